Source: an optimization exercise on an open RTL-to-GDS flow (aim: small area). Production flows keep margins and buffers that such runs may drop. Where RTL was checked, it was by simulation tests only, not by an equivalence proof against the original. Order is by start time. A run may have started before the one above it ended, and the first run may already hold edits. Some runs may be left out. An edit can pass the tests and still lose a function that they never use. For runs 11, 13, 14, 17 and 18, only the layout was checked, not whether the RTL still works.

==> flow/design.v <==
package systolic_array_4x4_pkg;
    localparam int DW      = 8;
    localparam int PSW     = 18;
    localparam int N       = 4;
    localparam int ACT_MAX = 127;
    localparam logic signed [PSW-1:0] ACT_MAX_PS = ACT_MAX;
endpackage
import systolic_array_4x4_pkg::*;
module systolic_pe
(
    input  logic  clk,
    input  logic  rst,
    input  logic  w_en,
    input  logic signed [DW-1:0]  w_in,
    input  logic signed [DW-1:0]  a_in,
    input  logic signed [PSW-1:0] ps_in,
    output logic signed [DW-1:0]  a_out,
    output logic signed [PSW-1:0] ps_out
);
    logic signed [DW-1:0]      w;
    logic signed [2*DW-1:0]    prod;
    assign prod = a_in * w;
    always_ff @(posedge clk) begin
        if (rst)
            w <= '0;
        else if (w_en)
            w <= w_in;
    end
    always_ff @(posedge clk) begin
        if (rst) begin
            a_out  <= '0;
            ps_out <= '0;
        end else begin
            a_out  <= a_in;
            ps_out <= ps_in + {{(PSW-2*DW){prod[2*DW-1]}}, prod};
        end
    end
endmodule
import systolic_array_4x4_pkg::*;
module systolic_array_4x4
(
    input  logic          clk,
    input  logic          rst,
    input  logic          start_signal,
    input  logic          wen,
    input  logic [DW-1:0] inp_north0,
    input  logic [DW-1:0] inp_north1,
    input  logic [DW-1:0] inp_north2,
    input  logic [DW-1:0] inp_north3,
    input  logic [DW-1:0] inp_west0,
    input  logic [DW-1:0] inp_west1,
    input  logic [DW-1:0] inp_west2,
    input  logic [DW-1:0] inp_west3,
    output logic [4:0]    count,
    output logic [DW-1:0] activation_result12,
    output logic [DW-1:0] activation_result13,
    output logic [DW-1:0] activation_result14,
    output logic [DW-1:0] activation_result15
);
    logic [N-1:0][DW-1:0] north;
    logic [N-1:0][DW-1:0] west;
    logic [N-1:0][DW-1:0] result;
    logic [1:0]           ptr;
    logic signed [DW-1:0]  a_grid  [N][N];
    logic signed [PSW-1:0] ps_grid [N][N];
    assign north = {inp_north3, inp_north2, inp_north1, inp_north0};
    assign west  = {inp_west3, inp_west2, inp_west1, inp_west0};
    assign activation_result12 = result[0];
    assign activation_result13 = result[1];
    assign activation_result14 = result[2];
    assign activation_result15 = result[3];
    always_ff @(posedge clk) begin
        if (rst)
            count <= '0;
        else if (start_signal)
            count <= count + 5'd1;
    end
    always_ff @(posedge clk) begin
        if (rst)
            ptr <= '0;
        else if (wen)
            ptr <= ptr + 2'd1;
        else
            ptr <= '0;
    end
    for (genvar r = 0; r < N; r++) begin : g_row
        for (genvar c = 0; c < N; c++) begin : g_col
            logic signed [DW-1:0]  a_in;
            logic signed [PSW-1:0] ps_in;
            if (c == 0) begin : g_west
                assign a_in = $signed(west[r]);
            end else begin : g_east
                assign a_in = a_grid[r][c-1];
            end
            if (r == 0) begin : g_top
                assign ps_in = '0;
            end else begin : g_below
                assign ps_in = ps_grid[r-1][c];
            end
            systolic_pe u_pe (
                .clk    (clk),
                .rst    (rst),
                .w_en   (wen && (ptr == 2'(r))),
                .w_in   ($signed(north[c])),
                .a_in   (a_in),
                .ps_in  (ps_in),
                .a_out  (a_grid[r][c]),
                .ps_out (ps_grid[r][c])
            );
        end
    end
    logic [N-1:0][DW-1:0] act;
    for (genvar c = 0; c < N; c++) begin : g_act
        assign act[c] = (ps_grid[N-1][c] < 0)          ? {DW{1'b0}} :
                        (ps_grid[N-1][c] > ACT_MAX_PS) ? DW'(ACT_MAX) :
                                                         ps_grid[N-1][c][DW-1:0];
    end
    always_ff @(posedge clk) begin
        if (rst)
            result <= '0;
        else
            result <= act;
    end
endmodule
==> flow/run.sh <==
#!/bin/bash
# synth_recipe.tcl (not shown) runs the flow's synth.tcl, then flattens the netlist and writes it again
# the make line also repeats each setting of config.mk as NAME=value (left out here)
make -C /OpenROAD-flow-scripts/flow DESIGN_CONFIG=/design/flow/config.mk WORK_HOME=/design/flow/orfs CLKGATE_MAP_FILE= SYNTH_SCRIPT=/design/flow/synth_recipe.tcl finish
==> flow/config.mk <==
export PLATFORM = sky130hd
export DESIGN_NAME = systolic_array_4x4
export DESIGN_NICKNAME = systolic_array_4x4
export VERILOG_FILES = /design/flow/design.v
export SDC_FILE = /design/flow/constraint.sdc
export NUM_CORES = 4
export LEC_CHECK = 0
export CAP_MARGIN = 20
export CORE_MARGIN = 2
export CORE_UTILIZATION = 40
export SLEW_MARGIN = 20
==> flow/constraint.sdc <==
create_clock -name core_clock -period 7.0 [get_ports {clk}]
set_input_delay 1.4000 -clock core_clock [delete_from_list [all_inputs] [get_ports {clk}]]
set_output_delay 1.4000 -clock core_clock [all_outputs]
set_load 0.01 [all_outputs]
==> results of run 1 <==
cell families (layout without fill, tap and decap cells):
family / Yosys count / count (layout) / synth area share (%)
AOI/OAI and AO/OA: 712 / 712 / 7.40
xor gates and xnor gates: 360 / 360 / 5.10
adders and majority gates: 1617 / 1617 / 44.1
buffers and inverters: 1516 / 1674 / 9.12
DFF: 539 / 539 / 17.3
muxes: 9 / 9 / 0.156
other: 1 / 4 / 0.00601
and+or+nand+nor: 2093 / 2093 / 16.8
Yosys cell counts (6+ instances only):
cell,number,area [um2]
a2111o_1,13,146
a211o_1,6,52.6
a211oi_1,22,165
a21boi_0,6,45.0
a21o_1,84,631
a21oi_1,284,1420
a311o_1,7,70.1
a31o_2,8,70.1
a31oi_1,10,62.6
a41oi_1,15,131
and2_1,606,3790
and3_1,16,100
buf_1,6,22.5
clkbuf_1,135,507
dfxtp_1,539,10800
fa_1,972,19500
ha_1,645,8070
inv_1,1375,5160
mux2_2,6,67.6
nand2_1,648,2430
nand2b_1,79,494
nand3_1,29,145
nand3b_1,8,60.1
nand4_1,6,37.5
nor2_1,386,1450
nor2b_1,177,1110
nor3_1,74,370
nor3b_1,12,90.1
nor4_1,11,68.8
o211ai_1,13,97.6
o21a_1,40,300
o21ai_0,91,455
o21ai_1,7,35.0
o21bai_1,47,353
o31ai_1,6,45.0
o41ai_1,12,105
or2_2,8,50.1
or3_1,12,75.1
xnor2_1,255,2230
xor2_1,103,902
worst register-to-register path: cells and delay by family, from the launching register on:
family | cells | cell delay, ps
compound gates | 7 | 1990
xor+xnor | 2 | 420
fa+ha+maj | 6 | 2640
buf+inv | 4 | 190
flops | 1 | 430
simple gates | 5 | 610
metal layers:
metal	up-vias	part of all wire (%)
li1	21200	-
met1	21600	48
met2	669	45
met3	176	4.7
met4	4	2.2
met5	-	0.017
registers in the layout, indices dropped and copies added (netlist names):
| name | count |
|---|---|
| g_row.g_col.u_pe.ps_out | 276 |
| ptr | 2 |
| g_row.g_col.u_pe.w | 128 |
| g_row.g_col.u_pe.a_out | 96 |
| count | 5 |
| result | 32 |
through the flow:
step,instance area [um2],setup TNS [ps],worst slack [ps],hold WS [ps]
2_1_floorplan,62400,0,559,418
3_3_place_gp,66000,0,22.7,426
3_5_place_dp,66000,-130,-49.8,424
4_1_cts,68500,0,603,440
5_1_grt,68500,0,130,460
6_report,68500,0,566,436
final timing paths:
kind	from	endpoint	slack, ps	cells after the start
hold / removal	g_row[3].g_col[2].u_pe.ps_out[0]$_SDFF_PP0_	result[16]$_SDFF_PP0_	440	1
setup / recovery	g_row[3].g_col[1].u_pe.a_out[5]$_SDFF_PP0_	g_row[3].g_col[2].u_pe.ps_out[17]$_SDFF_PP0_	570	24
setup reg to reg	g_row[3].g_col[1].u_pe.a_out[5]$_SDFF_PP0_	g_row[3].g_col[2].u_pe.ps_out[17]$_SDFF_PP0_	570	24
hold reg to reg	g_row[3].g_col[2].u_pe.ps_out[0]$_SDFF_PP0_	result[16]$_SDFF_PP0_	440	1
final cells by class:
cell class              count  share of cell area [%]
clock buffers              98                    3.01
inverters                1375                    7.54
well taps                2044                    3.73
clock inverters            31                   0.658
repair buffers            170                    2.27
flip-flops and latches    539                    15.8
multi-input cells        4795                    67.0
==> impl_summary.log, run 1 <==
INFO  metric clock_sink_count = 539
INFO  metric worstSetupPathType = reg -> reg
INFO  metric cts_tree = done
INFO  metric final-hold-violation-count = 0
INFO  metric max_freq = 155 MHz
INFO  metric critical_path.cell_chain = and2_1 > fa_1 > inv_1 > fa_1 > inv_1 > fa_1 > inv_1 > fa_1 > inv_1 > ha_1 > o21ai_0 > nor2_1 > o41ai_1 > o21ai_0 > xor2_1 > ha_1 > nand4_1 > nor2_1 > o21a_1 > a41o_1 > o41ai_1 > o21ai_0 > xnor2_1 > nor2_1
INFO  metric postCtsSetupRepairBufs = 0
INFO  metric cp-start-kind = flip-flop
INFO  metric ys_async_sr_fraction = 0%
INFO  metric antenna_violations_before_repair = 5
INFO  metric worst_ep_required_time = 7520 ps
INFO  metric met1_usage = 25.8%
INFO  metric die-height = 399 um
INFO  metric worst_path_max_delay_cell = o41ai_1
INFO  metric antenna_cells = 0
INFO  metric met3_use_gr = 2.75%
INFO  metric synth_cell_types = 72
INFO  metric dr.pass1.iters = 5
INFO  metric worst-path-buf-inv = 4
INFO  metric initial_utilization = 40.4%
INFO  metric syn_to_final_growth = 9.79%
INFO  metric pin_count_of_the_biggest_net_entering_global_routing = 166
INFO  metric placed_cells = 8923
INFO  metric worst_clock_skew = 42.9 ps
INFO  metric fin_cells = 9052
INFO  metric critPathMaxStageDelay = 660 ps
INFO  metric place.gp.congestion = 0.864
INFO  metric clock_path_buffers = 3
INFO  metric vias_per_cell = 4.83
INFO  metric finish.net_count = 8637
INFO  metric grt_util_met2 = 29.3%
INFO  metric syn_area_per_cell = 9.11 um2
INFO  metric layout.cells.most_common_list = inv_1 (1375), fa_1 (972), nand2_1 (648)
INFO  metric synthesis_warnings = 4
INFO  metric utilization = 44.3%
INFO  metric layout.area.seq = 10800 um2
INFO  metric detailedRoute.firstIterationViolations = 2159
INFO  metric site_rows = 144
INFO  metric antenna_left = 0
INFO  metric routedWlPerCell = 15.4 um
INFO  metric detailedPlacementHpwl = 116000 um
INFO  metric cts_made_buffers = 71
INFO  metric cts.reportedPaths.clkPinSlew = 60 ps
INFO  metric status = complete, no violations
INFO  metric syn-cell-area = 62400 um2
INFO  metric post_cts.resized_instances = 0
INFO  metric timing.final.crit_share = 91.9%
INFO  metric design.portCount = 105
INFO  metric worst-slew-pin-transition = 887 ps
INFO  metric clock_tree.root_cell = clkbuf_16
INFO  metric sequential_to_total_area_share_from_yosys_stat = 17.3%
INFO  metric synthesis.instances = 6847
INFO  metric cts-hold-fix-buffers = 0
INFO  metric grt_most_used_layer = met2
INFO  metric synth_top_flop_cell = dfxtp_1
INFO  metric numPortBuffers = 104
INFO  metric htreeDepth = 3
INFO  metric design.core.area = 154000 um2
INFO  metric synth_edf_count = 0
INFO  metric postSynthRegisterBits = 539
INFO  metric maxSlewHeadroom = 40.8%
INFO  metric via_count = 43700
INFO  metric dieArea = 159000 um2
INFO  metric maxCapViolations = 0
INFO  metric post_route_cells_drive_above_1_share = 3.20%
INFO  metric endpoint_kind = flip-flop
INFO  metric worstHoldPathType = reg -> reg
INFO  metric die-width = 399 um
INFO  metric period_minus_slack = 6430 ps
INFO  metric global_route_wire_length_before_repair = 235000 um
INFO  metric routed_wl = 139000 um
INFO  metric critical_path.top_delay_family = adder cells
INFO  metric maxSlewViolCount = 0
INFO  metric rsz0062_at_grt = false
INFO  metric remaining_drc_errors = 0
INFO  metric filler_cell_count = 15000
INFO  metric timing.critical_path.fanout_max = 9
INFO  metric clk-insertion-delay-late = 690 ps
INFO  metric cp.arrival = 6950 ps
INFO  metric finalSetupViolCount = 0
INFO  metric gr-usage-all-layers = 18.3%
INFO  metric gr-total-overflow = 0
INFO  metric multiInputGateArea = 45900 um2
INFO  metric mostFrequentLayoutCell = inv_1
INFO  metric grt_pass1_vias = 46000
Power of run 1 is not shown: the default activity estimate is doubtful for this run.
==> run 2: too many edits to list; what changed since run 1 <==
flow/design.v: 124 -> 4659 lines; modules unchanged: 0
  sa_fa: new, 11 lines
  sa_ha: new, 10 lines
  systolic_array_4x4: edited, 85 -> 4631 lines, shown in part
  removed: systolic_pe
  code outside the modules changed too, not shown
==> module sa_fa as of run 2 <==
module sa_fa
(
    input  logic a,
    input  logic b,
    input  logic ci,
    output logic s,
    output logic co
);
    assign s  = a ^ b ^ ci;
    assign co = (a & b) | (a & ci) | (b & ci);
endmodule
==> module sa_ha as of run 2 <==
module sa_ha
(
    input  logic a,
    input  logic b,
    output logic s,
    output logic co
);
    assign s  = a ^ b;
    assign co = a & b;
endmodule
==> module systolic_array_4x4, changes in run 2, first 48 of 4709 lines <==
@@ -1,85 +1,4631 @@
 module systolic_array_4x4
 (
-    input  logic          clk,
-    input  logic          rst,
-    input  logic          start_signal,
-    input  logic          wen,
-    input  logic [DW-1:0] inp_north0,
-    input  logic [DW-1:0] inp_north1,
-    input  logic [DW-1:0] inp_north2,
-    input  logic [DW-1:0] inp_north3,
-    input  logic [DW-1:0] inp_west0,
-    input  logic [DW-1:0] inp_west1,
-    input  logic [DW-1:0] inp_west2,
-    input  logic [DW-1:0] inp_west3,
-    output logic [4:0]    count,
-    output logic [DW-1:0] activation_result12,
-    output logic [DW-1:0] activation_result13,
-    output logic [DW-1:0] activation_result14,
-    output logic [DW-1:0] activation_result15
+    input  logic       clk,
+    input  logic       rst,
+    input  logic       start_signal,
+    input  logic       wen,
+    input  logic [7:0] inp_north0,
+    input  logic [7:0] inp_north1,
+    input  logic [7:0] inp_north2,
+    input  logic [7:0] inp_north3,
+    input  logic [7:0] inp_west0,
+    input  logic [7:0] inp_west1,
+    input  logic [7:0] inp_west2,
+    input  logic [7:0] inp_west3,
+    output logic [4:0] count,
+    output logic [7:0] activation_result12,
+    output logic [7:0] activation_result13,
+    output logic [7:0] activation_result14,
+    output logic [7:0] activation_result15
 );
-    logic [N-1:0][DW-1:0] north;
-    logic [N-1:0][DW-1:0] west;
-    logic [N-1:0][DW-1:0] result;
-    logic [1:0]           ptr;
-    logic signed [DW-1:0]  a_grid  [N][N];
-    logic signed [PSW-1:0] ps_grid [N][N];
-    assign north = {inp_north3, inp_north2, inp_north1, inp_north0};
-    assign west  = {inp_west3, inp_west2, inp_west1, inp_west0};
-    assign activation_result12 = result[0];
-    assign activation_result13 = result[1];
--- a/flow/config.mk
+++ b/flow/config.mk
@@ -9,3 +9,5 @@
 export CORE_MARGIN = 2
 export CORE_UTILIZATION = 40
 export SLEW_MARGIN = 20
+export SYNTH_HIERARCHICAL = 1
+export SYNTH_MINIMUM_KEEP_SIZE = 0
==> impl_summary.log, run 2 <==
INFO  metric filler_cell_count = 9415
INFO  metric detailedRoute.firstIterationViolations = 1091
INFO  metric syn_to_final_growth = 13.5%
INFO  metric layout.area.seq = 12000 um2
INFO  metric post-place-ws = -1330 ps
INFO  metric worst-slew-pin-transition = 885 ps
INFO  metric detailedPlacementHpwl = 67200 um
INFO  metric routedWlPerCell = 16.9 um
INFO  metric maxCapViolations = 0
INFO  metric worst_ep_required_time = 7520 ps
INFO  metric max_freq = 141 MHz
INFO  metric numPortBuffers = 100
INFO  metric synthesized_area_fraction_occupied_by_ao_oa_aoi_and_oai_cells = 0.491%
INFO  metric clock_path_buffers = 3
INFO  metric synth_edf_count = 128
INFO  metric checkFailReasons = negative setup slack
INFO  metric ys_async_sr_fraction = 0%
INFO  metric mostFrequentLayoutCell = fa_1
INFO  metric synth_top_flop_cell = dfxtp_1
INFO  metric placed_cells = 4855
INFO  metric gr-usage-all-layers = 16.6%
INFO  metric die-width = 327 um
INFO  metric gr-total-overflow = 0
INFO  metric yosys.cell_count.top_type = fa_1
INFO  metric combinational_family_with_the_most_area_after_synthesis = adder cells
INFO  metric postPlaceCellArea = 44900 um2
INFO  metric clock_tree.root_cell = clkbuf_16
INFO  metric rsz0062_at_grt = true
INFO  metric design.portCount = 105
INFO  metric critical_path_cell_count = 19
INFO  metric synth_cell_types = 32
INFO  metric routed_wl = 84100 um
INFO  metric fin_cells = 4988
INFO  metric netlist.top_cell.by_area = fa_1
INFO  metric final-hold-violation-count = 0
INFO  metric cts.reportedPaths.clkPinSlew = 60 ps
INFO  metric clk-insertion-delay-late = 620 ps
INFO  metric worst-path-buf-inv = 1
INFO  metric timing.final.crit_share = 101%
INFO  metric synthesis_warnings = 7
INFO  metric via_count = 23600
INFO  metric worstHoldPathType = reg -> reg
INFO  metric initial_utilization = 40.3%
INFO  metric global_route_wire_length_before_repair = 143000 um
INFO  metric endpoint_kind = flip-flop
INFO  metric cp-start-kind = input pin
INFO  metric synth.top_cell.area_share = 45.4%
INFO  metric die-height = 327 um
INFO  metric maxSlewViolCount = 0
INFO  metric multiInputGateArea = 29000 um2
INFO  metric worstSetupPathType = in -> reg
INFO  metric setup_ws = -79.3 ps
INFO  metric post_synth_mux_area_share = 0.0240%
INFO  metric synthesis.instances = 3482
INFO  metric syn-cell-area = 41800 um2
INFO  metric cts_made_buffers = 66
INFO  metric antenna_left = 0
INFO  metric critPathMaxStageDelay = 560 ps
INFO  metric htreeDepth = 3
INFO  metric critical_path.most_common_cell = fa_2
INFO  metric finalSetupViolCount = 1
INFO  metric site_rows = 118
INFO  metric grt_pass1_vias = 27200
INFO  metric place.gp.congestion = 0.857
INFO  metric sequential_to_total_area_share_from_yosys_stat = 28.7%
INFO  metric critical_path.cell_chain = dlygate4sd2_1 > nand2_2 > fa_1 > fa_2 > fa_2 > fa_2 > fa_2 > fa_2 > fa_1 > ha_2 > fa_2 > fa_2 > fa_2 > fa_2 > fa_2 > fa_2 > fa_2 > ha_4 > or2_4
INFO  metric synthSimpleGateAreaFrac = 16.8%
INFO  metric synth_area_leaders = fa_1 (45%), dfxtp_1 (19%), edfxtp_1 (9.2%)
INFO  metric utilization = 45.8%
INFO  metric clock_sink_count = 535
INFO  metric finish.net_count = 4745
INFO  metric post_route_cells_drive_above_1_share = 18.6%
INFO  metric remaining_drc_errors = 0
INFO  metric cts_tree = done
INFO  metric period_minus_slack = 7080 ps
INFO  metric syn_area_per_cell = 12.0 um2
INFO  metric pin_count_of_the_biggest_net_entering_global_routing = 124
INFO  metric maxSlewHeadroom = 40.9%
INFO  metric synth_commonest_cells = fa_1 (948), nor2_1 (441), dfxtp_1 (407), nand2_1 (395)
INFO  metric critical_path.top_delay_family = adder cells
INFO  metric postSynthRegisterBits = 535
INFO  metric design.core.area = 104000 um2
INFO  metric synthAdderAreaFrac = 50.8%
INFO  metric status = finished with violations
INFO  metric vias_per_cell = 4.73
INFO  metric dr.pass1.iters = 5
INFO  metric post_synth_xor_area_fraction = 0.168%
INFO  metric worst_clock_skew = 34.9 ps
INFO  metric timing.critical_path.fanout_max = 2
INFO  metric antenna_violations_before_repair = 5
INFO  metric hold-path-cell-count = 1
INFO  metric post-route-cell-area = 47400 um2
INFO  metric worst_path_max_delay_cell = fa_1
INFO  metric layout.cells.most_common_list = fa_1 (819), nor2_1 (426), dfxtp_1 (402)
INFO  metric cts-hold-fix-buffers = 0
INFO  metric cp.arrival = 7600 ps
INFO  metric dieArea = 107000 um2
INFO  metric rr_worst_depth = 19
run 2: cell type report:
cell class | instances | area share (%)
Tap cell | 1380 | 3.64
Sequential cell | 535 | 25.3
Multi-Input combinational cell | 2626 | 61.1
Antenna cell | 4 | 0.0211
Timing Repair Buffer | 261 | 4.75
Clock inverter | 40 | 0.868
Inverter | 60 | 0.475
Clock buffer | 82 | 3.85
run 2: per-stage QoR:
stage	hold WS, ps	setup TNS, ps
floorplan	385	-2690
global placement	394	-12620
detailed placement	390	-13100
CTS	394	-198
global route	402	-390
finish	395	-79.3
run 2: per-module statistics from Yosys (local to each module, per instance):
module / flops+latches / area [um2] / copies in the design
sa_fa: 0 / 20.0 / 948
systolic_array_4x4: 535 / 20900 / 1
sa_ha: 0 / 12.5 / 154
run 2: cell families after synthesis:
| group | Yosys count |
|---|---|
| adder cells (fa/ha/maj) | 1127 |
| multiplexers | 1 |
| XOR/XNOR | 8 |
| other | 1 |
| buffers and inverters | 324 |
| flip-flops | 535 |
| AND/OR/NAND/NOR | 1454 |
| AO/OA/AOI/OAI | 32 |
run 2: path summary, 6_finish.rpt:
| kind | from | endpoint | slack [ps] |
|---|---|---|---|
| max | inp_west2[4] | ps20[16]$_SDFF_PP1_ | -80 |
| min | ps32[1]$_SDFF_PP1_ | res2[1]$_SDFF_PP0_ | 390 |
| max reg2reg | w22[1]$_DFFE_PP_ | ps22[16]$_SDFF_PP1_ | 180 |
| min reg2reg | ps32[1]$_SDFF_PP1_ | res2[1]$_SDFF_PP0_ | 390 |
run 2: per-layer routing:
metal  track usage, %  vias up  routed length, um
met5                0        -                 27
met4             4.55        4               1630
met3             2.45      106               3830
met2             26.8      479              38600
met1             23.4    12300              40000
li1                 -    10700                  -
run 2: what timing repair did:
action	CTS	global route
setup buffers	4	3
resized for setup	69	64
pin swaps	14	40
gates cloned	0	0
setup endpoints to repair	18	15
Power of run 2 is not shown: the default activity estimate is doubtful for this run.
==> run 3: changes to the inputs <==
--- a/flow/design.v
+++ b/flow/design.v
@@ -253,6 +253,7 @@
     logic t00_c112;
     logic [15:0] sum00;
     logic [15:0] ps00;
+    logic px00_0;
     logic [63:0] pp10;
     logic t10_s1;
     logic t10_c2;
@@ -398,8 +399,14 @@
     logic t10_c142;
     logic t10_s143;
     logic t10_c144;
+    logic t10_s145;
+    logic t10_c146;
+    logic t10_s147;
+    logic t10_c148;
+    logic t10_s149;
     logic [16:0] sum10;
     logic [16:0] ps10;
+    logic px10_0;
     logic [63:0] pp20;
     logic t20_s1;
     logic t20_c2;
@@ -549,6 +556,7 @@
     logic t20_c146;
     logic [17:0] sum20;
     logic [17:0] ps20;
+    logic px20_0;
     logic [63:0] pp30;
     logic t30_s1;
     logic t30_c2;
@@ -713,6 +721,7 @@
     logic t30_s161;
     logic [17:0] sum30;
     logic [17:0] ps30;
+    logic px30_0;
     logic [63:0] pp01;
     logic t01_s1;
     logic t01_c2;
@@ -2553,9 +2562,10 @@
     sa_fa t00_s105_u (.a(t00_s103), .b(t00_c98), .ci(t00_c100), .s(t00_s105), .co(t00_c106));
     sa_fa t00_s107_u (.a(pp00[55]), .b(pp00[62]), .ci(t00_c102), .s(t00_s107), .co(t00_c108));
     sa_fa t00_s109_u (.a(t00_s107), .b(t00_c104), .ci(t00_c106), .s(t00_s109), .co(t00_c110));
-    sa_fa t00_s111_u (.a(pp00[63]), .b(t00_c108), .ci(t00_c110), .s(t00_s111), .co(t00_c112));
+    sa_ha t00_s111_u (.a(pp00[63]), .b(t00_c108), .s(t00_s111), .co(t00_c112));
     assign sum00 = {t00_c112, t00_s111, t00_s109, t00_s105, t00_s99, t00_s91, t00_s81, t00_s69, t00_s55, t00_s41, t00_s29, t00_s19, t00_s11, t00_s5, t00_s1, pp00[0]};
     always_ff @(posedge clk) ps00 <= rst ? 16'd32513 : sum00;
+    always_ff @(posedge clk) px00_0 <= rst ? 1'b0 : t00_c110;
     assign pp10[0] = ~(a10[0] & w10[0]);
     assign pp10[1] = ~(a10[0] & w10[1]);
     assign pp10[2] = ~(a10[0] & w10[2]);
@@ -2676,7 +2686,7 @@
     sa_fa t10_s107_u (.a(t10_c90), .b(t10_c92), .ci(t10_s103), .s(t10_s107), .co(t10_c108));
     sa_fa t10_s109_u (.a(t10_s105), .b(t10_c94), .ci(t10_s107), .s(t10_s109), .co(t10_c110));
     sa_fa t10_s111_u (.a(t10_c96), .b(t10_s109), .ci(t10_c98), .s(t10_s111), .co(t10_c112));
-    sa_fa t10_s113_u (.a(t10_s111), .b(t10_c100), .ci(t10_c102), .s(t10_s113), .co(t10_c114));
+    sa_fa t10_s113_u (.a(t10_c100), .b(t10_s111), .ci(t10_c102), .s(t10_s113), .co(t10_c114));
     sa_fa t10_s115_u (.a(ps00[11]), .b(pp10[39]), .ci(pp10[46]), .s(t10_s115), .co(t10_c116));
     sa_fa t10_s117_u (.a(pp10[53]), .b(pp10[60]), .ci(t10_c104), .s(t10_s117), .co(t10_c118));
     sa_fa t10_s119_u (.a(t10_c106), .b(t10_s115), .ci(t10_c108), .s(t10_s119), .co(t10_c120));
@@ -2688,12 +2698,16 @@
     sa_fa t10_s131_u (.a(t10_c122), .b(t10_s129), .ci(t10_c124), .s(t10_s131), .co(t10_c132));
     sa_fa t10_s133_u (.a(ps00[13]), .b(pp10[55]), .ci(pp10[62]), .s(t10_s133), .co(t10_c134));
     sa_fa t10_s135_u (.a(t10_c126), .b(t10_s133), .ci(t10_c128), .s(t10_s135), .co(t10_c136));
-    sa_fa t10_s137_u (.a(t10_s135), .b(t10_c130), .ci(t10_c132), .s(t10_s137), .co(t10_c138));
-    sa_fa t10_s139_u (.a(ps00[14]), .b(pp10[63]), .ci(t10_c134), .s(t10_s139), .co(t10_c140));
-    sa_fa t10_s141_u (.a(t10_s139), .b(t10_c136), .ci(t10_c138), .s(t10_s141), .co(t10_c142));
-    sa_fa t10_s143_u (.a(ps00[15]), .b(t10_c140), .ci(t10_c142), .s(t10_s143), .co(t10_c144));
-    assign sum10 = {t10_c144, t10_s143, t10_s141, t10_s137, t10_s131, t10_s123, t10_s113, t10_s101, t10_s87, t10_s71, t10_s55, t10_s41, t10_s29, t10_s19, t10_s11, t10_s5, t10_s1};
+    sa_ha t10_s137_u (.a(t10_s135), .b(t10_c130), .s(t10_s137), .co(t10_c138));
+    sa_fa t10_s139_u (.a(ps00[14]), .b(px00_0), .ci(pp10[63]), .s(t10_s139), .co(t10_c140));
+    sa_fa t10_s141_u (.a(t10_c134), .b(t10_s139), .ci(t10_c136), .s(t10_s141), .co(t10_c142));
+    sa_ha t10_s143_u (.a(t10_s141), .b(t10_c138), .s(t10_s143), .co(t10_c144));
+    sa_fa t10_s145_u (.a(ps00[15]), .b(t10_c140), .ci(t10_c142), .s(t10_s145), .co(t10_c146));
+    sa_ha t10_s147_u (.a(t10_c144), .b(t10_s145), .s(t10_s147), .co(t10_c148));
+    assign t10_s149 = t10_c146 ^ t10_c148;
+    assign sum10 = {t10_s149, t10_s147, t10_s143, t10_s137, t10_s131, t10_s123, t10_s113, t10_s101, t10_s87, t10_s71, t10_s55, t10_s41, t10_s29, t10_s19, t10_s11, t10_s5, t10_s1};
     always_ff @(posedge clk) ps10 <= rst ? 17'd65026 : sum10;
+    always_ff @(posedge clk) px10_0 <= rst ? 1'b0 : t10_c132;
     assign pp20[0] = ~(a20[0] & w20[0]);
     assign pp20[1] = ~(a20[0] & w20[1]);
     assign pp20[2] = ~(a20[0] & w20[2]);
@@ -2814,7 +2828,7 @@
     sa_fa t20_s107_u (.a(t20_c90), .b(t20_c92), .ci(t20_s103), .s(t20_s107), .co(t20_c108));
     sa_fa t20_s109_u (.a(t20_s105), .b(t20_c94), .ci(t20_s107), .s(t20_s109), .co(t20_c110));
     sa_fa t20_s111_u (.a(t20_c96), .b(t20_s109), .ci(t20_c98), .s(t20_s111), .co(t20_c112));
-    sa_fa t20_s113_u (.a(t20_s111), .b(t20_c100), .ci(t20_c102), .s(t20_s113), .co(t20_c114));
+    sa_fa t20_s113_u (.a(t20_c100), .b(t20_s111), .ci(t20_c102), .s(t20_s113), .co(t20_c114));
     sa_fa t20_s115_u (.a(ps10[11]), .b(pp20[39]), .ci(pp20[46]), .s(t20_s115), .co(t20_c116));
     sa_fa t20_s117_u (.a(pp20[53]), .b(pp20[60]), .ci(t20_c104), .s(t20_s117), .co(t20_c118));
     sa_fa t20_s119_u (.a(t20_c106), .b(t20_s115), .ci(t20_c108), .s(t20_s119), .co(t20_c120));
@@ -2824,15 +2838,16 @@
     sa_fa t20_s127_u (.a(pp20[61]), .b(t20_c116), .ci(t20_s125), .s(t20_s127), .co(t20_c128));
     sa_fa t20_s129_u (.a(t20_c118), .b(t20_s127), .ci(t20_c120), .s(t20_s129), .co(t20_c130));
     sa_fa t20_s131_u (.a(t20_c122), .b(t20_s129), .ci(t20_c124), .s(t20_s131), .co(t20_c132));
-    sa_fa t20_s133_u (.a(ps10[13]), .b(pp20[55]), .ci(pp20[62]), .s(t20_s133), .co(t20_c134));
-    sa_fa t20_s135_u (.a(t20_c126), .b(t20_s133), .ci(t20_c128), .s(t20_s135), .co(t20_c136));
-    sa_fa t20_s137_u (.a(t20_s135), .b(t20_c130), .ci(t20_c132), .s(t20_s137), .co(t20_c138));
+    sa_fa t20_s133_u (.a(ps10[13]), .b(px10_0), .ci(pp20[55]), .s(t20_s133), .co(t20_c134));
+    sa_fa t20_s135_u (.a(pp20[62]), .b(t20_c126), .ci(t20_s133), .s(t20_s135), .co(t20_c136));
+    sa_fa t20_s137_u (.a(t20_c128), .b(t20_s135), .ci(t20_c130), .s(t20_s137), .co(t20_c138));
     sa_fa t20_s139_u (.a(ps10[14]), .b(pp20[63]), .ci(t20_c134), .s(t20_s139), .co(t20_c140));
-    sa_fa t20_s141_u (.a(t20_s139), .b(t20_c136), .ci(t20_c138), .s(t20_s141), .co(t20_c142));
+    sa_fa t20_s141_u (.a(t20_c136), .b(t20_s139), .ci(t20_c138), .s(t20_s141), .co(t20_c142));
     sa_fa t20_s143_u (.a(ps10[15]), .b(t20_c140), .ci(t20_c142), .s(t20_s143), .co(t20_c144));
     sa_ha t20_s145_u (.a(ps10[16]), .b(t20_c144), .s(t20_s145), .co(t20_c146));
     assign sum20 = {t20_c146, t20_s145, t20_s143, t20_s141, t20_s137, t20_s131, t20_s123, t20_s113, t20_s101, t20_s87, t20_s71, t20_s55, t20_s41, t20_s29, t20_s19, t20_s11, t20_s5, t20_s1};
     always_ff @(posedge clk) ps20 <= rst ? 18'd97539 : sum20;
+    always_ff @(posedge clk) px20_0 <= rst ? 1'b0 : t20_c132;
     assign pp30[0] = ~(a30[0] & w30[0]);
     assign pp30[1] = ~(a30[0] & w30[1]);
     assign pp30[2] = ~(a30[0] & w30[2]);
@@ -2976,19 +2991,20 @@
     sa_fa t30_s135_u (.a(t30_c122), .b(t30_s133), .ci(t30_c124), .s(t30_s135), .co(t30_c136));
     sa_fa t30_s137_u (.a(t30_c126), .b(t30_s135), .ci(t30_c128), .s(t30_s137), .co(t30_c138));
     sa_ha t30_s139_u (.a(t30_s137), .b(t30_c130), .s(t30_s139), .co(t30_c140));
-    sa_fa t30_s141_u (.a(ps20[13]), .b(pp30[55]), .ci(pp30[62]), .s(t30_s141), .co(t30_c142));
-    sa_fa t30_s143_u (.a(t30_c132), .b(t30_s141), .ci(t30_c134), .s(t30_s143), .co(t30_c144));
-    sa_fa t30_s145_u (.a(t30_s143), .b(t30_c136), .ci(t30_c138), .s(t30_s145), .co(t30_c146));
-    sa_ha t30_s147_u (.a(t30_s145), .b(t30_c140), .s(t30_s147), .co(t30_c148));
+    sa_fa t30_s141_u (.a(ps20[13]), .b(px20_0), .ci(pp30[55]), .s(t30_s141), .co(t30_c142));
+    sa_fa t30_s143_u (.a(pp30[62]), .b(t30_c132), .ci(t30_s141), .s(t30_s143), .co(t30_c144));
+    sa_fa t30_s145_u (.a(t30_c134), .b(t30_s143), .ci(t30_c136), .s(t30_s145), .co(t30_c146));
+    sa_fa t30_s147_u (.a(t30_s145), .b(t30_c138), .ci(t30_c140), .s(t30_s147), .co(t30_c148));
     sa_fa t30_s149_u (.a(ps20[14]), .b(pp30[63]), .ci(t30_c142), .s(t30_s149), .co(t30_c150));
-    sa_fa t30_s151_u (.a(t30_s149), .b(t30_c144), .ci(t30_c146), .s(t30_s151), .co(t30_c152));
+    sa_fa t30_s151_u (.a(t30_c144), .b(t30_s149), .ci(t30_c146), .s(t30_s151), .co(t30_c152));
     sa_ha t30_s153_u (.a(t30_s151), .b(t30_c148), .s(t30_s153), .co(t30_c154));
     sa_fa t30_s155_u (.a(ps20[15]), .b(t30_c150), .ci(t30_c152), .s(t30_s155), .co(t30_c156));
     sa_ha t30_s157_u (.a(t30_s155), .b(t30_c154), .s(t30_s157), .co(t30_c158));
-    sa_fa t30_s159_u (.a(ps20[16]), .b(t30_c156), .ci(t30_c158), .s(t30_s159), .co(t30_c160));
+    sa_ha t30_s159_u (.a(ps20[16]), .b(t30_c156), .s(t30_s159), .co(t30_c160));
     assign t30_s161 = ps20[17] ^ t30_c160;
     assign sum30 = {t30_s161, t30_s159, t30_s157, t30_s153, t30_s147, t30_s139, t30_s129, t30_s117, t30_s103, t30_s87, t30_s71, t30_s55, t30_s41, t30_s29, t30_s19, t30_s11, t30_s5, t30_s1};
     always_ff @(posedge clk) ps30 <= rst ? 18'd131071 : sum30;
+    always_ff @(posedge clk) px30_0 <= rst ? 1'b0 : t30_c158;
     assign pp01[0] = ~(a01[0] | w01[0]);
     assign pp01[1] = ~(a01[0] | w01[1]);
     assign pp01[2] = ~(a01[0] | w01[2]);
@@ -3097,7 +3113,7 @@
     sa_fa t01_s83_u (.a(pp01[31]), .b(pp01[38]), .ci(pp01[45]), .s(t01_s83), .co(t01_c84));
     sa_fa t01_s85_u (.a(pp01[52]), .b(pp01[59]), .ci(t01_c72), .s(t01_s85), .co(t01_c86));
     sa_fa t01_s87_u (.a(t01_c74), .b(t01_s83), .ci(t01_c76), .s(t01_s87), .co(t01_c88));
-    sa_fa t01_s89_u (.a(t01_s85), .b(t01_s87), .ci(t01_c78), .s(t01_s89), .co(t01_c90));
+    sa_fa t01_s89_u (.a(t01_s85), .b(t01_c78), .ci(t01_s87), .s(t01_s89), .co(t01_c90));
     sa_fa t01_s91_u (.a(t01_s89), .b(t01_c80), .ci(t01_c82), .s(t01_s91), .co(t01_c92));
     sa_fa t01_s93_u (.a(pp01[39]), .b(pp01[46]), .ci(pp01[53]), .s(t01_s93), .co(t01_c94));
     sa_fa t01_s95_u (.a(pp01[60]), .b(t01_c84), .ci(t01_s93), .s(t01_s95), .co(t01_c96));
@@ -3235,7 +3251,7 @@
     sa_fa t11_s115_u (.a(ps01[11]), .b(pp11[39]), .ci(pp11[46]), .s(t11_s115), .co(t11_c116));
     sa_fa t11_s117_u (.a(pp11[53]), .b(pp11[60]), .ci(t11_c104), .s(t11_s117), .co(t11_c118));
     sa_fa t11_s119_u (.a(t11_c106), .b(t11_s115), .ci(t11_c108), .s(t11_s119), .co(t11_c120));
-    sa_fa t11_s121_u (.a(t11_s117), .b(t11_s119), .ci(t11_c110), .s(t11_s121), .co(t11_c122));
+    sa_fa t11_s121_u (.a(t11_s117), .b(t11_c110), .ci(t11_s119), .s(t11_s121), .co(t11_c122));
     sa_fa t11_s123_u (.a(t11_s121), .b(t11_c112), .ci(t11_c114), .s(t11_s123), .co(t11_c124));
     sa_fa t11_s125_u (.a(ps01[12]), .b(pp11[47]), .ci(pp11[54]), .s(t11_s125), .co(t11_c126));
     sa_fa t11_s127_u (.a(pp11[61]), .b(t11_c116), .ci(t11_s125), .s(t11_s127), .co(t11_c128));
@@ -3373,7 +3389,7 @@
     sa_fa t21_s115_u (.a(ps11[11]), .b(pp21[39]), .ci(pp21[46]), .s(t21_s115), .co(t21_c116));
     sa_fa t21_s117_u (.a(pp21[53]), .b(pp21[60]), .ci(t21_c104), .s(t21_s117), .co(t21_c118));
     sa_fa t21_s119_u (.a(t21_c106), .b(t21_s115), .ci(t21_c108), .s(t21_s119), .co(t21_c120));
-    sa_fa t21_s121_u (.a(t21_s117), .b(t21_s119), .ci(t21_c110), .s(t21_s121), .co(t21_c122));
+    sa_fa t21_s121_u (.a(t21_s117), .b(t21_c110), .ci(t21_s119), .s(t21_s121), .co(t21_c122));
     sa_fa t21_s123_u (.a(t21_s121), .b(t21_c112), .ci(t21_c114), .s(t21_s123), .co(t21_c124));
     sa_fa t21_s125_u (.a(ps11[12]), .b(pp21[47]), .ci(pp21[54]), .s(t21_s125), .co(t21_c126));
     sa_fa t21_s127_u (.a(pp21[61]), .b(t21_c116), .ci(t21_s125), .s(t21_s127), .co(t21_c128));
@@ -3643,7 +3659,7 @@
     sa_fa t02_s83_u (.a(pp02[31]), .b(pp02[38]), .ci(pp02[45]), .s(t02_s83), .co(t02_c84));
     sa_fa t02_s85_u (.a(pp02[52]), .b(pp02[59]), .ci(t02_c72), .s(t02_s85), .co(t02_c86));
     sa_fa t02_s87_u (.a(t02_c74), .b(t02_s83), .ci(t02_c76), .s(t02_s87), .co(t02_c88));
-    sa_fa t02_s89_u (.a(t02_s85), .b(t02_s87), .ci(t02_c78), .s(t02_s89), .co(t02_c90));
+    sa_fa t02_s89_u (.a(t02_s85), .b(t02_c78), .ci(t02_s87), .s(t02_s89), .co(t02_c90));
     sa_fa t02_s91_u (.a(t02_s89), .b(t02_c80), .ci(t02_c82), .s(t02_s91), .co(t02_c92));
     sa_fa t02_s93_u (.a(pp02[39]), .b(pp02[46]), .ci(pp02[53]), .s(t02_s93), .co(t02_c94));
     sa_fa t02_s95_u (.a(pp02[60]), .b(t02_c84), .ci(t02_s93), .s(t02_s95), .co(t02_c96));
@@ -3781,7 +3797,7 @@
     sa_fa t12_s115_u (.a(ps02[11]), .b(pp12[39]), .ci(pp12[46]), .s(t12_s115), .co(t12_c116));
     sa_fa t12_s117_u (.a(pp12[53]), .b(pp12[60]), .ci(t12_c104), .s(t12_s117), .co(t12_c118));
     sa_fa t12_s119_u (.a(t12_c106), .b(t12_s115), .ci(t12_c108), .s(t12_s119), .co(t12_c120));
-    sa_fa t12_s121_u (.a(t12_s117), .b(t12_s119), .ci(t12_c110), .s(t12_s121), .co(t12_c122));
+    sa_fa t12_s121_u (.a(t12_s117), .b(t12_c110), .ci(t12_s119), .s(t12_s121), .co(t12_c122));
     sa_fa t12_s123_u (.a(t12_s121), .b(t12_c112), .ci(t12_c114), .s(t12_s123), .co(t12_c124));
     sa_fa t12_s125_u (.a(ps02[12]), .b(pp12[47]), .ci(pp12[54]), .s(t12_s125), .co(t12_c126));
     sa_fa t12_s127_u (.a(pp12[61]), .b(t12_c116), .ci(t12_s125), .s(t12_s127), .co(t12_c128));
@@ -3919,7 +3935,7 @@
     sa_fa t22_s115_u (.a(ps12[11]), .b(pp22[39]), .ci(pp22[46]), .s(t22_s115), .co(t22_c116));
     sa_fa t22_s117_u (.a(pp22[53]), .b(pp22[60]), .ci(t22_c104), .s(t22_s117), .co(t22_c118));
     sa_fa t22_s119_u (.a(t22_c106), .b(t22_s115), .ci(t22_c108), .s(t22_s119), .co(t22_c120));
-    sa_fa t22_s121_u (.a(t22_s117), .b(t22_s119), .ci(t22_c110), .s(t22_s121), .co(t22_c122));
+    sa_fa t22_s121_u (.a(t22_s117), .b(t22_c110), .ci(t22_s119), .s(t22_s121), .co(t22_c122));
     sa_fa t22_s123_u (.a(t22_s121), .b(t22_c112), .ci(t22_c114), .s(t22_s123), .co(t22_c124));
     sa_fa t22_s125_u (.a(ps12[12]), .b(pp22[47]), .ci(pp22[54]), .s(t22_s125), .co(t22_c126));
     sa_fa t22_s127_u (.a(pp22[61]), .b(t22_c116), .ci(t22_s125), .s(t22_s127), .co(t22_c128));
@@ -4198,7 +4214,7 @@
     sa_fa t03_s83_u (.a(pp03[31]), .b(pp03[38]), .ci(pp03[45]), .s(t03_s83), .co(t03_c84));
     sa_fa t03_s85_u (.a(pp03[52]), .b(pp03[59]), .ci(t03_c72), .s(t03_s85), .co(t03_c86));
     sa_fa t03_s87_u (.a(t03_c74), .b(t03_s83), .ci(t03_c76), .s(t03_s87), .co(t03_c88));
-    sa_fa t03_s89_u (.a(t03_s85), .b(t03_s87), .ci(t03_c78), .s(t03_s89), .co(t03_c90));
+    sa_fa t03_s89_u (.a(t03_s85), .b(t03_c78), .ci(t03_s87), .s(t03_s89), .co(t03_c90));
     sa_fa t03_s91_u (.a(t03_s89), .b(t03_c80), .ci(t03_c82), .s(t03_s91), .co(t03_c92));
     sa_fa t03_s93_u (.a(pp03[39]), .b(pp03[46]), .ci(pp03[53]), .s(t03_s93), .co(t03_c94));
     sa_fa t03_s95_u (.a(pp03[60]), .b(t03_c84), .ci(t03_s93), .s(t03_s95), .co(t03_c96));
@@ -4336,7 +4352,7 @@
     sa_fa t13_s115_u (.a(ps03[11]), .b(pp13[39]), .ci(pp13[46]), .s(t13_s115), .co(t13_c116));
     sa_fa t13_s117_u (.a(pp13[53]), .b(pp13[60]), .ci(t13_c104), .s(t13_s117), .co(t13_c118));
     sa_fa t13_s119_u (.a(t13_c106), .b(t13_s115), .ci(t13_c108), .s(t13_s119), .co(t13_c120));
-    sa_fa t13_s121_u (.a(t13_s117), .b(t13_s119), .ci(t13_c110), .s(t13_s121), .co(t13_c122));
+    sa_fa t13_s121_u (.a(t13_s117), .b(t13_c110), .ci(t13_s119), .s(t13_s121), .co(t13_c122));
     sa_fa t13_s123_u (.a(t13_s121), .b(t13_c112), .ci(t13_c114), .s(t13_s123), .co(t13_c124));
     sa_fa t13_s125_u (.a(ps03[12]), .b(pp13[47]), .ci(pp13[54]), .s(t13_s125), .co(t13_c126));
     sa_fa t13_s127_u (.a(pp13[61]), .b(t13_c116), .ci(t13_s125), .s(t13_s127), .co(t13_c128));
@@ -4474,7 +4490,7 @@
     sa_fa t23_s115_u (.a(ps13[11]), .b(pp23[39]), .ci(pp23[46]), .s(t23_s115), .co(t23_c116));
     sa_fa t23_s117_u (.a(pp23[53]), .b(pp23[60]), .ci(t23_c104), .s(t23_s117), .co(t23_c118));
     sa_fa t23_s119_u (.a(t23_c106), .b(t23_s115), .ci(t23_c108), .s(t23_s119), .co(t23_c120));
-    sa_fa t23_s121_u (.a(t23_s117), .b(t23_s119), .ci(t23_c110), .s(t23_s121), .co(t23_c122));
+    sa_fa t23_s121_u (.a(t23_s117), .b(t23_c110), .ci(t23_s119), .s(t23_s121), .co(t23_c122));
     sa_fa t23_s123_u (.a(t23_s121), .b(t23_c112), .ci(t23_c114), .s(t23_s123), .co(t23_c124));
     sa_fa t23_s125_u (.a(ps13[12]), .b(pp23[47]), .ci(pp23[54]), .s(t23_s125), .co(t23_c126));
     sa_fa t23_s127_u (.a(pp23[61]), .b(t23_c116), .ci(t23_s125), .s(t23_s127), .co(t23_c128));
@@ -4636,24 +4652,32 @@
     assign t33_s159 = ps23[17] ^ t33_c158;
     assign sum33 = {t33_s159, t33_s157, t33_s155, t33_s151, t33_s145, t33_s137, t33_s127, t33_s115, t33_s101, t33_s87, t33_s71, t33_s55, t33_s41, t33_s29, t33_s19, t33_s11, t33_s5, t33_s1};
     always_ff @(posedge clk) ps33 <= rst ? 18'd131072 : sum33;
+    logic [17:0] u0;
+    assign u0 = ps30 + ((18'd1 << 16) & {18{px30_0}});
     logic [7:0] act0;
     logic [7:0] res0;
-    assign act0 = ps30[17] ? 8'd0 : (&ps30[16:7]) ? {1'b0, ~ps30[6:0]} : 8'd127;
+    assign act0 = u0[17] ? 8'd0 : (&u0[16:7]) ? {1'b0, ~u0[6:0]} : 8'd127;
     always_ff @(posedge clk) res0 <= rst ? 8'd0 : act0;
     assign activation_result12 = res0;
+    logic [17:0] u1;
+    assign u1 = ps31;
     logic [7:0] act1;
     logic [7:0] res1;
-    assign act1 = !ps31[17] ? 8'd0 : (|ps31[16:7]) ? 8'd127 : {1'b0, ps31[6:0]};
+    assign act1 = !u1[17] ? 8'd0 : (|u1[16:7]) ? 8'd127 : {1'b0, u1[6:0]};
     always_ff @(posedge clk) res1 <= rst ? 8'd0 : act1;
     assign activation_result13 = res1;
+    logic [17:0] u2;
+    assign u2 = ps32;
     logic [7:0] act2;
     logic [7:0] res2;
-    assign act2 = ps32[17] ? 8'd0 : (&ps32[16:7]) ? {1'b0, ~ps32[6:0]} : 8'd127;
+    assign act2 = u2[17] ? 8'd0 : (&u2[16:7]) ? {1'b0, ~u2[6:0]} : 8'd127;
     always_ff @(posedge clk) res2 <= rst ? 8'd0 : act2;
     assign activation_result14 = res2;
+    logic [17:0] u3;
+    assign u3 = ps33;
     logic [7:0] act3;
     logic [7:0] res3;
-    assign act3 = !ps33[17] ? 8'd0 : (|ps33[16:7]) ? 8'd127 : {1'b0, ps33[6:0]};
+    assign act3 = !u3[17] ? 8'd0 : (|u3[16:7]) ? 8'd127 : {1'b0, u3[6:0]};
     always_ff @(posedge clk) res3 <= rst ? 8'd0 : act3;
     assign activation_result15 = res3;
 endmodule
==> impl_summary.log, run 3 <==
INFO  metric status = complete, no violations
INFO  metric place.gp.congestion = 0.845
INFO  metric initial_utilization = 40.2%
INFO  metric remaining_drc_errors = 0
INFO  metric synth.top_cell.area_share = 45.0%
INFO  metric utilization = 45.1%
INFO  metric cts_made_buffers = 69
INFO  metric maxSlewHeadroom = 33.4%
INFO  metric period_minus_slack = 6820 ps
INFO  metric finalSetupViolCount = 0
INFO  metric final-hold-violation-count = 0
INFO  metric site_rows = 119
INFO  metric routedWlPerCell = 16.7 um
INFO  metric sequential_to_total_area_share_from_yosys_stat = 28.7%
INFO  metric detailedPlacementHpwl = 66500 um
INFO  metric critical_path.cell_chain = clkdlybuf4s50_1 > nand2_1 > fa_1 > fa_1 > fa_1 > fa_1 > fa_1 > fa_1 > fa_1 > fa_1 > ha_1 > fa_1 > fa_1 > fa_1 > fa_1 > or2_1
INFO  metric clock_sink_count = 539
INFO  metric clk-insertion-delay-late = 630 ps
INFO  metric cp-start-kind = input pin
INFO  metric postSynthRegisterBits = 539
INFO  metric grt_pass1_vias = 26600
INFO  metric timing.critical_path.fanout_max = 3
INFO  metric syn_area_per_cell = 12.1 um2
INFO  metric worst-slew-pin-transition = 999 ps
INFO  metric yosys.cell_count.top_type = fa_1
INFO  metric htreeDepth = 3
INFO  metric synth_edf_count = 128
INFO  metric synth_commonest_cells = fa_1 (946), nor2_1 (442), dfxtp_1 (411), nand2_1 (395), clkbuf_1 (211)
INFO  metric layout.cells.most_common_list = fa_1 (884), nor2_1 (427), dfxtp_1 (405)
INFO  metric clock_tree.root_cell = clkbuf_16
INFO  metric gr-usage-all-layers = 16.2%
INFO  metric global_route_wire_length_before_repair = 140000 um
INFO  metric worst_ep_required_time = 7500 ps
INFO  metric rsz0062_at_grt = false
INFO  metric dr.pass1.iters = 5
INFO  metric clock_path_buffers = 3
INFO  metric finish.net_count = 4726
INFO  metric worst_path_max_delay_cell = clkdlybuf4s50_1
INFO  metric die-width = 329 um
INFO  metric endpoint_kind = flip-flop
INFO  metric netlist.top_cell.by_area = fa_1
INFO  metric cts_tree = done
INFO  metric synth_area_leaders = fa_1 (45%), dfxtp_1 (20%), edfxtp_1 (9.1%)
INFO  metric post-place-ws = -554 ps
INFO  metric syn_to_final_growth = 12.1%
INFO  metric critical_path.most_common_cell = fa_1
INFO  metric design.core.area = 105000 um2
INFO  metric routed_wl = 83000 um
INFO  metric cp.arrival = 7320 ps
INFO  metric via_count = 23400
INFO  metric cts.reportedPaths.clkPinSlew = 60 ps
INFO  metric max_freq = 147 MHz
INFO  metric synth_top_flop_cell = dfxtp_1
INFO  metric pin_count_of_the_biggest_net_entering_global_routing = 101
INFO  metric antenna_left = 0
INFO  metric dieArea = 108000 um2
INFO  metric numPortBuffers = 100
INFO  metric detailedRoute.firstIterationViolations = 977
INFO  metric synthesis_warnings = 7
INFO  metric timing.final.crit_share = 97.4%
INFO  metric design.portCount = 105
INFO  metric antenna_violations_before_repair = 8
INFO  metric setup_ws = 180 ps
INFO  metric synth_cell_types = 36
INFO  metric ys_async_sr_fraction = 0%
INFO  metric vias_per_cell = 4.70
INFO  metric gr-total-overflow = 0
INFO  metric synthesis.instances = 3495
INFO  metric maxCapViolations = 0
INFO  metric critPathMaxStageDelay = 500 ps
INFO  metric die-height = 329 um
INFO  metric worst-path-buf-inv = 1
INFO  metric maxSlewViolCount = 0
INFO  metric worstSetupPathType = in -> reg
INFO  metric critical_path.top_delay_family = adder cells
INFO  metric syn-cell-area = 42100 um2
INFO  metric post_route_cells_drive_above_1_share = 12.4%
INFO  metric worstHoldPathType = reg -> reg
INFO  metric mostFrequentLayoutCell = fa_1
INFO  metric worst_clock_skew = 26.5 ps
==> run 3: stage by stage <==
step                TNS [ps]  hold WS (ps)  cell area [um2]  cells
floorplan                  0           383            42200   3498
global placement       -3940           392            44700   4847
detailed placement     -4690           394            44700   4847
CTS                    -16.7           403            47100   4975
global route               0           413            47200   4976
finish                     0           401            47200   4982
==> run 3: cell families (layout without fill, tap and decap cells) <==
family / after synthesis / in the layout / share of synthesized area [%]
other: 1 / 10 / 0.00890
xor gates and xnor gates: 10 / 10 / 0.208
buffers and inverters: 324 / 411 / 3.34
muxes: 1 / 1 / 0.0238
and+or+nand+nor: 1458 / 1458 / 16.8
DFF: 539 / 539 / 28.7
AOI/OAI and AO/OA: 32 / 32 / 0.487
adders and majority gates: 1130 / 1130 / 50.4
==> run 3: final cells by class <==
class                      instances  area, um2
antenna                            6       15.0
tap                             1391       1740
clock inverter                    34        379
clock buffer                      94       1990
inverter                          60        225
timing repair buffer             223       1950
sequential                       539      12100
fill                            9560      57600
multi-input combinational       2635      28900
==> run 3: worst reg2reg max path: stages, from the launching register on <==
cell and delay (ps):
edfxtp_1 430, nor2_2 130, fa_1 460, fa_2 390, fa_2 370, fa_2 340, fa_2 350, fa_2 350
fa_2 350, fa_1 440, ha_2 190, fa_2 330, fa_2 350, fa_2 340, fa_2 340, fa_2 340
fa_2 340, fa_1 380, ha_1 280, or2_1 200
==> run 3: what timing repair did <==
item	4_1_cts	5_1_grt
endpoints found under the setup margin	11	16
hold buffers	0	0
resized for setup	20	51
setup buffers	0	1
pin swaps	6	18
==> run 3: path summary, 6_finish.rpt <==
path / start / to / slack, ps / cells after the start
worst min-delay path: ps30[5]$_SDFF_PP1_ / res0[5]$_SDFF_PP0_ / 400 / 1
worst max-delay path: inp_west1[1] / ps10[12]$_SDFF_PP1_ / 180 / 16
worst max register to register: w21[1]$_DFFE_PP_ / ps21[16]$_SDFF_PP1_ / 190 / 19
worst min register to register: ps30[5]$_SDFF_PP1_ / res0[5]$_SDFF_PP0_ / 400 / 1
==> run 3: modules after synthesis, one instance, submodules excluded <==
module | area (um2) | copies in the design | flip-flops and latches | cells
sa_ha | 12.5 | 158 | 0 | 1
systolic_array_4x4 | 21200 | 1 | 539 | 2391
sa_fa | 20.0 | 946 | 0 | 1
==> run 3: layer usage <==
layer | track usage (%) | vias up | share of wire [%]
met5 | 0 | - | 0.034
met4 | 4.44 | 6 | 1.9
met3 | 2.65 | 116 | 4.8
met2 | 25.8 | 526 | 45
met1 | 23.0 | 12100 | 48
li1 | - | 10700 | -
Power of run 3 is not shown: the default activity estimate is doubtful for this run.
==> run 4: changes to the inputs <==
--- a/flow/config.mk
+++ b/flow/config.mk
@@ -8,6 +8,8 @@
 export CAP_MARGIN = 20
 export CORE_MARGIN = 2
 export CORE_UTILIZATION = 40
+export CTS_BUF_LIST = sky130_fd_sc_hd__clkbuf_4
+export CTS_CLUSTER_SIZE = 20
 export SLEW_MARGIN = 20
 export SYNTH_HIERARCHICAL = 1
 export SYNTH_MINIMUM_KEEP_SIZE = 0
==> impl_summary.log, run 4 <==
INFO  metric status = complete, no violations
INFO  metric finish.net_count = 4806
INFO  metric maxSlewViolCount = 0
INFO  metric netlist.top_cell.by_area = fa_1
INFO  metric remaining_drc_errors = 0
INFO  metric post-route-cell-area = 47000 um2
INFO  metric cp.arrival = 7690 ps
INFO  metric synth.top_cell.area_share = 45.0%
INFO  metric rr_worst_depth = 19
INFO  metric syn_to_final_growth = 11.6%
INFO  metric initial_utilization = 40.2%
INFO  metric synth_cell_types = 36
INFO  metric final-hold-violation-count = 0
INFO  metric regToRegEndpoint = ps21[16]$_SDFF_PP1_
INFO  metric r2r_setup_slack = 200 ps
INFO  metric hold-worst-slack = 387 ps
INFO  metric endpoint = ps21[16]$_SDFF_PP1_
INFO  metric vias_per_cell = 4.66
INFO  metric die-width = 329 um
INFO  metric cts_tree = done
INFO  metric postPlaceCellArea = 44700 um2
INFO  metric htreeDepth = 4
INFO  metric postCtsSetupRepairBufs = 0
INFO  metric layout.cells.most_common_list = fa_1 (886), nor2_1 (427), dfxtp_1 (405)
INFO  metric cts_made_buffers = 150
INFO  metric worst-slew-pin-transition = 1010 ps
INFO  metric gr-total-overflow = 0
INFO  metric clk-insertion-delay-late = 1040 ps
INFO  metric worstHoldPathType = reg -> reg
INFO  metric detailedPlacementHpwl = 66500 um
INFO  metric post_route_cells_drive_above_1_share = 15.5%
INFO  metric routed_wl = 83500 um
INFO  metric max_freq = 147 MHz
INFO  metric rsz0062_at_grt = false
INFO  metric maxSlewHeadroom = 32.7%
INFO  metric timing.final.crit_share = 97.1%
INFO  metric setup_ws = 204 ps
INFO  metric worstSetupStartpoint = w21[1]$_DFFE_PP_
INFO  metric gr-usage-all-layers = 16.4%
INFO  metric synthesis.instances = 3495
INFO  metric syn_area_per_cell = 12.1 um2
INFO  metric dr.pass1.iters = 6
INFO  metric syn-cell-area = 42100 um2
INFO  metric finalSetupViolCount = 0
INFO  metric postSynthRegisterBits = 539
INFO  metric synth_area_leaders = fa_1 (45%), dfxtp_1 (20%), edfxtp_1 (9.1%)
INFO  metric pin_count_of_the_biggest_net_entering_global_routing = 101
INFO  metric ys_async_sr_fraction = 0%
INFO  metric numPortBuffers = 100
INFO  metric worstSetupPathType = reg -> reg
INFO  metric synth_commonest_cells = fa_1 (946), nor2_1 (442), dfxtp_1 (411), nand2_1 (395), clkbuf_1 (211)
INFO  metric sequential_to_total_area_share_from_yosys_stat = 28.7%
INFO  metric maxCapViolations = 0
INFO  metric timing.critical_path.fanout_max = 3
INFO  metric site_rows = 119
INFO  metric routedWlPerCell = 16.3 um
INFO  metric setup_total_negative_slack = 0 ps
INFO  metric endpoint_kind = flip-flop
INFO  metric dieArea = 108000 um2
INFO  metric startpoint_of_the_lowest_slack_register_to_register_path = w21[1]$_DFFE_PP_
INFO  metric die-height = 329 um
INFO  metric cts.reportedPaths.clkPinSlew = 70 ps
INFO  metric worst_ep_required_time = 7890 ps
INFO  metric clock_sink_count = 539
INFO  metric antenna_left = 0
INFO  metric global_route_wire_length_before_repair = 141000 um
INFO  metric mostFrequentLayoutCell = fa_1
INFO  metric cp-start-kind = flip-flop
INFO  metric grt_pass1_vias = 27200
INFO  metric via_count = 23900
INFO  metric design.portCount = 105
INFO  metric post-place-ws = -554 ps
INFO  metric synthesis_warnings = 7
INFO  metric yosys.cell_count.top_type = fa_1
INFO  metric antenna_violations_before_repair = 9
INFO  metric detailedRoute.firstIterationViolations = 988
INFO  metric clock_path_buffers = 3
INFO  metric design.core.area = 105000 um2
INFO  metric synth_top_flop_cell = dfxtp_1
INFO  metric period_minus_slack = 6800 ps
INFO  metric synth_edf_count = 128
INFO  metric clock_tree.root_cell = clkbuf_4
INFO  metric worst_clock_skew = 65.6 ps
INFO  metric place.gp.congestion = 0.845
[run 4: timing repair]
item / in CTS / in global routing
gates resized for setup: 20 / 45
endpoints found under the hold margin: 0 / 0
setup endpoints to repair: 10 / 12
hold buffers: 0 / 0
pin swaps: 5 / 19
gates cloned: 0 / 0
[run 4: how the worst min path moves through the flow]
stage,startpoint,end,slack (ps),cells after the start
after floorplan,ps30[0]$_SDFF_PP1_,res0[0]$_SDFF_PP0_,380,1
after global placement,ps30[5]$_SDFF_PP1_,res0[5]$_SDFF_PP0_,390,1
after detailed placement,ps30[5]$_SDFF_PP1_,res0[5]$_SDFF_PP0_,390,1
after CTS,ps30[5]$_SDFF_PP1_,res0[5]$_SDFF_PP0_,380,1
after global routing,ps30[5]$_SDFF_PP1_,res0[5]$_SDFF_PP0_,400,1
final,ps30[5]$_SDFF_PP1_,res0[5]$_SDFF_PP0_,390,1
[run 4: routing by layer]
metal	wire (um)	vias to the layer above	track usage, %
met5	34	-	0
met4	1760	6	5.27
met3	4300	136	3.50
met2	37900	530	25.9
met1	39600	12300	22.7
li1	-	10900	-
[run 4: area by class of cell]
class	instances	area [um2]
timing repair buffer	222	1930
tap	1391	1740
clock buffer	220	1650
antenna	3	7.51
multi-input combinational	2635	28900
clock inverter	57	507
sequential	539	12100
inverter	60	225
fill	9713	57800
[run 4: kinds of logic after synthesis]
family,after synthesis,share of synthesized area [%]
multiplexers,1,0.0238
XOR/XNOR,10,0.208
adder cells (fa/ha/maj),1130,50.4
flip-flops,539,28.7
other,1,0.00890
AO/OA/AOI/OAI,32,0.487
AND/OR/NAND/NOR,1458,16.8
buffers and inverters,324,3.34
[run 4: Yosys stat by module, one instance, submodules excluded]
module              flops+latches  cell area [um2]  times used  cells
sa_ha                           0             12.5         158      1
sa_fa                           0             20.0         946      1
systolic_array_4x4            539            21200           1   2391
[run 4: through the flow]
step | utilization (%) | instances
2_1_floorplan | - | 3498
3_3_place_gp | 42.6 | 4847
3_5_place_dp | 42.6 | 4847
4_1_cts | 44.7 | 5124
5_1_grt | 44.8 | 5125
6_report | 44.8 | 5127
[run 4: worst max-delay path: stages, from the launching register on]
cell and delay [ps]:
edfxtp_1 430, nor2_2 130, fa_1 410, fa_2 360, fa_1 410, fa_2 350, fa_2 350, fa_2 350
fa_2 350, fa_1 440, ha_2 190, fa_2 330, fa_2 350, fa_2 340, fa_2 340, fa_2 340
fa_2 340, fa_1 380, ha_1 280, or2_1 200
Power of run 4 is not shown: the default activity estimate is doubtful for this run.
--- run 5: outline of the changes from run 4 ---
flow/design.v: 4683 -> 4519 lines; modules unchanged: 2
  systolic_array_4x4: edited, 4655 -> 4491 lines, shown in part
==> module systolic_array_4x4 as of run 5, first 59 of 4491 lines <==
module systolic_array_4x4
(
    input  logic       clk,
    input  logic       rst,
    input  logic       start_signal,
    input  logic       wen,
    input  logic [7:0] inp_north0,
    input  logic [7:0] inp_north1,
    input  logic [7:0] inp_north2,
    input  logic [7:0] inp_north3,
    input  logic [7:0] inp_west0,
    input  logic [7:0] inp_west1,
    input  logic [7:0] inp_west2,
    input  logic [7:0] inp_west3,
    output logic [4:0] count,
    output logic [7:0] activation_result12,
    output logic [7:0] activation_result13,
    output logic [7:0] activation_result14,
    output logic [7:0] activation_result15
);
    logic [1:0] ptr;
    logic       rst_n;
    assign rst_n = ~rst;
    always_ff @(posedge clk) begin
        if (rst)               count <= 5'd0;
        else if (start_signal) count <= count + 5'd1;
    end
    always_ff @(posedge clk) begin
        if (rst)      ptr <= 2'd0;
        else if (wen) ptr <= ptr + 2'd1;
        else          ptr <= 2'd0;
    end
    logic [3:0] e1t;
    logic [7:0] e1d0;
    logic [7:0] e1d1;
    logic [7:0] e1d2;
    logic [7:0] e1d3;
    logic [2:0] e2t;
    logic [7:0] e2d0;
    logic [7:0] e2d1;
    logic [7:0] e2d2;
    logic [7:0] e2d3;
    logic [1:0] e3t;
    logic [7:0] e3d0;
    logic [7:0] e3d1;
    logic [7:0] e3d2;
    logic [7:0] e3d3;
    logic [0:0] e4t;
    logic [7:0] e4d0;
    logic [7:0] e4d1;
    logic [7:0] e4d2;
    logic [7:0] e4d3;
    always_ff @(posedge clk) begin
        e1t <= {rst | (wen & (ptr == 2'd3)), rst | (wen & (ptr == 2'd2)), rst | (wen & (ptr == 2'd1)), rst | (wen & (ptr == 2'd0))};
        e1d0 <= inp_north0 & {8{rst_n}};
        e1d1 <= ~(inp_north1 & {8{rst_n}});
        e1d2 <= inp_north2 & {8{rst_n}};
        e1d3 <= ~(inp_north3 & {8{rst_n}});
        e2t <= e1t[2:0];
--- a/flow/config.mk
+++ b/flow/config.mk
@@ -8,8 +8,6 @@
 export CAP_MARGIN = 20
 export CORE_MARGIN = 2
 export CORE_UTILIZATION = 40
-export CTS_BUF_LIST = sky130_fd_sc_hd__clkbuf_4
-export CTS_CLUSTER_SIZE = 20
 export SLEW_MARGIN = 20
 export SYNTH_HIERARCHICAL = 1
 export SYNTH_MINIMUM_KEEP_SIZE = 0
==> impl_summary.log, run 5 <==
INFO  metric syn_to_final_growth = 14.6%
INFO  metric maxSlewHeadroom = 52.6%
INFO  metric setup_ws = 168 ps
INFO  metric post_route_cells_drive_above_1_share = 16.3%
INFO  metric postSynthRegisterBits = 477
INFO  metric syn-cell-area = 37900 um2
INFO  metric clk-insertion-delay-late = 620 ps
INFO  metric site_rows = 112
INFO  metric status = complete, no violations
INFO  metric maxSlewViolCount = 0
INFO  metric rsz0062_at_grt = true
INFO  metric worst-path-buf-inv = 1
INFO  metric endpoint_kind = flip-flop
INFO  metric fin_cells = 4586
INFO  metric post-route-cell-area = 43400 um2
INFO  metric layout.cells.most_common_list = fa_1 (889), nor2_1 (453), nand2_1 (381)
INFO  metric sequential_to_total_area_share_from_yosys_stat = 28.6%
INFO  metric placed_cells = 4482
INFO  metric die-height = 312 um
INFO  metric routed_wl = 105000 um
INFO  metric finalSetupViolCount = 0
INFO  metric synth_top_flop_cell = dfxtp_1
INFO  metric filler_cell_count = 8585
INFO  metric initial_utilization = 40.5%
INFO  metric netlist.top_cell.by_area = fa_1
INFO  metric startpoint_of_the_lowest_slack_register_to_register_path = wl13[1]$_DFFE_PP_
INFO  metric hold-worst-slack = 326 ps
INFO  metric regToRegEndpoint = res3[3]$_SDFF_PP0_
INFO  metric yosys.cell_count.top_type = fa_1
INFO  metric post-place-ws = -180 ps
INFO  metric antenna_cells = 0
INFO  metric synth_cell_types = 39
INFO  metric remaining_drc_errors = 0
INFO  metric rr_worst_depth = 19
INFO  metric critPathMaxStageDelay = 590 ps
INFO  metric synthesis_warnings = 7
INFO  metric dieArea = 97200 um2
INFO  metric numPortBuffers = 100
INFO  metric syn_area_per_cell = 12.2 um2
INFO  metric cp-start-kind = flip-flop
INFO  metric antenna_left = 0
INFO  metric die-width = 312 um
INFO  metric cts_tree = done
INFO  metric cp.arrival = 7320 ps
INFO  metric pin_count_of_the_biggest_net_entering_global_routing = 182
INFO  metric worst_hold_path_endpoint = e2t[2]$_DFF_P_
INFO  metric place.gp.congestion = 0.979
INFO  metric synth_commonest_cells = fa_1 (928), nor2_1 (481), nand2_1 (381), dfxtp_1 (349), clkbuf_1 (222)
INFO  metric hold-path-cell-count = 0
INFO  metric antenna_violations_before_repair = 3
INFO  metric critical_path.cell_chain = buf_4 > nor2_2 > fa_1 > fa_2 > fa_2 > fa_2 > fa_2 > fa_2 > fa_2 > fa_2 > fa_2 > fa_1 > ha_2 > fa_2 > ha_1 > or4_4 > nor3_4 > o211ai_4 > o21a_1
INFO  metric synth_edf_count = 128
INFO  metric detailedRoute.firstIterationViolations = 1718
INFO  metric min-delay-start = e1t[2]$_DFF_P_
INFO  metric via_count = 23100
INFO  metric synth_area_leaders = fa_1 (49%), dfxtp_1 (18%), edfxtp_1 (10%)
INFO  metric synth.top_cell.area_share = 49.0%
INFO  metric critical_path.most_common_cell = fa_2
INFO  metric mostFrequentLayoutCell = fa_1
INFO  metric gr-usage-all-layers = 22.2%
INFO  metric worst_ep_required_time = 7490 ps
INFO  metric worst_clock_skew = 25.9 ps
INFO  metric design.core.area = 93600 um2
INFO  metric clock_sink_count = 477
INFO  metric postPlaceCellArea = 41500 um2
INFO  metric detailedPlacementHpwl = 87200 um
INFO  metric final-hold-violation-count = 0
INFO  metric htreeDepth = 2
INFO  metric grt_pass1_vias = 26300
INFO  metric vias_per_cell = 5.04
INFO  metric worst-slew-pin-transition = 712 ps
INFO  metric global_route_wire_length_before_repair = 161000 um
INFO  metric r2r_setup_slack = 170 ps
INFO  metric maxCapViolations = 0
INFO  metric synthesis.instances = 3111
INFO  metric finish.net_count = 4362
INFO  metric cts_made_buffers = 48
INFO  metric dr.pass1.iters = 5
INFO  metric gr-total-overflow = 0
INFO  metric clock_path_buffers = 3
INFO  metric cts.reportedPaths.clkPinSlew = 60 ps
INFO  metric design.portCount = 105
INFO  metric clock_tree.root_cell = clkbuf_16
INFO  metric worst_path_max_delay_cell = fa_2
INFO  metric ys_async_sr_fraction = 0%
INFO  metric worstHoldPathType = reg -> reg
INFO  metric worstSetupPathType = reg -> reg
INFO  metric critical_path.top_delay_family = adder cells
INFO  metric max_freq = 146 MHz
INFO  metric period_minus_slack = 6830 ps
INFO  metric routedWlPerCell = 22.9 um
INFO  metric timing.final.crit_share = 97.6%
INFO  metric timing.critical_path.fanout_max = 7
-- run 5: changes by cell type after synthesis, sizes merged, moves of 9 or more --
cell / previous run / this run
and2: 118 / 136
clkbuf: 213 / 222
ha: 184 / 73
nor2b: 164 / 34
dfxtp: 411 / 349
fa: 946 / 928
nand2b: 85 / 114
inv: 60 / 44
nand2: 395 / 381
or2: 233 / 112
nor2: 442 / 481
buf: 51 / 7
-- run 5: area by class of cell --
class	instances	area (um2)	share of cell area (%)
clock inverter	19	193	0.444
inverter	44	165	0.380
clock buffer	70	1440	3.31
multi-input combinational	2364	26200	60.4
tap	1254	1570	3.61
timing repair buffer	358	3000	6.91
sequential	477	10800	25.0
-- run 5: worst register-to-register path, cell delays in order (launching register included) --
cell	delay, ps
edfxtp_1	400
buf_4	160
nor2_2	120
fa_1	480
fa_2	400
fa_2	590
fa_2	440
fa_2	360
fa_2	380
fa_2	360
fa_2	370
fa_2	350
fa_1	440
ha_2	200
fa_2	330
ha_1	300
or4_4	500
nor3_4	200
o211ai_4	140
o21a_1	220
-- run 5: logic make-up after synthesis --
| logic type | Yosys count | share of synthesized area (%) |
|---|---|---|
| and+or+nand+nor | 1280 | 15.6 |
| adders and majority gates | 1001 | 51.4 |
| DFF | 477 | 28.6 |
| buffers and inverters | 273 | 2.74 |
| AOI/OAI and AO/OA | 58 | 1.10 |
| xor gates and xnor gates | 18 | 0.416 |
| muxes | 3 | 0.0792 |
| other | 1 | 0.00990 |
-- run 5: per-module statistics from Yosys (local to each module, per instance) --
module	cell area, um2	cells inside	flip-flops and latches
sa_fa	20.0	1	0
sa_ha	12.5	1	0
systolic_array_4x4	18800	2139	477
-- run 5: worst max path at each step --
stage | start | endpoint | slack [ps] | cells past startpoint
5_1_grt | wl10[0]$_DFFE_PP_ | res0[2]$_SDFF_PP0_ | -20 | 22
6_report | wl13[1]$_DFFE_PP_ | res3[3]$_SDFF_PP0_ | 170 | 19
3_3_place_gp | wl03[0]$_DFFE_PP_ | res3[2]$_SDFF_PP0_ | -120 | 19
4_1_cts | wl23[1]$_DFFE_PP_ | res3[3]$_SDFF_PP0_ | 3 | 19
2_1_floorplan | wl03[0]$_DFFE_PP_ | res3[0]$_SDFF_PP0_ | 50 | 19
3_5_place_dp | wl03[0]$_DFFE_PP_ | res3[5]$_SDFF_PP0_ | -180 | 19
-- run 5: repair_timing --
action	4_1_cts	5_1_grt
setup endpoints to repair	7	28
resized for setup	30	50
pin swaps	15	29
setup buffers	3	12
hold buffers	0	0
-- run 5: per-stage QoR --
step | utilization, % | TNS, ps
final | 46.4 | 0
after CTS | 46.2 | 0
after global routing | 46.4 | -27.4
after global placement | 44.3 | -802
after floorplan | - | 0
after detailed placement | 44.3 | -1220
-- run 5: metal layers --
layer / vias to the layer above / GRT usage, % / wire length [um]
met5: - / 0 / 27
met4: 4 / 5.83 / 3300
met3: 214 / 5.70 / 9330
met2: 1008 / 36.7 / 50000
met1: 12100 / 29.3 / 42300
li1: 9773 / - / -
Power of run 5 is not shown: the default activity estimate is doubtful for this run.
==> run 6: changes to the inputs <==
--- a/flow/config.mk
+++ b/flow/config.mk
@@ -8,6 +8,9 @@
 export CAP_MARGIN = 20
 export CORE_MARGIN = 2
 export CORE_UTILIZATION = 40
+export CTS_BUF_LIST = sky130_fd_sc_hd__clkbuf_8
+export CTS_CLUSTER_DIAMETER = 60
+export CTS_CLUSTER_SIZE = 18
 export SLEW_MARGIN = 20
 export SYNTH_HIERARCHICAL = 1
 export SYNTH_MINIMUM_KEEP_SIZE = 0
==> impl_summary.log, run 6 <==
INFO  metric status = complete, no violations
INFO  metric gr-usage-all-layers = 22.3%
INFO  metric antenna_left = 0
INFO  metric htreeDepth = 2
INFO  metric site_rows = 112
INFO  metric clk-insertion-delay-late = 710 ps
INFO  metric startpoint_of_the_lowest_slack_register_to_register_path = wl23[0]$_DFFE_PP_
INFO  metric finalSetupViolCount = 0
INFO  metric synth_area_leaders = fa_1 (49%), dfxtp_1 (18%), edfxtp_1 (10%)
INFO  metric routed_wl = 105000 um
INFO  metric critPathMaxStageDelay = 620 ps
INFO  metric synth_top_flop_cell = dfxtp_1
INFO  metric min-delay-start = e3t[0]$_DFF_P_
INFO  metric cp.arrival = 7390 ps
INFO  metric synth_edf_count = 128
INFO  metric synth_commonest_cells = fa_1 (928), nor2_1 (481), nand2_1 (381), dfxtp_1 (349), clkbuf_1 (222)
INFO  metric detailedPlacementHpwl = 87200 um
INFO  metric grt_pass1_vias = 26200
INFO  metric worst_ep_required_time = 7600 ps
INFO  metric dieArea = 97200 um2
INFO  metric rr_worst_depth = 18
INFO  metric ys_async_sr_fraction = 0%
INFO  metric sequential_to_total_area_share_from_yosys_stat = 28.6%
INFO  metric die-height = 312 um
INFO  metric endpoint_kind = flip-flop
INFO  metric finish.net_count = 4350
INFO  metric antenna_violations_before_repair = 4
INFO  metric synthesis_warnings = 7
INFO  metric worst_clock_skew = 63.3 ps
INFO  metric layout.cells.most_common_list = fa_1 (894), nor2_1 (459), nand2_1 (381)
INFO  metric hold-worst-slack = 334 ps
INFO  metric detailedRoute.firstIterationViolations = 1711
INFO  metric setup_total_negative_slack = 0 ps
INFO  metric post_route_cells_drive_above_1_share = 15.5%
INFO  metric worstSetupPathType = reg -> reg
INFO  metric period_minus_slack = 6790 ps
INFO  metric max_freq = 147 MHz
INFO  metric syn_to_final_growth = 12.6%
INFO  metric cts.reportedPaths.clkPinSlew = 100 ps
INFO  metric clock_sink_count = 477
INFO  metric yosys.cell_count.top_type = fa_1
INFO  metric design.core.area = 93600 um2
INFO  metric worst-path-buf-inv = 1
INFO  metric global_route_wire_length_before_repair = 161000 um
INFO  metric postSynthRegisterBits = 477
INFO  metric routedWlPerCell = 23.0 um
INFO  metric cts_tree = done
INFO  metric worstSetupStartpoint = wl23[0]$_DFFE_PP_
INFO  metric design.portCount = 105
INFO  metric maxSlewHeadroom = 51.9%
INFO  metric clock_path_buffers = 3
INFO  metric syn_area_per_cell = 12.2 um2
INFO  metric netlist.top_cell.by_area = fa_1
INFO  metric die-width = 312 um
INFO  metric critical_path.cell_chain = buf_4 > nor2_2 > fa_1 > fa_2 > fa_1 > fa_1 > fa_1 > fa_1 > fa_2 > fa_2 > fa_1 > ha_2 > fa_2 > ha_4 > or4_4 > nor3_4 > o211ai_4 > o21a_1
INFO  metric worstHoldPathType = reg -> reg
INFO  metric maxCapViolations = 0
INFO  metric synthesis.instances = 3111
INFO  metric critical_path.most_common_cell = fa_1
INFO  metric critical_path_cell_count = 18
INFO  metric remaining_drc_errors = 0
INFO  metric clock_tree.root_cell = clkbuf_8
INFO  metric gr-total-overflow = 0
INFO  metric via_count = 23100
INFO  metric final-hold-violation-count = 0
INFO  metric place.gp.congestion = 0.979
INFO  metric vias_per_cell = 5.05
INFO  metric cts-hold-fix-buffers = 0
INFO  metric syn-cell-area = 37900 um2
INFO  metric cp-start-kind = flip-flop
INFO  metric timing.final.crit_share = 97.0%
INFO  metric worst-slew-pin-transition = 720 ps
INFO  metric worst_path_max_delay_cell = fa_1
INFO  metric maxSlewViolCount = 0
INFO  metric synth.top_cell.area_share = 49.0%
INFO  metric initial_utilization = 40.5%
INFO  metric hold-path-cell-count = 0
INFO  metric mostFrequentLayoutCell = fa_1
INFO  metric numPortBuffers = 100
INFO  metric synth_cell_types = 39
INFO  metric timing.critical_path.fanout_max = 7
INFO  metric dr.pass1.iters = 6
INFO  metric pin_count_of_the_biggest_net_entering_global_routing = 182
INFO  metric critical_path.top_delay_family = adder cells
INFO  metric cts_made_buffers = 40
## run 6: per-layer routing
layer  global-route usage (%)  vias up  wire length [um]
met5                        0        -                27
met4                     6.45        4              3010
met3                     5.47      165              8770
met2                     36.6      954             50500
met1                     29.3    12200             42900
li1                         -     9752                 -
## run 6: worst register-to-register path, delay by kind of cell (launching register included)
kind            cells  cell delay [ps]
simple gates        3              760
compound gates      2              350
flops               1              480
buf+inv             1              200
fa+ha+maj          12             4910
## run 6: modules after synthesis (local to each module, per instance)
module,cell area (um2),cells inside
sa_ha,12.5,1
systolic_array_4x4,18800,2139
sa_fa,20.0,1
## run 6: final cells by class
type	instances	area, um2
inverter	44	165
clock inverter	32	304
sequential	477	10800
clock buffer	42	578
tap	1254	1570
fill	8679	50900
timing repair buffer	354	2990
antenna	2	5.00
multi-input combinational	2364	26200
## run 6: repair_timing
action                     in CTS  in global routing
setup endpoints to repair       7                 28
setup buffers                   0                 11
pin swaps                       9                 40
resized for setup              21                 53
## run 6: cells by family after synthesis
kind of cell | share of synthesized area (%)
flip-flops | 28.6
multiplexers | 0.0792
AND/OR/NAND/NOR | 15.6
AO/OA/AOI/OAI | 1.10
XOR/XNOR | 0.416
other | 0.00990
adder cells (fa/ha/maj) | 51.4
buffers and inverters | 2.74
## run 6: stage by stage
step,std cells,instance area [um2],utilization (%),setup slack (ps)
after detailed placement,4482,41500,44.3,-180
after floorplan,3114,37900,-,50.2
after CTS,4556,42400,45.3,4.33
after global placement,4482,41500,44.3,-116
after global routing,4568,42700,45.6,-23.0
final,4569,42700,45.6,210
## run 6: final timing paths
| kind | endpoint | slack (ps) |
|---|---|---|
| min reg2reg | e4t$_DFF_P_ | 330 |
| max | res3[0]$_SDFF_PP0_ | 210 |
| min | e4t$_DFF_P_ | 330 |
| max reg2reg | res3[0]$_SDFF_PP0_ | 210 |
Power of run 6 is not shown: the default activity estimate is doubtful for this run.
==> run 7: changes to the inputs <==
--- a/flow/config.mk
+++ b/flow/config.mk
@@ -8,9 +8,9 @@
 export CAP_MARGIN = 20
 export CORE_MARGIN = 2
 export CORE_UTILIZATION = 40
-export CTS_BUF_LIST = sky130_fd_sc_hd__clkbuf_8
-export CTS_CLUSTER_DIAMETER = 60
-export CTS_CLUSTER_SIZE = 18
+export CTS_BUF_LIST = sky130_fd_sc_hd__clkbuf_16
+export CTS_CLUSTER_DIAMETER = 100
+export CTS_CLUSTER_SIZE = 30
 export SLEW_MARGIN = 20
 export SYNTH_HIERARCHICAL = 1
 export SYNTH_MINIMUM_KEEP_SIZE = 0
==> impl_summary.log, run 7 <==
INFO  metric timing.final.crit_share = 97.6%
INFO  metric die-width = 312 um
INFO  metric syn_to_final_growth = 12.3%
INFO  metric worst_ep_required_time = 7470 ps
INFO  metric cts_made_buffers = 22
INFO  metric ys_async_sr_fraction = 0%
INFO  metric remaining_drc_errors = 0
INFO  metric via_count = 23000
INFO  metric gr-total-overflow = 0
INFO  metric place.gp.congestion = 0.979
INFO  metric cts.reportedPaths.clkPinSlew = 110 ps
INFO  metric design.portCount = 105
INFO  metric synthSimpleGateAreaFrac = 15.6%
INFO  metric final-hold-violation-count = 0
INFO  metric design.core.area = 93600 um2
INFO  metric postSynthRegisterBits = 477
INFO  metric status = complete, no violations
INFO  metric yosys.cell_count.top_type = fa_1
INFO  metric clock_tree.root_cell = clkbuf_16
INFO  metric rsz0062_at_grt = true
INFO  metric clock_sink_count = 477
INFO  metric synth_edf_count = 128
INFO  metric synth_area_leaders = fa_1 (49%), dfxtp_1 (18%), edfxtp_1 (10%)
INFO  metric cp.arrival = 7310 ps
INFO  metric layout.cells.most_common_list = fa_1 (885), nor2_1 (455), nand2_1 (381)
INFO  metric netlist.top_cell.by_area = fa_1
INFO  metric max_freq = 146 MHz
INFO  metric combinational_family_with_the_most_area_after_synthesis = adder cells
INFO  metric die-height = 312 um
INFO  metric finalSetupViolCount = 0
INFO  metric detailedRoute.firstIterationViolations = 1763
INFO  metric maxSlewHeadroom = 51.3%
INFO  metric sequential_to_total_area_share_from_yosys_stat = 28.6%
INFO  metric routedWlPerCell = 23.0 um
INFO  metric synthesis_warnings = 7
INFO  metric global_route_wire_length_before_repair = 160000 um
INFO  metric site_rows = 112
INFO  metric setup_total_negative_slack = 0 ps
INFO  metric cts_tree = done
INFO  metric antenna_violations_before_repair = 3
INFO  metric routed_wl = 104000 um
INFO  metric filler_cell_count = 8664
INFO  metric clock_path_buffers = 3
INFO  metric dieArea = 97200 um2
INFO  metric r2r_setup_slack = 170 ps
INFO  metric synthAdderAreaFrac = 51.4%
INFO  metric synthesis.instances = 3111
INFO  metric post_synth_xor_area_fraction = 0.416%
INFO  metric dr.pass1.iters = 5
INFO  metric syn_area_per_cell = 12.2 um2
INFO  metric layout.area.seq = 10800 um2
INFO  metric maxCapViolations = 0
INFO  metric synth_top_flop_cell = dfxtp_1
INFO  metric pin_count_of_the_biggest_net_entering_global_routing = 182
INFO  metric post_synth_mux_area_share = 0.0792%
INFO  metric grt_pass1_vias = 26000
INFO  metric critical_path.cell_chain = buf_4 > nor2_4 > fa_2 > fa_2 > fa_2 > fa_1 > fa_2 > fa_2 > fa_2 > fa_2 > fa_2 > fa_1 > ha_1 > fa_2 > ha_1 > or4_4 > nor3_4 > o211ai_4 > o21a_1
INFO  metric critPathMaxStageDelay = 580 ps
INFO  metric cts-hold-fix-buffers = 0
INFO  metric numPortBuffers = 100
INFO  metric worstSetupPathType = reg -> reg
INFO  metric multiInputGateArea = 26200 um2
INFO  metric maxSlewViolCount = 0
INFO  metric antenna_left = 0
INFO  metric mostFrequentLayoutCell = fa_1
INFO  metric finish.net_count = 4337
INFO  metric critical_path.most_common_cell = fa_2
INFO  metric worst_path_max_delay_cell = fa_1
INFO  metric gr-usage-all-layers = 22.0%
INFO  metric synth.top_cell.area_share = 49.0%
INFO  metric endpoint_kind = flip-flop
INFO  metric timing.critical_path.fanout_max = 7
INFO  metric synthesized_area_fraction_occupied_by_ao_oa_aoi_and_oai_cells = 1.10%
INFO  metric initial_utilization = 40.5%
INFO  metric cp-start-kind = flip-flop
INFO  metric antenna_cells = 0
INFO  metric period_minus_slack = 6830 ps
INFO  metric worst-slew-pin-transition = 730 ps
INFO  metric worst_clock_skew = 37.7 ps
INFO  metric worstHoldPathType = reg -> reg
INFO  metric synth_commonest_cells = fa_1 (928), nor2_1 (481), nand2_1 (381), dfxtp_1 (349), clkbuf_1 (222)
INFO  metric clk-insertion-delay-late = 600 ps
INFO  metric detailedPlacementHpwl = 87200 um
INFO  metric vias_per_cell = 5.06
INFO  metric htreeDepth = 1
INFO  metric syn-cell-area = 37900 um2
INFO  metric post_route_cells_drive_above_1_share = 15.3%
INFO  metric synth_cell_types = 39
[run 7: cell counts after synthesis]
No cell type changed its count.
[run 7: metal layers]
layer  vias to the layer above  GRT usage (%)  share of wire [%]
met1                     12100           29.3                 41
met3                       166           5.09                8.5
met4                         4           5.50                3.0
met2                       972           36.5                 48
li1                       9710              -                  -
met5                         -              0              0.023
[run 7: area by class of cell]
| cell class | count | share of cell area (%) |
|---|---|---|
| clock buffers | 22 | 1.29 |
| inverters | 44 | 0.388 |
| well taps | 1254 | 3.69 |
| multi-input cells | 2364 | 61.7 |
| clock inverters | 18 | 0.394 |
| flip-flops and latches | 477 | 25.5 |
| repair buffers | 359 | 7.07 |
[run 7: worst max-delay path, delay by kind of cell (launching register included)]
kind | cells | cell delay [ps]
fa+ha+maj | 13 | 5000
compound gates | 2 | 340
flops | 1 | 410
buf+inv | 1 | 170
simple gates | 3 | 800
[run 7: path summary, 6_finish.rpt]
kind | depth (start not counted) | start | to
worst max-delay path | 19 | wl13[0]$_DFFE_PP_ | res3[5]$_SDFF_PP0_
worst min-delay path | 0 | e1t[2]$_DFF_P_ | e2t[2]$_DFF_P_
worst max register to register | 19 | wl13[0]$_DFFE_PP_ | res3[5]$_SDFF_PP0_
worst min register to register | 0 | e1t[2]$_DFF_P_ | e2t[2]$_DFF_P_
[run 7: cells by family after synthesis]
family          count (synthesis)
simple gates                 1280
fa+ha+maj                    1001
flops                         477
buf+inv                       273
compound gates                 58
xor+xnor                       18
mux                             3
other cells                     1
[run 7: stage by stage]
step	std cells	hold WS [ps]	util [%]	instance area, um2	setup slack [ps]
finish	4538	324	45.4	42500	167
global route	4538	328	45.4	42500	-32.7
global placement	4482	310	44.3	41500	-116
detailed placement	4482	312	44.3	41500	-180
floorplan	3114	310	-	37900	50.2
CTS	4525	325	45.2	42300	4.49
[run 7: what timing repair did]
item | 4_1_cts | 5_1_grt
pin swaps | 15 | 30
resized for setup | 31 | 54
setup buffers | 3 | 13
endpoints found under the setup margin | 7 | 28
[run 7: Yosys stat by module, one instance, submodules excluded]
module              copies in the design  flip-flops and latches  cell area [um2]  cells
systolic_array_4x4                     1                     477            18800   2139
sa_fa                                928                       0             20.0      1
sa_ha                                 44                       0             12.5      1
Power of run 7 is not shown: the default activity estimate is doubtful for this run.
--- run 8: outline of the changes from run 7 ---
flow/design.v: 4519 -> 4699 lines; modules unchanged: 2
  sa_nand2: new, 8 lines
  sa_nor2: new, 8 lines
  systolic_array_4x4: edited, 4491 -> 4655 lines, shown in part
==> module sa_nand2 as of run 8 <==
module sa_nand2
(
    input  logic a,
    input  logic b,
    output logic y
);
    assign y = ~(a & b);
endmodule
==> module sa_nor2 as of run 8 <==
module sa_nor2
(
    input  logic a,
    input  logic b,
    output logic y
);
    assign y = ~(a | b);
endmodule
==> module systolic_array_4x4, changes in run 8, first 33 of 1308 lines <==
@@ -105,57 +105,233 @@
     logic [7:0] wl33;
     always_ff @(posedge clk) if (e1t[3]) wl33 <= e1d3;
     logic [7:0] ac0_1;
+    logic [7:0] acd0_1;
+    sa_nand2 acg0_1_0 (.a(inp_west0[0]), .b(rst_n), .y(acd0_1[0]));
+    sa_nand2 acg0_1_1 (.a(inp_west0[1]), .b(rst_n), .y(acd0_1[1]));
+    sa_nand2 acg0_1_2 (.a(inp_west0[2]), .b(rst_n), .y(acd0_1[2]));
+    sa_nand2 acg0_1_3 (.a(inp_west0[3]), .b(rst_n), .y(acd0_1[3]));
+    sa_nand2 acg0_1_4 (.a(inp_west0[4]), .b(rst_n), .y(acd0_1[4]));
+    sa_nand2 acg0_1_5 (.a(inp_west0[5]), .b(rst_n), .y(acd0_1[5]));
+    sa_nand2 acg0_1_6 (.a(inp_west0[6]), .b(rst_n), .y(acd0_1[6]));
+    sa_nand2 acg0_1_7 (.a(inp_west0[7]), .b(rst_n), .y(acd0_1[7]));
+    always_ff @(posedge clk) ac0_1 <= acd0_1;
     logic [7:0] ac0_2;
+    logic [7:0] acd0_2;
+    sa_nor2 acg0_2_0 (.a(ac0_1[0]), .b(rst), .y(acd0_2[0]));
+    sa_nor2 acg0_2_1 (.a(ac0_1[1]), .b(rst), .y(acd0_2[1]));
+    sa_nor2 acg0_2_2 (.a(ac0_1[2]), .b(rst), .y(acd0_2[2]));
+    sa_nor2 acg0_2_3 (.a(ac0_1[3]), .b(rst), .y(acd0_2[3]));
+    sa_nor2 acg0_2_4 (.a(ac0_1[4]), .b(rst), .y(acd0_2[4]));
+    sa_nor2 acg0_2_5 (.a(ac0_1[5]), .b(rst), .y(acd0_2[5]));
+    sa_nor2 acg0_2_6 (.a(ac0_1[6]), .b(rst), .y(acd0_2[6]));
+    sa_nor2 acg0_2_7 (.a(ac0_1[7]), .b(rst), .y(acd0_2[7]));
+    always_ff @(posedge clk) ac0_2 <= acd0_2;
     logic [7:0] ac0_3;
+    logic [7:0] acd0_3;
+    sa_nand2 acg0_3_0 (.a(ac0_2[0]), .b(rst_n), .y(acd0_3[0]));
+    sa_nand2 acg0_3_1 (.a(ac0_2[1]), .b(rst_n), .y(acd0_3[1]));
+    sa_nand2 acg0_3_2 (.a(ac0_2[2]), .b(rst_n), .y(acd0_3[2]));
+    sa_nand2 acg0_3_3 (.a(ac0_2[3]), .b(rst_n), .y(acd0_3[3]));
+    sa_nand2 acg0_3_4 (.a(ac0_2[4]), .b(rst_n), .y(acd0_3[4]));
+    sa_nand2 acg0_3_5 (.a(ac0_2[5]), .b(rst_n), .y(acd0_3[5]));
==> impl_summary.log, run 8 <==
INFO  metric worstSetupStartpoint = wl03[1]$_DFFE_PP_
INFO  metric numPortBuffers = 100
INFO  metric status = complete, no violations
INFO  metric design.portCount = 105
INFO  metric detailedPlacementHpwl = 89900 um
INFO  metric ys_async_sr_fraction = 0%
INFO  metric worst-slew-pin-transition = 823 ps
INFO  metric critical_path.most_common_cell = fa_1
INFO  metric critPathMaxStageDelay = 540 ps
INFO  metric syn_to_final_growth = 12.5%
INFO  metric cp.arrival = 7300 ps
INFO  metric critical_path.top_delay_family = adder cells
INFO  metric synthesis_warnings = 7
INFO  metric maxSlewViolCount = 0
INFO  metric finalSetupViolCount = 0
INFO  metric antenna_left = 0
INFO  metric timing.critical_path.fanout_max = 7
INFO  metric worst_ep_required_time = 7500 ps
INFO  metric routedWlPerCell = 23.4 um
INFO  metric rr_worst_depth = 20
INFO  metric worst-path-buf-inv = 2
INFO  metric synthesis.instances = 3119
INFO  metric period_minus_slack = 6800 ps
INFO  metric setup_total_negative_slack = 0 ps
INFO  metric routed_wl = 107000 um
INFO  metric cts_made_buffers = 25
INFO  metric cp-start-kind = flip-flop
INFO  metric endpoint = res3[2]$_SDFF_PP0_
INFO  metric pin_count_of_the_biggest_net_entering_global_routing = 73
INFO  metric netlist.top_cell.by_area = fa_1
INFO  metric dieArea = 96400 um2
INFO  metric syn-cell-area = 37600 um2
INFO  metric vias_per_cell = 5.12
INFO  metric max_freq = 147 MHz
INFO  metric regToRegEndpoint = res3[2]$_SDFF_PP0_
INFO  metric startpoint_of_the_lowest_slack_register_to_register_path = wl03[1]$_DFFE_PP_
INFO  metric detailedRoute.firstIterationViolations = 1878
INFO  metric clock_tree.root_cell = clkbuf_16
INFO  metric clock_path_buffers = 3
INFO  metric die-width = 310 um
INFO  metric synth_top_flop_cell = dfxtp_1
INFO  metric synth.top_cell.area_share = 49.5%
INFO  metric timing.final.crit_share = 97.2%
INFO  metric gr-total-overflow = 0
INFO  metric design.core.area = 93200 um2
INFO  metric worst_path_max_delay_cell = fa_1
INFO  metric worstHoldPathType = reg -> reg
INFO  metric post_route_cells_drive_above_1_share = 14.2%
INFO  metric initial_utilization = 40.3%
INFO  metric hold-worst-slack = 333 ps
INFO  metric critical_path.cell_chain = buf_4 > nor2_1 > fa_1 > fa_1 > fa_1 > fa_1 > fa_2 > fa_2 > fa_2 > fa_1 > fa_1 > fa_1 > ha_1 > fa_2 > a21oi_4 > nor3b_4 > or4_4 > a211oi_4 > buf_6 > a21oi_1
INFO  metric layout.cells.most_common_list = fa_1 (896), nand2_1 (499), nor2_1 (489)
INFO  metric clk-insertion-delay-late = 630 ps
INFO  metric sequential_to_total_area_share_from_yosys_stat = 28.8%
INFO  metric synth_edf_count = 128
INFO  metric dr.pass1.iters = 5
INFO  metric r2r_setup_slack = 200 ps
INFO  metric die-height = 310 um
INFO  metric worst_clock_skew = 36.9 ps
INFO  metric critical_path_cell_count = 20
INFO  metric synth_commonest_cells = fa_1 (928), nor2_1 (508), nand2_1 (499), dfxtp_1 (349), clkbuf_1 (206)
INFO  metric clock_sink_count = 477
INFO  metric postSynthRegisterBits = 477
INFO  metric global_route_wire_length_before_repair = 163000 um
INFO  metric site_rows = 112
INFO  metric cts-hold-fix-buffers = 0
INFO  metric worstSetupPathType = reg -> reg
INFO  metric finish.net_count = 4356
INFO  metric mostFrequentLayoutCell = fa_1
INFO  metric place.gp.congestion = 0.989
INFO  metric synth_cell_types = 40
INFO  metric htreeDepth = 1
INFO  metric antenna_violations_before_repair = 3
INFO  metric gr-usage-all-layers = 23.2%
INFO  metric cts.reportedPaths.clkPinSlew = 100 ps
INFO  metric synth_area_leaders = fa_1 (49%), dfxtp_1 (19%), edfxtp_1 (10%)
INFO  metric syn_area_per_cell = 12.0 um2
INFO  metric maxSlewHeadroom = 45.1%
INFO  metric maxCapViolations = 0
INFO  metric via_count = 23400
INFO  metric endpoint_kind = flip-flop
INFO  metric grt_pass1_vias = 26400
INFO  metric final-hold-violation-count = 0
INFO  metric remaining_drc_errors = 0
INFO  metric yosys.cell_count.top_type = fa_1
INFO  metric cts_tree = done
## run 8: cell types whose count changed after synthesis, sizes merged, moves of 5 or more
cell / previous run / this run
nor4: 6 / 0
o21a: 16 / 8
a31oi: 0 / 14
nand2b: 114 / 1
a21oi: 20 / 15
nor2: 481 / 508
clkbuf: 222 / 206
nand2: 381 / 499
## run 8: metal layers
layer	GRT usage [%]	vias up	part of all wire, %
met5	0	-	0.025
li1	-	9793	-
met2	37.6	988	47
met4	8.56	4	4.5
met1	31.2	12300	41
met3	4.28	231	7.6
## run 8: layout make-up
class / count / area, um2
inverter: 42 / 160
tap: 1254 / 1570
multi-input combinational: 2393 / 25900
sequential: 477 / 10800
clock buffer: 25 / 626
antenna: 3 / 7.51
fill: 8504 / 50900
timing repair buffer: 348 / 2880
clock inverter: 21 / 267
## run 8: worst min-delay path by stage
stage	start	depth (start not counted)	to	slack (ps)
floorplan	e1t[0]$_DFF_P_	0	e2t[0]$_DFF_P_	310
global placement	e1t[0]$_DFF_P_	0	e2t[0]$_DFF_P_	310
detailed placement	e3t[0]$_DFF_P_	0	e4t$_DFF_P_	310
CTS	e3t[0]$_DFF_P_	0	e4t$_DFF_P_	330
global route	e1d3[5]$_DFF_P_	0	e2d3[5]$_DFF_P_	340
finish	e3t[0]$_DFF_P_	0	e4t$_DFF_P_	330
## run 8: through the flow
| stage | cells | util, % | worst slack [ps] | instance area [um2] |
|---|---|---|---|---|
| after floorplan | 3122 | - | 145 | 37600 |
| after global placement | 4494 | 44.1 | -84.8 | 41100 |
| after detailed placement | 4495 | 44.1 | -136 | 41100 |
| after CTS | 4543 | 45.1 | 16.1 | 42000 |
| after global routing | 4560 | 45.4 | -12.9 | 42300 |
| final | 4563 | 45.4 | 199 | 42300 |
## run 8: kinds of logic (layout without fill, tap and decap cells)
kind of cell,count (synthesis),in the layout,share of synthesized area [%]
compound gates,56,56,1.04
xor+xnor,20,20,0.466
fa+ha+maj,1001,1001,51.9
buf+inv,252,436,2.56
flops,477,477,28.8
mux,3,3,0.0799
other cells,1,7,0.00998
simple gates,1309,1309,15.1
## run 8: worst reg2reg max path: cells and delay by family, from the launching register on
| kind | cells | cell delay [ps] |
|---|---|---|
| compound gates | 3 | 450 |
| fa+ha+maj | 12 | 4780 |
| buf+inv | 2 | 330 |
| flops | 1 | 420 |
| simple gates | 3 | 680 |
## run 8: timing repair
| item | in CTS | in global routing |
|---|---|---|
| setup buffers | 2 | 17 |
| pin swaps | 3 | 17 |
| endpoints found under the setup margin | 14 | 17 |
| hold endpoints to repair | 0 | 0 |
| resized for setup | 9 | 51 |
## run 8: per-module statistics from Yosys, one instance, submodules excluded
module              cells  flops+latches  cell area [um2]
systolic_array_4x4   1981            477            17800
sa_fa                   1              0             20.0
sa_nor2                 1              0             3.75
sa_ha                   1              0             12.5
sa_nand2                1              0             3.75
Power of run 8 is not shown: the default activity estimate is doubtful for this run.
==> run 9: changes to the inputs <==
--- a/flow/config.mk
+++ b/flow/config.mk
@@ -11,6 +11,7 @@
 export CTS_BUF_LIST = sky130_fd_sc_hd__clkbuf_16
 export CTS_CLUSTER_DIAMETER = 100
 export CTS_CLUSTER_SIZE = 30
+export GPL_TIMING_DRIVEN = 0
 export SLEW_MARGIN = 20
 export SYNTH_HIERARCHICAL = 1
 export SYNTH_MINIMUM_KEEP_SIZE = 0
==> impl_summary.log, run 9 <==
INFO  metric utilization = 44.3%
INFO  metric startpoint_of_the_lowest_slack_register_to_register_path = wl23[2]$_DFFE_PP_
INFO  metric synth_top_flop_cell = dfxtp_1
INFO  metric hold-path-cell-count = 0
INFO  metric cp-start-kind = flip-flop
INFO  metric via_count = 22500
INFO  metric die-width = 310 um
INFO  metric clk-insertion-delay-late = 590 ps
INFO  metric synth_area_leaders = fa_1 (49%), dfxtp_1 (19%), edfxtp_1 (10%)
INFO  metric finalSetupViolCount = 0
INFO  metric postPlaceCellArea = 40300 um2
INFO  metric layout.cells.most_common_list = fa_1 (889), nand2_1 (499), nor2_1 (481)
INFO  metric min-delay-start = e1t[2]$_DFF_P_
INFO  metric worst_hold_path_endpoint = e2t[2]$_DFF_P_
INFO  metric cts_tree = done
INFO  metric clock_sink_count = 477
INFO  metric detailedRoute.firstIterationViolations = 1659
INFO  metric clock_tree.root_cell = clkbuf_16
INFO  metric remaining_drc_errors = 0
INFO  metric syn_to_final_growth = 9.84%
INFO  metric cp.arrival = 7310 ps
INFO  metric syn_area_per_cell = 12.0 um2
INFO  metric gr-usage-all-layers = 21.2%
INFO  metric r2r_setup_slack = 140 ps
INFO  metric synth_cell_types = 40
INFO  metric period_minus_slack = 6860 ps
INFO  metric dieArea = 96400 um2
INFO  metric gr-total-overflow = 0
INFO  metric detailedPlacementHpwl = 80600 um
INFO  metric worstSetupPathType = reg -> reg
INFO  metric maxSlewViolCount = 0
INFO  metric netlist.top_cell.by_area = fa_1
INFO  metric ys_async_sr_fraction = 0%
INFO  metric final-hold-violation-count = 0
INFO  metric rr_worst_depth = 20
INFO  metric antenna_left = 0
INFO  metric vias_per_cell = 5.09
INFO  metric max_freq = 146 MHz
INFO  metric sequential_to_total_area_share_from_yosys_stat = 28.8%
INFO  metric dr.pass1.iters = 5
INFO  metric design.core.area = 93200 um2
INFO  metric mostFrequentLayoutCell = fa_1
INFO  metric pin_count_of_the_biggest_net_entering_global_routing = 62
INFO  metric htreeDepth = 1
INFO  metric initial_utilization = 40.3%
INFO  metric synth_edf_count = 128
INFO  metric regToRegEndpoint = res3[0]$_SDFF_PP0_
INFO  metric routed_wl = 97000 um
INFO  metric numPortBuffers = 100
INFO  metric finish.net_count = 4230
INFO  metric design.portCount = 105
INFO  metric routedWlPerCell = 21.9 um
INFO  metric rsz0062_at_grt = true
INFO  metric worst_ep_required_time = 7450 ps
INFO  metric clock_path_buffers = 3
INFO  metric maxCapViolations = 0
INFO  metric yosys.cell_count.top_type = fa_1
INFO  metric global_route_wire_length_before_repair = 151000 um
INFO  metric grt_pass1_vias = 25400
INFO  metric worst_clock_skew = 22.5 ps
INFO  metric worst-slew-pin-transition = 1090 ps
INFO  metric synth.top_cell.area_share = 49.5%
INFO  metric cts-hold-fix-buffers = 0
INFO  metric postSynthRegisterBits = 477
INFO  metric timing.critical_path.fanout_max = 7
INFO  metric endpoint_kind = flip-flop
INFO  metric cts_made_buffers = 23
INFO  metric synth_commonest_cells = fa_1 (928), nor2_1 (508), nand2_1 (499), dfxtp_1 (349), clkbuf_1 (206)
INFO  metric cts.reportedPaths.clkPinSlew = 110 ps
INFO  metric site_rows = 112
INFO  metric synthesis.instances = 3119
INFO  metric status = complete, no violations
INFO  metric antenna_violations_before_repair = 5
INFO  metric place.gp.congestion = 0.912
INFO  metric post-route-cell-area = 41300 um2
INFO  metric syn-cell-area = 37600 um2
INFO  metric die-height = 310 um
INFO  metric synthesis_warnings = 7
INFO  metric timing.final.crit_share = 98.0%
INFO  metric worstHoldPathType = reg -> reg
INFO  metric maxSlewHeadroom = 27.0%
INFO  metric post_route_cells_drive_above_1_share = 10.4%
## run 9: cell counts after synthesis
No cell type changed its count.
## run 9: logic make-up (layout without fill, tap and decap cells)
| group | Yosys count | after routing | share of synthesized area, % |
|---|---|---|---|
| and+or+nand+nor | 1309 | 1309 | 15.1 |
| AOI/OAI and AO/OA | 56 | 56 | 1.04 |
| adders and majority gates | 1001 | 1001 | 51.9 |
| muxes | 3 | 3 | 0.0799 |
| xor gates and xnor gates | 20 | 20 | 0.466 |
| buffers and inverters | 252 | 305 | 2.56 |
| other | 1 | 5 | 0.00998 |
| DFF | 477 | 477 | 28.8 |
## run 9: critical path, stage by stage (launching register included)
cell and delay (ps):
edfxtp_1 470, buf_6 170, nor2_4 110, fa_2 460
fa_2 380, fa_2 360, fa_1 570, fa_2 460
fa_2 370, fa_2 350, fa_2 370, fa_2 350
fa_1 440, ha_2 190, fa_2 370, a21oi_4 200
nor3b_4 70, or4_4 500, a211oi_4 290, buf_12 160
a21oi_1 70
## run 9: area by class of cell
type	count	area (um2)
multi-input cells	2393	26000
well taps	1254	1570
clock inverters	16	208
inverters	42	158
fillers	8727	51900
clock buffers	23	576
plain buffers	67	273
repair buffers	157	1550
diodes	1	2.50
flip-flops and latches	477	10900
## run 9: repair_timing
item,CTS,global route
pin swaps,12,46
gates resized for setup,54,73
setup endpoints to repair,28,28
setup buffers,34,16
## run 9: stage by stage
stage | std cells | worst slack, ps | hold WS [ps] | setup TNS, ps
floorplan | 3122 | 145 | 310 | 0
global placement | 4476 | -2560 | 311 | -166410
detailed placement | 4483 | -760 | 312 | -11150
CTS | 4468 | 1.64 | 312 | 0
global route | 4429 | -102 | 311 | -685
finish | 4430 | 137 | 315 | 0
## run 9: metal layers
layer | GRT usage [%] | wire length [um]
met5 | 0 | 38
met4 | 7.11 | 3950
met3 | 3.53 | 6690
met2 | 36.0 | 48700
met1 | 27.5 | 37700
## run 9: worst max-delay path by stage
stage | slack, ps | end | start
3_3_place_gp | -2560 | ac2_1[1]$_DFF_P_ | rst
3_5_place_dp | -760 | res3[0]$_SDFF_PP0_ | ac3_4[1]$_DFF_P_
6_report | 140 | res3[0]$_SDFF_PP0_ | wl23[2]$_DFFE_PP_
4_1_cts | 2 | res3[0]$_SDFF_PP0_ | wl13[6]$_DFFE_PP_
2_1_floorplan | 150 | res3[0]$_SDFF_PP0_ | wl03[0]$_DFFE_PP_
5_1_grt | -100 | res3[1]$_SDFF_PP0_ | wl23[2]$_DFFE_PP_
## run 9: Yosys stat by module, one instance, submodules excluded
module | times used | cell area, um2
sa_fa | 928 | 20.0
sa_nor2 | 64 | 3.75
sa_ha | 50 | 12.5
systolic_array_4x4 | 1 | 17800
sa_nand2 | 96 | 3.75
Power of run 9 is not shown: the default activity estimate is doubtful for this run.
==> run 10: changes to the inputs <==
--- a/flow/config.mk
+++ b/flow/config.mk
@@ -7,7 +7,7 @@
 export LEC_CHECK = 0
 export CAP_MARGIN = 20
 export CORE_MARGIN = 2
-export CORE_UTILIZATION = 40
+export CORE_UTILIZATION = 60
 export CTS_BUF_LIST = sky130_fd_sc_hd__clkbuf_16
 export CTS_CLUSTER_DIAMETER = 100
 export CTS_CLUSTER_SIZE = 30
==> impl_summary.log, run 10 <==
INFO  metric status = complete, no violations
INFO  metric final-hold-violation-count = 0
INFO  metric antenna_left = 0
INFO  metric global_route_wire_length_before_repair = 155000 um
INFO  metric die-height = 254 um
INFO  metric synth_top_flop_cell = dfxtp_1
INFO  metric maxSlewViolCount = 0
INFO  metric detailedPlacementHpwl = 79800 um
INFO  metric syn_to_final_growth = 10.1%
INFO  metric worst_ep_required_time = 7500 ps
INFO  metric antenna_cells = 0
INFO  metric synth_edf_count = 128
INFO  metric combinational_family_with_the_most_area_after_synthesis = adder cells
INFO  metric finish.net_count = 4257
INFO  metric routedWlPerCell = 24.7 um
INFO  metric r2r_setup_slack = 170 ps
INFO  metric design.portCount = 105
INFO  metric gr-usage-all-layers = 32.8%
INFO  metric cts-hold-fix-buffers = 0
INFO  metric met1_usage = 42.4%
INFO  metric maxSlewHeadroom = 26.9%
INFO  metric syn-cell-area = 37600 um2
INFO  metric clock_path_buffers = 3
INFO  metric multiInputGateArea = 26100 um2
INFO  metric routed_wl = 99900 um
INFO  metric initial_utilization = 60.8%
INFO  metric post_synth_mux_area_share = 0.0799%
INFO  metric cts.reportedPaths.clkPinSlew = 110 ps
INFO  metric vias_per_cell = 5.75
INFO  metric synthesis_warnings = 7
INFO  metric synth_cell_types = 40
INFO  metric worst-path-buf-inv = 2
INFO  metric clk-insertion-delay-late = 610 ps
INFO  metric mostFrequentLayoutCell = fa_1
INFO  metric endpoint = res1[1]$_SDFF_PP0_
INFO  metric sequential_to_total_area_share_from_yosys_stat = 28.8%
INFO  metric startpoint_of_the_lowest_slack_register_to_register_path = wl31[2]$_DFFE_PP_
INFO  metric post_route_cells_drive_above_1_share = 14.4%
INFO  metric worstHoldPathType = reg -> reg
INFO  metric synthSimpleGateAreaFrac = 15.1%
INFO  metric detailedRoute.firstIterationViolations = 1771
INFO  metric syn_area_per_cell = 12.0 um2
INFO  metric finalSetupViolCount = 0
INFO  metric critical_path_cell_count = 18
INFO  metric worst_path_max_delay_cell = fa_1
INFO  metric htreeDepth = 1
INFO  metric ys_async_sr_fraction = 0%
INFO  metric synthesized_area_fraction_occupied_by_ao_oa_aoi_and_oai_cells = 1.04%
INFO  metric synthAdderAreaFrac = 51.9%
INFO  metric layout.cells.most_common_list = fa_1 (874), nand2_1 (499), nor2_1 (458)
INFO  metric worstSetupPathType = reg -> reg
INFO  metric grt_most_used_layer = met2
INFO  metric die-width = 254 um
INFO  metric critical_path.most_common_cell = fa_1
INFO  metric dieArea = 64600 um2
INFO  metric grt_util_met2 = 55.3%
INFO  metric post_synth_xor_area_fraction = 0.466%
INFO  metric pin_count_of_the_biggest_net_entering_global_routing = 65
INFO  metric met3_use_gr = 4.31%
INFO  metric synth.top_cell.area_share = 49.5%
INFO  metric period_minus_slack = 6830 ps
INFO  metric layout.area.seq = 11000 um2
INFO  metric cts_made_buffers = 26
INFO  metric antenna_violations_before_repair = 2
INFO  metric max_freq = 146 MHz
INFO  metric critical_path.cell_chain = buf_6 > nor2_1 > fa_1 > fa_2 > fa_1 > fa_1 > fa_1 > fa_1 > fa_2 > fa_1 > fa_1 > ha_1 > fa_2 > or4_4 > nor3_4 > o211ai_1 > buf_4 > o21a_1
INFO  metric clock_sink_count = 477
INFO  metric utilization = 66.9%
INFO  metric timing.final.crit_share = 97.6%
INFO  metric synth_commonest_cells = fa_1 (928), nor2_1 (508), nand2_1 (499), dfxtp_1 (349), clkbuf_1 (206)
INFO  metric place.gp.congestion = 0.961
INFO  metric site_rows = 91
INFO  metric rr_worst_depth = 18
INFO  metric worst_clock_skew = 27.6 ps
INFO  metric grt_pass1_vias = 26700
INFO  metric timing.critical_path.fanout_max = 7
INFO  metric synthesis.instances = 3119
INFO  metric remaining_drc_errors = 0
INFO  metric critical_path.top_delay_family = adder cells
INFO  metric postSynthRegisterBits = 477
INFO  metric maxCapViolations = 0
INFO  metric worst-slew-pin-transition = 1100 ps
INFO  metric critPathMaxStageDelay = 590 ps
INFO  metric endpoint_kind = flip-flop
INFO  metric cp.arrival = 7330 ps
INFO  metric netlist.top_cell.by_area = fa_1
INFO  metric design.core.area = 61800 um2
INFO  metric filler_cell_count = 4702
INFO  metric cts_tree = done
INFO  metric clock_tree.root_cell = clkbuf_16
INFO  metric cp-start-kind = flip-flop
INFO  metric regToRegEndpoint = res1[1]$_SDFF_PP0_
INFO  metric worstSetupStartpoint = wl31[2]$_DFFE_PP_
INFO  metric gr-total-overflow = 0
INFO  metric numPortBuffers = 100
INFO  metric dr.pass1.iters = 5
INFO  metric synth_area_leaders = fa_1 (49%), dfxtp_1 (19%), edfxtp_1 (10%)
INFO  metric yosys.cell_count.top_type = fa_1
INFO  metric via_count = 23200
[run 10: cell counts after synthesis]
No cell type changed its count.
[run 10: worst min path at each step]
stage | from | endpoint | slack (ps) | cells after the start
floorplan | e1t[0]$_DFF_P_ | e2t[0]$_DFF_P_ | 310 | 0
global placement | e2t[0]$_DFF_P_ | e3t[0]$_DFF_P_ | 310 | 0
detailed placement | e3t[0]$_DFF_P_ | e4t$_DFF_P_ | 310 | 0
CTS | e3t[0]$_DFF_P_ | e4t$_DFF_P_ | 330 | 0
global route | e2t[1]$_DFF_P_ | e3t[1]$_DFF_P_ | 340 | 0
finish | e3t[0]$_DFF_P_ | e4t$_DFF_P_ | 330 | 0
[run 10: timing repair]
item                                    4_1_cts  5_1_grt
endpoints found under the setup margin       28       28
gates resized for setup                      69      146
setup buffers                                40       63
cloned                                        0        0
pin swaps                                     8       62
[run 10: per-stage QoR]
stage	worst slack, ps	std cells	cell area [um2]	setup TNS, ps	hold slack, ps
finish	169	4045	41400	0	329
global route	-18.6	4045	41400	-92.1	340
CTS	7.90	4067	40900	0	330
detailed placement	-707	4063	39700	-10190	312
global placement	-1260	4059	39600	-135060	311
floorplan	145	3122	37600	0	310
[run 10: kinds of logic after synthesis]
logic type / after synthesis
multiplexers: 3
buffers and inverters: 252
adder cells (fa/ha/maj): 1001
AND/OR/NAND/NOR: 1309
AO/OA/AOI/OAI: 56
flip-flops: 477
XOR/XNOR: 20
other: 1
[run 10: area by class of cell]
cell class	count	share of cell area (%)
Timing Repair Buffer	207	4.70
Clock buffer	27	1.63
Sequential cell	477	26.5
Buffer	41	0.420
Tap cell	837	2.53
Multi-Input combinational cell	2393	63.1
Inverter	42	0.381
Clock inverter	21	0.711
[run 10: modules after synthesis (local to each module, per instance)]
module / copies in the design / area, um2 / cells inside / flip-flops and latches
sa_nand2: 96 / 3.75 / 1 / 0
sa_nor2: 64 / 3.75 / 1 / 0
systolic_array_4x4: 1 / 17800 / 1981 / 477
sa_fa: 928 / 20.0 / 1 / 0
sa_ha: 50 / 12.5 / 1 / 0
[run 10: routing by layer]
| metal | wire, um | vias to the layer above |
|---|---|---|
| li1 | - | 9583 |
| met1 | 37300 | 12200 |
| met2 | 50200 | 1088 |
| met3 | 6460 | 330 |
| met4 | 5980 | 4 |
| met5 | 22 | - |
Power of run 10 is not shown: the default activity estimate is doubtful for this run.
==> run 11: too many edits to list; what changed since run 10 <==
flow/design.v: 4699 -> 4889 lines; modules unchanged: 4
  systolic_array_4x4: edited, 4655 -> 4845 lines, shown in part
==> module systolic_array_4x4, changes in run 11, first 89 of 1735 lines <==
@@ -813,63 +813,94 @@
     logic t0_s475;
     logic t0_c476;
     logic t0_s477;
-    logic t0_s478;
+    logic t0_c478;
     logic t0_s479;
-    logic t0_s480;
+    logic t0_c480;
     logic t0_s481;
-    logic t0_s482;
+    logic t0_c482;
     logic t0_s483;
-    logic t0_s484;
-    logic t0_c485;
-    logic t0_s486;
-    logic t0_c487;
-    logic t0_s488;
-    logic t0_c489;
-    logic t0_s490;
-    logic t0_c491;
-    logic t0_g492;
-    logic t0_p493;
-    logic t0_g494;
-    logic t0_p495;
-    logic t0_g496;
-    logic t0_p497;
-    logic t0_g498;
-    logic t0_p499;
-    logic t0_g500;
-    logic t0_p501;
-    logic t0_g502;
-    logic t0_p503;
-    logic t0_G504;
-    logic t0_P505;
-    logic t0_G506;
-    logic t0_P507;
-    logic t0_G508;
-    logic t0_P509;
-    logic t0_G510;
-    logic t0_P511;
-    logic t0_G512;
-    logic t0_P513;
-    logic t0_G514;
-    logic t0_P515;
-    logic t0_G516;
-    logic t0_P517;
-    logic t0_G518;
-    logic t0_P519;
-    logic t0_G520;
-    logic t0_P521;
-    logic t0_s522;
-    logic t0_k523;
-    logic t0_s524;
-    logic t0_k525;
-    logic t0_s526;
-    logic t0_k527;
-    logic t0_s528;
-    logic t0_k529;
-    logic t0_s530;
-    logic t0_k531;
-    logic t0_s532;
-    logic t0_k533;
-    logic t0_s534;
+    logic t0_c484;
+    logic t0_s485;
+    logic t0_c486;
+    logic t0_s487;
+    logic t0_c488;
+    logic t0_s489;
+    logic t0_c490;
+    logic t0_s491;
+    logic t0_c492;
+    logic t0_s493;
+    logic t0_c494;
+    logic t0_s495;
+    logic t0_c496;
+    logic t0_s497;
+    logic t0_c498;
+    logic t0_g499;
+    logic t0_p500;
+    logic t0_g501;
+    logic t0_p502;
+    logic t0_g503;
+    logic t0_p504;
+    logic t0_g505;
+    logic t0_p506;
+    logic t0_g507;
+    logic t0_p508;
--- a/flow/config.mk
+++ b/flow/config.mk
@@ -7,7 +7,7 @@
 export LEC_CHECK = 0
 export CAP_MARGIN = 20
 export CORE_MARGIN = 2
-export CORE_UTILIZATION = 60
+export CORE_UTILIZATION = 40
 export CTS_BUF_LIST = sky130_fd_sc_hd__clkbuf_16
 export CTS_CLUSTER_DIAMETER = 100
 export CTS_CLUSTER_SIZE = 30
==> impl_summary.log, run 11 <==
INFO  metric design.portCount = 105
INFO  metric grt_pass1_vias = 26400
INFO  metric max_freq = 149 MHz
INFO  metric post-route-cell-area = 41400 um2
INFO  metric cp.arrival = 7210 ps
INFO  metric syn_area_per_cell = 12.1 um2
INFO  metric remaining_drc_errors = 0
INFO  metric clock_tree.root_cell = clkbuf_16
INFO  metric antenna_cells = 0
INFO  metric worstSetupPathType = reg -> reg
INFO  metric final-hold-violation-count = 0
INFO  metric worstHoldPathType = reg -> reg
INFO  metric synth_area_leaders = fa_1 (49%), dfxtp_1 (18%), edfxtp_1 (10%)
INFO  metric design.core.area = 93500 um2
INFO  metric syn_to_final_growth = 9.45%
INFO  metric maxCapViolations = 0
INFO  metric synth_top_flop_cell = dfxtp_1
INFO  metric cts.reportedPaths.clkPinSlew = 110 ps
INFO  metric gr-total-overflow = 0
INFO  metric postPlaceCellArea = 40500 um2
INFO  metric critical_path.top_delay_family = adder cells
INFO  metric worst_clock_skew = 32.4 ps
INFO  metric endpoint_kind = flip-flop
INFO  metric ys_async_sr_fraction = 0%
INFO  metric htreeDepth = 1
INFO  metric die-width = 312 um
INFO  metric die-height = 312 um
INFO  metric sequential_to_total_area_share_from_yosys_stat = 28.6%
INFO  metric post_synth_xor_area_fraction = 0.625%
INFO  metric synth_commonest_cells = fa_1 (918), nand2_1 (503), nor2_1 (478), dfxtp_1 (349), clkbuf_1 (202)
INFO  metric dieArea = 97000 um2
INFO  metric postCtsSetupRepairBufs = 0
INFO  metric hold-worst-slack = 328 ps
INFO  metric worst-path-buf-inv = 1
INFO  metric critical_path.most_common_cell = fa_1
INFO  metric finalSetupViolCount = 0
INFO  metric antenna_violations_before_repair = 6
INFO  metric gr-usage-all-layers = 21.3%
INFO  metric yosys.cell_count.top_type = fa_1
INFO  metric rsz0062_at_grt = false
INFO  metric post_synth_mux_area_share = 0.0265%
INFO  metric synth_edf_count = 128
INFO  metric synth.top_cell.area_share = 48.6%
INFO  metric layout.cells.most_common_list = fa_1 (918), nand2_1 (503), nor2_1 (477)
INFO  metric layout.area.seq = 10800 um2
INFO  metric cp-start-kind = flip-flop
INFO  metric utilization = 44.3%
INFO  metric place.gp.congestion = 0.942
INFO  metric period_minus_slack = 6730 ps
INFO  metric post-place-ws = 82.0 ps
INFO  metric filler_cell_count = 8856
INFO  metric critPathMaxStageDelay = 540 ps
INFO  metric detailedPlacementHpwl = 81200 um
INFO  metric post_cts.resized_instances = 0
INFO  metric synthAdderAreaFrac = 51.9%
INFO  metric netlist.top_cell.by_area = fa_1
INFO  metric synthesized_area_fraction_occupied_by_ao_oa_aoi_and_oai_cells = 1.53%
INFO  metric cts_made_buffers = 24
INFO  metric critical_path.cell_chain = clkbuf_1 > nor2_1 > fa_1 > fa_1 > fa_1 > fa_1 > fa_1 > fa_1 > fa_1 > ha_1 > fa_1 > ha_1 > a211oi_1 > nor3_2 > xor2_1 > nor4_2 > o2111ai_4 > o31a_1
INFO  metric timing.final.crit_share = 96.1%
INFO  metric worst_path_max_delay_cell = fa_1
INFO  metric synthesis_warnings = 7
INFO  metric combinational_family_with_the_most_area_after_synthesis = adder cells
INFO  metric numPortBuffers = 100
INFO  metric synth_cell_types = 44
INFO  metric dr.pass1.iters = 7
INFO  metric detailedRoute.firstIterationViolations = 1768
INFO  metric global_route_wire_length_before_repair = 156000 um
INFO  metric clk-insertion-delay-late = 610 ps
INFO  metric initial_utilization = 40.5%
INFO  metric routed_wl = 99800 um
INFO  metric worst_ep_required_time = 7490 ps
INFO  metric antenna_left = 0
INFO  metric maxSlewViolCount = 0
INFO  metric timing.critical_path.fanout_max = 8
INFO  metric multiInputGateArea = 26100 um2
INFO  metric mostFrequentLayoutCell = fa_1
INFO  metric status = complete, no violations
INFO  metric setup_ws = 272 ps
INFO  metric via_count = 23100
INFO  metric postSynthRegisterBits = 477
INFO  metric maxSlewHeadroom = 34.4%
INFO  metric post_route_cells_drive_above_1_share = 5.46%
INFO  metric cts-hold-fix-buffers = 0
INFO  metric worst-slew-pin-transition = 977 ps
INFO  metric routedWlPerCell = 22.0 um
INFO  metric synthSimpleGateAreaFrac = 14.7%
INFO  metric vias_per_cell = 5.10
INFO  metric synthesis.instances = 3137
INFO  metric site_rows = 112
INFO  metric syn-cell-area = 37800 um2
INFO  metric pin_count_of_the_biggest_net_entering_global_routing = 65
INFO  metric finish.net_count = 4349
INFO  metric clock_sink_count = 477
INFO  metric clock_path_buffers = 3
INFO  metric cts_tree = done
run 11: path summary, 6_finish.rpt:
kind                    start                 end  slack (ps)  cells past startpoint
max          ac1_4[2]$_DFF_P_  res1[2]$_SDFF_PP0_         270                     18
min           e2d1[5]$_DFF_P_     e3d1[5]$_DFF_P_         330                      0
max reg2reg  ac1_4[2]$_DFF_P_  res1[2]$_SDFF_PP0_         270                     18
min reg2reg   e2d1[5]$_DFF_P_     e3d1[5]$_DFF_P_         330                      0
run 11: routing by layer:
layer / track usage [%] / share of wire, %
met5: 0 / 0.071
met4: 6.68 / 3.8
met3: 3.66 / 6.6
met2: 36.2 / 50
met1: 27.8 / 40
run 11: cell type report:
type	instances	share of cell area [%]
Clock buffer	25	1.51
Tap cell	1254	3.79
Buffer	198	1.85
Multi-Input combinational cell	2413	63.1
Inverter	44	0.399
Sequential cell	477	26.2
Clock inverter	18	0.523
Timing Repair Buffer	104	2.66
run 11: per-module statistics from Yosys, one instance, submodules excluded:
module | cells inside | cell area, um2 | flops+latches
sa_fa | 1 | 20.0 | 0
sa_ha | 1 | 12.5 | 0
sa_nand2 | 1 | 3.75 | 0
sa_nor2 | 1 | 3.75 | 0
systolic_array_4x4 | 1987 | 17900 | 477
run 11: logic make-up (layout without fill, tap and decap cells):
| family | Yosys count | after routing |
|---|---|---|
| AOI/OAI and AO/OA | 79 | 79 |
| xor gates and xnor gates | 27 | 27 |
| adders and majority gates | 1019 | 1019 |
| buffers and inverters | 250 | 389 |
| DFF | 477 | 477 |
| muxes | 1 | 1 |
| other | 1 | 4 |
| and+or+nand+nor | 1283 | 1283 |
run 11: through the flow:
stage / instances / setup TNS (ps)
after floorplan: 3140 / 0
after global placement: 4494 / -208950
after CTS: 4541 / 0
after global routing: 4533 / 0
after detailed placement: 4498 / 0
final: 4533 / 0
Power of run 11 is not shown: the default activity estimate is doubtful for this run.
==> run 12: changes to the inputs <==
==> flow/design.v: back to that of run 8 <==
==> flow/flow/run.sh (new file) <==
#!/bin/bash
set -euo pipefail
bash standard.sh \
  'BUFFER_PORTS_ARGS=-buffer_cell sky130_fd_sc_hd__buf_1' \
  'CTS_ARGS=-sink_clustering_enable -repair_clock_nets -buf_list sky130_fd_sc_hd__clkbuf_16 -sink_clustering_size 30 -sink_clustering_max_diameter 100 -dont_use_dummy_load' \
  finish > standard.log 2>&1
==> flow/standard.sh (new file) <==
#!/bin/bash
# synth_recipe.tcl (not shown) runs the flow's synth.tcl, then flattens the netlist and writes it again
# the make line also repeats each setting of config.mk as NAME=value (left out here)
make -C /OpenROAD-flow-scripts/flow DESIGN_CONFIG=/design/flow/config.mk WORK_HOME=/design/flow/orfs CLKGATE_MAP_FILE= SYNTH_SCRIPT=/design/flow/synth_recipe.tcl "${@:-finish}"
removed: flow/run.sh
==> impl_summary.log, run 12 <==
INFO  metric status = complete, no violations
INFO  metric maxSlewViolCount = 0
INFO  metric finish.net_count = 4228
INFO  metric design.core.area = 93200 um2
INFO  metric detailedRoute.firstIterationViolations = 1710
INFO  metric die-height = 310 um
INFO  metric sequential_to_total_area_share_from_yosys_stat = 28.8%
INFO  metric timing.critical_path.fanout_max = 7
INFO  metric final-hold-violation-count = 0
INFO  metric worstSetupStartpoint = wl13[0]$_DFFE_PP_
INFO  metric endpoint_kind = flip-flop
INFO  metric antenna_cells = 0
INFO  metric cts_made_buffers = 23
INFO  metric dieArea = 96400 um2
INFO  metric detailedPlacementHpwl = 80100 um
INFO  metric netlist.top_cell.by_area = fa_1
INFO  metric clock_path_buffers = 3
INFO  metric maxSlewHeadroom = 31.2%
INFO  metric synth_top_flop_cell = dfxtp_1
INFO  metric synth_area_leaders = fa_1 (49%), dfxtp_1 (19%), edfxtp_1 (10%)
INFO  metric gr-total-overflow = 0
INFO  metric routedWlPerCell = 22.0 um
INFO  metric finalSetupViolCount = 0
INFO  metric cts_tree = done
INFO  metric post_route_cells_drive_above_1_share = 11.0%
INFO  metric antenna_left = 0
INFO  metric syn_area_per_cell = 12.0 um2
INFO  metric synth_edf_count = 128
INFO  metric syn_to_final_growth = 7.69%
INFO  metric synth.top_cell.area_share = 49.5%
INFO  metric clock_tree.root_cell = clkbuf_16
INFO  metric ys_async_sr_fraction = 0%
INFO  metric via_count = 22300
INFO  metric clock_sink_count = 477
INFO  metric cp.arrival = 7320 ps
INFO  metric cts-hold-fix-buffers = 0
INFO  metric period_minus_slack = 6910 ps
INFO  metric remaining_drc_errors = 0
INFO  metric site_rows = 112
INFO  metric worstHoldPathType = reg -> reg
INFO  metric max_freq = 145 MHz
INFO  metric numPortBuffers = 100
INFO  metric layout.cells.most_common_list = fa_1 (880), nand2_1 (499), nor2_1 (477)
INFO  metric startpoint_of_the_lowest_slack_register_to_register_path = wl13[0]$_DFFE_PP_
INFO  metric min-delay-start = e2t[1]$_DFF_P_
INFO  metric synth_cell_types = 40
INFO  metric dr.pass1.iters = 6
INFO  metric worst-slew-pin-transition = 1030 ps
INFO  metric yosys.cell_count.top_type = fa_1
INFO  metric synthesis.instances = 3119
INFO  metric filler_cell_count = 8733
INFO  metric worst_clock_skew = 51.9 ps
INFO  metric cp-start-kind = flip-flop
INFO  metric initial_utilization = 40.3%
INFO  metric routed_wl = 97300 um
INFO  metric vias_per_cell = 5.05
INFO  metric rsz0062_at_grt = true
INFO  metric synth_commonest_cells = fa_1 (928), nor2_1 (508), nand2_1 (499), dfxtp_1 (349), clkbuf_1 (206)
INFO  metric postPlaceCellArea = 39700 um2
INFO  metric clk-insertion-delay-late = 590 ps
INFO  metric postSynthRegisterBits = 477
INFO  metric worst_ep_required_time = 7410 ps
INFO  metric antenna_violations_before_repair = 1
INFO  metric mostFrequentLayoutCell = fa_1
INFO  metric design.portCount = 105
INFO  metric syn-cell-area = 37600 um2
INFO  metric gr-usage-all-layers = 21.3%
INFO  metric grt_pass1_vias = 25100
INFO  metric htreeDepth = 1
INFO  metric maxCapViolations = 0
INFO  metric place.gp.congestion = 0.927
INFO  metric timing.final.crit_share = 98.7%
INFO  metric cts.reportedPaths.clkPinSlew = 110 ps
INFO  metric global_route_wire_length_before_repair = 151000 um
INFO  metric pin_count_of_the_biggest_net_entering_global_routing = 62
INFO  metric synthesis_warnings = 7
INFO  metric die-width = 310 um
INFO  metric worstSetupPathType = reg -> reg
INFO  metric post-route-cell-area = 40500 um2
==> run 12: cell types whose count changed after synthesis, sizes merged, moves of 5 or more <==
cell / delta
fa: +10
nor2: +30
o31a: -8
a31oi: -5
a21o: -6
ha: -28
xor2: -10
o21ai: -5
==> run 12: kinds of logic after synthesis <==
logic type	after synthesis	share of synthesized area [%]
and+or+nand+nor	1309	15.1
buffers and inverters	252	2.56
other	1	0.00998
adders and majority gates	1001	51.9
muxes	3	0.0799
DFF	477	28.8
xor gates and xnor gates	20	0.466
AOI/OAI and AO/OA	56	1.04
==> run 12: final cells by class <==
class | instances | area, um2 | area share (%)
sequential | 477 | 10900 | 26.9
clock buffer | 23 | 576 | 1.42
inverter | 42 | 158 | 0.390
tap | 1254 | 1570 | 3.88
timing repair buffer | 164 | 967 | 2.39
buffer | 58 | 241 | 0.597
multi-input combinational | 2393 | 26000 | 64.4
==> run 12: Yosys stat by module (local to each module, per instance) <==
module              cell area [um2]  cells inside  copies in the design
sa_fa                          20.0             1                   928
sa_ha                          12.5             1                    50
sa_nand2                       3.75             1                    96
sa_nor2                        3.75             1                    64
systolic_array_4x4            17800          1981                     1
==> run 12: path summary, 6_finish.rpt <==
| path | to | cells past startpoint | slack (ps) |
|---|---|---|---|
| worst max-delay path | res3[5]$_SDFF_PP0_ | 19 | 90 |
| worst min-delay path | e3t[1]$_DFF_P_ | 0 | 290 |
| worst max register to register | res3[5]$_SDFF_PP0_ | 19 | 90 |
| worst min register to register | e3t[1]$_DFF_P_ | 0 | 290 |
==> run 12: per-layer routing <==
| layer | global-route usage, % | share of wire, % | vias to the layer above | routed length (um) |
|---|---|---|---|---|
| met4 | 7.01 | 3.8 | 2 | 3700 |
| met1 | 28.3 | 40 | 11800 | 38800 |
| met5 | 0 | 0.011 | - | 11 |
| met2 | 35.8 | 50 | 835 | 48700 |
| li1 | - | - | 9506 | - |
| met3 | 3.22 | 6.2 | 178 | 6080 |
==> run 12: what timing repair did <==
item / in CTS / in global routing
gates resized for setup: 69 / 74
setup buffers: 35 / 22
pin swaps: 20 / 46
endpoints found under the setup margin: 28 / 28
==> run 12: worst max-delay path: stages, from the launching register on <==
cell      delay, ps
edfxtp_1        520
buf_4           190
buf_6           120
or2_2           310
fa_2            590
fa_2            450
fa_1            390
fa_1            490
fa_1            570
fa_1            440
fa_2            370
fa_1            440
ha_2            200
fa_2            370
a21oi_4         210
nor3b_4          70
or4_4           490
a211oi_4        250
buf_12          170
a21oi_1          70
==> run 12: stage by stage <==
step	worst slack (ps)	hold WS [ps]	std cells	util (%)	TNS, ps
global route	-106	278	4411	43.4	-545
CTS	2.91	285	4432	43.2	0
global placement	-2130	311	4476	42.4	-100420
floorplan	145	310	3122	-	0
finish	88.0	287	4411	43.4	0
detailed placement	-788	312	4482	42.6	-11740
Power of run 12 is not shown: the default activity estimate is doubtful for this run.
## Run 13: large edit since run 12, in outline
flow/design.v: 4699 -> 4905 lines; modules unchanged: 4
  sa_and2: new, 8 lines
  sa_or2: new, 8 lines
  systolic_array_4x4: edited, 4655 -> 4845 lines, shown in part
==> module sa_and2 as of run 13 <==
module sa_and2
(
    input  logic a,
    input  logic b,
    output logic y
);
    assign y = a & b;
endmodule
==> module sa_or2 as of run 13 <==
module sa_or2
(
    input  logic a,
    input  logic b,
    output logic y
);
    assign y = a | b;
endmodule
==> module systolic_array_4x4, changes in run 13, first 89 of 3768 lines <==
@@ -813,63 +813,94 @@
     logic t0_s475;
     logic t0_c476;
     logic t0_s477;
-    logic t0_s478;
+    logic t0_c478;
     logic t0_s479;
-    logic t0_s480;
+    logic t0_c480;
     logic t0_s481;
-    logic t0_s482;
+    logic t0_c482;
     logic t0_s483;
-    logic t0_s484;
-    logic t0_c485;
-    logic t0_s486;
-    logic t0_c487;
-    logic t0_s488;
-    logic t0_c489;
-    logic t0_s490;
-    logic t0_c491;
-    logic t0_g492;
-    logic t0_p493;
-    logic t0_g494;
-    logic t0_p495;
-    logic t0_g496;
-    logic t0_p497;
-    logic t0_g498;
-    logic t0_p499;
-    logic t0_g500;
-    logic t0_p501;
-    logic t0_g502;
-    logic t0_p503;
-    logic t0_G504;
-    logic t0_P505;
-    logic t0_G506;
-    logic t0_P507;
-    logic t0_G508;
-    logic t0_P509;
-    logic t0_G510;
-    logic t0_P511;
-    logic t0_G512;
-    logic t0_P513;
-    logic t0_G514;
-    logic t0_P515;
-    logic t0_G516;
-    logic t0_P517;
-    logic t0_G518;
-    logic t0_P519;
-    logic t0_G520;
-    logic t0_P521;
-    logic t0_s522;
-    logic t0_k523;
-    logic t0_s524;
-    logic t0_k525;
-    logic t0_s526;
-    logic t0_k527;
-    logic t0_s528;
-    logic t0_k529;
-    logic t0_s530;
-    logic t0_k531;
-    logic t0_s532;
-    logic t0_k533;
-    logic t0_s534;
+    logic t0_c484;
+    logic t0_s485;
+    logic t0_c486;
+    logic t0_s487;
+    logic t0_c488;
+    logic t0_s489;
+    logic t0_c490;
+    logic t0_s491;
+    logic t0_c492;
+    logic t0_s493;
+    logic t0_c494;
+    logic t0_s495;
+    logic t0_c496;
+    logic t0_s497;
+    logic t0_c498;
+    logic t0_g499;
+    logic t0_p500;
+    logic t0_g501;
+    logic t0_p502;
+    logic t0_g503;
+    logic t0_p504;
+    logic t0_g505;
+    logic t0_p506;
+    logic t0_g507;
+    logic t0_p508;
==> impl_summary.log, run 13 <==
INFO  metric status = complete, no violations
INFO  metric worst_ep_required_time = 7420 ps
INFO  metric synth_top_flop_cell = dfxtp_1
INFO  metric gr-total-overflow = 0
INFO  metric timing.critical_path.fanout_max = 8
INFO  metric synthesis.instances = 2981
INFO  metric netlist.top_cell.by_area = fa_1
INFO  metric postCtsSetupRepairBufs = 0
INFO  metric antenna_left = 0
INFO  metric antenna_violations_before_repair = 1
INFO  metric clock_tree.root_cell = clkbuf_16
INFO  metric synth_edf_count = 128
INFO  metric filler_cell_count = 8637
INFO  metric min-delay-start = e3d3[3]$_DFF_P_
INFO  metric antenna_cells = 0
INFO  metric synth_area_leaders = fa_1 (49%), dfxtp_1 (19%), edfxtp_1 (10%)
INFO  metric worst_hold_path_endpoint = e4d3[3]$_DFF_P_
INFO  metric period_minus_slack = 6730 ps
INFO  metric htreeDepth = 1
INFO  metric synthSimpleGateAreaFrac = 14.8%
INFO  metric placed_cells = 4333
INFO  metric design.portCount = 105
INFO  metric synth_cell_types = 36
INFO  metric initial_utilization = 40.5%
INFO  metric die-width = 309 um
INFO  metric synth_commonest_cells = fa_1 (918), nand2_1 (527), nor2_1 (479), dfxtp_1 (349), edfxtp_1 (128)
INFO  metric r2r_setup_slack = 270 ps
INFO  metric numPortBuffers = 100
INFO  metric cts_made_buffers = 24
INFO  metric syn-cell-area = 37200 um2
INFO  metric synthesized_area_fraction_occupied_by_ao_oa_aoi_and_oai_cells = 1.64%
INFO  metric clk-insertion-delay-late = 620 ps
INFO  metric combinational_family_with_the_most_area_after_synthesis = adder cells
INFO  metric synthAdderAreaFrac = 52.8%
INFO  metric place.gp.congestion = 0.934
INFO  metric maxSlewViolCount = 0
INFO  metric worstSetupPathType = reg -> reg
INFO  metric worst-slew-pin-transition = 1090 ps
INFO  metric yosys.cell_count.top_type = fa_1
INFO  metric maxCapViolations = 0
INFO  metric rr_worst_depth = 16
INFO  metric gr-usage-all-layers = 21.2%
INFO  metric routed_wl = 97900 um
INFO  metric global_route_wire_length_before_repair = 150000 um
INFO  metric die-height = 309 um
INFO  metric syn_to_final_growth = 7.26%
INFO  metric vias_per_cell = 5.18
INFO  metric cts.reportedPaths.clkPinSlew = 100 ps
INFO  metric synthesis_warnings = 7
INFO  metric max_freq = 149 MHz
INFO  metric worstHoldPathType = reg -> reg
INFO  metric grt_pass1_vias = 25100
INFO  metric routedWlPerCell = 22.5 um
INFO  metric regToRegEndpoint = res1[1]$_SDFF_PP0_
INFO  metric mostFrequentLayoutCell = fa_1
INFO  metric finalSetupViolCount = 0
INFO  metric dr.pass1.iters = 7
INFO  metric post_cts.resized_instances = 0
INFO  metric maxSlewHeadroom = 27.2%
INFO  metric final-hold-violation-count = 0
INFO  metric post_synth_mux_area_share = 0.0269%
INFO  metric utilization = 43.4%
INFO  metric clock_sink_count = 477
INFO  metric timing.final.crit_share = 96.1%
INFO  metric synth.top_cell.area_share = 49.4%
INFO  metric dieArea = 95500 um2
INFO  metric cp.arrival = 7140 ps
INFO  metric worst_clock_skew = 115 ps
INFO  metric cts-hold-fix-buffers = 0
INFO  metric site_rows = 111
INFO  metric startpoint_of_the_lowest_slack_register_to_register_path = wl01[7]$_DFFE_PP_
INFO  metric via_count = 22600
INFO  metric remaining_drc_errors = 0
INFO  metric hold-path-cell-count = 0
INFO  metric cts_tree = done
INFO  metric endpoint_kind = flip-flop
INFO  metric sequential_to_total_area_share_from_yosys_stat = 29.1%
INFO  metric detailedRoute.firstIterationViolations = 1804
INFO  metric post_route_cells_drive_above_1_share = 1.70%
INFO  metric design.core.area = 91900 um2
INFO  metric post_synth_xor_area_fraction = 0.612%
INFO  metric rsz0062_at_grt = false
INFO  metric clock_path_buffers = 3
INFO  metric syn_area_per_cell = 12.5 um2
INFO  metric cp-start-kind = flip-flop
INFO  metric detailedPlacementHpwl = 77700 um
INFO  metric ys_async_sr_fraction = 0%
INFO  metric postSynthRegisterBits = 477
INFO  metric layout.cells.most_common_list = fa_1 (918), nand2_1 (527), nor2_1 (479)
INFO  metric finish.net_count = 4203
INFO  metric pin_count_of_the_biggest_net_entering_global_routing = 54
INFO  metric fin_cells = 4357
run 13: cell types whose count changed after synthesis, moves of 29 or more:
cell	previous run	this run
nor2_1	508	479
clkbuf_1	206	6
inv_1	41	85
or2_2	112	0
or2_1	0	112
run 13: through the flow:
| stage | worst slack [ps] | area (um2) | setup TNS (ps) | hold slack, ps |
|---|---|---|---|---|
| CTS | 291 | 39900 | 0 | 307 |
| detailed placement | 423 | 39300 | 0 | 312 |
| finish | 274 | 39900 | 0 | 310 |
| floorplan | 1030 | 37200 | 0 | 310 |
| global placement | -1320 | 39200 | -123470 | 310 |
| global route | 58.5 | 39900 | 0 | 313 |
run 13: modules after synthesis, one instance, submodules excluded:
| module | times used | cell area [um2] | cells | flops+latches |
|---|---|---|---|---|
| sa_ha | 72 | 12.5 | 1 | 0 |
| sa_nand2 | 496 | 3.75 | 1 | 0 |
| sa_or2 | 112 | 6.26 | 1 | 0 |
| systolic_array_4x4 | 1 | 12900 | 807 | 477 |
| sa_and2 | 112 | 6.26 | 1 | 0 |
| sa_nor2 | 464 | 3.75 | 1 | 0 |
| sa_fa | 918 | 20.0 | 1 | 0 |
run 13: per-layer routing:
metal / wire (um) / up-vias / GRT usage [%]
met5: 0 / - / 0
met4: 3610 / 0 / 6.57
met3: 6310 / 162 / 2.67
met2: 48100 / 928 / 35.5
met1: 39900 / 11900 / 28.8
li1: - / 9531 / -
run 13: cell families (layout without fill, tap and decap cells):
logic type / count (synthesis) / count (layout)
AO/OA/AOI/OAI: 80 / 80
AND/OR/NAND/NOR: 1282 / 1282
other: 1 / 4
multiplexers: 1 / 1
buffers and inverters: 95 / 225
flip-flops: 477 / 477
XOR/XNOR: 26 / 26
adder cells (fa/ha/maj): 1019 / 1019
run 13: how the worst max path moves through the flow:
| stage | startpoint | endpoint | slack (ps) | cells after the start |
|---|---|---|---|---|
| 5_1_grt | ac3_3[2]$_DFF_P_ | res2[6]$_SDFF_PP0_ | 60 | 15 |
| 4_1_cts | wl01[7]$_DFFE_PP_ | res1[1]$_SDFF_PP0_ | 290 | 16 |
| 2_1_floorplan | wl01[7]$_DFFE_PP_ | res1[0]$_SDFF_PP0_ | 1030 | 16 |
| 3_5_place_dp | ac2_4[0]$_DFF_P_ | res2[6]$_SDFF_PP0_ | 420 | 16 |
| 6_report | wl01[7]$_DFFE_PP_ | res1[1]$_SDFF_PP0_ | 270 | 16 |
| 3_3_place_gp | rst | ac0_1[0]$_DFF_P_ | -1320 | 5 |
run 13: cell type report:
class	instances	area (um2)	area share, %
Buffer	10	57.6	0.144
Clock buffer	24	601	1.50
Inverter	85	319	0.799
Multi-Input combinational cell	2412	26000	65.2
Sequential cell	477	10800	27.2
Tap cell	1243	1560	3.90
Timing Repair Buffer	106	504	1.26
run 13: critical path: stages (launching register included):
cell and delay [ps]:
edfxtp_1 530, or2_1 310, fa_1 630, fa_1 480
fa_1 450, fa_1 420, fa_1 510, fa_1 430
fa_1 400, fa_1 470, ha_1 390, a211oi_1 120
nor3_2 340, xor2_1 140, nor4_2 190, o2111ai_2 330
o31a_1 400
Power of run 13 is not shown: the default activity estimate is doubtful for this run.
==> run 14: changes to the inputs <==
==> flow/run.sh (new file) <==
#!/bin/bash
# synth_recipe.tcl (not shown) runs the flow's synth.tcl, then flattens the netlist and writes it again
# the make line also repeats each setting of config.mk as NAME=value (left out here)
make -C /OpenROAD-flow-scripts/flow DESIGN_CONFIG=/design/flow/config.mk WORK_HOME=/design/flow/orfs CLKGATE_MAP_FILE= SYNTH_SCRIPT=/design/flow/synth_recipe.tcl finish
removed: flow/flow/run.sh
removed: flow/standard.sh
==> impl_summary.log, run 14 <==
INFO  metric status = complete, no violations
INFO  metric clk-insertion-delay-late = 630 ps
INFO  metric syn-cell-area = 37200 um2
INFO  metric htreeDepth = 1
INFO  metric design.core.area = 91900 um2
INFO  metric postPlaceCellArea = 39900 um2
INFO  metric synthesis.instances = 2981
INFO  metric layout.cells.most_common_list = fa_1 (918), nand2_1 (527), nor2_1 (479)
INFO  metric period_minus_slack = 6720 ps
INFO  metric synthSimpleGateAreaFrac = 14.8%
INFO  metric worstSetupPathType = reg -> reg
INFO  metric routed_wl = 97900 um
INFO  metric cts_made_buffers = 24
INFO  metric ys_async_sr_fraction = 0%
INFO  metric worst_ep_required_time = 7510 ps
INFO  metric synth_edf_count = 128
INFO  metric hold-worst-slack = 334 ps
INFO  metric synthesis_warnings = 7
INFO  metric place.gp.congestion = 0.917
INFO  metric synthesized_area_fraction_occupied_by_ao_oa_aoi_and_oai_cells = 1.64%
INFO  metric final-hold-violation-count = 0
INFO  metric yosys.cell_count.top_type = fa_1
INFO  metric post_route_cells_drive_above_1_share = 2.01%
INFO  metric worstSetupStartpoint = wl01[7]$_DFFE_PP_
INFO  metric pin_count_of_the_biggest_net_entering_global_routing = 64
INFO  metric cp-start-kind = flip-flop
INFO  metric setup_ws = 282 ps
INFO  metric syn_to_final_growth = 9.58%
INFO  metric post_synth_mux_area_share = 0.0269%
INFO  metric setup_total_negative_slack = 0 ps
INFO  metric vias_per_cell = 5.15
INFO  metric startpoint_of_the_lowest_slack_register_to_register_path = wl01[7]$_DFFE_PP_
INFO  metric grt_pass1_vias = 25600
INFO  metric worst-slew-pin-transition = 973 ps
INFO  metric cp.arrival = 7230 ps
INFO  metric antenna_left = 0
INFO  metric cts_tree = done
INFO  metric synth_cell_types = 36
INFO  metric cts-hold-fix-buffers = 0
INFO  metric post_synth_xor_area_fraction = 0.612%
INFO  metric initial_utilization = 40.5%
INFO  metric timing.critical_path.fanout_max = 8
INFO  metric timing.final.crit_share = 96.0%
INFO  metric endpoint_kind = flip-flop
INFO  metric mostFrequentLayoutCell = fa_1
INFO  metric clock_path_buffers = 3
INFO  metric max_freq = 149 MHz
INFO  metric synth_top_flop_cell = dfxtp_1
INFO  metric clock_tree.root_cell = clkbuf_16
INFO  metric postCtsSetupRepairBufs = 0
INFO  metric sequential_to_total_area_share_from_yosys_stat = 29.1%
INFO  metric antenna_violations_before_repair = 1
INFO  metric worst_clock_skew = 78.9 ps
INFO  metric gr-usage-all-layers = 21.4%
INFO  metric post-place-ws = 394 ps
INFO  metric routedWlPerCell = 22.4 um
INFO  metric via_count = 22500
INFO  metric detailedRoute.firstIterationViolations = 1682
INFO  metric die-height = 309 um
INFO  metric die-width = 309 um
INFO  metric maxCapViolations = 0
INFO  metric design.portCount = 105
INFO  metric postSynthRegisterBits = 477
INFO  metric post_cts.resized_instances = 0
INFO  metric synth_commonest_cells = fa_1 (918), nand2_1 (527), nor2_1 (479), dfxtp_1 (349), edfxtp_1 (128)
INFO  metric finalSetupViolCount = 0
INFO  metric site_rows = 111
INFO  metric rsz0062_at_grt = false
INFO  metric netlist.top_cell.by_area = fa_1
INFO  metric min-delay-start = e3t[0]$_DFF_P_
INFO  metric finish.net_count = 4202
INFO  metric gr-total-overflow = 0
INFO  metric maxSlewHeadroom = 34.6%
INFO  metric dr.pass1.iters = 6
INFO  metric numPortBuffers = 100
INFO  metric detailedPlacementHpwl = 77700 um
INFO  metric clock_sink_count = 477
INFO  metric global_route_wire_length_before_repair = 152000 um
INFO  metric dieArea = 95500 um2
INFO  metric synth_area_leaders = fa_1 (49%), dfxtp_1 (19%), edfxtp_1 (10%)
INFO  metric maxSlewViolCount = 0
INFO  metric filler_cell_count = 8570
INFO  metric post-route-cell-area = 40800 um2
INFO  metric worstHoldPathType = reg -> reg
INFO  metric cts.reportedPaths.clkPinSlew = 110 ps
INFO  metric combinational_family_with_the_most_area_after_synthesis = adder cells
INFO  metric synthAdderAreaFrac = 52.8%
INFO  metric syn_area_per_cell = 12.5 um2
INFO  metric remaining_drc_errors = 0
INFO  metric synth.top_cell.area_share = 49.4%
-- run 14: cell counts after synthesis --
No cell type changed its count.
-- run 14: area by class of cell --
| cell class | instances | area, um2 | area share (%) |
|---|---|---|---|
| multi-input cells | 2412 | 26000 | 63.8 |
| flip-flops and latches | 477 | 10800 | 26.6 |
| well taps | 1243 | 1560 | 3.81 |
| clock inverters | 19 | 228 | 0.558 |
| repair buffers | 105 | 1120 | 2.75 |
| clock buffers | 25 | 626 | 1.53 |
| inverters | 85 | 319 | 0.782 |
| plain buffers | 10 | 58.8 | 0.144 |
| diodes | 1 | 2.50 | 0.00614 |
-- run 14: path summary, 6_finish.rpt --
| check | cells after the start | slack, ps | endpoint |
|---|---|---|---|
| worst max-delay path | 16 | 280 | res1[4]$_SDFF_PP0_ |
| worst min-delay path | 0 | 330 | e4t$_DFF_P_ |
| worst max register to register | 16 | 280 | res1[4]$_SDFF_PP0_ |
| worst min register to register | 0 | 330 | e4t$_DFF_P_ |
-- run 14: cell families (layout without fill, tap and decap cells) --
group | count (synthesis) | count (layout)
AOI/OAI and AO/OA | 80 | 80
xor gates and xnor gates | 26 | 26
adders and majority gates | 1019 | 1019
buffers and inverters | 95 | 244
DFF | 477 | 477
muxes | 1 | 1
other | 1 | 5
and+or+nand+nor | 1282 | 1282
-- run 14: per-module statistics from Yosys, one instance, submodules excluded --
module              cells  times used  flops+latches
sa_fa                   1         918              0
sa_nand2                1         496              0
sa_ha                   1          72              0
systolic_array_4x4    807           1            477
sa_and2                 1         112              0
sa_or2                  1         112              0
sa_nor2                 1         464              0
-- run 14: stage by stage --
| stage | std cells | util [%] |
|---|---|---|
| finish | 4377 | 44.4 |
| global route | 4377 | 44.4 |
| CTS | 4376 | 44.3 |
| detailed placement | 4332 | 43.4 |
| global placement | 4327 | 43.3 |
| floorplan | 2984 | - |
-- run 14: worst max-delay path, stage by stage (launching register included) --
cell	delay, ps
edfxtp_1	530
or2_1	300
fa_1	630
fa_1	480
fa_1	460
fa_1	420
fa_1	510
fa_1	420
fa_1	400
fa_1	460
ha_1	390
a211oi_1	110
nor3_2	350
o2bb2ai_1	280
o21ai_1	150
a21oi_2	450
o31a_1	260
-- run 14: routing by layer --
layer	vias up	routed length (um)	GRT usage, %
li1	9543	-	-
met5	-	0	0
met2	881	47100	35.0
met4	0	4390	8.25
met1	11900	39700	28.4
met3	194	6640	3.86
Power of run 14 is not shown: the default activity estimate is doubtful for this run.
==> run 15: changes to the inputs <==
--- a/flow/design.v
+++ b/flow/design.v
@@ -58,6 +58,14 @@
 );
     assign y = a | b;
 endmodule
+module sa_xnor2
+(
+    input  logic a,
+    input  logic b,
+    output logic y
+);
+    assign y = ~(a ^ b);
+endmodule
 module systolic_array_4x4
 (
     input  logic       clk,
@@ -2884,11 +2892,11 @@
     sa_and2 gpp30_61 (.a(ac3_1[7]), .b(wl30[5]), .y(pp30[61]));
     sa_and2 gpp30_62 (.a(ac3_1[7]), .b(wl30[6]), .y(pp30[62]));
     sa_nand2 gpp30_63 (.a(ac3_1[7]), .b(wl30[7]), .y(pp30[63]));
-    assign t0_s1 = ~(pp00[0] ^ pp10[0]);
-    assign t0_c2 = pp00[0] | pp10[0];
+    sa_xnor2 t0_s1_u (.a(pp00[0]), .b(pp10[0]), .y(t0_s1));
+    sa_or2 t0_c2_u (.a(pp00[0]), .b(pp10[0]), .y(t0_c2));
     sa_ha t0_s3_u (.a(pp20[0]), .b(pp30[0]), .s(t0_s3), .co(t0_c4));
-    assign t0_s5 = ~(pp00[1] ^ pp00[8]);
-    assign t0_c6 = pp00[1] | pp00[8];
+    sa_xnor2 t0_s5_u (.a(pp00[1]), .b(pp00[8]), .y(t0_s5));
+    sa_or2 t0_c6_u (.a(pp00[1]), .b(pp00[8]), .y(t0_c6));
     sa_fa t0_s7_u (.a(pp10[1]), .b(pp10[8]), .ci(pp20[1]), .s(t0_s7), .co(t0_c8));
     sa_fa t0_s9_u (.a(pp20[8]), .b(pp30[1]), .ci(pp30[8]), .s(t0_s9), .co(t0_c10));
     sa_fa t0_s11_u (.a(t0_c4), .b(t0_c2), .ci(t0_s5), .s(t0_s11), .co(t0_c12));
@@ -2901,8 +2909,8 @@
     sa_fa t0_s25_u (.a(t0_s15), .b(t0_s17), .ci(t0_s19), .s(t0_s25), .co(t0_c26));
     sa_fa t0_s27_u (.a(t0_s21), .b(t0_c14), .ci(t0_c12), .s(t0_s27), .co(t0_c28));
     sa_ha t0_s29_u (.a(t0_s23), .b(t0_s25), .s(t0_s29), .co(t0_c30));
-    assign t0_s31 = ~(pp00[3] ^ pp00[10]);
-    assign t0_c32 = pp00[3] | pp00[10];
+    sa_xnor2 t0_s31_u (.a(pp00[3]), .b(pp00[10]), .y(t0_s31));
+    sa_or2 t0_c32_u (.a(pp00[3]), .b(pp00[10]), .y(t0_c32));
     sa_fa t0_s33_u (.a(pp00[17]), .b(pp00[24]), .ci(pp10[3]), .s(t0_s33), .co(t0_c34));
     sa_fa t0_s35_u (.a(pp10[10]), .b(pp10[17]), .ci(pp10[24]), .s(t0_s35), .co(t0_c36));
     sa_fa t0_s37_u (.a(pp20[3]), .b(pp20[10]), .ci(pp20[17]), .s(t0_s37), .co(t0_c38));
@@ -2914,8 +2922,8 @@
     sa_fa t0_s49_u (.a(t0_c26), .b(t0_s41), .ci(t0_s43), .s(t0_s49), .co(t0_c50));
     sa_fa t0_s51_u (.a(t0_s45), .b(t0_c30), .ci(t0_c28), .s(t0_s51), .co(t0_c52));
     sa_ha t0_s53_u (.a(t0_s47), .b(t0_s49), .s(t0_s53), .co(t0_c54));
-    assign t0_s55 = ~(pp00[4] ^ pp00[11]);
-    assign t0_c56 = pp00[4] | pp00[11];
+    sa_xnor2 t0_s55_u (.a(pp00[4]), .b(pp00[11]), .y(t0_s55));
+    sa_or2 t0_c56_u (.a(pp00[4]), .b(pp00[11]), .y(t0_c56));
     sa_fa t0_s57_u (.a(pp00[18]), .b(pp00[25]), .ci(pp00[32]), .s(t0_s57), .co(t0_c58));
     sa_fa t0_s59_u (.a(pp10[4]), .b(pp10[11]), .ci(pp10[18]), .s(t0_s59), .co(t0_c60));
     sa_fa t0_s61_u (.a(pp10[25]), .b(pp10[32]), .ci(pp20[4]), .s(t0_s61), .co(t0_c62));
@@ -2931,8 +2939,8 @@
     sa_fa t0_s81_u (.a(t0_s75), .b(t0_c48), .ci(t0_c50), .s(t0_s81), .co(t0_c82));
     sa_fa t0_s83_u (.a(t0_s77), .b(t0_s79), .ci(t0_c54), .s(t0_s83), .co(t0_c84));
     sa_ha t0_s85_u (.a(t0_c52), .b(t0_s81), .s(t0_s85), .co(t0_c86));
-    assign t0_s87 = ~(pp00[5] ^ pp00[12]);
-    assign t0_c88 = pp00[5] | pp00[12];
+    sa_xnor2 t0_s87_u (.a(pp00[5]), .b(pp00[12]), .y(t0_s87));
+    sa_or2 t0_c88_u (.a(pp00[5]), .b(pp00[12]), .y(t0_c88));
     sa_fa t0_s89_u (.a(pp00[19]), .b(pp00[26]), .ci(pp00[33]), .s(t0_s89), .co(t0_c90));
     sa_fa t0_s91_u (.a(pp00[40]), .b(pp10[5]), .ci(pp10[12]), .s(t0_s91), .co(t0_c92));
     sa_fa t0_s93_u (.a(pp10[19]), .b(pp10[26]), .ci(pp10[33]), .s(t0_s93), .co(t0_c94));
@@ -2952,8 +2960,8 @@
     sa_fa t0_s121_u (.a(t0_s113), .b(t0_s115), .ci(t0_s117), .s(t0_s121), .co(t0_c122));
     sa_fa t0_s123_u (.a(t0_c82), .b(t0_s119), .ci(t0_c84), .s(t0_s123), .co(t0_c124));
     sa_ha t0_s125_u (.a(t0_c86), .b(t0_s121), .s(t0_s125), .co(t0_c126));
-    assign t0_s127 = ~(pp00[6] ^ pp00[13]);
-    assign t0_c128 = pp00[6] | pp00[13];
+    sa_xnor2 t0_s127_u (.a(pp00[6]), .b(pp00[13]), .y(t0_s127));
+    sa_or2 t0_c128_u (.a(pp00[6]), .b(pp00[13]), .y(t0_c128));
     sa_fa t0_s129_u (.a(pp00[20]), .b(pp00[27]), .ci(pp00[34]), .s(t0_s129), .co(t0_c130));
     sa_fa t0_s131_u (.a(pp00[41]), .b(pp00[48]), .ci(pp10[6]), .s(t0_s131), .co(t0_c132));
     sa_fa t0_s133_u (.a(pp10[13]), .b(pp10[20]), .ci(pp10[27]), .s(t0_s133), .co(t0_c134));
@@ -2977,8 +2985,8 @@
     sa_fa t0_s169_u (.a(t0_s163), .b(t0_c120), .ci(t0_s165), .s(t0_s169), .co(t0_c170));
     sa_fa t0_s171_u (.a(t0_c122), .b(t0_s167), .ci(t0_c126), .s(t0_s171), .co(t0_c172));
     sa_ha t0_s173_u (.a(t0_s169), .b(t0_c124), .s(t0_s173), .co(t0_c174));
-    assign t0_s175 = ~(pp00[7] ^ pp00[14]);
-    assign t0_c176 = pp00[7] | pp00[14];
+    sa_xnor2 t0_s175_u (.a(pp00[7]), .b(pp00[14]), .y(t0_s175));
+    sa_or2 t0_c176_u (.a(pp00[7]), .b(pp00[14]), .y(t0_c176));
     sa_fa t0_s177_u (.a(pp00[21]), .b(pp00[28]), .ci(pp00[35]), .s(t0_s177), .co(t0_c178));
     sa_fa t0_s179_u (.a(pp00[42]), .b(pp00[49]), .ci(pp00[56]), .s(t0_s179), .co(t0_c180));
     sa_fa t0_s181_u (.a(pp10[7]), .b(pp10[14]), .ci(pp10[21]), .s(t0_s181), .co(t0_c182));
@@ -3006,8 +3014,8 @@
     sa_fa t0_s225_u (.a(t0_c168), .b(t0_s219), .ci(t0_s221), .s(t0_s225), .co(t0_c226));
     sa_fa t0_s227_u (.a(t0_c170), .b(t0_s223), .ci(t0_s225), .s(t0_s227), .co(t0_c228));
     sa_ha t0_s229_u (.a(t0_c174), .b(t0_c172), .s(t0_s229), .co(t0_c230));
-    assign t0_s231 = ~(pp00[15] ^ pp00[22]);
-    assign t0_c232 = pp00[15] | pp00[22];
+    sa_xnor2 t0_s231_u (.a(pp00[15]), .b(pp00[22]), .y(t0_s231));
+    sa_or2 t0_c232_u (.a(pp00[15]), .b(pp00[22]), .y(t0_c232));
     sa_fa t0_s233_u (.a(pp00[29]), .b(pp00[36]), .ci(pp00[43]), .s(t0_s233), .co(t0_c234));
     sa_fa t0_s235_u (.a(pp00[50]), .b(pp00[57]), .ci(pp10[15]), .s(t0_s235), .co(t0_c236));
     sa_fa t0_s237_u (.a(pp10[22]), .b(pp10[29]), .ci(pp10[36]), .s(t0_s237), .co(t0_c238));
@@ -3035,8 +3043,8 @@
     sa_fa t0_s281_u (.a(t0_s275), .b(t0_c224), .ci(t0_s277), .s(t0_s281), .co(t0_c282));
     sa_fa t0_s283_u (.a(t0_c226), .b(t0_s279), .ci(t0_s281), .s(t0_s283), .co(t0_c284));
     sa_ha t0_s285_u (.a(t0_c228), .b(t0_c230), .s(t0_s285), .co(t0_c286));
-    assign t0_s287 = ~(pp00[23] ^ pp00[30]);
-    assign t0_c288 = pp00[23] | pp00[30];
+    sa_xnor2 t0_s287_u (.a(pp00[23]), .b(pp00[30]), .y(t0_s287));
+    sa_or2 t0_c288_u (.a(pp00[23]), .b(pp00[30]), .y(t0_c288));
     sa_fa t0_s289_u (.a(pp00[37]), .b(pp00[44]), .ci(pp00[51]), .s(t0_s289), .co(t0_c290));
     sa_fa t0_s291_u (.a(pp00[58]), .b(pp10[23]), .ci(pp10[30]), .s(t0_s291), .co(t0_c292));
     sa_fa t0_s293_u (.a(pp10[37]), .b(pp10[44]), .ci(pp10[51]), .s(t0_s293), .co(t0_c294));
@@ -3616,8 +3624,8 @@
     sa_fa t1_s313_u (.a(t1_s307), .b(t1_c262), .ci(t1_s309), .s(t1_s313), .co(t1_c314));
     sa_fa t1_s315_u (.a(t1_c264), .b(t1_s311), .ci(t1_s313), .s(t1_s315), .co(t1_c316));
     sa_fa t1_s317_u (.a(t1_c266), .b(t1_c268), .ci(t1_s315), .s(t1_s317), .co(t1_c318));
-    assign t1_s319 = ~(pp01[31] ^ pp01[38]);
-    assign t1_c320 = pp01[31] | pp01[38];
+    sa_xnor2 t1_s319_u (.a(pp01[31]), .b(pp01[38]), .y(t1_s319));
+    sa_or2 t1_c320_u (.a(pp01[31]), .b(pp01[38]), .y(t1_c320));
     sa_fa t1_s321_u (.a(pp01[45]), .b(pp01[52]), .ci(pp01[59]), .s(t1_s321), .co(t1_c322));
     sa_fa t1_s323_u (.a(pp11[31]), .b(pp11[38]), .ci(pp11[45]), .s(t1_s323), .co(t1_c324));
     sa_fa t1_s325_u (.a(pp11[52]), .b(pp11[59]), .ci(pp21[31]), .s(t1_s325), .co(t1_c326));
@@ -4011,11 +4019,11 @@
     sa_and2 gpp32_61 (.a(ac3_3[7]), .b(wl32[5]), .y(pp32[61]));
     sa_and2 gpp32_62 (.a(ac3_3[7]), .b(wl32[6]), .y(pp32[62]));
     sa_nand2 gpp32_63 (.a(ac3_3[7]), .b(wl32[7]), .y(pp32[63]));
-    assign t2_s1 = ~(pp02[0] ^ pp12[0]);
-    assign t2_c2 = pp02[0] | pp12[0];
+    sa_xnor2 t2_s1_u (.a(pp02[0]), .b(pp12[0]), .y(t2_s1));
+    sa_or2 t2_c2_u (.a(pp02[0]), .b(pp12[0]), .y(t2_c2));
     sa_ha t2_s3_u (.a(pp22[0]), .b(pp32[0]), .s(t2_s3), .co(t2_c4));
-    assign t2_s5 = ~(pp02[1] ^ pp02[8]);
-    assign t2_c6 = pp02[1] | pp02[8];
+    sa_xnor2 t2_s5_u (.a(pp02[1]), .b(pp02[8]), .y(t2_s5));
+    sa_or2 t2_c6_u (.a(pp02[1]), .b(pp02[8]), .y(t2_c6));
     sa_fa t2_s7_u (.a(pp12[1]), .b(pp12[8]), .ci(pp22[1]), .s(t2_s7), .co(t2_c8));
     sa_fa t2_s9_u (.a(pp22[8]), .b(pp32[1]), .ci(pp32[8]), .s(t2_s9), .co(t2_c10));
     sa_fa t2_s11_u (.a(t2_c4), .b(t2_c2), .ci(t2_s5), .s(t2_s11), .co(t2_c12));
@@ -4028,8 +4036,8 @@
     sa_fa t2_s25_u (.a(t2_s15), .b(t2_s17), .ci(t2_s19), .s(t2_s25), .co(t2_c26));
     sa_fa t2_s27_u (.a(t2_s21), .b(t2_c14), .ci(t2_c12), .s(t2_s27), .co(t2_c28));
     sa_ha t2_s29_u (.a(t2_s23), .b(t2_s25), .s(t2_s29), .co(t2_c30));
-    assign t2_s31 = ~(pp02[3] ^ pp02[10]);
-    assign t2_c32 = pp02[3] | pp02[10];
+    sa_xnor2 t2_s31_u (.a(pp02[3]), .b(pp02[10]), .y(t2_s31));
+    sa_or2 t2_c32_u (.a(pp02[3]), .b(pp02[10]), .y(t2_c32));
     sa_fa t2_s33_u (.a(pp02[17]), .b(pp02[24]), .ci(pp12[3]), .s(t2_s33), .co(t2_c34));
     sa_fa t2_s35_u (.a(pp12[10]), .b(pp12[17]), .ci(pp12[24]), .s(t2_s35), .co(t2_c36));
     sa_fa t2_s37_u (.a(pp22[3]), .b(pp22[10]), .ci(pp22[17]), .s(t2_s37), .co(t2_c38));
@@ -4041,8 +4049,8 @@
     sa_fa t2_s49_u (.a(t2_c26), .b(t2_s41), .ci(t2_s43), .s(t2_s49), .co(t2_c50));
     sa_fa t2_s51_u (.a(t2_s45), .b(t2_c30), .ci(t2_c28), .s(t2_s51), .co(t2_c52));
     sa_ha t2_s53_u (.a(t2_s47), .b(t2_s49), .s(t2_s53), .co(t2_c54));
-    assign t2_s55 = ~(pp02[4] ^ pp02[11]);
-    assign t2_c56 = pp02[4] | pp02[11];
+    sa_xnor2 t2_s55_u (.a(pp02[4]), .b(pp02[11]), .y(t2_s55));
+    sa_or2 t2_c56_u (.a(pp02[4]), .b(pp02[11]), .y(t2_c56));
     sa_fa t2_s57_u (.a(pp02[18]), .b(pp02[25]), .ci(pp02[32]), .s(t2_s57), .co(t2_c58));
     sa_fa t2_s59_u (.a(pp12[4]), .b(pp12[11]), .ci(pp12[18]), .s(t2_s59), .co(t2_c60));
     sa_fa t2_s61_u (.a(pp12[25]), .b(pp12[32]), .ci(pp22[4]), .s(t2_s61), .co(t2_c62));
@@ -4058,8 +4066,8 @@
     sa_fa t2_s81_u (.a(t2_s75), .b(t2_c48), .ci(t2_c50), .s(t2_s81), .co(t2_c82));
     sa_fa t2_s83_u (.a(t2_s77), .b(t2_s79), .ci(t2_c54), .s(t2_s83), .co(t2_c84));
     sa_ha t2_s85_u (.a(t2_c52), .b(t2_s81), .s(t2_s85), .co(t2_c86));
-    assign t2_s87 = ~(pp02[5] ^ pp02[12]);
-    assign t2_c88 = pp02[5] | pp02[12];
+    sa_xnor2 t2_s87_u (.a(pp02[5]), .b(pp02[12]), .y(t2_s87));
+    sa_or2 t2_c88_u (.a(pp02[5]), .b(pp02[12]), .y(t2_c88));
     sa_fa t2_s89_u (.a(pp02[19]), .b(pp02[26]), .ci(pp02[33]), .s(t2_s89), .co(t2_c90));
     sa_fa t2_s91_u (.a(pp02[40]), .b(pp12[5]), .ci(pp12[12]), .s(t2_s91), .co(t2_c92));
     sa_fa t2_s93_u (.a(pp12[19]), .b(pp12[26]), .ci(pp12[33]), .s(t2_s93), .co(t2_c94));
@@ -4079,8 +4087,8 @@
     sa_fa t2_s121_u (.a(t2_s113), .b(t2_s115), .ci(t2_s117), .s(t2_s121), .co(t2_c122));
     sa_fa t2_s123_u (.a(t2_c82), .b(t2_s119), .ci(t2_c84), .s(t2_s123), .co(t2_c124));
     sa_ha t2_s125_u (.a(t2_c86), .b(t2_s121), .s(t2_s125), .co(t2_c126));
-    assign t2_s127 = ~(pp02[6] ^ pp02[13]);
-    assign t2_c128 = pp02[6] | pp02[13];
+    sa_xnor2 t2_s127_u (.a(pp02[6]), .b(pp02[13]), .y(t2_s127));
+    sa_or2 t2_c128_u (.a(pp02[6]), .b(pp02[13]), .y(t2_c128));
     sa_fa t2_s129_u (.a(pp02[20]), .b(pp02[27]), .ci(pp02[34]), .s(t2_s129), .co(t2_c130));
     sa_fa t2_s131_u (.a(pp02[41]), .b(pp02[48]), .ci(pp12[6]), .s(t2_s131), .co(t2_c132));
     sa_fa t2_s133_u (.a(pp12[13]), .b(pp12[20]), .ci(pp12[27]), .s(t2_s133), .co(t2_c134));
@@ -4104,8 +4112,8 @@
     sa_fa t2_s169_u (.a(t2_s163), .b(t2_c120), .ci(t2_s165), .s(t2_s169), .co(t2_c170));
     sa_fa t2_s171_u (.a(t2_c122), .b(t2_s167), .ci(t2_c126), .s(t2_s171), .co(t2_c172));
     sa_ha t2_s173_u (.a(t2_s169), .b(t2_c124), .s(t2_s173), .co(t2_c174));
-    assign t2_s175 = ~(pp02[7] ^ pp02[14]);
-    assign t2_c176 = pp02[7] | pp02[14];
+    sa_xnor2 t2_s175_u (.a(pp02[7]), .b(pp02[14]), .y(t2_s175));
+    sa_or2 t2_c176_u (.a(pp02[7]), .b(pp02[14]), .y(t2_c176));
     sa_fa t2_s177_u (.a(pp02[21]), .b(pp02[28]), .ci(pp02[35]), .s(t2_s177), .co(t2_c178));
     sa_fa t2_s179_u (.a(pp02[42]), .b(pp02[49]), .ci(pp02[56]), .s(t2_s179), .co(t2_c180));
     sa_fa t2_s181_u (.a(pp12[7]), .b(pp12[14]), .ci(pp12[21]), .s(t2_s181), .co(t2_c182));
@@ -4133,8 +4141,8 @@
     sa_fa t2_s225_u (.a(t2_c168), .b(t2_s219), .ci(t2_s221), .s(t2_s225), .co(t2_c226));
     sa_fa t2_s227_u (.a(t2_c170), .b(t2_s223), .ci(t2_s225), .s(t2_s227), .co(t2_c228));
     sa_ha t2_s229_u (.a(t2_c174), .b(t2_c172), .s(t2_s229), .co(t2_c230));
-    assign t2_s231 = ~(pp02[15] ^ pp02[22]);
-    assign t2_c232 = pp02[15] | pp02[22];
+    sa_xnor2 t2_s231_u (.a(pp02[15]), .b(pp02[22]), .y(t2_s231));
+    sa_or2 t2_c232_u (.a(pp02[15]), .b(pp02[22]), .y(t2_c232));
     sa_fa t2_s233_u (.a(pp02[29]), .b(pp02[36]), .ci(pp02[43]), .s(t2_s233), .co(t2_c234));
     sa_fa t2_s235_u (.a(pp02[50]), .b(pp02[57]), .ci(pp12[15]), .s(t2_s235), .co(t2_c236));
     sa_fa t2_s237_u (.a(pp12[22]), .b(pp12[29]), .ci(pp12[36]), .s(t2_s237), .co(t2_c238));
@@ -4162,8 +4170,8 @@
     sa_fa t2_s281_u (.a(t2_s275), .b(t2_c224), .ci(t2_s277), .s(t2_s281), .co(t2_c282));
     sa_fa t2_s283_u (.a(t2_c226), .b(t2_s279), .ci(t2_s281), .s(t2_s283), .co(t2_c284));
     sa_ha t2_s285_u (.a(t2_c228), .b(t2_c230), .s(t2_s285), .co(t2_c286));
-    assign t2_s287 = ~(pp02[23] ^ pp02[30]);
-    assign t2_c288 = pp02[23] | pp02[30];
+    sa_xnor2 t2_s287_u (.a(pp02[23]), .b(pp02[30]), .y(t2_s287));
+    sa_or2 t2_c288_u (.a(pp02[23]), .b(pp02[30]), .y(t2_c288));
     sa_fa t2_s289_u (.a(pp02[37]), .b(pp02[44]), .ci(pp02[51]), .s(t2_s289), .co(t2_c290));
     sa_fa t2_s291_u (.a(pp02[58]), .b(pp12[23]), .ci(pp12[30]), .s(t2_s291), .co(t2_c292));
     sa_fa t2_s293_u (.a(pp12[37]), .b(pp12[44]), .ci(pp12[51]), .s(t2_s293), .co(t2_c294));
@@ -4743,8 +4751,8 @@
     sa_fa t3_s313_u (.a(t3_s307), .b(t3_c262), .ci(t3_s309), .s(t3_s313), .co(t3_c314));
     sa_fa t3_s315_u (.a(t3_c264), .b(t3_s311), .ci(t3_s313), .s(t3_s315), .co(t3_c316));
     sa_fa t3_s317_u (.a(t3_c266), .b(t3_c268), .ci(t3_s315), .s(t3_s317), .co(t3_c318));
-    assign t3_s319 = ~(pp03[31] ^ pp03[38]);
-    assign t3_c320 = pp03[31] | pp03[38];
+    sa_xnor2 t3_s319_u (.a(pp03[31]), .b(pp03[38]), .y(t3_s319));
+    sa_or2 t3_c320_u (.a(pp03[31]), .b(pp03[38]), .y(t3_c320));
     sa_fa t3_s321_u (.a(pp03[45]), .b(pp03[52]), .ci(pp03[59]), .s(t3_s321), .co(t3_c322));
     sa_fa t3_s323_u (.a(pp13[31]), .b(pp13[38]), .ci(pp13[45]), .s(t3_s323), .co(t3_c324));
     sa_fa t3_s325_u (.a(pp13[52]), .b(pp13[59]), .ci(pp23[31]), .s(t3_s325), .co(t3_c326));
==> flow/flow/run.sh (new file) <==
#!/bin/bash
set -euo pipefail
bash standard.sh \
  'BUFFER_PORTS_ARGS=-buffer_cell sky130_fd_sc_hd__buf_1' \
  'CTS_ARGS=-sink_clustering_enable -repair_clock_nets -buf_list sky130_fd_sc_hd__clkbuf_16 -sink_clustering_size 30 -sink_clustering_max_diameter 100 -dont_use_dummy_load' \
  finish > standard.log 2>&1
==> flow/standard.sh (new file) <==
#!/bin/bash
# synth_recipe.tcl (not shown) runs the flow's synth.tcl, then flattens the netlist and writes it again
# the make line also repeats each setting of config.mk as NAME=value (left out here)
make -C /OpenROAD-flow-scripts/flow DESIGN_CONFIG=/design/flow/config.mk WORK_HOME=/design/flow/orfs CLKGATE_MAP_FILE= SYNTH_SCRIPT=/design/flow/synth_recipe.tcl "${@:-finish}"
removed: flow/run.sh
==> impl_summary.log, run 15 <==
INFO  metric mostFrequentLayoutCell = fa_1
INFO  metric synth_cell_types = 46
INFO  metric netlist.top_cell.by_area = fa_1
INFO  metric postSynthRegisterBits = 477
INFO  metric synthesis_warnings = 7
INFO  metric synth_edf_count = 128
INFO  metric detailedRoute.firstIterationViolations = 1768
INFO  metric synth.top_cell.area_share = 49.6%
INFO  metric global_route_wire_length_before_repair = 153000 um
INFO  metric layout.cells.most_common_list = fa_1 (918), nand2_1 (527), nor2_1 (480)
INFO  metric syn_area_per_cell = 12.6 um2
INFO  metric r2r_setup_slack = 300 ps
INFO  metric worst_ep_required_time = 7390 ps
INFO  metric pin_count_of_the_biggest_net_entering_global_routing = 68
INFO  metric period_minus_slack = 6700 ps
INFO  metric endpoint = res2[6]$_SDFF_PP0_
INFO  metric ys_async_sr_fraction = 0%
INFO  metric gr-usage-all-layers = 21.6%
INFO  metric maxSlewViolCount = 0
INFO  metric postCtsSetupRepairBufs = 0
INFO  metric antenna_violations_before_repair = 0
INFO  metric regToRegEndpoint = res2[6]$_SDFF_PP0_
INFO  metric place.gp.congestion = 0.920
INFO  metric cts-hold-fix-buffers = 0
INFO  metric maxCapViolations = 0
INFO  metric clock_tree.root_cell = clkbuf_16
INFO  metric antenna_left = 0
INFO  metric htreeDepth = 1
INFO  metric initial_utilization = 40.4%
INFO  metric numPortBuffers = 100
INFO  metric die-width = 308 um
INFO  metric synth_top_flop_cell = dfxtp_1
INFO  metric filler_cell_count = 8581
INFO  metric cts.reportedPaths.clkPinSlew = 100 ps
INFO  metric cp.arrival = 7090 ps
INFO  metric clock_path_buffers = 3
INFO  metric status = complete, no violations
INFO  metric dieArea = 95000 um2
INFO  metric cts_made_buffers = 25
INFO  metric final-hold-violation-count = 0
INFO  metric setup_ws = 296 ps
INFO  metric utilization = 43.3%
INFO  metric worst_clock_skew = 80.3 ps
INFO  metric startpoint_of_the_lowest_slack_register_to_register_path = ac3_3[3]$_DFF_P_
INFO  metric synth_commonest_cells = fa_1 (918), nand2_1 (527), nor2_1 (480), dfxtp_1 (349), or2_1 (132)
INFO  metric clk-insertion-delay-late = 600 ps
INFO  metric rr_worst_depth = 16
INFO  metric syn_to_final_growth = 7.21%
INFO  metric die-height = 308 um
INFO  metric timing.final.crit_share = 95.8%
INFO  metric site_rows = 111
INFO  metric synthesis.instances = 2930
INFO  metric worstSetupPathType = reg -> reg
INFO  metric sequential_to_total_area_share_from_yosys_stat = 29.2%
INFO  metric worst-slew-pin-transition = 1000 ps
INFO  metric detailedPlacementHpwl = 78300 um
INFO  metric maxSlewHeadroom = 33.2%
INFO  metric max_freq = 149 MHz
INFO  metric via_count = 22400
INFO  metric endpoint_kind = flip-flop
INFO  metric synth_area_leaders = fa_1 (50%), dfxtp_1 (19%), edfxtp_1 (10%)
INFO  metric yosys.cell_count.top_type = fa_1
INFO  metric cp-start-kind = flip-flop
INFO  metric routedWlPerCell = 23.1 um
INFO  metric clock_sink_count = 477
INFO  metric routed_wl = 98300 um
INFO  metric finish.net_count = 4133
INFO  metric finalSetupViolCount = 0
INFO  metric gr-total-overflow = 0
INFO  metric grt_pass1_vias = 25300
INFO  metric rsz0062_at_grt = false
INFO  metric dr.pass1.iters = 5
INFO  metric post-place-ws = 189 ps
INFO  metric remaining_drc_errors = 0
INFO  metric vias_per_cell = 5.26
INFO  metric design.portCount = 105
INFO  metric design.core.area = 91700 um2
INFO  metric cts_tree = done
INFO  metric timing.critical_path.fanout_max = 9
INFO  metric worstHoldPathType = reg -> reg
INFO  metric worstSetupStartpoint = ac3_3[3]$_DFF_P_
INFO  metric syn-cell-area = 37000 um2
INFO  metric post_cts.resized_instances = 0
INFO  metric post_route_cells_drive_above_1_share = 1.93%
run 15: worst min-delay path by stage:
stage,start,endpoint,cells past startpoint
6_report,e2d1[2]$_DFF_P_,e3d1[2]$_DFF_P_,0
5_1_grt,e2d1[2]$_DFF_P_,e3d1[2]$_DFF_P_,0
4_1_cts,e2d1[2]$_DFF_P_,e3d1[2]$_DFF_P_,0
3_5_place_dp,e3t[0]$_DFF_P_,e4t$_DFF_P_,0
3_3_place_gp,e3t[0]$_DFF_P_,e4t$_DFF_P_,0
2_1_floorplan,e1t[0]$_DFF_P_,e2t[0]$_DFF_P_,0
run 15: modules after synthesis (local to each module, per instance):
module / flip-flops and latches / times used
sa_xnor2: 0 / 20
sa_or2: 0 / 132
sa_and2: 0 / 112
systolic_array_4x4: 477 / 1
sa_nor2: 0 / 464
sa_nand2: 0 / 496
sa_ha: 0 / 72
sa_fa: 0 / 918
run 15: cell type report:
cell class	count	area (um2)	area share, %
Inverter	7	26.3	0.0662
Buffer	10	57.6	0.145
Sequential cell	477	10800	27.3
Tap cell	1186	1480	3.74
Antenna cell	1	2.50	0.00630
Timing Repair Buffer	106	504	1.27
Multi-Input combinational cell	2439	26200	65.9
Clock buffer	25	626	1.58
run 15: worst max-delay path, cell delays in order (launching register included):
cell and delay [ps]:
dfxtp_1 780, nand2_1 160, fa_1 450, fa_1 520, fa_1 470, fa_1 480
fa_1 450, fa_1 480, fa_1 410, fa_1 410, ha_1 360, a21o_1 230
a221o_1 300, a211oi_1 180, nand3_1 160, a211oi_4 520, a21oi_1 140
run 15: logic make-up after synthesis:
family | after synthesis | share of synthesized area [%]
AOI/OAI and AO/OA | 85 | 1.79
and+or+nand+nor | 1306 | 15.3
adders and majority gates | 999 | 52.4
muxes | 2 | 0.0541
buffers and inverters | 17 | 0.213
other | 1 | 0.0101
DFF | 477 | 29.2
xor gates and xnor gates | 43 | 1.02
run 15: stage by stage:
stage               hold slack (ps)  setup TNS, ps  instances  cell area (um2)
finish                          294              0       4251            39700
global route                    293              0       4250            39700
CTS                             293              0       4250            39700
detailed placement              312              0       4225            39000
global placement                310         -89110       4219            38900
floorplan                       310              0       2933            37000
run 15: metal layers:
layer	GRT usage, %	wire length (um)	vias up	part of all wire (%)
met1	29.5	40600	11900	41
li1	-	-	9447	-
met3	3.66	6830	163	6.9
met4	6.02	3120	0	3.2
met5	0	0	-	0
met2	35.9	47700	883	49
Power of run 15 is not shown: the default activity estimate is doubtful for this run.
==> run 16: changes to the inputs <==
==> flow/run.sh (new file) <==
#!/bin/bash
# synth_recipe.tcl (not shown) runs the flow's synth.tcl, then flattens the netlist and writes it again
# the make line also repeats each setting of config.mk as NAME=value (left out here)
make -C /OpenROAD-flow-scripts/flow DESIGN_CONFIG=/design/flow/config.mk WORK_HOME=/design/flow/orfs CLKGATE_MAP_FILE= SYNTH_SCRIPT=/design/flow/synth_recipe.tcl finish
removed: flow/flow/run.sh
removed: flow/standard.sh
==> impl_summary.log, run 16 <==
INFO  metric synth_area_leaders = fa_1 (50%), dfxtp_1 (19%), edfxtp_1 (10%)
INFO  metric antenna_violations_before_repair = 1
INFO  metric worstSetupPathType = reg -> reg
INFO  metric remaining_drc_errors = 0
INFO  metric dr.pass1.iters = 6
INFO  metric syn_to_final_growth = 9.55%
INFO  metric dieArea = 95000 um2
INFO  metric synth.top_cell.area_share = 49.6%
INFO  metric design.portCount = 105
INFO  metric worst_clock_skew = 55.4 ps
INFO  metric critical_path.most_common_cell = fa_1
INFO  metric worst-slew-pin-transition = 1100 ps
INFO  metric critPathMaxStageDelay = 630 ps
INFO  metric cts_tree = done
INFO  metric worstSetupStartpoint = wl01[7]$_DFFE_PP_
INFO  metric global_route_wire_length_before_repair = 152000 um
INFO  metric ys_async_sr_fraction = 0%
INFO  metric grt_most_used_layer = met2
INFO  metric synthesis_warnings = 7
INFO  metric sequential_to_total_area_share_from_yosys_stat = 29.2%
INFO  metric place.gp.congestion = 0.933
INFO  metric synth_commonest_cells = fa_1 (918), nand2_1 (527), nor2_1 (480), dfxtp_1 (349), or2_1 (132)
INFO  metric die-height = 308 um
INFO  metric setup_ws = 200 ps
INFO  metric finish.net_count = 4132
INFO  metric cts_made_buffers = 24
INFO  metric worst_ep_required_time = 7470 ps
INFO  metric synth_edf_count = 128
INFO  metric cts-hold-fix-buffers = 0
INFO  metric synthesis.instances = 2930
INFO  metric critical_path.cell_chain = or2_1 > fa_1 > fa_1 > fa_1 > fa_1 > fa_1 > fa_1 > fa_1 > fa_1 > ha_1 > a211oi_2 > nor3_2 > xor2_1 > nor4_2 > o2111ai_4 > o31a_1
INFO  metric synth_cell_types = 46
INFO  metric initial_utilization = 40.4%
INFO  metric cp.arrival = 7270 ps
INFO  metric htreeDepth = 1
INFO  metric routedWlPerCell = 23.0 um
INFO  metric numPortBuffers = 100
INFO  metric site_rows = 111
INFO  metric setup_total_negative_slack = 0 ps
INFO  metric yosys.cell_count.top_type = fa_1
INFO  metric timing.critical_path.fanout_max = 7
INFO  metric maxCapViolations = 0
INFO  metric synth_top_flop_cell = dfxtp_1
INFO  metric syn-cell-area = 37000 um2
INFO  metric pin_count_of_the_biggest_net_entering_global_routing = 70
INFO  metric gr-usage-all-layers = 21.4%
INFO  metric startpoint_of_the_lowest_slack_register_to_register_path = wl01[7]$_DFFE_PP_
INFO  metric detailedRoute.firstIterationViolations = 1815
INFO  metric via_count = 22700
INFO  metric routed_wl = 98300 um
INFO  metric mostFrequentLayoutCell = fa_1
INFO  metric gr-total-overflow = 0
INFO  metric placed_cells = 4223
INFO  metric antenna_cells = 0
INFO  metric detailedPlacementHpwl = 77800 um
INFO  metric worst_path_max_delay_cell = fa_1
INFO  metric postSynthRegisterBits = 477
INFO  metric max_freq = 147 MHz
INFO  metric period_minus_slack = 6800 ps
INFO  metric endpoint_kind = flip-flop
INFO  metric status = complete, no violations
INFO  metric fin_cells = 4269
INFO  metric grt_util_met2 = 35.7%
INFO  metric antenna_left = 0
INFO  metric grt_pass1_vias = 25100
INFO  metric clk-insertion-delay-late = 610 ps
INFO  metric met1_usage = 29.1%
INFO  metric cp-start-kind = flip-flop
INFO  metric clock_path_buffers = 3
INFO  metric finalSetupViolCount = 0
INFO  metric clock_sink_count = 477
INFO  metric layout.cells.most_common_list = fa_1 (918), nand2_1 (527), nor2_1 (480)
INFO  metric timing.final.crit_share = 97.1%
INFO  metric maxSlewViolCount = 0
INFO  metric clock_tree.root_cell = clkbuf_16
INFO  metric rsz0062_at_grt = false
INFO  metric die-width = 308 um
INFO  metric met3_use_gr = 3.39%
INFO  metric min-delay-start = e1t[2]$_DFF_P_
INFO  metric cts.reportedPaths.clkPinSlew = 110 ps
INFO  metric worstHoldPathType = reg -> reg
INFO  metric vias_per_cell = 5.32
INFO  metric final-hold-violation-count = 0
INFO  metric hold-worst-slack = 332 ps
INFO  metric maxSlewHeadroom = 27.0%
INFO  metric design.core.area = 91700 um2
INFO  metric post-place-ws = 196 ps
INFO  metric netlist.top_cell.by_area = fa_1
INFO  metric post_route_cells_drive_above_1_share = 2.24%
INFO  metric syn_area_per_cell = 12.6 um2
run 16: cell count changes in the layout (fill, tap and decap cells not counted), sizes merged:
cell	previous run	this run
clkbuf	31	33
clkinv	0	5
clkdlybuf4s50	0	99
inv	7	19
buf	110	11
diode	1	0
run 16: worst max-delay path, delay by kind of cell (launching register included):
family          cells  cell delay, ps
flops               1             520
compound gates      3             800
simple gates        3             960
xor+xnor            1             140
fa+ha+maj           9            4250
run 16: final timing paths:
path / end / slack, ps / depth (start not counted)
worst max-delay path: res1[6]$_SDFF_PP0_ / 200 / 16
worst min-delay path: e2t[2]$_DFF_P_ / 330 / 0
worst max register to register: res1[6]$_SDFF_PP0_ / 200 / 16
worst min register to register: e2t[2]$_DFF_P_ / 330 / 0
run 16: metal layers:
| layer | vias to the layer above | wire length [um] |
|---|---|---|
| li1 | 9450 | - |
| met1 | 12100 | 40300 |
| met2 | 996 | 48200 |
| met3 | 183 | 6780 |
| met4 | 2 | 3030 |
| met5 | - | 13 |
run 16: Yosys stat by module, one instance, submodules excluded:
| module | times used | cell area [um2] | cells inside | flip-flops and latches |
|---|---|---|---|---|
| systolic_array_4x4 | 1 | 12400 | 716 | 477 |
| sa_nand2 | 496 | 3.75 | 1 | 0 |
| sa_nor2 | 464 | 3.75 | 1 | 0 |
| sa_ha | 72 | 12.5 | 1 | 0 |
| sa_fa | 918 | 20.0 | 1 | 0 |
| sa_or2 | 132 | 6.26 | 1 | 0 |
| sa_and2 | 112 | 6.26 | 1 | 0 |
| sa_xnor2 | 20 | 8.76 | 1 | 0 |
run 16: timing repair:
item | 4_1_cts | 5_1_grt
setup endpoints to repair | 0 | 14
resized for setup | 0 | 10
setup buffers | 0 | 2
run 16: cell families after synthesis:
family | after synthesis | synth area share (%)
simple gates | 1306 | 15.3
fa+ha+maj | 999 | 52.4
flops | 477 | 29.2
compound gates | 85 | 1.79
xor+xnor | 43 | 1.02
buf+inv | 17 | 0.213
mux | 2 | 0.0541
other cells | 1 | 0.0101
run 16: layout make-up:
cell class,count,area [um2]
buffer,10,56.3
timing repair buffer,106,1110
clock buffer,27,676
tap,1186,1480
multi-input combinational,2439,26200
inverter,7,26.3
sequential,477,10800
fill,8429,51100
clock inverter,17,205
run 16: metrics by stage:
step | utilization, % | area (um2)
6_report | 44.3 | 40600
5_1_grt | 44.3 | 40600
4_1_cts | 44.2 | 40500
3_5_place_dp | 43.2 | 39600
3_3_place_gp | 43.1 | 39500
2_1_floorplan | - | 37000
Power of run 16 is not shown: the default activity estimate is doubtful for this run.
==> run 17: changes to the inputs <==
--- a/flow/design.v
+++ b/flow/design.v
@@ -887,21 +887,21 @@
     logic t0_s481;
     logic t0_c482;
     logic t0_s483;
-    logic t0_c484;
+    logic t0_s484;
     logic t0_s485;
-    logic t0_c486;
+    logic t0_s486;
     logic t0_s487;
-    logic t0_c488;
+    logic t0_s488;
     logic t0_s489;
-    logic t0_c490;
+    logic t0_s490;
     logic t0_s491;
-    logic t0_c492;
+    logic t0_s492;
     logic t0_s493;
     logic t0_c494;
-    logic t0_s495;
-    logic t0_c496;
-    logic t0_s497;
-    logic t0_c498;
+    logic t0_g495;
+    logic t0_p496;
+    logic t0_g497;
+    logic t0_p498;
     logic t0_g499;
     logic t0_p500;
     logic t0_g501;
@@ -910,16 +910,16 @@
     logic t0_p504;
     logic t0_g505;
     logic t0_p506;
-    logic t0_g507;
-    logic t0_p508;
-    logic t0_g509;
-    logic t0_p510;
-    logic t0_g511;
-    logic t0_p512;
-    logic t0_g513;
-    logic t0_p514;
-    logic t0_g515;
-    logic t0_p516;
+    logic t0_G507;
+    logic t0_P508;
+    logic t0_G509;
+    logic t0_P510;
+    logic t0_G511;
+    logic t0_P512;
+    logic t0_G513;
+    logic t0_P514;
+    logic t0_G515;
+    logic t0_P516;
     logic t0_G517;
     logic t0_P518;
     logic t0_G519;
@@ -928,47 +928,19 @@
     logic t0_P522;
     logic t0_G523;
     logic t0_P524;
-    logic t0_G525;
-    logic t0_P526;
-    logic t0_G527;
-    logic t0_P528;
-    logic t0_G529;
-    logic t0_P530;
-    logic t0_G531;
-    logic t0_P532;
-    logic t0_G533;
-    logic t0_P534;
-    logic t0_G535;
-    logic t0_P536;
-    logic t0_G537;
-    logic t0_P538;
-    logic t0_G539;
-    logic t0_P540;
-    logic t0_G541;
-    logic t0_P542;
-    logic t0_G543;
-    logic t0_P544;
-    logic t0_G545;
-    logic t0_P546;
-    logic t0_s547;
-    logic t0_k548;
-    logic t0_s549;
-    logic t0_k550;
-    logic t0_s551;
-    logic t0_k552;
-    logic t0_s553;
-    logic t0_k554;
-    logic t0_s555;
-    logic t0_k556;
-    logic t0_s557;
-    logic t0_k558;
-    logic t0_s559;
-    logic t0_k560;
-    logic t0_s561;
-    logic t0_k562;
-    logic t0_s563;
-    logic t0_k564;
-    logic t0_s565;
+    logic t0_s525;
+    logic t0_k526;
+    logic t0_s527;
+    logic t0_k528;
+    logic t0_s529;
+    logic t0_k530;
+    logic t0_s531;
+    logic t0_k532;
+    logic t0_s533;
+    logic t0_k534;
+    logic t0_s535;
+    logic t0_k536;
+    logic t0_s537;
     logic [17:0] u0;
     logic [63:0] pp01;
     logic [63:0] pp11;
@@ -1452,12 +1424,12 @@
     logic t1_c476;
     logic t1_s477;
     logic t1_c478;
-    logic t1_g479;
-    logic t1_p480;
-    logic t1_g481;
-    logic t1_p482;
-    logic t1_g483;
-    logic t1_p484;
+    logic t1_s479;
+    logic t1_c480;
+    logic t1_s481;
+    logic t1_c482;
+    logic t1_s483;
+    logic t1_c484;
     logic t1_g485;
     logic t1_p486;
     logic t1_g487;
@@ -1468,8 +1440,8 @@
     logic t1_p492;
     logic t1_g493;
     logic t1_p494;
-    logic t1_G495;
-    logic t1_P496;
+    logic t1_g495;
+    logic t1_p496;
     logic t1_G497;
     logic t1_P498;
     logic t1_G499;
@@ -1488,35 +1460,19 @@
     logic t1_P512;
     logic t1_G513;
     logic t1_P514;
-    logic t1_G515;
-    logic t1_P516;
-    logic t1_G517;
-    logic t1_P518;
-    logic t1_G519;
-    logic t1_P520;
-    logic t1_G521;
-    logic t1_P522;
-    logic t1_G523;
-    logic t1_P524;
+    logic t1_s515;
+    logic t1_k516;
+    logic t1_s517;
+    logic t1_k518;
+    logic t1_s519;
+    logic t1_k520;
+    logic t1_s521;
+    logic t1_k522;
+    logic t1_s523;
+    logic t1_k524;
     logic t1_s525;
     logic t1_k526;
     logic t1_s527;
-    logic t1_k528;
-    logic t1_s529;
-    logic t1_k530;
-    logic t1_s531;
-    logic t1_k532;
-    logic t1_s533;
-    logic t1_k534;
-    logic t1_s535;
-    logic t1_k536;
-    logic t1_s537;
-    logic t1_k538;
-    logic t1_s539;
-    logic t1_k540;
-    logic t1_s541;
-    logic t1_k542;
-    logic t1_s543;
     logic [17:0] u1;
     logic [63:0] pp02;
     logic [63:0] pp12;
@@ -2005,21 +1961,21 @@
     logic t2_s481;
     logic t2_c482;
     logic t2_s483;
-    logic t2_c484;
+    logic t2_s484;
     logic t2_s485;
-    logic t2_c486;
+    logic t2_s486;
     logic t2_s487;
-    logic t2_c488;
+    logic t2_s488;
     logic t2_s489;
-    logic t2_c490;
+    logic t2_s490;
     logic t2_s491;
-    logic t2_c492;
+    logic t2_s492;
     logic t2_s493;
     logic t2_c494;
-    logic t2_s495;
-    logic t2_c496;
-    logic t2_s497;
-    logic t2_c498;
+    logic t2_g495;
+    logic t2_p496;
+    logic t2_g497;
+    logic t2_p498;
     logic t2_g499;
     logic t2_p500;
     logic t2_g501;
@@ -2028,16 +1984,16 @@
     logic t2_p504;
     logic t2_g505;
     logic t2_p506;
-    logic t2_g507;
-    logic t2_p508;
-    logic t2_g509;
-    logic t2_p510;
-    logic t2_g511;
-    logic t2_p512;
-    logic t2_g513;
-    logic t2_p514;
-    logic t2_g515;
-    logic t2_p516;
+    logic t2_G507;
+    logic t2_P508;
+    logic t2_G509;
+    logic t2_P510;
+    logic t2_G511;
+    logic t2_P512;
+    logic t2_G513;
+    logic t2_P514;
+    logic t2_G515;
+    logic t2_P516;
     logic t2_G517;
     logic t2_P518;
     logic t2_G519;
@@ -2046,47 +2002,19 @@
     logic t2_P522;
     logic t2_G523;
     logic t2_P524;
-    logic t2_G525;
-    logic t2_P526;
-    logic t2_G527;
-    logic t2_P528;
-    logic t2_G529;
-    logic t2_P530;
-    logic t2_G531;
-    logic t2_P532;
-    logic t2_G533;
-    logic t2_P534;
-    logic t2_G535;
-    logic t2_P536;
-    logic t2_G537;
-    logic t2_P538;
-    logic t2_G539;
-    logic t2_P540;
-    logic t2_G541;
-    logic t2_P542;
-    logic t2_G543;
-    logic t2_P544;
-    logic t2_G545;
-    logic t2_P546;
-    logic t2_s547;
-    logic t2_k548;
-    logic t2_s549;
-    logic t2_k550;
-    logic t2_s551;
-    logic t2_k552;
-    logic t2_s553;
-    logic t2_k554;
-    logic t2_s555;
-    logic t2_k556;
-    logic t2_s557;
-    logic t2_k558;
-    logic t2_s559;
-    logic t2_k560;
-    logic t2_s561;
-    logic t2_k562;
-    logic t2_s563;
-    logic t2_k564;
-    logic t2_s565;
+    logic t2_s525;
+    logic t2_k526;
+    logic t2_s527;
+    logic t2_k528;
+    logic t2_s529;
+    logic t2_k530;
+    logic t2_s531;
+    logic t2_k532;
+    logic t2_s533;
+    logic t2_k534;
+    logic t2_s535;
+    logic t2_k536;
+    logic t2_s537;
     logic [17:0] u2;
     logic [63:0] pp03;
     logic [63:0] pp13;
@@ -2570,12 +2498,12 @@
     logic t3_c476;
     logic t3_s477;
     logic t3_c478;
-    logic t3_g479;
-    logic t3_p480;
-    logic t3_g481;
-    logic t3_p482;
-    logic t3_g483;
-    logic t3_p484;
+    logic t3_s479;
+    logic t3_c480;
+    logic t3_s481;
+    logic t3_c482;
+    logic t3_s483;
+    logic t3_c484;
     logic t3_g485;
     logic t3_p486;
     logic t3_g487;
@@ -2586,8 +2514,8 @@
     logic t3_p492;
     logic t3_g493;
     logic t3_p494;
-    logic t3_G495;
-    logic t3_P496;
+    logic t3_g495;
+    logic t3_p496;
     logic t3_G497;
     logic t3_P498;
     logic t3_G499;
@@ -2606,35 +2534,19 @@
     logic t3_P512;
     logic t3_G513;
     logic t3_P514;
-    logic t3_G515;
-    logic t3_P516;
-    logic t3_G517;
-    logic t3_P518;
-    logic t3_G519;
-    logic t3_P520;
-    logic t3_G521;
-    logic t3_P522;
-    logic t3_G523;
-    logic t3_P524;
+    logic t3_s515;
+    logic t3_k516;
+    logic t3_s517;
+    logic t3_k518;
+    logic t3_s519;
+    logic t3_k520;
+    logic t3_s521;
+    logic t3_k522;
+    logic t3_s523;
+    logic t3_k524;
     logic t3_s525;
     logic t3_k526;
     logic t3_s527;
-    logic t3_k528;
-    logic t3_s529;
-    logic t3_k530;
-    logic t3_s531;
-    logic t3_k532;
-    logic t3_s533;
-    logic t3_k534;
-    logic t3_s535;
-    logic t3_k536;
-    logic t3_s537;
-    logic t3_k538;
-    logic t3_s539;
-    logic t3_k540;
-    logic t3_s541;
-    logic t3_k542;
-    logic t3_s543;
     logic [17:0] u3;
     sa_nand2 gpp00_0 (.a(ac0_4[0]), .b(wl00[0]), .y(pp00[0]));
     sa_nand2 gpp00_1 (.a(ac0_4[0]), .b(wl00[1]), .y(pp00[1]));
@@ -2894,21 +2806,21 @@
     sa_nand2 gpp30_63 (.a(ac3_1[7]), .b(wl30[7]), .y(pp30[63]));
     sa_xnor2 t0_s1_u (.a(pp00[0]), .b(pp10[0]), .y(t0_s1));
     sa_or2 t0_c2_u (.a(pp00[0]), .b(pp10[0]), .y(t0_c2));
-    sa_ha t0_s3_u (.a(pp20[0]), .b(pp30[0]), .s(t0_s3), .co(t0_c4));
+    sa_fa t0_s3_u (.a(pp20[0]), .b(pp30[0]), .ci(t0_s1), .s(t0_s3), .co(t0_c4));
     sa_xnor2 t0_s5_u (.a(pp00[1]), .b(pp00[8]), .y(t0_s5));
     sa_or2 t0_c6_u (.a(pp00[1]), .b(pp00[8]), .y(t0_c6));
     sa_fa t0_s7_u (.a(pp10[1]), .b(pp10[8]), .ci(pp20[1]), .s(t0_s7), .co(t0_c8));
     sa_fa t0_s9_u (.a(pp20[8]), .b(pp30[1]), .ci(pp30[8]), .s(t0_s9), .co(t0_c10));
-    sa_fa t0_s11_u (.a(t0_c4), .b(t0_c2), .ci(t0_s5), .s(t0_s11), .co(t0_c12));
-    sa_ha t0_s13_u (.a(t0_s7), .b(t0_s9), .s(t0_s13), .co(t0_c14));
+    sa_fa t0_s11_u (.a(t0_c2), .b(t0_s5), .ci(t0_s7), .s(t0_s11), .co(t0_c12));
+    sa_fa t0_s13_u (.a(t0_s9), .b(t0_c4), .ci(t0_s11), .s(t0_s13), .co(t0_c14));
     sa_fa t0_s15_u (.a(pp00[2]), .b(pp00[9]), .ci(pp00[16]), .s(t0_s15), .co(t0_c16));
     sa_fa t0_s17_u (.a(pp10[2]), .b(pp10[9]), .ci(pp10[16]), .s(t0_s17), .co(t0_c18));
     sa_fa t0_s19_u (.a(pp20[2]), .b(pp20[9]), .ci(pp20[16]), .s(t0_s19), .co(t0_c20));
     sa_fa t0_s21_u (.a(pp30[2]), .b(pp30[9]), .ci(pp30[16]), .s(t0_s21), .co(t0_c22));
     sa_fa t0_s23_u (.a(t0_c6), .b(t0_c8), .ci(t0_c10), .s(t0_s23), .co(t0_c24));
     sa_fa t0_s25_u (.a(t0_s15), .b(t0_s17), .ci(t0_s19), .s(t0_s25), .co(t0_c26));
-    sa_fa t0_s27_u (.a(t0_s21), .b(t0_c14), .ci(t0_c12), .s(t0_s27), .co(t0_c28));
-    sa_ha t0_s29_u (.a(t0_s23), .b(t0_s25), .s(t0_s29), .co(t0_c30));
+    sa_fa t0_s27_u (.a(t0_s21), .b(t0_c12), .ci(t0_s23), .s(t0_s27), .co(t0_c28));
+    sa_fa t0_s29_u (.a(t0_s25), .b(t0_c14), .ci(t0_s27), .s(t0_s29), .co(t0_c30));
     sa_xnor2 t0_s31_u (.a(pp00[3]), .b(pp00[10]), .y(t0_s31));
     sa_or2 t0_c32_u (.a(pp00[3]), .b(pp00[10]), .y(t0_c32));
     sa_fa t0_s33_u (.a(pp00[17]), .b(pp00[24]), .ci(pp10[3]), .s(t0_s33), .co(t0_c34));
@@ -2920,8 +2832,8 @@
     sa_fa t0_s45_u (.a(t0_s31), .b(t0_s33), .ci(t0_s35), .s(t0_s45), .co(t0_c46));
     sa_fa t0_s47_u (.a(t0_s37), .b(t0_s39), .ci(t0_c24), .s(t0_s47), .co(t0_c48));
     sa_fa t0_s49_u (.a(t0_c26), .b(t0_s41), .ci(t0_s43), .s(t0_s49), .co(t0_c50));
-    sa_fa t0_s51_u (.a(t0_s45), .b(t0_c30), .ci(t0_c28), .s(t0_s51), .co(t0_c52));
-    sa_ha t0_s53_u (.a(t0_s47), .b(t0_s49), .s(t0_s53), .co(t0_c54));
+    sa_fa t0_s51_u (.a(t0_s45), .b(t0_c28), .ci(t0_s47), .s(t0_s51), .co(t0_c52));
+    sa_fa t0_s53_u (.a(t0_s49), .b(t0_c30), .ci(t0_s51), .s(t0_s53), .co(t0_c54));
     sa_xnor2 t0_s55_u (.a(pp00[4]), .b(pp00[11]), .y(t0_s55));
     sa_or2 t0_c56_u (.a(pp00[4]), .b(pp00[11]), .y(t0_c56));
     sa_fa t0_s57_u (.a(pp00[18]), .b(pp00[25]), .ci(pp00[32]), .s(t0_s57), .co(t0_c58));
@@ -2937,8 +2849,8 @@
     sa_fa t0_s77_u (.a(t0_c42), .b(t0_c44), .ci(t0_c46), .s(t0_s77), .co(t0_c78));
     sa_fa t0_s79_u (.a(t0_s69), .b(t0_s71), .ci(t0_s73), .s(t0_s79), .co(t0_c80));
     sa_fa t0_s81_u (.a(t0_s75), .b(t0_c48), .ci(t0_c50), .s(t0_s81), .co(t0_c82));
-    sa_fa t0_s83_u (.a(t0_s77), .b(t0_s79), .ci(t0_c54), .s(t0_s83), .co(t0_c84));
-    sa_ha t0_s85_u (.a(t0_c52), .b(t0_s81), .s(t0_s85), .co(t0_c86));
+    sa_fa t0_s83_u (.a(t0_s77), .b(t0_s79), .ci(t0_c52), .s(t0_s83), .co(t0_c84));
+    sa_fa t0_s85_u (.a(t0_s81), .b(t0_c54), .ci(t0_s83), .s(t0_s85), .co(t0_c86));
     sa_xnor2 t0_s87_u (.a(pp00[5]), .b(pp00[12]), .y(t0_s87));
     sa_or2 t0_c88_u (.a(pp00[5]), .b(pp00[12]), .y(t0_c88));
     sa_fa t0_s89_u (.a(pp00[19]), .b(pp00[26]), .ci(pp00[33]), .s(t0_s89), .co(t0_c90));
@@ -2959,7 +2871,7 @@
     sa_fa t0_s119_u (.a(t0_s111), .b(t0_c78), .ci(t0_c80), .s(t0_s119), .co(t0_c120));
     sa_fa t0_s121_u (.a(t0_s113), .b(t0_s115), .ci(t0_s117), .s(t0_s121), .co(t0_c122));
     sa_fa t0_s123_u (.a(t0_c82), .b(t0_s119), .ci(t0_c84), .s(t0_s123), .co(t0_c124));
-    sa_ha t0_s125_u (.a(t0_c86), .b(t0_s121), .s(t0_s125), .co(t0_c126));
+    sa_fa t0_s125_u (.a(t0_s121), .b(t0_c86), .ci(t0_s123), .s(t0_s125), .co(t0_c126));
     sa_xnor2 t0_s127_u (.a(pp00[6]), .b(pp00[13]), .y(t0_s127));
     sa_or2 t0_c128_u (.a(pp00[6]), .b(pp00[13]), .y(t0_c128));
     sa_fa t0_s129_u (.a(pp00[20]), .b(pp00[27]), .ci(pp00[34]), .s(t0_s129), .co(t0_c130));
@@ -2983,8 +2895,8 @@
     sa_fa t0_s165_u (.a(t0_c114), .b(t0_c116), .ci(t0_s157), .s(t0_s165), .co(t0_c166));
     sa_fa t0_s167_u (.a(t0_c118), .b(t0_s159), .ci(t0_s161), .s(t0_s167), .co(t0_c168));
     sa_fa t0_s169_u (.a(t0_s163), .b(t0_c120), .ci(t0_s165), .s(t0_s169), .co(t0_c170));
-    sa_fa t0_s171_u (.a(t0_c122), .b(t0_s167), .ci(t0_c126), .s(t0_s171), .co(t0_c172));
-    sa_ha t0_s173_u (.a(t0_s169), .b(t0_c124), .s(t0_s173), .co(t0_c174));
+    sa_fa t0_s171_u (.a(t0_c122), .b(t0_s167), .ci(t0_s169), .s(t0_s171), .co(t0_c172));
+    sa_fa t0_s173_u (.a(t0_c124), .b(t0_s171), .ci(t0_c126), .s(t0_s173), .co(t0_c174));
     sa_xnor2 t0_s175_u (.a(pp00[7]), .b(pp00[14]), .y(t0_s175));
     sa_or2 t0_c176_u (.a(pp00[7]), .b(pp00[14]), .y(t0_c176));
     sa_fa t0_s177_u (.a(pp00[21]), .b(pp00[28]), .ci(pp00[35]), .s(t0_s177), .co(t0_c178));
@@ -3013,7 +2925,7 @@
     sa_fa t0_s223_u (.a(t0_s215), .b(t0_c166), .ci(t0_s217), .s(t0_s223), .co(t0_c224));
     sa_fa t0_s225_u (.a(t0_c168), .b(t0_s219), .ci(t0_s221), .s(t0_s225), .co(t0_c226));
     sa_fa t0_s227_u (.a(t0_c170), .b(t0_s223), .ci(t0_s225), .s(t0_s227), .co(t0_c228));
-    sa_ha t0_s229_u (.a(t0_c174), .b(t0_c172), .s(t0_s229), .co(t0_c230));
+    sa_fa t0_s229_u (.a(t0_c172), .b(t0_s227), .ci(t0_c174), .s(t0_s229), .co(t0_c230));
     sa_xnor2 t0_s231_u (.a(pp00[15]), .b(pp00[22]), .y(t0_s231));
     sa_or2 t0_c232_u (.a(pp00[15]), .b(pp00[22]), .y(t0_c232));
     sa_fa t0_s233_u (.a(pp00[29]), .b(pp00[36]), .ci(pp00[43]), .s(t0_s233), .co(t0_c234));
@@ -3042,7 +2954,7 @@
     sa_fa t0_s279_u (.a(t0_s271), .b(t0_c222), .ci(t0_s273), .s(t0_s279), .co(t0_c280));
     sa_fa t0_s281_u (.a(t0_s275), .b(t0_c224), .ci(t0_s277), .s(t0_s281), .co(t0_c282));
     sa_fa t0_s283_u (.a(t0_c226), .b(t0_s279), .ci(t0_s281), .s(t0_s283), .co(t0_c284));
-    sa_ha t0_s285_u (.a(t0_c228), .b(t0_c230), .s(t0_s285), .co(t0_c286));
+    sa_fa t0_s285_u (.a(t0_c228), .b(t0_s283), .ci(t0_c230), .s(t0_s285), .co(t0_c286));
     sa_xnor2 t0_s287_u (.a(pp00[23]), .b(pp00[30]), .y(t0_s287));
     sa_or2 t0_c288_u (.a(pp00[23]), .b(pp00[30]), .y(t0_c288));
     sa_fa t0_s289_u (.a(pp00[37]), .b(pp00[44]), .ci(pp00[51]), .s(t0_s289), .co(t0_c290));
@@ -3069,7 +2981,7 @@
     sa_fa t0_s331_u (.a(t0_s323), .b(t0_s325), .ci(t0_c278), .s(t0_s331), .co(t0_c332));
     sa_fa t0_s333_u (.a(t0_s327), .b(t0_c280), .ci(t0_s329), .s(t0_s333), .co(t0_c334));
     sa_fa t0_s335_u (.a(t0_c282), .b(t0_s331), .ci(t0_s333), .s(t0_s335), .co(t0_c336));
-    sa_ha t0_s337_u (.a(t0_c284), .b(t0_c286), .s(t0_s337), .co(t0_c338));
+    sa_fa t0_s337_u (.a(t0_c284), .b(t0_s335), .ci(t0_c286), .s(t0_s337), .co(t0_c338));
     sa_fa t0_s339_u (.a(pp00[31]), .b(pp00[38]), .ci(pp00[45]), .s(t0_s339), .co(t0_c340));
     sa_fa t0_s341_u (.a(pp00[52]), .b(pp00[59]), .ci(pp10[31]), .s(t0_s341), .co(t0_c342));
     sa_fa t0_s343_u (.a(pp10[38]), .b(pp10[45]), .ci(pp10[52]), .s(t0_s343), .co(t0_c344));
@@ -3142,73 +3054,45 @@
     sa_fa t0_s477_u (.a(t0_c462), .b(t0_s475), .ci(t0_c464), .s(t0_s477), .co(t0_c478));
     sa_fa t0_s479_u (.a(t0_c468), .b(t0_c470), .ci(t0_c472), .s(t0_s479), .co(t0_c480));
     sa_fa t0_s481_u (.a(t0_c474), .b(t0_s479), .ci(t0_c476), .s(t0_s481), .co(t0_c482));
-    sa_ha t0_s483_u (.a(t0_s3), .b(t0_s1), .s(t0_s483), .co(t0_c484));
-    sa_fa t0_s485_u (.a(t0_s13), .b(t0_s11), .ci(t0_c484), .s(t0_s485), .co(t0_c486));
-    sa_fa t0_s487_u (.a(t0_s29), .b(t0_s27), .ci(t0_c486), .s(t0_s487), .co(t0_c488));
-    sa_fa t0_s489_u (.a(t0_s53), .b(t0_s51), .ci(t0_c488), .s(t0_s489), .co(t0_c490));
-    sa_fa t0_s491_u (.a(t0_s85), .b(t0_s83), .ci(t0_c490), .s(t0_s491), .co(t0_c492));
-    sa_fa t0_s493_u (.a(t0_s125), .b(t0_s123), .ci(t0_c492), .s(t0_s493), .co(t0_c494));
-    sa_fa t0_s495_u (.a(t0_s173), .b(t0_s171), .ci(t0_c494), .s(t0_s495), .co(t0_c496));
-    sa_fa t0_s497_u (.a(t0_s229), .b(t0_s227), .ci(t0_c496), .s(t0_s497), .co(t0_c498));
-    sa_ha t0_p500_u (.a(t0_s285), .b(t0_s283), .s(t0_p500), .co(t0_g499));
-    sa_ha t0_p502_u (.a(t0_s337), .b(t0_s335), .s(t0_p502), .co(t0_g501));
-    sa_ha t0_p504_u (.a(t0_c338), .b(t0_s381), .s(t0_p504), .co(t0_g503));
-    sa_ha t0_p506_u (.a(t0_c382), .b(t0_s417), .s(t0_p506), .co(t0_g505));
-    sa_ha t0_p508_u (.a(t0_c418), .b(t0_s445), .s(t0_p508), .co(t0_g507));
-    sa_ha t0_p510_u (.a(t0_s465), .b(t0_c446), .s(t0_p510), .co(t0_g509));
-    sa_ha t0_p512_u (.a(t0_c466), .b(t0_s477), .s(t0_p512), .co(t0_g511));
-    sa_ha t0_p514_u (.a(t0_s481), .b(t0_c478), .s(t0_p514), .co(t0_g513));
-    sa_ha t0_p516_u (.a(t0_c480), .b(t0_c482), .s(t0_p516), .co(t0_g515));
-    assign t0_G517 = t0_g501 | (t0_p502 & t0_g499);
-    assign t0_P518 = t0_p502 & t0_p500;
-    assign t0_G519 = t0_g505 | (t0_p506 & t0_g503);
-    assign t0_P520 = t0_p506 & t0_p504;
-    assign t0_G521 = t0_g509 | (t0_p510 & t0_g507);
-    assign t0_P522 = t0_p510 & t0_p508;
-    assign t0_G523 = t0_g513 | (t0_p514 & t0_g511);
-    assign t0_P524 = t0_p514 & t0_p512;
-    assign t0_G525 = 1'b0 | (1'b0 & t0_g515);
-    assign t0_P526 = 1'b0 & t0_p516;
-    assign t0_G527 = t0_g503 | (t0_p504 & t0_G517);
-    assign t0_P528 = t0_p504 & t0_P518;
-    assign t0_G529 = t0_G519 | (t0_P520 & t0_G517);
-    assign t0_P530 = t0_P520 & t0_P518;
-    assign t0_G531 = t0_g511 | (t0_p512 & t0_G521);
-    assign t0_P532 = t0_p512 & t0_P522;
-    assign t0_G533 = t0_G523 | (t0_P524 & t0_G521);
-    assign t0_P534 = t0_P524 & t0_P522;
-    assign t0_G535 = t0_g507 | (t0_p508 & t0_G529);
-    assign t0_P536 = t0_p508 & t0_P530;
-    assign t0_G537 = t0_G521 | (t0_P522 & t0_G529);
-    assign t0_P538 = t0_P522 & t0_P530;
-    assign t0_G539 = t0_G531 | (t0_P532 & t0_G529);
-    assign t0_P540 = t0_P532 & t0_P530;
-    assign t0_G541 = t0_G533 | (t0_P534 & t0_G529);
-    assign t0_P542 = t0_P534 & t0_P530;
-    assign t0_G543 = t0_g515 | (t0_p516 & t0_G541);
-    assign t0_P544 = t0_p516 & t0_P542;
-    assign t0_G545 = t0_G525 | (t0_P526 & t0_G541);
-    assign t0_P546 = t0_P526 & t0_P542;
-    assign t0_s547 = t0_p500 ^ t0_c498;
-    assign t0_k548 = t0_g499 | (t0_p500 & t0_c498);
-    assign t0_s549 = t0_p502 ^ t0_k548;
-    assign t0_k550 = t0_G517 | (t0_P518 & t0_c498);
-    assign t0_s551 = t0_p504 ^ t0_k550;
-    assign t0_k552 = t0_G527 | (t0_P528 & t0_c498);
-    assign t0_s553 = t0_p506 ^ t0_k552;
-    assign t0_k554 = t0_G529 | (t0_P530 & t0_c498);
-    assign t0_s555 = t0_p508 ^ t0_k554;
-    assign t0_k556 = t0_G535 | (t0_P536 & t0_c498);
-    assign t0_s557 = t0_p510 ^ t0_k556;
-    assign t0_k558 = t0_G537 | (t0_P538 & t0_c498);
-    assign t0_s559 = t0_p512 ^ t0_k558;
-    assign t0_k560 = t0_G539 | (t0_P540 & t0_c498);
-    assign t0_s561 = t0_p514 ^ t0_k560;
-    assign t0_k562 = t0_G541 | (t0_P542 & t0_c498);
-    assign t0_s563 = t0_p516 ^ t0_k562;
-    assign t0_k564 = t0_G543 | (t0_P544 & t0_c498);
-    assign t0_s565 = 1'b0 ^ t0_k564;
-    assign u0 = {t0_s565, t0_s563, t0_s561, t0_s559, t0_s557, t0_s555, t0_s553, t0_s551, t0_s549, t0_s547, t0_s497, t0_s495, t0_s493, t0_s491, t0_s489, t0_s487, t0_s485, t0_s483};
+    sa_ha t0_s493_u (.a(t0_s381), .b(t0_c338), .s(t0_s493), .co(t0_c494));
+    sa_ha t0_p496_u (.a(t0_c382), .b(t0_s417), .s(t0_p496), .co(t0_g495));
+    sa_ha t0_p498_u (.a(t0_c418), .b(t0_s445), .s(t0_p498), .co(t0_g497));
+    sa_ha t0_p500_u (.a(t0_s465), .b(t0_c446), .s(t0_p500), .co(t0_g499));
+    sa_ha t0_p502_u (.a(t0_c466), .b(t0_s477), .s(t0_p502), .co(t0_g501));
+    sa_ha t0_p504_u (.a(t0_s481), .b(t0_c478), .s(t0_p504), .co(t0_g503));
+    sa_ha t0_p506_u (.a(t0_c480), .b(t0_c482), .s(t0_p506), .co(t0_g505));
+    assign t0_G507 = t0_g497 | (t0_p498 & t0_g495);
+    assign t0_P508 = t0_p498 & t0_p496;
+    assign t0_G509 = t0_g501 | (t0_p502 & t0_g499);
+    assign t0_P510 = t0_p502 & t0_p500;
+    assign t0_G511 = t0_g505 | (t0_p506 & t0_g503);
+    assign t0_P512 = t0_p506 & t0_p504;
+    assign t0_G513 = t0_g499 | (t0_p500 & t0_G507);
+    assign t0_P514 = t0_p500 & t0_P508;
+    assign t0_G515 = t0_G509 | (t0_P510 & t0_G507);
+    assign t0_P516 = t0_P510 & t0_P508;
+    assign t0_G517 = 1'b0 | (1'b0 & t0_G511);
+    assign t0_P518 = 1'b0 & t0_P512;
+    assign t0_G519 = t0_g503 | (t0_p504 & t0_G515);
+    assign t0_P520 = t0_p504 & t0_P516;
+    assign t0_G521 = t0_G511 | (t0_P512 & t0_G515);
+    assign t0_P522 = t0_P512 & t0_P516;
+    assign t0_G523 = t0_G517 | (t0_P518 & t0_G515);
+    assign t0_P524 = t0_P518 & t0_P516;
+    assign t0_s525 = t0_p496 ^ t0_c494;
+    assign t0_k526 = t0_g495 | (t0_p496 & t0_c494);
+    assign t0_s527 = t0_p498 ^ t0_k526;
+    assign t0_k528 = t0_G507 | (t0_P508 & t0_c494);
+    assign t0_s529 = t0_p500 ^ t0_k528;
+    assign t0_k530 = t0_G513 | (t0_P514 & t0_c494);
+    assign t0_s531 = t0_p502 ^ t0_k530;
+    assign t0_k532 = t0_G515 | (t0_P516 & t0_c494);
+    assign t0_s533 = t0_p504 ^ t0_k532;
+    assign t0_k534 = t0_G519 | (t0_P520 & t0_c494);
+    assign t0_s535 = t0_p506 ^ t0_k534;
+    assign t0_k536 = t0_G521 | (t0_P522 & t0_c494);
+    assign t0_s537 = 1'b0 ^ t0_k536;
+    assign u0 = {t0_s537, t0_s535, t0_s533, t0_s531, t0_s529, t0_s527, t0_s525, t0_s493, t0_s337, t0_s285, t0_s229, t0_s173, t0_s125, t0_s85, t0_s53, t0_s29, t0_s13, t0_s3};
     sa_nor2 gpp01_0 (.a(ac0_5[0]), .b(wl01[0]), .y(pp01[0]));
     sa_nor2 gpp01_1 (.a(ac0_5[0]), .b(wl01[1]), .y(pp01[1]));
     sa_nor2 gpp01_2 (.a(ac0_5[0]), .b(wl01[2]), .y(pp01[2]));
@@ -3469,14 +3353,14 @@
     sa_fa t1_s3_u (.a(pp01[1]), .b(pp01[8]), .ci(pp11[1]), .s(t1_s3), .co(t1_c4));
     sa_fa t1_s5_u (.a(pp11[8]), .b(pp21[1]), .ci(pp21[8]), .s(t1_s5), .co(t1_c6));
     sa_fa t1_s7_u (.a(pp31[1]), .b(pp31[8]), .ci(t1_c2), .s(t1_s7), .co(t1_c8));
-    sa_ha t1_s9_u (.a(t1_s3), .b(t1_s5), .s(t1_s9), .co(t1_c10));
+    sa_fa t1_s9_u (.a(t1_s3), .b(t1_s5), .ci(t1_s7), .s(t1_s9), .co(t1_c10));
     sa_fa t1_s11_u (.a(pp01[2]), .b(pp01[9]), .ci(pp01[16]), .s(t1_s11), .co(t1_c12));
     sa_fa t1_s13_u (.a(pp11[2]), .b(pp11[9]), .ci(pp11[16]), .s(t1_s13), .co(t1_c14));
     sa_fa t1_s15_u (.a(pp21[2]), .b(pp21[9]), .ci(pp21[16]), .s(t1_s15), .co(t1_c16));
     sa_fa t1_s17_u (.a(pp31[2]), .b(pp31[9]), .ci(pp31[16]), .s(t1_s17), .co(t1_c18));
     sa_fa t1_s19_u (.a(t1_c4), .b(t1_c6), .ci(t1_s11), .s(t1_s19), .co(t1_c20));
     sa_fa t1_s21_u (.a(t1_s13), .b(t1_s15), .ci(t1_s17), .s(t1_s21), .co(t1_c22));
-    sa_fa t1_s23_u (.a(t1_c10), .b(t1_c8), .ci(t1_s19), .s(t1_s23), .co(t1_c24));
+    sa_fa t1_s23_u (.a(t1_c8), .b(t1_s19), .ci(t1_s21), .s(t1_s23), .co(t1_c24));
     sa_fa t1_s25_u (.a(pp01[3]), .b(pp01[10]), .ci(pp01[17]), .s(t1_s25), .co(t1_c26));
     sa_fa t1_s27_u (.a(pp01[24]), .b(pp11[3]), .ci(pp11[10]), .s(t1_s27), .co(t1_c28));
     sa_fa t1_s29_u (.a(pp11[17]), .b(pp11[24]), .ci(pp21[3]), .s(t1_s29), .co(t1_c30));
@@ -3598,7 +3482,7 @@
     sa_fa t1_s261_u (.a(t1_c204), .b(t1_c206), .ci(t1_s255), .s(t1_s261), .co(t1_c262));
     sa_fa t1_s263_u (.a(t1_s257), .b(t1_c208), .ci(t1_s259), .s(t1_s263), .co(t1_c264));
     sa_fa t1_s265_u (.a(t1_c210), .b(t1_s261), .ci(t1_s263), .s(t1_s265), .co(t1_c266));
-    sa_ha t1_s267_u (.a(t1_c212), .b(t1_s265), .s(t1_s267), .co(t1_c268));
+    sa_fa t1_s267_u (.a(t1_c212), .b(t1_s265), .ci(t1_c214), .s(t1_s267), .co(t1_c268));
     sa_fa t1_s269_u (.a(pp01[23]), .b(pp01[30]), .ci(pp01[37]), .s(t1_s269), .co(t1_c270));
     sa_fa t1_s271_u (.a(pp01[44]), .b(pp01[51]), .ci(pp01[58]), .s(t1_s271), .co(t1_c272));
     sa_fa t1_s273_u (.a(pp11[23]), .b(pp11[30]), .ci(pp11[37]), .s(t1_s273), .co(t1_c274));
@@ -3623,7 +3507,7 @@
     sa_fa t1_s311_u (.a(t1_s303), .b(t1_s305), .ci(t1_c260), .s(t1_s311), .co(t1_c312));
     sa_fa t1_s313_u (.a(t1_s307), .b(t1_c262), .ci(t1_s309), .s(t1_s313), .co(t1_c314));
     sa_fa t1_s315_u (.a(t1_c264), .b(t1_s311), .ci(t1_s313), .s(t1_s315), .co(t1_c316));
-    sa_fa t1_s317_u (.a(t1_c266), .b(t1_c268), .ci(t1_s315), .s(t1_s317), .co(t1_c318));
+    sa_fa t1_s317_u (.a(t1_c266), .b(t1_s315), .ci(t1_c268), .s(t1_s317), .co(t1_c318));
     sa_xnor2 t1_s319_u (.a(pp01[31]), .b(pp01[38]), .y(t1_s319));
     sa_or2 t1_c320_u (.a(pp01[31]), .b(pp01[38]), .y(t1_c320));
     sa_fa t1_s321_u (.a(pp01[45]), .b(pp01[52]), .ci(pp01[59]), .s(t1_s321), .co(t1_c322));
@@ -3698,71 +3582,54 @@
     sa_fa t1_s459_u (.a(t1_c448), .b(t1_c450), .ci(t1_c452), .s(t1_s459), .co(t1_c460));
     sa_fa t1_s461_u (.a(t1_c454), .b(t1_s459), .ci(t1_c456), .s(t1_s461), .co(t1_c462));
     sa_ha t1_s463_u (.a(pp31[0]), .b(t1_s1), .s(t1_s463), .co(t1_c464));
-    sa_fa t1_s465_u (.a(t1_s9), .b(t1_s7), .ci(t1_c464), .s(t1_s465), .co(t1_c466));
-    sa_fa t1_s467_u (.a(t1_s21), .b(t1_s23), .ci(t1_c466), .s(t1_s467), .co(t1_c468));
+    sa_ha t1_s465_u (.a(t1_s9), .b(t1_c464), .s(t1_s465), .co(t1_c466));
+    sa_fa t1_s467_u (.a(t1_c10), .b(t1_s23), .ci(t1_c466), .s(t1_s467), .co(t1_c468));
     sa_ha t1_s469_u (.a(t1_s45), .b(t1_c468), .s(t1_s469), .co(t1_c470));
     sa_ha t1_s471_u (.a(t1_s75), .b(t1_c470), .s(t1_s471), .co(t1_c472));
     sa_ha t1_s473_u (.a(t1_s113), .b(t1_c472), .s(t1_s473), .co(t1_c474));
     sa_ha t1_s475_u (.a(t1_s159), .b(t1_c474), .s(t1_s475), .co(t1_c476));
     sa_ha t1_s477_u (.a(t1_s213), .b(t1_c476), .s(t1_s477), .co(t1_c478));
-    sa_ha t1_p480_u (.a(t1_s267), .b(t1_c214), .s(t1_p480), .co(t1_g479));
-    sa_ha t1_p482_u (.a(t1_c318), .b(t1_s361), .s(t1_p482), .co(t1_g481));
-    sa_ha t1_p484_u (.a(t1_c362), .b(t1_s397), .s(t1_p484), .co(t1_g483));
-    sa_ha t1_p486_u (.a(t1_c398), .b(t1_s425), .s(t1_p486), .co(t1_g485));
-    sa_ha t1_p488_u (.a(t1_s445), .b(t1_c426), .s(t1_p488), .co(t1_g487));
-    sa_ha t1_p490_u (.a(t1_c446), .b(t1_s457), .s(t1_p490), .co(t1_g489));
-    sa_ha t1_p492_u (.a(t1_s461), .b(t1_c458), .s(t1_p492), .co(t1_g491));
-    sa_ha t1_p494_u (.a(t1_c460), .b(t1_c462), .s(t1_p494), .co(t1_g493));
-    assign t1_G495 = 1'b0 | (t1_s317 & t1_g479);
-    assign t1_P496 = t1_s317 & t1_p480;
-    assign t1_G497 = t1_g483 | (t1_p484 & t1_g481);
-    assign t1_P498 = t1_p484 & t1_p482;
-    assign t1_G499 = t1_g487 | (t1_p488 & t1_g485);
-    assign t1_P500 = t1_p488 & t1_p486;
-    assign t1_G501 = t1_g491 | (t1_p492 & t1_g489);
-    assign t1_P502 = t1_p492 & t1_p490;
-    assign t1_G503 = 1'b0 | (1'b0 & t1_g493);
-    assign t1_P504 = 1'b0 & t1_p494;
-    assign t1_G505 = t1_g481 | (t1_p482 & t1_G495);
-    assign t1_P506 = t1_p482 & t1_P496;
-    assign t1_G507 = t1_G497 | (t1_P498 & t1_G495);
-    assign t1_P508 = t1_P498 & t1_P496;
-    assign t1_G509 = t1_g489 | (t1_p490 & t1_G499);
-    assign t1_P510 = t1_p490 & t1_P500;
-    assign t1_G511 = t1_G501 | (t1_P502 & t1_G499);
-    assign t1_P512 = t1_P502 & t1_P500;
-    assign t1_G513 = t1_g485 | (t1_p486 & t1_G507);
-    assign t1_P514 = t1_p486 & t1_P508;
-    assign t1_G515 = t1_G499 | (t1_P500 & t1_G507);
-    assign t1_P516 = t1_P500 & t1_P508;
-    assign t1_G517 = t1_G509 | (t1_P510 & t1_G507);
-    assign t1_P518 = t1_P510 & t1_P508;
-    assign t1_G519 = t1_G511 | (t1_P512 & t1_G507);
-    assign t1_P520 = t1_P512 & t1_P508;
-    assign t1_G521 = t1_g493 | (t1_p494 & t1_G519);
-    assign t1_P522 = t1_p494 & t1_P520;
-    assign t1_G523 = t1_G503 | (t1_P504 & t1_G519);
-    assign t1_P524 = t1_P504 & t1_P520;
-    assign t1_s525 = t1_p480 ^ t1_c478;
-    assign t1_k526 = t1_g479 | (t1_p480 & t1_c478);
-    assign t1_s527 = t1_s317 ^ t1_k526;
-    assign t1_k528 = t1_G495 | (t1_P496 & t1_c478);
-    assign t1_s529 = t1_p482 ^ t1_k528;
-    assign t1_k530 = t1_G505 | (t1_P506 & t1_c478);
-    assign t1_s531 = t1_p484 ^ t1_k530;
-    assign t1_k532 = t1_G507 | (t1_P508 & t1_c478);
-    assign t1_s533 = t1_p486 ^ t1_k532;
-    assign t1_k534 = t1_G513 | (t1_P514 & t1_c478);
-    assign t1_s535 = t1_p488 ^ t1_k534;
-    assign t1_k536 = t1_G515 | (t1_P516 & t1_c478);
-    assign t1_s537 = t1_p490 ^ t1_k536;
-    assign t1_k538 = t1_G517 | (t1_P518 & t1_c478);
-    assign t1_s539 = t1_p492 ^ t1_k538;
-    assign t1_k540 = t1_G519 | (t1_P520 & t1_c478);
-    assign t1_s541 = t1_p494 ^ t1_k540;
-    assign t1_k542 = t1_G521 | (t1_P522 & t1_c478);
-    assign t1_s543 = 1'b0 ^ t1_k542;
-    assign u1 = {t1_s543, t1_s541, t1_s539, t1_s537, t1_s535, t1_s533, t1_s531, t1_s529, t1_s527, t1_s525, t1_s477, t1_s475, t1_s473, t1_s471, t1_s469, t1_s467, t1_s465, t1_s463};
+    sa_ha t1_s479_u (.a(t1_s267), .b(t1_c478), .s(t1_s479), .co(t1_c480));
+    sa_ha t1_s481_u (.a(t1_s317), .b(t1_c480), .s(t1_s481), .co(t1_c482));
+    sa_fa t1_s483_u (.a(t1_s361), .b(t1_c318), .ci(t1_c482), .s(t1_s483), .co(t1_c484));
+    sa_ha t1_p486_u (.a(t1_c362), .b(t1_s397), .s(t1_p486), .co(t1_g485));
+    sa_ha t1_p488_u (.a(t1_c398), .b(t1_s425), .s(t1_p488), .co(t1_g487));
+    sa_ha t1_p490_u (.a(t1_s445), .b(t1_c426), .s(t1_p490), .co(t1_g489));
+    sa_ha t1_p492_u (.a(t1_c446), .b(t1_s457), .s(t1_p492), .co(t1_g491));
+    sa_ha t1_p494_u (.a(t1_s461), .b(t1_c458), .s(t1_p494), .co(t1_g493));
+    sa_ha t1_p496_u (.a(t1_c460), .b(t1_c462), .s(t1_p496), .co(t1_g495));
+    assign t1_G497 = t1_g487 | (t1_p488 & t1_g485);
+    assign t1_P498 = t1_p488 & t1_p486;
+    assign t1_G499 = t1_g491 | (t1_p492 & t1_g489);
+    assign t1_P500 = t1_p492 & t1_p490;
+    assign t1_G501 = t1_g495 | (t1_p496 & t1_g493);
+    assign t1_P502 = t1_p496 & t1_p494;
+    assign t1_G503 = t1_g489 | (t1_p490 & t1_G497);
+    assign t1_P504 = t1_p490 & t1_P498;
+    assign t1_G505 = t1_G499 | (t1_P500 & t1_G497);
+    assign t1_P506 = t1_P500 & t1_P498;
+    assign t1_G507 = 1'b0 | (1'b0 & t1_G501);
+    assign t1_P508 = 1'b0 & t1_P502;
+    assign t1_G509 = t1_g493 | (t1_p494 & t1_G505);
+    assign t1_P510 = t1_p494 & t1_P506;
+    assign t1_G511 = t1_G501 | (t1_P502 & t1_G505);
+    assign t1_P512 = t1_P502 & t1_P506;
+    assign t1_G513 = t1_G507 | (t1_P508 & t1_G505);
+    assign t1_P514 = t1_P508 & t1_P506;
+    assign t1_s515 = t1_p486 ^ t1_c484;
+    assign t1_k516 = t1_g485 | (t1_p486 & t1_c484);
+    assign t1_s517 = t1_p488 ^ t1_k516;
+    assign t1_k518 = t1_G497 | (t1_P498 & t1_c484);
+    assign t1_s519 = t1_p490 ^ t1_k518;
+    assign t1_k520 = t1_G503 | (t1_P504 & t1_c484);
+    assign t1_s521 = t1_p492 ^ t1_k520;
+    assign t1_k522 = t1_G505 | (t1_P506 & t1_c484);
+    assign t1_s523 = t1_p494 ^ t1_k522;
+    assign t1_k524 = t1_G509 | (t1_P510 & t1_c484);
+    assign t1_s525 = t1_p496 ^ t1_k524;
+    assign t1_k526 = t1_G511 | (t1_P512 & t1_c484);
+    assign t1_s527 = 1'b0 ^ t1_k526;
+    assign u1 = {t1_s527, t1_s525, t1_s523, t1_s521, t1_s519, t1_s517, t1_s515, t1_s483, t1_s481, t1_s479, t1_s477, t1_s475, t1_s473, t1_s471, t1_s469, t1_s467, t1_s465, t1_s463};
     sa_nand2 gpp02_0 (.a(ac0_6[0]), .b(wl02[0]), .y(pp02[0]));
     sa_nand2 gpp02_1 (.a(ac0_6[0]), .b(wl02[1]), .y(pp02[1]));
     sa_nand2 gpp02_2 (.a(ac0_6[0]), .b(wl02[2]), .y(pp02[2]));
@@ -4021,21 +3888,21 @@
     sa_nand2 gpp32_63 (.a(ac3_3[7]), .b(wl32[7]), .y(pp32[63]));
     sa_xnor2 t2_s1_u (.a(pp02[0]), .b(pp12[0]), .y(t2_s1));
     sa_or2 t2_c2_u (.a(pp02[0]), .b(pp12[0]), .y(t2_c2));
-    sa_ha t2_s3_u (.a(pp22[0]), .b(pp32[0]), .s(t2_s3), .co(t2_c4));
+    sa_fa t2_s3_u (.a(pp22[0]), .b(pp32[0]), .ci(t2_s1), .s(t2_s3), .co(t2_c4));
     sa_xnor2 t2_s5_u (.a(pp02[1]), .b(pp02[8]), .y(t2_s5));
     sa_or2 t2_c6_u (.a(pp02[1]), .b(pp02[8]), .y(t2_c6));
     sa_fa t2_s7_u (.a(pp12[1]), .b(pp12[8]), .ci(pp22[1]), .s(t2_s7), .co(t2_c8));
     sa_fa t2_s9_u (.a(pp22[8]), .b(pp32[1]), .ci(pp32[8]), .s(t2_s9), .co(t2_c10));
-    sa_fa t2_s11_u (.a(t2_c4), .b(t2_c2), .ci(t2_s5), .s(t2_s11), .co(t2_c12));
-    sa_ha t2_s13_u (.a(t2_s7), .b(t2_s9), .s(t2_s13), .co(t2_c14));
+    sa_fa t2_s11_u (.a(t2_c2), .b(t2_s5), .ci(t2_s7), .s(t2_s11), .co(t2_c12));
+    sa_fa t2_s13_u (.a(t2_s9), .b(t2_c4), .ci(t2_s11), .s(t2_s13), .co(t2_c14));
     sa_fa t2_s15_u (.a(pp02[2]), .b(pp02[9]), .ci(pp02[16]), .s(t2_s15), .co(t2_c16));
     sa_fa t2_s17_u (.a(pp12[2]), .b(pp12[9]), .ci(pp12[16]), .s(t2_s17), .co(t2_c18));
     sa_fa t2_s19_u (.a(pp22[2]), .b(pp22[9]), .ci(pp22[16]), .s(t2_s19), .co(t2_c20));
     sa_fa t2_s21_u (.a(pp32[2]), .b(pp32[9]), .ci(pp32[16]), .s(t2_s21), .co(t2_c22));
     sa_fa t2_s23_u (.a(t2_c6), .b(t2_c8), .ci(t2_c10), .s(t2_s23), .co(t2_c24));
     sa_fa t2_s25_u (.a(t2_s15), .b(t2_s17), .ci(t2_s19), .s(t2_s25), .co(t2_c26));
-    sa_fa t2_s27_u (.a(t2_s21), .b(t2_c14), .ci(t2_c12), .s(t2_s27), .co(t2_c28));
-    sa_ha t2_s29_u (.a(t2_s23), .b(t2_s25), .s(t2_s29), .co(t2_c30));
+    sa_fa t2_s27_u (.a(t2_s21), .b(t2_c12), .ci(t2_s23), .s(t2_s27), .co(t2_c28));
+    sa_fa t2_s29_u (.a(t2_s25), .b(t2_c14), .ci(t2_s27), .s(t2_s29), .co(t2_c30));
     sa_xnor2 t2_s31_u (.a(pp02[3]), .b(pp02[10]), .y(t2_s31));
     sa_or2 t2_c32_u (.a(pp02[3]), .b(pp02[10]), .y(t2_c32));
     sa_fa t2_s33_u (.a(pp02[17]), .b(pp02[24]), .ci(pp12[3]), .s(t2_s33), .co(t2_c34));
@@ -4047,8 +3914,8 @@
     sa_fa t2_s45_u (.a(t2_s31), .b(t2_s33), .ci(t2_s35), .s(t2_s45), .co(t2_c46));
     sa_fa t2_s47_u (.a(t2_s37), .b(t2_s39), .ci(t2_c24), .s(t2_s47), .co(t2_c48));
     sa_fa t2_s49_u (.a(t2_c26), .b(t2_s41), .ci(t2_s43), .s(t2_s49), .co(t2_c50));
-    sa_fa t2_s51_u (.a(t2_s45), .b(t2_c30), .ci(t2_c28), .s(t2_s51), .co(t2_c52));
-    sa_ha t2_s53_u (.a(t2_s47), .b(t2_s49), .s(t2_s53), .co(t2_c54));
+    sa_fa t2_s51_u (.a(t2_s45), .b(t2_c28), .ci(t2_s47), .s(t2_s51), .co(t2_c52));
+    sa_fa t2_s53_u (.a(t2_s49), .b(t2_c30), .ci(t2_s51), .s(t2_s53), .co(t2_c54));
     sa_xnor2 t2_s55_u (.a(pp02[4]), .b(pp02[11]), .y(t2_s55));
     sa_or2 t2_c56_u (.a(pp02[4]), .b(pp02[11]), .y(t2_c56));
     sa_fa t2_s57_u (.a(pp02[18]), .b(pp02[25]), .ci(pp02[32]), .s(t2_s57), .co(t2_c58));
@@ -4064,8 +3931,8 @@
     sa_fa t2_s77_u (.a(t2_c42), .b(t2_c44), .ci(t2_c46), .s(t2_s77), .co(t2_c78));
     sa_fa t2_s79_u (.a(t2_s69), .b(t2_s71), .ci(t2_s73), .s(t2_s79), .co(t2_c80));
     sa_fa t2_s81_u (.a(t2_s75), .b(t2_c48), .ci(t2_c50), .s(t2_s81), .co(t2_c82));
-    sa_fa t2_s83_u (.a(t2_s77), .b(t2_s79), .ci(t2_c54), .s(t2_s83), .co(t2_c84));
-    sa_ha t2_s85_u (.a(t2_c52), .b(t2_s81), .s(t2_s85), .co(t2_c86));
+    sa_fa t2_s83_u (.a(t2_s77), .b(t2_s79), .ci(t2_c52), .s(t2_s83), .co(t2_c84));
+    sa_fa t2_s85_u (.a(t2_s81), .b(t2_c54), .ci(t2_s83), .s(t2_s85), .co(t2_c86));
     sa_xnor2 t2_s87_u (.a(pp02[5]), .b(pp02[12]), .y(t2_s87));
     sa_or2 t2_c88_u (.a(pp02[5]), .b(pp02[12]), .y(t2_c88));
     sa_fa t2_s89_u (.a(pp02[19]), .b(pp02[26]), .ci(pp02[33]), .s(t2_s89), .co(t2_c90));
@@ -4086,7 +3953,7 @@
     sa_fa t2_s119_u (.a(t2_s111), .b(t2_c78), .ci(t2_c80), .s(t2_s119), .co(t2_c120));
     sa_fa t2_s121_u (.a(t2_s113), .b(t2_s115), .ci(t2_s117), .s(t2_s121), .co(t2_c122));
     sa_fa t2_s123_u (.a(t2_c82), .b(t2_s119), .ci(t2_c84), .s(t2_s123), .co(t2_c124));
-    sa_ha t2_s125_u (.a(t2_c86), .b(t2_s121), .s(t2_s125), .co(t2_c126));
+    sa_fa t2_s125_u (.a(t2_s121), .b(t2_c86), .ci(t2_s123), .s(t2_s125), .co(t2_c126));
     sa_xnor2 t2_s127_u (.a(pp02[6]), .b(pp02[13]), .y(t2_s127));
     sa_or2 t2_c128_u (.a(pp02[6]), .b(pp02[13]), .y(t2_c128));
     sa_fa t2_s129_u (.a(pp02[20]), .b(pp02[27]), .ci(pp02[34]), .s(t2_s129), .co(t2_c130));
@@ -4110,8 +3977,8 @@
     sa_fa t2_s165_u (.a(t2_c114), .b(t2_c116), .ci(t2_s157), .s(t2_s165), .co(t2_c166));
     sa_fa t2_s167_u (.a(t2_c118), .b(t2_s159), .ci(t2_s161), .s(t2_s167), .co(t2_c168));
     sa_fa t2_s169_u (.a(t2_s163), .b(t2_c120), .ci(t2_s165), .s(t2_s169), .co(t2_c170));
-    sa_fa t2_s171_u (.a(t2_c122), .b(t2_s167), .ci(t2_c126), .s(t2_s171), .co(t2_c172));
-    sa_ha t2_s173_u (.a(t2_s169), .b(t2_c124), .s(t2_s173), .co(t2_c174));
+    sa_fa t2_s171_u (.a(t2_c122), .b(t2_s167), .ci(t2_s169), .s(t2_s171), .co(t2_c172));
+    sa_fa t2_s173_u (.a(t2_c124), .b(t2_s171), .ci(t2_c126), .s(t2_s173), .co(t2_c174));
     sa_xnor2 t2_s175_u (.a(pp02[7]), .b(pp02[14]), .y(t2_s175));
     sa_or2 t2_c176_u (.a(pp02[7]), .b(pp02[14]), .y(t2_c176));
     sa_fa t2_s177_u (.a(pp02[21]), .b(pp02[28]), .ci(pp02[35]), .s(t2_s177), .co(t2_c178));
@@ -4140,7 +4007,7 @@
     sa_fa t2_s223_u (.a(t2_s215), .b(t2_c166), .ci(t2_s217), .s(t2_s223), .co(t2_c224));
     sa_fa t2_s225_u (.a(t2_c168), .b(t2_s219), .ci(t2_s221), .s(t2_s225), .co(t2_c226));
     sa_fa t2_s227_u (.a(t2_c170), .b(t2_s223), .ci(t2_s225), .s(t2_s227), .co(t2_c228));
-    sa_ha t2_s229_u (.a(t2_c174), .b(t2_c172), .s(t2_s229), .co(t2_c230));
+    sa_fa t2_s229_u (.a(t2_c172), .b(t2_s227), .ci(t2_c174), .s(t2_s229), .co(t2_c230));
     sa_xnor2 t2_s231_u (.a(pp02[15]), .b(pp02[22]), .y(t2_s231));
     sa_or2 t2_c232_u (.a(pp02[15]), .b(pp02[22]), .y(t2_c232));
     sa_fa t2_s233_u (.a(pp02[29]), .b(pp02[36]), .ci(pp02[43]), .s(t2_s233), .co(t2_c234));
@@ -4169,7 +4036,7 @@
     sa_fa t2_s279_u (.a(t2_s271), .b(t2_c222), .ci(t2_s273), .s(t2_s279), .co(t2_c280));
     sa_fa t2_s281_u (.a(t2_s275), .b(t2_c224), .ci(t2_s277), .s(t2_s281), .co(t2_c282));
     sa_fa t2_s283_u (.a(t2_c226), .b(t2_s279), .ci(t2_s281), .s(t2_s283), .co(t2_c284));
-    sa_ha t2_s285_u (.a(t2_c228), .b(t2_c230), .s(t2_s285), .co(t2_c286));
+    sa_fa t2_s285_u (.a(t2_c228), .b(t2_s283), .ci(t2_c230), .s(t2_s285), .co(t2_c286));
     sa_xnor2 t2_s287_u (.a(pp02[23]), .b(pp02[30]), .y(t2_s287));
     sa_or2 t2_c288_u (.a(pp02[23]), .b(pp02[30]), .y(t2_c288));
     sa_fa t2_s289_u (.a(pp02[37]), .b(pp02[44]), .ci(pp02[51]), .s(t2_s289), .co(t2_c290));
@@ -4196,7 +4063,7 @@
     sa_fa t2_s331_u (.a(t2_s323), .b(t2_s325), .ci(t2_c278), .s(t2_s331), .co(t2_c332));
     sa_fa t2_s333_u (.a(t2_s327), .b(t2_c280), .ci(t2_s329), .s(t2_s333), .co(t2_c334));
     sa_fa t2_s335_u (.a(t2_c282), .b(t2_s331), .ci(t2_s333), .s(t2_s335), .co(t2_c336));
-    sa_ha t2_s337_u (.a(t2_c284), .b(t2_c286), .s(t2_s337), .co(t2_c338));
+    sa_fa t2_s337_u (.a(t2_c284), .b(t2_s335), .ci(t2_c286), .s(t2_s337), .co(t2_c338));
     sa_fa t2_s339_u (.a(pp02[31]), .b(pp02[38]), .ci(pp02[45]), .s(t2_s339), .co(t2_c340));
     sa_fa t2_s341_u (.a(pp02[52]), .b(pp02[59]), .ci(pp12[31]), .s(t2_s341), .co(t2_c342));
     sa_fa t2_s343_u (.a(pp12[38]), .b(pp12[45]), .ci(pp12[52]), .s(t2_s343), .co(t2_c344));
@@ -4269,73 +4136,45 @@
     sa_fa t2_s477_u (.a(t2_c462), .b(t2_s475), .ci(t2_c464), .s(t2_s477), .co(t2_c478));
     sa_fa t2_s479_u (.a(t2_c468), .b(t2_c470), .ci(t2_c472), .s(t2_s479), .co(t2_c480));
     sa_fa t2_s481_u (.a(t2_c474), .b(t2_s479), .ci(t2_c476), .s(t2_s481), .co(t2_c482));
-    sa_ha t2_s483_u (.a(t2_s3), .b(t2_s1), .s(t2_s483), .co(t2_c484));
-    sa_fa t2_s485_u (.a(t2_s13), .b(t2_s11), .ci(t2_c484), .s(t2_s485), .co(t2_c486));
-    sa_fa t2_s487_u (.a(t2_s29), .b(t2_s27), .ci(t2_c486), .s(t2_s487), .co(t2_c488));
-    sa_fa t2_s489_u (.a(t2_s53), .b(t2_s51), .ci(t2_c488), .s(t2_s489), .co(t2_c490));
-    sa_fa t2_s491_u (.a(t2_s85), .b(t2_s83), .ci(t2_c490), .s(t2_s491), .co(t2_c492));
-    sa_fa t2_s493_u (.a(t2_s125), .b(t2_s123), .ci(t2_c492), .s(t2_s493), .co(t2_c494));
-    sa_fa t2_s495_u (.a(t2_s173), .b(t2_s171), .ci(t2_c494), .s(t2_s495), .co(t2_c496));
-    sa_fa t2_s497_u (.a(t2_s229), .b(t2_s227), .ci(t2_c496), .s(t2_s497), .co(t2_c498));
-    sa_ha t2_p500_u (.a(t2_s285), .b(t2_s283), .s(t2_p500), .co(t2_g499));
-    sa_ha t2_p502_u (.a(t2_s337), .b(t2_s335), .s(t2_p502), .co(t2_g501));
-    sa_ha t2_p504_u (.a(t2_c338), .b(t2_s381), .s(t2_p504), .co(t2_g503));
-    sa_ha t2_p506_u (.a(t2_c382), .b(t2_s417), .s(t2_p506), .co(t2_g505));
-    sa_ha t2_p508_u (.a(t2_c418), .b(t2_s445), .s(t2_p508), .co(t2_g507));
-    sa_ha t2_p510_u (.a(t2_s465), .b(t2_c446), .s(t2_p510), .co(t2_g509));
-    sa_ha t2_p512_u (.a(t2_c466), .b(t2_s477), .s(t2_p512), .co(t2_g511));
-    sa_ha t2_p514_u (.a(t2_s481), .b(t2_c478), .s(t2_p514), .co(t2_g513));
-    sa_ha t2_p516_u (.a(t2_c480), .b(t2_c482), .s(t2_p516), .co(t2_g515));
-    assign t2_G517 = t2_g501 | (t2_p502 & t2_g499);
-    assign t2_P518 = t2_p502 & t2_p500;
-    assign t2_G519 = t2_g505 | (t2_p506 & t2_g503);
-    assign t2_P520 = t2_p506 & t2_p504;
-    assign t2_G521 = t2_g509 | (t2_p510 & t2_g507);
-    assign t2_P522 = t2_p510 & t2_p508;
-    assign t2_G523 = t2_g513 | (t2_p514 & t2_g511);
-    assign t2_P524 = t2_p514 & t2_p512;
-    assign t2_G525 = 1'b0 | (1'b0 & t2_g515);
-    assign t2_P526 = 1'b0 & t2_p516;
-    assign t2_G527 = t2_g503 | (t2_p504 & t2_G517);
-    assign t2_P528 = t2_p504 & t2_P518;
-    assign t2_G529 = t2_G519 | (t2_P520 & t2_G517);
-    assign t2_P530 = t2_P520 & t2_P518;
-    assign t2_G531 = t2_g511 | (t2_p512 & t2_G521);
-    assign t2_P532 = t2_p512 & t2_P522;
-    assign t2_G533 = t2_G523 | (t2_P524 & t2_G521);
-    assign t2_P534 = t2_P524 & t2_P522;
-    assign t2_G535 = t2_g507 | (t2_p508 & t2_G529);
-    assign t2_P536 = t2_p508 & t2_P530;
-    assign t2_G537 = t2_G521 | (t2_P522 & t2_G529);
-    assign t2_P538 = t2_P522 & t2_P530;
-    assign t2_G539 = t2_G531 | (t2_P532 & t2_G529);
-    assign t2_P540 = t2_P532 & t2_P530;
-    assign t2_G541 = t2_G533 | (t2_P534 & t2_G529);
-    assign t2_P542 = t2_P534 & t2_P530;
-    assign t2_G543 = t2_g515 | (t2_p516 & t2_G541);
-    assign t2_P544 = t2_p516 & t2_P542;
-    assign t2_G545 = t2_G525 | (t2_P526 & t2_G541);
-    assign t2_P546 = t2_P526 & t2_P542;
-    assign t2_s547 = t2_p500 ^ t2_c498;
-    assign t2_k548 = t2_g499 | (t2_p500 & t2_c498);
-    assign t2_s549 = t2_p502 ^ t2_k548;
-    assign t2_k550 = t2_G517 | (t2_P518 & t2_c498);
-    assign t2_s551 = t2_p504 ^ t2_k550;
-    assign t2_k552 = t2_G527 | (t2_P528 & t2_c498);
-    assign t2_s553 = t2_p506 ^ t2_k552;
-    assign t2_k554 = t2_G529 | (t2_P530 & t2_c498);
-    assign t2_s555 = t2_p508 ^ t2_k554;
-    assign t2_k556 = t2_G535 | (t2_P536 & t2_c498);
-    assign t2_s557 = t2_p510 ^ t2_k556;
-    assign t2_k558 = t2_G537 | (t2_P538 & t2_c498);
-    assign t2_s559 = t2_p512 ^ t2_k558;
-    assign t2_k560 = t2_G539 | (t2_P540 & t2_c498);
-    assign t2_s561 = t2_p514 ^ t2_k560;
-    assign t2_k562 = t2_G541 | (t2_P542 & t2_c498);
-    assign t2_s563 = t2_p516 ^ t2_k562;
-    assign t2_k564 = t2_G543 | (t2_P544 & t2_c498);
-    assign t2_s565 = 1'b0 ^ t2_k564;
-    assign u2 = {t2_s565, t2_s563, t2_s561, t2_s559, t2_s557, t2_s555, t2_s553, t2_s551, t2_s549, t2_s547, t2_s497, t2_s495, t2_s493, t2_s491, t2_s489, t2_s487, t2_s485, t2_s483};
+    sa_ha t2_s493_u (.a(t2_s381), .b(t2_c338), .s(t2_s493), .co(t2_c494));
+    sa_ha t2_p496_u (.a(t2_c382), .b(t2_s417), .s(t2_p496), .co(t2_g495));
+    sa_ha t2_p498_u (.a(t2_c418), .b(t2_s445), .s(t2_p498), .co(t2_g497));
+    sa_ha t2_p500_u (.a(t2_s465), .b(t2_c446), .s(t2_p500), .co(t2_g499));
+    sa_ha t2_p502_u (.a(t2_c466), .b(t2_s477), .s(t2_p502), .co(t2_g501));
+    sa_ha t2_p504_u (.a(t2_s481), .b(t2_c478), .s(t2_p504), .co(t2_g503));
+    sa_ha t2_p506_u (.a(t2_c480), .b(t2_c482), .s(t2_p506), .co(t2_g505));
+    assign t2_G507 = t2_g497 | (t2_p498 & t2_g495);
+    assign t2_P508 = t2_p498 & t2_p496;
+    assign t2_G509 = t2_g501 | (t2_p502 & t2_g499);
+    assign t2_P510 = t2_p502 & t2_p500;
+    assign t2_G511 = t2_g505 | (t2_p506 & t2_g503);
+    assign t2_P512 = t2_p506 & t2_p504;
+    assign t2_G513 = t2_g499 | (t2_p500 & t2_G507);
+    assign t2_P514 = t2_p500 & t2_P508;
+    assign t2_G515 = t2_G509 | (t2_P510 & t2_G507);
+    assign t2_P516 = t2_P510 & t2_P508;
+    assign t2_G517 = 1'b0 | (1'b0 & t2_G511);
+    assign t2_P518 = 1'b0 & t2_P512;
+    assign t2_G519 = t2_g503 | (t2_p504 & t2_G515);
+    assign t2_P520 = t2_p504 & t2_P516;
+    assign t2_G521 = t2_G511 | (t2_P512 & t2_G515);
+    assign t2_P522 = t2_P512 & t2_P516;
+    assign t2_G523 = t2_G517 | (t2_P518 & t2_G515);
+    assign t2_P524 = t2_P518 & t2_P516;
+    assign t2_s525 = t2_p496 ^ t2_c494;
+    assign t2_k526 = t2_g495 | (t2_p496 & t2_c494);
+    assign t2_s527 = t2_p498 ^ t2_k526;
+    assign t2_k528 = t2_G507 | (t2_P508 & t2_c494);
+    assign t2_s529 = t2_p500 ^ t2_k528;
+    assign t2_k530 = t2_G513 | (t2_P514 & t2_c494);
+    assign t2_s531 = t2_p502 ^ t2_k530;
+    assign t2_k532 = t2_G515 | (t2_P516 & t2_c494);
+    assign t2_s533 = t2_p504 ^ t2_k532;
+    assign t2_k534 = t2_G519 | (t2_P520 & t2_c494);
+    assign t2_s535 = t2_p506 ^ t2_k534;
+    assign t2_k536 = t2_G521 | (t2_P522 & t2_c494);
+    assign t2_s537 = 1'b0 ^ t2_k536;
+    assign u2 = {t2_s537, t2_s535, t2_s533, t2_s531, t2_s529, t2_s527, t2_s525, t2_s493, t2_s337, t2_s285, t2_s229, t2_s173, t2_s125, t2_s85, t2_s53, t2_s29, t2_s13, t2_s3};
     sa_nor2 gpp03_0 (.a(ac0_7[0]), .b(wl03[0]), .y(pp03[0]));
     sa_nor2 gpp03_1 (.a(ac0_7[0]), .b(wl03[1]), .y(pp03[1]));
     sa_nor2 gpp03_2 (.a(ac0_7[0]), .b(wl03[2]), .y(pp03[2]));
@@ -4596,14 +4435,14 @@
     sa_fa t3_s3_u (.a(pp03[1]), .b(pp03[8]), .ci(pp13[1]), .s(t3_s3), .co(t3_c4));
     sa_fa t3_s5_u (.a(pp13[8]), .b(pp23[1]), .ci(pp23[8]), .s(t3_s5), .co(t3_c6));
     sa_fa t3_s7_u (.a(pp33[1]), .b(pp33[8]), .ci(t3_c2), .s(t3_s7), .co(t3_c8));
-    sa_ha t3_s9_u (.a(t3_s3), .b(t3_s5), .s(t3_s9), .co(t3_c10));
+    sa_fa t3_s9_u (.a(t3_s3), .b(t3_s5), .ci(t3_s7), .s(t3_s9), .co(t3_c10));
     sa_fa t3_s11_u (.a(pp03[2]), .b(pp03[9]), .ci(pp03[16]), .s(t3_s11), .co(t3_c12));
     sa_fa t3_s13_u (.a(pp13[2]), .b(pp13[9]), .ci(pp13[16]), .s(t3_s13), .co(t3_c14));
     sa_fa t3_s15_u (.a(pp23[2]), .b(pp23[9]), .ci(pp23[16]), .s(t3_s15), .co(t3_c16));
     sa_fa t3_s17_u (.a(pp33[2]), .b(pp33[9]), .ci(pp33[16]), .s(t3_s17), .co(t3_c18));
     sa_fa t3_s19_u (.a(t3_c4), .b(t3_c6), .ci(t3_s11), .s(t3_s19), .co(t3_c20));
     sa_fa t3_s21_u (.a(t3_s13), .b(t3_s15), .ci(t3_s17), .s(t3_s21), .co(t3_c22));
-    sa_fa t3_s23_u (.a(t3_c10), .b(t3_c8), .ci(t3_s19), .s(t3_s23), .co(t3_c24));
+    sa_fa t3_s23_u (.a(t3_c8), .b(t3_s19), .ci(t3_s21), .s(t3_s23), .co(t3_c24));
     sa_fa t3_s25_u (.a(pp03[3]), .b(pp03[10]), .ci(pp03[17]), .s(t3_s25), .co(t3_c26));
     sa_fa t3_s27_u (.a(pp03[24]), .b(pp13[3]), .ci(pp13[10]), .s(t3_s27), .co(t3_c28));
     sa_fa t3_s29_u (.a(pp13[17]), .b(pp13[24]), .ci(pp23[3]), .s(t3_s29), .co(t3_c30));
@@ -4725,7 +4564,7 @@
     sa_fa t3_s261_u (.a(t3_c204), .b(t3_c206), .ci(t3_s255), .s(t3_s261), .co(t3_c262));
     sa_fa t3_s263_u (.a(t3_s257), .b(t3_c208), .ci(t3_s259), .s(t3_s263), .co(t3_c264));
     sa_fa t3_s265_u (.a(t3_c210), .b(t3_s261), .ci(t3_s263), .s(t3_s265), .co(t3_c266));
-    sa_ha t3_s267_u (.a(t3_c212), .b(t3_s265), .s(t3_s267), .co(t3_c268));
+    sa_fa t3_s267_u (.a(t3_c212), .b(t3_s265), .ci(t3_c214), .s(t3_s267), .co(t3_c268));
     sa_fa t3_s269_u (.a(pp03[23]), .b(pp03[30]), .ci(pp03[37]), .s(t3_s269), .co(t3_c270));
     sa_fa t3_s271_u (.a(pp03[44]), .b(pp03[51]), .ci(pp03[58]), .s(t3_s271), .co(t3_c272));
     sa_fa t3_s273_u (.a(pp13[23]), .b(pp13[30]), .ci(pp13[37]), .s(t3_s273), .co(t3_c274));
@@ -4750,7 +4589,7 @@
     sa_fa t3_s311_u (.a(t3_s303), .b(t3_s305), .ci(t3_c260), .s(t3_s311), .co(t3_c312));
     sa_fa t3_s313_u (.a(t3_s307), .b(t3_c262), .ci(t3_s309), .s(t3_s313), .co(t3_c314));
     sa_fa t3_s315_u (.a(t3_c264), .b(t3_s311), .ci(t3_s313), .s(t3_s315), .co(t3_c316));
-    sa_fa t3_s317_u (.a(t3_c266), .b(t3_c268), .ci(t3_s315), .s(t3_s317), .co(t3_c318));
+    sa_fa t3_s317_u (.a(t3_c266), .b(t3_s315), .ci(t3_c268), .s(t3_s317), .co(t3_c318));
     sa_xnor2 t3_s319_u (.a(pp03[31]), .b(pp03[38]), .y(t3_s319));
     sa_or2 t3_c320_u (.a(pp03[31]), .b(pp03[38]), .y(t3_c320));
     sa_fa t3_s321_u (.a(pp03[45]), .b(pp03[52]), .ci(pp03[59]), .s(t3_s321), .co(t3_c322));
@@ -4825,71 +4664,54 @@
     sa_fa t3_s459_u (.a(t3_c448), .b(t3_c450), .ci(t3_c452), .s(t3_s459), .co(t3_c460));
     sa_fa t3_s461_u (.a(t3_c454), .b(t3_s459), .ci(t3_c456), .s(t3_s461), .co(t3_c462));
     sa_ha t3_s463_u (.a(pp33[0]), .b(t3_s1), .s(t3_s463), .co(t3_c464));
-    sa_fa t3_s465_u (.a(t3_s9), .b(t3_s7), .ci(t3_c464), .s(t3_s465), .co(t3_c466));
-    sa_fa t3_s467_u (.a(t3_s21), .b(t3_s23), .ci(t3_c466), .s(t3_s467), .co(t3_c468));
+    sa_ha t3_s465_u (.a(t3_s9), .b(t3_c464), .s(t3_s465), .co(t3_c466));
+    sa_fa t3_s467_u (.a(t3_c10), .b(t3_s23), .ci(t3_c466), .s(t3_s467), .co(t3_c468));
     sa_ha t3_s469_u (.a(t3_s45), .b(t3_c468), .s(t3_s469), .co(t3_c470));
     sa_ha t3_s471_u (.a(t3_s75), .b(t3_c470), .s(t3_s471), .co(t3_c472));
     sa_ha t3_s473_u (.a(t3_s113), .b(t3_c472), .s(t3_s473), .co(t3_c474));
     sa_ha t3_s475_u (.a(t3_s159), .b(t3_c474), .s(t3_s475), .co(t3_c476));
     sa_ha t3_s477_u (.a(t3_s213), .b(t3_c476), .s(t3_s477), .co(t3_c478));
-    sa_ha t3_p480_u (.a(t3_s267), .b(t3_c214), .s(t3_p480), .co(t3_g479));
-    sa_ha t3_p482_u (.a(t3_c318), .b(t3_s361), .s(t3_p482), .co(t3_g481));
-    sa_ha t3_p484_u (.a(t3_c362), .b(t3_s397), .s(t3_p484), .co(t3_g483));
-    sa_ha t3_p486_u (.a(t3_c398), .b(t3_s425), .s(t3_p486), .co(t3_g485));
-    sa_ha t3_p488_u (.a(t3_s445), .b(t3_c426), .s(t3_p488), .co(t3_g487));
-    sa_ha t3_p490_u (.a(t3_c446), .b(t3_s457), .s(t3_p490), .co(t3_g489));
-    sa_ha t3_p492_u (.a(t3_s461), .b(t3_c458), .s(t3_p492), .co(t3_g491));
-    sa_ha t3_p494_u (.a(t3_c460), .b(t3_c462), .s(t3_p494), .co(t3_g493));
-    assign t3_G495 = 1'b0 | (t3_s317 & t3_g479);
-    assign t3_P496 = t3_s317 & t3_p480;
-    assign t3_G497 = t3_g483 | (t3_p484 & t3_g481);
-    assign t3_P498 = t3_p484 & t3_p482;
-    assign t3_G499 = t3_g487 | (t3_p488 & t3_g485);
-    assign t3_P500 = t3_p488 & t3_p486;
-    assign t3_G501 = t3_g491 | (t3_p492 & t3_g489);
-    assign t3_P502 = t3_p492 & t3_p490;
-    assign t3_G503 = 1'b0 | (1'b0 & t3_g493);
-    assign t3_P504 = 1'b0 & t3_p494;
-    assign t3_G505 = t3_g481 | (t3_p482 & t3_G495);
-    assign t3_P506 = t3_p482 & t3_P496;
-    assign t3_G507 = t3_G497 | (t3_P498 & t3_G495);
-    assign t3_P508 = t3_P498 & t3_P496;
-    assign t3_G509 = t3_g489 | (t3_p490 & t3_G499);
-    assign t3_P510 = t3_p490 & t3_P500;
-    assign t3_G511 = t3_G501 | (t3_P502 & t3_G499);
-    assign t3_P512 = t3_P502 & t3_P500;
-    assign t3_G513 = t3_g485 | (t3_p486 & t3_G507);
-    assign t3_P514 = t3_p486 & t3_P508;
-    assign t3_G515 = t3_G499 | (t3_P500 & t3_G507);
-    assign t3_P516 = t3_P500 & t3_P508;
-    assign t3_G517 = t3_G509 | (t3_P510 & t3_G507);
-    assign t3_P518 = t3_P510 & t3_P508;
-    assign t3_G519 = t3_G511 | (t3_P512 & t3_G507);
-    assign t3_P520 = t3_P512 & t3_P508;
-    assign t3_G521 = t3_g493 | (t3_p494 & t3_G519);
-    assign t3_P522 = t3_p494 & t3_P520;
-    assign t3_G523 = t3_G503 | (t3_P504 & t3_G519);
-    assign t3_P524 = t3_P504 & t3_P520;
-    assign t3_s525 = t3_p480 ^ t3_c478;
-    assign t3_k526 = t3_g479 | (t3_p480 & t3_c478);
-    assign t3_s527 = t3_s317 ^ t3_k526;
-    assign t3_k528 = t3_G495 | (t3_P496 & t3_c478);
-    assign t3_s529 = t3_p482 ^ t3_k528;
-    assign t3_k530 = t3_G505 | (t3_P506 & t3_c478);
-    assign t3_s531 = t3_p484 ^ t3_k530;
-    assign t3_k532 = t3_G507 | (t3_P508 & t3_c478);
-    assign t3_s533 = t3_p486 ^ t3_k532;
-    assign t3_k534 = t3_G513 | (t3_P514 & t3_c478);
-    assign t3_s535 = t3_p488 ^ t3_k534;
-    assign t3_k536 = t3_G515 | (t3_P516 & t3_c478);
-    assign t3_s537 = t3_p490 ^ t3_k536;
-    assign t3_k538 = t3_G517 | (t3_P518 & t3_c478);
-    assign t3_s539 = t3_p492 ^ t3_k538;
-    assign t3_k540 = t3_G519 | (t3_P520 & t3_c478);
-    assign t3_s541 = t3_p494 ^ t3_k540;
-    assign t3_k542 = t3_G521 | (t3_P522 & t3_c478);
-    assign t3_s543 = 1'b0 ^ t3_k542;
-    assign u3 = {t3_s543, t3_s541, t3_s539, t3_s537, t3_s535, t3_s533, t3_s531, t3_s529, t3_s527, t3_s525, t3_s477, t3_s475, t3_s473, t3_s471, t3_s469, t3_s467, t3_s465, t3_s463};
+    sa_ha t3_s479_u (.a(t3_s267), .b(t3_c478), .s(t3_s479), .co(t3_c480));
+    sa_ha t3_s481_u (.a(t3_s317), .b(t3_c480), .s(t3_s481), .co(t3_c482));
+    sa_fa t3_s483_u (.a(t3_s361), .b(t3_c318), .ci(t3_c482), .s(t3_s483), .co(t3_c484));
+    sa_ha t3_p486_u (.a(t3_c362), .b(t3_s397), .s(t3_p486), .co(t3_g485));
+    sa_ha t3_p488_u (.a(t3_c398), .b(t3_s425), .s(t3_p488), .co(t3_g487));
+    sa_ha t3_p490_u (.a(t3_s445), .b(t3_c426), .s(t3_p490), .co(t3_g489));
+    sa_ha t3_p492_u (.a(t3_c446), .b(t3_s457), .s(t3_p492), .co(t3_g491));
+    sa_ha t3_p494_u (.a(t3_s461), .b(t3_c458), .s(t3_p494), .co(t3_g493));
+    sa_ha t3_p496_u (.a(t3_c460), .b(t3_c462), .s(t3_p496), .co(t3_g495));
+    assign t3_G497 = t3_g487 | (t3_p488 & t3_g485);
+    assign t3_P498 = t3_p488 & t3_p486;
+    assign t3_G499 = t3_g491 | (t3_p492 & t3_g489);
+    assign t3_P500 = t3_p492 & t3_p490;
+    assign t3_G501 = t3_g495 | (t3_p496 & t3_g493);
+    assign t3_P502 = t3_p496 & t3_p494;
+    assign t3_G503 = t3_g489 | (t3_p490 & t3_G497);
+    assign t3_P504 = t3_p490 & t3_P498;
+    assign t3_G505 = t3_G499 | (t3_P500 & t3_G497);
+    assign t3_P506 = t3_P500 & t3_P498;
+    assign t3_G507 = 1'b0 | (1'b0 & t3_G501);
+    assign t3_P508 = 1'b0 & t3_P502;
+    assign t3_G509 = t3_g493 | (t3_p494 & t3_G505);
+    assign t3_P510 = t3_p494 & t3_P506;
+    assign t3_G511 = t3_G501 | (t3_P502 & t3_G505);
+    assign t3_P512 = t3_P502 & t3_P506;
+    assign t3_G513 = t3_G507 | (t3_P508 & t3_G505);
+    assign t3_P514 = t3_P508 & t3_P506;
+    assign t3_s515 = t3_p486 ^ t3_c484;
+    assign t3_k516 = t3_g485 | (t3_p486 & t3_c484);
+    assign t3_s517 = t3_p488 ^ t3_k516;
+    assign t3_k518 = t3_G497 | (t3_P498 & t3_c484);
+    assign t3_s519 = t3_p490 ^ t3_k518;
+    assign t3_k520 = t3_G503 | (t3_P504 & t3_c484);
+    assign t3_s521 = t3_p492 ^ t3_k520;
+    assign t3_k522 = t3_G505 | (t3_P506 & t3_c484);
+    assign t3_s523 = t3_p494 ^ t3_k522;
+    assign t3_k524 = t3_G509 | (t3_P510 & t3_c484);
+    assign t3_s525 = t3_p496 ^ t3_k524;
+    assign t3_k526 = t3_G511 | (t3_P512 & t3_c484);
+    assign t3_s527 = 1'b0 ^ t3_k526;
+    assign u3 = {t3_s527, t3_s525, t3_s523, t3_s521, t3_s519, t3_s517, t3_s515, t3_s483, t3_s481, t3_s479, t3_s477, t3_s475, t3_s473, t3_s471, t3_s469, t3_s467, t3_s465, t3_s463};
     logic [7:0] act0;
     logic [7:0] res0;
     assign act0 = u0[17] ? 8'd0 : (&u0[16:7]) ? {1'b0, ~u0[6:0]} : 8'd127;
==> flow/flow/run.sh (new file) <==
#!/bin/bash
set -euo pipefail
bash standard.sh \
  'BUFFER_PORTS_ARGS=-buffer_cell sky130_fd_sc_hd__buf_1' \
  'CTS_ARGS=-sink_clustering_enable -repair_clock_nets -buf_list sky130_fd_sc_hd__clkbuf_16 -sink_clustering_size 30 -sink_clustering_max_diameter 100 -dont_use_dummy_load' \
  finish > standard.log 2>&1
==> flow/standard.sh (new file) <==
#!/bin/bash
# synth_recipe.tcl (not shown) runs the flow's synth.tcl, then flattens the netlist and writes it again
# the make line also repeats each setting of config.mk as NAME=value (left out here)
make -C /OpenROAD-flow-scripts/flow DESIGN_CONFIG=/design/flow/config.mk WORK_HOME=/design/flow/orfs CLKGATE_MAP_FILE= SYNTH_SCRIPT=/design/flow/synth_recipe.tcl "${@:-finish}"
removed: flow/run.sh
==> impl_summary.log, run 17 <==
INFO  metric status = complete, no violations
INFO  metric die-height = 306 um
INFO  metric post-place-ws = -846 ps
INFO  metric detailedPlacementHpwl = 78900 um
INFO  metric setup_ws = 77.9 ps
INFO  metric filler_cell_count = 8236
INFO  metric die-width = 306 um
INFO  metric postSynthRegisterBits = 477
INFO  metric vias_per_cell = 5.28
INFO  metric syn_to_final_growth = 11.6%
INFO  metric dieArea = 93900 um2
INFO  metric fin_cells = 4325
INFO  metric clock_tree.root_cell = clkbuf_16
INFO  metric antenna_left = 0
INFO  metric synthesis_warnings = 7
INFO  metric synth_commonest_cells = fa_1 (928), nand2_1 (524), nor2_1 (483), dfxtp_1 (349), or2_1 (132)
INFO  metric r2r_setup_slack = 80 ps
INFO  metric synth_cell_types = 35
INFO  metric cts-hold-fix-buffers = 0
INFO  metric critPathMaxStageDelay = 600 ps
INFO  metric layout.cells.most_common_list = fa_1 (862), nand2_1 (518), nor2_1 (457)
INFO  metric synth.top_cell.area_share = 50.8%
INFO  metric utilization = 45.2%
INFO  metric ys_async_sr_fraction = 0%
INFO  metric met2WireLength = 50600 um
INFO  metric synth_top_flop_cell = dfxtp_1
INFO  metric clock_sink_count = 477
INFO  metric syn_area_per_cell = 12.6 um2
INFO  metric global_route_wire_length_before_repair = 156000 um
INFO  metric routed_wl = 103000 um
INFO  metric max_freq = 144 MHz
INFO  metric maxCapViolations = 0
INFO  metric startpoint_of_the_lowest_slack_register_to_register_path = wl20[0]$_DFFE_PP_
INFO  metric syn-cell-area = 36600 um2
INFO  metric sequential_to_total_area_share_from_yosys_stat = 29.6%
INFO  metric rsz0062_at_grt = true
INFO  metric gr-total-overflow = 0
INFO  metric cp-start-kind = flip-flop
INFO  metric cts_tree = done
INFO  metric netlist.top_cell.by_area = fa_1
INFO  metric htreeDepth = 1
INFO  metric cts.reportedPaths.clkPinSlew = 110 ps
INFO  metric routedWlPerCell = 23.7 um
INFO  metric route.top_layer_used = met4
INFO  metric numPortBuffers = 100
INFO  metric maxSlewHeadroom = 30.8%
INFO  metric timing.final.crit_share = 98.9%
INFO  metric finish.net_count = 4200
INFO  metric detail_route.wirelength.met1 = 40000 um
INFO  metric antenna_violations_before_repair = 2
INFO  metric critical_path.most_common_cell = fa_2
INFO  metric synthesis.instances = 2893
INFO  metric design.core.area = 90300 um2
INFO  metric cts_made_buffers = 29
INFO  metric final-hold-violation-count = 0
INFO  metric layout.area.seq = 11000 um2
INFO  metric post_route_cells_drive_above_1_share = 11.4%
INFO  metric worst_path_max_delay_cell = fa_1
INFO  metric maxSlewViolCount = 0
INFO  metric pin_count_of_the_biggest_net_entering_global_routing = 67
INFO  metric dr.pass1.iters = 5
INFO  metric initial_utilization = 40.5%
INFO  metric worst_ep_required_time = 7440 ps
INFO  metric worstSetupPathType = reg -> reg
INFO  metric synth_edf_count = 128
INFO  metric worstHoldPathType = reg -> reg
INFO  metric clock_path_buffers = 3
INFO  metric cp.arrival = 7360 ps
INFO  metric multiInputGateArea = 26000 um2
INFO  metric design.portCount = 105
INFO  metric place.gp.congestion = 0.940
INFO  metric gr-usage-all-layers = 22.4%
INFO  metric wire_length_on_met3 = 8330 um
INFO  metric mostFrequentLayoutCell = fa_1
INFO  metric yosys.cell_count.top_type = fa_1
INFO  metric setup_total_negative_slack = 0 ps
INFO  metric grt_pass1_vias = 25500
INFO  metric placed_cells = 4177
INFO  metric worst_clock_skew = 73.9 ps
INFO  metric detailedRoute.firstIterationViolations = 1725
INFO  metric endpoint_kind = flip-flop
INFO  metric regToRegEndpoint = res0[4]$_SDFF_PP0_
INFO  metric remaining_drc_errors = 0
INFO  metric critical_path.cell_chain = buf_4 > buf_6 > buf_12 > nand2_2 > fa_1 > fa_2 > fa_2 > fa_1 > fa_1 > fa_1 > fa_2 > fa_2 > fa_2 > ha_4 > ha_4 > o211ai_2 > nor3_2 > nand4_1 > a2111oi_4 > buf_6 > a21oi_2
INFO  metric site_rows = 110
INFO  metric worst-slew-pin-transition = 1040 ps
INFO  metric period_minus_slack = 6920 ps
INFO  metric rr_worst_depth = 21
INFO  metric synth_area_leaders = fa_1 (51%), dfxtp_1 (19%), edfxtp_1 (11%)
INFO  metric endpoint = res0[4]$_SDFF_PP0_
INFO  metric clk-insertion-delay-late = 660 ps
INFO  metric via_count = 22800
INFO  metric timing.critical_path.fanout_max = 7
INFO  metric worstSetupStartpoint = wl20[0]$_DFFE_PP_
INFO  metric finalSetupViolCount = 0
INFO  metric antenna_cells = 0
## run 17: critical path: cells and delay by family (launching register included)
family	cells	cell delay, ps
adders and majority gates	11	4600
buffers and inverters	4	590
and+or+nand+nor	3	560
AOI/OAI and AO/OA	3	540
DFF	1	400
## run 17: kinds of logic (layout without fill, tap and decap cells)
logic type / count (synthesis) / after routing / synth area share [%]
and+or+nand+nor: 1306 / 1306 / 15.5
adders and majority gates: 981 / 981 / 52.6
DFF: 477 / 477 / 29.6
AOI/OAI and AO/OA: 60 / 60 / 1.04
xor gates and xnor gates: 38 / 38 / 0.910
buffers and inverters: 27 / 280 / 0.318
muxes: 3 / 3 / 0.0821
other: 1 / 4 / 0.0102
## run 17: Yosys stat by module, one instance, submodules excluded, excerpt
module,cell area [um2],times used,flops+latches
sa_and2,6.26,112,0
sa_fa,20.0,928,0
sa_nand2,3.75,496,0
sa_nor2,3.75,464,0
sa_xnor2,8.76,20,0
systolic_array_4x4,12200,1,477
## run 17: worst min-delay path by stage
stage | from | endpoint | cells after the start
3_5_place_dp | e2t[0]$_DFF_P_ | e3t[0]$_DFF_P_ | 0
6_report | e3d2[6]$_DFF_P_ | e4d2[6]$_DFF_P_ | 0
4_1_cts | e3d0[1]$_DFF_P_ | e4d0[1]$_DFF_P_ | 0
5_1_grt | e2t[0]$_DFF_P_ | e3t[0]$_DFF_P_ | 0
3_3_place_gp | e1t[2]$_DFF_P_ | e2t[2]$_DFF_P_ | 0
2_1_floorplan | e1t[0]$_DFF_P_ | e2t[0]$_DFF_P_ | 0
## run 17: area by class of cell
type,count,area share [%]
plain buffers,10,0.141
clock buffers,29,1.78
inverters,17,0.156
multi-input cells,2392,63.8
flip-flops and latches,477,27.0
well taps,1176,3.60
repair buffers,224,3.61
## run 17: what timing repair did
action	in CTS	in global routing
pin swaps	20	43
cloned	0	0
hold endpoints to repair	0	0
endpoints found under the setup margin	28	28
setup buffers	66	53
gates resized for setup	112	126
## run 17: per-layer routing
| metal | GRT usage [%] | vias to the layer above |
|---|---|---|
| met5 | 0 | - |
| met4 | 6.55 | 0 |
| met3 | 4.24 | 186 |
| met2 | 37.6 | 1032 |
| met1 | 29.7 | 12200 |
| li1 | - | 9470 |
## run 17: through the flow
| stage | hold WS [ps] | area [um2] |
|---|---|---|
| after global routing | 332 | 40800 |
| after detailed placement | 315 | 38600 |
| after floorplan | 310 | 36600 |
| final | 326 | 40800 |
| after CTS | 320 | 40100 |
| after global placement | 310 | 38500 |
Power of run 17 is not shown: the default activity estimate is doubtful for this run.
## Run 18: large edit since run 17, in outline
flow/design.v: 4735 -> 4716 lines; modules unchanged: 7
  systolic_array_4x4: edited, 4667 -> 4648 lines, shown in part
==> module systolic_array_4x4, changes in run 18, first 36 of 3100 lines <==
@@ -52,9 +52,9 @@
     logic [7:0] e4d3;
     always_ff @(posedge clk) begin
         e1t <= {rst | (wen & (ptr == 2'd3)), rst | (wen & (ptr == 2'd2)), rst | (wen & (ptr == 2'd1)), rst | (wen & (ptr == 2'd0))};
-        e1d0 <= inp_north0 & {8{rst_n}};
+        e1d0 <= ~(inp_north0 & {8{rst_n}});
         e1d1 <= ~(inp_north1 & {8{rst_n}});
-        e1d2 <= inp_north2 & {8{rst_n}};
+        e1d2 <= ~(inp_north2 & {8{rst_n}});
         e1d3 <= ~(inp_north3 & {8{rst_n}});
         e2t <= e1t[2:0];
         e2d0 <= e1d0;
@@ -117,221 +117,106 @@
     always_ff @(posedge clk) ac0_1 <= acd0_1;
     logic [7:0] ac0_2;
     logic [7:0] acd0_2;
-    sa_nor2 acg0_2_0 (.a(ac0_1[0]), .b(rst), .y(acd0_2[0]));
-    sa_nor2 acg0_2_1 (.a(ac0_1[1]), .b(rst), .y(acd0_2[1]));
-    sa_nor2 acg0_2_2 (.a(ac0_1[2]), .b(rst), .y(acd0_2[2]));
-    sa_nor2 acg0_2_3 (.a(ac0_1[3]), .b(rst), .y(acd0_2[3]));
-    sa_nor2 acg0_2_4 (.a(ac0_1[4]), .b(rst), .y(acd0_2[4]));
-    sa_nor2 acg0_2_5 (.a(ac0_1[5]), .b(rst), .y(acd0_2[5]));
-    sa_nor2 acg0_2_6 (.a(ac0_1[6]), .b(rst), .y(acd0_2[6]));
-    sa_nor2 acg0_2_7 (.a(ac0_1[7]), .b(rst), .y(acd0_2[7]));
+    sa_or2 acg0_2_0 (.a(ac0_1[0]), .b(rst), .y(acd0_2[0]));
+    sa_or2 acg0_2_1 (.a(ac0_1[1]), .b(rst), .y(acd0_2[1]));
+    sa_or2 acg0_2_2 (.a(ac0_1[2]), .b(rst), .y(acd0_2[2]));
+    sa_or2 acg0_2_3 (.a(ac0_1[3]), .b(rst), .y(acd0_2[3]));
+    sa_or2 acg0_2_4 (.a(ac0_1[4]), .b(rst), .y(acd0_2[4]));
+    sa_or2 acg0_2_5 (.a(ac0_1[5]), .b(rst), .y(acd0_2[5]));
+    sa_or2 acg0_2_6 (.a(ac0_1[6]), .b(rst), .y(acd0_2[6]));
+    sa_or2 acg0_2_7 (.a(ac0_1[7]), .b(rst), .y(acd0_2[7]));
     always_ff @(posedge clk) ac0_2 <= acd0_2;
     logic [7:0] ac0_3;
     logic [7:0] acd0_3;
-    sa_nand2 acg0_3_0 (.a(ac0_2[0]), .b(rst_n), .y(acd0_3[0]));
==> impl_summary.log, run 18 <==
INFO  metric grt_pass1_vias = 24500
INFO  metric synth_cell_types = 35
INFO  metric cts_made_buffers = 27
INFO  metric fin_cells = 4099
INFO  metric design.core.area = 90100 um2
INFO  metric initial_utilization = 40.4%
INFO  metric cts.reportedPaths.clkPinSlew = 110 ps
INFO  metric die-width = 306 um
INFO  metric dieArea = 93600 um2
INFO  metric clock_path_buffers = 3
INFO  metric site_rows = 110
INFO  metric final-hold-violation-count = 0
INFO  metric pin_count_of_the_biggest_net_entering_global_routing = 33
INFO  metric hold-path-cell-count = 0
INFO  metric place.gp.congestion = 0.891
INFO  metric period_minus_slack = 6700 ps
INFO  metric worstHoldPathType = reg -> reg
INFO  metric status = complete, no violations
INFO  metric detailedPlacementHpwl = 78700 um
INFO  metric cts-hold-fix-buffers = 0
INFO  metric remaining_drc_errors = 0
INFO  metric via_count = 21900
INFO  metric timing.final.crit_share = 95.8%
INFO  metric postSynthRegisterBits = 482
INFO  metric syn_to_final_growth = 7.39%
INFO  metric syn-cell-area = 36500 um2
INFO  metric post_synth_xor_area_fraction = 0.577%
INFO  metric detailedRoute.firstIterationViolations = 1703
INFO  metric worst_clock_skew = 63.5 ps
INFO  metric numPortBuffers = 100
INFO  metric detail_route.wirelength.met1 = 39100 um
INFO  metric finalSetupViolCount = 0
INFO  metric htreeDepth = 1
INFO  metric antenna_left = 0
INFO  metric routedWlPerCell = 23.7 um
INFO  metric clk-insertion-delay-late = 640 ps
INFO  metric synthSimpleGateAreaFrac = 14.1%
INFO  metric worst-slew-pin-transition = 946 ps
INFO  metric synth_commonest_cells = fa_1 (920), nor2_1 (841), dfxtp_1 (354), or2_1 (236), edfxtp_1 (128)
INFO  metric antenna_violations_before_repair = 6
INFO  metric wire_length_on_met3 = 6490 um
INFO  metric r2r_setup_slack = 300 ps
INFO  metric clock_sink_count = 482
INFO  metric synth_top_flop_cell = dfxtp_1
INFO  metric syn_area_per_cell = 13.1 um2
INFO  metric synth_edf_count = 128
INFO  metric global_route_wire_length_before_repair = 149000 um
INFO  metric met2WireLength = 47600 um
INFO  metric gr-usage-all-layers = 21.4%
INFO  metric synthAdderAreaFrac = 53.0%
INFO  metric postCtsSetupRepairBufs = 0
INFO  metric placed_cells = 4072
INFO  metric setup_total_negative_slack = 0 ps
INFO  metric min-delay-start = e1d3[1]$_DFF_P_
INFO  metric combinational_family_with_the_most_area_after_synthesis = adder cells
INFO  metric finish.net_count = 3986
INFO  metric antenna_cells = 0
INFO  metric netlist.top_cell.by_area = fa_1
INFO  metric clock_tree.root_cell = clkbuf_16
INFO  metric mostFrequentLayoutCell = fa_1
INFO  metric post_route_cells_drive_above_1_share = 2.46%
INFO  metric maxSlewViolCount = 0
INFO  metric post-route-cell-area = 39200 um2
INFO  metric synth_area_leaders = fa_1 (51%), dfxtp_1 (19%), edfxtp_1 (11%)
INFO  metric regToRegEndpoint = res2[1]$_SDFF_PP0_
INFO  metric worst_hold_path_endpoint = e2d3[1]$_DFF_P_
INFO  metric layout.cells.most_common_list = fa_1 (920), nor2_1 (841), dfxtp_1 (347)
INFO  metric cp-start-kind = flip-flop
INFO  metric max_freq = 149 MHz
INFO  metric timing.critical_path.fanout_max = 9
INFO  metric cp.arrival = 7110 ps
INFO  metric endpoint_kind = flip-flop
INFO  metric worst_ep_required_time = 7410 ps
INFO  metric synthesis.instances = 2788
INFO  metric rsz0062_at_grt = false
INFO  metric worstSetupPathType = reg -> reg
INFO  metric startpoint_of_the_lowest_slack_register_to_register_path = ac1_5[2]$_DFF_P_
INFO  metric die-height = 306 um
INFO  metric maxCapViolations = 0
INFO  metric maxSlewHeadroom = 36.9%
INFO  metric routed_wl = 97300 um
INFO  metric route.top_layer_used = met5
INFO  metric sequential_to_total_area_share_from_yosys_stat = 30.0%
INFO  metric ys_async_sr_fraction = 0%
INFO  metric vias_per_cell = 5.35
INFO  metric yosys.cell_count.top_type = fa_1
INFO  metric design.portCount = 105
INFO  metric rr_worst_depth = 16
INFO  metric synthesis_warnings = 7
INFO  metric dr.pass1.iters = 5
INFO  metric postPlaceCellArea = 38400 um2
INFO  metric synthesized_area_fraction_occupied_by_ao_oa_aoi_and_oai_cells = 1.96%
INFO  metric synth.top_cell.area_share = 50.5%
INFO  metric gr-total-overflow = 0
INFO  metric post_synth_mux_area_share = 0.0275%
INFO  metric cts_tree = done
## run 18: layer usage
layer	up-vias	track usage [%]
li1	9069	-
met2	881	35.4
met4	6	7.64
met3	183	3.82
met5	-	0
met1	11800	28.4
## run 18: area by class of cell
class	instances	area, um2
flip-flops and latches	482	10900
fillers	8213	51000
multi-input cells	2282	25500
inverters	19	71.3
plain buffers	8	47.5
repair buffers	105	450
well taps	1176	1470
clock buffers	27	676
## run 18: kinds of logic (layout without fill, tap and decap cells)
logic type | count (synthesis) | count (layout)
and+or+nand+nor | 1176 | 1176
adders and majority gates | 993 | 993
other | 1 | 4
muxes | 1 | 1
buffers and inverters | 27 | 159
AOI/OAI and AO/OA | 84 | 84
DFF | 482 | 482
xor gates and xnor gates | 24 | 24
## run 18: per-stage QoR
stage	setup slack [ps]	utilization (%)	hold slack, ps
2_1_floorplan	1110	-	310
3_3_place_gp	274	42.5	310
3_5_place_dp	237	42.6	312
4_1_cts	219	43.4	299
5_1_grt	27.7	43.4	300
6_report	297	43.4	293
## run 18: worst max-delay path: stages (launching register included)
cell	delay [ps]
dfxtp_1	680
nor2_1	130
fa_1	530
fa_1	480
fa_1	420
fa_1	420
fa_1	410
fa_1	530
fa_1	410
ha_1	210
fa_1	400
ha_1	380
a211oi_1	370
nor3_2	120
xor2_1	190
nor4_2	520
a41oi_1	280
## run 18: worst max-delay path by stage
stage                               endpoint              start  cells after the start  slack, ps
final                     res2[1]$_SDFF_PP0_   ac1_5[2]$_DFF_P_                     16        300
after CTS                 res0[1]$_SDFF_PP0_   ac3_1[0]$_DFF_P_                     16        220
after detailed placement  res0[1]$_SDFF_PP0_   ac3_1[0]$_DFF_P_                     16        240
after global routing      res2[0]$_SDFF_PP0_   ac0_6[0]$_DFF_P_                     16         30
after global placement    res0[0]$_SDFF_PP0_   ac3_1[0]$_DFF_P_                     16        270
after floorplan           res0[0]$_SDFF_PP0_  wl00[7]$_DFFE_PP_                     15       1110
## run 18: Yosys stat by module (local to each module, per instance)
module / cell area (um2) / flops+latches / copies in the design / cells inside
sa_ha: 12.5 / 0 / 64 / 1
sa_nand2: 3.75 / 0 / 16 / 1
sa_fa: 20.0 / 0 / 920 / 1
sa_or2: 6.26 / 0 / 236 / 1
sa_nor2: 3.75 / 0 / 800 / 1
systolic_array_4x4: 12700 / 482 / 1 / 748
sa_xnor2: 8.76 / 0 / 4 / 1
## run 18: repair_timing
item | in CTS | in global routing
gates resized for setup | 0 | 12
setup endpoints to repair | 0 | 22
endpoints found under the hold margin | 0 | 0
Power of run 18 is not shown: the default activity estimate is doubtful for this run.
==> run 19: changes to the inputs <==
--- a/flow/design.v
+++ b/flow/design.v
@@ -767,10 +767,10 @@
     logic t0_c476;
     logic t0_s477;
     logic t0_c478;
-    logic t0_g479;
-    logic t0_p480;
-    logic t0_g481;
-    logic t0_p482;
+    logic t0_s479;
+    logic t0_c480;
+    logic t0_s481;
+    logic t0_c482;
     logic t0_g483;
     logic t0_p484;
     logic t0_g485;
@@ -783,8 +783,8 @@
     logic t0_p492;
     logic t0_g493;
     logic t0_p494;
-    logic t0_G495;
-    logic t0_P496;
+    logic t0_g495;
+    logic t0_p496;
     logic t0_G497;
     logic t0_P498;
     logic t0_G499;
@@ -809,10 +809,10 @@
     logic t0_P518;
     logic t0_G519;
     logic t0_P520;
-    logic t0_G521;
-    logic t0_P522;
-    logic t0_G523;
-    logic t0_P524;
+    logic t0_s521;
+    logic t0_k522;
+    logic t0_s523;
+    logic t0_k524;
     logic t0_s525;
     logic t0_k526;
     logic t0_s527;
@@ -824,14 +824,6 @@
     logic t0_s533;
     logic t0_k534;
     logic t0_s535;
-    logic t0_k536;
-    logic t0_s537;
-    logic t0_k538;
-    logic t0_s539;
-    logic t0_k540;
-    logic t0_s541;
-    logic t0_k542;
-    logic t0_s543;
     logic [17:0] u0;
     logic [63:0] pp01;
     logic [63:0] pp11;
@@ -1315,10 +1307,10 @@
     logic t1_c476;
     logic t1_s477;
     logic t1_c478;
-    logic t1_g479;
-    logic t1_p480;
-    logic t1_g481;
-    logic t1_p482;
+    logic t1_s479;
+    logic t1_c480;
+    logic t1_s481;
+    logic t1_c482;
     logic t1_g483;
     logic t1_p484;
     logic t1_g485;
@@ -1331,8 +1323,8 @@
     logic t1_p492;
     logic t1_g493;
     logic t1_p494;
-    logic t1_G495;
-    logic t1_P496;
+    logic t1_g495;
+    logic t1_p496;
     logic t1_G497;
     logic t1_P498;
     logic t1_G499;
@@ -1357,10 +1349,10 @@
     logic t1_P518;
     logic t1_G519;
     logic t1_P520;
-    logic t1_G521;
-    logic t1_P522;
-    logic t1_G523;
-    logic t1_P524;
+    logic t1_s521;
+    logic t1_k522;
+    logic t1_s523;
+    logic t1_k524;
     logic t1_s525;
     logic t1_k526;
     logic t1_s527;
@@ -1372,14 +1364,6 @@
     logic t1_s533;
     logic t1_k534;
     logic t1_s535;
-    logic t1_k536;
-    logic t1_s537;
-    logic t1_k538;
-    logic t1_s539;
-    logic t1_k540;
-    logic t1_s541;
-    logic t1_k542;
-    logic t1_s543;
     logic [17:0] u1;
     logic [63:0] pp02;
     logic [63:0] pp12;
@@ -1863,10 +1847,10 @@
     logic t2_c476;
     logic t2_s477;
     logic t2_c478;
-    logic t2_g479;
-    logic t2_p480;
-    logic t2_g481;
-    logic t2_p482;
+    logic t2_s479;
+    logic t2_c480;
+    logic t2_s481;
+    logic t2_c482;
     logic t2_g483;
     logic t2_p484;
     logic t2_g485;
@@ -1879,8 +1863,8 @@
     logic t2_p492;
     logic t2_g493;
     logic t2_p494;
-    logic t2_G495;
-    logic t2_P496;
+    logic t2_g495;
+    logic t2_p496;
     logic t2_G497;
     logic t2_P498;
     logic t2_G499;
@@ -1905,10 +1889,10 @@
     logic t2_P518;
     logic t2_G519;
     logic t2_P520;
-    logic t2_G521;
-    logic t2_P522;
-    logic t2_G523;
-    logic t2_P524;
+    logic t2_s521;
+    logic t2_k522;
+    logic t2_s523;
+    logic t2_k524;
     logic t2_s525;
     logic t2_k526;
     logic t2_s527;
@@ -1920,14 +1904,6 @@
     logic t2_s533;
     logic t2_k534;
     logic t2_s535;
-    logic t2_k536;
-    logic t2_s537;
-    logic t2_k538;
-    logic t2_s539;
-    logic t2_k540;
-    logic t2_s541;
-    logic t2_k542;
-    logic t2_s543;
     logic [17:0] u2;
     logic [63:0] pp03;
     logic [63:0] pp13;
@@ -2411,10 +2387,10 @@
     logic t3_c476;
     logic t3_s477;
     logic t3_c478;
-    logic t3_g479;
-    logic t3_p480;
-    logic t3_g481;
-    logic t3_p482;
+    logic t3_s479;
+    logic t3_c480;
+    logic t3_s481;
+    logic t3_c482;
     logic t3_g483;
     logic t3_p484;
     logic t3_g485;
@@ -2427,8 +2403,8 @@
     logic t3_p492;
     logic t3_g493;
     logic t3_p494;
-    logic t3_G495;
-    logic t3_P496;
+    logic t3_g495;
+    logic t3_p496;
     logic t3_G497;
     logic t3_P498;
     logic t3_G499;
@@ -2453,10 +2429,10 @@
     logic t3_P518;
     logic t3_G519;
     logic t3_P520;
-    logic t3_G521;
-    logic t3_P522;
-    logic t3_G523;
-    logic t3_P524;
+    logic t3_s521;
+    logic t3_k522;
+    logic t3_s523;
+    logic t3_k524;
     logic t3_s525;
     logic t3_k526;
     logic t3_s527;
@@ -2468,14 +2444,6 @@
     logic t3_s533;
     logic t3_k534;
     logic t3_s535;
-    logic t3_k536;
-    logic t3_s537;
-    logic t3_k538;
-    logic t3_s539;
-    logic t3_k540;
-    logic t3_s541;
-    logic t3_k542;
-    logic t3_s543;
     logic [17:0] u3;
     sa_nor2 gpp00_0 (.a(ac0_4[0]), .b(wl00[0]), .y(pp00[0]));
     sa_nor2 gpp00_1 (.a(ac0_4[0]), .b(wl00[1]), .y(pp00[1]));
@@ -2973,64 +2941,55 @@
     sa_ha t0_s473_u (.a(t0_s113), .b(t0_c472), .s(t0_s473), .co(t0_c474));
     sa_ha t0_s475_u (.a(t0_s159), .b(t0_c474), .s(t0_s475), .co(t0_c476));
     sa_ha t0_s477_u (.a(t0_s213), .b(t0_c476), .s(t0_s477), .co(t0_c478));
-    sa_ha t0_p480_u (.a(t0_s267), .b(t0_c214), .s(t0_p480), .co(t0_g479));
-    sa_ha t0_p482_u (.a(t0_c318), .b(t0_s361), .s(t0_p482), .co(t0_g481));
-    sa_ha t0_p484_u (.a(t0_c362), .b(t0_s397), .s(t0_p484), .co(t0_g483));
-    sa_ha t0_p486_u (.a(t0_c398), .b(t0_s425), .s(t0_p486), .co(t0_g485));
-    sa_ha t0_p488_u (.a(t0_s445), .b(t0_c426), .s(t0_p488), .co(t0_g487));
-    sa_ha t0_p490_u (.a(t0_c446), .b(t0_s457), .s(t0_p490), .co(t0_g489));
-    sa_ha t0_p492_u (.a(t0_s461), .b(t0_c458), .s(t0_p492), .co(t0_g491));
-    sa_ha t0_p494_u (.a(t0_c460), .b(t0_c462), .s(t0_p494), .co(t0_g493));
-    assign t0_G495 = 1'b0 | (t0_s317 & t0_g479);
-    assign t0_P496 = t0_s317 & t0_p480;
-    assign t0_G497 = t0_g483 | (t0_p484 & t0_g481);
-    assign t0_P498 = t0_p484 & t0_p482;
-    assign t0_G499 = t0_g487 | (t0_p488 & t0_g485);
-    assign t0_P500 = t0_p488 & t0_p486;
-    assign t0_G501 = t0_g491 | (t0_p492 & t0_g489);
-    assign t0_P502 = t0_p492 & t0_p490;
-    assign t0_G503 = 1'b0 | (1'b0 & t0_g493);
-    assign t0_P504 = 1'b0 & t0_p494;
-    assign t0_G505 = t0_g481 | (t0_p482 & t0_G495);
-    assign t0_P506 = t0_p482 & t0_P496;
-    assign t0_G507 = t0_G497 | (t0_P498 & t0_G495);
-    assign t0_P508 = t0_P498 & t0_P496;
-    assign t0_G509 = t0_g489 | (t0_p490 & t0_G499);
-    assign t0_P510 = t0_p490 & t0_P500;
-    assign t0_G511 = t0_G501 | (t0_P502 & t0_G499);
-    assign t0_P512 = t0_P502 & t0_P500;
-    assign t0_G513 = t0_g485 | (t0_p486 & t0_G507);
-    assign t0_P514 = t0_p486 & t0_P508;
-    assign t0_G515 = t0_G499 | (t0_P500 & t0_G507);
-    assign t0_P516 = t0_P500 & t0_P508;
+    sa_fa t0_s479_u (.a(t0_s267), .b(t0_c214), .ci(t0_c478), .s(t0_s479), .co(t0_c480));
+    sa_ha t0_s481_u (.a(t0_s317), .b(t0_c480), .s(t0_s481), .co(t0_c482));
+    sa_ha t0_p484_u (.a(t0_c318), .b(t0_s361), .s(t0_p484), .co(t0_g483));
+    sa_ha t0_p486_u (.a(t0_c362), .b(t0_s397), .s(t0_p486), .co(t0_g485));
+    sa_ha t0_p488_u (.a(t0_c398), .b(t0_s425), .s(t0_p488), .co(t0_g487));
+    sa_ha t0_p490_u (.a(t0_s445), .b(t0_c426), .s(t0_p490), .co(t0_g489));
+    sa_ha t0_p492_u (.a(t0_c446), .b(t0_s457), .s(t0_p492), .co(t0_g491));
+    sa_ha t0_p494_u (.a(t0_s461), .b(t0_c458), .s(t0_p494), .co(t0_g493));
+    sa_ha t0_p496_u (.a(t0_c460), .b(t0_c462), .s(t0_p496), .co(t0_g495));
+    assign t0_G497 = t0_g485 | (t0_p486 & t0_g483);
+    assign t0_P498 = t0_p486 & t0_p484;
+    assign t0_G499 = t0_g489 | (t0_p490 & t0_g487);
+    assign t0_P500 = t0_p490 & t0_p488;
+    assign t0_G501 = t0_g493 | (t0_p494 & t0_g491);
+    assign t0_P502 = t0_p494 & t0_p492;
+    assign t0_G503 = 1'b0 | (1'b0 & t0_g495);
+    assign t0_P504 = 1'b0 & t0_p496;
+    assign t0_G505 = t0_g487 | (t0_p488 & t0_G497);
+    assign t0_P506 = t0_p488 & t0_P498;
+    assign t0_G507 = t0_G499 | (t0_P500 & t0_G497);
+    assign t0_P508 = t0_P500 & t0_P498;
+    assign t0_G509 = t0_g495 | (t0_p496 & t0_G501);
+    assign t0_P510 = t0_p496 & t0_P502;
+    assign t0_G511 = t0_G503 | (t0_P504 & t0_G501);
+    assign t0_P512 = t0_P504 & t0_P502;
+    assign t0_G513 = t0_g491 | (t0_p492 & t0_G507);
+    assign t0_P514 = t0_p492 & t0_P508;
+    assign t0_G515 = t0_G501 | (t0_P502 & t0_G507);
+    assign t0_P516 = t0_P502 & t0_P508;
     assign t0_G517 = t0_G509 | (t0_P510 & t0_G507);
     assign t0_P518 = t0_P510 & t0_P508;
     assign t0_G519 = t0_G511 | (t0_P512 & t0_G507);
     assign t0_P520 = t0_P512 & t0_P508;
-    assign t0_G521 = t0_g493 | (t0_p494 & t0_G519);
-    assign t0_P522 = t0_p494 & t0_P520;
-    assign t0_G523 = t0_G503 | (t0_P504 & t0_G519);
-    assign t0_P524 = t0_P504 & t0_P520;
-    assign t0_s525 = t0_p480 ^ t0_c478;
-    assign t0_k526 = t0_g479 | (t0_p480 & t0_c478);
-    assign t0_s527 = t0_s317 ^ t0_k526;
-    assign t0_k528 = t0_G495 | (t0_P496 & t0_c478);
-    assign t0_s529 = t0_p482 ^ t0_k528;
-    assign t0_k530 = t0_G505 | (t0_P506 & t0_c478);
-    assign t0_s531 = t0_p484 ^ t0_k530;
-    assign t0_k532 = t0_G507 | (t0_P508 & t0_c478);
-    assign t0_s533 = t0_p486 ^ t0_k532;
-    assign t0_k534 = t0_G513 | (t0_P514 & t0_c478);
-    assign t0_s535 = t0_p488 ^ t0_k534;
-    assign t0_k536 = t0_G515 | (t0_P516 & t0_c478);
-    assign t0_s537 = t0_p490 ^ t0_k536;
-    assign t0_k538 = t0_G517 | (t0_P518 & t0_c478);
-    assign t0_s539 = t0_p492 ^ t0_k538;
-    assign t0_k540 = t0_G519 | (t0_P520 & t0_c478);
-    assign t0_s541 = t0_p494 ^ t0_k540;
-    assign t0_k542 = t0_G521 | (t0_P522 & t0_c478);
-    assign t0_s543 = 1'b0 ^ t0_k542;
-    assign u0 = {t0_s543, t0_s541, t0_s539, t0_s537, t0_s535, t0_s533, t0_s531, t0_s529, t0_s527, t0_s525, t0_s477, t0_s475, t0_s473, t0_s471, t0_s469, t0_s467, t0_s465, t0_s463};
+    assign t0_s521 = t0_p484 ^ t0_c482;
+    assign t0_k522 = t0_g483 | (t0_p484 & t0_c482);
+    assign t0_s523 = t0_p486 ^ t0_k522;
+    assign t0_k524 = t0_G497 | (t0_P498 & t0_c482);
+    assign t0_s525 = t0_p488 ^ t0_k524;
+    assign t0_k526 = t0_G505 | (t0_P506 & t0_c482);
+    assign t0_s527 = t0_p490 ^ t0_k526;
+    assign t0_k528 = t0_G507 | (t0_P508 & t0_c482);
+    assign t0_s529 = t0_p492 ^ t0_k528;
+    assign t0_k530 = t0_G513 | (t0_P514 & t0_c482);
+    assign t0_s531 = t0_p494 ^ t0_k530;
+    assign t0_k532 = t0_G515 | (t0_P516 & t0_c482);
+    assign t0_s533 = t0_p496 ^ t0_k532;
+    assign t0_k534 = t0_G517 | (t0_P518 & t0_c482);
+    assign t0_s535 = 1'b0 ^ t0_k534;
+    assign u0 = {t0_s535, t0_s533, t0_s531, t0_s529, t0_s527, t0_s525, t0_s523, t0_s521, t0_s481, t0_s479, t0_s477, t0_s475, t0_s473, t0_s471, t0_s469, t0_s467, t0_s465, t0_s463};
     sa_nor2 gpp01_0 (.a(ac0_5[0]), .b(wl01[0]), .y(pp01[0]));
     sa_nor2 gpp01_1 (.a(ac0_5[0]), .b(wl01[1]), .y(pp01[1]));
     sa_nor2 gpp01_2 (.a(ac0_5[0]), .b(wl01[2]), .y(pp01[2]));
@@ -3527,64 +3486,55 @@
     sa_ha t1_s473_u (.a(t1_s113), .b(t1_c472), .s(t1_s473), .co(t1_c474));
     sa_ha t1_s475_u (.a(t1_s159), .b(t1_c474), .s(t1_s475), .co(t1_c476));
     sa_ha t1_s477_u (.a(t1_s213), .b(t1_c476), .s(t1_s477), .co(t1_c478));
-    sa_ha t1_p480_u (.a(t1_s267), .b(t1_c214), .s(t1_p480), .co(t1_g479));
-    sa_ha t1_p482_u (.a(t1_c318), .b(t1_s361), .s(t1_p482), .co(t1_g481));
-    sa_ha t1_p484_u (.a(t1_c362), .b(t1_s397), .s(t1_p484), .co(t1_g483));
-    sa_ha t1_p486_u (.a(t1_c398), .b(t1_s425), .s(t1_p486), .co(t1_g485));
-    sa_ha t1_p488_u (.a(t1_s445), .b(t1_c426), .s(t1_p488), .co(t1_g487));
-    sa_ha t1_p490_u (.a(t1_c446), .b(t1_s457), .s(t1_p490), .co(t1_g489));
-    sa_ha t1_p492_u (.a(t1_s461), .b(t1_c458), .s(t1_p492), .co(t1_g491));
-    sa_ha t1_p494_u (.a(t1_c460), .b(t1_c462), .s(t1_p494), .co(t1_g493));
-    assign t1_G495 = 1'b0 | (t1_s317 & t1_g479);
-    assign t1_P496 = t1_s317 & t1_p480;
-    assign t1_G497 = t1_g483 | (t1_p484 & t1_g481);
-    assign t1_P498 = t1_p484 & t1_p482;
-    assign t1_G499 = t1_g487 | (t1_p488 & t1_g485);
-    assign t1_P500 = t1_p488 & t1_p486;
-    assign t1_G501 = t1_g491 | (t1_p492 & t1_g489);
-    assign t1_P502 = t1_p492 & t1_p490;
-    assign t1_G503 = 1'b0 | (1'b0 & t1_g493);
-    assign t1_P504 = 1'b0 & t1_p494;
-    assign t1_G505 = t1_g481 | (t1_p482 & t1_G495);
-    assign t1_P506 = t1_p482 & t1_P496;
-    assign t1_G507 = t1_G497 | (t1_P498 & t1_G495);
-    assign t1_P508 = t1_P498 & t1_P496;
-    assign t1_G509 = t1_g489 | (t1_p490 & t1_G499);
-    assign t1_P510 = t1_p490 & t1_P500;
-    assign t1_G511 = t1_G501 | (t1_P502 & t1_G499);
-    assign t1_P512 = t1_P502 & t1_P500;
-    assign t1_G513 = t1_g485 | (t1_p486 & t1_G507);
-    assign t1_P514 = t1_p486 & t1_P508;
-    assign t1_G515 = t1_G499 | (t1_P500 & t1_G507);
-    assign t1_P516 = t1_P500 & t1_P508;
+    sa_fa t1_s479_u (.a(t1_s267), .b(t1_c214), .ci(t1_c478), .s(t1_s479), .co(t1_c480));
+    sa_ha t1_s481_u (.a(t1_s317), .b(t1_c480), .s(t1_s481), .co(t1_c482));
+    sa_ha t1_p484_u (.a(t1_c318), .b(t1_s361), .s(t1_p484), .co(t1_g483));
+    sa_ha t1_p486_u (.a(t1_c362), .b(t1_s397), .s(t1_p486), .co(t1_g485));
+    sa_ha t1_p488_u (.a(t1_c398), .b(t1_s425), .s(t1_p488), .co(t1_g487));
+    sa_ha t1_p490_u (.a(t1_s445), .b(t1_c426), .s(t1_p490), .co(t1_g489));
+    sa_ha t1_p492_u (.a(t1_c446), .b(t1_s457), .s(t1_p492), .co(t1_g491));
+    sa_ha t1_p494_u (.a(t1_s461), .b(t1_c458), .s(t1_p494), .co(t1_g493));
+    sa_ha t1_p496_u (.a(t1_c460), .b(t1_c462), .s(t1_p496), .co(t1_g495));
+    assign t1_G497 = t1_g485 | (t1_p486 & t1_g483);
+    assign t1_P498 = t1_p486 & t1_p484;
+    assign t1_G499 = t1_g489 | (t1_p490 & t1_g487);
+    assign t1_P500 = t1_p490 & t1_p488;
+    assign t1_G501 = t1_g493 | (t1_p494 & t1_g491);
+    assign t1_P502 = t1_p494 & t1_p492;
+    assign t1_G503 = 1'b0 | (1'b0 & t1_g495);
+    assign t1_P504 = 1'b0 & t1_p496;
+    assign t1_G505 = t1_g487 | (t1_p488 & t1_G497);
+    assign t1_P506 = t1_p488 & t1_P498;
+    assign t1_G507 = t1_G499 | (t1_P500 & t1_G497);
+    assign t1_P508 = t1_P500 & t1_P498;
+    assign t1_G509 = t1_g495 | (t1_p496 & t1_G501);
+    assign t1_P510 = t1_p496 & t1_P502;
+    assign t1_G511 = t1_G503 | (t1_P504 & t1_G501);
+    assign t1_P512 = t1_P504 & t1_P502;
+    assign t1_G513 = t1_g491 | (t1_p492 & t1_G507);
+    assign t1_P514 = t1_p492 & t1_P508;
+    assign t1_G515 = t1_G501 | (t1_P502 & t1_G507);
+    assign t1_P516 = t1_P502 & t1_P508;
     assign t1_G517 = t1_G509 | (t1_P510 & t1_G507);
     assign t1_P518 = t1_P510 & t1_P508;
     assign t1_G519 = t1_G511 | (t1_P512 & t1_G507);
     assign t1_P520 = t1_P512 & t1_P508;
-    assign t1_G521 = t1_g493 | (t1_p494 & t1_G519);
-    assign t1_P522 = t1_p494 & t1_P520;
-    assign t1_G523 = t1_G503 | (t1_P504 & t1_G519);
-    assign t1_P524 = t1_P504 & t1_P520;
-    assign t1_s525 = t1_p480 ^ t1_c478;
-    assign t1_k526 = t1_g479 | (t1_p480 & t1_c478);
-    assign t1_s527 = t1_s317 ^ t1_k526;
-    assign t1_k528 = t1_G495 | (t1_P496 & t1_c478);
-    assign t1_s529 = t1_p482 ^ t1_k528;
-    assign t1_k530 = t1_G505 | (t1_P506 & t1_c478);
-    assign t1_s531 = t1_p484 ^ t1_k530;
-    assign t1_k532 = t1_G507 | (t1_P508 & t1_c478);
-    assign t1_s533 = t1_p486 ^ t1_k532;
-    assign t1_k534 = t1_G513 | (t1_P514 & t1_c478);
-    assign t1_s535 = t1_p488 ^ t1_k534;
-    assign t1_k536 = t1_G515 | (t1_P516 & t1_c478);
-    assign t1_s537 = t1_p490 ^ t1_k536;
-    assign t1_k538 = t1_G517 | (t1_P518 & t1_c478);
-    assign t1_s539 = t1_p492 ^ t1_k538;
-    assign t1_k540 = t1_G519 | (t1_P520 & t1_c478);
-    assign t1_s541 = t1_p494 ^ t1_k540;
-    assign t1_k542 = t1_G521 | (t1_P522 & t1_c478);
-    assign t1_s543 = 1'b0 ^ t1_k542;
-    assign u1 = {t1_s543, t1_s541, t1_s539, t1_s537, t1_s535, t1_s533, t1_s531, t1_s529, t1_s527, t1_s525, t1_s477, t1_s475, t1_s473, t1_s471, t1_s469, t1_s467, t1_s465, t1_s463};
+    assign t1_s521 = t1_p484 ^ t1_c482;
+    assign t1_k522 = t1_g483 | (t1_p484 & t1_c482);
+    assign t1_s523 = t1_p486 ^ t1_k522;
+    assign t1_k524 = t1_G497 | (t1_P498 & t1_c482);
+    assign t1_s525 = t1_p488 ^ t1_k524;
+    assign t1_k526 = t1_G505 | (t1_P506 & t1_c482);
+    assign t1_s527 = t1_p490 ^ t1_k526;
+    assign t1_k528 = t1_G507 | (t1_P508 & t1_c482);
+    assign t1_s529 = t1_p492 ^ t1_k528;
+    assign t1_k530 = t1_G513 | (t1_P514 & t1_c482);
+    assign t1_s531 = t1_p494 ^ t1_k530;
+    assign t1_k532 = t1_G515 | (t1_P516 & t1_c482);
+    assign t1_s533 = t1_p496 ^ t1_k532;
+    assign t1_k534 = t1_G517 | (t1_P518 & t1_c482);
+    assign t1_s535 = 1'b0 ^ t1_k534;
+    assign u1 = {t1_s535, t1_s533, t1_s531, t1_s529, t1_s527, t1_s525, t1_s523, t1_s521, t1_s481, t1_s479, t1_s477, t1_s475, t1_s473, t1_s471, t1_s469, t1_s467, t1_s465, t1_s463};
     sa_nor2 gpp02_0 (.a(ac0_6[0]), .b(wl02[0]), .y(pp02[0]));
     sa_nor2 gpp02_1 (.a(ac0_6[0]), .b(wl02[1]), .y(pp02[1]));
     sa_nor2 gpp02_2 (.a(ac0_6[0]), .b(wl02[2]), .y(pp02[2]));
@@ -4081,64 +4031,55 @@
     sa_ha t2_s473_u (.a(t2_s113), .b(t2_c472), .s(t2_s473), .co(t2_c474));
     sa_ha t2_s475_u (.a(t2_s159), .b(t2_c474), .s(t2_s475), .co(t2_c476));
     sa_ha t2_s477_u (.a(t2_s213), .b(t2_c476), .s(t2_s477), .co(t2_c478));
-    sa_ha t2_p480_u (.a(t2_s267), .b(t2_c214), .s(t2_p480), .co(t2_g479));
-    sa_ha t2_p482_u (.a(t2_c318), .b(t2_s361), .s(t2_p482), .co(t2_g481));
-    sa_ha t2_p484_u (.a(t2_c362), .b(t2_s397), .s(t2_p484), .co(t2_g483));
-    sa_ha t2_p486_u (.a(t2_c398), .b(t2_s425), .s(t2_p486), .co(t2_g485));
-    sa_ha t2_p488_u (.a(t2_s445), .b(t2_c426), .s(t2_p488), .co(t2_g487));
-    sa_ha t2_p490_u (.a(t2_c446), .b(t2_s457), .s(t2_p490), .co(t2_g489));
-    sa_ha t2_p492_u (.a(t2_s461), .b(t2_c458), .s(t2_p492), .co(t2_g491));
-    sa_ha t2_p494_u (.a(t2_c460), .b(t2_c462), .s(t2_p494), .co(t2_g493));
-    assign t2_G495 = 1'b0 | (t2_s317 & t2_g479);
-    assign t2_P496 = t2_s317 & t2_p480;
-    assign t2_G497 = t2_g483 | (t2_p484 & t2_g481);
-    assign t2_P498 = t2_p484 & t2_p482;
-    assign t2_G499 = t2_g487 | (t2_p488 & t2_g485);
-    assign t2_P500 = t2_p488 & t2_p486;
-    assign t2_G501 = t2_g491 | (t2_p492 & t2_g489);
-    assign t2_P502 = t2_p492 & t2_p490;
-    assign t2_G503 = 1'b0 | (1'b0 & t2_g493);
-    assign t2_P504 = 1'b0 & t2_p494;
-    assign t2_G505 = t2_g481 | (t2_p482 & t2_G495);
-    assign t2_P506 = t2_p482 & t2_P496;
-    assign t2_G507 = t2_G497 | (t2_P498 & t2_G495);
-    assign t2_P508 = t2_P498 & t2_P496;
-    assign t2_G509 = t2_g489 | (t2_p490 & t2_G499);
-    assign t2_P510 = t2_p490 & t2_P500;
-    assign t2_G511 = t2_G501 | (t2_P502 & t2_G499);
-    assign t2_P512 = t2_P502 & t2_P500;
-    assign t2_G513 = t2_g485 | (t2_p486 & t2_G507);
-    assign t2_P514 = t2_p486 & t2_P508;
-    assign t2_G515 = t2_G499 | (t2_P500 & t2_G507);
-    assign t2_P516 = t2_P500 & t2_P508;
+    sa_fa t2_s479_u (.a(t2_s267), .b(t2_c214), .ci(t2_c478), .s(t2_s479), .co(t2_c480));
+    sa_ha t2_s481_u (.a(t2_s317), .b(t2_c480), .s(t2_s481), .co(t2_c482));
+    sa_ha t2_p484_u (.a(t2_c318), .b(t2_s361), .s(t2_p484), .co(t2_g483));
+    sa_ha t2_p486_u (.a(t2_c362), .b(t2_s397), .s(t2_p486), .co(t2_g485));
+    sa_ha t2_p488_u (.a(t2_c398), .b(t2_s425), .s(t2_p488), .co(t2_g487));
+    sa_ha t2_p490_u (.a(t2_s445), .b(t2_c426), .s(t2_p490), .co(t2_g489));
+    sa_ha t2_p492_u (.a(t2_c446), .b(t2_s457), .s(t2_p492), .co(t2_g491));
+    sa_ha t2_p494_u (.a(t2_s461), .b(t2_c458), .s(t2_p494), .co(t2_g493));
+    sa_ha t2_p496_u (.a(t2_c460), .b(t2_c462), .s(t2_p496), .co(t2_g495));
+    assign t2_G497 = t2_g485 | (t2_p486 & t2_g483);
+    assign t2_P498 = t2_p486 & t2_p484;
+    assign t2_G499 = t2_g489 | (t2_p490 & t2_g487);
+    assign t2_P500 = t2_p490 & t2_p488;
+    assign t2_G501 = t2_g493 | (t2_p494 & t2_g491);
+    assign t2_P502 = t2_p494 & t2_p492;
+    assign t2_G503 = 1'b0 | (1'b0 & t2_g495);
+    assign t2_P504 = 1'b0 & t2_p496;
+    assign t2_G505 = t2_g487 | (t2_p488 & t2_G497);
+    assign t2_P506 = t2_p488 & t2_P498;
+    assign t2_G507 = t2_G499 | (t2_P500 & t2_G497);
+    assign t2_P508 = t2_P500 & t2_P498;
+    assign t2_G509 = t2_g495 | (t2_p496 & t2_G501);
+    assign t2_P510 = t2_p496 & t2_P502;
+    assign t2_G511 = t2_G503 | (t2_P504 & t2_G501);
+    assign t2_P512 = t2_P504 & t2_P502;
+    assign t2_G513 = t2_g491 | (t2_p492 & t2_G507);
+    assign t2_P514 = t2_p492 & t2_P508;
+    assign t2_G515 = t2_G501 | (t2_P502 & t2_G507);
+    assign t2_P516 = t2_P502 & t2_P508;
     assign t2_G517 = t2_G509 | (t2_P510 & t2_G507);
     assign t2_P518 = t2_P510 & t2_P508;
     assign t2_G519 = t2_G511 | (t2_P512 & t2_G507);
     assign t2_P520 = t2_P512 & t2_P508;
-    assign t2_G521 = t2_g493 | (t2_p494 & t2_G519);
-    assign t2_P522 = t2_p494 & t2_P520;
-    assign t2_G523 = t2_G503 | (t2_P504 & t2_G519);
-    assign t2_P524 = t2_P504 & t2_P520;
-    assign t2_s525 = t2_p480 ^ t2_c478;
-    assign t2_k526 = t2_g479 | (t2_p480 & t2_c478);
-    assign t2_s527 = t2_s317 ^ t2_k526;
-    assign t2_k528 = t2_G495 | (t2_P496 & t2_c478);
-    assign t2_s529 = t2_p482 ^ t2_k528;
-    assign t2_k530 = t2_G505 | (t2_P506 & t2_c478);
-    assign t2_s531 = t2_p484 ^ t2_k530;
-    assign t2_k532 = t2_G507 | (t2_P508 & t2_c478);
-    assign t2_s533 = t2_p486 ^ t2_k532;
-    assign t2_k534 = t2_G513 | (t2_P514 & t2_c478);
-    assign t2_s535 = t2_p488 ^ t2_k534;
-    assign t2_k536 = t2_G515 | (t2_P516 & t2_c478);
-    assign t2_s537 = t2_p490 ^ t2_k536;
-    assign t2_k538 = t2_G517 | (t2_P518 & t2_c478);
-    assign t2_s539 = t2_p492 ^ t2_k538;
-    assign t2_k540 = t2_G519 | (t2_P520 & t2_c478);
-    assign t2_s541 = t2_p494 ^ t2_k540;
-    assign t2_k542 = t2_G521 | (t2_P522 & t2_c478);
-    assign t2_s543 = 1'b0 ^ t2_k542;
-    assign u2 = {t2_s543, t2_s541, t2_s539, t2_s537, t2_s535, t2_s533, t2_s531, t2_s529, t2_s527, t2_s525, t2_s477, t2_s475, t2_s473, t2_s471, t2_s469, t2_s467, t2_s465, t2_s463};
+    assign t2_s521 = t2_p484 ^ t2_c482;
+    assign t2_k522 = t2_g483 | (t2_p484 & t2_c482);
+    assign t2_s523 = t2_p486 ^ t2_k522;
+    assign t2_k524 = t2_G497 | (t2_P498 & t2_c482);
+    assign t2_s525 = t2_p488 ^ t2_k524;
+    assign t2_k526 = t2_G505 | (t2_P506 & t2_c482);
+    assign t2_s527 = t2_p490 ^ t2_k526;
+    assign t2_k528 = t2_G507 | (t2_P508 & t2_c482);
+    assign t2_s529 = t2_p492 ^ t2_k528;
+    assign t2_k530 = t2_G513 | (t2_P514 & t2_c482);
+    assign t2_s531 = t2_p494 ^ t2_k530;
+    assign t2_k532 = t2_G515 | (t2_P516 & t2_c482);
+    assign t2_s533 = t2_p496 ^ t2_k532;
+    assign t2_k534 = t2_G517 | (t2_P518 & t2_c482);
+    assign t2_s535 = 1'b0 ^ t2_k534;
+    assign u2 = {t2_s535, t2_s533, t2_s531, t2_s529, t2_s527, t2_s525, t2_s523, t2_s521, t2_s481, t2_s479, t2_s477, t2_s475, t2_s473, t2_s471, t2_s469, t2_s467, t2_s465, t2_s463};
     sa_nor2 gpp03_0 (.a(ac0_7[0]), .b(wl03[0]), .y(pp03[0]));
     sa_nor2 gpp03_1 (.a(ac0_7[0]), .b(wl03[1]), .y(pp03[1]));
     sa_nor2 gpp03_2 (.a(ac0_7[0]), .b(wl03[2]), .y(pp03[2]));
@@ -4635,64 +4576,55 @@
     sa_ha t3_s473_u (.a(t3_s113), .b(t3_c472), .s(t3_s473), .co(t3_c474));
     sa_ha t3_s475_u (.a(t3_s159), .b(t3_c474), .s(t3_s475), .co(t3_c476));
     sa_ha t3_s477_u (.a(t3_s213), .b(t3_c476), .s(t3_s477), .co(t3_c478));
-    sa_ha t3_p480_u (.a(t3_s267), .b(t3_c214), .s(t3_p480), .co(t3_g479));
-    sa_ha t3_p482_u (.a(t3_c318), .b(t3_s361), .s(t3_p482), .co(t3_g481));
-    sa_ha t3_p484_u (.a(t3_c362), .b(t3_s397), .s(t3_p484), .co(t3_g483));
-    sa_ha t3_p486_u (.a(t3_c398), .b(t3_s425), .s(t3_p486), .co(t3_g485));
-    sa_ha t3_p488_u (.a(t3_s445), .b(t3_c426), .s(t3_p488), .co(t3_g487));
-    sa_ha t3_p490_u (.a(t3_c446), .b(t3_s457), .s(t3_p490), .co(t3_g489));
-    sa_ha t3_p492_u (.a(t3_s461), .b(t3_c458), .s(t3_p492), .co(t3_g491));
-    sa_ha t3_p494_u (.a(t3_c460), .b(t3_c462), .s(t3_p494), .co(t3_g493));
-    assign t3_G495 = 1'b0 | (t3_s317 & t3_g479);
-    assign t3_P496 = t3_s317 & t3_p480;
-    assign t3_G497 = t3_g483 | (t3_p484 & t3_g481);
-    assign t3_P498 = t3_p484 & t3_p482;
-    assign t3_G499 = t3_g487 | (t3_p488 & t3_g485);
-    assign t3_P500 = t3_p488 & t3_p486;
-    assign t3_G501 = t3_g491 | (t3_p492 & t3_g489);
-    assign t3_P502 = t3_p492 & t3_p490;
-    assign t3_G503 = 1'b0 | (1'b0 & t3_g493);
-    assign t3_P504 = 1'b0 & t3_p494;
-    assign t3_G505 = t3_g481 | (t3_p482 & t3_G495);
-    assign t3_P506 = t3_p482 & t3_P496;
-    assign t3_G507 = t3_G497 | (t3_P498 & t3_G495);
-    assign t3_P508 = t3_P498 & t3_P496;
-    assign t3_G509 = t3_g489 | (t3_p490 & t3_G499);
-    assign t3_P510 = t3_p490 & t3_P500;
-    assign t3_G511 = t3_G501 | (t3_P502 & t3_G499);
-    assign t3_P512 = t3_P502 & t3_P500;
-    assign t3_G513 = t3_g485 | (t3_p486 & t3_G507);
-    assign t3_P514 = t3_p486 & t3_P508;
-    assign t3_G515 = t3_G499 | (t3_P500 & t3_G507);
-    assign t3_P516 = t3_P500 & t3_P508;
+    sa_fa t3_s479_u (.a(t3_s267), .b(t3_c214), .ci(t3_c478), .s(t3_s479), .co(t3_c480));
+    sa_ha t3_s481_u (.a(t3_s317), .b(t3_c480), .s(t3_s481), .co(t3_c482));
+    sa_ha t3_p484_u (.a(t3_c318), .b(t3_s361), .s(t3_p484), .co(t3_g483));
+    sa_ha t3_p486_u (.a(t3_c362), .b(t3_s397), .s(t3_p486), .co(t3_g485));
+    sa_ha t3_p488_u (.a(t3_c398), .b(t3_s425), .s(t3_p488), .co(t3_g487));
+    sa_ha t3_p490_u (.a(t3_s445), .b(t3_c426), .s(t3_p490), .co(t3_g489));
+    sa_ha t3_p492_u (.a(t3_c446), .b(t3_s457), .s(t3_p492), .co(t3_g491));
+    sa_ha t3_p494_u (.a(t3_s461), .b(t3_c458), .s(t3_p494), .co(t3_g493));
+    sa_ha t3_p496_u (.a(t3_c460), .b(t3_c462), .s(t3_p496), .co(t3_g495));
+    assign t3_G497 = t3_g485 | (t3_p486 & t3_g483);
+    assign t3_P498 = t3_p486 & t3_p484;
+    assign t3_G499 = t3_g489 | (t3_p490 & t3_g487);
+    assign t3_P500 = t3_p490 & t3_p488;
+    assign t3_G501 = t3_g493 | (t3_p494 & t3_g491);
+    assign t3_P502 = t3_p494 & t3_p492;
+    assign t3_G503 = 1'b0 | (1'b0 & t3_g495);
+    assign t3_P504 = 1'b0 & t3_p496;
+    assign t3_G505 = t3_g487 | (t3_p488 & t3_G497);
+    assign t3_P506 = t3_p488 & t3_P498;
+    assign t3_G507 = t3_G499 | (t3_P500 & t3_G497);
+    assign t3_P508 = t3_P500 & t3_P498;
+    assign t3_G509 = t3_g495 | (t3_p496 & t3_G501);
+    assign t3_P510 = t3_p496 & t3_P502;
+    assign t3_G511 = t3_G503 | (t3_P504 & t3_G501);
+    assign t3_P512 = t3_P504 & t3_P502;
+    assign t3_G513 = t3_g491 | (t3_p492 & t3_G507);
+    assign t3_P514 = t3_p492 & t3_P508;
+    assign t3_G515 = t3_G501 | (t3_P502 & t3_G507);
+    assign t3_P516 = t3_P502 & t3_P508;
     assign t3_G517 = t3_G509 | (t3_P510 & t3_G507);
     assign t3_P518 = t3_P510 & t3_P508;
     assign t3_G519 = t3_G511 | (t3_P512 & t3_G507);
     assign t3_P520 = t3_P512 & t3_P508;
-    assign t3_G521 = t3_g493 | (t3_p494 & t3_G519);
-    assign t3_P522 = t3_p494 & t3_P520;
-    assign t3_G523 = t3_G503 | (t3_P504 & t3_G519);
-    assign t3_P524 = t3_P504 & t3_P520;
-    assign t3_s525 = t3_p480 ^ t3_c478;
-    assign t3_k526 = t3_g479 | (t3_p480 & t3_c478);
-    assign t3_s527 = t3_s317 ^ t3_k526;
-    assign t3_k528 = t3_G495 | (t3_P496 & t3_c478);
-    assign t3_s529 = t3_p482 ^ t3_k528;
-    assign t3_k530 = t3_G505 | (t3_P506 & t3_c478);
-    assign t3_s531 = t3_p484 ^ t3_k530;
-    assign t3_k532 = t3_G507 | (t3_P508 & t3_c478);
-    assign t3_s533 = t3_p486 ^ t3_k532;
-    assign t3_k534 = t3_G513 | (t3_P514 & t3_c478);
-    assign t3_s535 = t3_p488 ^ t3_k534;
-    assign t3_k536 = t3_G515 | (t3_P516 & t3_c478);
-    assign t3_s537 = t3_p490 ^ t3_k536;
-    assign t3_k538 = t3_G517 | (t3_P518 & t3_c478);
-    assign t3_s539 = t3_p492 ^ t3_k538;
-    assign t3_k540 = t3_G519 | (t3_P520 & t3_c478);
-    assign t3_s541 = t3_p494 ^ t3_k540;
-    assign t3_k542 = t3_G521 | (t3_P522 & t3_c478);
-    assign t3_s543 = 1'b0 ^ t3_k542;
-    assign u3 = {t3_s543, t3_s541, t3_s539, t3_s537, t3_s535, t3_s533, t3_s531, t3_s529, t3_s527, t3_s525, t3_s477, t3_s475, t3_s473, t3_s471, t3_s469, t3_s467, t3_s465, t3_s463};
+    assign t3_s521 = t3_p484 ^ t3_c482;
+    assign t3_k522 = t3_g483 | (t3_p484 & t3_c482);
+    assign t3_s523 = t3_p486 ^ t3_k522;
+    assign t3_k524 = t3_G497 | (t3_P498 & t3_c482);
+    assign t3_s525 = t3_p488 ^ t3_k524;
+    assign t3_k526 = t3_G505 | (t3_P506 & t3_c482);
+    assign t3_s527 = t3_p490 ^ t3_k526;
+    assign t3_k528 = t3_G507 | (t3_P508 & t3_c482);
+    assign t3_s529 = t3_p492 ^ t3_k528;
+    assign t3_k530 = t3_G513 | (t3_P514 & t3_c482);
+    assign t3_s531 = t3_p494 ^ t3_k530;
+    assign t3_k532 = t3_G515 | (t3_P516 & t3_c482);
+    assign t3_s533 = t3_p496 ^ t3_k532;
+    assign t3_k534 = t3_G517 | (t3_P518 & t3_c482);
+    assign t3_s535 = 1'b0 ^ t3_k534;
+    assign u3 = {t3_s535, t3_s533, t3_s531, t3_s529, t3_s527, t3_s525, t3_s523, t3_s521, t3_s481, t3_s479, t3_s477, t3_s475, t3_s473, t3_s471, t3_s469, t3_s467, t3_s465, t3_s463};
     logic [7:0] act0;
     logic [7:0] res0;
     assign act0 = !u0[17] ? 8'd0 : (|u0[16:7]) ? 8'd127 : {1'b0, u0[6:0]};
==> impl_summary.log, run 19 <==
INFO  metric worst_path_max_delay_cell = fa_1
INFO  metric cts_made_buffers = 26
INFO  metric syn-cell-area = 36300 um2
INFO  metric regToRegEndpoint = res0[3]$_SDFF_PP0_
INFO  metric clock_sink_count = 482
INFO  metric finish.net_count = 3990
INFO  metric detailedRoute.firstIterationViolations = 1536
INFO  metric initial_utilization = 40.4%
INFO  metric clock_tree.root_cell = clkbuf_16
INFO  metric post-place-ws = -294 ps
INFO  metric multiInputGateArea = 25400 um2
INFO  metric synth_commonest_cells = fa_1 (924), nor2_1 (835), dfxtp_1 (354), or2_1 (237), edfxtp_1 (128)
INFO  metric met1_usage = 28.9%
INFO  metric rr_worst_depth = 18
INFO  metric vias_per_cell = 5.33
INFO  metric routed_wl = 96900 um
INFO  metric yosys.cell_count.top_type = fa_1
INFO  metric design.core.area = 90000 um2
INFO  metric hold-path-cell-count = 0
INFO  metric antenna_left = 0
INFO  metric layout.cells.most_common_list = fa_1 (923), nor2_1 (835), dfxtp_1 (339)
INFO  metric finalSetupViolCount = 0
INFO  metric timing.final.crit_share = 96.4%
INFO  metric filler_cell_count = 8320
INFO  metric pin_count_of_the_biggest_net_entering_global_routing = 33
INFO  metric post-route-cell-area = 39100 um2
INFO  metric htreeDepth = 1
INFO  metric worstSetupStartpoint = wl00[3]$_DFFE_PP_
INFO  metric critPathMaxStageDelay = 590 ps
INFO  metric hold-worst-slack = 299 ps
INFO  metric synth_edf_count = 128
INFO  metric cp.arrival = 7190 ps
INFO  metric antenna_violations_before_repair = 8
INFO  metric routedWlPerCell = 23.6 um
INFO  metric setup_total_negative_slack = 0 ps
INFO  metric mostFrequentLayoutCell = fa_1
INFO  metric synth_cell_types = 43
INFO  metric r2r_setup_slack = 250 ps
INFO  metric cts-hold-fix-buffers = 0
INFO  metric final-hold-violation-count = 0
INFO  metric gr-usage-all-layers = 21.4%
INFO  metric sequential_to_total_area_share_from_yosys_stat = 30.1%
INFO  metric maxSlewHeadroom = 30.3%
INFO  metric worstHoldPathType = reg -> reg
INFO  metric gr-total-overflow = 0
INFO  metric postPlaceCellArea = 38300 um2
INFO  metric critical_path.cell_chain = nor2_1 > fa_1 > fa_1 > fa_1 > fa_1 > fa_1 > fa_2 > fa_1 > fa_1 > ha_1 > fa_1 > ha_1 > ha_1 > nor4_1 > nand2_1 > a2111oi_4 > buf_6 > a21oi_2
INFO  metric worst_ep_required_time = 7440 ps
INFO  metric syn_area_per_cell = 13.1 um2
INFO  metric global_route_wire_length_before_repair = 149000 um
INFO  metric synthesis_warnings = 7
INFO  metric grt_util_met2 = 35.5%
INFO  metric numPortBuffers = 100
INFO  metric die-height = 305 um
INFO  metric met3_use_gr = 3.27%
INFO  metric rsz0062_at_grt = false
INFO  metric layout.area.seq = 11000 um2
INFO  metric grt_pass1_vias = 24400
INFO  metric syn_to_final_growth = 7.61%
INFO  metric postSynthRegisterBits = 482
INFO  metric ys_async_sr_fraction = 0%
INFO  metric cts_tree = done
INFO  metric site_rows = 110
INFO  metric post_route_cells_drive_above_1_share = 2.87%
INFO  metric setup_ws = 254 ps
INFO  metric endpoint_kind = flip-flop
INFO  metric synth_area_leaders = fa_1 (51%), dfxtp_1 (19%), edfxtp_1 (11%)
INFO  metric startpoint_of_the_lowest_slack_register_to_register_path = wl00[3]$_DFFE_PP_
INFO  metric via_count = 21900
INFO  metric place.gp.congestion = 0.906
INFO  metric max_freq = 148 MHz
INFO  metric critical_path.most_common_cell = fa_1
INFO  metric dr.pass1.iters = 5
INFO  metric worstSetupPathType = reg -> reg
INFO  metric detailedPlacementHpwl = 78000 um
INFO  metric design.portCount = 105
INFO  metric worst_clock_skew = 67.2 ps
INFO  metric period_minus_slack = 6750 ps
INFO  metric clk-insertion-delay-late = 630 ps
INFO  metric min-delay-start = ac2_1[3]$_DFF_P_
INFO  metric maxCapViolations = 0
INFO  metric synth.top_cell.area_share = 50.9%
INFO  metric die-width = 305 um
INFO  metric worst-slew-pin-transition = 1050 ps
INFO  metric cp-start-kind = flip-flop
INFO  metric synthesis.instances = 2784
INFO  metric status = complete, no violations
INFO  metric maxSlewViolCount = 0
INFO  metric cts.reportedPaths.clkPinSlew = 100 ps
INFO  metric clock_path_buffers = 3
INFO  metric netlist.top_cell.by_area = fa_1
INFO  metric endpoint = res0[3]$_SDFF_PP0_
INFO  metric synth_top_flop_cell = dfxtp_1
INFO  metric timing.critical_path.fanout_max = 8
INFO  metric dieArea = 93300 um2
INFO  metric grt_most_used_layer = met2
INFO  metric remaining_drc_errors = 0
==> run 19: cell types whose count changed after synthesis, sizes merged, moves of 6 or more <==
| cell | change |
|---|---|
| nand2 | +10 |
| a21oi | +8 |
| inv | +11 |
| nor2 | -6 |
| a41oi | -7 |
| nor4 | -12 |
| a31oi | -11 |
==> run 19: through the flow <==
stage / util (%) / cells
floorplan: - / 2787
global placement: 42.4 / 4063
global route: 43.4 / 4100
detailed placement: 42.5 / 4065
finish: 43.4 / 4102
CTS: 43.3 / 4092
==> run 19: logic make-up after synthesis <==
| group | Yosys count | share of synthesized area [%] |
|---|---|---|
| multiplexers | 1 | 0.0275 |
| flip-flops | 482 | 30.1 |
| buffers and inverters | 38 | 0.434 |
| AND/OR/NAND/NOR | 1167 | 13.8 |
| AO/OA/AOI/OAI | 81 | 1.79 |
| XOR/XNOR | 17 | 0.410 |
| adder cells (fa/ha/maj) | 997 | 53.4 |
| other | 1 | 0.0103 |
==> run 19: cell type report <==
type                       count  area share [%]
tap                         1176            3.76
sequential                   482            28.0
multi-input combinational   2267            64.9
clock buffer                  26            1.66
buffer                         8           0.118
timing repair buffer         110            1.26
inverter                      30           0.288
antenna                        3          0.0192
==> run 19: worst min-delay path by stage <==
stage,endpoint,slack [ps]
floorplan,ac0_3[0]$_DFF_P_,310
global placement,ac0_3[4]$_DFF_P_,310
detailed placement,ac0_4[3]$_DFF_P_,310
CTS,ac2_2[3]$_DFF_P_,300
global route,ac2_2[3]$_DFF_P_,310
finish,ac2_2[3]$_DFF_P_,300
==> run 19: modules after synthesis, one instance, submodules excluded <==
module	cell area, um2	copies in the design
sa_fa	20.0	924
sa_ha	12.5	64
sa_nand2	3.75	16
sa_nor2	3.75	800
sa_or2	6.26	236
sa_xnor2	8.76	4
systolic_array_4x4	12500	1
==> run 19: routing by layer <==
metal	routed length, um	part of all wire [%]
met5	27	0.028
met4	3540	3.7
met3	6480	6.7
met2	47400	49
met1	39500	41
==> run 19: timing repair <==
action	in CTS	in global routing
setup endpoints to repair	9	28
gates resized for setup	11	20
pin swaps	1	1
setup buffers	1	7
==> run 19: worst max-delay path: cells and delay by family, from the launching register on <==
kind,cells,cell delay (ps)
AND/OR/NAND/NOR,3,610
adder cells (fa/ha/maj),12,4810
AO/OA/AOI/OAI,2,350
flip-flops,1,580
buffers and inverters,1,210
Power of run 19 is not shown: the default activity estimate is doubtful for this run.
==> run 20: changes to the inputs <==
==> flow/flow/run.sh (replaced) <==
#!/bin/bash
set -euo pipefail
bash standard.sh \
  'BUFFER_PORTS_ARGS=-buffer_cell sky130_fd_sc_hd__buf_1' \
  'CTS_ARGS=-sink_clustering_enable -repair_clock_nets -buf_list {sky130_fd_sc_hd__clkbuf_8 sky130_fd_sc_hd__clkbuf_16} -sink_clustering_size 30 -sink_clustering_max_diameter 100 -dont_use_dummy_load' \
  finish > standard.log 2>&1
==> impl_summary.log, run 20 <==
INFO  metric status = complete, no violations
INFO  metric cts_made_buffers = 26
INFO  metric worst_clock_skew = 67.2 ps
INFO  metric synth_area_leaders = fa_1 (51%), dfxtp_1 (19%), edfxtp_1 (11%)
INFO  metric filler_cell_count = 8320
INFO  metric post_synth_xor_area_fraction = 0.410%
INFO  metric finalSetupViolCount = 0
INFO  metric numPortBuffers = 100
INFO  metric yosys.cell_count.top_type = fa_1
INFO  metric combinational_family_with_the_most_area_after_synthesis = adder cells
INFO  metric final-hold-violation-count = 0
INFO  metric endpoint_kind = flip-flop
INFO  metric cp-start-kind = flip-flop
INFO  metric synth_cell_types = 43
INFO  metric vias_per_cell = 5.33
INFO  metric cts-hold-fix-buffers = 0
INFO  metric worstHoldPathType = reg -> reg
INFO  metric synthesis_warnings = 7
INFO  metric synthAdderAreaFrac = 53.4%
INFO  metric synth_commonest_cells = fa_1 (924), nor2_1 (835), dfxtp_1 (354), or2_1 (237), edfxtp_1 (128)
INFO  metric synth.top_cell.area_share = 50.9%
INFO  metric detailedPlacementHpwl = 78000 um
INFO  metric htreeDepth = 1
INFO  metric syn_to_final_growth = 7.61%
INFO  metric mostFrequentLayoutCell = fa_1
INFO  metric synth_edf_count = 128
INFO  metric antenna_left = 0
INFO  metric clock_tree.root_cell = clkbuf_16
INFO  metric worst_ep_required_time = 7440 ps
INFO  metric design.core.area = 90000 um2
INFO  metric pin_count_of_the_biggest_net_entering_global_routing = 33
INFO  metric rsz0062_at_grt = false
INFO  metric clk-insertion-delay-late = 630 ps
INFO  metric post_synth_mux_area_share = 0.0275%
INFO  metric maxCapViolations = 0
INFO  metric dr.pass1.iters = 5
INFO  metric netlist.top_cell.by_area = fa_1
INFO  metric synthSimpleGateAreaFrac = 13.8%
INFO  metric die-height = 305 um
INFO  metric place.gp.congestion = 0.906
INFO  metric multiInputGateArea = 25400 um2
INFO  metric post_route_cells_drive_above_1_share = 2.87%
INFO  metric maxSlewHeadroom = 30.3%
INFO  metric dieArea = 93300 um2
INFO  metric ys_async_sr_fraction = 0%
INFO  metric routed_wl = 96900 um
INFO  metric hold-path-cell-count = 0
INFO  metric detailedRoute.firstIterationViolations = 1536
INFO  metric synthesized_area_fraction_occupied_by_ao_oa_aoi_and_oai_cells = 1.79%
INFO  metric syn_area_per_cell = 13.1 um2
INFO  metric gr-total-overflow = 0
INFO  metric grt_pass1_vias = 24400
INFO  metric worstSetupPathType = reg -> reg
INFO  metric via_count = 21900
INFO  metric cp.arrival = 7190 ps
INFO  metric layout.area.seq = 11000 um2
INFO  metric postSynthRegisterBits = 482
INFO  metric routedWlPerCell = 23.6 um
INFO  metric maxSlewViolCount = 0
INFO  metric layout.cells.most_common_list = fa_1 (923), nor2_1 (835), dfxtp_1 (339)
INFO  metric period_minus_slack = 6750 ps
INFO  metric antenna_violations_before_repair = 8
INFO  metric worst-slew-pin-transition = 1050 ps
INFO  metric clock_sink_count = 482
INFO  metric sequential_to_total_area_share_from_yosys_stat = 30.1%
INFO  metric cts_tree = done
INFO  metric gr-usage-all-layers = 21.4%
INFO  metric synthesis.instances = 2784
INFO  metric site_rows = 110
INFO  metric clock_path_buffers = 3
INFO  metric rr_worst_depth = 18
INFO  metric post-route-cell-area = 39100 um2
INFO  metric global_route_wire_length_before_repair = 149000 um
INFO  metric syn-cell-area = 36300 um2
INFO  metric max_freq = 148 MHz
INFO  metric postPlaceCellArea = 38300 um2
INFO  metric initial_utilization = 40.4%
INFO  metric design.portCount = 105
INFO  metric die-width = 305 um
INFO  metric synth_top_flop_cell = dfxtp_1
INFO  metric timing.final.crit_share = 96.4%
INFO  metric cts.reportedPaths.clkPinSlew = 100 ps
INFO  metric timing.critical_path.fanout_max = 8
INFO  metric remaining_drc_errors = 0
INFO  metric finish.net_count = 3990
==> run 20: timing repair <==
| action | 4_1_cts | 5_1_grt |
|---|---|---|
| gates resized for setup | 11 | 20 |
| endpoints found under the hold margin | 0 | 0 |
| endpoints found under the setup margin | 9 | 28 |
| setup buffers | 1 | 7 |
| pin swaps | 1 | 1 |
==> run 20: layout make-up <==
class	count	share of cell area (%)
Multi-Input combinational cell	2267	64.9
Sequential cell	482	28.0
Tap cell	1176	3.76
Clock buffer	26	1.66
Timing Repair Buffer	110	1.26
Inverter	30	0.288
Buffer	8	0.118
Antenna cell	3	0.0192
==> run 20: worst max-delay path, stage by stage (launching register included) <==
cell and delay, ps:
edfxtp_1 580, nor2_1 130, fa_1 590, fa_1 460, fa_1 440, fa_1 450
fa_1 500, fa_2 370, fa_1 420, fa_1 470, ha_1 230, fa_1 360
ha_1 220, ha_1 300, nor4_1 310, nand2_1 170, a2111oi_4 220, buf_6 210
a21oi_2 130
==> run 20: path summary, 6_finish.rpt <==
path,startpoint,end,slack (ps)
worst min register to register,ac2_1[3]$_DFF_P_,ac2_2[3]$_DFF_P_,300
worst min-delay path,ac2_1[3]$_DFF_P_,ac2_2[3]$_DFF_P_,300
worst max register to register,wl00[3]$_DFFE_PP_,res0[3]$_SDFF_PP0_,250
worst max-delay path,wl00[3]$_DFFE_PP_,res0[3]$_SDFF_PP0_,250
==> run 20: per-module statistics from Yosys, one instance, submodules excluded <==
module	flops+latches	copies in the design
sa_or2	0	236
sa_nor2	0	800
sa_xnor2	0	4
sa_nand2	0	16
sa_fa	0	924
sa_ha	0	64
systolic_array_4x4	482	1
==> run 20: per-layer routing <==
layer	vias up	track usage (%)	routed length (um)
li1	8998	-	-
met1	11800	28.9	39500
met2	900	35.5	47400
met3	171	3.27	6480
met4	4	6.98	3540
met5	-	0	27
==> run 20: kinds of logic after synthesis <==
kind of cell | after synthesis
other cells | 1
fa+ha+maj | 997
xor+xnor | 17
mux | 1
simple gates | 1167
buf+inv | 38
compound gates | 81
flops | 482
==> run 20: stage by stage <==
step / hold WS [ps] / setup WS [ps] / TNS [ps] / util (%) / std cells
2_1_floorplan: 310 / 757 / 0 / - / 2787
3_5_place_dp: 312 / -294 / -1930 / 42.5 / 4065
5_1_grt: 310 / 3.16 / 0 / 43.4 / 4100
3_3_place_gp: 310 / -318 / -2040 / 42.4 / 4063
6_report: 299 / 254 / 0 / 43.4 / 4102
4_1_cts: 301 / 15.1 / 0 / 43.3 / 4092
Power of run 20 is not shown: the default activity estimate is doubtful for this run.
==> run 21: changes to the inputs <==
==> flow/flow/run.sh (replaced) <==
#!/bin/bash
set -euo pipefail
bash standard.sh \
  'BUFFER_PORTS_ARGS=-buffer_cell sky130_fd_sc_hd__buf_1' \
  'CTS_ARGS=-sink_clustering_enable -repair_clock_nets -buf_list sky130_fd_sc_hd__clkbuf_16 -sink_clustering_size 30 -sink_clustering_max_diameter 100 -dont_use_dummy_load' \
  finish > standard.log 2>&1
--- a/flow/config.mk
+++ b/flow/config.mk
@@ -7,7 +7,7 @@
 export LEC_CHECK = 0
 export CAP_MARGIN = 20
 export CORE_MARGIN = 2
-export CORE_UTILIZATION = 40
+export CORE_UTILIZATION = 50
 export CTS_BUF_LIST = sky130_fd_sc_hd__clkbuf_16
 export CTS_CLUSTER_DIAMETER = 100
 export CTS_CLUSTER_SIZE = 30
==> impl_summary.log, run 21 <==
INFO  metric status = complete, no violations
INFO  metric worst_ep_required_time = 7410 ps
INFO  metric post_synth_xor_area_fraction = 0.410%
INFO  metric filler_cell_count = 6086
INFO  metric timing.final.crit_share = 97.5%
INFO  metric netlist.top_cell.by_area = fa_1
INFO  metric htreeDepth = 1
INFO  metric cts_tree = done
INFO  metric cp.arrival = 7230 ps
INFO  metric final-hold-violation-count = 0
INFO  metric sequential_to_total_area_share_from_yosys_stat = 30.1%
INFO  metric die-width = 274 um
INFO  metric combinational_family_with_the_most_area_after_synthesis = adder cells
INFO  metric period_minus_slack = 6820 ps
INFO  metric design.portCount = 105
INFO  metric dr.pass1.iters = 7
INFO  metric initial_utilization = 50.7%
INFO  metric maxSlewHeadroom = 36.6%
INFO  metric synth.top_cell.area_share = 50.9%
INFO  metric numPortBuffers = 100
INFO  metric syn_to_final_growth = 7.11%
INFO  metric syn_area_per_cell = 13.1 um2
INFO  metric synthesis_warnings = 7
INFO  metric via_count = 22200
INFO  metric design.core.area = 71700 um2
INFO  metric synth_cell_types = 43
INFO  metric ys_async_sr_fraction = 0%
INFO  metric post_route_cells_drive_above_1_share = 3.47%
INFO  metric startpoint_of_the_lowest_slack_register_to_register_path = ac2_2[4]$_DFF_P_
INFO  metric endpoint_kind = flip-flop
INFO  metric worst_clock_skew = 68.4 ps
INFO  metric gr-total-overflow = 0
INFO  metric maxCapViolations = 0
INFO  metric die-height = 274 um
INFO  metric post-route-cell-area = 38900 um2
INFO  metric post_synth_mux_area_share = 0.0275%
INFO  metric cts_made_buffers = 25
INFO  metric global_route_wire_length_before_repair = 154000 um
INFO  metric worstHoldPathType = reg -> reg
INFO  metric cts-hold-fix-buffers = 0
INFO  metric grt_pass1_vias = 25600
INFO  metric finish.net_count = 4006
INFO  metric finalSetupViolCount = 0
INFO  metric clock_sink_count = 482
INFO  metric cts.reportedPaths.clkPinSlew = 100 ps
INFO  metric worstSetupStartpoint = ac2_2[4]$_DFF_P_
INFO  metric synthesis.instances = 2784
INFO  metric maxSlewViolCount = 0
INFO  metric synth_commonest_cells = fa_1 (924), nor2_1 (835), dfxtp_1 (354), or2_1 (237), edfxtp_1 (128)
INFO  metric synthSimpleGateAreaFrac = 13.8%
INFO  metric pin_count_of_the_biggest_net_entering_global_routing = 33
INFO  metric clk-insertion-delay-late = 600 ps
INFO  metric synth_area_leaders = fa_1 (51%), dfxtp_1 (19%), edfxtp_1 (11%)
INFO  metric antenna_violations_before_repair = 3
INFO  metric dieArea = 74900 um2
INFO  metric routedWlPerCell = 25.9 um
INFO  metric synthAdderAreaFrac = 53.4%
INFO  metric synth_top_flop_cell = dfxtp_1
INFO  metric yosys.cell_count.top_type = fa_1
INFO  metric min-delay-start = e1d1[4]$_DFF_P_
INFO  metric antenna_left = 0
INFO  metric vias_per_cell = 5.69
INFO  metric detailedRoute.firstIterationViolations = 1667
INFO  metric clock_path_buffers = 3
INFO  metric routed_wl = 101000 um
INFO  metric utilization = 54.3%
INFO  metric layout.cells.most_common_list = fa_1 (923), nor2_1 (830), dfxtp_1 (333)
INFO  metric detailedPlacementHpwl = 82100 um
INFO  metric worst-slew-pin-transition = 951 ps
INFO  metric site_rows = 98
INFO  metric gr-usage-all-layers = 28.0%
INFO  metric timing.critical_path.fanout_max = 9
INFO  metric remaining_drc_errors = 0
INFO  metric max_freq = 147 MHz
INFO  metric synthesized_area_fraction_occupied_by_ao_oa_aoi_and_oai_cells = 1.79%
INFO  metric clock_tree.root_cell = clkbuf_16
INFO  metric postPlaceCellArea = 38000 um2
INFO  metric synth_edf_count = 128
INFO  metric place.gp.congestion = 0.987
INFO  metric cp-start-kind = flip-flop
INFO  metric worstSetupPathType = reg -> reg
INFO  metric postSynthRegisterBits = 482
INFO  metric syn-cell-area = 36300 um2
INFO  metric mostFrequentLayoutCell = fa_1
run 21: cell counts after synthesis:
Identical to the previous run, type by type.
run 21: per-module statistics from Yosys (local to each module, per instance):
module | cell area (um2) | flops+latches | times used
sa_ha | 12.5 | 0 | 64
sa_fa | 20.0 | 0 | 924
sa_nor2 | 3.75 | 0 | 800
systolic_array_4x4 | 12500 | 482 | 1
sa_xnor2 | 8.76 | 0 | 4
sa_nand2 | 3.75 | 0 | 16
sa_or2 | 6.26 | 0 | 236
run 21: repair_timing:
| action | CTS | global route |
|---|---|---|
| pin swaps | 1 | 4 |
| endpoints found under the setup margin | 7 | 28 |
| setup buffers | 2 | 23 |
| cloned | 0 | 0 |
| resized for setup | 3 | 32 |
run 21: critical path, cell delays in order, from the launching register on:
cell and delay [ps]:
dfxtp_1 740, nor2_1 140, fa_1 530, fa_1 510, fa_1 530, fa_1 430, fa_1 600, fa_1 490
fa_1 470, ha_1 220, fa_1 370, ha_1 210, a21o_1 270, a311oi_2 350, o21ai_2 130, a2111oi_4 310
buf_6 180, a21oi_1 130
run 21: per-layer routing:
metal	track usage (%)	part of all wire, %	vias to the layer above
met2	45.4	48	1086
met4	10.4	4.2	2
met5	0	0.013	-
met1	37.2	39	11800
li1	-	-	9034
met3	6.58	8.6	248
run 21: logic make-up (layout without fill, tap and decap cells):
family / after synthesis / after routing
muxes: 1 / 1
xor gates and xnor gates: 17 / 17
other: 1 / 9
DFF: 482 / 482
AOI/OAI and AO/OA: 81 / 81
buffers and inverters: 38 / 190
adders and majority gates: 997 / 997
and+or+nand+nor: 1167 / 1167
run 21: layout make-up:
class / count / area (um2) / share of cell area [%]
Antenna cell: 5 / 12.5 / 0.0321
Buffer: 8 / 46.3 / 0.119
Clock buffer: 25 / 626 / 1.61
Inverter: 30 / 113 / 0.289
Multi-Input combinational cell: 2267 / 25400 / 65.1
Sequential cell: 482 / 11000 / 28.2
Tap cell: 950 / 1190 / 3.05
Timing Repair Buffer: 127 / 622 / 1.60
run 21: per-stage QoR:
stage               setup WS (ps)  std cells  setup TNS, ps  hold WS [ps]
finish                        178       3894              0           297
floorplan                     757       2787              0           310
global placement             -169       3837          -1000           310
CTS                          6.33       3866              0           300
global route                -10.9       3889          -29.3           299
detailed placement           -248       3839          -1450           312
run 21: path summary, 6_finish.rpt:
check,endpoint,slack (ps),cells after the start
worst max-delay path,res0[2]$_SDFF_PP0_,180,17
worst min-delay path,e2d1[4]$_DFF_P_,300,0
worst max register to register,res0[2]$_SDFF_PP0_,180,17
worst min register to register,e2d1[4]$_DFF_P_,300,0
Power of run 21 is not shown: the default activity estimate is doubtful for this run.
==> run 22: changes to the inputs <==
--- a/flow/config.mk
+++ b/flow/config.mk
@@ -7,7 +7,7 @@
 export LEC_CHECK = 0
 export CAP_MARGIN = 20
 export CORE_MARGIN = 2
-export CORE_UTILIZATION = 50
+export CORE_UTILIZATION = 35
 export CTS_BUF_LIST = sky130_fd_sc_hd__clkbuf_16
 export CTS_CLUSTER_DIAMETER = 100
 export CTS_CLUSTER_SIZE = 30
==> impl_summary.log, run 22 <==
INFO  metric status = complete, no violations
INFO  metric synthesis_warnings = 7
INFO  metric endpoint_kind = flip-flop
INFO  metric utilization = 38.4%
INFO  metric netlist.top_cell.by_area = fa_1
INFO  metric synth_cell_types = 43
INFO  metric global_route_wire_length_before_repair = 152000 um
INFO  metric post_route_cells_drive_above_1_share = 4.14%
INFO  metric syn_area_per_cell = 13.1 um2
INFO  metric synth_edf_count = 128
INFO  metric initial_utilization = 35.2%
INFO  metric antenna_violations_before_repair = 10
INFO  metric final-hold-violation-count = 0
INFO  metric dieArea = 106000 um2
INFO  metric finish.net_count = 4015
INFO  metric detailedRoute.firstIterationViolations = 1739
INFO  metric cts-hold-fix-buffers = 0
INFO  metric htreeDepth = 1
INFO  metric mostFrequentLayoutCell = fa_1
INFO  metric syn_to_final_growth = 9.06%
INFO  metric worstHoldPathType = reg -> reg
INFO  metric layout.area.seq = 11000 um2
INFO  metric cp.arrival = 7360 ps
INFO  metric grt_pass1_vias = 24900
INFO  metric placed_cells = 4269
INFO  metric antenna_left = 0
INFO  metric worst_clock_skew = 94.7 ps
INFO  metric detailedPlacementHpwl = 78800 um
INFO  metric worst-slew-pin-transition = 1150 ps
INFO  metric die-width = 326 um
INFO  metric design.core.area = 103000 um2
INFO  metric via_count = 21800
INFO  metric cp-start-kind = flip-flop
INFO  metric worst_ep_required_time = 7500 ps
INFO  metric synthesis.instances = 2784
INFO  metric numPortBuffers = 100
INFO  metric clock_sink_count = 482
INFO  metric worstSetupPathType = reg -> reg
INFO  metric layout.cells.most_common_list = fa_1 (924), nor2_1 (833), dfxtp_1 (326)
INFO  metric maxCapViolations = 0
INFO  metric design.portCount = 105
INFO  metric cts_tree = done
INFO  metric cts_made_buffers = 30
INFO  metric multiInputGateArea = 25400 um2
INFO  metric maxSlewHeadroom = 23.6%
INFO  metric max_freq = 146 MHz
INFO  metric synth_top_flop_cell = dfxtp_1
INFO  metric rr_worst_depth = 18
INFO  metric routedWlPerCell = 22.9 um
INFO  metric maxSlewViolCount = 0
INFO  metric synth_area_leaders = fa_1 (51%), dfxtp_1 (19%), edfxtp_1 (11%)
INFO  metric synth.top_cell.area_share = 50.9%
INFO  metric place.gp.congestion = 0.929
INFO  metric sequential_to_total_area_share_from_yosys_stat = 30.1%
INFO  metric timing.critical_path.fanout_max = 8
INFO  metric clock_tree.root_cell = clkbuf_16
INFO  metric pin_count_of_the_biggest_net_entering_global_routing = 33
INFO  metric hold-path-cell-count = 0
INFO  metric fin_cells = 4330
INFO  metric finalSetupViolCount = 0
INFO  metric routed_wl = 99100 um
INFO  metric remaining_drc_errors = 0
INFO  metric ys_async_sr_fraction = 0%
INFO  metric yosys.cell_count.top_type = fa_1
INFO  metric gr-total-overflow = 0
INFO  metric timing.final.crit_share = 98.0%
INFO  metric synth_commonest_cells = fa_1 (924), nor2_1 (835), dfxtp_1 (354), or2_1 (237), edfxtp_1 (128)
INFO  metric vias_per_cell = 5.05
INFO  metric clk-insertion-delay-late = 680 ps
INFO  metric clock_path_buffers = 3
INFO  metric die-height = 326 um
INFO  metric postSynthRegisterBits = 482
INFO  metric cts.reportedPaths.clkPinSlew = 110 ps
INFO  metric site_rows = 118
INFO  metric syn-cell-area = 36300 um2
INFO  metric period_minus_slack = 6860 ps
INFO  metric gr-usage-all-layers = 19.1%
INFO  metric dr.pass1.iters = 5
INFO  metric filler_cell_count = 9859
## run 22: cell counts after synthesis
Identical to the previous run, type by type.
## run 22: layer usage
layer | global-route usage, % | wire, um
met3 | 3.75 | 7020
met1 | 24.6 | 38800
met2 | 31.3 | 47800
met4 | 9.01 | 5390
met5 | 0 | 38
## run 22: cell type report
class / count / share of cell area (%)
repair buffers: 131 / 1.66
diodes: 2 / 0.0126
inverters: 30 / 0.284
plain buffers: 8 / 0.117
clock buffers: 30 / 1.89
well taps: 1380 / 4.36
multi-input cells: 2267 / 64.0
flip-flops and latches: 482 / 27.7
## run 22: modules after synthesis, one instance, submodules excluded
module	times used	cells inside	flops+latches
sa_or2	236	1	0
sa_ha	64	1	0
sa_xnor2	4	1	0
sa_nor2	800	1	0
systolic_array_4x4	1	740	482
sa_fa	924	1	0
sa_nand2	16	1	0
## run 22: critical path, cell delays in order (launching register included)
cell	delay, ps
edfxtp_1	600
nor2_2	190
fa_1	450
fa_1	460
fa_1	570
fa_1	440
fa_1	430
fa_1	430
fa_1	410
fa_1	450
ha_1	230
fa_1	360
ha_1	210
a21o_1	260
a311oi_1	300
a2bb2oi_1	320
a2111oi_4	100
buf_6	170
a21oi_2	330
## run 22: cells by family (layout without fill, tap and decap cells)
logic type / count (synthesis) / in the layout / share of synthesized area [%]
AND/OR/NAND/NOR: 1167 / 1167 / 13.8
adder cells (fa/ha/maj): 997 / 997 / 53.4
flip-flops: 482 / 482 / 30.1
AO/OA/AOI/OAI: 81 / 81 / 1.79
buffers and inverters: 38 / 199 / 0.434
XOR/XNOR: 17 / 17 / 0.410
other: 1 / 6 / 0.0103
multiplexers: 1 / 1 / 0.0275
## run 22: what timing repair did
| item | CTS | global route |
|---|---|---|
| resized for setup | 17 | 28 |
| setup buffers | 5 | 24 |
| pin swaps | 2 | 1 |
| endpoints found under the setup margin | 14 | 28 |
## run 22: path summary, 6_finish.rpt
kind              slack, ps                 end               from
hold reg to reg         290     e3d2[7]$_DFF_P_    e2d2[7]$_DFF_P_
setup / recovery        140  res0[4]$_SDFF_PP0_  wl20[3]$_DFFE_PP_
hold / removal          290     e3d2[7]$_DFF_P_    e2d2[7]$_DFF_P_
setup reg to reg        140  res0[4]$_SDFF_PP0_  wl20[3]$_DFFE_PP_
## run 22: per-stage QoR
step,setup slack (ps),setup TNS (ps),hold slack [ps],cell area (um2)
CTS,0.884,0,290,39400
global placement,-392,-3900,310,38500
floorplan,757,0,310,36400
finish,141,0,291,39600
global route,-1.49,-2.96,289,39600
detailed placement,-429,-4200,312,38500
Power of run 22 is not shown: the default activity estimate is doubtful for this run.
==> run 23: changes to the inputs <==
==> flow/flow/run.sh (replaced) <==
#!/bin/bash
set -euo pipefail
bash standard.sh \
  'BUFFER_PORTS_ARGS=-buffer_cell sky130_fd_sc_hd__buf_1' \
  'CTS_ARGS=-sink_clustering_enable -repair_clock_nets -buf_list sky130_fd_sc_hd__clkbuf_8 -sink_clustering_size 18 -sink_clustering_max_diameter 60 -dont_use_dummy_load' \
  finish > standard.log 2>&1
--- a/flow/config.mk
+++ b/flow/config.mk
@@ -7,7 +7,7 @@
 export LEC_CHECK = 0
 export CAP_MARGIN = 20
 export CORE_MARGIN = 2
-export CORE_UTILIZATION = 35
+export CORE_UTILIZATION = 40
 export CTS_BUF_LIST = sky130_fd_sc_hd__clkbuf_16
 export CTS_CLUSTER_DIAMETER = 100
 export CTS_CLUSTER_SIZE = 30
==> impl_summary.log, run 23 <==
INFO  metric filler_cell_count = 8316
INFO  metric setup_total_negative_slack = 0 ps
INFO  metric synth.top_cell.area_share = 50.9%
INFO  metric synth_area_leaders = fa_1 (51%), dfxtp_1 (19%), edfxtp_1 (11%)
INFO  metric detailedRoute.firstIterationViolations = 1642
INFO  metric syn_area_per_cell = 13.1 um2
INFO  metric worstSetupPathType = reg -> reg
INFO  metric worst_ep_required_time = 7540 ps
INFO  metric mostFrequentLayoutCell = fa_1
INFO  metric postSynthRegisterBits = 482
INFO  metric cts.reportedPaths.clkPinSlew = 110 ps
INFO  metric grt_pass1_vias = 24500
INFO  metric timing.final.crit_share = 96.3%
INFO  metric design.portCount = 105
INFO  metric worst-slew-pin-transition = 1000 ps
INFO  metric vias_per_cell = 5.29
INFO  metric antenna_left = 0
INFO  metric postPlaceCellArea = 38300 um2
INFO  metric endpoint_kind = flip-flop
INFO  metric max_freq = 148 MHz
INFO  metric cts_tree = done
INFO  metric initial_utilization = 40.4%
INFO  metric netlist.top_cell.by_area = fa_1
INFO  metric cts-hold-fix-buffers = 0
INFO  metric detailedPlacementHpwl = 78000 um
INFO  metric maxCapViolations = 0
INFO  metric gr-total-overflow = 0
INFO  metric synth_cell_types = 43
INFO  metric status = complete, no violations
INFO  metric syn_to_final_growth = 7.67%
INFO  metric cts_made_buffers = 49
INFO  metric syn-cell-area = 36300 um2
INFO  metric timing.critical_path.fanout_max = 8
INFO  metric dr.pass1.iters = 5
INFO  metric post-place-ws = -294 ps
INFO  metric post-route-cell-area = 39100 um2
INFO  metric htreeDepth = 2
INFO  metric maxSlewHeadroom = 33.3%
INFO  metric remaining_drc_errors = 0
INFO  metric die-width = 305 um
INFO  metric synthesis.instances = 2784
INFO  metric setup_ws = 259 ps
INFO  metric clock_sink_count = 482
INFO  metric multiInputGateArea = 25400 um2
INFO  metric layout.area.seq = 11000 um2
INFO  metric site_rows = 110
INFO  metric global_route_wire_length_before_repair = 149000 um
INFO  metric final-hold-violation-count = 0
INFO  metric cp-start-kind = flip-flop
INFO  metric finish.net_count = 4012
INFO  metric fin_cells = 4126
INFO  metric layout.cells.most_common_list = fa_1 (923), nor2_1 (834), dfxtp_1 (340)
INFO  metric synth_top_flop_cell = dfxtp_1
INFO  metric synthesis_warnings = 7
INFO  metric routedWlPerCell = 23.5 um
INFO  metric placed_cells = 4065
INFO  metric clock_tree.root_cell = clkbuf_8
INFO  metric die-height = 305 um
INFO  metric design.core.area = 90000 um2
INFO  metric place.gp.congestion = 0.906
INFO  metric cp.arrival = 7290 ps
INFO  metric clock_path_buffers = 3
INFO  metric sequential_to_total_area_share_from_yosys_stat = 30.1%
INFO  metric maxSlewViolCount = 0
INFO  metric clk-insertion-delay-late = 720 ps
INFO  metric worstHoldPathType = reg -> reg
INFO  metric routed_wl = 96900 um
INFO  metric ys_async_sr_fraction = 0%
INFO  metric synth_edf_count = 128
INFO  metric via_count = 21800
INFO  metric antenna_violations_before_repair = 10
INFO  metric numPortBuffers = 100
INFO  metric finalSetupViolCount = 0
INFO  metric synth_commonest_cells = fa_1 (924), nor2_1 (835), dfxtp_1 (354), or2_1 (237), edfxtp_1 (128)
INFO  metric yosys.cell_count.top_type = fa_1
INFO  metric period_minus_slack = 6740 ps
INFO  metric worst_clock_skew = 98.7 ps
INFO  metric pin_count_of_the_biggest_net_entering_global_routing = 33
INFO  metric post_route_cells_drive_above_1_share = 3.60%
INFO  metric gr-usage-all-layers = 21.5%
INFO  metric dieArea = 93300 um2
## run 23: what timing repair did
action | in CTS | in global routing
endpoints found under the setup margin | 12 | 28
gates resized for setup | 15 | 17
setup buffers | 1 | 6
pin swaps | 1 | 2
## run 23: logic make-up after synthesis
kind of cell	after synthesis	share of synthesized area [%]
AO/OA/AOI/OAI	81	1.79
buffers and inverters	38	0.434
AND/OR/NAND/NOR	1167	13.8
XOR/XNOR	17	0.410
flip-flops	482	30.1
adder cells (fa/ha/maj)	997	53.4
other	1	0.0103
multiplexers	1	0.0275
## run 23: area by class of cell
class | count | area share (%)
diodes | 5 | 0.0320
plain buffers | 8 | 0.118
clock buffers | 49 | 1.72
inverters | 30 | 0.288
multi-input cells | 2267 | 64.8
flip-flops and latches | 482 | 28.0
well taps | 1176 | 3.76
repair buffers | 109 | 1.24
## run 23: critical path, cell delays in order (launching register included)
cell       delay [ps]
edfxtp_1          640
nor2_1            130
fa_1              440
fa_1              540
fa_1              440
fa_1              450
fa_1              500
fa_2              370
fa_1              420
fa_1              470
ha_1              220
fa_1              360
ha_1              220
a21o_1            230
a2111oi_2         360
a31oi_1           110
a2111oi_4         300
buf_6             210
a21oi_2           130
## run 23: metal layers
metal  track usage [%]  part of all wire, %
met5                 0                0.076
met4              7.65                  3.7
met3              3.88                  6.7
met2              35.3                   49
met1              28.9                   41
## run 23: through the flow
stage / hold WS (ps) / utilization, %
after global placement: 310 / 42.4
after CTS: 296 / 43.3
final: 294 / 43.5
after global routing: 302 / 43.5
after detailed placement: 312 / 42.5
after floorplan: 310 / -
## run 23: worst paths after layout
path / startpoint / end / slack, ps / cells past startpoint
worst min-delay path: ac2_1[0]$_DFF_P_ / ac2_2[0]$_DFF_P_ / 290 / 0
worst max register to register: wl20[1]$_DFFE_PP_ / res0[0]$_SDFF_PP0_ / 260 / 18
worst max-delay path: wl20[1]$_DFFE_PP_ / res0[0]$_SDFF_PP0_ / 260 / 18
worst min register to register: ac2_1[0]$_DFF_P_ / ac2_2[0]$_DFF_P_ / 290 / 0
## run 23: modules after synthesis, one instance, submodules excluded
module / flops+latches / cells / area, um2
systolic_array_4x4: 482 / 740 / 12500
sa_fa: 0 / 1 / 20.0
sa_ha: 0 / 1 / 12.5
sa_xnor2: 0 / 1 / 8.76
sa_or2: 0 / 1 / 6.26
sa_nand2: 0 / 1 / 3.75
sa_nor2: 0 / 1 / 3.75
Power of run 23 is not shown: the default activity estimate is doubtful for this run.
==> run 24: changes to the inputs <==
==> flow/flow/run.sh (replaced) <==
#!/bin/bash
set -euo pipefail
bash standard.sh \
  'BUFFER_PORTS_ARGS=-buffer_cell sky130_fd_sc_hd__buf_1' \
  'CTS_ARGS=-sink_clustering_enable -repair_clock_nets -buf_list sky130_fd_sc_hd__clkbuf_8 -sink_clustering_size 22 -sink_clustering_max_diameter 70 -dont_use_dummy_load' \
  finish > standard.log 2>&1
==> impl_summary.log, run 24 <==
INFO  metric rr_worst_depth = 18
INFO  metric regToRegEndpoint = res0[0]$_SDFF_PP0_
INFO  metric post-place-ws = -294 ps
INFO  metric synth_top_flop_cell = dfxtp_1
INFO  metric clk-insertion-delay-late = 680 ps
INFO  metric cts_made_buffers = 41
INFO  metric cp.arrival = 7240 ps
INFO  metric rsz0062_at_grt = false
INFO  metric mostFrequentLayoutCell = fa_1
INFO  metric post-route-cell-area = 39000 um2
INFO  metric worst_clock_skew = 72.1 ps
INFO  metric vias_per_cell = 5.31
INFO  metric cts.reportedPaths.clkPinSlew = 120 ps
INFO  metric syn_area_per_cell = 13.1 um2
INFO  metric critical_path.top_delay_family = adder cells
INFO  metric worst-slew-pin-transition = 1040 ps
INFO  metric endpoint_kind = flip-flop
INFO  metric via_count = 21900
INFO  metric netlist.top_cell.by_area = fa_1
INFO  metric status = complete, no violations
INFO  metric layout.area.seq = 11000 um2
INFO  metric pin_count_of_the_biggest_net_entering_global_routing = 33
INFO  metric place.gp.congestion = 0.906
INFO  metric grt_pass1_vias = 24500
INFO  metric multiInputGateArea = 25400 um2
INFO  metric synthesis_warnings = 7
INFO  metric timing.critical_path.fanout_max = 8
INFO  metric worst_ep_required_time = 7500 ps
INFO  metric critical_path.most_common_cell = fa_1
INFO  metric detailedRoute.firstIterationViolations = 1609
INFO  metric synth_cell_types = 43
INFO  metric maxSlewViolCount = 0
INFO  metric filler_cell_count = 8333
INFO  metric worst-path-buf-inv = 1
INFO  metric remaining_drc_errors = 0
INFO  metric cts_tree = done
INFO  metric design.core.area = 90000 um2
INFO  metric dieArea = 93300 um2
INFO  metric syn-cell-area = 36300 um2
INFO  metric routed_wl = 96900 um
INFO  metric maxSlewHeadroom = 30.3%
INFO  metric syn_to_final_growth = 7.37%
INFO  metric max_freq = 148 MHz
INFO  metric r2r_setup_slack = 260 ps
INFO  metric critPathMaxStageDelay = 590 ps
INFO  metric synth_commonest_cells = fa_1 (924), nor2_1 (835), dfxtp_1 (354), or2_1 (237), edfxtp_1 (128)
INFO  metric critical_path.cell_chain = nor2_1 > fa_1 > fa_1 > fa_1 > fa_1 > fa_1 > fa_2 > fa_1 > fa_1 > ha_1 > fa_1 > ha_1 > a21o_1 > a2111oi_2 > a31oi_1 > a2111oi_4 > buf_6 > a21oi_2
INFO  metric numPortBuffers = 100
INFO  metric antenna_left = 0
INFO  metric gr-total-overflow = 0
INFO  metric worstSetupPathType = reg -> reg
INFO  metric worst_hold_path_endpoint = e2d3[4]$_DFF_P_
INFO  metric ys_async_sr_fraction = 0%
INFO  metric clock_tree.root_cell = clkbuf_8
INFO  metric hold-path-cell-count = 0
INFO  metric setup_ws = 257 ps
INFO  metric gr-usage-all-layers = 21.5%
INFO  metric worst_path_max_delay_cell = edfxtp_1
INFO  metric global_route_wire_length_before_repair = 149000 um
INFO  metric hold-worst-slack = 305 ps
INFO  metric dr.pass1.iters = 5
INFO  metric setup_total_negative_slack = 0 ps
INFO  metric clock_path_buffers = 3
INFO  metric cp-start-kind = flip-flop
INFO  metric layout.cells.most_common_list = fa_1 (923), nor2_1 (833), dfxtp_1 (340)
INFO  metric die-width = 305 um
INFO  metric design.portCount = 105
INFO  metric die-height = 305 um
INFO  metric timing.final.crit_share = 96.3%
INFO  metric finalSetupViolCount = 0
INFO  metric synthesis.instances = 2784
INFO  metric worstHoldPathType = reg -> reg
INFO  metric postSynthRegisterBits = 482
INFO  metric synth_edf_count = 128
INFO  metric site_rows = 110
INFO  metric maxCapViolations = 0
INFO  metric synth.top_cell.area_share = 50.9%
INFO  metric yosys.cell_count.top_type = fa_1
INFO  metric routedWlPerCell = 23.5 um
INFO  metric finish.net_count = 4005
INFO  metric startpoint_of_the_lowest_slack_register_to_register_path = wl10[1]$_DFFE_PP_
INFO  metric sequential_to_total_area_share_from_yosys_stat = 30.1%
INFO  metric detailedPlacementHpwl = 78000 um
INFO  metric htreeDepth = 2
INFO  metric min-delay-start = e1d3[4]$_DFF_P_
INFO  metric period_minus_slack = 6740 ps
INFO  metric clock_sink_count = 482
INFO  metric initial_utilization = 40.4%
INFO  metric antenna_violations_before_repair = 9
INFO  metric final-hold-violation-count = 0
INFO  metric postPlaceCellArea = 38300 um2
INFO  metric synth_area_leaders = fa_1 (51%), dfxtp_1 (19%), edfxtp_1 (11%)
INFO  metric post_route_cells_drive_above_1_share = 3.40%
## run 24: metrics by stage
stage               utilization, %  instances
CTS                           43.2       4107
global placement              42.4       4063
detailed placement            42.5       4065
floorplan                        -       2787
finish                        43.4       4118
global route                  43.4       4117
## run 24: cell families after synthesis
kind of cell | after synthesis | synth area share, %
and+or+nand+nor | 1167 | 13.8
muxes | 1 | 0.0275
xor gates and xnor gates | 17 | 0.410
DFF | 482 | 30.1
buffers and inverters | 38 | 0.434
AOI/OAI and AO/OA | 81 | 1.79
other | 1 | 0.0103
adders and majority gates | 997 | 53.4
## run 24: area by class of cell
| type | instances | area share, % |
|---|---|---|
| well taps | 1176 | 3.77 |
| diodes | 4 | 0.0257 |
| inverters | 30 | 0.289 |
| flip-flops and latches | 482 | 28.1 |
| plain buffers | 8 | 0.119 |
| multi-input cells | 2267 | 65.0 |
| clock buffers | 41 | 1.45 |
| repair buffers | 110 | 1.27 |
## run 24: repair_timing
action / CTS / global route
setup buffers: 1 / 7
endpoints found under the hold margin: 0 / 0
gates cloned: 0 / 0
gates resized for setup: 12 / 20
hold buffers: 0 / 0
setup endpoints to repair: 12 / 28
pin swaps: 1 / 1
## run 24: layer usage
| metal | up-vias | share of wire (%) | GRT usage [%] |
|---|---|---|---|
| li1 | 9029 | - | - |
| met1 | 11800 | 41 | 28.7 |
| met2 | 860 | 48 | 35.2 |
| met3 | 198 | 6.7 | 3.67 |
| met4 | 10 | 4.1 | 8.10 |
| met5 | - | 0.065 | 0 |
## run 24: worst max path at each step
stage / startpoint / endpoint / depth (start not counted)
after floorplan: wl10[3]$_DFFE_PP_ / res0[0]$_SDFF_PP0_ / 17
after global placement: ac3_1[0]$_DFF_P_ / res0[3]$_SDFF_PP0_ / 17
after detailed placement: ac3_1[0]$_DFF_P_ / res0[3]$_SDFF_PP0_ / 17
after CTS: ac1_5[3]$_DFF_P_ / res2[4]$_SDFF_PP0_ / 17
after global routing: wl00[2]$_DFFE_PP_ / res0[2]$_SDFF_PP0_ / 18
final: wl10[1]$_DFFE_PP_ / res0[0]$_SDFF_PP0_ / 18
## run 24: modules after synthesis (local to each module, per instance)
module / cell area (um2) / times used
sa_fa: 20.0 / 924
sa_ha: 12.5 / 64
sa_nand2: 3.75 / 16
sa_nor2: 3.75 / 800
sa_or2: 6.26 / 236
sa_xnor2: 8.76 / 4
systolic_array_4x4: 12500 / 1
Power of run 24 is not shown: the default activity estimate is doubtful for this run.

separate check: timing with driven ports:
The results above use ideal ports. As a check the final layouts listed here were re-extracted and re-timed, cells and wires unchanged.
Step 1 assumes that a clkbuf_16 drives the clock port and a buf_2 every other input.
Step 2, shift: input delay + t, output delay - t, t = (earliest + latest rising clock arrival at the registers) / 2. This alone moves slack from input paths to output paths.
a / b / c = ideal ports / drivers / drivers and shift; a / b = the first two.
run | t, ns | setup slack, ns | latest minus earliest clock arrival (ns)
run 1 | 0.736 | 0.566 / 0.566 / -0.102 | 0.044 / 0.045
run 2 | 0.671 | -0.079 / -0.061 / -0.732 | 0.038 / 0.038
run 3 | 0.687 | 0.180 / 0.187 / -0.459 | 0.028 / 0.028
run 4 | 1.058 | 0.204 / 0.204 / -0.576 | 0.093 / 0.093
run 5 | 0.673 | 0.168 / 0.168 / 0.168 | 0.027 / 0.027
run 6 | 0.744 | 0.210 / 0.210 / 0.210 | 0.063 / 0.063
run 7 | 0.655 | 0.167 / 0.167 / 0.167 | 0.039 / 0.039
run 8 | 0.678 | 0.199 / 0.199 / 0.199 | 0.040 / 0.040
run 9 | 0.647 | 0.137 / 0.137 / 0.137 | 0.023 / 0.023
run 10 | 0.661 | 0.169 / 0.169 / 0.169 | 0.027 / 0.028
run 11 | 0.660 | 0.272 / 0.272 / 0.272 | 0.037 / 0.038
run 12 | 0.634 | 0.088 / 0.088 / 0.088 | 0.052 / 0.052
run 13 | 0.625 | 0.274 / 0.274 / 0.274 | 0.119 / 0.119
run 14 | 0.653 | 0.282 / 0.282 / 0.282 | 0.086 / 0.086
run 15 | 0.625 | 0.296 / 0.296 / 0.296 | 0.083 / 0.083
run 16 | 0.647 | 0.200 / 0.200 / 0.200 | 0.061 / 0.062
run 17 | 0.688 | 0.078 / 0.078 / 0.078 | 0.074 / 0.075
run 18 | 0.669 | 0.297 / 0.297 / 0.297 | 0.066 / 0.065
run 19 | 0.668 | 0.254 / 0.254 / 0.254 | 0.071 / 0.071
run 20 | 0.668 | 0.254 / 0.254 / 0.254 | 0.071 / 0.071
run 21 | 0.629 | 0.178 / 0.178 / 0.178 | 0.077 / 0.076
run 22 | 0.696 | 0.141 / 0.141 / 0.141 | 0.096 / 0.095
run 23 | 0.734 | 0.259 / 0.259 / 0.259 | 0.099 / 0.099
run 24 | 0.704 | 0.257 / 0.257 / 0.257 | 0.081 / 0.081
Met with ideal ports but missed after step 2: setup timing in run 1, run 3 and run 4. For run 4, which loses most, drivers alone change the setup slack by 0.000 ns; drivers and shift together by -0.780 ns.
